Background: an optimization exercise with open tools, aiming at small area. Do not read the settings as production practice. Where RTL was checked, it was by simulation tests only, not by an equivalence proof against the original. The runs stand in the order in which they began. Some may have run side by side, so a run need not build on the results above it, and the first need not be the original design. Not every run is shown, and edits may drop behaviour that the tests do not exercise. The RTL of runs 2 to 6, 12 and 13 was laid out without a check of its function. No activity file was given, so power comes from the tool's default toggle rates.

===== design/flow/config.mk =====
export PLATFORM = sky130hd
export DESIGN_NAME = conv_top
export DESIGN_NICKNAME = conv_top
export VERILOG_FILES = /design/flow/design.v
export SDC_FILE = /design/flow/constraint.sdc
export NUM_CORES = 4
export LEC_CHECK = 0
export CAP_MARGIN = 20
export CORE_MARGIN = 2
export CORE_UTILIZATION = 55
export CTS_CLUSTER_DIAMETER = 50
export CTS_CLUSTER_SIZE = 10
export SLEW_MARGIN = 20

===== design/flow/constraint.sdc =====
create_clock -name core_clock -period 12.5 [get_ports {clk}]
set_input_delay 2.5000 -clock core_clock [delete_from_list [all_inputs] [get_ports {clk}]]
set_output_delay 2.5000 -clock core_clock [all_outputs]
set_load 0.01 [all_outputs]

===== design/flow/design.v =====
`default_nettype none
package conv_pkg;
    localparam int PIX_W    = 20;    
    localparam int FRAC_W   = 16;
    localparam int ACC_W    = 40;    
    localparam int ADDR_W   = 12;    
    localparam int NUM_TAPS = 9;     
    typedef logic signed [PIX_W-1:0] pix_t;
    function automatic logic [PIX_W-1:0] kernel_w(input logic kernel, input logic [3:0] index);
        logic [PIX_W-1:0] w;
        case ({kernel, index})
            5'h00: w = 20'h0A89E;  5'h01: w = 20'h092D5;  5'h02: w = 20'h06D43;
            5'h03: w = 20'h01004;  5'h04: w = 20'hF8F71;  5'h05: w = 20'hF6E54;
            5'h06: w = 20'hFA6D7;  5'h07: w = 20'hFC834;  5'h08: w = 20'hFAC19;
            5'h10: w = 20'hFDB55;  5'h11: w = 20'h02992;  5'h12: w = 20'hFC994;
            5'h13: w = 20'h050FD;  5'h14: w = 20'h02F20;  5'h15: w = 20'h0202D;
            5'h16: w = 20'h03BD7;  5'h17: w = 20'hFD369;  5'h18: w = 20'h05E68;
            default: w = '0;
        endcase
        kernel_w = w;
    endfunction
    function automatic logic [PIX_W-1:0] kernel_bias(input logic kernel);
        kernel_bias = kernel ? 20'hF7295 : 20'h01310;
    endfunction
    localparam logic [2:0] SEL_NONE  = 3'd0;
    localparam logic [2:0] SEL_L0_K0 = 3'd1;    
    localparam logic [2:0] SEL_L0_K1 = 3'd2;
    localparam logic [2:0] SEL_L1_K0 = 3'd3;    
    localparam logic [2:0] SEL_L1_K1 = 3'd4;
    typedef struct packed {
        pix_t       pixel;    
        logic [3:0] index;    
        logic       valid;
        logic       first;    
        logic       last;     
    } tap_t;
    typedef struct packed {
        pix_t              data;
        logic [ADDR_W-1:0] waddr;
        logic              kernel;
        logic              valid;
    } pool_t;
endpackage
`default_nettype wire
`default_nettype none
module conv_mac
#(
    parameter int          ACCW = 25,
    parameter logic [19:0] BC   = '0      
) (
    input  wire        clk,
    input  wire [19:0] x,
    input  wire        en,       
    input  wire        neg,      
    input  wire        bias,     
    input  wire        clr,      
    input  wire        sh,       
    output logic [19:0] res
);
    logic [ACCW-1:0] acc;
    logic [19:0]     xo;
    logic [ACCW-1:0] op;
    logic [ACCW-1:0] sum;
    assign xo  = (x & {20{en}}) | (BC & {20{bias}});
    assign op  = {{(ACCW-20){xo[19]}}, xo} ^ {ACCW{neg}};
    assign sum = (clr ? '0 : acc) + op + ACCW'(neg);
    always_ff @(posedge clk) begin
        acc <= sh ? {sum[ACCW-1], sum[ACCW-1:1]} : sum;
    end
    assign res = acc[19:0];
endmodule
`default_nettype wire
`default_nettype none
module conv_top
#(
    parameter int IMG_BITS = 6    
) (
    input  wire               clk,
    input  wire               rst,
    input  wire               ready,
    input  wire [19:0]        idata,
    input  wire [19:0]        cdata_rd,
    output logic              busy,
    output logic              cwr,
    output logic              crd,
    output logic [11:0] iaddr,
    output logic [11:0] caddr_wr,
    output logic [11:0] caddr_rd,
    output logic [19:0]       cdata_wr,
    output logic [2:0]        csel
);
    localparam int ACCW = 24;
    logic [7-1:0] cyc;        
    logic [11:0]     pix;        
    logic            flag;       
    logic [17-1:0]     ctl;
    always_comb begin
        case (cyc)
            7'd0: ctl = 17'b01101100110000011;
            7'd1: ctl = 17'b10011100000000000;
            7'd2: ctl = 17'b10001000000000000;
            7'd3: ctl = 17'b00001000000000000;
            7'd4: ctl = 17'b01011010000000000;
            7'd5: ctl = 17'b10101110100000000;
            7'd6: ctl = 17'b01001000100000000;
            7'd7: ctl = 17'b00101000100000000;
            7'd8: ctl = 17'b00011000101000000;
            7'd9: ctl = 17'b10001000101000000;
            7'd10: ctl = 17'b10011010100000000;
            7'd11: ctl = 17'b10100000100000000;
            7'd12: ctl = 17'b00010000110000000;
            7'd13: ctl = 17'b00100000111000000;
            7'd14: ctl = 17'b01011100100000000;
            7'd15: ctl = 17'b01101110110000000;
            7'd16: ctl = 17'b01001100101000000;
            7'd17: ctl = 17'b10001000100000000;
            7'd18: ctl = 17'b00011000110000000;
            7'd19: ctl = 17'b10100000100000000;
            7'd20: ctl = 17'b10010000101000000;
            7'd21: ctl = 17'b00001110100000000;
            7'd22: ctl = 17'b01101100110000000;
            7'd23: ctl = 17'b01011000110000000;
            7'd24: ctl = 17'b01000000111000000;
            7'd25: ctl = 17'b10101010100000000;
            7'd26: ctl = 17'b00011000101000000;
            7'd27: ctl = 17'b10001100110000000;
            7'd28: ctl = 17'b01001000110000000;
            7'd29: ctl = 17'b10011010110000000;
            7'd30: ctl = 17'b01010000101000000;
            7'd31: ctl = 17'b10101000110000000;
            7'd32: ctl = 17'b00001110110000000;
            7'd33: ctl = 17'b01101100000000000;
            7'd34: ctl = 17'b10001100000000000;
            7'd35: ctl = 17'b10011010000000000;
            7'd36: ctl = 17'b00011110000000000;
            7'd37: ctl = 17'b00100000101000000;
            7'd38: ctl = 17'b10011100100000000;
            7'd39: ctl = 17'b10001000100000000;
            7'd40: ctl = 17'b01011110111000000;
            7'd41: ctl = 17'b10101000110000000;
            7'd42: ctl = 17'b01101000110000000;
            7'd43: ctl = 17'b01001010101000000;
            7'd44: ctl = 17'b10011100100000000;
            7'd45: ctl = 17'b10001000101000000;
            7'd46: ctl = 17'b00101000100000000;
            7'd47: ctl = 17'b00001000110000000;
            7'd48: ctl = 17'b00011100000000000;
            7'd49: ctl = 17'b01011110000000000;
            7'd50: ctl = 17'b10101000000000000;
            7'd51: ctl = 17'b01101010000000000;
            7'd52: ctl = 17'b01001100101000000;
            7'd53: ctl = 17'b01011110110000000;
            7'd54: ctl = 17'b10101000110000000;
            7'd55: ctl = 17'b10000001100000000;
            7'd56: ctl = 17'b00011100101000000;
            7'd57: ctl = 17'b00001100100000000;
            7'd58: ctl = 17'b01101100100000000;
            7'd59: ctl = 17'b10011000110000000;
            7'd60: ctl = 17'b01000000110000000;
            7'd61: ctl = 17'b00100000101000000;
            7'd62: ctl = 17'b01010000100000000;
            7'd63: ctl = 17'b10001010001100000;
            7'd64: ctl = 17'b10000000000010000;
            7'd65: ctl = 17'b10000000000001001;
            7'd66: ctl = 17'b10000000000000101;
            7'd67: ctl = 17'b10000000000010010;
            7'd68: ctl = 17'b10000000000001011;
            7'd69: ctl = 17'b10000000000000111;
            default: ctl = '0;
        endcase
    end
    logic rm, rp, cm, cp, nz0, ng0, sh0, bs0, nz1, ng1, sh1, bs1, wr, rd, pw, kb, pb;
    assign {rm, rp, cm, cp, nz0, ng0, sh0, bs0, nz1, ng1, sh1, bs1, wr, rd, pw, kb, pb} = ctl;
    logic last_cyc;
    assign last_cyc = (cyc == 7'd69);
    always_ff @(posedge clk or posedge rst) begin
        if (rst)
            busy <= 1'b0;
        else if (busy)
            busy <= !(last_cyc && (pix == 12'hFFF));
        else
            busy <= ready;
    end
    always_ff @(posedge clk) begin
        if (!busy || last_cyc)
            cyc <= '0;
        else
            cyc <= cyc + 1'b1;
        if (!busy)
            pix <= '0;
        else if (last_cyc)
            pix <= pix + 1'b1;
    end
    logic [5:0] row, col, nrow, ncol;
    logic       pad;
    assign row  = {pix[11:7], pix[1]};
    assign col  = {pix[6:2],  pix[0]};
    assign nrow = row + {{5{rm}}, rm | rp};
    assign ncol = col + {{5{cm}}, cm | cp};
    assign pad  = (rm && row == 6'd0) || (rp && row == 6'd63) ||
                  (cm && col == 6'd0) || (cp && col == 6'd63);
    assign iaddr = {nrow, ncol};
    logic            clr;
    logic [19:0]     res0, res1;
    assign clr = (cyc == '0);
    conv_mac #(.ACCW(ACCW), .BC(20'h02621)) u_mac0 (
        .clk (clk), .x (idata), .en (nz0 && !pad), .neg (ng0), .bias (bs0),
        .clr (clr), .sh (sh0), .res (res0)
    );
    conv_mac #(.ACCW(ACCW), .BC(20'hEE52B)) u_mac1 (
        .clk (clk), .x (idata), .en (nz1 && !pad), .neg (ng1), .bias (bs1),
        .clr (clr), .sh (sh1), .res (res1)
    );
    logic [19:0] res;
    logic [18:0] val;
    logic        gt;
    assign res = kb ? res1 : res0;
    assign val = res[19] ? 19'd0 : res[18:0];        
    assign gt  = val > cdata_rd[18:0];
    always_ff @(posedge clk) begin
        if (rd)
            flag <= gt || (pix[1:0] == 2'd0);        
    end
    assign cwr      = busy && (wr || (pw && flag));
    assign crd      = busy && rd;
    assign csel     = {pb & kb, pb ^ kb, ~kb};
    assign caddr_rd = {2'b00, pix[11:7], pix[6:2]};
    assign caddr_wr = pb ? caddr_rd : {pix[11:7], pix[1], pix[6:2], pix[0]};
    assign cdata_wr = {1'b0, val};
endmodule
`default_nettype wire

===== design/flow/run.sh =====
#!/bin/bash
# synth_recipe.tcl (not shown) runs the flow's synth.tcl, then flattens the netlist and writes it again
# the make line also repeats each setting of config.mk as NAME=value (left out here)
make -C /OpenROAD-flow-scripts/flow DESIGN_CONFIG=/design/flow/config.mk WORK_HOME=/design/flow/orfs CLKGATE_MAP_FILE= SYNTH_SCRIPT=/design/flow/synth_recipe.tcl finish

==> results of run 1 <==
[Yosys cell counts, types with 3 or more instances]
master	count	area, um2
nand2_1	111	417
a21oi_1	99	495
nor2_1	97	364
ha_1	86	1080
dfxtp_1	84	1680
xnor2_1	81	709
o21ai_0	60	300
inv_1	58	218
and2_1	49	307
clkbuf_1	45	169
a21o_1	38	285
mux2i_1	32	320
nand3_1	21	105
xor2_1	21	184
mux2_2	20	225
nand4_1	19	119
nor3_1	16	80.1
a211oi_1	13	97.6
buf_4	13	97.6
nor2b_1	11	68.8
o21a_1	11	82.6
and3_1	10	62.6
a31oi_1	9	56.3
nand2b_1	9	56.3
or3_1	8	50.1
buf_1	7	26.3
nor4_1	7	43.8
o2111ai_1	7	61.3
o211ai_1	6	45.0
a22oi_1	5	37.5
clkinv_1	5	18.8
o21bai_1	5	37.5
o22ai_1	5	31.3
a41o_1	4	40.0
a41oi_1	4	35.0
and4_1	4	35.0
buf_2	4	20.0
fa_1	4	80.1
o31ai_1	4	30.0
or2_2	4	25.0
a2111oi_0	3	26.3
nand3b_1	3	22.5
o22a_1	3	26.3
or4_1	3	22.5
[state kept, by name (all words and copies together) (netlist names)]
| name | cells |
|---|---|
| pix | 12 |
| cyc | 7 |
| u_mac0.acc | 24 |
| ctl | 17 |
| busy | 1 |
| u_mac1.acc | 24 |
| flag | 1 |
[per-layer routing]
layer | wire length, um | vias to the layer above | track usage [%]
met4 | 619 | 0 | 9.57
met5 | 0 | - | 0
met1 | 11700 | 3956 | 40.0
li1 | - | 4209 | -
met3 | 1760 | 42 | 5.13
met2 | 11900 | 302 | 50.6
[worst max-delay path by stage]
stage | from | endpoint | slack [ps] | cells past startpoint
after floorplan | idata[0] | u_mac1.acc[22]$_DFF_P_ | 7380 | 13
after global placement | idata[0] | u_mac1.acc[22]$_DFF_P_ | 6400 | 14
after detailed placement | idata[0] | u_mac1.acc[22]$_DFF_P_ | 6430 | 14
after CTS | idata[0] | u_mac1.acc[22]$_DFF_P_ | 6790 | 14
after global routing | idata[0] | u_mac1.acc[22]$_DFF_P_ | 6510 | 14
final | idata[0] | u_mac1.acc[22]$_DFF_P_ | 6730 | 14
[critical path: cells and delay by family]
family / cells / cell delay (ps)
AO/OA/AOI/OAI: 6 / 1540
AND/OR/NAND/NOR: 4 / 860
buffers and inverters: 1 / 530
multiplexers: 1 / 290
adder cells (fa/ha/maj): 1 / 220
XOR/XNOR: 1 / 90
[per-stage QoR]
step | setup WS, ps | area [um2] | hold slack (ps)
6_report | 6730 | 10200 | 486
5_1_grt | 6510 | 10200 | 513
4_1_cts | 6790 | 10200 | 482
3_5_place_dp | 6430 | 9860 | 465
3_3_place_gp | 6400 | 9860 | 451
2_1_floorplan | 7380 | 8860 | 427
[final cells by class]
class                           instances  area, um2
Multi-Input combinational cell        939       6560
Timing Repair Buffer                  107       1050
Clock buffer                            9        225
Clock inverter                          7       78.8
Sequential cell                        86       1740
Tap cell                              216        270
Fill cell                            1485       5670
Inverter                               63        236
[kinds of logic (layout without fill, tap and decap cells)]
kind of cell / count (synthesis) / in the layout / synth area share (%)
simple gates: 381 / 381 / 21.0
compound gates: 309 / 309 / 23.3
buf+inv: 134 / 186 / 6.35
xor+xnor: 103 / 103 / 10.3
fa+ha+maj: 90 / 90 / 13.1
flops: 86 / 86 / 19.6
mux: 53 / 53 / 6.29
other cells: 1 / 3 / 0.0424
==> results.txt, run 1 <==
die width - 131 um
yosys warns - 3
vias post-DR - 8509
routability congestion estimate from global placement - 0.962
RSZ-0062 raised after global routing - false
DP HPWL - 19300 um
crit path DAT - 6020 ps
Routed Antenna Nets - 0
Synth cell types - 82
synthesized netlist cell count - 1157
number of synthesized flops with an enable pin - 1
# DRC - 0
Num CTS Buffers - 9
vias in the first global route - 7830
IO buf count - 100
min-delay src - ctl[3]$_SDFF_PP0_
Max Transition Viols Final - 0
Max Freq - 173 MHz
First-pass DRT Iterations - 5
Cell Chain, Critical Path - clkdlybuf4s50_1 > nand2_1 > nor4_1 > a21o_1 > fa_1 > nor2b_1 > o2111ai_1 > nand3_1 > a22o_1 > a21oi_1 > o31ai_1 > a31oi_1 > xnor2_1 > mux2_1
crit start category - input pin
setup repair bufs after CTS - 0
CP required - 12750 ps
Post-Syn Area - 8850 um2
via/cell ratio - 5.96
Relative slew margins - 27.6%
run status - no timing/DRC/antenna violations
hold_buf cts - 0
wire per inst - 18.2 um
Initial Utilization - 55.9%
Hold Fails Final Rpt - 0
first-pass GRT wire length - 40500 um
ys flop type - dfxtp_1
Total GRT Usage - 30.3%
# IOs - 105
CTS tree - done
Post-layout nets - 1339
Final period util - 46.2%
Hold Path Cell Cnt - 0
setup violators final - 0
Final Util - 64.2%
Hold WC Path Type - flip-flop to flip-flop
Non-Filler Instances - 1427
r2r endpoint - u_mac1.acc[22]$_DFF_P_
Routed WL - 26000 um
Worst R2R Setup Slack - 7630 ps
Seq/Total Area, Yosys - 19.6%
asr flop ratio synth - 1.16%
Max-Cap Viols - 0
GR Overflow Total - 0
worst r2r path cells - 17
Sum Neg Setup Slack - 0 ps
antenna violations before repair - 0
core area - 15800 um2
Crit Path Category - input pin to flip-flop
Clk Latency, worst-skew pair - 360 ps
hold endpoint - flag$_DFFE_PP_
commonest non-fill, non-tap cell in the layout - nand2_1
Post-Syn Area per Cell - 7.65 um2
buffers from clock root to sink, at most - 2
reg-to-reg startpoint - ctl[16]$_DFF_P_
Setup Skew - 11.3 ps
synthesis-to-finish area growth - 14.8%
largest net degree at the start of global routing - 53
full die area - 17100 um2
CP endpoint kind - flip-flop
worst slew pin tran - 1080 ps
share of cells above drive strength 1 - 5.12%
slowest CP cell - clkdlybuf4s50_1
Reg clk slew, reported paths - 80 ps
Die H - 131 um
DRT iter0 DRCs - 583
dpl cells - 1411
clk root buf - clkbuf_16
commonest non-fill, non-tap cells in the layout - 111 x nand2_1, 100 x clkdlybuf4s50_1, 99 x a21oi_1, 97 x nor2_1, 86 x ha_1
max incr delay on CP - 530 ps
H-tree depth - 3
n_diodes - 0
post-layout minimum cycle time - 5770 ps
Core Rows - 46
synthesis-stage register bit count - 86
Crit Path Max Fanout - 4
PostCTS Resize Cnt - 0
Sink Count - 86
Power of run 1 is left out: the tool's default activity adds up to more than one toggle a clock period on the data nets, which glitch-free logic cannot reach.
==> inputs of run 2 (changes only) <==
==> design/flow/design.v (replaced) <==
`default_nettype none
package conv_pkg;
    localparam int PIX_W    = 20;    
    localparam int FRAC_W   = 16;
    localparam int ACC_W    = 40;    
    localparam int ADDR_W   = 12;    
    localparam int NUM_TAPS = 9;     
    typedef logic signed [PIX_W-1:0] pix_t;
    function automatic logic [PIX_W-1:0] kernel_w(input logic kernel, input logic [3:0] index);
        logic [PIX_W-1:0] w;
        case ({kernel, index})
            5'h00: w = 20'h0A89E;  5'h01: w = 20'h092D5;  5'h02: w = 20'h06D43;
            5'h03: w = 20'h01004;  5'h04: w = 20'hF8F71;  5'h05: w = 20'hF6E54;
            5'h06: w = 20'hFA6D7;  5'h07: w = 20'hFC834;  5'h08: w = 20'hFAC19;
            5'h10: w = 20'hFDB55;  5'h11: w = 20'h02992;  5'h12: w = 20'hFC994;
            5'h13: w = 20'h050FD;  5'h14: w = 20'h02F20;  5'h15: w = 20'h0202D;
            5'h16: w = 20'h03BD7;  5'h17: w = 20'hFD369;  5'h18: w = 20'h05E68;
            default: w = '0;
        endcase
        kernel_w = w;
    endfunction
    function automatic logic [PIX_W-1:0] kernel_bias(input logic kernel);
        kernel_bias = kernel ? 20'hF7295 : 20'h01310;
    endfunction
    localparam logic [2:0] SEL_NONE  = 3'd0;
    localparam logic [2:0] SEL_L0_K0 = 3'd1;    
    localparam logic [2:0] SEL_L0_K1 = 3'd2;
    localparam logic [2:0] SEL_L1_K0 = 3'd3;    
    localparam logic [2:0] SEL_L1_K1 = 3'd4;
    typedef struct packed {
        pix_t       pixel;    
        logic [3:0] index;    
        logic       valid;
        logic       first;    
        logic       last;     
    } tap_t;
    typedef struct packed {
        pix_t              data;
        logic [ADDR_W-1:0] waddr;
        logic              kernel;
        logic              valid;
    } pool_t;
endpackage
`default_nettype wire
`default_nettype none
module conv_mac
#(
    parameter int          ACCW = 25,
    parameter logic [19:0] BC   = '0      
) (
    input  wire        clk,
    input  wire [19:0] x,
    input  wire        en,       
    input  wire        neg,      
    input  wire        bias,     
    input  wire        clr,      
    input  wire        sh,       
    output logic [19:0] res
);
    logic [ACCW-1:0] acc;
    logic [19:0]     xo;
    logic [ACCW-1:0] a, b, s;
    logic [ACCW:0]   c;
    assign xo = (x & {20{en}}) | (BC & {20{bias}});
    always_comb begin
        for (int i = 0; i < ACCW; i++) begin
            a[i] = acc[i] & ~clr;
            b[i] = ((i < 20) ? xo[i] : xo[19]) ^ neg;
        end
        c[0] = neg;
        for (int i = 0; i < ACCW; i++) begin
            s[i]   = a[i] ^ b[i] ^ c[i];
            c[i+1] = (a[i] & b[i]) | (c[i] & (a[i] ^ b[i]));
        end
    end
    always_ff @(posedge clk) begin
        acc <= sh ? {s[ACCW-1], s[ACCW-1:1]} : s;
    end
    assign res = acc[19:0];
endmodule
`default_nettype wire
`default_nettype none
module conv_rom (
    input  wire [6:0] c,
    output logic [18:0] o
);
  logic new_n27, new_n28, new_n29, new_n30, new_n31, new_n32, new_n33,
    new_n34, new_n35, new_n36, new_n37, new_n38, new_n39, new_n40, new_n41,
    new_n42, new_n43, new_n44, new_n45, new_n46, new_n47, new_n48, new_n49,
    new_n50, new_n51, new_n52, new_n53, new_n54, new_n55, new_n56, new_n57,
    new_n58, new_n59, new_n60, new_n61, new_n62, new_n63, new_n64, new_n65,
    new_n66, new_n67, new_n68, new_n69, new_n70, new_n71, new_n72, new_n73,
    new_n74, new_n75, new_n76, new_n77, new_n78, new_n79, new_n80, new_n81,
    new_n83, new_n84, new_n85, new_n86, new_n87, new_n88, new_n89, new_n90,
    new_n91, new_n92, new_n93, new_n94, new_n95, new_n96, new_n97, new_n98,
    new_n99, new_n100, new_n101, new_n102, new_n103, new_n104, new_n107,
    new_n108, new_n110, new_n111, new_n112, new_n113, new_n114, new_n115,
    new_n116, new_n117, new_n118, new_n119, new_n120, new_n121, new_n122,
    new_n123, new_n124, new_n125, new_n126, new_n127, new_n128, new_n129,
    new_n130, new_n131, new_n132, new_n133, new_n134, new_n135, new_n136,
    new_n137, new_n138, new_n140, new_n141, new_n142, new_n143, new_n144,
    new_n145, new_n146, new_n147, new_n149, new_n150, new_n151, new_n152,
    new_n153, new_n154, new_n156, new_n157, new_n158, new_n159, new_n160,
    new_n161, new_n162, new_n163, new_n164, new_n165, new_n166, new_n167,
    new_n168, new_n170, new_n171, new_n172, new_n173, new_n174, new_n175,
    new_n176, new_n177, new_n178, new_n179, new_n180, new_n181, new_n182,
    new_n183, new_n185, new_n187, new_n188, new_n189, new_n190, new_n191,
    new_n192, new_n193, new_n194, new_n195, new_n197, new_n198, new_n199,
    new_n200, new_n201, new_n202, new_n203, new_n205, new_n206, new_n207,
    new_n208, new_n209, new_n210, new_n211, new_n212, new_n213, new_n214,
    new_n215, new_n217, new_n219, new_n220, new_n224;
  assign new_n27 = ~c[1] & ~c[0];
  assign new_n28 = ~c[2] & new_n27;
  assign new_n29 = ~c[5] & new_n28;
  assign new_n30 = ~c[5] & ~c[4];
  assign new_n31 = ~c[3] & new_n27;
  assign new_n32 = new_n30 & new_n31;
  assign new_n33 = ~c[4] & ~c[2];
  assign new_n34 = ~c[5] & ~c[3];
  assign new_n35 = new_n33 & new_n34;
  assign new_n36 = c[6] & ~new_n35;
  assign new_n37 = c[2] & ~new_n30;
  assign new_n38 = ~c[3] & c[1];
  assign new_n39 = new_n37 & new_n38;
  assign new_n40 = c[3] & ~new_n37;
  assign new_n41 = ~c[1] & c[0];
  assign new_n42 = ~c[5] & ~c[2];
  assign new_n43 = c[4] & ~c[3];
  assign new_n44 = ~new_n42 & new_n43;
  assign new_n45 = new_n41 & ~new_n44;
  assign new_n46 = ~new_n40 & new_n45;
  assign new_n47 = ~new_n39 & ~new_n46;
  assign new_n48 = c[2] & c[1];
  assign new_n49 = ~c[0] & new_n48;
  assign new_n50 = new_n47 & new_n49;
  assign new_n51 = c[5] & c[4];
  assign new_n52 = c[2] & c[0];
  assign new_n53 = new_n51 & new_n52;
  assign new_n54 = ~new_n29 & ~new_n53;
  assign new_n55 = ~c[3] & ~new_n54;
  assign new_n56 = c[1] & c[0];
  assign new_n57 = c[5] & new_n33;
  assign new_n58 = ~new_n43 & ~new_n57;
  assign new_n59 = new_n56 & ~new_n58;
  assign new_n60 = ~c[5] & c[3];
  assign new_n61 = c[1] & new_n60;
  assign new_n62 = ~c[4] & new_n61;
  assign new_n63 = c[2] & new_n62;
  assign new_n64 = ~new_n59 & ~new_n63;
  assign new_n65 = c[4] & ~c[1];
  assign new_n66 = ~c[2] & c[0];
  assign new_n67 = c[2] & ~c[0];
  assign new_n68 = ~new_n66 & ~new_n67;
  assign new_n69 = new_n60 & ~new_n68;
  assign new_n70 = new_n65 & new_n69;
  assign new_n71 = ~c[4] & c[3];
  assign new_n72 = c[5] & new_n27;
  assign new_n73 = new_n71 & new_n72;
  assign new_n74 = new_n48 & new_n51;
  assign new_n75 = ~c[6] & ~new_n74;
  assign new_n76 = ~new_n73 & new_n75;
  assign new_n77 = ~new_n70 & new_n76;
  assign new_n78 = new_n64 & new_n77;
  assign new_n79 = ~new_n55 & new_n78;
  assign new_n80 = ~new_n50 & new_n79;
  assign new_n81 = ~new_n36 & ~new_n80;
  assign o[17] = new_n32 | new_n81;
  assign new_n83 = ~new_n47 & new_n51;
  assign new_n84 = c[4] & c[2];
  assign new_n85 = ~c[4] & c[0];
  assign new_n86 = ~new_n84 & ~new_n85;
  assign new_n87 = new_n37 & new_n86;
  assign new_n88 = ~new_n62 & ~new_n87;
  assign new_n89 = c[1] & ~c[0];
  assign new_n90 = ~new_n42 & ~new_n89;
  assign new_n91 = new_n42 & new_n89;
  assign new_n92 = c[4] & ~new_n91;
  assign new_n93 = ~new_n90 & new_n92;
  assign new_n94 = new_n88 & ~new_n93;
  assign new_n95 = ~c[5] & c[4];
  assign new_n96 = new_n56 & ~new_n95;
  assign new_n97 = ~new_n39 & new_n96;
  assign new_n98 = c[5] & ~c[3];
  assign new_n99 = new_n66 & new_n98;
  assign new_n100 = ~c[6] & ~new_n99;
  assign new_n101 = ~new_n97 & new_n100;
  assign new_n102 = new_n94 & new_n101;
  assign new_n103 = ~new_n83 & new_n102;
  assign new_n104 = ~o[17] & new_n103;
  assign o[18] = ~new_n29 & new_n104;
  assign o[0] = new_n32 & new_n36;
  assign new_n107 = c[6] & new_n35;
  assign new_n108 = new_n41 & new_n107;
  assign o[4] = o[0] | new_n108;
  assign new_n110 = c[1] & ~new_n98;
  assign new_n111 = ~new_n60 & new_n110;
  assign new_n112 = c[3] & c[0];
  assign new_n113 = ~new_n95 & new_n112;
  assign new_n114 = ~new_n31 & ~new_n113;
  assign new_n115 = ~c[2] & ~new_n114;
  assign new_n116 = ~new_n111 & ~new_n115;
  assign new_n117 = ~new_n61 & ~new_n74;
  assign new_n118 = ~new_n116 & ~new_n117;
  assign new_n119 = ~new_n30 & ~new_n111;
  assign new_n120 = new_n52 & ~new_n119;
  assign new_n121 = new_n51 & ~new_n89;
  assign new_n122 = new_n110 & new_n121;
  assign new_n123 = ~c[6] & ~new_n122;
  assign new_n124 = ~c[1] & new_n67;
  assign new_n125 = c[5] & new_n124;
  assign new_n126 = ~new_n33 & ~new_n84;
  assign new_n127 = new_n31 & ~new_n126;
  assign new_n128 = ~new_n125 & ~new_n127;
  assign new_n129 = new_n123 & new_n128;
  assign new_n130 = ~new_n120 & new_n129;
  assign new_n131 = ~new_n118 & new_n130;
  assign new_n132 = ~new_n86 & new_n98;
  assign new_n133 = new_n47 & new_n132;
  assign new_n134 = c[3] & new_n89;
  assign new_n135 = new_n94 & new_n134;
  assign new_n136 = ~new_n133 & ~new_n135;
  assign new_n137 = new_n131 & new_n136;
  assign new_n138 = ~new_n36 & ~new_n137;
  assign o[16] = o[4] | new_n138;
  assign new_n140 = c[4] & new_n67;
  assign new_n141 = ~new_n41 & ~new_n140;
  assign new_n142 = new_n98 & ~new_n141;
  assign new_n143 = ~new_n27 & ~new_n56;
  assign new_n144 = new_n60 & new_n84;
  assign new_n145 = new_n143 & new_n144;
  assign new_n146 = ~new_n142 & ~new_n145;
  assign new_n147 = new_n116 & new_n146;
  assign o[15] = new_n137 & new_n147;
  assign new_n149 = new_n51 & new_n89;
  assign new_n150 = ~c[4] & ~new_n98;
  assign new_n151 = new_n28 & new_n150;
  assign new_n152 = ~new_n149 & ~new_n151;
  assign new_n153 = new_n47 & new_n152;
  assign new_n154 = new_n64 & new_n153;
  assign o[14] = ~c[6] & ~new_n154;
  assign new_n156 = c[3] & ~new_n67;
  assign new_n157 = ~c[1] & ~new_n66;
  assign new_n158 = new_n95 & new_n157;
  assign new_n159 = ~new_n156 & new_n158;
  assign new_n160 = ~new_n71 & ~new_n159;
  assign new_n161 = ~c[1] & new_n68;
  assign new_n162 = ~new_n160 & new_n161;
  assign new_n163 = new_n120 & new_n162;
  assign new_n164 = c[3] & c[2];
  assign new_n165 = ~new_n38 & ~new_n164;
  assign new_n166 = ~new_n88 & new_n165;
  assign new_n167 = new_n123 & ~new_n159;
  assign new_n168 = ~new_n166 & new_n167;
  assign o[13] = ~new_n163 & new_n168;
  assign new_n170 = new_n61 & new_n94;
  assign new_n171 = ~new_n44 & ~new_n58;
  assign new_n172 = ~c[3] & c[2];
  assign new_n173 = ~new_n95 & new_n172;
  assign new_n174 = ~new_n171 & ~new_n173;
  assign new_n175 = new_n41 & ~new_n174;
  assign new_n176 = ~new_n87 & ~new_n121;
  assign new_n177 = new_n38 & ~new_n176;
  assign new_n178 = new_n111 & new_n140;
  assign new_n179 = new_n124 & new_n150;
  assign new_n180 = ~new_n178 & ~new_n179;
  assign new_n181 = ~new_n177 & new_n180;
  assign new_n182 = ~new_n175 & new_n181;
  assign new_n183 = ~new_n170 & new_n182;
  assign o[12] = ~c[6] & ~new_n183;
  assign new_n185 = ~c[6] & ~c[2];
  assign o[11] = new_n122 & new_n185;
  assign new_n187 = new_n62 & ~new_n67;
  assign new_n188 = ~new_n28 & ~new_n73;
  assign new_n189 = ~new_n56 & new_n57;
  assign new_n190 = ~new_n33 & new_n56;
  assign new_n191 = new_n34 & new_n190;
  assign new_n192 = ~new_n189 & ~new_n191;
  assign new_n193 = new_n188 & new_n192;
  assign new_n194 = ~new_n187 & new_n193;
  assign new_n195 = new_n146 & new_n194;
  assign o[10] = ~c[6] & ~new_n195;
  assign new_n197 = new_n34 & ~new_n48;
  assign new_n198 = ~new_n161 & new_n197;
  assign new_n199 = ~new_n177 & ~new_n198;
  assign new_n200 = ~new_n133 & new_n199;
  assign new_n201 = ~c[4] & ~new_n200;
  assign new_n202 = new_n121 & new_n164;
  assign new_n203 = ~c[6] & ~new_n202;
  assign o[9] = ~new_n201 & new_n203;
  assign new_n205 = ~new_n123 & ~new_n185;
  assign new_n206 = ~new_n69 & ~new_n99;
  assign new_n207 = new_n65 & ~new_n206;
  assign new_n208 = c[4] & c[3];
  assign new_n209 = new_n125 & ~new_n208;
  assign new_n210 = ~new_n42 & new_n56;
  assign new_n211 = new_n208 & new_n210;
  assign new_n212 = ~new_n209 & ~new_n211;
  assign new_n213 = ~new_n207 & new_n212;
  assign new_n214 = ~new_n118 & new_n213;
  assign new_n215 = ~new_n162 & new_n214;
  assign o[8] = ~new_n205 & ~new_n215;
  assign new_n217 = c[3] & new_n140;
  assign o[7] = new_n104 & new_n217;
  assign new_n219 = ~o[0] & new_n205;
  assign new_n220 = new_n35 & ~new_n89;
  assign o[2] = ~new_n219 | new_n220;
  assign o[6] = ~new_n36 & ~o[2];
  assign o[5] = new_n107 & ~new_n143;
  assign new_n224 = c[1] & new_n35;
  assign o[3] = ~new_n219 | new_n224;
  assign o[1] = new_n35 & o[10];
endmodule
`default_nettype wire
`default_nettype none
module conv_top
#(
    parameter int IMG_BITS = 6    
) (
    input  wire               clk,
    input  wire               rst,
    input  wire               ready,
    input  wire [19:0]        idata,
    input  wire [19:0]        cdata_rd,
    output logic              busy,
    output logic              cwr,
    output logic              crd,
    output logic [11:0]       iaddr,
    output logic [11:0]       caddr_wr,
    output logic [11:0]       caddr_rd,
    output logic [19:0]       cdata_wr,
    output logic [2:0]        csel
);
    localparam int ACCW = 24;
    logic [7-1:0]     cyc;        
    logic [11:0]     pix;        
    logic            flag;       
    logic rm, rp, cm, cp, ng0, nz0, sh0, bs0, ng1, nz1, sh1, bs1, wr, rd, pw, kb, pb, clr, lc;
    logic [19-1:0] ctl;
    conv_rom u_rom (.c (cyc), .o (ctl));
    assign {rm, rp, cm, cp, ng0, nz0, sh0, bs0, ng1, nz1, sh1, bs1, wr, rd, pw, kb, pb, clr, lc} = ctl;
    logic [12:0]     pc;         
    logic [11:0]     pix_inc;
    logic [7:0]   cc;         
    logic [7-1:0] cyc_inc;
    always_comb begin
        pc[0] = lc;
        for (int i = 0; i < 12; i++) begin
            pix_inc[i] = pix[i] ^ pc[i];
            pc[i+1]    = pix[i] & pc[i];
        end
        cc[0] = 1'b1;
        for (int i = 0; i < 7; i++) begin
            cyc_inc[i] = cyc[i] ^ cc[i];
            cc[i+1]    = cyc[i] & cc[i];
        end
    end
    always_ff @(posedge clk or posedge rst) begin
        if (rst)
            busy <= 1'b0;
        else if (busy)
            busy <= !(lc && pc[12]);
        else
            busy <= ready;
    end
    always_ff @(posedge clk) begin
        cyc <= (busy && !lc) ? cyc_inc : '0;
        pix <= busy ? pix_inc : 12'd0;
    end
    logic [5:0] row, col, nrow, ncol;
    logic [6:0] rt, ct;
    logic       pad;
    assign row = {pix[11:7], pix[1]};
    assign col = {pix[6:2],  pix[0]};
    always_comb begin
        rt[0] = rm | rp;
        ct[0] = cm | cp;
        for (int i = 0; i < 6; i++) begin
            nrow[i]  = row[i] ^ rt[i];
            ncol[i]  = col[i] ^ ct[i];
            rt[i+1]  = rt[i] & (row[i] ^ rm);
            ct[i+1]  = ct[i] & (col[i] ^ cm);
        end
    end
    assign pad   = rt[6] | ct[6];    
    assign iaddr = {nrow, ncol};
    logic        en0, en1;
    logic [19:0] res0, res1;
    assign en0 = nz0 & ~pad;
    assign en1 = nz1 & ~pad;
    conv_mac #(.ACCW(ACCW), .BC(20'h02621)) u_mac0 (
        .clk (clk), .x (idata), .en (en0), .neg (ng0), .bias (bs0),
        .clr (clr), .sh (sh0), .res (res0)
    );
    conv_mac #(.ACCW(ACCW), .BC(20'hEE52B)) u_mac1 (
        .clk (clk), .x (idata), .en (en1), .neg (ng1), .bias (bs1),
        .clr (clr), .sh (sh1), .res (res1)
    );
    logic [19:0] res;
    logic [18:0] val;
    logic [19:0] gc;             
    assign res = kb ? res1 : res0;
    assign val = res[19] ? 19'd0 : res[18:0];        
    always_comb begin
        gc[0] = 1'b0;
        for (int i = 0; i < 19; i++)
            gc[i+1] = (val[i] & ~cdata_rd[i]) | (gc[i] & (val[i] | ~cdata_rd[i]));
    end
    always_ff @(posedge clk) begin
        if (rd)
            flag <= gc[19] || (pix[1:0] == 2'd0);    
    end
    assign cwr      = busy && (wr || (pw && flag));
    assign crd      = busy && rd;
    assign csel     = {pb & kb, pb ^ kb, ~kb};
    assign caddr_rd = {2'b00, pix[11:7], pix[6:2]};
    assign caddr_wr = pb ? caddr_rd : {pix[11:7], pix[1], pix[6:2], pix[0]};
    assign cdata_wr = {1'b0, val};
endmodule
`default_nettype wire
==> design/flow/flow/run.sh (new file) <==
#!/bin/bash
set -euo pipefail
rm -rf scripts_area
cp -r "$FLOW_HOME/scripts" scripts_area
cp flow/abc_area.script scripts_area/abc_area.script
export BUFFER_PORTS_ARGS="-buffer_cell sky130_fd_sc_hd__buf_1"
bash standard.sh ABC_AREA=1 SCRIPTS_DIR="$PWD/scripts_area" > standard.log 2>&1
==> design/flow/flow/abc_area.script (new file) <==
strash
dch -f
map -a
topo
==> design/flow/standard.sh (new file) <==
#!/bin/bash
# synth_recipe.tcl (not shown) runs the flow's synth.tcl, then flattens the netlist and writes it again
# the make line also repeats each setting of config.mk as NAME=value (left out here)
make -C /OpenROAD-flow-scripts/flow DESIGN_CONFIG=/design/flow/config.mk WORK_HOME=/design/flow/orfs CLKGATE_MAP_FILE= SYNTH_SCRIPT=/design/flow/synth_recipe.tcl "${@:-finish}"
--- a/design/flow/config.mk
+++ b/design/flow/config.mk
@@ -6,4 +6,5 @@
 export NUM_CORES = 4
 export LEC_CHECK = 0
+export ABC_AREA = 1
 export CAP_MARGIN = 20
 export CORE_MARGIN = 2
removed: design/flow/run.sh
==> run 2 against run 1 <==
Net effect: largest cell class unchanged; via count is 30% lower; area after synthesis is 35% lower; critical path depth is 37 higher; register-to-register slack worse by 7400 ps; clock skew hardly changed; die area is 34% lower; fmax is 53% lower; critical path type is now flip-flop to flip-flop; still clean on timing, DRC and antenna; first-iteration DRC count is 34% lower; routed wire length is 32% lower.
==> results.txt, run 2 <==
# DRC - 0
max incr delay on CP - 420 ps
top post-synthesis cells by count - 158 x nand2_1, 103 x clkinv_1, 78 x nor2_1
Sink Count - 69
CP required - 12740 ps
synthesis-stage register bit count - 69
Max Transition Viols Final - 0
dpl cell area - 7130 um2
n_diodes - 0
CP top delay family - adder cells
Power Density - 159 nW/um2
Relative slew margins - 43.9%
share of cells above drive strength 1 - 25.4%
final worst slack - 275 ps
Sum Neg Setup Slack - 0 ps
worst slew pin tran - 833 ps
Seq/Total Area, Yosys - 24.2%
Crit Path Max Fanout - 4
DP HPWL - 13100 um
# IOs - 105
full die area - 11300 um2
Max-Cap Viols - 0
ys flop type - dfxtp_1
Reg clk slew, reported paths - 90 ps
Core Rows - 37
run status - no timing/DRC/antenna violations
Routed WL - 17600 um
top cell type's share of synthesized area - 23.3%
Crit Path Category - flip-flop to flip-flop
wire per inst - 16.0 um
yosys warns - 3
Initial Utilization - 56.3%
CP endpoint kind - flip-flop
routability congestion estimate from global placement - 0.894
post-synth top area cell - dfxtp_1
First-pass DRT Iterations - 5
RSZ-0062 raised after global routing - true
DRT iter0 DRCs - 386
Place WS - -464 ps
H-tree depth - 3
Post-layout nets - 1071
Clk Latency, worst-skew pair - 360 ps
setup violators final - 0
largest net degree at the start of global routing - 29
via/cell ratio - 5.43
synthesis-to-finish area growth - 35.7%
Lkg Pwr - 3.60 nW
slowest CP cell - fa_2
top cells by area, synth - dfxtp_1 23%, fa_1 15%, nand2_1 10%, xor2_1 7.5%, clkinv_1 6.7%
Final period util - 97.8%
commonest non-fill, non-tap cell in the layout - nand2_1
Finished Cell Area - 7820 um2
total power draw - 1.24 mW
IO buf count - 100
GR Overflow Total - 0
Post-Syn Area - 5760 um2
CTS tree - done
Routed Antenna Nets - 0
maximum vdd drop - 0.0000903 V
crit start category - flip-flop
CP most frequent cell - fa_2
die width - 106 um
Total GRT Usage - 31.7%
synthesized netlist cell count - 737
Non-Filler Instances - 1099
Buf/Inv on CP - 7
Hold WC Path Type - flip-flop to flip-flop
core area - 10200 um2
clk root buf - clkbuf_8
post-layout minimum cycle time - 12230 ps
asr flop ratio synth - 1.45%
first-pass GRT wire length - 28300 um
Die H - 106 um
number of synthesized flops with an enable pin - 1
crit path DAT - 12470 ps
vias in the first global route - 6046
antenna violations before repair - 0
commonest non-fill, non-tap cells in the layout - 148 x nand2_1, 115 x buf_4, 100 x buf_1, 89 x clkinv_1, 69 x nor2_1
vias post-DR - 5968
Max Freq - 81.8 MHz
most common cell in the synthesized netlist - nand2_1
dpl cells - 1062
Synth cell types - 37
Post-Syn Area per Cell - 7.81 um2
Hold Fails Final Rpt - 0
Num CTS Buffers - 9
buffers from clock root to sink, at most - 2
Setup Skew - 11.0 ps
-- run 2: power by group --
group	total [mW]	leakage, nW	internal [mW]	switching [mW]
Combinational	0.667	2.90	0.308	0.359
Clock	0.222	0.118	0.120	0.102
Sequential	0.354	0.580	0.313	0.0406
-- run 2: kinds of logic after synthesis --
logic type	after synthesis	synth area share [%]
AND/OR/NAND/NOR	269	18.6
multiplexers	35	6.08
adder cells (fa/ha/maj)	85	23.5
flip-flops	69	24.2
AO/OA/AOI/OAI	105	10.4
other	1	0.0651
buffers and inverters	116	8.41
XOR/XNOR	57	8.67
-- run 2: final cells by class --
class                      instances  area (um2)
clock buffer                      10         138
clock inverter                     6        92.6
fill                             748        2410
inverter                         103         413
multi-input combinational        554        4280
sequential                        69        1410
tap                              136         170
timing repair buffer             221        1320
-- run 2: worst reg2reg max path: cells and delay by family, from the launching register on --
| family | cells | cell delay (ps) |
|---|---|---|
| fa+ha+maj | 23 | 8450 |
| simple gates | 12 | 1370 |
| compound gates | 7 | 930 |
| buf+inv | 7 | 680 |
| xor+xnor | 2 | 350 |
| flops | 1 | 340 |
-- run 2: metrics by stage --
step	hold slack (ps)	utilization (%)
after floorplan	456	-
after global placement	536	69.7
after detailed placement	542	69.7
after CTS	556	73.3
after global routing	567	76.4
final	551	76.4
-- run 2: timing repair --
action                                  in CTS  in global routing
hold buffers                                 0                  0
endpoints found under the hold margin        0                  0
resized for setup                           15                 71
endpoints found under the setup margin       6                  6
pin swaps                                   16                 11
setup buffers                               11                 11
-- run 2: per-layer routing --
layer	wire (um)	GRT usage (%)	vias to the layer above
met5	0	0	-
met4	702	15.4	0
met3	1060	5.52	62
met2	9130	56.9	260
met1	6740	36.1	2811
li1	-	-	2835
-- run 2: final timing paths --
path,cells past startpoint,startpoint,slack [ps],to
min in group asynchronous,2,rst,1930,busy$_DFF_PP0_
setup reg to reg,51,cyc[0]$_SDFF_PN0_,270,u_mac0.acc[22]$_DFF_P_
hold / removal,2,cyc[0]$_SDFF_PN0_,550,cyc[0]$_SDFF_PN0_
setup / recovery,51,cyc[0]$_SDFF_PN0_,270,u_mac0.acc[22]$_DFF_P_
max in group asynchronous,2,rst,10490,busy$_DFF_PP0_
hold reg to reg,2,cyc[0]$_SDFF_PN0_,550,cyc[0]$_SDFF_PN0_
==> inputs of run 3 (changes only) <==
--- a/design/flow/config.mk
+++ b/design/flow/config.mk
@@ -12,3 +12,4 @@
 export CTS_CLUSTER_DIAMETER = 50
 export CTS_CLUSTER_SIZE = 10
+export GPL_TIMING_DRIVEN = 0
 export SLEW_MARGIN = 20
==> run 3 against run 2 <==
Net effect: still clean on timing, DRC and antenna; clock-buffer cell count rose by 2; sequential power about the same; critical path depth unchanged; combinational power shrank 6.1%; area after synthesis did not move; final area is 4.4% lower; clock skew increased by 2.9 ps; final cell count decreased by 5.6%; via count fell by 5.9%; non-clock buffer count down 61; worst hold slack worse by 62 ps; register-to-register slack lost 100 ps; critical endpoint unchanged; largest cell class unchanged.
==> results.txt, run 3 <==
vias post-DR - 5618
top post-synthesis cells by count - 158 x nand2_1, 103 x clkinv_1, 78 x nor2_1
Setup Skew - 13.9 ps
core area - 10200 um2
GR Overflow Total - 0
Relative slew margins - 40.2%
run status - no timing/DRC/antenna violations
Crit Path Category - flip-flop to flip-flop
full die area - 11300 um2
Hold WC Path Type - flip-flop to flip-flop
routability congestion estimate from global placement - 0.903
wire per inst - 15.8 um
Non-Filler Instances - 1038
Hold Fails Final Rpt - 0
Lkg Pwr - 3.31 nW
Max Transition Viols Final - 0
Synth cell types - 37
post-synth top area cell - dfxtp_1
number of fill cells in the layout - 838
multi-input logic area - 4370 um2
setup violators final - 0
min-delay src - cyc[0]$_SDFF_PN0_
Max-Cap Viols - 0
slowest CP cell - dfxtp_4
die width - 106 um
Worst R2R Setup Slack - 170 ps
yosys warns - 3
largest net degree at the start of global routing - 46
dpl cells - 978
Crit Path Max Fanout - 4
# IOs - 105
Reg clk slew, reported paths - 80 ps
Final period util - 98.6%
top cells by area, synth - dfxtp_1 23%, fa_1 15%, nand2_1 10%, xor2_1 7.5%, clkinv_1 6.7%
RSZ-0062 raised after global routing - true
share of cells above drive strength 1 - 21.6%
worst slew pin tran - 888 ps
# DRC - 0
vias in the first global route - 5686
IO buf count - 100
Sink Count - 69
First-pass DRT Iterations - 5
synthesized netlist cell count - 737
crit start category - flip-flop
crit path DAT - 12540 ps
ys flop type - dfxtp_1
commonest non-fill, non-tap cell in the layout - nand2_1
Num CTS Buffers - 9
Initial Utilization - 56.3%
Max Freq - 81.1 MHz
total power draw - 1.17 mW
most common cell in the synthesized netlist - nand2_1
post-layout minimum cycle time - 12330 ps
Routed Antenna Nets - 0
buffers from clock root to sink, at most - 2
first-pass GRT wire length - 26300 um
commonest non-fill, non-tap cells in the layout - 147 x nand2_1, 100 x buf_1, 82 x clkinv_1, 66 x nor2_1, 60 x dfxtp_1
synthesis-to-finish area growth - 29.7%
n_diodes - 0
Total GRT Usage - 29.4%
Sequential Area - 1420 um2
DP HPWL - 11600 um
CP most frequent cell - fa_2
via/cell ratio - 5.41
Post-layout nets - 1010
CP required - 12720 ps
maximum vdd drop - 0.0000809 V
Post-Syn Area - 5760 um2
critical path startpoint - cyc[4]$_SDFF_PN0_
top cell type's share of synthesized area - 23.3%
CP endpoint kind - flip-flop
reg-to-reg startpoint - cyc[4]$_SDFF_PN0_
number of synthesized flops with an enable pin - 1
clk root buf - clkbuf_8
Power Density - 156 nW/um2
Clk Latency, worst-skew pair - 370 ps
asr flop ratio synth - 1.45%
Core Rows - 37
antenna violations before repair - 0
synthesis-stage register bit count - 69
Post-Syn Area per Cell - 7.81 um2
max incr delay on CP - 430 ps
Die H - 106 um
Seq/Total Area, Yosys - 24.2%
Routed WL - 16400 um
H-tree depth - 3
CTS tree - done
DRT iter0 DRCs - 272
[run 3: final timing paths]
kind	depth (start not counted)	endpoint
max reg2reg	51	u_mac0.acc[22]$_DFF_P_
max in group asynchronous	2	busy$_DFF_PP0_
min in group asynchronous	2	busy$_DFF_PP0_
min reg2reg	1	cyc[0]$_SDFF_PN0_
min	1	cyc[0]$_SDFF_PN0_
max	51	u_mac0.acc[22]$_DFF_P_
[run 3: report_power, final]
part           switching, mW  total (mW)  internal [mW]
clock                 0.0946       0.185         0.0902
sequential            0.0417       0.355          0.313
combinational          0.336       0.626          0.290
[run 3: cell families after synthesis]
kind of cell	Yosys count	share of synthesized area (%)
other	1	0.0651
XOR/XNOR	57	8.67
buffers and inverters	116	8.41
AO/OA/AOI/OAI	105	10.4
AND/OR/NAND/NOR	269	18.6
flip-flops	69	24.2
adder cells (fa/ha/maj)	85	23.5
multiplexers	35	6.08
[run 3: per-stage QoR]
stage | util [%] | TNS [ps] | hold slack (ps) | setup slack [ps] | cell area, um2
after floorplan | - | 0 | 456 | 18.4 | 5900
after global placement | 63.0 | -8680 | 478 | -1360 | 6440
after detailed placement | 64.0 | -11170 | 494 | -1660 | 6550
after CTS | 69.5 | -21.8 | 512 | -21.8 | 7110
after global routing | 73.0 | -542 | 500 | -276 | 7470
final | 73.0 | 0 | 489 | 173 | 7470
[run 3: timing repair]
action / CTS / global route
setup endpoints to repair: 11 / 6
setup buffers: 28 / 16
pin swaps: 21 / 40
endpoints found under the hold margin: 0 / 0
hold buffers: 0 / 0
gates resized for setup: 40 / 67
[run 3: metal layers]
layer	wire length, um	track usage [%]	vias to the layer above
li1	-	-	2691
met5	0	0	-
met1	6450	34.3	2659
met2	8470	52.8	224
met3	1020	3.86	44
met4	481	14.3	0
[run 3: layout make-up]
cell class / count / share of cell area [%]
Clock buffer: 12 / 2.23
Multi-Input combinational cell: 554 / 58.5
Sequential cell: 69 / 19.0
Inverter: 103 / 5.95
Buffer: 13 / 1.31
Clock inverter: 4 / 0.369
Timing Repair Buffer: 147 / 10.4
Tap cell: 136 / 2.28
[run 3: worst max-delay path, delay by kind of cell (launching register included)]
family,cells,cell delay [ps]
xor+xnor,2,340
flops,1,430
compound gates,8,1060
simple gates,10,1390
buf+inv,8,630
fa+ha+maj,23,8360
==> inputs of run 4 (changes only) <==
==> design/flow/design.v (replaced) <==
`default_nettype none
package conv_pkg;
    localparam int PIX_W    = 20;    
    localparam int FRAC_W   = 16;
    localparam int ACC_W    = 40;    
    localparam int ADDR_W   = 12;    
    localparam int NUM_TAPS = 9;     
    typedef logic signed [PIX_W-1:0] pix_t;
    function automatic logic [PIX_W-1:0] kernel_w(input logic kernel, input logic [3:0] index);
        logic [PIX_W-1:0] w;
        case ({kernel, index})
            5'h00: w = 20'h0A89E;  5'h01: w = 20'h092D5;  5'h02: w = 20'h06D43;
            5'h03: w = 20'h01004;  5'h04: w = 20'hF8F71;  5'h05: w = 20'hF6E54;
            5'h06: w = 20'hFA6D7;  5'h07: w = 20'hFC834;  5'h08: w = 20'hFAC19;
            5'h10: w = 20'hFDB55;  5'h11: w = 20'h02992;  5'h12: w = 20'hFC994;
            5'h13: w = 20'h050FD;  5'h14: w = 20'h02F20;  5'h15: w = 20'h0202D;
            5'h16: w = 20'h03BD7;  5'h17: w = 20'hFD369;  5'h18: w = 20'h05E68;
            default: w = '0;
        endcase
        kernel_w = w;
    endfunction
    function automatic logic [PIX_W-1:0] kernel_bias(input logic kernel);
        kernel_bias = kernel ? 20'hF7295 : 20'h01310;
    endfunction
    localparam logic [2:0] SEL_NONE  = 3'd0;
    localparam logic [2:0] SEL_L0_K0 = 3'd1;    
    localparam logic [2:0] SEL_L0_K1 = 3'd2;
    localparam logic [2:0] SEL_L1_K0 = 3'd3;    
    localparam logic [2:0] SEL_L1_K1 = 3'd4;
    typedef struct packed {
        pix_t       pixel;    
        logic [3:0] index;    
        logic       valid;
        logic       first;    
        logic       last;     
    } tap_t;
    typedef struct packed {
        pix_t              data;
        logic [ADDR_W-1:0] waddr;
        logic              kernel;
        logic              valid;
    } pool_t;
endpackage
`default_nettype wire
`default_nettype none
module conv_mac
#(
    parameter int          ACCW = 25,
    parameter logic [19:0] BC   = '0      
) (
    input  wire        clk,
    input  wire [19:0] x,
    input  wire        en,       
    input  wire        neg,      
    input  wire        bias,     
    input  wire        clr,      
    input  wire        sh,       
    output logic [19:0] res
);
    logic [ACCW-1:0] acc;
    logic [19:0]     xo;
    logic [ACCW-1:0] a, b, s;
    logic [ACCW:0]   c;
    assign xo = (x & {20{en}}) | (BC & {20{bias}});
    always_comb begin
        for (int i = 0; i < ACCW; i++) begin
            a[i] = acc[i] & ~clr;
            b[i] = ((i < 20) ? xo[i] : xo[19]) ^ neg;
        end
        c[0] = neg;
        for (int i = 0; i < ACCW; i++) begin
            s[i]   = a[i] ^ b[i] ^ c[i];
            c[i+1] = (a[i] & b[i]) | (c[i] & (a[i] ^ b[i]));
        end
    end
    always_ff @(posedge clk) begin
        acc <= sh ? {s[ACCW-1], s[ACCW-1:1]} : s;
    end
    assign res = acc[19:0];
endmodule
`default_nettype wire
`default_nettype none
module conv_rom (
    input  wire [6:0] c,
    output logic [18:0] o
);
  logic new_n27, new_n28, new_n29, new_n30, new_n31, new_n32, new_n33,
    new_n34, new_n35, new_n36, new_n37, new_n38, new_n39, new_n40, new_n41,
    new_n42, new_n43, new_n44, new_n45, new_n46, new_n47, new_n48, new_n49,
    new_n50, new_n51, new_n52, new_n53, new_n54, new_n55, new_n56, new_n57,
    new_n58, new_n59, new_n60, new_n61, new_n62, new_n63, new_n64, new_n65,
    new_n66, new_n67, new_n68, new_n69, new_n70, new_n71, new_n72, new_n73,
    new_n74, new_n75, new_n76, new_n77, new_n78, new_n80, new_n81, new_n82,
    new_n83, new_n84, new_n85, new_n86, new_n87, new_n88, new_n90, new_n91,
    new_n92, new_n93, new_n94, new_n95, new_n96, new_n98, new_n99,
    new_n100, new_n101, new_n102, new_n103, new_n104, new_n105, new_n106,
    new_n107, new_n108, new_n109, new_n110, new_n111, new_n112, new_n113,
    new_n114, new_n115, new_n116, new_n117, new_n118, new_n119, new_n120,
    new_n121, new_n123, new_n124, new_n125, new_n126, new_n127, new_n128,
    new_n129, new_n130, new_n131, new_n132, new_n133, new_n134, new_n135,
    new_n136, new_n138, new_n139, new_n140, new_n141, new_n142, new_n143,
    new_n144, new_n145, new_n146, new_n147, new_n148, new_n149, new_n150,
    new_n151, new_n152, new_n154, new_n155, new_n156, new_n157, new_n158,
    new_n160, new_n161, new_n162, new_n163, new_n164, new_n165, new_n166,
    new_n167, new_n168, new_n169, new_n170, new_n171, new_n172, new_n173,
    new_n174, new_n175, new_n176, new_n177, new_n178, new_n180, new_n181,
    new_n182, new_n183, new_n184, new_n185, new_n186, new_n187, new_n188,
    new_n189, new_n190, new_n191, new_n193, new_n194, new_n195, new_n196,
    new_n197, new_n198, new_n199, new_n201, new_n202, new_n203, new_n205,
    new_n206, new_n207, new_n208, new_n209, new_n210, new_n213, new_n215,
    new_n217;
  assign new_n27 = c[4] & c[3];
  assign new_n28 = c[5] & ~c[1];
  assign new_n29 = c[2] & ~c[0];
  assign new_n30 = new_n28 & new_n29;
  assign new_n31 = ~c[2] & ~c[0];
  assign new_n32 = c[2] & c[0];
  assign new_n33 = ~new_n31 & ~new_n32;
  assign new_n34 = ~c[4] & ~c[3];
  assign new_n35 = c[5] & c[4];
  assign new_n36 = ~c[1] & ~new_n35;
  assign new_n37 = ~new_n34 & new_n36;
  assign new_n38 = ~new_n33 & new_n37;
  assign new_n39 = ~new_n30 & ~new_n38;
  assign new_n40 = ~new_n27 & ~new_n39;
  assign new_n41 = c[3] & ~c[2];
  assign new_n42 = c[5] & c[1];
  assign new_n43 = ~new_n31 & new_n42;
  assign new_n44 = new_n41 & ~new_n43;
  assign new_n45 = ~new_n40 & new_n44;
  assign new_n46 = c[1] & new_n35;
  assign new_n47 = ~c[3] & ~c[0];
  assign new_n48 = c[3] & c[0];
  assign new_n49 = ~new_n47 & ~new_n48;
  assign new_n50 = ~new_n31 & new_n49;
  assign new_n51 = new_n46 & new_n50;
  assign new_n52 = ~c[5] & c[1];
  assign new_n53 = ~c[4] & new_n52;
  assign new_n54 = ~c[5] & ~c[4];
  assign new_n55 = ~c[1] & c[0];
  assign new_n56 = ~new_n54 & new_n55;
  assign new_n57 = c[3] & c[2];
  assign new_n58 = ~new_n56 & new_n57;
  assign new_n59 = ~new_n53 & new_n58;
  assign new_n60 = ~new_n51 & new_n59;
  assign new_n61 = ~c[3] & new_n54;
  assign new_n62 = c[6] & new_n61;
  assign new_n63 = ~c[2] & new_n62;
  assign new_n64 = ~c[4] & ~c[2];
  assign new_n65 = c[5] & new_n64;
  assign new_n66 = new_n49 & new_n65;
  assign new_n67 = ~new_n63 & ~new_n66;
  assign new_n68 = ~c[5] & new_n32;
  assign new_n69 = new_n27 & new_n68;
  assign new_n70 = c[3] & new_n42;
  assign new_n71 = ~c[4] & c[0];
  assign new_n72 = ~new_n52 & new_n71;
  assign new_n73 = ~new_n70 & new_n72;
  assign new_n74 = ~new_n69 & ~new_n73;
  assign new_n75 = new_n67 & ~new_n74;
  assign new_n76 = new_n31 & ~new_n52;
  assign new_n77 = new_n34 & ~new_n76;
  assign new_n78 = ~new_n62 & ~new_n77;
  assign o[1] = new_n61 & new_n78;
  assign new_n80 = ~new_n35 & ~new_n54;
  assign new_n81 = c[2] & ~c[1];
  assign new_n82 = ~new_n31 & ~new_n81;
  assign new_n83 = new_n80 & new_n82;
  assign new_n84 = ~new_n46 & ~new_n83;
  assign new_n85 = ~c[3] & new_n84;
  assign new_n86 = ~o[1] & new_n85;
  assign new_n87 = ~new_n75 & new_n86;
  assign new_n88 = ~new_n60 & ~new_n87;
  assign o[14] = ~new_n45 & new_n88;
  assign new_n90 = c[1] & new_n67;
  assign new_n91 = ~c[1] & ~new_n62;
  assign new_n92 = c[4] & c[2];
  assign new_n93 = ~new_n64 & ~new_n92;
  assign new_n94 = new_n47 & ~new_n93;
  assign new_n95 = new_n35 & new_n48;
  assign new_n96 = ~c[2] & ~c[1];
  assign o[11] = new_n95 & new_n96;
  assign new_n98 = ~new_n94 & ~o[11];
  assign new_n99 = new_n91 & new_n98;
  assign new_n100 = ~new_n90 & ~new_n99;
  assign new_n101 = c[1] & ~new_n34;
  assign new_n102 = ~new_n65 & new_n71;
  assign new_n103 = new_n101 & new_n102;
  assign new_n104 = c[4] & new_n81;
  assign new_n105 = ~new_n27 & new_n68;
  assign new_n106 = ~new_n104 & new_n105;
  assign new_n107 = ~new_n30 & ~new_n106;
  assign new_n108 = ~new_n103 & new_n107;
  assign new_n109 = ~new_n100 & new_n108;
  assign new_n110 = ~c[4] & new_n109;
  assign new_n111 = ~c[5] & ~c[1];
  assign new_n112 = ~new_n41 & new_n111;
  assign new_n113 = ~new_n110 & new_n112;
  assign new_n114 = ~new_n63 & ~new_n95;
  assign new_n115 = c[3] & new_n52;
  assign new_n116 = ~c[3] & new_n28;
  assign new_n117 = c[2] & new_n116;
  assign new_n118 = ~new_n115 & ~new_n117;
  assign new_n119 = ~c[4] & ~new_n118;
  assign new_n120 = new_n114 & ~new_n119;
  assign new_n121 = ~new_n113 & new_n120;
  assign o[13] = o[14] | new_n121;
  assign new_n123 = ~c[3] & new_n35;
  assign new_n124 = ~c[2] & c[1];
  assign new_n125 = ~new_n123 & new_n124;
  assign new_n126 = ~new_n28 & ~new_n125;
  assign new_n127 = c[1] & ~c[0];
  assign new_n128 = new_n57 & ~new_n127;
  assign new_n129 = new_n126 & ~new_n128;
  assign new_n130 = c[5] & new_n37;
  assign new_n131 = ~c[0] & ~new_n130;
  assign new_n132 = ~new_n129 & new_n131;
  assign new_n133 = ~o[13] & new_n132;
  assign new_n134 = new_n104 & ~o[13];
  assign new_n135 = ~new_n75 & ~new_n132;
  assign new_n136 = ~new_n134 & new_n135;
  assign o[18] = ~new_n133 & ~new_n136;
  assign new_n138 = new_n32 & new_n123;
  assign new_n139 = new_n43 & ~new_n93;
  assign new_n140 = ~new_n29 & ~new_n57;
  assign new_n141 = new_n53 & ~new_n140;
  assign new_n142 = ~new_n139 & ~new_n141;
  assign new_n143 = ~new_n138 & new_n142;
  assign new_n144 = new_n50 & new_n101;
  assign new_n145 = ~new_n63 & ~new_n144;
  assign new_n146 = new_n143 & new_n145;
  assign new_n147 = new_n27 & new_n33;
  assign new_n148 = new_n47 & ~new_n92;
  assign new_n149 = ~new_n147 & ~new_n148;
  assign new_n150 = new_n111 & ~new_n149;
  assign new_n151 = ~c[0] & new_n130;
  assign new_n152 = ~new_n150 & ~new_n151;
  assign o[17] = ~new_n146 | ~new_n152;
  assign new_n154 = new_n27 & new_n52;
  assign new_n155 = new_n31 & new_n154;
  assign new_n156 = new_n109 & ~new_n155;
  assign new_n157 = ~new_n70 & ~new_n116;
  assign new_n158 = new_n92 & ~new_n157;
  assign o[16] = ~new_n156 | new_n158;
  assign new_n160 = ~new_n27 & new_n28;
  assign new_n161 = c[4] & ~new_n31;
  assign new_n162 = new_n52 & new_n161;
  assign new_n163 = ~new_n160 & ~new_n162;
  assign new_n164 = new_n49 & ~new_n163;
  assign new_n165 = ~c[1] & new_n69;
  assign new_n166 = new_n29 & new_n123;
  assign new_n167 = new_n32 & new_n53;
  assign new_n168 = ~new_n166 & ~new_n167;
  assign new_n169 = ~new_n165 & new_n168;
  assign new_n170 = ~new_n164 & new_n169;
  assign new_n171 = ~new_n64 & new_n170;
  assign new_n172 = ~new_n48 & new_n64;
  assign new_n173 = ~new_n171 & ~new_n172;
  assign new_n174 = ~c[1] & new_n31;
  assign new_n175 = ~new_n52 & ~new_n174;
  assign new_n176 = ~c[3] & ~new_n175;
  assign new_n177 = new_n157 & ~new_n176;
  assign new_n178 = ~new_n173 & new_n177;
  assign o[15] = new_n156 & new_n178;
  assign new_n180 = ~c[4] & ~new_n48;
  assign new_n181 = new_n81 & new_n180;
  assign new_n182 = o[13] & new_n181;
  assign new_n183 = ~new_n35 & new_n47;
  assign new_n184 = ~new_n112 & ~new_n183;
  assign new_n185 = ~new_n84 & ~new_n184;
  assign new_n186 = new_n55 & new_n65;
  assign new_n187 = ~new_n33 & new_n154;
  assign new_n188 = ~new_n138 & ~new_n187;
  assign new_n189 = ~new_n186 & new_n188;
  assign new_n190 = ~new_n51 & new_n189;
  assign new_n191 = ~new_n185 & new_n190;
  assign o[12] = new_n182 | ~new_n191;
  assign new_n193 = ~c[2] & new_n53;
  assign new_n194 = ~new_n174 & ~new_n193;
  assign new_n195 = new_n35 & new_n128;
  assign new_n196 = ~new_n42 & ~new_n111;
  assign new_n197 = ~new_n124 & new_n196;
  assign new_n198 = ~new_n32 & ~new_n197;
  assign new_n199 = ~new_n78 & new_n198;
  assign o[9] = ~new_n195 & ~new_n199;
  assign new_n201 = ~new_n194 & o[9];
  assign new_n202 = ~new_n43 & new_n65;
  assign new_n203 = new_n170 & ~new_n202;
  assign o[10] = new_n201 | ~new_n203;
  assign new_n205 = new_n147 & ~new_n196;
  assign new_n206 = new_n96 & new_n123;
  assign new_n207 = ~new_n93 & new_n115;
  assign new_n208 = ~new_n206 & ~new_n207;
  assign new_n209 = c[0] & ~new_n208;
  assign new_n210 = ~new_n205 & ~new_n209;
  assign o[8] = new_n40 | ~new_n210;
  assign o[7] = new_n27 & new_n30;
  assign new_n213 = c[1] & ~new_n33;
  assign o[6] = ~new_n114 & new_n213;
  assign new_n215 = ~new_n55 & ~new_n127;
  assign o[5] = new_n63 & new_n215;
  assign new_n217 = ~c[1] & new_n62;
  assign o[4] = new_n33 & new_n217;
  assign o[3] = new_n114 | ~new_n126;
  assign o[0] = new_n29 & new_n217;
  assign o[2] = ~o[6];
endmodule
`default_nettype wire
`default_nettype none
module conv_top
#(
    parameter int IMG_BITS = 6    
) (
    input  wire               clk,
    input  wire               rst,
    input  wire               ready,
    input  wire [19:0]        idata,
    input  wire [19:0]        cdata_rd,
    output logic              busy,
    output logic              cwr,
    output logic              crd,
    output logic [11:0]       iaddr,
    output logic [11:0]       caddr_wr,
    output logic [11:0]       caddr_rd,
    output logic [19:0]       cdata_wr,
    output logic [2:0]        csel
);
    localparam int ACCW = 24;
    logic [7-1:0]     cyc;        
    logic [11:0]     pix;        
    logic            flag;       
    logic rm, rp, cm, cp, ng0, nz0, sh0, bs0, ng1, nz1, sh1, bs1, wr, rd, pw, kb, pb, clr, lc;
    logic [19-1:0] rom_o, ctl;
    logic [7-1:0] cyc_nx;
    conv_rom u_rom (.c (cyc_nx), .o (rom_o));
    assign {rm, rp, cm, cp, ng0, nz0, sh0, bs0, ng1, nz1, sh1, bs1, wr, rd, pw, kb, pb, clr, lc} = ctl;
    logic [12:0]     pc;         
    logic [11:0]     pix_inc;
    logic [7:0]   cc;         
    logic [7-1:0] cyc_inc;
    always_comb begin
        pc[0] = lc;
        for (int i = 0; i < 12; i++) begin
            pix_inc[i] = pix[i] ^ pc[i];
            pc[i+1]    = pix[i] & pc[i];
        end
        cc[0] = 1'b1;
        for (int i = 0; i < 7; i++) begin
            cyc_inc[i] = cyc[i] ^ cc[i];
            cc[i+1]    = cyc[i] & cc[i];
        end
    end
    always_ff @(posedge clk or posedge rst) begin
        if (rst)
            busy <= 1'b0;
        else if (busy)
            busy <= !(lc && pc[12]);
        else
            busy <= ready;
    end
    assign cyc_nx = (busy && !lc) ? cyc_inc : '0;
    always_ff @(posedge clk) begin
        cyc <= cyc_nx;
        ctl <= rom_o;
        pix <= busy ? pix_inc : 12'd0;
    end
    logic [5:0] row, col, nrow, ncol;
    logic [6:0] rt, ct;
    logic       pad;
    assign row = {pix[11:7], pix[1]};
    assign col = {pix[6:2],  pix[0]};
    always_comb begin
        rt[0] = rm | rp;
        ct[0] = cm | cp;
        for (int i = 0; i < 6; i++) begin
            nrow[i]  = row[i] ^ rt[i];
            ncol[i]  = col[i] ^ ct[i];
            rt[i+1]  = rt[i] & (row[i] ^ rm);
            ct[i+1]  = ct[i] & (col[i] ^ cm);
        end
    end
    assign pad   = rt[6] | ct[6];    
    assign iaddr = {nrow, ncol};
    logic        en0, en1;
    logic [19:0] res0, res1;
    assign en0 = nz0 & ~pad;
    assign en1 = nz1 & ~pad;
    conv_mac #(.ACCW(ACCW), .BC(20'h02621)) u_mac0 (
        .clk (clk), .x (idata), .en (en0), .neg (ng0), .bias (bs0),
        .clr (clr), .sh (sh0), .res (res0)
    );
    conv_mac #(.ACCW(ACCW), .BC(20'hEE52B)) u_mac1 (
        .clk (clk), .x (idata), .en (en1), .neg (ng1), .bias (bs1),
        .clr (clr), .sh (sh1), .res (res1)
    );
    logic [19:0] res;
    logic [18:0] val;
    logic [19:0] gc;             
    assign res = kb ? res1 : res0;
    assign val = res[19] ? 19'd0 : res[18:0];        
    always_comb begin
        gc[0] = 1'b0;
        for (int i = 0; i < 19; i++)
            gc[i+1] = (val[i] & ~cdata_rd[i]) | (gc[i] & (val[i] | ~cdata_rd[i]));
    end
    always_ff @(posedge clk) begin
        if (rd)
            flag <= gc[19] || (pix[1:0] == 2'd0);    
    end
    assign cwr      = busy && (wr || (pw && flag));
    assign crd      = busy && rd;
    assign csel     = {pb & kb, pb ^ kb, ~kb};
    assign caddr_rd = {2'b00, pix[11:7], pix[6:2]};
    assign caddr_wr = pb ? caddr_rd : {pix[11:7], pix[1], pix[6:2], pix[0]};
    assign cdata_wr = {1'b0, val};
endmodule
`default_nettype wire
--- a/design/flow/config.mk
+++ b/design/flow/config.mk
@@ -12,4 +12,3 @@
 export CTS_CLUSTER_DIAMETER = 50
 export CTS_CLUSTER_SIZE = 10
-export GPL_TIMING_DRIVEN = 0
 export SLEW_MARGIN = 20
==> run 4 against run 3 <==
Net effect: routed wire length up 8.9%; global-route usage rose by 1.1 points; fmax grew 2.4%; first-iteration DRC count is 51% higher; critical endpoint unchanged.
==> results.txt, run 4 <==
mux contribution to synthesized area - 0.320%
routability congestion estimate from global placement - 1.00
Die H - 111 um
Total GRT Usage - 30.4%
Routed WL - 17900 um
Crit Path Category - input pin to flip-flop
top cell type's share of synthesized area - 27.5%
post-synth top area cell - dfxtp_1
commonest non-fill, non-tap cells in the layout - 208 x nand2_1, 125 x clkinv_1, 100 x buf_1, 86 x dfxtp_1, 77 x o21ai_0
Clk Latency, worst-skew pair - 350 ps
synthesis-stage register bit count - 88
asr flop ratio synth - 1.14%
Compound-Gate Fraction of Synth Area - 12.7%
buffers from clock root to sink, at most - 2
antenna violations before repair - 0
wire per inst - 16.6 um
Hold Fails Final Rpt - 0
Max Transition Viols Final - 0
xor/xnor share of the synthesized area - 7.70%
commonest non-fill, non-tap cell in the layout - nand2_1
Setup crit end - u_mac0.acc[22]$_DFF_P_
share of cells above drive strength 1 - 2.99%
simple-gate share of the synthesized area - 18.6%
ys flop type - dfxtp_1
CP top delay family - adder cells
Post-Syn Area per Cell - 7.60 um2
r2r endpoint - u_mac1.acc[22]$_DFF_P_
max incr delay on CP - 420 ps
Post-Syn Area - 6260 um2
reg-to-reg startpoint - ctl[16]$_DFF_P_
RSZ-0062 raised after global routing - false
Crit Path Max Fanout - 3
via/cell ratio - 5.54
number of synthesized flops with an enable pin - 1
Sink Count - 88
synthesized netlist cell count - 824
top post-synthesis cells by count - 208 x nand2_1, 126 x clkinv_1, 86 x dfxtp_1
DP HPWL - 13900 um
Synth cell types - 35
Routed Antenna Nets - 0
IO buf count - 100
Post-layout nets - 1051
most common cell in the synthesized netlist - nand2_1
hold_buf cts - 0
crit path DAT - 12230 ps
vias post-DR - 5959
clk root buf - clkbuf_16
Seq/Total Area, Yosys - 28.4%
Finished Cell Area - 7090 um2
Initial Utilization - 57.0%
Buf/Inv on CP - 3
Final Util - 64.5%
worst r2r path cells - 38
first-pass GRT wire length - 29800 um
Core Rows - 38
Num CTS Buffers - 9
Sum Neg Setup Slack - 0 ps
largest net degree at the start of global routing - 28
# DRC - 0
GR Overflow Total - 0
multi-input logic area - 3920 um2
Hold WC Path Type - flip-flop to flip-flop
n_diodes - 0
# IOs - 105
dpl cell area - 6750 um2
CP most frequent cell - fa_1
First-pass DRT Iterations - 6
full die area - 12300 um2
CTS tree - done
Worst R2R Setup Slack - 630 ps
H-tree depth - 3
CP endpoint kind - flip-flop
Adder-Cell Fraction of Synth Area - 23.1%
Sequential Area - 1780 um2
setup violators final - 0
slowest CP cell - fa_1
Relative slew margins - 38.2%
vias in the first global route - 6064
Max-Cap Viols - 0
worst slew pin tran - 926 ps
number of fill cells in the layout - 955
Final period util - 96.3%
Setup Skew - 6.99 ps
Max Freq - 83.1 MHz
largest family of logic cells by synthesized area - adder cells
synthesis-to-finish area growth - 13.3%
DRT iter0 DRCs - 410
CP required - 12700 ps
post-layout minimum cycle time - 12030 ps
top cells by area, synth - dfxtp_1 28%, fa_1 14%, nand2_1 12%, clkinv_1 7.6%, xor2_1 7.3%
yosys warns - 3
die width - 111 um
core area - 11000 um2
crit start category - input pin
number of cells on the critical path - 31
Reg clk slew, reported paths - 60 ps
run status - no timing/DRC/antenna violations
critical path startpoint - idata[0]
[run 4: what timing repair did]
action | CTS | global route
endpoints found under the hold margin | 0 | 0
setup endpoints to repair | 0 | 4
gates resized for setup | 0 | 4
setup buffers | 0 | 3
[run 4: cell type report]
cell class / count / share of cell area [%]
multi-input cells: 599 / 55.3
clock buffers: 12 / 3.62
clock inverters: 4 / 0.741
well taps: 140 / 2.47
flip-flops and latches: 88 / 25.1
repair buffers: 107 / 6.04
inverters: 126 / 6.72
[run 4: how the worst min path moves through the flow]
stage	from	end	slack, ps	depth (start not counted)
global route	ctl[5]$_DFF_P_	flag$_DFFE_PP_	510	0
floorplan	ctl[0]$_DFF_P_	busy$_DFF_PP0_	440	1
finish	ctl[0]$_DFF_P_	busy$_DFF_PP0_	500	1
global placement	ctl[5]$_DFF_P_	flag$_DFFE_PP_	460	0
CTS	ctl[0]$_DFF_P_	busy$_DFF_PP0_	500	1
detailed placement	ctl[5]$_DFF_P_	flag$_DFFE_PP_	470	0
[run 4: cells by family after synthesis]
group,count (synthesis)
compound gates,149
other cells,1
simple gates,298
mux,2
fa+ha+maj,92
buf+inv,139
flops,88
xor+xnor,55
[run 4: per-layer routing]
layer  vias to the layer above  GRT usage [%]  share of wire, %
li1                       2830              -                 -
met1                      2739           34.7                37
met2                       312           52.5                49
met3                        78           6.18               7.2
met4                         0           18.4               6.2
met5                         -              0                 0
[run 4: per-stage QoR]
stage                     hold slack [ps]  instances  setup slack (ps)
after global placement                459       1057               403
final                                 499       1076               466
after global routing                  506       1076              63.3
after CTS                             496       1073               427
after floorplan                       439        826               808
after detailed placement              468       1057               133
Power of run 4 is left out: the tool's default activity adds up to more than one toggle a clock period on the data nets, which glitch-free logic cannot reach.
==> inputs of run 5 (changes only) <==
==> design/flow/design.v (replaced) <==
`default_nettype none
package conv_pkg;
    localparam int PIX_W    = 20;    
    localparam int FRAC_W   = 16;
    localparam int ACC_W    = 40;    
    localparam int ADDR_W   = 12;    
    localparam int NUM_TAPS = 9;     
    typedef logic signed [PIX_W-1:0] pix_t;
    function automatic logic [PIX_W-1:0] kernel_w(input logic kernel, input logic [3:0] index);
        logic [PIX_W-1:0] w;
        case ({kernel, index})
            5'h00: w = 20'h0A89E;  5'h01: w = 20'h092D5;  5'h02: w = 20'h06D43;
            5'h03: w = 20'h01004;  5'h04: w = 20'hF8F71;  5'h05: w = 20'hF6E54;
            5'h06: w = 20'hFA6D7;  5'h07: w = 20'hFC834;  5'h08: w = 20'hFAC19;
            5'h10: w = 20'hFDB55;  5'h11: w = 20'h02992;  5'h12: w = 20'hFC994;
            5'h13: w = 20'h050FD;  5'h14: w = 20'h02F20;  5'h15: w = 20'h0202D;
            5'h16: w = 20'h03BD7;  5'h17: w = 20'hFD369;  5'h18: w = 20'h05E68;
            default: w = '0;
        endcase
        kernel_w = w;
    endfunction
    function automatic logic [PIX_W-1:0] kernel_bias(input logic kernel);
        kernel_bias = kernel ? 20'hF7295 : 20'h01310;
    endfunction
    localparam logic [2:0] SEL_NONE  = 3'd0;
    localparam logic [2:0] SEL_L0_K0 = 3'd1;    
    localparam logic [2:0] SEL_L0_K1 = 3'd2;
    localparam logic [2:0] SEL_L1_K0 = 3'd3;    
    localparam logic [2:0] SEL_L1_K1 = 3'd4;
    typedef struct packed {
        pix_t       pixel;    
        logic [3:0] index;    
        logic       valid;
        logic       first;    
        logic       last;     
    } tap_t;
    typedef struct packed {
        pix_t              data;
        logic [ADDR_W-1:0] waddr;
        logic              kernel;
        logic              valid;
    } pool_t;
endpackage
`default_nettype wire
`default_nettype none
module conv_mac
#(
    parameter int          ACCW = 25,
    parameter logic [19:0] BC   = '0      
) (
    input  wire        clk,
    input  wire [19:0] x,
    input  wire        en,       
    input  wire        neg,      
    input  wire        bias,     
    input  wire        clr,      
    input  wire        sh,       
    output logic [19:0] res
);
    logic [ACCW-1:0] acc;
    logic [19:0]     xo;
    logic [ACCW-1:0] a, b, s;
    logic [ACCW:0]   c;
    assign xo = (x & {20{en}}) | (BC & {20{bias}});
    always_comb begin
        for (int i = 0; i < ACCW; i++) begin
            a[i] = acc[i] & ~clr;
            b[i] = ((i < 20) ? xo[i] : xo[19]) ^ neg;
        end
        c[0] = neg;
        for (int i = 0; i < ACCW; i++) begin
            s[i]   = a[i] ^ b[i] ^ c[i];
            c[i+1] = (a[i] & b[i]) | (c[i] & (a[i] ^ b[i]));
        end
    end
    always_ff @(posedge clk) begin
        acc <= sh ? {s[ACCW-1], s[ACCW-1:1]} : s;
    end
    assign res = acc[19:0];
endmodule
`default_nettype wire
`default_nettype none
module conv_rom_a (
    input  wire [6:0] c,
    output logic [10:0] o
);
  logic new_n19, new_n20, new_n21, new_n22, new_n23, new_n24, new_n25,
    new_n26, new_n27, new_n28, new_n29, new_n30, new_n31, new_n32, new_n33,
    new_n34, new_n35, new_n36, new_n37, new_n38, new_n39, new_n40, new_n41,
    new_n42, new_n43, new_n44, new_n45, new_n46, new_n47, new_n48, new_n49,
    new_n50, new_n51, new_n52, new_n53, new_n54, new_n55, new_n56, new_n57,
    new_n58, new_n59, new_n60, new_n61, new_n62, new_n63, new_n64, new_n65,
    new_n66, new_n67, new_n68, new_n69, new_n70, new_n72, new_n73, new_n74,
    new_n75, new_n76, new_n78, new_n79, new_n80, new_n81, new_n82, new_n83,
    new_n84, new_n85, new_n86, new_n87, new_n88, new_n89, new_n90, new_n91,
    new_n92, new_n93, new_n94, new_n95, new_n96, new_n97, new_n98, new_n99,
    new_n100, new_n101, new_n102, new_n103, new_n104, new_n105, new_n106,
    new_n107, new_n108, new_n109, new_n110, new_n111, new_n112, new_n113,
    new_n114, new_n115, new_n116, new_n117, new_n118, new_n119, new_n120,
    new_n121, new_n122, new_n124, new_n125, new_n126, new_n127, new_n128,
    new_n129, new_n130, new_n131, new_n132, new_n133, new_n134, new_n135,
    new_n136, new_n137, new_n138, new_n139, new_n140, new_n141, new_n144,
    new_n145, new_n146, new_n147, new_n148, new_n149, new_n150, new_n151,
    new_n152, new_n153, new_n154, new_n155, new_n157, new_n158, new_n159,
    new_n160, new_n161, new_n162, new_n163, new_n166, new_n167, new_n168,
    new_n169, new_n170, new_n171, new_n172, new_n173, new_n174, new_n175;
  assign new_n19 = c[5] & c[4];
  assign new_n20 = c[2] & c[0];
  assign new_n21 = new_n19 & new_n20;
  assign new_n22 = ~c[4] & c[3];
  assign new_n23 = c[1] & ~new_n22;
  assign new_n24 = ~c[2] & ~c[0];
  assign new_n25 = ~new_n23 & new_n24;
  assign new_n26 = ~c[5] & new_n25;
  assign new_n27 = ~new_n21 & ~new_n26;
  assign new_n28 = ~c[4] & c[0];
  assign new_n29 = c[5] & ~c[3];
  assign new_n30 = new_n28 & ~new_n29;
  assign new_n31 = ~c[2] & c[0];
  assign new_n32 = c[5] & c[3];
  assign new_n33 = new_n31 & ~new_n32;
  assign new_n34 = ~new_n30 & new_n33;
  assign new_n35 = ~new_n19 & ~new_n30;
  assign new_n36 = c[1] & ~new_n35;
  assign new_n37 = ~new_n34 & ~new_n36;
  assign new_n38 = new_n27 & new_n37;
  assign new_n39 = c[4] & ~c[3];
  assign new_n40 = ~c[0] & new_n39;
  assign new_n41 = ~c[1] & new_n40;
  assign new_n42 = c[2] & ~c[0];
  assign new_n43 = ~c[3] & new_n42;
  assign new_n44 = ~new_n41 & new_n43;
  assign new_n45 = new_n38 & ~new_n44;
  assign new_n46 = ~c[3] & ~new_n27;
  assign new_n47 = c[1] & c[0];
  assign new_n48 = c[5] & ~c[4];
  assign new_n49 = ~c[2] & new_n48;
  assign new_n50 = ~new_n39 & ~new_n49;
  assign new_n51 = new_n47 & ~new_n50;
  assign new_n52 = ~c[1] & ~c[0];
  assign new_n53 = c[3] & new_n48;
  assign new_n54 = new_n52 & new_n53;
  assign new_n55 = ~c[6] & ~new_n54;
  assign new_n56 = ~new_n51 & new_n55;
  assign new_n57 = ~c[5] & ~new_n40;
  assign new_n58 = ~new_n22 & new_n42;
  assign new_n59 = new_n57 & new_n58;
  assign new_n60 = c[0] & new_n48;
  assign new_n61 = c[2] & c[1];
  assign new_n62 = ~new_n19 & ~new_n22;
  assign new_n63 = new_n61 & ~new_n62;
  assign new_n64 = ~new_n60 & new_n63;
  assign new_n65 = c[3] & ~c[1];
  assign new_n66 = new_n34 & new_n65;
  assign new_n67 = ~new_n64 & ~new_n66;
  assign new_n68 = ~new_n59 & new_n67;
  assign new_n69 = new_n56 & new_n68;
  assign new_n70 = ~new_n46 & new_n69;
  assign o[10] = new_n45 & new_n70;
  assign new_n72 = ~c[3] & ~new_n20;
  assign new_n73 = ~c[5] & ~c[4];
  assign new_n74 = ~new_n61 & new_n73;
  assign new_n75 = new_n72 & new_n74;
  assign new_n76 = c[6] & ~new_n75;
  assign o[9] = ~new_n70 & ~new_n76;
  assign new_n78 = c[1] & new_n19;
  assign new_n79 = c[3] & new_n61;
  assign new_n80 = ~new_n38 & new_n79;
  assign new_n81 = ~c[3] & ~c[1];
  assign new_n82 = new_n24 & new_n81;
  assign new_n83 = ~c[5] & new_n20;
  assign new_n84 = ~new_n82 & ~new_n83;
  assign new_n85 = ~c[4] & ~new_n84;
  assign new_n86 = c[3] & c[1];
  assign new_n87 = new_n24 & ~new_n73;
  assign new_n88 = new_n86 & new_n87;
  assign new_n89 = ~new_n85 & ~new_n88;
  assign new_n90 = ~new_n80 & new_n89;
  assign new_n91 = new_n78 & new_n90;
  assign new_n92 = ~c[3] & c[1];
  assign new_n93 = c[0] & new_n65;
  assign new_n94 = ~new_n92 & ~new_n93;
  assign new_n95 = ~new_n73 & ~new_n94;
  assign new_n96 = new_n73 & new_n86;
  assign new_n97 = ~c[0] & new_n78;
  assign new_n98 = ~new_n96 & ~new_n97;
  assign new_n99 = ~new_n95 & new_n98;
  assign new_n100 = c[2] & ~new_n99;
  assign new_n101 = ~c[2] & new_n57;
  assign new_n102 = ~new_n28 & ~new_n101;
  assign new_n103 = new_n81 & ~new_n102;
  assign new_n104 = ~c[2] & new_n22;
  assign new_n105 = new_n52 & new_n104;
  assign new_n106 = ~new_n51 & ~new_n105;
  assign new_n107 = ~new_n103 & new_n106;
  assign new_n108 = ~new_n100 & new_n107;
  assign new_n109 = ~new_n91 & new_n108;
  assign new_n110 = c[2] & ~c[1];
  assign new_n111 = ~new_n57 & new_n110;
  assign new_n112 = new_n109 & new_n111;
  assign new_n113 = c[0] & new_n96;
  assign new_n114 = ~c[6] & ~new_n113;
  assign new_n115 = new_n90 & new_n114;
  assign new_n116 = new_n48 & new_n92;
  assign new_n117 = ~new_n45 & new_n116;
  assign new_n118 = ~c[2] & new_n117;
  assign new_n119 = new_n45 & new_n51;
  assign new_n120 = ~new_n118 & ~new_n119;
  assign new_n121 = new_n115 & new_n120;
  assign new_n122 = ~new_n112 & new_n121;
  assign o[8] = ~new_n76 & ~new_n122;
  assign new_n124 = c[3] & ~new_n42;
  assign new_n125 = ~new_n92 & ~new_n124;
  assign new_n126 = c[5] & new_n125;
  assign new_n127 = new_n31 & new_n32;
  assign new_n128 = ~new_n41 & ~new_n127;
  assign new_n129 = ~new_n126 & new_n128;
  assign new_n130 = ~c[0] & ~new_n65;
  assign new_n131 = ~new_n93 & ~new_n130;
  assign new_n132 = ~c[5] & ~c[3];
  assign new_n133 = c[4] & c[2];
  assign new_n134 = ~new_n32 & new_n133;
  assign new_n135 = ~new_n132 & new_n134;
  assign new_n136 = ~new_n131 & new_n135;
  assign new_n137 = ~c[4] & new_n31;
  assign new_n138 = ~new_n132 & ~new_n137;
  assign new_n139 = ~new_n81 & ~new_n138;
  assign new_n140 = ~new_n136 & ~new_n139;
  assign new_n141 = new_n129 & new_n140;
  assign o[7] = new_n115 & new_n141;
  assign o[6] = ~c[6] & ~new_n109;
  assign new_n144 = new_n78 & new_n109;
  assign new_n145 = ~c[1] & ~new_n20;
  assign new_n146 = new_n22 & ~new_n61;
  assign new_n147 = ~new_n145 & new_n146;
  assign new_n148 = c[4] & ~c[1];
  assign new_n149 = ~new_n31 & new_n148;
  assign new_n150 = new_n125 & new_n149;
  assign new_n151 = ~new_n147 & ~new_n150;
  assign new_n152 = ~c[5] & ~new_n151;
  assign new_n153 = new_n44 & new_n126;
  assign new_n154 = ~c[6] & ~new_n153;
  assign new_n155 = ~new_n152 & new_n154;
  assign o[5] = ~new_n144 & new_n155;
  assign new_n157 = c[3] & new_n148;
  assign new_n158 = ~new_n144 & ~new_n157;
  assign new_n159 = c[5] & c[2];
  assign new_n160 = ~new_n158 & new_n159;
  assign new_n161 = new_n75 & new_n84;
  assign new_n162 = ~c[6] & ~new_n161;
  assign new_n163 = ~new_n117 & new_n162;
  assign o[2] = ~new_n160 & new_n163;
  assign o[4] = new_n144 & o[2];
  assign new_n166 = ~new_n25 & ~new_n54;
  assign new_n167 = new_n47 & new_n132;
  assign new_n168 = ~new_n137 & new_n167;
  assign new_n169 = ~new_n113 & ~new_n168;
  assign new_n170 = new_n166 & new_n169;
  assign new_n171 = c[0] & new_n29;
  assign new_n172 = ~new_n49 & ~new_n171;
  assign new_n173 = ~new_n47 & ~new_n172;
  assign new_n174 = ~new_n136 & ~new_n173;
  assign new_n175 = new_n170 & new_n174;
  assign o[3] = ~c[6] & ~new_n175;
  assign o[1] = o[8] & new_n157;
  assign o[0] = new_n75 & new_n162;
endmodule
`default_nettype wire
`default_nettype none
module conv_rom_b (
    input  wire [6:0] c,
    output logic [7:0] o
);
  logic new_n16, new_n17, new_n18, new_n19, new_n20, new_n21, new_n22,
    new_n23, new_n24, new_n25, new_n26, new_n27, new_n28, new_n29, new_n30,
    new_n31, new_n32, new_n33, new_n34, new_n35, new_n36, new_n37, new_n38,
    new_n39, new_n40, new_n41, new_n42, new_n43, new_n44, new_n45, new_n47,
    new_n48, new_n49, new_n50, new_n51, new_n52, new_n53, new_n54, new_n55,
    new_n56, new_n57, new_n59, new_n60, new_n61, new_n62, new_n63, new_n64,
    new_n65, new_n67, new_n69, new_n71;
  assign new_n16 = c[5] & c[4];
  assign new_n17 = ~c[0] & new_n16;
  assign new_n18 = ~c[5] & ~c[4];
  assign new_n19 = c[2] & ~c[0];
  assign new_n20 = ~new_n18 & new_n19;
  assign new_n21 = ~new_n16 & ~new_n20;
  assign new_n22 = ~new_n17 & ~new_n21;
  assign new_n23 = ~c[3] & new_n22;
  assign new_n24 = c[1] & ~new_n23;
  assign new_n25 = ~c[2] & c[0];
  assign new_n26 = ~new_n19 & ~new_n25;
  assign new_n27 = ~c[5] & c[4];
  assign new_n28 = new_n26 & ~new_n27;
  assign new_n29 = ~new_n26 & new_n27;
  assign new_n30 = ~new_n28 & ~new_n29;
  assign new_n31 = ~c[4] & ~new_n20;
  assign new_n32 = new_n30 & ~new_n31;
  assign new_n33 = c[3] & ~new_n22;
  assign new_n34 = new_n32 & new_n33;
  assign new_n35 = new_n24 & ~new_n34;
  assign new_n36 = ~c[3] & c[0];
  assign new_n37 = ~new_n30 & new_n36;
  assign new_n38 = c[5] & new_n25;
  assign new_n39 = ~c[6] & ~c[5];
  assign new_n40 = ~c[3] & ~new_n39;
  assign new_n41 = new_n19 & ~new_n40;
  assign new_n42 = ~new_n38 & ~new_n41;
  assign new_n43 = ~c[4] & ~new_n42;
  assign new_n44 = ~c[1] & ~new_n43;
  assign new_n45 = ~new_n37 & new_n44;
  assign o[7] = ~new_n35 & ~new_n45;
  assign new_n47 = ~c[1] & new_n32;
  assign new_n48 = ~c[3] & ~new_n47;
  assign new_n49 = ~new_n20 & new_n30;
  assign new_n50 = ~c[1] & ~new_n16;
  assign new_n51 = ~new_n49 & new_n50;
  assign new_n52 = ~c[5] & c[0];
  assign new_n53 = ~new_n16 & ~new_n52;
  assign new_n54 = c[1] & ~new_n53;
  assign new_n55 = new_n30 & new_n54;
  assign new_n56 = c[3] & ~new_n55;
  assign new_n57 = ~new_n51 & new_n56;
  assign o[6] = ~new_n48 & ~new_n57;
  assign new_n59 = c[6] & ~c[3];
  assign new_n60 = new_n18 & new_n59;
  assign new_n61 = ~c[2] & new_n60;
  assign new_n62 = c[1] & ~c[0];
  assign new_n63 = new_n61 & new_n62;
  assign new_n64 = new_n22 & new_n26;
  assign new_n65 = new_n24 & new_n64;
  assign o[1] = ~new_n63 & ~new_n65;
  assign new_n67 = ~c[1] & new_n60;
  assign o[3] = ~new_n26 & new_n67;
  assign new_n69 = new_n61 & ~new_n62;
  assign o[4] = ~o[3] & new_n69;
  assign new_n71 = ~c[2] & new_n67;
  assign o[2] = ~new_n65 & ~new_n71;
  assign o[0] = new_n19 & new_n67;
  assign o[5] = ~o[1];
endmodule
`default_nettype wire
`default_nettype none
module conv_top
#(
    parameter int IMG_BITS = 6    
) (
    input  wire               clk,
    input  wire               rst,
    input  wire               ready,
    input  wire [19:0]        idata,
    input  wire [19:0]        cdata_rd,
    output logic              busy,
    output logic              cwr,
    output logic              crd,
    output logic [11:0]       iaddr,
    output logic [11:0]       caddr_wr,
    output logic [11:0]       caddr_rd,
    output logic [19:0]       cdata_wr,
    output logic [2:0]        csel
);
    localparam int ACCW = 24;
    logic [7-1:0]     cyc;        
    logic [11:0]     pix;        
    logic            flag;       
    logic rm, rp, cm, cp, ng0, nz0, bs0, ng1, nz1, bs1, clr;
    logic sh0, sh1, wr, rd, pw, kb, pb, lc;
    logic [11-1:0] rom_a, ctl;
    logic [8-1:0] rom_b;
    logic [7-1:0] cyc_nx;
    conv_rom_a u_rom_a (.c (cyc_nx), .o (rom_a));
    conv_rom_b u_rom_b (.c (cyc), .o (rom_b));
    assign {rm, rp, cm, cp, ng0, nz0, bs0, ng1, nz1, bs1, clr} = ctl;
    assign {sh0, sh1, wr, rd, pw, kb, pb, lc} = rom_b;
    logic [12:0]     pc;         
    logic [11:0]     pix_inc;
    logic [7:0]   cc;         
    logic [7-1:0] cyc_inc;
    always_comb begin
        pc[0] = lc;
        for (int i = 0; i < 12; i++) begin
            pix_inc[i] = pix[i] ^ pc[i];
            pc[i+1]    = pix[i] & pc[i];
        end
        cc[0] = 1'b1;
        for (int i = 0; i < 7; i++) begin
            cyc_inc[i] = cyc[i] ^ cc[i];
            cc[i+1]    = cyc[i] & cc[i];
        end
    end
    always_ff @(posedge clk or posedge rst) begin
        if (rst)
            busy <= 1'b0;
        else if (busy)
            busy <= !(lc && pc[12]);
        else
            busy <= ready;
    end
    assign cyc_nx = (busy && !lc) ? cyc_inc : '0;
    always_ff @(posedge clk) begin
        cyc <= cyc_nx;
        ctl <= rom_a;
        pix <= busy ? pix_inc : 12'd0;
    end
    logic [5:0] row, col, nrow, ncol;
    logic [6:0] rt, ct;
    logic       pad;
    assign row = {pix[11:7], pix[1]};
    assign col = {pix[6:2],  pix[0]};
    always_comb begin
        rt[0] = rm | rp;
        ct[0] = cm | cp;
        for (int i = 0; i < 6; i++) begin
            nrow[i]  = row[i] ^ rt[i];
            ncol[i]  = col[i] ^ ct[i];
            rt[i+1]  = rt[i] & (row[i] ^ rm);
            ct[i+1]  = ct[i] & (col[i] ^ cm);
        end
    end
    assign pad   = rt[6] | ct[6];    
    assign iaddr = {nrow, ncol};
    logic        en0, en1;
    logic [19:0] res0, res1;
    assign en0 = nz0 & ~pad;
    assign en1 = nz1 & ~pad;
    conv_mac #(.ACCW(ACCW), .BC(20'h02621)) u_mac0 (
        .clk (clk), .x (idata), .en (en0), .neg (ng0), .bias (bs0),
        .clr (clr), .sh (sh0), .res (res0)
    );
    conv_mac #(.ACCW(ACCW), .BC(20'hEE52B)) u_mac1 (
        .clk (clk), .x (idata), .en (en1), .neg (ng1), .bias (bs1),
        .clr (clr), .sh (sh1), .res (res1)
    );
    logic [19:0] res;
    logic [18:0] val;
    logic [19:0] gc;             
    assign res = kb ? res1 : res0;
    assign val = res[19] ? 19'd0 : res[18:0];        
    always_comb begin
        gc[0] = 1'b0;
        for (int i = 0; i < 19; i++)
            gc[i+1] = (val[i] & ~cdata_rd[i]) | (gc[i] & (val[i] | ~cdata_rd[i]));
    end
    always_ff @(posedge clk) begin
        if (rd)
            flag <= gc[19] || (pix[1:0] == 2'd0);    
    end
    assign cwr      = busy && (wr || (pw && flag));
    assign crd      = busy && rd;
    assign csel     = {pb & kb, pb ^ kb, ~kb};
    assign caddr_rd = {2'b00, pix[11:7], pix[6:2]};
    assign caddr_wr = pb ? caddr_rd : {pix[11:7], pix[1], pix[6:2], pix[0]};
    assign cdata_wr = {1'b0, val};
endmodule
`default_nettype wire
==> run 5 against run 4 <==
Net effect: global-route usage fell by 2.7 points; critical endpoint is now u_mac1.acc[22]$_DFF_P_; core utilization decreased by 2.2 points; clock skew increased by 4.9 ps; clock-buffer cell count rose by 2; largest cell class unchanged; final area is 5.0% lower.
==> results.txt, run 5 <==
number of synthesized flops with an enable pin - 1
Reg clk slew, reported paths - 80 ps
post-synth top area cell - dfxtp_1
DRT iter0 DRCs - 320
RSZ-0062 raised after global routing - false
synthesis-stage register bit count - 80
top post-synthesis cells by count - 157 x nand2_1, 112 x clkinv_1, 90 x nor2_1
yosys warns - 3
DP HPWL - 11900 um
Sequential Area - 1620 um2
# DRC - 0
Crit Path Max Fanout - 3
critical path startpoint - idata[0]
PostCTS Resize Cnt - 0
vias post-DR - 5507
Place WS - 132 ps
Initial Utilization - 56.1%
worst slew pin tran - 913 ps
synthesis-to-finish area growth - 11.3%
GR Overflow Total - 0
Core Rows - 38
slowest CP cell - fa_1
clk root buf - clkbuf_8
max incr delay on CP - 460 ps
Total GRT Usage - 27.7%
buffers from clock root to sink, at most - 2
reg-to-reg startpoint - ctl[10]$_DFF_P_
Clk Latency, worst-skew pair - 370 ps
Setup crit end - u_mac1.acc[22]$_DFF_P_
routability congestion estimate from global placement - 0.892
ys flop type - dfxtp_1
Num CTS Buffers - 9
Non-Filler Instances - 1030
Hold Fails Final Rpt - 0
xor/xnor share of the synthesized area - 7.96%
Post-Syn Area - 6050 um2
die width - 109 um
vias in the first global route - 5468
largest family of logic cells by synthesized area - adder cells
Max Freq - 82.9 MHz
full die area - 11900 um2
Sum Neg Setup Slack - 0 ps
Die H - 109 um
run status - no timing/DRC/antenna violations
via/cell ratio - 5.35
Adder-Cell Fraction of Synth Area - 21.6%
IO buf count - 100
commonest non-fill, non-tap cell in the layout - nand2_1
top cells by area, synth - dfxtp_1 26%, fa_1 15%, nand2_1 9.7%, xor2_1 7.4%, clkinv_1 6.9%
top cell type's share of synthesized area - 25.8%
CTS tree - done
number of fill cells in the layout - 992
first-pass GRT wire length - 25500 um
asr flop ratio synth - 1.25%
Worst R2R Setup Slack - 600 ps
CP endpoint kind - flip-flop
First-pass DRT Iterations - 6
worst r2r path cells - 40
Compound-Gate Fraction of Synth Area - 10.5%
antenna violations before repair - 0
r2r endpoint - u_mac0.acc[22]$_DFF_P_
Post-Syn Area per Cell - 7.78 um2
synthesized netlist cell count - 778
setup violators final - 0
setup repair bufs after CTS - 0
core area - 10800 um2
CP most frequent cell - fa_1
H-tree depth - 3
Crit Path Category - input pin to flip-flop
Relative slew margins - 38.8%
most common cell in the synthesized netlist - nand2_1
Post-layout nets - 995
# IOs - 105
Routed Antenna Nets - 0
Max-Cap Viols - 0
Max Transition Viols Final - 0
simple-gate share of the synthesized area - 18.6%
Setup Skew - 11.9 ps
crit path DAT - 12310 ps
commonest non-fill, non-tap cells in the layout - 156 x nand2_1, 111 x clkinv_1, 100 x buf_1, 90 x nor2_1, 78 x dfxtp_1
Seq/Total Area, Yosys - 26.7%
share of cells above drive strength 1 - 2.81%
Routed WL - 15400 um
largest net degree at the start of global routing - 40
Sink Count - 80
hold_buf cts - 0
final worst slack - 434 ps
post-layout minimum cycle time - 12070 ps
n_diodes - 0
Synth cell types - 36
dpl cells - 1015
multi-input logic area - 3930 um2
mux contribution to synthesized area - 5.96%
CP required - 12740 ps
crit start category - input pin
wire per inst - 15.0 um
Final period util - 96.5%
Hold WC Path Type - flip-flop to flip-flop
==> run 5: cell types whose count changed in the layout (fill, tap and decap cells not counted), sizes merged, moves of 3 or more <==
cell	previous run	this run
mux2i	2	36
nor4	1	6
nand2	208	157
a21oi	51	56
nand3	13	16
dfxtp	86	78
clkinv	128	112
ha	33	22
nor2	63	90
o21ai	79	43
a31oi	5	2
==> run 5: worst min path at each step <==
stage / from / endpoint / slack (ps) / depth (start not counted)
floorplan: u_mac1.acc[0]$_DFF_P_ / u_mac1.acc[0]$_DFF_P_ / 570 / 4
global placement: busy$_DFF_PP0_ / busy$_DFF_PP0_ / 560 / 2
detailed placement: busy$_DFF_PP0_ / busy$_DFF_PP0_ / 580 / 2
CTS: busy$_DFF_PP0_ / busy$_DFF_PP0_ / 600 / 2
global route: busy$_DFF_PP0_ / busy$_DFF_PP0_ / 670 / 2
finish: busy$_DFF_PP0_ / busy$_DFF_PP0_ / 600 / 2
==> run 5: kinds of logic after synthesis <==
kind of cell,after synthesis
adders and majority gates,81
DFF,80
other,1
AOI/OAI and AO/OA,117
buffers and inverters,125
and+or+nand+nor,283
muxes,36
xor gates and xnor gates,55
==> run 5: area by class of cell <==
class / count / share of cell area (%)
Clock buffer: 14 / 2.27
Clock inverter: 1 / 0.0743
Inverter: 112 / 6.24
Multi-Input combinational cell: 575 / 58.3
Sequential cell: 80 / 24.0
Tap cell: 140 / 2.60
Timing Repair Buffer: 108 / 6.47
==> run 5: per-layer routing <==
layer,GRT usage [%],vias up,part of all wire [%],wire length [um]
met5,0,-,0,0
met4,12.7,0,2.7,409
met3,4.30,31,5.8,899
met2,48.9,193,50,7740
met1,33.0,2568,41,6380
li1,-,2715,-,-
==> run 5: per-stage QoR <==
step / hold WS [ps] / utilization (%) / instance area, um2
floorplan: 571 / - / 6060
global placement: 564 / 60.9 / 6570
detailed placement: 580 / 60.9 / 6570
CTS: 602 / 62.4 / 6730
global route: 668 / 62.4 / 6730
finish: 604 / 62.4 / 6730
==> run 5: critical path, delay by kind of cell <==
family | cells | cell delay, ps
xor gates and xnor gates | 2 | 380
AOI/OAI and AO/OA | 3 | 430
adders and majority gates | 22 | 8560
buffers and inverters | 4 | 340
and+or+nand+nor | 1 | 100
Power of run 5 is not shown: the default activity estimate is doubtful for this run.
==> inputs of run 6 (changes only) <==
--- a/design/flow/config.mk
+++ b/design/flow/config.mk
@@ -10,4 +10,5 @@
 export CORE_MARGIN = 2
 export CORE_UTILIZATION = 55
+export CTS_BUF_LIST = sky130_fd_sc_hd__clkbuf_8
 export CTS_CLUSTER_DIAMETER = 50
 export CTS_CLUSTER_SIZE = 10
==> run 6 against run 5 <==
Net effect: fmax about the same; setup slack barely moved; flip-flop and latch count stayed put; critical path depth unchanged; synthesized cell count stayed put; critical endpoint unchanged; highest routed layer unchanged.
==> results.txt, run 6 <==
die width - 109 um
slowest CP cell - fa_1
final worst slack - 434 ps
clk root buf - clkbuf_8
n_diodes - 0
Reg clk slew, reported paths - 80 ps
full die area - 11900 um2
largest net degree at the start of global routing - 40
post-layout minimum cycle time - 12070 ps
hold endpoint - busy$_DFF_PP0_
share of cells above drive strength 1 - 2.81%
Place WS - 132 ps
DRT iter0 DRCs - 302
top cell type's share of synthesized area - 25.8%
yosys warns - 3
commonest non-fill, non-tap cells in the layout - 156 x nand2_1, 111 x clkinv_1, 100 x buf_1, 90 x nor2_1, 78 x dfxtp_1
core area - 10800 um2
Routed WL - 15400 um
reg-to-reg startpoint - ctl[10]$_DFF_P_
Core Rows - 38
worst r2r path cells - 40
post-synth top area cell - dfxtp_1
Post-layout nets - 995
vias in the first global route - 5468
routability congestion estimate from global placement - 0.892
Final Util - 62.4%
Sequential Area - 1620 um2
commonest non-fill, non-tap cell in the layout - nand2_1
Sum Neg Setup Slack - 0 ps
Num CTS Buffers - 9
Adder-Cell Fraction of Synth Area - 21.6%
xor/xnor share of the synthesized area - 7.96%
# IOs - 105
Post-Syn Area - 6050 um2
crit start category - input pin
Sink Count - 80
Final period util - 96.5%
Setup Skew - 11.1 ps
setup violators final - 0
Crit Path Category - input pin to flip-flop
Hold Fails Final Rpt - 0
number of fill cells in the layout - 992
Max Freq - 82.9 MHz
simple-gate share of the synthesized area - 18.6%
r2r endpoint - u_mac0.acc[22]$_DFF_P_
Clk Latency, worst-skew pair - 370 ps
Synth cell types - 36
Initial Utilization - 56.1%
crit path DAT - 12310 ps
# DRC - 0
synthesis-stage register bit count - 80
max incr delay on CP - 460 ps
multi-input logic area - 3930 um2
CP required - 12740 ps
number of synthesized flops with an enable pin - 1
worst slew pin tran - 908 ps
Seq/Total Area, Yosys - 26.7%
Post-Syn Area per Cell - 7.78 um2
top post-synthesis cells by count - 157 x nand2_1, 112 x clkinv_1, 90 x nor2_1
buffers from clock root to sink, at most - 2
Die H - 109 um
IO buf count - 100
mux contribution to synthesized area - 5.96%
Worst R2R Setup Slack - 650 ps
CP endpoint kind - flip-flop
CP most frequent cell - fa_1
asr flop ratio synth - 1.25%
vias post-DR - 5485
GR Overflow Total - 0
First-pass DRT Iterations - 6
synthesized netlist cell count - 778
top cells by area, synth - dfxtp_1 26%, fa_1 15%, nand2_1 9.7%, xor2_1 7.4%, clkinv_1 6.9%
WHS - 604 ps
min-delay src - busy$_DFF_PP0_
CTS tree - done
via/cell ratio - 5.33
Total GRT Usage - 27.7%
wire per inst - 15.0 um
Max Transition Viols Final - 0
synthesis-to-finish area growth - 11.3%
Relative slew margins - 39.1%
run status - no timing/DRC/antenna violations
Hold Path Cell Cnt - 2
CP top delay family - adder cells
RSZ-0062 raised after global routing - false
most common cell in the synthesized netlist - nand2_1
DP HPWL - 11900 um
largest family of logic cells by synthesized area - adder cells
Compound-Gate Fraction of Synth Area - 10.5%
first-pass GRT wire length - 25500 um
H-tree depth - 3
Buf/Inv on CP - 4
Routed Antenna Nets - 0
antenna violations before repair - 0
Max-Cap Viols - 0
Hold WC Path Type - flip-flop to flip-flop
Crit Path Max Fanout - 3
ys flop type - dfxtp_1
-- run 6: cell count changes in the layout (fill, tap and decap cells not counted) --
cell	before	now
inv_1	0	4
clkbuf_1	4	0
-- run 6: kinds of logic after synthesis --
group                    Yosys count
AO/OA/AOI/OAI                    117
XOR/XNOR                          55
adder cells (fa/ha/maj)           81
buffers and inverters            125
flip-flops                        80
multiplexers                      36
other                              1
AND/OR/NAND/NOR                  283
-- run 6: layout make-up --
cell class / count / area share [%]
multi-input cells: 575 / 58.3
flip-flops and latches: 80 / 24.0
repair buffers: 108 / 6.47
inverters: 112 / 6.24
well taps: 140 / 2.60
clock buffers: 10 / 2.04
clock inverters: 5 / 0.297
-- run 6: stage by stage --
step	cell area (um2)	instances
floorplan	6060	780
global placement	6570	1015
detailed placement	6570	1015
CTS	6730	1030
global route	6730	1030
finish	6730	1030
-- run 6: what timing repair did --
item,CTS,global route
gates resized for setup,0,4
endpoints found under the setup margin,0,3
hold buffers,0,0
setup buffers,0,0
-- run 6: worst register-to-register path: cells and delay by family (launching register included) --
kind | cells | cell delay [ps]
xor gates and xnor gates | 2 | 410
DFF | 1 | 450
buffers and inverters | 5 | 620
and+or+nand+nor | 5 | 710
AOI/OAI and AO/OA | 6 | 1090
adders and majority gates | 22 | 8500
-- run 6: worst max-delay path by stage --
stage / from / endpoint / slack, ps / cells past startpoint
after floorplan: idata[0] / u_mac0.acc[22]$_DFF_P_ / 690 / 31
after global placement: idata[0] / u_mac1.acc[22]$_DFF_P_ / 270 / 32
after detailed placement: idata[0] / u_mac1.acc[22]$_DFF_P_ / 130 / 32
after CTS: ctl[10]$_DFF_P_ / u_mac1.acc[22]$_DFF_P_ / 370 / 40
after global routing: idata[0] / u_mac1.acc[22]$_DFF_P_ / 20 / 32
final: idata[0] / u_mac1.acc[22]$_DFF_P_ / 430 / 32
-- run 6: layer usage --
| metal | GRT usage, % | part of all wire [%] |
|---|---|---|
| met1 | 33.0 | 41 |
| met2 | 48.9 | 50 |
| met3 | 4.30 | 5.6 |
| met5 | 0 | 0 |
| met4 | 12.7 | 2.6 |
Power of run 6 is not shown: the default activity estimate is doubtful for this run.
==> inputs of run 7 (changes only) <==
--- a/design/flow/design.v
+++ b/design/flow/design.v
@@ -62,9 +62,13 @@
     logic [ACCW-1:0] a, b, s;
     logic [ACCW:0]   c;
-    assign xo = (x & {20{en}}) | (BC & {20{bias}});
+    logic            pos, ngx, one;
+    assign pos = en & ~neg;      
+    assign ngx = en &  neg;      
+    assign one = ~en & neg;      
+    assign xo  = (x & {20{pos}}) | (~x & {20{ngx}}) | {20{one}} | (BC & {20{bias}});
     always_comb begin
         for (int i = 0; i < ACCW; i++) begin
             a[i] = acc[i] & ~clr;
-            b[i] = ((i < 20) ? xo[i] : xo[19]) ^ neg;
+            b[i] = (i < 20) ? xo[i] : xo[19];
         end
         c[0] = neg;
@@ -91,178 +95,168 @@
     new_n50, new_n51, new_n52, new_n53, new_n54, new_n55, new_n56, new_n57,
     new_n58, new_n59, new_n60, new_n61, new_n62, new_n63, new_n64, new_n65,
-    new_n66, new_n67, new_n68, new_n69, new_n70, new_n72, new_n73, new_n74,
-    new_n75, new_n76, new_n78, new_n79, new_n80, new_n81, new_n82, new_n83,
-    new_n84, new_n85, new_n86, new_n87, new_n88, new_n89, new_n90, new_n91,
-    new_n92, new_n93, new_n94, new_n95, new_n96, new_n97, new_n98, new_n99,
+    new_n66, new_n67, new_n68, new_n69, new_n70, new_n71, new_n72, new_n73,
+    new_n74, new_n75, new_n76, new_n77, new_n78, new_n80, new_n81, new_n82,
+    new_n83, new_n84, new_n85, new_n86, new_n87, new_n88, new_n89, new_n90,
+    new_n91, new_n92, new_n93, new_n94, new_n95, new_n96, new_n97, new_n99,
     new_n100, new_n101, new_n102, new_n103, new_n104, new_n105, new_n106,
     new_n107, new_n108, new_n109, new_n110, new_n111, new_n112, new_n113,
     new_n114, new_n115, new_n116, new_n117, new_n118, new_n119, new_n120,
-    new_n121, new_n122, new_n124, new_n125, new_n126, new_n127, new_n128,
-    new_n129, new_n130, new_n131, new_n132, new_n133, new_n134, new_n135,
-    new_n136, new_n137, new_n138, new_n139, new_n140, new_n141, new_n144,
-    new_n145, new_n146, new_n147, new_n148, new_n149, new_n150, new_n151,
-    new_n152, new_n153, new_n154, new_n155, new_n157, new_n158, new_n159,
-    new_n160, new_n161, new_n162, new_n163, new_n166, new_n167, new_n168,
-    new_n169, new_n170, new_n171, new_n172, new_n173, new_n174, new_n175;
-  assign new_n19 = c[5] & c[4];
-  assign new_n20 = c[2] & c[0];
-  assign new_n21 = new_n19 & new_n20;
-  assign new_n22 = ~c[4] & c[3];
-  assign new_n23 = c[1] & ~new_n22;
-  assign new_n24 = ~c[2] & ~c[0];
-  assign new_n25 = ~new_n23 & new_n24;
-  assign new_n26 = ~c[5] & new_n25;
-  assign new_n27 = ~new_n21 & ~new_n26;
-  assign new_n28 = ~c[4] & c[0];
-  assign new_n29 = c[5] & ~c[3];
-  assign new_n30 = new_n28 & ~new_n29;
-  assign new_n31 = ~c[2] & c[0];
-  assign new_n32 = c[5] & c[3];
-  assign new_n33 = new_n31 & ~new_n32;
-  assign new_n34 = ~new_n30 & new_n33;
-  assign new_n35 = ~new_n19 & ~new_n30;
+    new_n121, new_n122, new_n123, new_n124, new_n125, new_n126, new_n127,
+    new_n128, new_n129, new_n130, new_n131, new_n132, new_n133, new_n134,
+    new_n135, new_n138, new_n139, new_n140, new_n141, new_n142, new_n143,
+    new_n144, new_n145, new_n146, new_n148, new_n149, new_n150, new_n151,
+    new_n152, new_n153, new_n154, new_n155, new_n156, new_n157, new_n161,
+    new_n162, new_n163, new_n164, new_n165, new_n166;
+  assign new_n19 = ~c[5] & ~c[4];
+  assign new_n20 = ~c[3] & c[2];
+  assign new_n21 = ~new_n19 & new_n20;
+  assign new_n22 = ~c[5] & ~c[2];
+  assign new_n23 = c[4] & ~c[3];
+  assign new_n24 = ~new_n22 & new_n23;
+  assign new_n25 = c[3] & new_n19;
+  assign new_n26 = c[3] & ~c[2];
+  assign new_n27 = ~new_n25 & ~new_n26;
+  assign new_n28 = ~new_n24 & new_n27;
+  assign new_n29 = c[2] & ~new_n28;
+  assign new_n30 = ~new_n21 & ~new_n29;
+  assign new_n31 = c[5] & c[4];
+  assign new_n32 = c[2] & ~new_n31;
+  assign new_n33 = ~c[0] & new_n32;
+  assign new_n34 = new_n30 & new_n33;
+  assign new_n35 = ~new_n25 & ~new_n31;
   assign new_n36 = c[1] & ~new_n35;
-  assign new_n37 = ~new_n34 & ~new_n36;
-  assign new_n38 = new_n27 & new_n37;
-  assign new_n39 = c[4] & ~c[3];
-  assign new_n40 = ~c[0] & new_n39;
-  assign new_n41 = ~c[1] & new_n40;
-  assign new_n42 = c[2] & ~c[0];
-  assign new_n43 = ~c[3] & new_n42;
-  assign new_n44 = ~new_n41 & new_n43;
-  assign new_n45 = new_n38 & ~new_n44;
-  assign new_n46 = ~c[3] & ~new_n27;
-  assign new_n47 = c[1] & c[0];
-  assign new_n48 = c[5] & ~c[4];
-  assign new_n49 = ~c[2] & new_n48;
-  assign new_n50 = ~new_n39 & ~new_n49;
-  assign new_n51 = new_n47 & ~new_n50;
-  assign new_n52 = ~c[1] & ~c[0];
-  assign new_n53 = c[3] & new_n48;
-  assign new_n54 = new_n52 & new_n53;
-  assign new_n55 = ~c[6] & ~new_n54;
-  assign new_n56 = ~new_n51 & new_n55;
-  assign new_n57 = ~c[5] & ~new_n40;
-  assign new_n58 = ~new_n22 & new_n42;
-  assign new_n59 = new_n57 & new_n58;
-  assign new_n60 = c[0] & new_n48;
-  assign new_n61 = c[2] & c[1];
-  assign new_n62 = ~new_n19 & ~new_n22;
-  assign new_n63 = new_n61 & ~new_n62;
-  assign new_n64 = ~new_n60 & new_n63;
-  assign new_n65 = c[3] & ~c[1];
-  assign new_n66 = new_n34 & new_n65;
-  assign new_n67 = ~new_n64 & ~new_n66;
-  assign new_n68 = ~new_n59 & new_n67;
-  assign new_n69 = new_n56 & new_n68;
-  assign new_n70 = ~new_n46 & new_n69;
-  assign o[10] = new_n45 & new_n70;
-  assign new_n72 = ~c[3] & ~new_n20;
-  assign new_n73 = ~c[5] & ~c[4];
-  assign new_n74 = ~new_n61 & new_n73;
-  assign new_n75 = new_n72 & new_n74;
-  assign new_n76 = c[6] & ~new_n75;
-  assign o[9] = ~new_n70 & ~new_n76;
-  assign new_n78 = c[1] & new_n19;
-  assign new_n79 = c[3] & new_n61;
-  assign new_n80 = ~new_n38 & new_n79;
-  assign new_n81 = ~c[3] & ~c[1];
-  assign new_n82 = new_n24 & new_n81;
-  assign new_n83 = ~c[5] & new_n20;
-  assign new_n84 = ~new_n82 & ~new_n83;
-  assign new_n85 = ~c[4] & ~new_n84;
-  assign new_n86 = c[3] & c[1];
-  assign new_n87 = new_n24 & ~new_n73;
-  assign new_n88 = new_n86 & new_n87;
-  assign new_n89 = ~new_n85 & ~new_n88;
-  assign new_n90 = ~new_n80 & new_n89;
-  assign new_n91 = new_n78 & new_n90;
-  assign new_n92 = ~c[3] & c[1];
-  assign new_n93 = c[0] & new_n65;
-  assign new_n94 = ~new_n92 & ~new_n93;
-  assign new_n95 = ~new_n73 & ~new_n94;
-  assign new_n96 = new_n73 & new_n86;
-  assign new_n97 = ~c[0] & new_n78;
-  assign new_n98 = ~new_n96 & ~new_n97;
-  assign new_n99 = ~new_n95 & new_n98;
-  assign new_n100 = c[2] & ~new_n99;
-  assign new_n101 = ~c[2] & new_n57;
-  assign new_n102 = ~new_n28 & ~new_n101;
-  assign new_n103 = new_n81 & ~new_n102;
-  assign new_n104 = ~c[2] & new_n22;
-  assign new_n105 = new_n52 & new_n104;
-  assign new_n106 = ~new_n51 & ~new_n105;
-  assign new_n107 = ~new_n103 & new_n106;
-  assign new_n108 = ~new_n100 & new_n107;
-  assign new_n109 = ~new_n91 & new_n108;
-  assign new_n110 = c[2] & ~c[1];
-  assign new_n111 = ~new_n57 & new_n110;
-  assign new_n112 = new_n109 & new_n111;
-  assign new_n113 = c[0] & new_n96;
-  assign new_n114 = ~c[6] & ~new_n113;
-  assign new_n115 = new_n90 & new_n114;
-  assign new_n116 = new_n48 & new_n92;
-  assign new_n117 = ~new_n45 & new_n116;
-  assign new_n118 = ~c[2] & new_n117;
-  assign new_n119 = new_n45 & new_n51;
-  assign new_n120 = ~new_n118 & ~new_n119;
-  assign new_n121 = new_n115 & new_n120;
-  assign new_n122 = ~new_n112 & new_n121;
-  assign o[8] = ~new_n76 & ~new_n122;
-  assign new_n124 = c[3] & ~new_n42;
-  assign new_n125 = ~new_n92 & ~new_n124;
-  assign new_n126 = c[5] & new_n125;
-  assign new_n127 = new_n31 & new_n32;
-  assign new_n128 = ~new_n41 & ~new_n127;
-  assign new_n129 = ~new_n126 & new_n128;
-  assign new_n130 = ~c[0] & ~new_n65;
-  assign new_n131 = ~new_n93 & ~new_n130;
-  assign new_n132 = ~c[5] & ~c[3];
-  assign new_n133 = c[4] & c[2];
-  assign new_n134 = ~new_n32 & new_n133;
-  assign new_n135 = ~new_n132 & new_n134;
-  assign new_n136 = ~new_n131 & new_n135;
-  assign new_n137 = ~c[4] & new_n31;
-  assign new_n138 = ~new_n132 & ~new_n137;
-  assign new_n139 = ~new_n81 & ~new_n138;
-  assign new_n140 = ~new_n136 & ~new_n139;
-  assign new_n141 = new_n129 & new_n140;
-  assign o[7] = new_n115 & new_n141;
-  assign o[6] = ~c[6] & ~new_n109;
-  assign new_n144 = new_n78 & new_n109;
-  assign new_n145 = ~c[1] & ~new_n20;
-  assign new_n146 = new_n22 & ~new_n61;
-  assign new_n147 = ~new_n145 & new_n146;
-  assign new_n148 = c[4] & ~c[1];
-  assign new_n149 = ~new_n31 & new_n148;
-  assign new_n150 = new_n125 & new_n149;
-  assign new_n151 = ~new_n147 & ~new_n150;
-  assign new_n152 = ~c[5] & ~new_n151;
-  assign new_n153 = new_n44 & new_n126;
-  assign new_n154 = ~c[6] & ~new_n153;
+  assign new_n37 = c[2] & new_n36;
+  assign new_n38 = ~c[1] & ~c[0];
+  assign new_n39 = ~c[5] & new_n38;
+  assign new_n40 = ~c[3] & ~c[2];
+  assign new_n41 = new_n39 & new_n40;
+  assign new_n42 = ~c[6] & ~new_n41;
+  assign new_n43 = ~new_n37 & new_n42;
+  assign new_n44 = c[5] & ~c[4];
+  assign new_n45 = ~c[0] & new_n44;
+  assign new_n46 = c[3] & ~c[1];
+  assign new_n47 = new_n45 & new_n46;
+  assign new_n48 = ~c[2] & new_n44;
+  assign new_n49 = ~c[4] & ~new_n48;
+  assign new_n50 = c[4] & c[3];
+  assign new_n51 = c[1] & c[0];
+  assign new_n52 = ~new_n50 & new_n51;
+  assign new_n53 = ~new_n49 & new_n52;
+  assign new_n54 = ~new_n47 & ~new_n53;
+  assign new_n55 = new_n43 & new_n54;
+  assign new_n56 = ~new_n34 & new_n55;
+  assign new_n57 = c[2] & new_n45;
+  assign new_n58 = c[5] & c[2];
+  assign new_n59 = ~new_n22 & ~new_n58;
+  assign new_n60 = c[4] & c[0];
+  assign new_n61 = ~new_n59 & new_n60;
+  assign new_n62 = ~new_n57 & ~new_n61;
+  assign new_n63 = c[1] & ~c[0];
+  assign new_n64 = c[4] & c[2];
+  assign new_n65 = new_n63 & new_n64;
+  assign new_n66 = ~new_n36 & ~new_n65;
+  assign new_n67 = new_n62 & new_n66;
+  assign new_n68 = new_n56 & new_n67;
+  assign new_n69 = c[5] & ~c[3];
+  assign new_n70 = ~c[1] & c[0];
+  assign new_n71 = new_n69 & new_n70;
+  assign new_n72 = ~new_n39 & ~new_n71;
+  assign new_n73 = ~c[2] & ~new_n72;
+  assign new_n74 = ~c[5] & c[3];
+  assign new_n75 = c[1] & ~new_n69;
+  assign new_n76 = ~new_n74 & new_n75;
+  assign new_n77 = c[0] & new_n76;
+  assign new_n78 = ~new_n73 & ~new_n77;
+  assign o[10] = new_n68 & new_n78;
+  assign new_n80 = ~c[3] & new_n38;
+  assign new_n81 = ~new_n40 & ~new_n80;
+  assign new_n82 = new_n19 & ~new_n81;
+  assign new_n83 = c[6] & ~new_n82;
+  assign new_n84 = ~c[4] & new_n40;
+  assign new_n85 = ~c[5] & new_n52;
+  assign new_n86 = ~new_n84 & new_n85;
+  assign new_n87 = new_n48 & ~new_n51;
+  assign new_n88 = ~c[2] & new_n38;
+  assign new_n89 = ~new_n71 & ~new_n88;
+  assign new_n90 = ~new_n47 & new_n89;
+  assign new_n91 = ~new_n87 & new_n90;
+  assign new_n92 = ~new_n86 & new_n91;
+  assign new_n93 = new_n64 & ~new_n92;
+  assign new_n94 = ~c[1] & new_n26;
+  assign new_n95 = ~new_n62 & new_n94;
+  assign new_n96 = ~new_n93 & ~new_n95;
+  assign new_n97 = new_n56 & new_n96;
+  assign o[9] = ~new_n83 & ~new_n97;
+  assign new_n99 = ~c[0] & ~new_n40;
+  assign new_n100 = ~new_n50 & new_n99;
+  assign new_n101 = ~new_n32 & new_n100;
+  assign new_n102 = new_n92 & ~new_n101;
+  assign new_n103 = new_n46 & new_n59;
+  assign new_n104 = ~c[4] & new_n26;
+  assign new_n105 = ~new_n103 & ~new_n104;
+  assign new_n106 = c[0] & ~new_n105;
+  assign new_n107 = ~c[3] & ~new_n89;
+  assign new_n108 = ~new_n65 & ~new_n76;
+  assign new_n109 = ~new_n107 & new_n108;
+  assign new_n110 = ~new_n106 & new_n109;
+  assign new_n111 = ~c[5] & new_n50;
+  assign new_n112 = ~new_n110 & new_n111;
+  assign new_n113 = new_n102 & ~new_n112;
+  assign new_n114 = new_n84 & new_n113;
+  assign new_n115 = c[5] & new_n114;
+  assign new_n116 = c[3] & new_n63;
+  assign new_n117 = new_n67 & new_n116;
+  assign new_n118 = ~new_n21 & ~new_n58;
+  assign new_n119 = ~new_n84 & new_n118;
+  assign new_n120 = new_n38 & ~new_n119;
+  assign new_n121 = c[3] & new_n51;
+  assign new_n122 = new_n31 & new_n121;
+  assign new_n123 = ~c[6] & ~new_n122;
+  assign new_n124 = c[2] & new_n19;
+  assign new_n125 = c[0] & new_n124;
+  assign new_n126 = new_n50 & new_n58;
+  assign new_n127 = ~c[0] & new_n126;
+  assign new_n128 = ~new_n125 & ~new_n127;
+  assign new_n129 = new_n123 & new_n128;
+  assign new_n130 = ~new_n120 & new_n129;
+  assign new_n131 = ~new_n117 & new_n130;
+  assign new_n132 = ~new_n115 & new_n131;
+  assign new_n133 = new_n49 & new_n121;
+  assign new_n134 = ~new_n93 & ~new_n133;
+  assign new_n135 = new_n132 & new_n134;
+  assign o[8] = ~new_n83 & ~new_n135;
+  assign o[7] = new_n110 & new_n132;
+  assign new_n138 = c[1] & ~new_n30;
+  assign new_n139 = new_n28 & new_n70;
+  assign new_n140 = new_n31 & new_n63;
+  assign new_n141 = ~c[4] & ~new_n69;
+  assign new_n142 = new_n88 & new_n141;
+  assign new_n143 = ~new_n140 & ~new_n142;
+  assign new_n144 = ~new_n53 & new_n143;
+  assign new_n145 = ~new_n139 & new_n144;
+  assign new_n146 = ~new_n138 & new_n145;
+  assign o[6] = ~c[6] & ~new_n146;
+  assign new_n148 = ~c[1] & new_n21;
+  assign new_n149 = new_n102 & new_n148;
+  assign new_n150 = ~new_n26 & new_n39;
+  assign new_n151 = c[4] & ~new_n150;
+  assign new_n152 = new_n29 & new_n70;
+  assign new_n153 = ~c[2] & new_n36;
+  assign new_n154 = ~c[4] & ~new_n153;
   assign new_n155 = ~new_n152 & new_n154;
-  assign o[5] = ~new_n144 & new_n155;
-  assign new_n157 = c[3] & new_n148;
-  assign new_n158 = ~new_n144 & ~new_n157;
-  assign new_n159 = c[5] & c[2];
-  assign new_n160 = ~new_n158 & new_n159;
-  assign new_n161 = new_n75 & new_n84;
-  assign new_n162 = ~c[6] & ~new_n161;
-  assign new_n163 = ~new_n117 & new_n162;
-  assign o[2] = ~new_n160 & new_n163;
-  assign o[4] = new_n144 & o[2];
-  assign new_n166 = ~new_n25 & ~new_n54;
-  assign new_n167 = new_n47 & new_n132;
-  assign new_n168 = ~new_n137 & new_n167;
-  assign new_n169 = ~new_n113 & ~new_n168;
-  assign new_n170 = new_n166 & new_n169;
-  assign new_n171 = c[0] & new_n29;
-  assign new_n172 = ~new_n49 & ~new_n171;
-  assign new_n173 = ~new_n47 & ~new_n172;
-  assign new_n174 = ~new_n136 & ~new_n173;
-  assign new_n175 = new_n170 & new_n174;
-  assign o[3] = ~c[6] & ~new_n175;
-  assign o[1] = o[8] & new_n157;
-  assign o[0] = new_n75 & new_n162;
+  assign new_n156 = ~new_n151 & ~new_n155;
+  assign new_n157 = new_n123 & ~new_n156;
+  assign o[5] = ~new_n149 & new_n157;
+  assign o[4] = new_n43 & new_n122;
+  assign o[3] = ~c[6] & ~new_n113;
+  assign new_n161 = new_n45 & new_n138;
+  assign new_n162 = new_n80 & new_n124;
+  assign new_n163 = ~new_n63 & new_n126;
+  assign new_n164 = ~c[6] & ~new_n163;
+  assign new_n165 = ~new_n162 & new_n164;
+  assign new_n166 = ~new_n161 & new_n165;
+  assign o[2] = ~new_n114 & new_n166;
+  assign o[1] = new_n68 & new_n126;
+  assign o[0] = new_n80 & o[6];
 endmodule
 `default_nettype wire
@@ -431,9 +425,10 @@
         .clr (clr), .sh (sh1), .res (res1)
     );
-    logic [19:0] res;
     logic [18:0] val;
     logic [19:0] gc;             
-    assign res = kb ? res1 : res0;
-    assign val = res[19] ? 19'd0 : res[18:0];        
+    logic        k0, k1;
+    assign k0  = ~kb & ~res0[19];                    
+    assign k1  =  kb & ~res1[19];
+    assign val = (res0[18:0] & {19{k0}}) | (res1[18:0] & {19{k1}});
     always_comb begin
         gc[0] = 1'b0;
==> design/flow/flow/abc_area.script (replaced) <==
strash
&get -n
&deepsyn -T 60
&put
dch -f
amap
topo
--- a/design/flow/config.mk
+++ b/design/flow/config.mk
@@ -10,5 +10,4 @@
 export CORE_MARGIN = 2
 export CORE_UTILIZATION = 55
-export CTS_BUF_LIST = sky130_fd_sc_hd__clkbuf_8
 export CTS_CLUSTER_DIAMETER = 50
 export CTS_CLUSTER_SIZE = 10
==> run 7 against run 6 <==
Net effect: core utilization grew 2.1 points; area after synthesis shrank 3.0%; clock skew rose by 3.3 ps; via count is 3.2% higher; first-iteration DRC count is 5.6% higher; sequential share of layout area up 0.26 points; flip-flop and latch count stayed put; register-to-register slack worse by 80 ps; fmax decreased by 0.82%; clock-buffer cell count grew 3; routed wire length up 4.4%; critical endpoint is now u_mac0.acc[22]$_DFF_P_; highest routed layer unchanged.
==> results.txt, run 7 <==
run status - no timing/DRC/antenna violations
synthesis-stage register bit count - 80
Setup Skew - 14.4 ps
worst r2r path cells - 41
DRT iter0 DRCs - 319
Routed Antenna Nets - 0
DP HPWL - 12000 um
Buf/Inv on CP - 4
CP required - 12720 ps
Die H - 107 um
crit path DAT - 12380 ps
GR Overflow Total - 0
CTS tree - done
RSZ-0062 raised after global routing - false
Final period util - 97.3%
commonest non-fill, non-tap cell in the layout - clkinv_1
share of cells above drive strength 1 - 4.15%
setup repair bufs after CTS - 0
post-synth top area cell - dfxtp_1
synthesized netlist cell count - 727
commonest non-fill, non-tap cells in the layout - 136 x clkinv_1, 100 x buf_1, 90 x o22ai_1, 82 x nor2_1, 78 x dfxtp_1
wire per inst - 16.4 um
routability congestion estimate from global placement - 0.949
Hold WC Path Type - flip-flop to flip-flop
Max Freq - 82.2 MHz
yosys warns - 3
Sink Count - 80
Reg clk slew, reported paths - 80 ps
die width - 107 um
CP most frequent cell - fa_1
slowest CP cell - fa_1
Worst R2R Setup Slack - 570 ps
Clk Latency, worst-skew pair - 360 ps
CP endpoint kind - flip-flop
Num CTS Buffers - 9
first-pass GRT wire length - 26500 um
ys flop type - dfxtp_1
Synth cell types - 46
core area - 10300 um2
Core Rows - 37
Initial Utilization - 56.8%
CP top delay family - adder cells
WHS - 549 ps
vias in the first global route - 5608
top cells by area, synth - dfxtp_1 27%, fa_1 16%, o22ai_1 9.6%, clkinv_1 8.7%, nor2_1 5.2%
n_diodes - 0
full die area - 11500 um2
Total GRT Usage - 29.3%
setup violators final - 0
antenna violations before repair - 0
Crit Path Max Fanout - 3
Relative slew margins - 54.5%
Sum Neg Setup Slack - 0 ps
Hold Path Cell Cnt - 1
Crit Path Category - input pin to flip-flop
Hold Fails Final Rpt - 0
vias post-DR - 5660
dpl cell area - 6420 um2
most common cell in the synthesized netlist - clkinv_1
via/cell ratio - 5.78
Max Transition Viols Final - 0
post-layout minimum cycle time - 12170 ps
max incr delay on CP - 420 ps
# IOs - 105
# DRC - 0
buffers from clock root to sink, at most - 2
largest net degree at the start of global routing - 41
crit start category - input pin
min-delay src - busy$_DFF_PP0_
Finished Cell Area - 6660 um2
Seq/Total Area, Yosys - 27.6%
synthesis-to-finish area growth - 13.5%
number of synthesized flops with an enable pin - 1
reg-to-reg startpoint - ctl[10]$_DFF_P_
Max-Cap Viols - 0
First-pass DRT Iterations - 5
hold endpoint - busy$_DFF_PP0_
IO buf count - 100
worst slew pin tran - 678 ps
asr flop ratio synth - 1.25%
H-tree depth - 3
clk root buf - clkbuf_8
Post-Syn Area per Cell - 8.07 um2
Post-layout nets - 951
r2r endpoint - u_mac0.acc[22]$_DFF_P_
Post-Syn Area - 5870 um2
Routed WL - 16100 um
top cell type's share of synthesized area - 26.6%
top post-synthesis cells by count - 136 x clkinv_1, 90 x o22ai_1, 82 x nor2_1
[run 7: cell type report]
| type | instances | area, um2 |
|---|---|---|
| tap | 136 | 170 |
| timing repair buffer | 112 | 465 |
| fill | 935 | 3660 |
| clock inverter | 3 | 65.1 |
| clock buffer | 13 | 149 |
| sequential | 80 | 1620 |
| inverter | 136 | 510 |
| multi-input combinational | 500 | 3680 |
[run 7: kinds of logic (layout without fill, tap and decap cells)]
| family | after synthesis | after routing | share of synthesized area, % |
|---|---|---|---|
| AOI/OAI and AO/OA | 212 | 212 | 23.1 |
| xor gates and xnor gates | 3 | 3 | 0.448 |
| adders and majority gates | 69 | 69 | 20.6 |
| buffers and inverters | 149 | 264 | 10.4 |
| DFF | 80 | 80 | 27.6 |
| other | 1 | 3 | 0.0639 |
| and+or+nand+nor | 213 | 213 | 17.9 |
[run 7: worst max-delay path by stage]
stage	startpoint	cells past startpoint	end	slack (ps)
after floorplan	idata[0]	32	u_mac1.acc[22]$_DFF_P_	500
after CTS	idata[0]	33	u_mac1.acc[22]$_DFF_P_	140
after global routing	idata[0]	33	u_mac0.acc[22]$_DFF_P_	20
after detailed placement	idata[0]	33	u_mac1.acc[22]$_DFF_P_	-230
after global placement	idata[0]	33	u_mac1.acc[22]$_DFF_P_	-8
final	idata[0]	33	u_mac0.acc[22]$_DFF_P_	330
[run 7: repair_timing]
action,in CTS,in global routing
hold buffers,0,0
setup endpoints to repair,0,4
endpoints found under the hold margin,0,0
resized for setup,0,9
[run 7: layer usage]
metal	global-route usage (%)	share of wire, %
met5	0	0
met3	4.12	6.8
met2	50.8	49
met4	11.5	2.6
met1	36.7	42
[run 7: stage by stage]
stage	std cells	setup WS (ps)	util, %
after global routing	980	23.1	64.5
final	980	335	64.5
after floorplan	729	504	-
after detailed placement	964	-226	62.2
after CTS	980	138	64.2
after global placement	964	-8.35	62.2
Power of run 7 is not shown: the default activity estimate is doubtful for this run.
==> inputs of run 8 (changes only) <==
--- a/design/flow/design.v
+++ b/design/flow/design.v
@@ -69,5 +69,5 @@
     always_comb begin
         for (int i = 0; i < ACCW; i++) begin
-            a[i] = acc[i] & ~clr;
+            a[i] = acc[i];
             b[i] = (i < 20) ? xo[i] : xo[19];
         end
@@ -79,5 +79,5 @@
     end
     always_ff @(posedge clk) begin
-        acc <= sh ? {s[ACCW-1], s[ACCW-1:1]} : s;
+        acc <= clr ? '0 : sh ? {s[ACCW-1], s[ACCW-1:1]} : s;
     end
     assign res = acc[19:0];
@@ -87,176 +87,172 @@
 module conv_rom_a (
     input  wire [6:0] c,
-    output logic [10:0] o
+    output logic [9:0] o
 );
-  logic new_n19, new_n20, new_n21, new_n22, new_n23, new_n24, new_n25,
-    new_n26, new_n27, new_n28, new_n29, new_n30, new_n31, new_n32, new_n33,
-    new_n34, new_n35, new_n36, new_n37, new_n38, new_n39, new_n40, new_n41,
-    new_n42, new_n43, new_n44, new_n45, new_n46, new_n47, new_n48, new_n49,
-    new_n50, new_n51, new_n52, new_n53, new_n54, new_n55, new_n56, new_n57,
-    new_n58, new_n59, new_n60, new_n61, new_n62, new_n63, new_n64, new_n65,
-    new_n66, new_n67, new_n68, new_n69, new_n70, new_n71, new_n72, new_n73,
-    new_n74, new_n75, new_n76, new_n77, new_n78, new_n80, new_n81, new_n82,
-    new_n83, new_n84, new_n85, new_n86, new_n87, new_n88, new_n89, new_n90,
-    new_n91, new_n92, new_n93, new_n94, new_n95, new_n96, new_n97, new_n99,
-    new_n100, new_n101, new_n102, new_n103, new_n104, new_n105, new_n106,
-    new_n107, new_n108, new_n109, new_n110, new_n111, new_n112, new_n113,
+  logic new_n18, new_n19, new_n20, new_n21, new_n22, new_n23, new_n24,
+    new_n25, new_n26, new_n27, new_n28, new_n29, new_n30, new_n31, new_n32,
+    new_n33, new_n34, new_n35, new_n36, new_n37, new_n38, new_n39, new_n40,
+    new_n41, new_n42, new_n43, new_n44, new_n45, new_n46, new_n47, new_n48,
+    new_n49, new_n50, new_n51, new_n52, new_n53, new_n54, new_n55, new_n56,
+    new_n57, new_n58, new_n59, new_n60, new_n61, new_n62, new_n63, new_n64,
+    new_n65, new_n66, new_n67, new_n68, new_n69, new_n70, new_n71, new_n72,
+    new_n73, new_n74, new_n75, new_n76, new_n77, new_n78, new_n80, new_n81,
+    new_n82, new_n83, new_n84, new_n85, new_n87, new_n88, new_n89, new_n90,
+    new_n91, new_n92, new_n93, new_n94, new_n95, new_n96, new_n97, new_n98,
+    new_n99, new_n100, new_n101, new_n102, new_n103, new_n104, new_n105,
+    new_n106, new_n107, new_n108, new_n109, new_n110, new_n111, new_n112,
     new_n114, new_n115, new_n116, new_n117, new_n118, new_n119, new_n120,
     new_n121, new_n122, new_n123, new_n124, new_n125, new_n126, new_n127,
-    new_n128, new_n129, new_n130, new_n131, new_n132, new_n133, new_n134,
-    new_n135, new_n138, new_n139, new_n140, new_n141, new_n142, new_n143,
-    new_n144, new_n145, new_n146, new_n148, new_n149, new_n150, new_n151,
-    new_n152, new_n153, new_n154, new_n155, new_n156, new_n157, new_n161,
-    new_n162, new_n163, new_n164, new_n165, new_n166;
-  assign new_n19 = ~c[5] & ~c[4];
-  assign new_n20 = ~c[3] & c[2];
-  assign new_n21 = ~new_n19 & new_n20;
-  assign new_n22 = ~c[5] & ~c[2];
-  assign new_n23 = c[4] & ~c[3];
-  assign new_n24 = ~new_n22 & new_n23;
-  assign new_n25 = c[3] & new_n19;
-  assign new_n26 = c[3] & ~c[2];
-  assign new_n27 = ~new_n25 & ~new_n26;
-  assign new_n28 = ~new_n24 & new_n27;
-  assign new_n29 = c[2] & ~new_n28;
-  assign new_n30 = ~new_n21 & ~new_n29;
-  assign new_n31 = c[5] & c[4];
-  assign new_n32 = c[2] & ~new_n31;
-  assign new_n33 = ~c[0] & new_n32;
-  assign new_n34 = new_n30 & new_n33;
-  assign new_n35 = ~new_n25 & ~new_n31;
-  assign new_n36 = c[1] & ~new_n35;
-  assign new_n37 = c[2] & new_n36;
-  assign new_n38 = ~c[1] & ~c[0];
-  assign new_n39 = ~c[5] & new_n38;
-  assign new_n40 = ~c[3] & ~c[2];
-  assign new_n41 = new_n39 & new_n40;
-  assign new_n42 = ~c[6] & ~new_n41;
-  assign new_n43 = ~new_n37 & new_n42;
-  assign new_n44 = c[5] & ~c[4];
-  assign new_n45 = ~c[0] & new_n44;
-  assign new_n46 = c[3] & ~c[1];
-  assign new_n47 = new_n45 & new_n46;
-  assign new_n48 = ~c[2] & new_n44;
-  assign new_n49 = ~c[4] & ~new_n48;
-  assign new_n50 = c[4] & c[3];
-  assign new_n51 = c[1] & c[0];
-  assign new_n52 = ~new_n50 & new_n51;
-  assign new_n53 = ~new_n49 & new_n52;
-  assign new_n54 = ~new_n47 & ~new_n53;
-  assign new_n55 = new_n43 & new_n54;
-  assign new_n56 = ~new_n34 & new_n55;
-  assign new_n57 = c[2] & new_n45;
-  assign new_n58 = c[5] & c[2];
-  assign new_n59 = ~new_n22 & ~new_n58;
-  assign new_n60 = c[4] & c[0];
-  assign new_n61 = ~new_n59 & new_n60;
-  assign new_n62 = ~new_n57 & ~new_n61;
-  assign new_n63 = c[1] & ~c[0];
-  assign new_n64 = c[4] & c[2];
-  assign new_n65 = new_n63 & new_n64;
-  assign new_n66 = ~new_n36 & ~new_n65;
-  assign new_n67 = new_n62 & new_n66;
-  assign new_n68 = new_n56 & new_n67;
-  assign new_n69 = c[5] & ~c[3];
-  assign new_n70 = ~c[1] & c[0];
-  assign new_n71 = new_n69 & new_n70;
-  assign new_n72 = ~new_n39 & ~new_n71;
-  assign new_n73 = ~c[2] & ~new_n72;
-  assign new_n74 = ~c[5] & c[3];
-  assign new_n75 = c[1] & ~new_n69;
-  assign new_n76 = ~new_n74 & new_n75;
-  assign new_n77 = c[0] & new_n76;
-  assign new_n78 = ~new_n73 & ~new_n77;
-  assign o[10] = new_n68 & new_n78;
-  assign new_n80 = ~c[3] & new_n38;
-  assign new_n81 = ~new_n40 & ~new_n80;
-  assign new_n82 = new_n19 & ~new_n81;
-  assign new_n83 = c[6] & ~new_n82;
-  assign new_n84 = ~c[4] & new_n40;
-  assign new_n85 = ~c[5] & new_n52;
-  assign new_n86 = ~new_n84 & new_n85;
-  assign new_n87 = new_n48 & ~new_n51;
-  assign new_n88 = ~c[2] & new_n38;
-  assign new_n89 = ~new_n71 & ~new_n88;
-  assign new_n90 = ~new_n47 & new_n89;
-  assign new_n91 = ~new_n87 & new_n90;
-  assign new_n92 = ~new_n86 & new_n91;
-  assign new_n93 = new_n64 & ~new_n92;
-  assign new_n94 = ~c[1] & new_n26;
-  assign new_n95 = ~new_n62 & new_n94;
-  assign new_n96 = ~new_n93 & ~new_n95;
-  assign new_n97 = new_n56 & new_n96;
-  assign o[9] = ~new_n83 & ~new_n97;
-  assign new_n99 = ~c[0] & ~new_n40;
-  assign new_n100 = ~new_n50 & new_n99;
-  assign new_n101 = ~new_n32 & new_n100;
-  assign new_n102 = new_n92 & ~new_n101;
-  assign new_n103 = new_n46 & new_n59;
-  assign new_n104 = ~c[4] & new_n26;
-  assign new_n105 = ~new_n103 & ~new_n104;
-  assign new_n106 = c[0] & ~new_n105;
-  assign new_n107 = ~c[3] & ~new_n89;
-  assign new_n108 = ~new_n65 & ~new_n76;
-  assign new_n109 = ~new_n107 & new_n108;
-  assign new_n110 = ~new_n106 & new_n109;
-  assign new_n111 = ~c[5] & new_n50;
-  assign new_n112 = ~new_n110 & new_n111;
-  assign new_n113 = new_n102 & ~new_n112;
-  assign new_n114 = new_n84 & new_n113;
-  assign new_n115 = c[5] & new_n114;
-  assign new_n116 = c[3] & new_n63;
-  assign new_n117 = new_n67 & new_n116;
-  assign new_n118 = ~new_n21 & ~new_n58;
-  assign new_n119 = ~new_n84 & new_n118;
-  assign new_n120 = new_n38 & ~new_n119;
-  assign new_n121 = c[3] & new_n51;
-  assign new_n122 = new_n31 & new_n121;
-  assign new_n123 = ~c[6] & ~new_n122;
-  assign new_n124 = c[2] & new_n19;
-  assign new_n125 = c[0] & new_n124;
-  assign new_n126 = new_n50 & new_n58;
-  assign new_n127 = ~c[0] & new_n126;
-  assign new_n128 = ~new_n125 & ~new_n127;
-  assign new_n129 = new_n123 & new_n128;
-  assign new_n130 = ~new_n120 & new_n129;
-  assign new_n131 = ~new_n117 & new_n130;
-  assign new_n132 = ~new_n115 & new_n131;
-  assign new_n133 = new_n49 & new_n121;
-  assign new_n134 = ~new_n93 & ~new_n133;
-  assign new_n135 = new_n132 & new_n134;
-  assign o[8] = ~new_n83 & ~new_n135;
-  assign o[7] = new_n110 & new_n132;
-  assign new_n138 = c[1] & ~new_n30;
-  assign new_n139 = new_n28 & new_n70;
-  assign new_n140 = new_n31 & new_n63;
-  assign new_n141 = ~c[4] & ~new_n69;
-  assign new_n142 = new_n88 & new_n141;
-  assign new_n143 = ~new_n140 & ~new_n142;
-  assign new_n144 = ~new_n53 & new_n143;
-  assign new_n145 = ~new_n139 & new_n144;
-  assign new_n146 = ~new_n138 & new_n145;
-  assign o[6] = ~c[6] & ~new_n146;
-  assign new_n148 = ~c[1] & new_n21;
-  assign new_n149 = new_n102 & new_n148;
-  assign new_n150 = ~new_n26 & new_n39;
-  assign new_n151 = c[4] & ~new_n150;
-  assign new_n152 = new_n29 & new_n70;
-  assign new_n153 = ~c[2] & new_n36;
-  assign new_n154 = ~c[4] & ~new_n153;
-  assign new_n155 = ~new_n152 & new_n154;
-  assign new_n156 = ~new_n151 & ~new_n155;
-  assign new_n157 = new_n123 & ~new_n156;
-  assign o[5] = ~new_n149 & new_n157;
-  assign o[4] = new_n43 & new_n122;
-  assign o[3] = ~c[6] & ~new_n113;
-  assign new_n161 = new_n45 & new_n138;
-  assign new_n162 = new_n80 & new_n124;
-  assign new_n163 = ~new_n63 & new_n126;
-  assign new_n164 = ~c[6] & ~new_n163;
-  assign new_n165 = ~new_n162 & new_n164;
-  assign new_n166 = ~new_n161 & new_n165;
-  assign o[2] = ~new_n114 & new_n166;
-  assign o[1] = new_n68 & new_n126;
-  assign o[0] = new_n80 & o[6];
+    new_n128, new_n129, new_n131, new_n132, new_n133, new_n134, new_n135,
+    new_n136, new_n137, new_n138, new_n139, new_n140, new_n141, new_n142,
+    new_n144, new_n145, new_n146, new_n147, new_n148, new_n149, new_n150,
+    new_n151, new_n152, new_n153, new_n154, new_n155, new_n156, new_n159,
+    new_n160, new_n163;
+  assign new_n18 = ~c[2] & c[1];
+  assign new_n19 = c[4] & c[2];
+  assign new_n20 = ~c[3] & ~c[0];
+  assign new_n21 = c[3] & c[1];
+  assign new_n22 = ~new_n20 & ~new_n21;
+  assign new_n23 = ~new_n19 & ~new_n22;
+  assign new_n24 = ~c[5] & ~new_n23;
+  assign new_n25 = ~new_n18 & ~new_n24;
+  assign new_n26 = c[4] & c[3];
+  assign new_n27 = c[1] & c[0];
+  assign new_n28 = new_n26 & ~new_n27;
+  assign new_n29 = c[2] & c[0];
+  assign new_n30 = ~c[2] & ~c[0];
+  assign new_n31 = ~new_n29 & ~new_n30;
+  assign new_n32 = new_n28 & new_n31;
+  assign new_n33 = ~new_n25 & ~new_n32;
+  assign new_n34 = c[3] & c[0];
+  assign new_n35 = c[5] & ~c[3];
+  assign new_n36 = c[4] & ~c[0];
+  assign new_n37 = ~new_n35 & ~new_n36;
+  assign new_n38 = ~new_n34 & new_n37;
+  assign new_n39 = c[4] & c[1];
+  assign new_n40 = c[5] & ~new_n39;
+  assign new_n41 = ~new_n38 & new_n40;
+  assign new_n42 = ~new_n33 & ~new_n41;
+  assign new_n43 = ~c[6] & ~new_n42;
+  assign new_n44 = ~c[5] & new_n26;
+  assign new_n45 = c[5] & c[1];
+  assign new_n46 = ~c[3] & new_n45;
+  assign new_n47 = ~new_n44 & ~new_n46;
+  assign new_n48 = new_n19 & new_n47;
+  assign new_n49 = ~c[3] & ~c[1];
+  assign new_n50 = ~new_n21 & ~new_n49;
+  assign new_n51 = new_n36 & ~new_n50;
+  assign new_n52 = ~c[4] & ~c[1];
+  assign new_n53 = c[0] & new_n52;
+  assign new_n54 = c[5] & ~new_n20;
+  assign new_n55 = ~new_n34 & new_n54;
+  assign new_n56 = ~new_n53 & ~new_n55;
+  assign new_n57 = ~new_n51 & new_n56;
+  assign new_n58 = new_n48 & ~new_n57;
+  assign new_n59 = ~c[2] & c[0];
+  assign new_n60 = ~c[4] & new_n45;
+  assign new_n61 = new_n59 & new_n60;
+  assign new_n62 = ~c[3] & c[1];
+  assign new_n63 = c[4] & new_n62;
+  assign new_n64 = ~new_n61 & ~new_n63;
+  assign new_n65 = ~new_n58 & new_n64;
+  assign new_n66 = c[0] & ~new_n65;
+  assign new_n67 = new_n43 & ~new_n66;
+  assign new_n68 = c[4] & new_n45;
+  assign new_n69 = new_n35 & new_n59;
+  assign new_n70 = ~new_n68 & ~new_n69;
+  assign new_n71 = new_n67 & new_n70;
+  assign new_n72 = ~c[5] & c[2];
+  assign new_n73 = ~new_n62 & new_n72;
+  assign new_n74 = ~c[2] & new_n20;
+  assign new_n75 = c[5] & ~c[2];
+  assign new_n76 = ~new_n74 & ~new_n75;
+  assign new_n77 = ~new_n73 & new_n76;
+  assign new_n78 = new_n57 & new_n77;
+  assign o[9] = new_n71 & ~new_n78;
+  assign new_n80 = ~c[1] & ~c[0];
+  assign new_n81 = c[2] & ~new_n80;
+  assign new_n82 = ~c[5] & ~c[4];
+  assign new_n83 = ~c[3] & new_n82;
+  assign new_n84 = ~new_n81 & new_n83;
+  assign new_n85 = c[6] & ~new_n84;
+  assign o[8] = ~new_n67 & ~new_n85;
+  assign new_n87 = ~new_n26 & new_n27;
+  assign new_n88 = c[3] & new_n82;
+  assign new_n89 = ~c[4] & new_n31;
+  assign new_n90 = new_n46 & new_n89;
+  assign new_n91 = c[3] & ~new_n51;
+  assign new_n92 = new_n48 & new_n91;
+  assign new_n93 = ~new_n90 & ~new_n92;
+  assign new_n94 = ~new_n88 & new_n93;
+  assign new_n95 = new_n87 & ~new_n94;
+  assign new_n96 = new_n18 & new_n70;
+  assign new_n97 = ~new_n57 & new_n96;
+  assign new_n98 = ~new_n53 & ~new_n87;
+  assign new_n99 = new_n72 & ~new_n98;
+  assign new_n100 = new_n52 & new_n74;
+  assign new_n101 = ~new_n99 & ~new_n100;
+  assign new_n102 = new_n34 & new_n68;
+  assign new_n103 = ~c[6] & ~new_n102;
+  assign new_n104 = c[3] & new_n27;
+  assign new_n105 = ~new_n80 & ~new_n104;
+  assign new_n106 = c[5] & c[2];
+  assign new_n107 = ~new_n105 & new_n106;
+  assign new_n108 = new_n103 & ~new_n107;
+  assign new_n109 = new_n101 & new_n108;
+  assign new_n110 = ~new_n97 & new_n109;
+  assign new_n111 = ~new_n95 & new_n110;
+  assign new_n112 = ~new_n58 & new_n111;
+  assign o[7] = ~new_n85 & ~new_n112;
+  assign new_n114 = new_n28 & new_n81;
+  assign new_n115 = ~new_n87 & ~new_n114;
+  assign new_n116 = ~c[5] & ~new_n115;
+  assign new_n117 = ~c[0] & new_n19;
+  assign new_n118 = new_n35 & new_n117;
+  assign new_n119 = ~c[1] & new_n55;
+  assign new_n120 = ~new_n118 & ~new_n119;
+  assign new_n121 = ~new_n116 & new_n120;
+  assign new_n122 = c[2] & ~new_n121;
+  assign new_n123 = c[3] & ~new_n45;
+  assign new_n124 = ~new_n59 & new_n123;
+  assign new_n125 = ~c[5] & new_n49;
+  assign new_n126 = ~new_n36 & new_n125;
+  assign new_n127 = new_n47 & ~new_n126;
+  assign new_n128 = ~new_n124 & new_n127;
+  assign new_n129 = ~new_n122 & ~new_n128;
+  assign o[6] = new_n111 & new_n129;
+  assign new_n131 = ~new_n50 & ~new_n82;
+  assign new_n132 = ~new_n21 & new_n82;
+  assign new_n133 = new_n81 & ~new_n132;
+  assign new_n134 = ~new_n131 & new_n133;
+  assign new_n135 = ~new_n61 & ~new_n134;
+  assign new_n136 = ~c[4] & c[1];
+  assign new_n137 = ~c[2] & ~new_n136;
+  assign new_n138 = new_n38 & new_n137;
+  assign new_n139 = ~new_n53 & ~new_n68;
+  assign new_n140 = ~new_n34 & ~new_n139;
+  assign new_n141 = ~new_n138 & ~new_n140;
+  assign new_n142 = new_n135 & new_n141;
+  assign o[5] = ~c[6] & ~new_n142;
+  assign new_n144 = new_n52 & new_n75;
+  assign new_n145 = new_n30 & ~new_n39;
+  assign new_n146 = ~new_n144 & ~new_n145;
+  assign new_n147 = new_n121 & new_n146;
+  assign new_n148 = new_n80 & ~new_n82;
+  assign new_n149 = new_n147 & new_n148;
+  assign new_n150 = ~c[1] & new_n29;
+  assign new_n151 = ~new_n18 & ~new_n150;
+  assign new_n152 = new_n88 & ~new_n151;
+  assign new_n153 = c[4] & ~new_n59;
+  assign new_n154 = new_n125 & new_n153;
+  assign new_n155 = new_n103 & ~new_n154;
+  assign new_n156 = ~new_n152 & new_n155;
+  assign o[4] = ~new_n149 & new_n156;
+  assign o[3] = new_n43 & new_n102;
+  assign new_n159 = new_n84 & ~new_n100;
+  assign new_n160 = ~c[6] & ~new_n159;
+  assign o[1] = new_n93 & new_n160;
+  assign o[2] = ~new_n147 & o[1];
+  assign new_n163 = c[3] & new_n117;
+  assign o[0] = new_n71 & new_n163;
 endmodule
 `default_nettype wire
@@ -353,16 +349,15 @@
     output logic [2:0]        csel
 );
-    localparam int ACCW = 24;
     logic [7-1:0]     cyc;        
     logic [11:0]     pix;        
     logic            flag;       
-    logic rm, rp, cm, cp, ng0, nz0, bs0, ng1, nz1, bs1, clr;
+    logic rm, rp, cm, cp, ng0, nz0, bs0, ng1, nz1, bs1;
     logic sh0, sh1, wr, rd, pw, kb, pb, lc;
-    logic [11-1:0] rom_a, ctl;
+    logic [10-1:0] rom_a, ctl;
     logic [8-1:0] rom_b;
     logic [7-1:0] cyc_nx;
     conv_rom_a u_rom_a (.c (cyc_nx), .o (rom_a));
     conv_rom_b u_rom_b (.c (cyc), .o (rom_b));
-    assign {rm, rp, cm, cp, ng0, nz0, bs0, ng1, nz1, bs1, clr} = ctl;
+    assign {rm, rp, cm, cp, ng0, nz0, bs0, ng1, nz1, bs1} = ctl;
     assign {sh0, sh1, wr, rd, pw, kb, pb, lc} = rom_b;
     logic [12:0]     pc;         
@@ -417,9 +412,11 @@
     assign en0 = nz0 & ~pad;
     assign en1 = nz1 & ~pad;
-    conv_mac #(.ACCW(ACCW), .BC(20'h02621)) u_mac0 (
+    logic clr;
+    assign clr = lc | ~busy;    
+    conv_mac #(.ACCW(24), .BC(20'h02621)) u_mac0 (
         .clk (clk), .x (idata), .en (en0), .neg (ng0), .bias (bs0),
         .clr (clr), .sh (sh0), .res (res0)
     );
-    conv_mac #(.ACCW(ACCW), .BC(20'hEE52B)) u_mac1 (
+    conv_mac #(.ACCW(23), .BC(20'hEE52B)) u_mac1 (
         .clk (clk), .x (idata), .en (en1), .neg (ng1), .bias (bs1),
         .clr (clr), .sh (sh1), .res (res1)
==> run 8 against run 7 <==
Net effect: still clean; flip-flop and latch count shrank 2; non-clock buffer count grew 1; critical path depth shrank 2; register-to-register slack gained 220 ps; via count shrank 4.7%; final area shrank 4.6%; die area shrank 5.9%; critical path type unchanged; core utilization grew 0.82 points; clock skew is essentially flat; clock-buffer cell count shrank 3.
==> results.txt, run 8 <==
run status - no timing/DRC/antenna violations
Setup Skew - 14.5 ps
Routed Antenna Nets - 0
Hold Path Cell Cnt - 1
worst slew pin tran - 929 ps
First-pass DRT Iterations - 7
full die area - 10800 um2
number of synthesized flops with an enable pin - 1
share of cells above drive strength 1 - 6.55%
Sum Neg Setup Slack - 0 ps
flip-flop count of the largest register after layout - 24
top cells by area, synth - dfxtp_1 28%, fa_1 16%, o22ai_1 12%, clkinv_1 9.5%, ha_1 6.1%
routing usage on met2 - 51.5%
first-pass GRT wire length - 25000 um
Initial Utilization - 56.6%
synthesis-stage register bit count - 78
ys flop type - dfxtp_1
DP HPWL - 11500 um
reg-to-reg startpoint - pix[2]$_SDFF_PN0_
Hold WC Path Type - flip-flop to flip-flop
DRT iter0 DRCs - 324
routability congestion estimate from global placement - 0.904
r2r endpoint - u_mac1.acc[21]$_SDFF_PP0_
CP most frequent cell - fa_1
post-layout minimum cycle time - 12120 ps
routing usage on met3 - 5.33%
yosys warns - 3
IO buf count - 100
crit path DAT - 12340 ps
Post-layout nets - 904
M1 GR Usage - 33.5%
post-synth top area cell - dfxtp_1
asr flop ratio synth - 1.28%
via/cell ratio - 5.82
commonest non-fill, non-tap cells in the layout - 139 x clkinv_1, 106 x o22ai_1, 99 x buf_1, 77 x nor2_1, 76 x dfxtp_1
die width - 104 um
vias post-DR - 5393
Num CTS Buffers - 9
synthesized netlist cell count - 676
# DRC - 0
GR Overflow Total - 0
core area - 9730 um2
Final period util - 96.9%
Hold Fails Final Rpt - 0
Sink Count - 78
Seq/Total Area, Yosys - 28.6%
Worst R2R Setup Slack - 790 ps
largest register by flop count - u_mac0.acc
crit start category - input pin
Setup crit end - u_mac1.acc[21]$_SDFF_PP0_
# IOs - 105
antenna violations before repair - 0
Routed WL - 15200 um
Max Freq - 82.5 MHz
vias in the first global route - 5259
Relative slew margins - 37.9%
RSZ-0062 raised after global routing - false
Total GRT Usage - 28.6%
worst r2r path cells - 39
synthesis-to-finish area growth - 15.4%
Crit Path Category - input pin to flip-flop
Clk Latency, worst-skew pair - 360 ps
most common cell in the synthesized netlist - clkinv_1
largest net degree at the start of global routing - 24
setup violators final - 0
CP required - 12720 ps
slowest CP cell - fa_1
commonest non-fill, non-tap cell in the layout - clkinv_1
H-tree depth - 3
Reg clk slew, reported paths - 80 ps
wire per inst - 16.4 um
top post-synthesis cells by count - 139 x clkinv_1, 106 x o22ai_1, 78 x nor2_1
hold_buf cts - 0
n_diodes - 0
CTS tree - done
Max Transition Viols Final - 0
buffers from clock root to sink, at most - 2
Top Usage Layer GRT - met2
CP endpoint kind - flip-flop
Max-Cap Viols - 0
Post-Syn Area - 5510 um2
Synth cell types - 39
Post-Syn Area per Cell - 8.15 um2
clk root buf - clkbuf_8
Core Rows - 36
critical path startpoint - idata[0]
top cell type's share of synthesized area - 27.6%
Die H - 104 um
Crit Path Max Fanout - 3
max incr delay on CP - 470 ps
run 8: worst min-delay path by stage:
stage / startpoint / slack (ps) / end
2_1_floorplan: cyc[6]$_DFF_P_ / 500 / cyc[6]$_DFF_P_
3_3_place_gp: busy$_DFF_PP0_ / 500 / busy$_DFF_PP0_
3_5_place_dp: busy$_DFF_PP0_ / 510 / busy$_DFF_PP0_
4_1_cts: busy$_DFF_PP0_ / 530 / busy$_DFF_PP0_
5_1_grt: busy$_DFF_PP0_ / 570 / busy$_DFF_PP0_
6_report: busy$_DFF_PP0_ / 520 / busy$_DFF_PP0_
run 8: kinds of logic after synthesis:
kind of cell,synth area share (%)
DFF,28.6
adders and majority gates,22.5
other,0.0681
buffers and inverters,11.2
and+or+nand+nor,12.8
AOI/OAI and AO/OA,24.8
run 8: area by class of cell:
| cell class | count | area, um2 |
|---|---|---|
| Multi-Input combinational cell | 448 | 3390 |
| Timing Repair Buffer | 113 | 478 |
| Clock inverter | 6 | 83.8 |
| Fill cell | 872 | 3370 |
| Inverter | 139 | 522 |
| Sequential cell | 78 | 1580 |
| Tap cell | 133 | 166 |
| Clock buffer | 10 | 138 |
run 8: per-layer routing:
layer,wire length [um],part of all wire [%],up-vias
met5,0,0,-
met1,5940,39,2536
met2,7790,51,232
met4,459,3.0,0
li1,-,-,2582
met3,1020,6.7,43
run 8: worst max-delay path: cells and delay by family:
kind,cells,cell delay [ps]
compound gates,4,600
buf+inv,4,350
simple gates,1,70
fa+ha+maj,22,8810
run 8: through the flow:
stage / cell area, um2 / std cells / util [%] / hold slack, ps / setup WS (ps)
6_report: 6360 / 927 / 65.3 / 524 / 382
5_1_grt: 6360 / 927 / 65.3 / 575 / 17.2
4_1_cts: 6310 / 927 / 64.8 / 527 / 26.4
3_5_place_dp: 6060 / 911 / 62.3 / 514 / -578
3_3_place_gp: 6050 / 910 / 62.2 / 501 / -470
2_1_floorplan: 5520 / 678 / - / 503 / 49.1
run 8: repair_timing:
| action | CTS | global route |
|---|---|---|
| endpoints found under the hold margin | 0 | 0 |
| pin swaps | 0 | 3 |
| setup endpoints to repair | 4 | 5 |
| setup buffers | 0 | 0 |
| cloned | 0 | 0 |
| gates resized for setup | 9 | 17 |
Power of run 8 is not shown: the default activity estimate is doubtful for this run.
==> inputs of run 9 (changes only) <==
==> design/flow/design.v (replaced) <==
`default_nettype none
package conv_pkg;
    localparam int PIX_W    = 20;    
    localparam int FRAC_W   = 16;
    localparam int ACC_W    = 40;    
    localparam int ADDR_W   = 12;    
    localparam int NUM_TAPS = 9;     
    typedef logic signed [PIX_W-1:0] pix_t;
    function automatic logic [PIX_W-1:0] kernel_w(input logic kernel, input logic [3:0] index);
        logic [PIX_W-1:0] w;
        case ({kernel, index})
            5'h00: w = 20'h0A89E;  5'h01: w = 20'h092D5;  5'h02: w = 20'h06D43;
            5'h03: w = 20'h01004;  5'h04: w = 20'hF8F71;  5'h05: w = 20'hF6E54;
            5'h06: w = 20'hFA6D7;  5'h07: w = 20'hFC834;  5'h08: w = 20'hFAC19;
            5'h10: w = 20'hFDB55;  5'h11: w = 20'h02992;  5'h12: w = 20'hFC994;
            5'h13: w = 20'h050FD;  5'h14: w = 20'h02F20;  5'h15: w = 20'h0202D;
            5'h16: w = 20'h03BD7;  5'h17: w = 20'hFD369;  5'h18: w = 20'h05E68;
            default: w = '0;
        endcase
        kernel_w = w;
    endfunction
    function automatic logic [PIX_W-1:0] kernel_bias(input logic kernel);
        kernel_bias = kernel ? 20'hF7295 : 20'h01310;
    endfunction
    localparam logic [2:0] SEL_NONE  = 3'd0;
    localparam logic [2:0] SEL_L0_K0 = 3'd1;    
    localparam logic [2:0] SEL_L0_K1 = 3'd2;
    localparam logic [2:0] SEL_L1_K0 = 3'd3;    
    localparam logic [2:0] SEL_L1_K1 = 3'd4;
    typedef struct packed {
        pix_t       pixel;    
        logic [3:0] index;    
        logic       valid;
        logic       first;    
        logic       last;     
    } tap_t;
    typedef struct packed {
        pix_t              data;
        logic [ADDR_W-1:0] waddr;
        logic              kernel;
        logic              valid;
    } pool_t;
endpackage
`default_nettype wire
`default_nettype none
module conv_mac
#(
    parameter int          ACCW = 25,
    parameter logic [19:0] BC   = '0      
) (
    input  wire        clk,
    input  wire [19:0] x,
    input  wire        en,       
    input  wire        neg,      
    input  wire        bias,     
    input  wire        clr,      
    input  wire        sh,       
    output logic [19:0] res
);
    logic [ACCW-1:0] acc;
    logic [19:0]     xo;
    logic [ACCW-1:0] a, b, s;
    logic [ACCW:0]   c;
    logic            pos, ngx, one;
    assign pos = en & ~neg;      
    assign ngx = en &  neg;      
    assign one = ~en & neg;      
    assign xo  = (x & {20{pos}}) | (~x & {20{ngx}}) | {20{one}} | (BC & {20{bias}});
    always_comb begin
        for (int i = 0; i < ACCW; i++) begin
            a[i] = acc[i];
            b[i] = (i < 20) ? xo[i] : xo[19];
        end
        c[0] = neg;
        for (int i = 0; i < ACCW; i++) begin
            s[i]   = a[i] ^ b[i] ^ c[i];
            c[i+1] = (a[i] & b[i]) | (c[i] & (a[i] ^ b[i]));
        end
    end
    always_ff @(posedge clk) begin
        acc <= clr ? '0 : sh ? {s[ACCW-1], s[ACCW-1:1]} : s;
    end
    assign res = acc[19:0];
endmodule
`default_nettype wire
`default_nettype none
module conv_rom_a (
    input  wire [6:0] c,
    output logic [7:0] o
);
  logic new_n16, new_n17, new_n18, new_n19, new_n20, new_n21, new_n22,
    new_n23, new_n24, new_n25, new_n26, new_n27, new_n28, new_n29, new_n30,
    new_n31, new_n32, new_n33, new_n34, new_n35, new_n36, new_n37, new_n38,
    new_n39, new_n40, new_n41, new_n42, new_n43, new_n44, new_n45, new_n46,
    new_n47, new_n48, new_n49, new_n50, new_n51, new_n52, new_n53, new_n54,
    new_n55, new_n56, new_n57, new_n58, new_n59, new_n60, new_n61, new_n62,
    new_n63, new_n64, new_n65, new_n66, new_n67, new_n68, new_n69, new_n70,
    new_n71, new_n72, new_n73, new_n74, new_n75, new_n76, new_n78, new_n79,
    new_n80, new_n81, new_n82, new_n83, new_n84, new_n85, new_n86, new_n87,
    new_n88, new_n89, new_n90, new_n91, new_n92, new_n93, new_n94, new_n95,
    new_n97, new_n98, new_n99, new_n100, new_n101, new_n102, new_n103,
    new_n104, new_n105, new_n106, new_n107, new_n108, new_n109, new_n110,
    new_n111, new_n112, new_n113, new_n114, new_n115, new_n116, new_n117,
    new_n118, new_n120, new_n121, new_n122, new_n123, new_n124, new_n125,
    new_n126, new_n127, new_n128, new_n129, new_n130, new_n131, new_n132,
    new_n133, new_n134, new_n135, new_n136, new_n137, new_n139, new_n140,
    new_n141, new_n142, new_n143, new_n144, new_n145, new_n146, new_n147,
    new_n148, new_n150, new_n151, new_n152, new_n154, new_n155, new_n156,
    new_n157, new_n158, new_n160, new_n161, new_n162, new_n163, new_n164,
    new_n165, new_n166, new_n167, new_n168, new_n169, new_n170;
  assign new_n16 = ~c[5] & c[3];
  assign new_n17 = c[1] & ~c[0];
  assign new_n18 = ~c[4] & c[2];
  assign new_n19 = c[0] & new_n16;
  assign new_n20 = new_n18 & ~new_n19;
  assign new_n21 = ~c[4] & ~c[2];
  assign new_n22 = c[5] & ~c[3];
  assign new_n23 = c[5] & ~c[1];
  assign new_n24 = ~new_n22 & ~new_n23;
  assign new_n25 = new_n21 & new_n24;
  assign new_n26 = ~new_n20 & ~new_n25;
  assign new_n27 = ~new_n17 & ~new_n26;
  assign new_n28 = c[4] & new_n17;
  assign new_n29 = ~new_n27 & ~new_n28;
  assign new_n30 = new_n16 & ~new_n29;
  assign new_n31 = c[1] & c[0];
  assign new_n32 = ~c[3] & new_n31;
  assign new_n33 = ~c[4] & new_n32;
  assign new_n34 = ~new_n25 & new_n33;
  assign new_n35 = ~c[5] & ~c[3];
  assign new_n36 = c[5] & c[3];
  assign new_n37 = ~new_n35 & ~new_n36;
  assign new_n38 = c[4] & ~c[2];
  assign new_n39 = c[1] & new_n38;
  assign new_n40 = ~c[1] & c[0];
  assign new_n41 = c[2] & new_n40;
  assign new_n42 = ~new_n39 & ~new_n41;
  assign new_n43 = ~new_n37 & ~new_n42;
  assign new_n44 = ~new_n34 & ~new_n43;
  assign new_n45 = ~new_n30 & new_n44;
  assign new_n46 = ~new_n16 & new_n40;
  assign new_n47 = ~c[1] & new_n18;
  assign new_n48 = ~new_n20 & ~new_n47;
  assign new_n49 = ~new_n46 & ~new_n48;
  assign new_n50 = c[5] & ~new_n38;
  assign new_n51 = new_n31 & new_n50;
  assign new_n52 = ~new_n18 & ~new_n51;
  assign new_n53 = ~new_n49 & ~new_n52;
  assign new_n54 = ~c[4] & c[3];
  assign new_n55 = ~new_n22 & ~new_n54;
  assign new_n56 = new_n17 & new_n55;
  assign new_n57 = c[2] & new_n56;
  assign new_n58 = ~c[3] & new_n18;
  assign new_n59 = ~new_n39 & ~new_n58;
  assign new_n60 = ~c[4] & c[0];
  assign new_n61 = new_n59 & ~new_n60;
  assign new_n62 = new_n22 & ~new_n61;
  assign new_n63 = ~new_n57 & ~new_n62;
  assign new_n64 = ~new_n53 & new_n63;
  assign new_n65 = ~c[1] & ~c[0];
  assign new_n66 = new_n37 & new_n65;
  assign new_n67 = c[4] & ~new_n66;
  assign new_n68 = new_n22 & ~new_n67;
  assign new_n69 = new_n64 & new_n68;
  assign new_n70 = ~c[1] & new_n21;
  assign new_n71 = c[4] & c[2];
  assign new_n72 = new_n40 & new_n71;
  assign new_n73 = ~new_n70 & ~new_n72;
  assign new_n74 = c[3] & ~new_n73;
  assign new_n75 = ~new_n69 & ~new_n74;
  assign new_n76 = new_n45 & new_n75;
  assign o[7] = ~c[6] & ~new_n76;
  assign new_n78 = ~c[1] & new_n38;
  assign new_n79 = c[0] & new_n78;
  assign new_n80 = ~new_n28 & ~new_n79;
  assign new_n81 = new_n22 & ~new_n80;
  assign new_n82 = c[2] & new_n65;
  assign new_n83 = ~new_n71 & ~new_n82;
  assign new_n84 = new_n32 & ~new_n83;
  assign new_n85 = ~c[0] & new_n58;
  assign new_n86 = new_n55 & new_n65;
  assign new_n87 = ~new_n85 & ~new_n86;
  assign new_n88 = ~new_n84 & new_n87;
  assign new_n89 = c[5] & new_n25;
  assign new_n90 = c[1] & new_n18;
  assign new_n91 = ~new_n78 & ~new_n90;
  assign new_n92 = new_n16 & ~new_n91;
  assign new_n93 = ~new_n89 & ~new_n92;
  assign new_n94 = new_n88 & new_n93;
  assign new_n95 = ~new_n81 & new_n94;
  assign o[6] = ~c[6] & ~new_n95;
  assign new_n97 = c[5] & ~new_n59;
  assign new_n98 = ~c[2] & new_n16;
  assign new_n99 = c[1] & new_n98;
  assign new_n100 = c[0] & ~new_n99;
  assign new_n101 = ~new_n97 & new_n100;
  assign new_n102 = ~new_n16 & ~new_n38;
  assign new_n103 = c[1] & ~new_n102;
  assign new_n104 = new_n101 & new_n103;
  assign new_n105 = ~new_n56 & ~new_n66;
  assign new_n106 = ~c[4] & ~new_n105;
  assign new_n107 = ~new_n24 & new_n71;
  assign new_n108 = ~new_n98 & ~new_n107;
  assign new_n109 = ~c[0] & ~new_n108;
  assign new_n110 = ~new_n106 & ~new_n109;
  assign new_n111 = ~new_n104 & new_n110;
  assign new_n112 = new_n17 & new_n21;
  assign new_n113 = new_n18 & new_n31;
  assign new_n114 = ~new_n18 & new_n40;
  assign new_n115 = ~new_n113 & ~new_n114;
  assign new_n116 = ~new_n112 & new_n115;
  assign new_n117 = new_n36 & ~new_n116;
  assign new_n118 = new_n111 & ~new_n117;
  assign o[5] = ~c[6] & ~new_n118;
  assign new_n120 = new_n40 & new_n45;
  assign new_n121 = ~new_n84 & ~new_n120;
  assign new_n122 = ~c[5] & ~new_n121;
  assign new_n123 = new_n36 & new_n78;
  assign new_n124 = new_n64 & ~new_n123;
  assign new_n125 = c[2] & ~new_n36;
  assign new_n126 = ~c[0] & ~new_n125;
  assign new_n127 = ~new_n124 & new_n126;
  assign new_n128 = ~new_n37 & new_n47;
  assign new_n129 = c[1] & new_n22;
  assign new_n130 = ~new_n67 & new_n129;
  assign new_n131 = new_n35 & new_n38;
  assign new_n132 = ~c[0] & ~new_n131;
  assign new_n133 = ~new_n130 & new_n132;
  assign new_n134 = ~new_n101 & ~new_n133;
  assign new_n135 = ~new_n128 & ~new_n134;
  assign new_n136 = ~new_n127 & new_n135;
  assign new_n137 = ~new_n122 & new_n136;
  assign o[4] = ~c[6] & ~new_n137;
  assign new_n139 = ~c[5] & ~new_n83;
  assign new_n140 = ~new_n111 & new_n139;
  assign new_n141 = c[3] & new_n79;
  assign new_n142 = new_n21 & ~new_n31;
  assign new_n143 = ~new_n39 & ~new_n142;
  assign new_n144 = new_n35 & ~new_n143;
  assign new_n145 = new_n22 & new_n72;
  assign new_n146 = ~c[6] & ~new_n145;
  assign new_n147 = ~new_n144 & new_n146;
  assign new_n148 = ~new_n141 & new_n147;
  assign o[3] = ~new_n140 & new_n148;
  assign new_n150 = ~new_n67 & ~new_n98;
  assign new_n151 = new_n65 & ~new_n150;
  assign new_n152 = new_n124 & ~new_n151;
  assign o[2] = ~c[6] & ~new_n152;
  assign new_n154 = new_n36 & ~new_n83;
  assign new_n155 = ~c[5] & new_n33;
  assign new_n156 = ~c[3] & new_n47;
  assign new_n157 = ~c[6] & ~new_n156;
  assign new_n158 = ~new_n155 & new_n157;
  assign o[1] = ~new_n154 & new_n158;
  assign new_n160 = c[0] & ~new_n129;
  assign new_n161 = ~new_n16 & new_n17;
  assign new_n162 = c[2] & ~new_n161;
  assign new_n163 = ~new_n160 & new_n162;
  assign new_n164 = new_n35 & new_n40;
  assign new_n165 = new_n31 & new_n36;
  assign new_n166 = ~new_n164 & ~new_n165;
  assign new_n167 = ~c[2] & ~new_n166;
  assign new_n168 = new_n67 & ~new_n167;
  assign new_n169 = ~new_n163 & new_n168;
  assign new_n170 = ~c[6] & ~new_n27;
  assign o[0] = ~new_n169 & new_n170;
endmodule
`default_nettype wire
`default_nettype none
module conv_rom_b (
    input  wire [6:0] c,
    output logic [7:0] o
);
  logic new_n16, new_n17, new_n18, new_n19, new_n20, new_n21, new_n22,
    new_n23, new_n24, new_n25, new_n26, new_n27, new_n28, new_n29, new_n30,
    new_n31, new_n32, new_n33, new_n34, new_n35, new_n36, new_n37, new_n38,
    new_n39, new_n40, new_n41, new_n42, new_n43, new_n44, new_n46, new_n47,
    new_n48, new_n49, new_n50, new_n51, new_n52, new_n53, new_n54, new_n55,
    new_n56, new_n57, new_n58, new_n59, new_n60, new_n62, new_n63, new_n64,
    new_n67, new_n70;
  assign new_n16 = ~c[2] & ~c[0];
  assign new_n17 = c[5] & ~c[4];
  assign new_n18 = ~c[3] & new_n17;
  assign new_n19 = ~new_n16 & new_n18;
  assign new_n20 = ~c[1] & ~new_n19;
  assign new_n21 = c[5] & c[3];
  assign new_n22 = c[0] & new_n21;
  assign new_n23 = c[2] & c[0];
  assign new_n24 = ~new_n16 & ~new_n23;
  assign new_n25 = ~c[4] & ~new_n16;
  assign new_n26 = c[5] & ~new_n25;
  assign new_n27 = new_n24 & ~new_n26;
  assign new_n28 = new_n22 & new_n27;
  assign new_n29 = ~c[4] & ~c[3];
  assign new_n30 = ~new_n21 & ~new_n29;
  assign new_n31 = c[4] & c[3];
  assign new_n32 = ~c[5] & ~c[2];
  assign new_n33 = ~new_n31 & new_n32;
  assign new_n34 = ~c[0] & ~new_n33;
  assign new_n35 = new_n30 & new_n34;
  assign new_n36 = ~new_n17 & new_n23;
  assign new_n37 = ~new_n30 & new_n36;
  assign new_n38 = ~new_n35 & ~new_n37;
  assign new_n39 = ~new_n28 & new_n38;
  assign new_n40 = new_n16 & ~new_n29;
  assign new_n41 = new_n39 & new_n40;
  assign new_n42 = new_n20 & ~new_n41;
  assign new_n43 = c[1] & new_n39;
  assign new_n44 = ~c[6] & ~new_n43;
  assign o[7] = ~new_n42 & new_n44;
  assign new_n46 = ~new_n18 & ~new_n24;
  assign new_n47 = c[1] & ~new_n46;
  assign new_n48 = ~c[5] & new_n31;
  assign new_n49 = ~new_n22 & new_n24;
  assign new_n50 = ~new_n48 & new_n49;
  assign new_n51 = new_n47 & ~new_n50;
  assign new_n52 = ~new_n24 & new_n26;
  assign new_n53 = ~c[4] & ~c[0];
  assign new_n54 = c[1] & ~new_n53;
  assign new_n55 = c[0] & new_n31;
  assign new_n56 = ~new_n29 & ~new_n55;
  assign new_n57 = ~new_n54 & new_n56;
  assign new_n58 = ~new_n27 & new_n57;
  assign new_n59 = ~new_n52 & new_n58;
  assign new_n60 = ~new_n51 & ~new_n59;
  assign o[6] = ~c[6] & ~new_n60;
  assign new_n62 = c[6] & new_n29;
  assign new_n63 = new_n32 & new_n62;
  assign new_n64 = new_n20 & new_n62;
  assign o[0] = new_n23 & new_n64;
  assign o[2] = ~new_n47 & new_n63;
  assign new_n67 = c[1] & o[2];
  assign o[3] = o[0] | new_n67;
  assign o[4] = new_n24 & new_n64;
  assign new_n70 = c[6] & ~o[4];
  assign o[1] = o[3] | ~new_n70;
  assign o[5] = new_n63 & ~o[1];
endmodule
`default_nettype wire
`default_nettype none
module conv_top
#(
    parameter int IMG_BITS = 6    
) (
    input  wire               clk,
    input  wire               rst,
    input  wire               ready,
    input  wire [19:0]        idata,
    input  wire [19:0]        cdata_rd,
    output logic              busy,
    output logic              cwr,
    output logic              crd,
    output logic [11:0]       iaddr,
    output logic [11:0]       caddr_wr,
    output logic [11:0]       caddr_rd,
    output logic [19:0]       cdata_wr,
    output logic [2:0]        csel
);
    logic [7-1:0]     cyc;        
    logic [11:0]     pix;        
    logic            flag;       
    logic rm, rp, cm, cp, p0, q0, p1, q1;
    logic sh0, sh1, wr, rd, pw, kb, pb, lc;
    logic [8-1:0] rom_a, ctl;
    logic [8-1:0] rom_b;
    logic [7-1:0] cyc_nx;
    conv_rom_a u_rom_a (.c (cyc_nx), .o (rom_a));
    conv_rom_b u_rom_b (.c (cyc), .o (rom_b));
    assign {rm, rp, cm, cp, p0, q0, p1, q1} = ctl;
    assign {sh0, sh1, wr, rd, pw, kb, pb, lc} = rom_b;
    logic [12:0]     pc;         
    logic [11:0]     pix_inc;
    logic [7:0]   cc;         
    logic [7-1:0] cyc_inc;
    always_comb begin
        pc[0] = lc;
        for (int i = 0; i < 12; i++) begin
            pix_inc[i] = pix[i] ^ pc[i];
            pc[i+1]    = pix[i] & pc[i];
        end
        cc[0] = 1'b1;
        for (int i = 0; i < 7; i++) begin
            cyc_inc[i] = cyc[i] ^ cc[i];
            cc[i+1]    = cyc[i] & cc[i];
        end
    end
    always_ff @(posedge clk or posedge rst) begin
        if (rst)
            busy <= 1'b0;
        else if (busy)
            busy <= !(lc && pc[12]);
        else
            busy <= ready;
    end
    assign cyc_nx = (busy && !lc) ? cyc_inc : '0;
    always_ff @(posedge clk) begin
        cyc <= cyc_nx;
        ctl <= rom_a;
        pix <= busy ? pix_inc : 12'd0;
    end
    logic [5:0] row, col, nrow, ncol;
    logic [6:0] rt, ct;
    logic       pad;
    assign row = {pix[11:7], pix[1]};
    assign col = {pix[6:2],  pix[0]};
    always_comb begin
        rt[0] = rm | rp;
        ct[0] = cm | cp;
        for (int i = 0; i < 6; i++) begin
            nrow[i]  = row[i] ^ rt[i];
            ncol[i]  = col[i] ^ ct[i];
            rt[i+1]  = rt[i] & (row[i] ^ rm);
            ct[i+1]  = ct[i] & (col[i] ^ cm);
        end
    end
    assign pad   = rt[6] | ct[6];    
    assign iaddr = {nrow, ncol};
    logic        en0, en1;
    logic [19:0] res0, res1;
    logic nz0, ng0, bs0, nz1, ng1, bs1;
    assign nz0 = p0;
    assign ng0 = p0 & q0;
    assign bs0 = ~p0 & q0;
    assign nz1 = p1;
    assign ng1 = p1 & q1;
    assign bs1 = ~p1 & q1;
    assign en0 = nz0 & ~pad;
    assign en1 = nz1 & ~pad;
    logic clr;
    assign clr = lc | ~busy;    
    conv_mac #(.ACCW(23), .BC(20'h02621)) u_mac0 (
        .clk (clk), .x (idata), .en (en0), .neg (ng0), .bias (bs0),
        .clr (clr), .sh (sh0), .res (res0)
    );
    conv_mac #(.ACCW(23), .BC(20'hEE52B)) u_mac1 (
        .clk (clk), .x (idata), .en (en1), .neg (ng1), .bias (bs1),
        .clr (clr), .sh (sh1), .res (res1)
    );
    logic [18:0] val;
    logic [19:0] gc;             
    logic        k0, k1;
    assign k0  = ~kb & ~res0[19];                    
    assign k1  =  kb & ~res1[19];
    assign val = (res0[18:0] & {19{k0}}) | (res1[18:0] & {19{k1}});
    always_comb begin
        gc[0] = 1'b0;
        for (int i = 0; i < 19; i++)
            gc[i+1] = (val[i] & ~cdata_rd[i]) | (gc[i] & (val[i] | ~cdata_rd[i]));
    end
    always_ff @(posedge clk) begin
        if (rd)
            flag <= gc[19] || (pix[1:0] == 2'd0);    
    end
    assign cwr      = busy && (wr || (pw && flag));
    assign crd      = busy && rd;
    assign csel     = {pb & kb, pb ^ kb, ~kb};
    assign caddr_rd = {2'b00, pix[11:7], pix[6:2]};
    assign caddr_wr = pb ? caddr_rd : {pix[11:7], pix[1], pix[6:2], pix[0]};
    assign cdata_wr = {1'b0, val};
endmodule
`default_nettype wire
--- a/design/flow/flow/run.sh
+++ b/design/flow/flow/run.sh
@@ -5,3 +5,4 @@
 cp flow/abc_area.script scripts_area/abc_area.script
 export BUFFER_PORTS_ARGS="-buffer_cell sky130_fd_sc_hd__buf_1"
+export CTS_ARGS="-sink_clustering_enable -repair_clock_nets -sink_clustering_size 10 -sink_clustering_max_diameter 50 -dont_use_dummy_load"
 bash standard.sh ABC_AREA=1 SCRIPTS_DIR="$PWD/scripts_area" > standard.log 2>&1
==> run 9 against run 8 <==
Net effect: clock skew increased by 8.4 ps; register-to-register slack got worse by 90 ps; still clean; largest cell class unchanged; flip-flop and latch count decreased by 3.
==> results.txt, run 9 <==
Setup Skew - 22.9 ps
synthesis-to-finish area growth - 13.2%
Post-Syn Area per Cell - 7.83 um2
ys flop type - dfxtp_1
PostCTS Resize Cnt - 4
wire per inst - 15.7 um
Post-Syn Area - 5440 um2
die width - 103 um
Core Rows - 36
run status - no timing/DRC/antenna violations
largest net degree at the start of global routing - 23
crit path DAT - 12270 ps
antenna violations before repair - 0
DRT iter0 DRCs - 195
hold_buf cts - 0
Seq/Total Area, Yosys - 27.9%
min-delay src - busy$_DFF_PP0_
Final period util - 96.6%
Hold Fails Final Rpt - 0
DP HPWL - 11300 um
most common cell in the synthesized netlist - clkinv_1
share of cells above drive strength 1 - 4.22%
Routed Antenna Nets - 0
top cell type's share of synthesized area - 26.9%
post-layout minimum cycle time - 12080 ps
routability congestion estimate from global placement - 0.999
CP endpoint kind - flip-flop
reg-to-reg startpoint - ctl[5]$_DFF_P_
Hold WC Path Type - flip-flop to flip-flop
CTS tree - done
core area - 9680 um2
commonest non-fill, non-tap cells in the layout - 145 x clkinv_1, 103 x o22ai_1, 100 x buf_1, 97 x nor2_1, 73 x dfxtp_1
full die area - 10700 um2
First-pass DRT Iterations - 4
Die H - 103 um
buffers from clock root to sink, at most - 2
n_diodes - 0
Final Util - 63.6%
Post-layout nets - 919
number of synthesized flops with an enable pin - 1
commonest non-fill, non-tap cell in the layout - clkinv_1
first-pass GRT wire length - 23200 um
RSZ-0062 raised after global routing - false
worst slew pin tran - 856 ps
Reg clk slew, reported paths - 80 ps
vias post-DR - 5345
Crit Path Max Fanout - 4
post-synth top area cell - dfxtp_1
asr flop ratio synth - 1.33%
H-tree depth - 3
Sink Count - 75
Routed WL - 14700 um
Initial Utilization - 56.2%
# DRC - 0
Crit Path Category - input pin to flip-flop
Num CTS Buffers - 9
Total GRT Usage - 28.4%
# IOs - 105
vias in the first global route - 5033
Max Freq - 82.8 MHz
synthesis-stage register bit count - 75
dpl cells - 930
CP most frequent cell - fa_1
via/cell ratio - 5.69
max incr delay on CP - 430 ps
slowest CP cell - fa_1
setup repair bufs after CTS - 0
crit start category - input pin
CP required - 12690 ps
Clk Latency, worst-skew pair - 360 ps
setup violators final - 0
clk root buf - clkbuf_8
Max Transition Viols Final - 0
GR Overflow Total - 0
top cells by area, synth - dfxtp_1 27%, fa_1 16%, o22ai_1 12%, clkinv_1 10%, nor2_1 6.8%
Max-Cap Viols - 0
Non-Filler Instances - 939
number of fill cells in the layout - 872
yosys warns - 3
Relative slew margins - 42.8%
IO buf count - 100
synthesized netlist cell count - 695
top post-synthesis cells by count - 145 x clkinv_1, 103 x o22ai_1, 98 x nor2_1
critical path startpoint - idata[0]
Synth cell types - 35
## run 9: kinds of logic after synthesis
logic type | share of synthesized area [%]
AO/OA/AOI/OAI | 24.3
adder cells (fa/ha/maj) | 21.7
buffers and inverters | 11.8
flip-flops | 27.9
other | 0.0689
AND/OR/NAND/NOR | 14.3
## run 9: layer usage
layer / GRT usage [%] / share of wire, % / wire [um]
met5: 0 / 0 / 0
met4: 12.1 / 2.3 / 342
met3: 5.65 / 6.9 / 1020
met2: 50.0 / 51 / 7560
met1: 33.6 / 39 / 5800
## run 9: path summary, 6_finish.rpt
path,to,slack (ps),cells after the start
setup / recovery,u_mac0.acc[21]$_SDFF_PP0_,420,32
hold / removal,busy$_DFF_PP0_,530,1
setup reg to reg,u_mac1.acc[21]$_SDFF_PP0_,700,39
hold reg to reg,busy$_DFF_PP0_,530,1
max in group asynchronous,busy$_DFF_PP0_,10490,2
min in group asynchronous,busy$_DFF_PP0_,1930,2
## run 9: layout make-up
class	count	area, um2	share of cell area, %
clock buffers	9	124	2.01
inverters	145	544	8.83
multi-input cells	464	3340	54.2
flip-flops and latches	75	1520	24.6
well taps	133	166	2.70
repair buffers	113	473	7.67
## run 9: metrics by stage
| step | hold slack (ps) | instance area, um2 | TNS (ps) | setup slack [ps] |
|---|---|---|---|---|
| after floorplan | 538 | 5450 | 0 | 128 |
| after global placement | 512 | 6000 | -647 | -316 |
| final | 526 | 6160 | 0 | 422 |
| after global routing | 557 | 6160 | 0 | 22.4 |
| after detailed placement | 515 | 6000 | -1050 | -448 |
| after CTS | 527 | 6130 | 0 | 48.3 |
## run 9: critical path: cells and delay by family
kind                     cells  cell delay (ps)
adder cells (fa/ha/maj)     22             8680
AO/OA/AOI/OAI                4              560
buffers and inverters        4              350
AND/OR/NAND/NOR              2              180
Power of run 9 is not shown: the default activity estimate is doubtful for this run.
==> inputs of run 10 (changes only) <==
==> design/flow/flow/run.sh (replaced) <==
#!/bin/bash
set -euo pipefail
rm -rf scripts_area
cp -r "$FLOW_HOME/scripts" scripts_area
cp flow/abc_area.script scripts_area/abc_area.script
export BUFFER_PORTS_ARGS="-buffer_cell sky130_fd_sc_hd__buf_1"
export CTS_ARGS="-sink_clustering_enable -repair_clock_nets -sink_clustering_size 30 -sink_clustering_max_diameter 150 -dont_use_dummy_load"
bash standard.sh ABC_AREA=1 SCRIPTS_DIR="$PWD/scripts_area" > standard.log 2>&1
==> run 10 against run 9 <==
Net effect: via count is the same; non-clock buffer count is the same; sequential share of layout area is the same; register-to-register slack is essentially flat; die area is the same; global-route usage is the same; final cell count is the same; core utilization is the same; clock skew is the same; final area is the same; critical endpoint unchanged; highest routed layer unchanged.
==> results.txt, run 10 <==
Setup crit end - u_mac0.acc[21]$_SDFF_PP0_
Core Rows - 36
synthesis-to-finish area growth - 13.2%
Clk Latency, worst-skew pair - 360 ps
post-layout minimum cycle time - 12080 ps
CP endpoint kind - flip-flop
most common cell in the synthesized netlist - clkinv_1
core area - 9680 um2
asr flop ratio synth - 1.33%
Die H - 103 um
top post-synthesis cells by count - 145 x clkinv_1, 103 x o22ai_1, 98 x nor2_1
Relative slew margins - 42.8%
First-pass DRT Iterations - 4
Post-Syn Area - 5440 um2
via/cell ratio - 5.69
final worst slack - 422 ps
Final period util - 96.6%
full die area - 10700 um2
run status - no timing/DRC/antenna violations
post-synth top area cell - dfxtp_1
Sum Neg Setup Slack - 0 ps
Num CTS Buffers - 9
Sink Count - 75
Synth cell types - 35
CTS tree - done
Routed Antenna Nets - 0
CP most frequent cell - fa_1
# IOs - 105
Post-layout nets - 919
max incr delay on CP - 430 ps
routability congestion estimate from global placement - 0.999
GR Overflow Total - 0
Crit Path Category - input pin to flip-flop
setup violators final - 0
IO buf count - 100
worst r2r path cells - 39
Setup Skew - 22.9 ps
number of synthesized flops with an enable pin - 1
CP required - 12690 ps
Place WS - -448 ps
wire per inst - 15.7 um
slowest CP cell - fa_1
Max-Cap Viols - 0
top cells by area, synth - dfxtp_1 27%, fa_1 16%, o22ai_1 12%, clkinv_1 10%, nor2_1 6.8%
commonest non-fill, non-tap cell in the layout - clkinv_1
Seq/Total Area, Yosys - 27.9%
Worst R2R Setup Slack - 700 ps
number of cells on the critical path - 32
buffers from clock root to sink, at most - 2
Buf/Inv on CP - 4
Hold WC Path Type - flip-flop to flip-flop
WHS - 526 ps
synthesis-stage register bit count - 75
crit start category - input pin
yosys warns - 3
Initial Utilization - 56.2%
Final Util - 63.6%
largest net degree at the start of global routing - 23
Max Freq - 82.8 MHz
Hold Fails Final Rpt - 0
die width - 103 um
setup repair bufs after CTS - 0
crit path DAT - 12270 ps
n_diodes - 0
vias in the first global route - 5033
synthesized netlist cell count - 695
vias post-DR - 5345
top cell type's share of synthesized area - 26.9%
Total GRT Usage - 28.4%
commonest non-fill, non-tap cells in the layout - 145 x clkinv_1, 103 x o22ai_1, 100 x buf_1, 97 x nor2_1, 73 x dfxtp_1
worst slew pin tran - 856 ps
antenna violations before repair - 0
DP HPWL - 11300 um
hold_buf cts - 0
DRT iter0 DRCs - 195
ys flop type - dfxtp_1
CP top delay family - adder cells
Routed WL - 14700 um
Reg clk slew, reported paths - 80 ps
H-tree depth - 3
Crit Path Max Fanout - 4
# DRC - 0
critical path startpoint - idata[0]
Post-Syn Area per Cell - 7.83 um2
min-delay src - busy$_DFF_PP0_
reg-to-reg startpoint - ctl[5]$_DFF_P_
first-pass GRT wire length - 23200 um
clk root buf - clkbuf_8
r2r endpoint - u_mac1.acc[21]$_SDFF_PP0_
share of cells above drive strength 1 - 4.22%
Max Transition Viols Final - 0
RSZ-0062 raised after global routing - false
## run 10: worst reg2reg max path, delay by kind of cell, from the launching register on
kind,cells,cell delay [ps]
compound gates,8,1250
flops,1,360
fa+ha+maj,22,8780
simple gates,6,990
buf+inv,3,260
## run 10: timing repair
item | in CTS | in global routing
endpoints found under the setup margin | 2 | 3
cloned | 0 | 0
gates resized for setup | 4 | 9
## run 10: worst min path at each step
| stage | endpoint | slack, ps | cells after the start |
|---|---|---|---|
| 2_1_floorplan | busy$_DFF_PP0_ | 540 | 1 |
| 3_3_place_gp | busy$_DFF_PP0_ | 510 | 1 |
| 3_5_place_dp | busy$_DFF_PP0_ | 520 | 1 |
| 4_1_cts | busy$_DFF_PP0_ | 530 | 1 |
| 5_1_grt | busy$_DFF_PP0_ | 560 | 1 |
| 6_report | busy$_DFF_PP0_ | 530 | 1 |
## run 10: logic make-up after synthesis
family                   share of synthesized area [%]
AO/OA/AOI/OAI                                     24.3
AND/OR/NAND/NOR                                   14.3
buffers and inverters                             11.8
flip-flops                                        27.9
adder cells (fa/ha/maj)                           21.7
other                                           0.0689
## run 10: per-layer routing
layer	vias up	GRT usage (%)	wire length, um
met3	29	5.65	1020
met5	-	0	0
li1	2638	-	-
met2	207	50.0	7560
met4	0	12.1	342
met1	2471	33.6	5800
## run 10: cell type report
class | instances | area (um2)
fillers | 872 | 3520
clock buffers | 9 | 124
multi-input cells | 464 | 3340
inverters | 145 | 544
repair buffers | 113 | 473
well taps | 133 | 166
flip-flops and latches | 75 | 1520
## run 10: through the flow
stage | cell area [um2] | cells
after floorplan | 5450 | 697
after global placement | 6000 | 930
after detailed placement | 6000 | 930
after CTS | 6130 | 939
after global routing | 6160 | 939
final | 6160 | 939
Power of run 10 is not shown: the default activity estimate is doubtful for this run.
==> inputs of run 11 (changes only) <==
==> design/flow/flow/run.sh (replaced) <==
#!/bin/bash
set -euo pipefail
rm -rf scripts_area
cp -r "$FLOW_HOME/scripts" scripts_area
cp flow/abc_area.script scripts_area/abc_area.script
export BUFFER_PORTS_ARGS="-buffer_cell sky130_fd_sc_hd__buf_1"
export CTS_ARGS="-sink_clustering_enable -repair_clock_nets -sink_clustering_size 10 -sink_clustering_max_diameter 50 -dont_use_dummy_load"
bash standard.sh ABC_AREA=1 SCRIPTS_DIR="$PWD/scripts_area" > standard.log 2>&1
==> run 11 against run 10 <==
Net effect: clock skew did not move; largest cell class unchanged; via count unchanged; critical path type unchanged; critical endpoint unchanged; core utilization unchanged; final cell count unchanged; still clean on timing, DRC and antenna; routed wire length is the same.
==> results.txt, run 11 <==
Crit Path Category - input pin to flip-flop
Hold Path Cell Cnt - 1
Final period util - 96.6%
Synth cell types - 35
H-tree depth - 3
Total GRT Usage - 28.4%
Num CTS Buffers - 9
synthesis-to-finish area growth - 13.2%
max incr delay on CP - 430 ps
largest net degree at the start of global routing - 23
Setup Skew - 22.9 ps
hold endpoint - busy$_DFF_PP0_
buffers from clock root to sink, at most - 2
Crit Path Max Fanout - 4
number of cells on the critical path - 32
Max Transition Viols Final - 0
hold_buf cts - 0
WHS - 526 ps
core area - 9680 um2
worst slew pin tran - 856 ps
crit start category - input pin
DRT iter0 DRCs - 195
# IOs - 105
First-pass DRT Iterations - 4
RSZ-0062 raised after global routing - false
r2r endpoint - u_mac1.acc[21]$_SDFF_PP0_
# DRC - 0
Routed Antenna Nets - 0
share of cells above drive strength 1 - 4.22%
IO buf count - 100
routability congestion estimate from global placement - 0.999
top post-synthesis cells by count - 145 x clkinv_1, 103 x o22ai_1, 98 x nor2_1
dpl cell area - 6000 um2
Seq/Total Area, Yosys - 27.9%
DP HPWL - 11300 um
Finished Cell Area - 6160 um2
clk root buf - clkbuf_8
Worst R2R Setup Slack - 700 ps
synthesis-stage register bit count - 75
Reg clk slew, reported paths - 80 ps
Routed WL - 14700 um
vias post-DR - 5345
final worst slack - 422 ps
number of fill cells in the layout - 872
CTS tree - done
Post-layout nets - 919
Hold Fails Final Rpt - 0
synthesized netlist cell count - 695
Place WS - -448 ps
full die area - 10700 um2
min-delay src - busy$_DFF_PP0_
Initial Utilization - 56.2%
Clk Latency, worst-skew pair - 360 ps
die width - 103 um
worst r2r path cells - 39
Sum Neg Setup Slack - 0 ps
Max Freq - 82.8 MHz
Max-Cap Viols - 0
slowest CP cell - fa_1
CP endpoint kind - flip-flop
Sequential Area - 1520 um2
n_diodes - 0
Buf/Inv on CP - 4
GR Overflow Total - 0
post-synth top area cell - dfxtp_1
yosys warns - 3
commonest non-fill, non-tap cell in the layout - clkinv_1
asr flop ratio synth - 1.33%
vias in the first global route - 5033
via/cell ratio - 5.69
reg-to-reg startpoint - ctl[5]$_DFF_P_
Die H - 103 um
Hold WC Path Type - flip-flop to flip-flop
number of synthesized flops with an enable pin - 1
crit path DAT - 12270 ps
antenna violations before repair - 0
Post-Syn Area per Cell - 7.83 um2
wire per inst - 15.7 um
most common cell in the synthesized netlist - clkinv_1
Relative slew margins - 42.8%
run status - no timing/DRC/antenna violations
top cells by area, synth - dfxtp_1 27%, fa_1 16%, o22ai_1 12%, clkinv_1 10%, nor2_1 6.8%
CP top delay family - adder cells
post-layout minimum cycle time - 12080 ps
setup violators final - 0
CP required - 12690 ps
top cell type's share of synthesized area - 26.9%
first-pass GRT wire length - 23200 um
ys flop type - dfxtp_1
CP most frequent cell - fa_1
Post-Syn Area - 5440 um2
Core Rows - 36
Sink Count - 75
multi-input logic area - 3340 um2
commonest non-fill, non-tap cells in the layout - 145 x clkinv_1, 103 x o22ai_1, 100 x buf_1, 97 x nor2_1, 73 x dfxtp_1
-- run 11: cell type report --
| cell class | count | area share [%] |
|---|---|---|
| clock buffer | 9 | 2.01 |
| sequential | 75 | 24.6 |
| tap | 133 | 2.70 |
| inverter | 145 | 8.83 |
| multi-input combinational | 464 | 54.2 |
| timing repair buffer | 113 | 7.67 |
-- run 11: kinds of logic (layout without fill, tap and decap cells) --
group | after synthesis | count (layout) | synth area share (%)
buffers and inverters | 158 | 267 | 11.8
adders and majority gates | 68 | 68 | 21.7
AOI/OAI and AO/OA | 211 | 211 | 24.3
other | 1 | 3 | 0.0689
and+or+nand+nor | 182 | 182 | 14.3
DFF | 75 | 75 | 27.9
-- run 11: repair_timing --
item,CTS,global route
setup buffers,0,0
gates resized for setup,4,9
endpoints found under the setup margin,2,3
-- run 11: worst reg2reg max path: cells and delay by family (launching register included) --
kind	cells	cell delay, ps
DFF	1	360
adders and majority gates	22	8780
and+or+nand+nor	6	990
AOI/OAI and AO/OA	8	1250
buffers and inverters	3	260
-- run 11: how the worst max path moves through the flow --
stage / from / end / slack, ps
floorplan: idata[0] / u_mac1.acc[21]$_SDFF_PP0_ / 130
global placement: idata[0] / u_mac1.acc[21]$_SDFF_PP0_ / -320
detailed placement: idata[0] / u_mac1.acc[21]$_SDFF_PP0_ / -450
CTS: idata[0] / u_mac1.acc[21]$_SDFF_PP0_ / 50
global route: idata[0] / u_mac0.acc[21]$_SDFF_PP0_ / 20
finish: idata[0] / u_mac0.acc[21]$_SDFF_PP0_ / 420
-- run 11: layer usage --
layer  part of all wire (%)  vias to the layer above  global-route usage, %
met5                      0                        -                      0
met4                    2.3                        0                   12.1
met3                    6.9                       29                   5.65
met2                     51                      207                   50.0
met1                     39                     2471                   33.6
li1                       -                     2638                      -
-- run 11: through the flow --
stage,util (%),instances
global route,63.6,939
finish,63.6,939
detailed placement,61.9,930
floorplan,-,697
global placement,61.9,930
CTS,63.3,939
Power of run 11 is not shown: the default activity estimate is doubtful for this run.
==> inputs of run 12 (changes only) <==
--- a/design/flow/design.v
+++ b/design/flow/design.v
@@ -396,10 +396,22 @@
     always_ff @(posedge clk) begin
         cyc <= cyc_nx;
-        ctl <= rom_a;
-        pix <= busy ? pix_inc : 12'd0;
+        ctl <= ctl_nx;
+        pix <= pix_nx;
     end
+    logic [11:0] pix_nx;
+    logic [5:0]  row_n, col_n;
+    logic        rm_n, rp_n, cm_n, cp_n, p0_n, q0_n, p1_n, q1_n, pad_n;
+    logic [8-1:0] ctl_nx;
+    assign {rm_n, rp_n, cm_n, cp_n, p0_n, q0_n, p1_n, q1_n} = rom_a;
+    assign pix_nx = busy ? pix_inc : 12'd0;
+    assign row_n  = {pix_nx[11:7], pix_nx[1]};
+    assign col_n  = {pix_nx[6:2],  pix_nx[0]};
+    assign pad_n  = (rm_n && row_n == 6'd0) || (rp_n && row_n == 6'd63) ||
+                    (cm_n && col_n == 6'd0) || (cp_n && col_n == 6'd63);
+    assign ctl_nx = {rm_n, rp_n, cm_n, cp_n,
+                     p0_n & ~pad_n, q0_n & ~(p0_n & pad_n),
+                     p1_n & ~pad_n, q1_n & ~(p1_n & pad_n)};
     logic [5:0] row, col, nrow, ncol;
     logic [6:0] rt, ct;
-    logic       pad;
     assign row = {pix[11:7], pix[1]};
     assign col = {pix[6:2],  pix[0]};
@@ -414,5 +426,4 @@
         end
     end
-    assign pad   = rt[6] | ct[6];    
     assign iaddr = {nrow, ncol};
     logic        en0, en1;
@@ -425,6 +436,6 @@
     assign ng1 = p1 & q1;
     assign bs1 = ~p1 & q1;
-    assign en0 = nz0 & ~pad;
-    assign en1 = nz1 & ~pad;
+    assign en0 = nz0;
+    assign en1 = nz1;
     logic clr;
     assign clr = lc | ~busy;    
==> run 12 against run 11 <==
Net effect: still clean on timing, DRC and antenna; die area rose by 1.1%; via count is 1.8% higher; core utilization increased by 0.52 points; synthesized cell count fell by 2.3%; sequential share of layout area is 0.31 points lower; clock skew is 6.7 ps lower; area after synthesis grew 1.1%; clock-buffer cell count stayed put; flip-flop and latch count unchanged; critical path type unchanged; critical endpoint unchanged.
==> results.txt, run 12 <==
full die area - 10800 um2
Hold WC Path Type - flip-flop to flip-flop
synthesis-stage register bit count - 75
Adder-Cell Fraction of Synth Area - 21.5%
run status - no timing/DRC/antenna violations
n_diodes - 0
setup violators final - 0
IO buf count - 100
Buf/Inv on CP - 4
Synth cell types - 44
setup repair bufs after CTS - 0
antenna violations before repair - 0
DRT iter0 DRCs - 410
hold_buf cts - 0
vias post-DR - 5439
xor/xnor share of the synthesized area - 0%
die width - 104 um
via/cell ratio - 5.91
Total GRT Usage - 28.3%
wire per inst - 16.3 um
# IOs - 105
Compound-Gate Fraction of Synth Area - 26.6%
first-pass GRT wire length - 25000 um
top layer reached by signal wires - met4
crit path DAT - 12320 ps
First-pass DRT Iterations - 7
Max Transition Viols Final - 0
Post-layout nets - 901
commonest non-fill, non-tap cell in the layout - clkinv_1
Hold Fails Final Rpt - 0
Post-Syn Area per Cell - 8.10 um2
simple-gate share of the synthesized area - 12.5%
crit start category - input pin
Core Rows - 36
wire length on met2 - 7510 um
CTS tree - done
top cells by area, synth - dfxtp_1 27%, fa_1 16%, o22ai_1 10%, clkinv_1 10%, ha_1 5.5%
Reg clk slew, reported paths - 70 ps
Num CTS Buffers - 9
CP required - 12690 ps
DP HPWL - 11500 um
Initial Utilization - 56.6%
mux contribution to synthesized area - 0%
# DRC - 0
buffers from clock root to sink, at most - 2
CP endpoint kind - flip-flop
number of fill cells in the layout - 856
top cell type's share of synthesized area - 26.6%
most common cell in the synthesized netlist - clkinv_1
worst slew pin tran - 897 ps
multi-input logic area - 3420 um2
routability congestion estimate from global placement - 0.935
Max-Cap Viols - 0
Non-Filler Instances - 921
max incr delay on CP - 440 ps
commonest non-fill, non-tap cells in the layout - 147 x clkinv_1, 100 x buf_1, 92 x o22ai_1, 73 x dfxtp_1, 68 x nor2_1
Routed WL - 15000 um
asr flop ratio synth - 1.33%
largest net degree at the start of global routing - 23
yosys warns - 3
synthesized netlist cell count - 679
H-tree depth - 3
CP top delay family - adder cells
synthesis-to-finish area growth - 13.4%
met1 WL - 6030 um
share of cells above drive strength 1 - 5.20%
Crit Path Category - input pin to flip-flop
dpl cells - 912
slowest CP cell - fa_1
vias in the first global route - 5344
clk root buf - clkbuf_8
Setup Skew - 16.2 ps
Max Freq - 82.4 MHz
Final period util - 97.1%
Relative slew margins - 40.1%
largest family of logic cells by synthesized area - compound AO/OA/AOI/OAI gates
Seq/Total Area, Yosys - 27.6%
post-layout minimum cycle time - 12140 ps
Crit Path Max Fanout - 3
Sequential Area - 1520 um2
Sum Neg Setup Slack - 0 ps
post-synth top area cell - dfxtp_1
GR Overflow Total - 0
Clk Latency, worst-skew pair - 350 ps
core area - 9730 um2
met3 WL post-DR - 903 um
ys flop type - dfxtp_1
CP most frequent cell - fa_1
Sink Count - 75
Routed Antenna Nets - 0
top post-synthesis cells by count - 147 x clkinv_1, 92 x o22ai_1, 73 x dfxtp_1
number of synthesized flops with an enable pin - 1
Post-Syn Area - 5500 um2
Die H - 104 um
[run 12: final cells by class]
class,instances,area share [%]
Inverter,147,8.84
Clock buffer,9,1.98
Multi-Input combinational cell,446,54.8
Sequential cell,75,24.3
Tap cell,133,2.67
Timing Repair Buffer,111,7.40
[run 12: path summary, 6_finish.rpt]
kind | from | to | slack [ps] | depth (start not counted)
setup / recovery | idata[0] | u_mac0.acc[21]$_SDFF_PP0_ | 360 | 32
hold / removal | busy$_DFF_PP0_ | busy$_DFF_PP0_ | 600 | 1
setup reg to reg | ctl[2]$_DFF_P_ | u_mac0.acc[21]$_SDFF_PP0_ | 1740 | 32
hold reg to reg | busy$_DFF_PP0_ | busy$_DFF_PP0_ | 600 | 1
max in group asynchronous | rst | busy$_DFF_PP0_ | 10480 | 2
min in group asynchronous | rst | busy$_DFF_PP0_ | 1940 | 2
[run 12: logic make-up (layout without fill, tap and decap cells)]
kind of cell | count (synthesis) | in the layout
AO/OA/AOI/OAI | 217 | 217
buffers and inverters | 160 | 267
AND/OR/NAND/NOR | 158 | 158
flip-flops | 75 | 75
adder cells (fa/ha/maj) | 68 | 68
other | 1 | 3
[run 12: repair_timing]
item,4_1_cts,5_1_grt
pin swaps,0,4
resized for setup,9,17
setup endpoints to repair,4,5
[run 12: worst reg2reg max path: cells and delay by family (launching register included)]
family                     cells  cell delay, ps
and+or+nand+nor                2             290
DFF                            1             550
buffers and inverters          3             310
adders and majority gates     22            8820
AOI/OAI and AO/OA              5             640
[run 12: metal layers]
metal | global-route usage (%) | vias up
li1 | - | 2621
met1 | 34.3 | 2526
met2 | 48.9 | 234
met4 | 14.4 | 0
met3 | 4.26 | 58
met5 | 0 | -
[run 12: stage by stage]
| stage | setup slack [ps] | hold slack [ps] | utilization, % | instance area (um2) |
|---|---|---|---|---|
| after floorplan | 155 | 574 | - | 5510 |
| after global placement | -335 | 574 | 62.0 | 6030 |
| after detailed placement | -508 | 607 | 62.1 | 6040 |
| after CTS | 48.5 | 609 | 63.6 | 6180 |
| after global routing | -25.3 | 646 | 64.2 | 6240 |
| final | 363 | 600 | 64.2 | 6240 |
Power of run 12 is not shown: the default activity estimate is doubtful for this run.
==> inputs of run 13 (changes only) <==
--- a/design/flow/design.v
+++ b/design/flow/design.v
@@ -78,7 +78,9 @@
         end
     end
+    logic [ACCW-1:0] accn;
     always_ff @(posedge clk) begin
-        acc <= clr ? '0 : sh ? {s[ACCW-1], s[ACCW-1:1]} : s;
+        accn <= ~(clr ? '0 : sh ? {s[ACCW-1], s[ACCW-1:1]} : s);
     end
+    assign acc = ~accn;
     assign res = acc[19:0];
 endmodule
@@ -396,22 +398,10 @@
     always_ff @(posedge clk) begin
         cyc <= cyc_nx;
-        ctl <= ctl_nx;
-        pix <= pix_nx;
+        ctl <= rom_a;
+        pix <= busy ? pix_inc : 12'd0;
     end
-    logic [11:0] pix_nx;
-    logic [5:0]  row_n, col_n;
-    logic        rm_n, rp_n, cm_n, cp_n, p0_n, q0_n, p1_n, q1_n, pad_n;
-    logic [8-1:0] ctl_nx;
-    assign {rm_n, rp_n, cm_n, cp_n, p0_n, q0_n, p1_n, q1_n} = rom_a;
-    assign pix_nx = busy ? pix_inc : 12'd0;
-    assign row_n  = {pix_nx[11:7], pix_nx[1]};
-    assign col_n  = {pix_nx[6:2],  pix_nx[0]};
-    assign pad_n  = (rm_n && row_n == 6'd0) || (rp_n && row_n == 6'd63) ||
-                    (cm_n && col_n == 6'd0) || (cp_n && col_n == 6'd63);
-    assign ctl_nx = {rm_n, rp_n, cm_n, cp_n,
-                     p0_n & ~pad_n, q0_n & ~(p0_n & pad_n),
-                     p1_n & ~pad_n, q1_n & ~(p1_n & pad_n)};
     logic [5:0] row, col, nrow, ncol;
     logic [6:0] rt, ct;
+    logic       pad;
     assign row = {pix[11:7], pix[1]};
     assign col = {pix[6:2],  pix[0]};
@@ -426,4 +416,5 @@
         end
     end
+    assign pad   = rt[6] | ct[6];    
     assign iaddr = {nrow, ncol};
     logic        en0, en1;
@@ -436,6 +427,6 @@
     assign ng1 = p1 & q1;
     assign bs1 = ~p1 & q1;
-    assign en0 = nz0;
-    assign en1 = nz1;
+    assign en0 = nz0 & ~pad;
+    assign en1 = nz1 & ~pad;
     logic clr;
     assign clr = lc | ~busy;    
==> run 13 against run 12 <==
Net effect: still clean; routed wire length down 2.8%; clock-buffer cell count did not move; synthesized cell count decreased by 4.3%; non-clock buffer count down 4; setup slack better by 37 ps; clock skew grew 13 ps; worst hold slack worse by 34 ps; final area decreased by 2.7%; core utilization shrank 1.2 points; critical path depth rose by 1.
==> results.txt, run 13 <==
run status - no timing/DRC/antenna violations
top post-synthesis cells by count - 103 x clkinv_1, 98 x nor2_1, 73 x dfxtp_1
Sink Count - 75
worst slew pin tran - 912 ps
CTS tree - done
via/cell ratio - 5.89
Sequential Area - 1520 um2
Synth cell types - 40
post-synth top area cell - dfxtp_1
Crit Path Max Fanout - 4
commonest non-fill, non-tap cells in the layout - 103 x clkinv_1, 100 x buf_1, 98 x nor2_1, 73 x dfxtp_1, 59 x o22ai_1
number of synthesized flops with an enable pin - 1
Hold WC Path Type - flip-flop to flip-flop
M1 GR Usage - 38.5%
synthesis-stage register bit count - 75
Routed Antenna Nets - 0
CP endpoint kind - flip-flop
CP required - 12720 ps
Num CTS Buffers - 9
routing usage on met2 - 43.2%
crit start category - input pin
max incr delay on CP - 440 ps
Die H - 103 um
core area - 9640 um2
Relative slew margins - 39.1%
H-tree depth - 3
Final Util - 63.0%
Post-Syn Area per Cell - 8.31 um2
Post-layout nets - 868
dpl cell area - 5910 um2
RSZ-0062 raised after global routing - false
DP HPWL - 11200 um
Finished Cell Area - 6070 um2
CP most frequent cell - fa_1
commonest non-fill, non-tap cell in the layout - clkinv_1
most common cell in the synthesized netlist - clkinv_1
asr flop ratio synth - 1.33%
first-pass GRT wire length - 22800 um
share of cells above drive strength 1 - 4.37%
# IOs - 105
DRT iter0 DRCs - 276
crit path DAT - 12320 ps
multi-input logic area - 3450 um2
buffers from clock root to sink, at most - 2
Crit Path Category - input pin to flip-flop
Post-Syn Area - 5400 um2
First-pass DRT Iterations - 5
Max Transition Viols Final - 0
vias in the first global route - 4845
top cells by area, synth - dfxtp_1 27%, fa_1 16%, o22a_1 7.8%, clkinv_1 7.2%, o22ai_1 6.8%
vias post-DR - 5226
min-delay src - busy$_DFF_PP0_
Core Rows - 36
IO buf count - 100
GR Overflow Total - 0
antenna violations before repair - 0
Top Usage Layer GRT - met2
reg-to-reg startpoint - pix[1]$_SDFF_PN0_
Clk Latency, worst-skew pair - 360 ps
Hold Fails Final Rpt - 0
wire per inst - 16.4 um
Non-Filler Instances - 888
ys flop type - dfxtp_1
full die area - 10600 um2
die width - 103 um
Total GRT Usage - 28.0%
setup repair bufs after CTS - 0
largest net degree at the start of global routing - 23
top cell type's share of synthesized area - 27.0%
worst r2r path cells - 40
routing usage on met3 - 6.85%
clk root buf - clkbuf_8
Reg clk slew, reported paths - 60 ps
dpl cells - 879
slowest CP cell - fa_1
Final period util - 96.8%
# DRC - 0
Max Freq - 82.6 MHz
critical path startpoint - idata[0]
setup violators final - 0
Max-Cap Viols - 0
yosys warns - 3
n_diodes - 0
synthesized netlist cell count - 650
synthesis-to-finish area growth - 12.4%
Initial Utilization - 56.0%
routability congestion estimate from global placement - 0.964
number of fill cells in the layout - 915
post-layout minimum cycle time - 12100 ps
Hold Path Cell Cnt - 1
Routed WL - 14600 um
Seq/Total Area, Yosys - 28.1%
Setup Skew - 29.0 ps
==> run 13: cell count changes after synthesis, moves of 4 or more <==
cell,change
o22ai_1,-33
clkinv_1,-44
o22a_1,+24
o21ai_0,-7
nor2b_1,+5
a21oi_1,+20
nand2_1,-4
nor2_1,+28
==> run 13: logic make-up (layout without fill, tap and decap cells) <==
family          Yosys count  after routing  share of synthesized area [%]
simple gates            177            177                           13.8
other cells               1              3                         0.0694
compound gates          213            213                           27.2
fa+ha+maj                68             68                           21.9
buf+inv                 116            219                           8.96
flops                    75             75                           28.1
==> run 13: what timing repair did <==
item / 4_1_cts / 5_1_grt
pin swaps: 0 / 1
gates resized for setup: 7 / 11
endpoints found under the setup margin: 3 / 4
hold buffers: 0 / 0
==> run 13: routing by layer <==
layer / vias up / wire length, um
met3: 34 / 1160
li1: 2522 / -
met1: 2441 / 6500
met4: 0 / 282
met2: 229 / 6660
met5: - / 0
==> run 13: through the flow <==
step / setup slack [ps] / setup TNS (ps) / hold slack (ps)
final: 400 / 0 / 566
after detailed placement: -561 / -2210 / 552
after global placement: -392 / -1280 / 540
after global routing: 52.7 / 0 / 599
after CTS: 0.474 / 0 / 562
after floorplan: 49.6 / 0 / 555
==> run 13: area by class of cell <==
type | instances | area share, %
multi-input cells | 461 | 56.8
flip-flops and latches | 75 | 25.0
repair buffers | 107 | 7.05
inverters | 103 | 6.37
well taps | 133 | 2.74
clock buffers | 9 | 2.04
==> run 13: final timing paths <==
| check | to | slack, ps |
|---|---|---|
| worst max register to register | u_mac1.accn[21]$_DFF_P_ | 730 |
| worst min register to register | busy$_DFF_PP0_ | 570 |
| min in group asynchronous | busy$_DFF_PP0_ | 1960 |
| worst min-delay path | busy$_DFF_PP0_ | 570 |
| worst max-delay path | u_mac1.accn[21]$_DFF_P_ | 400 |
| max in group asynchronous | busy$_DFF_PP0_ | 10460 |
==> run 13: worst max-delay path: cells and delay by family <==
kind	cells	cell delay, ps
AND/OR/NAND/NOR	2	220
adder cells (fa/ha/maj)	22	8690
AO/OA/AOI/OAI	5	550
buffers and inverters	4	350
Power of run 13 is not shown: the default activity estimate is doubtful for this run.
==> inputs of run 14 (changes only) <==
--- a/design/flow/design.v
+++ b/design/flow/design.v
@@ -371,14 +371,16 @@
     assign {rm, rp, cm, cp, p0, q0, p1, q1} = ctl;
     assign {sh0, sh1, wr, rd, pw, kb, pb, lc} = rom_b;
-    logic [12:0]     pc;         
+    logic [9:0]      blk_nx;
+    logic [1:0]      sub_nx;
     logic [11:0]     pix_inc;
+    logic            blk_adv, img_end;
+    assign blk_adv = lc & pix[1] & pix[0];
+    assign img_end = blk_adv & (pix[11:2] == 10'h200);
+    assign sub_nx  = {pix[1] ^ (lc & pix[0]), pix[0] ^ lc};
+    assign blk_nx  = {pix[10:2], ~(pix[11] ^ pix[8]) ^ (pix[10:2] == 9'h1FF)};
+    assign pix_inc = {blk_adv ? blk_nx : pix[11:2], sub_nx};
     logic [7:0]   cc;         
     logic [7-1:0] cyc_inc;
     always_comb begin
-        pc[0] = lc;
-        for (int i = 0; i < 12; i++) begin
-            pix_inc[i] = pix[i] ^ pc[i];
-            pc[i+1]    = pix[i] & pc[i];
-        end
         cc[0] = 1'b1;
         for (int i = 0; i < 7; i++) begin
@@ -391,5 +393,5 @@
             busy <= 1'b0;
         else if (busy)
-            busy <= !(lc && pc[12]);
+            busy <= !img_end;
         else
             busy <= ready;
==> run 14 against run 13 <==
Net effect: still clean on timing, DRC and antenna; clock-buffer cell count unchanged; global-route usage up 1.5 points; non-clock buffer count up 4; critical path depth unchanged; area after synthesis down 1.8%; highest routed layer unchanged; first-iteration DRC count up 1.4%; via count up 2.4%.
==> results.txt, run 14 <==
final worst slack - 388 ps
n_diodes - 0
CTS tree - done
number of fill cells in the layout - 832
vias post-DR - 5351
largest net degree at the start of global routing - 23
synthesis-stage register bit count - 75
slowest CP cell - fa_1
Worst R2R Setup Slack - 640 ps
# IOs - 105
top post-synthesis cells by count - 112 x clkinv_1, 96 x nor2_1, 73 x dfxtp_1
Finished Cell Area - 6010 um2
crit start category - input pin
hold_buf cts - 0
max incr delay on CP - 450 ps
# DRC - 0
Post-Syn Area per Cell - 8.17 um2
simple-gate share of the synthesized area - 12.5%
CP required - 12710 ps
share of cells above drive strength 1 - 5.27%
setup violators final - 0
DP HPWL - 11400 um
CP top delay family - adder cells
Sequential Area - 1520 um2
antenna violations before repair - 0
mux contribution to synthesized area - 0%
DRT iter0 DRCs - 280
Max-Cap Viols - 0
GR Overflow Total - 0
Final Util - 64.8%
CP most frequent cell - fa_1
Adder-Cell Fraction of Synth Area - 19.7%
post-synth top area cell - dfxtp_1
asr flop ratio synth - 1.33%
Core Rows - 35
Max Freq - 82.6 MHz
Routed WL - 14900 um
top cells by area, synth - dfxtp_1 28%, fa_1 17%, o22ai_1 8.1%, clkinv_1 7.9%, o22a_1 7.8%
buffers from clock root to sink, at most - 2
first-pass GRT wire length - 24000 um
number of synthesized flops with an enable pin - 1
Synth cell types - 38
multi-input logic area - 3330 um2
commonest non-fill, non-tap cells in the layout - 112 x clkinv_1, 100 x buf_1, 96 x nor2_1, 73 x dfxtp_1, 69 x o22ai_1
First-pass DRT Iterations - 5
Setup Skew - 36.0 ps
routability congestion estimate from global placement - 0.928
synthesized netlist cell count - 650
top cell type's share of synthesized area - 27.5%
Place WS - -499 ps
most common cell in the synthesized netlist - clkinv_1
Crit Path Max Fanout - 4
H-tree depth - 3
dpl cells - 879
synthesis-to-finish area growth - 13.3%
vias in the first global route - 5018
clk root buf - clkbuf_8
Routed Antenna Nets - 0
crit path DAT - 12320 ps
Hold Fails Final Rpt - 0
Num CTS Buffers - 9
Clk Latency, worst-skew pair - 360 ps
Final period util - 96.9%
Buf/Inv on CP - 4
setup repair bufs after CTS - 0
Reg clk slew, reported paths - 80 ps
Sink Count - 75
Compound-Gate Fraction of Synth Area - 29.4%
Total GRT Usage - 29.5%
worst slew pin tran - 905 ps
IO buf count - 100
Post-layout nets - 861
run status - no timing/DRC/antenna violations
full die area - 10500 um2
xor/xnor share of the synthesized area - 0%
die width - 102 um
Relative slew margins - 39.5%
CP endpoint kind - flip-flop
via/cell ratio - 6.03
largest family of logic cells by synthesized area - compound AO/OA/AOI/OAI gates
Non-Filler Instances - 888
yosys warns - 3
core area - 9280 um2
Post-Syn Area - 5310 um2
wire per inst - 16.8 um
RSZ-0062 raised after global routing - false
Die H - 102 um
dpl cell area - 5840 um2
Initial Utilization - 57.2%
commonest non-fill, non-tap cell in the layout - clkinv_1
Crit Path Category - input pin to flip-flop
post-layout minimum cycle time - 12110 ps
Hold WC Path Type - flip-flop to flip-flop
ys flop type - dfxtp_1
Max Transition Viols Final - 0
Seq/Total Area, Yosys - 28.6%
[run 14: cell types whose count changed in the layout (fill, tap and decap cells not counted), moves of 5 or more]
cell / previous run / this run
nor2b_1: 14 / 2
o22ai_1: 59 / 69
o21a_1: 5 / 0
clkinv_1: 103 / 112
a22oi_1: 6 / 11
ha_1: 24 / 13
nand2_1: 36 / 31
a21oi_1: 37 / 44
[run 14: metal layers]
layer | vias to the layer above | GRT usage (%) | share of wire, %
met4 | 0 | 9.74 | 1.5
li1 | 2556 | - | -
met1 | 2542 | 39.7 | 44
met5 | - | 0 | 0
met3 | 25 | 5.54 | 7.4
met2 | 228 | 48.3 | 48
[run 14: path summary, 6_finish.rpt]
check | end | from | cells after the start
min in group asynchronous | busy$_DFF_PP0_ | rst | 2
setup reg to reg | u_mac1.accn[22]$_DFF_P_ | pix[1]$_SDFF_PN0_ | 42
hold reg to reg | pix[4]$_SDFFE_PN0P_ | pix[3]$_SDFFE_PN0P_ | 2
hold / removal | pix[4]$_SDFFE_PN0P_ | pix[3]$_SDFFE_PN0P_ | 2
max in group asynchronous | busy$_DFF_PP0_ | rst | 2
setup / recovery | u_mac1.accn[22]$_DFF_P_ | idata[0] | 33
[run 14: logic make-up after synthesis]
kind of cell    Yosys count
compound gates          231
fa+ha+maj                57
buf+inv                 125
flops                    75
other cells               1
simple gates            161
[run 14: repair_timing]
| action | CTS | global route |
|---|---|---|
| endpoints found under the setup margin | 3 | 6 |
| gates resized for setup | 5 | 16 |
| pin swaps | 0 | 0 |
[run 14: metrics by stage]
stage / hold WS [ps] / setup TNS [ps]
floorplan: 504 / 0
global placement: 560 / -1150
detailed placement: 576 / -1990
CTS: 566 / 0
global route: 603 / 0
finish: 583 / 0
[run 14: worst register-to-register path: cells and delay by family, from the launching register on]
kind	cells	cell delay, ps
DFF	1	450
buffers and inverters	5	470
adders and majority gates	22	8750
and+or+nand+nor	7	850
AOI/OAI and AO/OA	8	1240
[run 14: layout make-up]
cell class,count,share of cell area (%)
repair buffers,111,7.61
well taps,129,2.68
clock buffers,9,2.06
flip-flops and latches,75,25.2
multi-input cells,452,55.4
inverters,112,6.99
Power of run 14 is not shown: the default activity estimate is doubtful for this run.
==> inputs of run 15 (changes only) <==
==> design/flow/flow/run.sh (replaced) <==
#!/bin/bash
set -euo pipefail
rm -rf scripts_area
cp -r "$FLOW_HOME/scripts" scripts_area
cp flow/abc_area.script scripts_area/abc_area.script
export BUFFER_PORTS_ARGS="-buffer_cell sky130_fd_sc_hd__buf_1"
export CTS_ARGS="-sink_clustering_enable -repair_clock_nets -sink_clustering_size 40 -sink_clustering_max_diameter 300 -sink_clustering_levels 1 -dont_use_dummy_load -buf_list sky130_fd_sc_hd__clkbuf_8"
bash standard.sh ABC_AREA=1 SCRIPTS_DIR="$PWD/scripts_area" > standard.log 2>&1
==> run 15 against run 14 <==
Net effect: sequential share of layout area did not move; routed wire length did not move; area after synthesis did not move; critical endpoint unchanged; critical path type unchanged; largest cell class unchanged; worst hold slack did not move; flip-flop and latch count did not move; critical path depth did not move; fmax did not move; setup slack did not move; via count did not move; still clean on timing, DRC and antenna; final area did not move; register-to-register slack barely moved.
==> results.txt, run 15 <==
Max Freq - 82.6 MHz
yosys warns - 3
wire per inst - 16.8 um
Crit Path Category - input pin to flip-flop
clk root buf - clkbuf_8
antenna violations before repair - 0
commonest non-fill, non-tap cell in the layout - clkinv_1
most common cell in the synthesized netlist - clkinv_1
post-synth top area cell - dfxtp_1
dpl cells - 879
WHS - 583 ps
Non-Filler Instances - 888
DP HPWL - 11400 um
Initial Utilization - 57.2%
die width - 102 um
Hold Fails Final Rpt - 0
# DRC - 0
Post-Syn Area per Cell - 8.17 um2
n_diodes - 0
Seq/Total Area, Yosys - 28.6%
synthesis-to-finish area growth - 13.3%
Setup Skew - 36.0 ps
Die H - 102 um
largest net degree at the start of global routing - 23
hold_buf cts - 0
first-pass GRT wire length - 24000 um
number of fill cells in the layout - 832
top cells by area, synth - dfxtp_1 28%, fa_1 17%, o22ai_1 8.1%, clkinv_1 7.9%, o22a_1 7.8%
crit start category - input pin
CP most frequent cell - fa_1
met1 WL - 6490 um
top layer reached by signal wires - met4
Core Rows - 35
setup violators final - 0
Relative slew margins - 39.5%
worst slew pin tran - 905 ps
Final period util - 96.9%
vias post-DR - 5351
top cell type's share of synthesized area - 27.5%
buffers from clock root to sink, at most - 2
CTS tree - done
Hold WC Path Type - flip-flop to flip-flop
Max Transition Viols Final - 0
routability congestion estimate from global placement - 0.928
crit path DAT - 12320 ps
multi-input logic area - 3330 um2
wire length on met2 - 7080 um
Routed Antenna Nets - 0
IO buf count - 100
commonest non-fill, non-tap cells in the layout - 112 x clkinv_1, 100 x buf_1, 96 x nor2_1, 73 x dfxtp_1, 69 x o22ai_1
DRT iter0 DRCs - 280
asr flop ratio synth - 1.33%
vias in the first global route - 5018
synthesis-stage register bit count - 75
CP required - 12710 ps
run status - no timing/DRC/antenna violations
Sequential Area - 1520 um2
First-pass DRT Iterations - 5
met3 WL post-DR - 1110 um
Sum Neg Setup Slack - 0 ps
RSZ-0062 raised after global routing - false
# IOs - 105
Post-layout nets - 861
core area - 9280 um2
Reg clk slew, reported paths - 80 ps
Max-Cap Viols - 0
H-tree depth - 3
Crit Path Max Fanout - 4
GR Overflow Total - 0
Synth cell types - 38
max incr delay on CP - 450 ps
CP endpoint kind - flip-flop
Total GRT Usage - 29.5%
synthesized netlist cell count - 650
top post-synthesis cells by count - 112 x clkinv_1, 96 x nor2_1, 73 x dfxtp_1
Num CTS Buffers - 9
slowest CP cell - fa_1
number of synthesized flops with an enable pin - 1
full die area - 10500 um2
via/cell ratio - 6.03
share of cells above drive strength 1 - 5.27%
Routed WL - 14900 um
Post-Syn Area - 5310 um2
Sink Count - 75
post-layout minimum cycle time - 12110 ps
ys flop type - dfxtp_1
Clk Latency, worst-skew pair - 360 ps
-- run 15: cell counts in the layout (fill, tap and decap cells not counted) --
Identical to the previous run, type by type.
-- run 15: metrics by stage --
step | util [%] | area, um2 | setup slack (ps)
CTS | 64.4 | 5970 | 17.1
floorplan | - | 5320 | 117
global route | 64.8 | 6010 | 18.3
detailed placement | 62.9 | 5840 | -499
global placement | 62.9 | 5840 | -302
finish | 64.8 | 6010 | 388
-- run 15: path summary, 6_finish.rpt --
path                                     start                       to  slack, ps  cells past startpoint
hold / removal             pix[3]$_SDFFE_PN0P_      pix[4]$_SDFFE_PN0P_        580                      2
setup reg to reg             pix[1]$_SDFF_PN0_  u_mac1.accn[22]$_DFF_P_        640                     42
max in group asynchronous                  rst           busy$_DFF_PP0_      10460                      2
setup / recovery                      idata[0]  u_mac1.accn[22]$_DFF_P_        390                     33
min in group asynchronous                  rst           busy$_DFF_PP0_       1960                      2
hold reg to reg            pix[3]$_SDFFE_PN0P_      pix[4]$_SDFFE_PN0P_        580                      2
-- run 15: worst max-delay path: cells and delay by family --
family                     cells  cell delay, ps
AOI/OAI and AO/OA              3             170
and+or+nand+nor                4             560
buffers and inverters          4             360
adders and majority gates     22            8750
-- run 15: cells by family (layout without fill, tap and decap cells) --
logic type | after synthesis | count (layout) | synth area share [%]
AOI/OAI and AO/OA | 231 | 231 | 29.4
adders and majority gates | 57 | 57 | 19.7
buffers and inverters | 125 | 232 | 9.76
DFF | 75 | 75 | 28.6
other | 1 | 3 | 0.0707
and+or+nand+nor | 161 | 161 | 12.5
-- run 15: area by class of cell --
cell class	count	area share, %
multi-input combinational	452	55.4
inverter	112	6.99
tap	129	2.68
timing repair buffer	111	7.61
sequential	75	25.2
clock buffer	9	2.06
-- run 15: routing by layer --
layer	global-route usage, %	vias up
met5	0	-
met2	48.3	228
met1	39.7	2542
met3	5.54	25
li1	-	2556
met4	9.74	0
-- run 15: repair_timing --
action | 4_1_cts | 5_1_grt
pin swaps | 0 | 0
setup buffers | 0 | 0
resized for setup | 5 | 16
setup endpoints to repair | 3 | 6
Power of run 15 is not shown: the default activity estimate is doubtful for this run.
==> inputs of run 16 (changes only) <==
==> design/flow/flow/run.sh (replaced) <==
#!/bin/bash
set -euo pipefail
rm -rf scripts_area
cp -r "$FLOW_HOME/scripts" scripts_area
cp flow/abc_area.script scripts_area/abc_area.script
export BUFFER_PORTS_ARGS="-buffer_cell sky130_fd_sc_hd__buf_1"
export CTS_ARGS="-repair_clock_nets -dont_use_dummy_load -buf_list sky130_fd_sc_hd__clkbuf_8"
bash standard.sh ABC_AREA=1 SCRIPTS_DIR="$PWD/scripts_area" > standard.log 2>&1
==> run 16 against run 15 <==
Net effect: flip-flop and latch count did not move; first-iteration DRC count did not move; critical path depth did not move; final area did not move; synthesized cell count did not move; clock skew did not move; final cell count did not move; critical path type unchanged; critical endpoint unchanged.
==> results.txt, run 16 <==
run status - no timing/DRC/antenna violations
vias in the first global route - 5018
CP endpoint kind - flip-flop
ys flop type - dfxtp_1
RSZ-0062 raised after global routing - false
Routed Antenna Nets - 0
Num CTS Buffers - 9
synthesis-to-finish area growth - 13.3%
wire per inst - 16.8 um
H-tree depth - 3
Routed WL - 14900 um
Crit Path Category - input pin to flip-flop
die width - 102 um
n_diodes - 0
Hold Fails Final Rpt - 0
crit path DAT - 12320 ps
IO buf count - 100
DRT iter0 DRCs - 280
Max-Cap Viols - 0
first-pass GRT wire length - 24000 um
reg-to-reg startpoint - pix[1]$_SDFF_PN0_
vias post-DR - 5351
clk root buf - clkbuf_8
Crit Path Max Fanout - 4
Setup Skew - 36.0 ps
# DRC - 0
number of synthesized flops with an enable pin - 1
Place WS - -499 ps
top post-synthesis cells by count - 112 x clkinv_1, 96 x nor2_1, 73 x dfxtp_1
crit start category - input pin
Non-Filler Instances - 888
top cells by area, synth - dfxtp_1 28%, fa_1 17%, o22ai_1 8.1%, clkinv_1 7.9%, o22a_1 7.8%
CP most frequent cell - fa_1
Worst R2R Setup Slack - 640 ps
Sum Neg Setup Slack - 0 ps
# IOs - 105
First-pass DRT Iterations - 5
share of cells above drive strength 1 - 5.27%
post-synth top area cell - dfxtp_1
antenna violations before repair - 0
buffers from clock root to sink, at most - 2
synthesized netlist cell count - 650
yosys warns - 3
full die area - 10500 um2
Max Transition Viols Final - 0
Initial Utilization - 57.2%
max incr delay on CP - 450 ps
r2r endpoint - u_mac1.accn[22]$_DFF_P_
dpl cells - 879
Die H - 102 um
Sink Count - 75
Post-Syn Area per Cell - 8.17 um2
Synth cell types - 38
most common cell in the synthesized netlist - clkinv_1
post-layout minimum cycle time - 12110 ps
Seq/Total Area, Yosys - 28.6%
Core Rows - 35
Post-Syn Area - 5310 um2
hold_buf cts - 0
routability congestion estimate from global placement - 0.928
worst r2r path cells - 42
core area - 9280 um2
final worst slack - 388 ps
GR Overflow Total - 0
Setup crit end - u_mac1.accn[22]$_DFF_P_
Final period util - 96.9%
Hold Path Cell Cnt - 2
CTS tree - done
Hold WC Path Type - flip-flop to flip-flop
Reg clk slew, reported paths - 80 ps
setup repair bufs after CTS - 0
slowest CP cell - fa_1
Post-layout nets - 861
critical path startpoint - idata[0]
asr flop ratio synth - 1.33%
Total GRT Usage - 29.5%
worst slew pin tran - 905 ps
via/cell ratio - 6.03
largest net degree at the start of global routing - 23
setup violators final - 0
synthesis-stage register bit count - 75
Relative slew margins - 39.5%
commonest non-fill, non-tap cell in the layout - clkinv_1
CP required - 12710 ps
Clk Latency, worst-skew pair - 360 ps
Max Freq - 82.6 MHz
top cell type's share of synthesized area - 27.5%
commonest non-fill, non-tap cells in the layout - 112 x clkinv_1, 100 x buf_1, 96 x nor2_1, 73 x dfxtp_1, 69 x o22ai_1
DP HPWL - 11400 um
[run 16: cell counts after synthesis]
No cell type changed its count.
[run 16: layout make-up]
class / count / area, um2
sequential: 75 / 1520
tap: 129 / 161
inverter: 112 / 420
timing repair buffer: 111 / 458
multi-input combinational: 452 / 3330
fill: 832 / 3270
clock buffer: 9 / 124
[run 16: cells by family after synthesis]
family,Yosys count,share of synthesized area (%)
buf+inv,125,9.76
flops,75,28.6
compound gates,231,29.4
fa+ha+maj,57,19.7
simple gates,161,12.5
other cells,1,0.0707
[run 16: worst max-delay path: cells and delay by family]
family / cells / cell delay (ps)
buffers and inverters: 4 / 360
and+or+nand+nor: 4 / 560
adders and majority gates: 22 / 8750
AOI/OAI and AO/OA: 3 / 170
[run 16: through the flow]
step / hold slack, ps / util [%] / cell area (um2)
2_1_floorplan: 504 / - / 5320
3_3_place_gp: 560 / 62.9 / 5840
3_5_place_dp: 576 / 62.9 / 5840
4_1_cts: 566 / 64.4 / 5970
5_1_grt: 603 / 64.8 / 6010
6_report: 583 / 64.8 / 6010
[run 16: per-layer routing]
layer	wire (um)	share of wire, %	track usage, %	vias up
met5	0	0	0	-
met4	226	1.5	9.74	0
met3	1110	7.4	5.54	25
met2	7080	48	48.3	228
met1	6490	44	39.7	2542
li1	-	-	-	2556
[run 16: repair_timing]
action / in CTS / in global routing
setup endpoints to repair: 3 / 6
gates cloned: 0 / 0
gates resized for setup: 5 / 16
[run 16: worst min path at each step]
stage                                    from             endpoint  slack, ps
after floorplan             pix[1]$_SDFF_PN0_    pix[1]$_SDFF_PN0_        500
after global placement    pix[3]$_SDFFE_PN0P_  pix[3]$_SDFFE_PN0P_        560
after detailed placement  pix[7]$_SDFFE_PN0P_  pix[7]$_SDFFE_PN0P_        580
after CTS                 pix[3]$_SDFFE_PN0P_  pix[4]$_SDFFE_PN0P_        570
after global routing      pix[3]$_SDFFE_PN0P_  pix[4]$_SDFFE_PN0P_        600
final                     pix[3]$_SDFFE_PN0P_  pix[4]$_SDFFE_PN0P_        580
Power of run 16 is not shown: the default activity estimate is doubtful for this run.
==> inputs of run 17 (changes only) <==
==> design/flow/flow/run.sh (replaced) <==
#!/bin/bash
set -euo pipefail
rm -rf scripts_area
cp -r "$FLOW_HOME/scripts" scripts_area
cp flow/abc_area.script scripts_area/abc_area.script
export BUFFER_PORTS_ARGS="-buffer_cell sky130_fd_sc_hd__buf_1"
export CTS_ARGS="-sink_clustering_enable -repair_clock_nets -sink_clustering_size 10 -sink_clustering_max_diameter 50 -dont_use_dummy_load"
bash standard.sh ABC_AREA=1 SCRIPTS_DIR="$PWD/scripts_area" > standard.log 2>&1
--- a/design/flow/config.mk
+++ b/design/flow/config.mk
@@ -12,3 +12,4 @@
 export CTS_CLUSTER_DIAMETER = 50
 export CTS_CLUSTER_SIZE = 10
+export GPL_TIMING_DRIVEN = 0
 export SLEW_MARGIN = 20
==> run 17 against run 16 <==
Net effect: still clean; die area stayed put; first-iteration DRC count grew 29%; fmax grew 0.48%; clock skew down 0.57 ps; clock-buffer cell count unchanged; via count is 0.32% higher; register-to-register slack improved by 20 ps; worst hold slack got worse by 74 ps.
==> results.txt, run 17 <==
largest net degree at the start of global routing - 23
Crit Path Max Fanout - 4
Seq/Total Area, Yosys - 28.6%
run status - no timing/DRC/antenna violations
GR Overflow Total - 0
Buf/Inv on CP - 4
xor/xnor share of the synthesized area - 0%
Crit Path Category - input pin to flip-flop
CP endpoint kind - flip-flop
DP HPWL - 11400 um
CP required - 12720 ps
setup violators final - 0
Sum Neg Setup Slack - 0 ps
multi-input logic area - 3390 um2
Final period util - 96.4%
H-tree depth - 3
Post-Syn Area per Cell - 8.17 um2
Synth cell types - 38
synthesis-to-finish area growth - 14.9%
# DRC - 0
most common cell in the synthesized netlist - clkinv_1
asr flop ratio synth - 1.33%
max incr delay on CP - 440 ps
Setup Skew - 35.4 ps
Final Util - 65.7%
dpl cell area - 5870 um2
Hold Path Cell Cnt - 1
Max Transition Viols Final - 0
routability congestion estimate from global placement - 0.943
largest family of logic cells by synthesized area - compound AO/OA/AOI/OAI gates
CTS tree - done
Max Freq - 83.0 MHz
Initial Utilization - 57.2%
number of synthesized flops with an enable pin - 1
Post-layout nets - 864
IO buf count - 100
RSZ-0062 raised after global routing - false
r2r endpoint - u_mac1.accn[22]$_DFF_P_
via/cell ratio - 6.02
simple-gate share of the synthesized area - 12.5%
post-synth top area cell - dfxtp_1
slowest CP cell - fa_2
ys flop type - dfxtp_1
DRT iter0 DRCs - 361
vias in the first global route - 5096
synthesis-stage register bit count - 75
First-pass DRT Iterations - 5
CP top delay family - adder cells
buffers from clock root to sink, at most - 2
Core Rows - 35
top post-synthesis cells by count - 112 x clkinv_1, 96 x nor2_1, 73 x dfxtp_1
Hold Fails Final Rpt - 0
Compound-Gate Fraction of Synth Area - 29.4%
post-layout minimum cycle time - 12050 ps
mux contribution to synthesized area - 0%
yosys warns - 3
wire per inst - 16.9 um
Routed Antenna Nets - 0
reg-to-reg startpoint - pix[7]$_SDFFE_PN0P_
die width - 102 um
full die area - 10500 um2
Max-Cap Viols - 0
WHS - 510 ps
antenna violations before repair - 0
worst r2r path cells - 43
first-pass GRT wire length - 24300 um
share of cells above drive strength 1 - 7.48%
vias post-DR - 5368
synthesized netlist cell count - 650
Worst R2R Setup Slack - 660 ps
commonest non-fill, non-tap cell in the layout - clkinv_1
top cell type's share of synthesized area - 27.5%
Sequential Area - 1520 um2
Finished Cell Area - 6100 um2
worst slew pin tran - 948 ps
clk root buf - clkbuf_8
Num CTS Buffers - 9
n_diodes - 0
Total GRT Usage - 29.7%
Clk Latency, worst-skew pair - 360 ps
crit start category - input pin
Adder-Cell Fraction of Synth Area - 19.7%
Hold WC Path Type - flip-flop to flip-flop
crit path DAT - 12280 ps
Post-Syn Area - 5310 um2
# IOs - 105
number of fill cells in the layout - 854
Sink Count - 75
Reg clk slew, reported paths - 60 ps
commonest non-fill, non-tap cells in the layout - 110 x clkinv_1, 100 x buf_1, 92 x nor2_1, 71 x dfxtp_1, 69 x o22ai_1
hold endpoint - pix[1]$_SDFF_PN0_
hold_buf cts - 0
Relative slew margins - 36.8%
Routed WL - 15100 um
min-delay src - pix[1]$_SDFF_PN0_
Die H - 102 um
top cells by area, synth - dfxtp_1 28%, fa_1 17%, o22ai_1 8.1%, clkinv_1 7.9%, o22a_1 7.8%
core area - 9280 um2
-- run 17: cell counts after synthesis --
No cell type changed its count.
-- run 17: worst register-to-register path, delay by kind of cell, from the launching register on --
kind                       cells  cell delay (ps)
buffers and inverters          5              490
AOI/OAI and AO/OA              8             1050
DFF                            1              360
and+or+nand+nor                8             1080
adders and majority gates     22             8720
-- run 17: worst max-delay path by stage --
| stage | startpoint | to | slack, ps | cells past startpoint |
|---|---|---|---|---|
| after floorplan | idata[0] | u_mac1.accn[22]$_DFF_P_ | 120 | 32 |
| after global placement | pix[7]$_SDFFE_PN0P_ | u_mac1.accn[22]$_DFF_P_ | -1340 | 40 |
| after detailed placement | pix[7]$_SDFFE_PN0P_ | u_mac1.accn[22]$_DFF_P_ | -1030 | 42 |
| after CTS | idata[0] | u_mac1.accn[22]$_DFF_P_ | 20 | 33 |
| after global routing | idata[0] | u_mac1.accn[22]$_DFF_P_ | 10 | 33 |
| final | idata[0] | u_mac1.accn[22]$_DFF_P_ | 450 | 33 |
-- run 17: kinds of logic after synthesis --
kind of cell,count (synthesis)
other,1
AO/OA/AOI/OAI,231
AND/OR/NAND/NOR,161
buffers and inverters,125
adder cells (fa/ha/maj),57
flip-flops,75
-- run 17: final cells by class --
| cell class | instances | share of cell area [%] |
|---|---|---|
| Inverter | 112 | 6.90 |
| Multi-Input combinational cell | 452 | 55.6 |
| Sequential cell | 75 | 24.9 |
| Buffer | 13 | 1.60 |
| Timing Repair Buffer | 101 | 6.28 |
| Tap cell | 129 | 2.65 |
| Clock buffer | 9 | 2.03 |
-- run 17: through the flow --
stage	setup WS [ps]	std cells
3_5_place_dp	-1030	881
4_1_cts	17.8	891
6_report	446	891
5_1_grt	9.55	891
3_3_place_gp	-1340	881
2_1_floorplan	117	652
-- run 17: timing repair --
item / CTS / global route
gates cloned: 0 / 0
setup buffers: 1 / 0
setup endpoints to repair: 8 / 6
resized for setup: 13 / 22
pin swaps: 1 / 3
-- run 17: layer usage --
layer | global-route usage [%] | vias up | part of all wire, %
met3 | 4.99 | 31 | 7.3
met5 | 0 | - | 0
met2 | 49.2 | 239 | 48
met1 | 40.2 | 2535 | 43
met4 | 8.82 | 0 | 1.9
li1 | - | 2563 | -
Power of run 17 is not shown: the default activity estimate is doubtful for this run.
==> inputs of run 18 (changes only) <==
--- a/design/flow/config.mk
+++ b/design/flow/config.mk
@@ -9,7 +9,6 @@
 export CAP_MARGIN = 20
 export CORE_MARGIN = 2
-export CORE_UTILIZATION = 55
+export CORE_UTILIZATION = 65
 export CTS_CLUSTER_DIAMETER = 50
 export CTS_CLUSTER_SIZE = 10
-export GPL_TIMING_DRIVEN = 0
 export SLEW_MARGIN = 20
==> run 18 against run 17 <==
Net effect: synthesized cell count stayed put; area after synthesis did not move; critical endpoint is now u_mac1.accn[21]$_DFF_P_; still clean on timing, DRC and antenna; die area shrank 15%; highest routed layer unchanged; final area down 1.5%; largest cell class unchanged; global-route usage up 7.2 points; flip-flop and latch count stayed put; core utilization grew 11 points; fmax is 0.51% lower; routed wire length increased by 5.1%; clock-buffer cell count unchanged; worst hold slack improved by 79 ps; via count is 5.0% higher.
==> results.txt, run 18 <==
Sink Count - 75
top cell type's share of synthesized area - 27.5%
CP top delay family - adder cells
post-synth top area cell - dfxtp_1
first-pass GRT wire length - 25500 um
DP HPWL - 11600 um
crit start category - input pin
yosys warns - 3
crit path DAT - 12340 ps
clk root buf - clkbuf_8
Max Freq - 82.5 MHz
Sum Neg Setup Slack - 0 ps
Crit Path Max Fanout - 4
post-layout minimum cycle time - 12120 ps
hold_buf cts - 0
Core Rows - 32
vias in the first global route - 5468
Setup Skew - 28.6 ps
synthesis-stage register bit count - 75
antenna violations before repair - 0
H-tree depth - 3
Post-layout nets - 862
commonest non-fill, non-tap cell in the layout - clkinv_1
Post-Syn Area - 5310 um2
Relative slew margins - 38.6%
Hold Fails Final Rpt - 0
buffers from clock root to sink, at most - 2
Final period util - 96.9%
number of synthesized flops with an enable pin - 1
Post-Syn Area per Cell - 8.17 um2
RSZ-0062 raised after global routing - false
Total GRT Usage - 36.8%
full die area - 8900 um2
DRT iter0 DRCs - 524
# IOs - 105
Die H - 94.4 um
IO buf count - 100
Buf/Inv on CP - 4
Final Util - 76.9%
most common cell in the synthesized netlist - clkinv_1
Reg clk slew, reported paths - 70 ps
CP most frequent cell - fa_1
Crit Path Category - input pin to flip-flop
largest net degree at the start of global routing - 23
slowest CP cell - fa_1
CP required - 12720 ps
ys flop type - dfxtp_1
Max-Cap Viols - 0
share of cells above drive strength 1 - 6.05%
top cells by area, synth - dfxtp_1 28%, fa_1 17%, o22ai_1 8.1%, clkinv_1 7.9%, o22a_1 7.8%
Num CTS Buffers - 9
Routed Antenna Nets - 0
# DRC - 0
commonest non-fill, non-tap cells in the layout - 111 x clkinv_1, 100 x buf_1, 94 x nor2_1, 73 x dfxtp_1, 69 x o22ai_1
asr flop ratio synth - 1.33%
die width - 94.4 um
Seq/Total Area, Yosys - 28.6%
First-pass DRT Iterations - 5
routability congestion estimate from global placement - 0.871
via/cell ratio - 6.54
top post-synthesis cells by count - 112 x clkinv_1, 96 x nor2_1, 73 x dfxtp_1
Synth cell types - 38
worst slew pin tran - 919 ps
CP endpoint kind - flip-flop
setup repair bufs after CTS - 0
run status - no timing/DRC/antenna violations
Initial Utilization - 68.0%
Clk Latency, worst-skew pair - 360 ps
Max Transition Viols Final - 0
CTS tree - done
synthesis-to-finish area growth - 13.2%
Routed WL - 15800 um
vias post-DR - 5635
wire per inst - 18.4 um
max incr delay on CP - 440 ps
core area - 7810 um2
synthesized netlist cell count - 650
setup violators final - 0
Hold WC Path Type - flip-flop to flip-flop
n_diodes - 0
GR Overflow Total - 0
==> run 18: area by class of cell <==
class	count	area, um2
multi-input combinational	452	3350
timing repair buffer	112	465
fill	545	1800
tap	102	128
inverter	112	420
clock buffer	9	124
sequential	75	1520
==> run 18: cells by family after synthesis <==
group | synth area share, %
other cells | 0.0707
buf+inv | 9.76
flops | 28.6
fa+ha+maj | 19.7
simple gates | 12.5
compound gates | 29.4
==> run 18: routing by layer <==
metal	up-vias	wire (um)	GRT usage [%]
li1	2563	-	-
met1	2600	6020	45.2
met2	405	7610	63.0
met3	67	1710	8.14
met4	0	499	15.1
met5	-	0	0
==> run 18: final timing paths <==
check	start	endpoint	slack, ps	cells past startpoint
min	pix[3]$_SDFFE_PN0P_	pix[3]$_SDFFE_PN0P_	590	2
max	idata[0]	u_mac1.accn[21]$_DFF_P_	380	33
max reg2reg	pix[7]$_SDFFE_PN0P_	u_mac1.accn[21]$_DFF_P_	590	43
max in group asynchronous	rst	busy$_DFF_PP0_	10490	2
min in group asynchronous	rst	busy$_DFF_PP0_	1930	2
min reg2reg	pix[3]$_SDFFE_PN0P_	pix[3]$_SDFFE_PN0P_	590	2
==> run 18: metrics by stage <==
stage	area [um2]	hold slack, ps	cells	setup WS, ps
finish	6010	589	862	385
global route	6010	616	862	10.4
CTS	5960	580	862	20.6
detailed placement	5810	570	853	-511
floorplan	5320	504	652	117
global placement	5810	556	853	-280
==> run 18: timing repair <==
item,CTS,global route
endpoints found under the hold margin,0,0
setup endpoints to repair,4,6
resized for setup,10,16
==> run 18: tightest hold or removal path, stage by stage (launching register included) <==
cell      delay [ps]
dfxtp_1          330
clkinv_1         110
o22ai_1           90
Power of run 18 is not shown: the default activity estimate is doubtful for this run.
==> inputs of run 19 (changes only) <==
==> design/flow/design.v (replaced) <==
`default_nettype none
package conv_pkg;
    localparam int PIX_W    = 20;    
    localparam int FRAC_W   = 16;
    localparam int ACC_W    = 40;    
    localparam int ADDR_W   = 12;    
    localparam int NUM_TAPS = 9;     
    typedef logic signed [PIX_W-1:0] pix_t;
    function automatic logic [PIX_W-1:0] kernel_w(input logic kernel, input logic [3:0] index);
        logic [PIX_W-1:0] w;
        case ({kernel, index})
            5'h00: w = 20'h0A89E;  5'h01: w = 20'h092D5;  5'h02: w = 20'h06D43;
            5'h03: w = 20'h01004;  5'h04: w = 20'hF8F71;  5'h05: w = 20'hF6E54;
            5'h06: w = 20'hFA6D7;  5'h07: w = 20'hFC834;  5'h08: w = 20'hFAC19;
            5'h10: w = 20'hFDB55;  5'h11: w = 20'h02992;  5'h12: w = 20'hFC994;
            5'h13: w = 20'h050FD;  5'h14: w = 20'h02F20;  5'h15: w = 20'h0202D;
            5'h16: w = 20'h03BD7;  5'h17: w = 20'hFD369;  5'h18: w = 20'h05E68;
            default: w = '0;
        endcase
        kernel_w = w;
    endfunction
    function automatic logic [PIX_W-1:0] kernel_bias(input logic kernel);
        kernel_bias = kernel ? 20'hF7295 : 20'h01310;
    endfunction
    localparam logic [2:0] SEL_NONE  = 3'd0;
    localparam logic [2:0] SEL_L0_K0 = 3'd1;    
    localparam logic [2:0] SEL_L0_K1 = 3'd2;
    localparam logic [2:0] SEL_L1_K0 = 3'd3;    
    localparam logic [2:0] SEL_L1_K1 = 3'd4;
    typedef struct packed {
        pix_t       pixel;    
        logic [3:0] index;    
        logic       valid;
        logic       first;    
        logic       last;     
    } tap_t;
    typedef struct packed {
        pix_t              data;
        logic [ADDR_W-1:0] waddr;
        logic              kernel;
        logic              valid;
    } pool_t;
endpackage
`default_nettype wire
`default_nettype none
module conv_mac
#(
    parameter int          ACCW = 25,
    parameter logic [19:0] BC   = '0      
) (
    input  wire        clk,
    input  wire [19:0] x,
    input  wire        en,       
    input  wire        neg,      
    input  wire        bias,     
    input  wire        clr,      
    input  wire        sh,       
    output logic [19:0] res
);
    logic [ACCW-1:0] acc;
    logic [19:0]     xo;
    logic [ACCW-1:0] a, b, s;
    logic [ACCW:0]   c;
    logic            pos, ngx, one;
    assign pos = en & ~neg;      
    assign ngx = en &  neg;      
    assign one = ~en & neg;      
    assign xo  = (x & {20{pos}}) | (~x & {20{ngx}}) | {20{one}} | (BC & {20{bias}});
    always_comb begin
        for (int i = 0; i < ACCW; i++) begin
            a[i] = acc[i];
            b[i] = (i < 20) ? xo[i] : xo[19];
        end
        c[0] = neg;
        for (int i = 0; i < ACCW; i++) begin
            s[i]   = a[i] ^ b[i] ^ c[i];
            c[i+1] = (a[i] & b[i]) | (c[i] & (a[i] ^ b[i]));
        end
    end
    logic [ACCW-1:0] accn;
    always_ff @(posedge clk) begin
        accn <= ~(clr ? '0 : sh ? {s[ACCW-1], s[ACCW-1:1]} : s);
    end
    assign acc = ~accn;
    assign res = acc[19:0];
endmodule
`default_nettype wire
`default_nettype none
module conv_rom_a (
    input  wire [6:0] c,
    output logic [7:0] o
);
  logic new_n16, new_n17, new_n18, new_n19, new_n20, new_n21, new_n22,
    new_n23, new_n24, new_n25, new_n26, new_n27, new_n28, new_n29, new_n30,
    new_n31, new_n32, new_n33, new_n34, new_n35, new_n36, new_n37, new_n38,
    new_n39, new_n40, new_n41, new_n42, new_n43, new_n44, new_n45, new_n46,
    new_n47, new_n48, new_n49, new_n50, new_n51, new_n52, new_n53, new_n54,
    new_n55, new_n56, new_n57, new_n58, new_n59, new_n60, new_n61, new_n62,
    new_n63, new_n64, new_n65, new_n66, new_n67, new_n69, new_n70, new_n71,
    new_n72, new_n73, new_n74, new_n75, new_n76, new_n78, new_n79, new_n80,
    new_n81, new_n82, new_n83, new_n84, new_n85, new_n86, new_n87, new_n88,
    new_n89, new_n90, new_n91, new_n92, new_n93, new_n94, new_n95, new_n96,
    new_n97, new_n98, new_n100, new_n101, new_n102, new_n103, new_n104,
    new_n105, new_n106, new_n107, new_n108, new_n109, new_n110, new_n111,
    new_n112, new_n113, new_n114, new_n115, new_n116, new_n118, new_n119,
    new_n120, new_n121, new_n122, new_n123, new_n124, new_n126, new_n127,
    new_n128, new_n129, new_n130, new_n131, new_n132, new_n133, new_n134,
    new_n135, new_n136, new_n137, new_n138, new_n139, new_n140, new_n141,
    new_n142, new_n143, new_n144, new_n145, new_n146, new_n147, new_n148,
    new_n149, new_n150, new_n151, new_n152, new_n153, new_n155, new_n156,
    new_n157, new_n158, new_n159, new_n160;
  assign new_n16 = ~c[4] & c[3];
  assign new_n17 = c[5] & c[0];
  assign new_n18 = ~c[1] & new_n17;
  assign new_n19 = new_n16 & new_n18;
  assign new_n20 = c[4] & ~c[1];
  assign new_n21 = ~new_n17 & new_n20;
  assign new_n22 = ~new_n19 & ~new_n21;
  assign new_n23 = ~c[2] & ~new_n22;
  assign new_n24 = ~c[5] & ~c[0];
  assign new_n25 = ~new_n17 & ~new_n24;
  assign new_n26 = c[2] & ~c[1];
  assign new_n27 = ~c[5] & c[1];
  assign new_n28 = ~new_n26 & ~new_n27;
  assign new_n29 = ~new_n25 & ~new_n28;
  assign new_n30 = ~c[4] & ~c[3];
  assign new_n31 = c[5] & c[3];
  assign new_n32 = ~new_n30 & ~new_n31;
  assign new_n33 = ~c[1] & ~c[0];
  assign new_n34 = ~c[4] & ~new_n33;
  assign new_n35 = ~new_n32 & ~new_n34;
  assign new_n36 = new_n29 & new_n35;
  assign new_n37 = ~c[5] & c[0];
  assign new_n38 = c[1] & ~new_n37;
  assign new_n39 = c[2] & new_n38;
  assign new_n40 = new_n32 & new_n39;
  assign new_n41 = c[4] & c[0];
  assign new_n42 = ~c[3] & c[1];
  assign new_n43 = ~new_n41 & new_n42;
  assign new_n44 = new_n25 & new_n43;
  assign new_n45 = ~new_n40 & ~new_n44;
  assign new_n46 = ~new_n36 & new_n45;
  assign new_n47 = ~new_n23 & new_n46;
  assign new_n48 = ~c[3] & new_n17;
  assign new_n49 = ~c[1] & ~new_n48;
  assign new_n50 = ~new_n26 & ~new_n41;
  assign new_n51 = ~new_n49 & ~new_n50;
  assign new_n52 = c[1] & ~c[0];
  assign new_n53 = ~c[4] & new_n52;
  assign new_n54 = c[2] & c[1];
  assign new_n55 = ~c[5] & ~new_n54;
  assign new_n56 = new_n30 & new_n55;
  assign new_n57 = new_n53 & ~new_n56;
  assign new_n58 = ~new_n51 & ~new_n57;
  assign new_n59 = ~c[4] & new_n25;
  assign new_n60 = c[3] & c[2];
  assign new_n61 = new_n59 & new_n60;
  assign new_n62 = ~c[2] & ~c[1];
  assign new_n63 = ~new_n17 & new_n30;
  assign new_n64 = new_n62 & new_n63;
  assign new_n65 = ~c[6] & ~new_n64;
  assign new_n66 = ~new_n61 & new_n65;
  assign new_n67 = new_n58 & new_n66;
  assign o[7] = new_n47 & new_n67;
  assign new_n69 = c[2] & c[0];
  assign new_n70 = c[5] & c[2];
  assign new_n71 = ~c[0] & ~new_n70;
  assign new_n72 = ~new_n69 & ~new_n71;
  assign new_n73 = new_n25 & new_n72;
  assign new_n74 = c[1] & ~new_n73;
  assign new_n75 = new_n59 & new_n74;
  assign new_n76 = new_n47 & ~new_n75;
  assign o[6] = ~c[6] & ~new_n76;
  assign new_n78 = new_n26 & new_n37;
  assign new_n79 = ~new_n38 & ~new_n78;
  assign new_n80 = new_n16 & ~new_n79;
  assign new_n81 = c[3] & ~new_n24;
  assign new_n82 = ~c[3] & ~new_n18;
  assign new_n83 = ~new_n59 & new_n82;
  assign new_n84 = ~new_n81 & ~new_n83;
  assign new_n85 = ~new_n80 & ~new_n84;
  assign new_n86 = new_n16 & new_n79;
  assign new_n87 = c[2] & ~new_n86;
  assign new_n88 = ~new_n85 & ~new_n87;
  assign new_n89 = ~c[3] & c[2];
  assign new_n90 = new_n33 & new_n89;
  assign new_n91 = new_n17 & new_n26;
  assign new_n92 = c[5] & ~c[2];
  assign new_n93 = ~c[0] & ~new_n92;
  assign new_n94 = new_n28 & new_n93;
  assign new_n95 = ~new_n91 & ~new_n94;
  assign new_n96 = ~new_n90 & new_n95;
  assign new_n97 = c[4] & ~new_n96;
  assign new_n98 = ~new_n88 & ~new_n97;
  assign o[5] = ~c[6] & ~new_n98;
  assign new_n100 = c[6] & new_n56;
  assign new_n101 = ~new_n24 & new_n74;
  assign new_n102 = c[4] & new_n101;
  assign new_n103 = ~new_n53 & ~new_n102;
  assign new_n104 = ~c[5] & ~new_n103;
  assign new_n105 = c[3] & c[1];
  assign new_n106 = new_n92 & new_n105;
  assign new_n107 = ~c[6] & ~new_n90;
  assign new_n108 = ~new_n106 & new_n107;
  assign new_n109 = new_n16 & new_n28;
  assign new_n110 = c[3] & c[0];
  assign new_n111 = c[4] & ~new_n42;
  assign new_n112 = ~new_n110 & new_n111;
  assign new_n113 = ~new_n109 & ~new_n112;
  assign new_n114 = new_n108 & new_n113;
  assign new_n115 = ~o[5] & new_n114;
  assign new_n116 = ~new_n104 & new_n115;
  assign o[4] = new_n100 | new_n116;
  assign new_n118 = new_n24 & new_n26;
  assign new_n119 = ~c[4] & ~new_n118;
  assign new_n120 = ~c[3] & new_n29;
  assign new_n121 = ~c[0] & new_n106;
  assign new_n122 = c[4] & ~new_n121;
  assign new_n123 = ~new_n120 & new_n122;
  assign new_n124 = ~new_n119 & ~new_n123;
  assign o[3] = new_n65 & ~new_n124;
  assign new_n126 = ~new_n23 & ~new_n118;
  assign new_n127 = ~c[3] & new_n95;
  assign new_n128 = ~c[5] & new_n54;
  assign new_n129 = ~new_n33 & ~new_n128;
  assign new_n130 = c[4] & ~new_n129;
  assign new_n131 = ~new_n127 & new_n130;
  assign new_n132 = new_n73 & new_n127;
  assign new_n133 = new_n30 & new_n72;
  assign new_n134 = new_n31 & new_n62;
  assign new_n135 = ~new_n19 & new_n134;
  assign new_n136 = ~new_n80 & ~new_n135;
  assign new_n137 = ~new_n133 & new_n136;
  assign new_n138 = ~new_n132 & new_n137;
  assign new_n139 = ~new_n131 & new_n138;
  assign new_n140 = ~new_n126 & ~new_n139;
  assign new_n141 = new_n95 & ~new_n101;
  assign new_n142 = ~c[5] & c[3];
  assign new_n143 = ~new_n141 & new_n142;
  assign new_n144 = ~new_n27 & new_n89;
  assign new_n145 = new_n119 & new_n144;
  assign new_n146 = ~c[2] & new_n44;
  assign new_n147 = ~new_n16 & ~new_n60;
  assign new_n148 = new_n18 & ~new_n147;
  assign new_n149 = ~new_n146 & ~new_n148;
  assign new_n150 = ~new_n145 & new_n149;
  assign new_n151 = ~new_n102 & new_n150;
  assign new_n152 = ~new_n143 & new_n151;
  assign new_n153 = ~new_n140 & new_n152;
  assign o[2] = ~c[6] & ~new_n153;
  assign new_n155 = ~new_n52 & ~new_n69;
  assign new_n156 = c[1] & new_n70;
  assign new_n157 = new_n30 & ~new_n156;
  assign new_n158 = ~new_n155 & new_n157;
  assign new_n159 = new_n35 & new_n60;
  assign new_n160 = ~c[6] & ~new_n159;
  assign o[1] = ~new_n158 & new_n160;
  assign o[0] = ~c[6] & ~new_n139;
endmodule
`default_nettype wire
`default_nettype none
module conv_rom_b (
    input  wire [6:0] c,
    output logic [7:0] o
);
  logic new_n16, new_n17, new_n18, new_n19, new_n20, new_n21, new_n22,
    new_n23, new_n24, new_n25, new_n26, new_n27, new_n28, new_n29, new_n30,
    new_n31, new_n32, new_n33, new_n34, new_n35, new_n36, new_n37, new_n38,
    new_n39, new_n40, new_n41, new_n42, new_n43, new_n44, new_n46, new_n47,
    new_n48, new_n49, new_n50, new_n51, new_n52, new_n53, new_n54, new_n55,
    new_n56, new_n57, new_n58, new_n60, new_n61, new_n62, new_n63, new_n65,
    new_n66, new_n68;
  assign new_n16 = ~c[2] & ~c[0];
  assign new_n17 = ~c[4] & ~c[3];
  assign new_n18 = new_n16 & ~new_n17;
  assign new_n19 = ~c[5] & ~c[3];
  assign new_n20 = c[4] & ~new_n19;
  assign new_n21 = c[3] & c[2];
  assign new_n22 = ~new_n20 & ~new_n21;
  assign new_n23 = c[5] & c[3];
  assign new_n24 = ~c[0] & ~new_n23;
  assign new_n25 = ~new_n22 & new_n24;
  assign new_n26 = new_n18 & ~new_n25;
  assign new_n27 = c[5] & new_n17;
  assign new_n28 = ~new_n16 & new_n27;
  assign new_n29 = ~c[1] & ~new_n28;
  assign new_n30 = ~new_n26 & new_n29;
  assign new_n31 = c[2] & c[0];
  assign new_n32 = ~new_n16 & ~new_n31;
  assign new_n33 = ~c[5] & ~c[4];
  assign new_n34 = c[5] & ~c[0];
  assign new_n35 = c[3] & ~new_n34;
  assign new_n36 = ~new_n33 & new_n35;
  assign new_n37 = new_n32 & new_n36;
  assign new_n38 = ~c[4] & new_n37;
  assign new_n39 = c[4] & new_n23;
  assign new_n40 = ~new_n19 & ~new_n39;
  assign new_n41 = new_n31 & ~new_n40;
  assign new_n42 = c[1] & ~new_n25;
  assign new_n43 = ~new_n41 & new_n42;
  assign new_n44 = ~new_n38 & new_n43;
  assign o[7] = ~new_n30 & ~new_n44;
  assign new_n46 = new_n32 & ~new_n36;
  assign new_n47 = new_n20 & ~new_n46;
  assign new_n48 = ~new_n17 & new_n31;
  assign new_n49 = ~new_n20 & ~new_n48;
  assign new_n50 = ~c[1] & ~new_n49;
  assign new_n51 = ~new_n47 & new_n50;
  assign new_n52 = c[0] & new_n27;
  assign new_n53 = ~new_n37 & ~new_n52;
  assign new_n54 = c[1] & ~new_n53;
  assign new_n55 = c[4] & c[1];
  assign new_n56 = ~c[5] & ~new_n55;
  assign new_n57 = new_n18 & new_n56;
  assign new_n58 = ~new_n54 & ~new_n57;
  assign o[6] = new_n51 | ~new_n58;
  assign new_n60 = c[6] & ~c[4];
  assign new_n61 = new_n19 & new_n60;
  assign new_n62 = ~c[2] & new_n61;
  assign new_n63 = c[1] & c[0];
  assign o[2] = new_n62 & ~new_n63;
  assign new_n65 = c[1] & o[2];
  assign new_n66 = ~c[1] & new_n61;
  assign o[4] = new_n32 & new_n66;
  assign new_n68 = new_n62 & ~o[4];
  assign o[5] = ~new_n65 & new_n68;
  assign o[0] = new_n31 & new_n66;
  assign o[3] = new_n65 | o[0];
  assign o[1] = ~o[5];
endmodule
`default_nettype wire
`default_nettype none
module conv_top
#(
    parameter int IMG_BITS = 6    
) (
    input  wire               clk,
    input  wire               rst,
    input  wire               ready,
    input  wire [19:0]        idata,
    input  wire [19:0]        cdata_rd,
    output logic              busy,
    output logic              cwr,
    output logic              crd,
    output logic [11:0]       iaddr,
    output logic [11:0]       caddr_wr,
    output logic [11:0]       caddr_rd,
    output logic [19:0]       cdata_wr,
    output logic [2:0]        csel
);
    logic [7-1:0]     cyc;        
    logic [11:0]     pix;        
    logic            flag;       
    logic rm, rp, cm, cp, p0, q0, p1, q1;
    logic sh0, sh1, wr, rd, pw, kb, pb, lc;
    logic [8-1:0] rom_a, ctl;
    logic [8-1:0] rom_b;
    logic [7-1:0] cyc_nx;
    conv_rom_a u_rom_a (.c (cyc_nx), .o (rom_a));
    conv_rom_b u_rom_b (.c (cyc), .o (rom_b));
    assign {rm, rp, cm, cp, p0, q0, p1, q1} = ctl;
    assign {sh0, sh1, wr, rd, pw, kb, pb, lc} = rom_b;
    logic [9:0]      blk_nx;
    logic [1:0]      sub_nx;
    logic [11:0]     pix_inc;
    logic            blk_adv, img_end;
    assign blk_adv = lc & pix[1] & pix[0];
    assign img_end = blk_adv & (pix[11:2] == 10'h200);
    assign sub_nx  = {pix[1] ^ (lc & pix[0]), pix[0] ^ lc};
    assign blk_nx  = {pix[10:2], ~(pix[11] ^ pix[8]) ^ (pix[10:2] == 9'h1FF)};
    assign pix_inc = {blk_adv ? blk_nx : pix[11:2], sub_nx};
    logic [7:0]   cc;         
    logic [7-1:0] cyc_inc;
    always_comb begin
        cc[0] = 1'b1;
        for (int i = 0; i < 7; i++) begin
            cyc_inc[i] = cyc[i] ^ cc[i];
            cc[i+1]    = cyc[i] & cc[i];
        end
    end
    always_ff @(posedge clk or posedge rst) begin
        if (rst)
            busy <= 1'b0;
        else if (busy)
            busy <= !img_end;
        else
            busy <= ready;
    end
    assign cyc_nx = (busy && !lc) ? cyc_inc : '0;
    always_ff @(posedge clk) begin
        cyc <= cyc_nx;
        ctl <= rom_a;
        pix <= busy ? pix_inc : 12'd0;
    end
    logic [5:0] row, col, nrow, ncol;
    logic [6:0] rt, ct;
    logic       pad;
    assign row = {pix[11:7], pix[1]};
    assign col = {pix[6:2],  pix[0]};
    always_comb begin
        rt[0] = rm | rp;
        ct[0] = cm | cp;
        for (int i = 0; i < 6; i++) begin
            nrow[i]  = row[i] ^ rt[i];
            ncol[i]  = col[i] ^ ct[i];
            rt[i+1]  = rt[i] & (row[i] ^ rm);
            ct[i+1]  = ct[i] & (col[i] ^ cm);
        end
    end
    assign pad   = rt[6] | ct[6];    
    assign iaddr = {nrow, ncol};
    logic        en0, en1;
    logic [19:0] res0, res1;
    logic nz0, ng0, bs0, nz1, ng1, bs1;
    assign nz0 = p0;
    assign ng0 = p0 & q0;
    assign bs0 = ~p0 & q0;
    assign nz1 = p1;
    assign ng1 = p1 & q1;
    assign bs1 = ~p1 & q1;
    assign en0 = nz0 & ~pad;
    assign en1 = nz1 & ~pad;
    logic clr;
    assign clr = lc | ~busy;    
    conv_mac #(.ACCW(23), .BC(20'h02621)) u_mac0 (
        .clk (clk), .x (idata), .en (en0), .neg (ng0), .bias (bs0),
        .clr (clr), .sh (sh0), .res (res0)
    );
    conv_mac #(.ACCW(23), .BC(20'hEE52B)) u_mac1 (
        .clk (clk), .x (idata), .en (en1), .neg (ng1), .bias (bs1),
        .clr (clr), .sh (sh1), .res (res1)
    );
    logic [18:0] val;
    logic [19:0] gc;             
    logic        k0, k1;
    assign k0  = ~kb & ~res0[19];                    
    assign k1  =  kb & ~res1[19];
    assign val = (res0[18:0] & {19{k0}}) | (res1[18:0] & {19{k1}});
    always_comb begin
        gc[0] = 1'b0;
        for (int i = 0; i < 19; i++)
            gc[i+1] = (val[i] & ~cdata_rd[i]) | (gc[i] & (val[i] | ~cdata_rd[i]));
    end
    always_ff @(posedge clk) begin
        if (rd)
            flag <= gc[19] || (pix[1:0] == 2'd0);    
    end
    assign cwr      = busy && (wr || (pw && flag));
    assign crd      = busy && rd;
    assign csel     = {pb & kb, pb ^ kb, ~kb};
    assign caddr_rd = {2'b00, pix[11:7], pix[6:2]};
    assign caddr_wr = pb ? caddr_rd : {pix[11:7], pix[1], pix[6:2], pix[0]};
    assign cdata_wr = {1'b0, val};
endmodule
`default_nettype wire
==> design/flow/flow/abc_area.script (replaced) <==
strash
&get -n
&deepsyn -T 60
&put
dch -f
amap -m
topo
--- a/design/flow/config.mk
+++ b/design/flow/config.mk
@@ -9,5 +9,5 @@
 export CAP_MARGIN = 20
 export CORE_MARGIN = 2
-export CORE_UTILIZATION = 65
+export CORE_UTILIZATION = 55
 export CTS_CLUSTER_DIAMETER = 50
 export CTS_CLUSTER_SIZE = 10
==> run 19 against run 18 <==
Net effect: clock-buffer cell count unchanged; critical path depth stayed put; via count down 6.5%; area after synthesis is 0.59% lower; fmax increased by 0.61%; final area fell by 0.35%; flip-flop and latch count unchanged; critical endpoint is now u_mac0.accn[21]$_DFF_P_; die area up 17%; highest routed layer unchanged; synthesized cell count increased by 0.77%; critical path type unchanged; routed wire length shrank 8.0%.
==> results.txt, run 19 <==
run status - no timing/DRC/antenna violations
die width - 102 um
Max Freq - 83.0 MHz
Seq/Total Area, Yosys - 28.7%
vias post-DR - 5268
Die H - 102 um
Buf/Inv on CP - 5
synthesis-to-finish area growth - 13.4%
worst r2r path cells - 39
setup violators final - 0
via/cell ratio - 5.89
Top Usage Layer GRT - met2
crit start category - input pin
yosys warns - 3
routing usage on met2 - 51.6%
first-pass GRT wire length - 23400 um
WHS - 581 ps
# IOs - 105
IO buf count - 100
Hold Path Cell Cnt - 2
Clk Latency, worst-skew pair - 360 ps
Sum Neg Setup Slack - 0 ps
core area - 9280 um2
Post-Syn Area - 5280 um2
top post-synthesis cells by count - 114 x nor2_1, 105 x clkinv_1, 73 x dfxtp_1
Hold Fails Final Rpt - 0
M1 GR Usage - 34.3%
n_diodes - 0
Initial Utilization - 56.8%
DP HPWL - 11000 um
number of synthesized flops with an enable pin - 1
Post-layout nets - 866
H-tree depth - 3
routing usage on met3 - 4.04%
Num CTS Buffers - 9
Max-Cap Viols - 0
commonest non-fill, non-tap cells in the layout - 114 x nor2_1, 104 x clkinv_1, 100 x buf_1, 73 x dfxtp_1, 67 x o22ai_1
Post-Syn Area per Cell - 8.06 um2
number of cells on the critical path - 33
Core Rows - 35
CP most frequent cell - fa_1
slowest CP cell - fa_1
asr flop ratio synth - 1.33%
CP required - 12710 ps
dpl cells - 885
Final Util - 64.5%
antenna violations before repair - 0
Non-Filler Instances - 894
synthesized netlist cell count - 655
Max Transition Viols Final - 0
largest net degree at the start of global routing - 23
GR Overflow Total - 0
Crit Path Category - input pin to flip-flop
most common cell in the synthesized netlist - nor2_1
clk root buf - clkbuf_8
commonest non-fill, non-tap cell in the layout - nor2_1
CP top delay family - adder cells
routability congestion estimate from global placement - 0.972
share of cells above drive strength 1 - 5.36%
Hold WC Path Type - flip-flop to flip-flop
Routed Antenna Nets - 0
worst slew pin tran - 975 ps
crit path DAT - 12250 ps
# DRC - 0
CTS tree - done
Total GRT Usage - 28.6%
Reg clk slew, reported paths - 70 ps
synthesis-stage register bit count - 75
top cell type's share of synthesized area - 27.7%
ys flop type - dfxtp_1
max incr delay on CP - 440 ps
RSZ-0062 raised after global routing - false
wire per inst - 16.3 um
buffers from clock root to sink, at most - 2
Setup Skew - 38.2 ps
Synth cell types - 39
First-pass DRT Iterations - 5
post-layout minimum cycle time - 12040 ps
CP endpoint kind - flip-flop
full die area - 10400 um2
Final period util - 96.3%
Relative slew margins - 34.8%
Crit Path Max Fanout - 3
vias in the first global route - 5088
Sink Count - 75
DRT iter0 DRCs - 207
top cells by area, synth - dfxtp_1 28%, fa_1 17%, nor2_1 8.1%, o22ai_1 7.9%, clkinv_1 7.5%
Worst R2R Setup Slack - 1000 ps
Routed WL - 14600 um
post-synth top area cell - dfxtp_1
==> run 19: through the flow <==
stage / instance area, um2 / setup slack (ps)
floorplan: 5280 / 58.6
global placement: 5810 / -381
detailed placement: 5810 / -519
CTS: 5950 / 11.4
global route: 5980 / 41.8
finish: 5980 / 458
==> run 19: final timing paths <==
path | from | end
setup / recovery | idata[0] | u_mac0.accn[21]$_DFF_P_
hold / removal | u_mac1.accn[22]$_DFF_P_ | u_mac1.accn[22]$_DFF_P_
setup reg to reg | pix[7]$_SDFFE_PN0P_ | u_mac0.accn[21]$_DFF_P_
hold reg to reg | u_mac1.accn[22]$_DFF_P_ | u_mac1.accn[22]$_DFF_P_
max in group asynchronous | rst | busy$_DFF_PP0_
min in group asynchronous | rst | busy$_DFF_PP0_
==> run 19: logic make-up (layout without fill, tap and decap cells) <==
kind of cell | Yosys count | count (layout) | share of synthesized area (%)
buffers and inverters | 118 | 226 | 9.32
flip-flops | 75 | 75 | 28.7
AND/OR/NAND/NOR | 196 | 196 | 15.5
adder cells (fa/ha/maj) | 56 | 56 | 19.5
AO/OA/AOI/OAI | 209 | 209 | 26.8
other | 1 | 3 | 0.0711
==> run 19: timing repair <==
action                                  in CTS  in global routing
hold buffers                                 0                  0
setup buffers                                0                  0
resized for setup                            7                 14
endpoints found under the setup margin       4                  6
pin swaps                                    0                  0
==> run 19: per-layer routing <==
metal | part of all wire [%] | routed length (um)
met1 | 40 | 5890
met2 | 50 | 7330
met3 | 6.6 | 955
met4 | 2.7 | 392
met5 | 0 | 0
==> run 19: layout make-up <==
type                       instances  area (um2)
sequential                        75        1520
multi-input combinational        464        3320
clock buffer                       9         124
tap                              129         161
timing repair buffer             112         465
fill                             860        3300
inverter                         105         394
==> run 19: worst min-delay path: stages (launching register included) <==
cell     delay, ps
dfxtp_1        330
a21oi_1         70
o21ai_1        140
Power of run 19 is not shown: the default activity estimate is doubtful for this run.
==> inputs of run 20 (changes only) <==
--- a/design/flow/design.v
+++ b/design/flow/design.v
@@ -60,5 +60,5 @@
     logic [ACCW-1:0] acc;
     logic [19:0]     xo;
-    logic [ACCW-1:0] a, b, s;
+    logic [ACCW-1:0] sa, a, b, s;
     logic [ACCW:0]   c;
     logic            pos, ngx, one;
@@ -69,5 +69,5 @@
     always_comb begin
         for (int i = 0; i < ACCW; i++) begin
-            a[i] = acc[i];
+            a[i] = sh ? sa[i] : acc[i];
             b[i] = (i < 20) ? xo[i] : xo[19];
         end
@@ -80,8 +80,9 @@
     logic [ACCW-1:0] accn;
     always_ff @(posedge clk) begin
-        accn <= ~(clr ? '0 : sh ? {s[ACCW-1], s[ACCW-1:1]} : s);
+        accn <= ~(clr ? '0 : s);
     end
     assign acc = ~accn;
-    assign res = acc[19:0];
+    assign sa  = {acc[ACCW-1], acc[ACCW-1:1]};
+    assign res = acc[20:1];
 endmodule
 `default_nettype wire
@@ -267,64 +268,63 @@
     new_n23, new_n24, new_n25, new_n26, new_n27, new_n28, new_n29, new_n30,
     new_n31, new_n32, new_n33, new_n34, new_n35, new_n36, new_n37, new_n38,
-    new_n39, new_n40, new_n41, new_n42, new_n43, new_n44, new_n46, new_n47,
+    new_n39, new_n40, new_n41, new_n43, new_n44, new_n45, new_n46, new_n47,
     new_n48, new_n49, new_n50, new_n51, new_n52, new_n53, new_n54, new_n55,
-    new_n56, new_n57, new_n58, new_n60, new_n61, new_n62, new_n63, new_n65,
-    new_n66, new_n68;
-  assign new_n16 = ~c[2] & ~c[0];
-  assign new_n17 = ~c[4] & ~c[3];
-  assign new_n18 = new_n16 & ~new_n17;
-  assign new_n19 = ~c[5] & ~c[3];
-  assign new_n20 = c[4] & ~new_n19;
-  assign new_n21 = c[3] & c[2];
-  assign new_n22 = ~new_n20 & ~new_n21;
-  assign new_n23 = c[5] & c[3];
-  assign new_n24 = ~c[0] & ~new_n23;
-  assign new_n25 = ~new_n22 & new_n24;
-  assign new_n26 = new_n18 & ~new_n25;
-  assign new_n27 = c[5] & new_n17;
-  assign new_n28 = ~new_n16 & new_n27;
-  assign new_n29 = ~c[1] & ~new_n28;
-  assign new_n30 = ~new_n26 & new_n29;
-  assign new_n31 = c[2] & c[0];
-  assign new_n32 = ~new_n16 & ~new_n31;
-  assign new_n33 = ~c[5] & ~c[4];
-  assign new_n34 = c[5] & ~c[0];
-  assign new_n35 = c[3] & ~new_n34;
-  assign new_n36 = ~new_n33 & new_n35;
-  assign new_n37 = new_n32 & new_n36;
-  assign new_n38 = ~c[4] & new_n37;
-  assign new_n39 = c[4] & new_n23;
-  assign new_n40 = ~new_n19 & ~new_n39;
-  assign new_n41 = new_n31 & ~new_n40;
-  assign new_n42 = c[1] & ~new_n25;
-  assign new_n43 = ~new_n41 & new_n42;
-  assign new_n44 = ~new_n38 & new_n43;
-  assign o[7] = ~new_n30 & ~new_n44;
-  assign new_n46 = new_n32 & ~new_n36;
-  assign new_n47 = new_n20 & ~new_n46;
-  assign new_n48 = ~new_n17 & new_n31;
-  assign new_n49 = ~new_n20 & ~new_n48;
-  assign new_n50 = ~c[1] & ~new_n49;
-  assign new_n51 = ~new_n47 & new_n50;
-  assign new_n52 = c[0] & new_n27;
-  assign new_n53 = ~new_n37 & ~new_n52;
-  assign new_n54 = c[1] & ~new_n53;
-  assign new_n55 = c[4] & c[1];
-  assign new_n56 = ~c[5] & ~new_n55;
-  assign new_n57 = new_n18 & new_n56;
+    new_n56, new_n57, new_n58, new_n59, new_n61, new_n62, new_n63, new_n64,
+    new_n66;
+  assign new_n16 = c[1] & c[0];
+  assign new_n17 = ~c[5] & c[4];
+  assign new_n18 = ~c[3] & ~new_n17;
+  assign new_n19 = c[3] & new_n17;
+  assign new_n20 = ~new_n18 & ~new_n19;
+  assign new_n21 = c[4] & ~new_n20;
+  assign new_n22 = new_n16 & new_n21;
+  assign new_n23 = ~c[3] & ~c[0];
+  assign new_n24 = c[3] & c[0];
+  assign new_n25 = ~new_n23 & ~new_n24;
+  assign new_n26 = c[2] & ~c[1];
+  assign new_n27 = new_n25 & new_n26;
+  assign new_n28 = c[1] & new_n23;
+  assign new_n29 = ~new_n27 & ~new_n28;
+  assign new_n30 = c[5] & ~c[4];
+  assign new_n31 = ~new_n29 & new_n30;
+  assign new_n32 = ~c[2] & ~c[1];
+  assign new_n33 = c[0] & new_n32;
+  assign new_n34 = new_n20 & new_n33;
+  assign new_n35 = ~new_n16 & ~new_n32;
+  assign new_n36 = ~c[2] & c[0];
+  assign new_n37 = ~c[5] & c[3];
+  assign new_n38 = ~new_n36 & new_n37;
+  assign new_n39 = ~new_n35 & new_n38;
+  assign new_n40 = ~new_n34 & ~new_n39;
+  assign new_n41 = ~new_n31 & new_n40;
+  assign o[7] = new_n22 | ~new_n41;
+  assign new_n43 = c[2] & c[1];
+  assign new_n44 = ~new_n29 & ~new_n43;
+  assign new_n45 = new_n21 & new_n44;
+  assign new_n46 = c[5] & ~c[1];
+  assign new_n47 = ~new_n43 & ~new_n46;
+  assign new_n48 = ~c[0] & ~new_n47;
+  assign new_n49 = ~c[5] & new_n36;
+  assign new_n50 = ~new_n48 & ~new_n49;
+  assign new_n51 = ~c[4] & c[3];
+  assign new_n52 = ~new_n50 & new_n51;
+  assign new_n53 = new_n26 & new_n48;
+  assign new_n54 = ~new_n21 & new_n53;
+  assign new_n55 = ~new_n25 & new_n43;
+  assign new_n56 = ~new_n33 & ~new_n55;
+  assign new_n57 = new_n17 & ~new_n56;
   assign new_n58 = ~new_n54 & ~new_n57;
-  assign o[6] = new_n51 | ~new_n58;
-  assign new_n60 = c[6] & ~c[4];
-  assign new_n61 = new_n19 & new_n60;
-  assign new_n62 = ~c[2] & new_n61;
-  assign new_n63 = c[1] & c[0];
-  assign o[2] = new_n62 & ~new_n63;
-  assign new_n65 = c[1] & o[2];
-  assign new_n66 = ~c[1] & new_n61;
-  assign o[4] = new_n32 & new_n66;
-  assign new_n68 = new_n62 & ~o[4];
-  assign o[5] = ~new_n65 & new_n68;
-  assign o[0] = new_n31 & new_n66;
-  assign o[3] = new_n65 | o[0];
+  assign new_n59 = ~new_n52 & new_n58;
+  assign o[6] = new_n45 | ~new_n59;
+  assign new_n61 = c[6] & ~c[5];
+  assign new_n62 = new_n18 & new_n61;
+  assign new_n63 = ~c[2] & new_n62;
+  assign new_n64 = ~new_n33 & ~new_n35;
+  assign o[5] = new_n63 & new_n64;
+  assign new_n66 = new_n62 & ~new_n64;
+  assign o[4] = new_n29 & new_n66;
+  assign o[3] = new_n44 & new_n62;
+  assign o[2] = ~new_n16 & new_n63;
+  assign o[0] = new_n27 & new_n62;
   assign o[1] = ~o[5];
 endmodule
==> run 20 against run 19 <==
Net effect: area after synthesis up 0.71%; flip-flop and latch count unchanged; core utilization down 0.49 points; final cell count up 0.34%; via count up 1.9%; sequential share of layout area up 0.074 points.
==> results.txt, run 20 <==
run status - no timing/DRC/antenna violations
Finished Cell Area - 5970 um2
GR Overflow Total - 0
Sum Neg Setup Slack - 0 ps
min-delay src - pix[4]$_SDFFE_PN0P_
clk root buf - clkbuf_8
Hold Fails Final Rpt - 0
CP required - 12730 ps
Setup Skew - 27.1 ps
Routed WL - 14800 um
DRT iter0 DRCs - 241
final worst slack - 865 ps
CTS tree - done
worst r2r path cells - 37
wire per inst - 16.5 um
CP endpoint kind - flip-flop
top post-synthesis cells by count - 103 x o22ai_1, 99 x clkinv_1, 81 x nor2_1
reg-to-reg startpoint - pix[1]$_SDFF_PN0_
top cells by area, synth - dfxtp_1 28%, fa_1 17%, o22ai_1 12%, clkinv_1 7.0%, nor2_1 5.7%
dpl cell area - 5840 um2
hold endpoint - pix[5]$_SDFFE_PN0P_
via/cell ratio - 5.99
vias in the first global route - 4917
Max Freq - 85.9 MHz
Sink Count - 75
ys flop type - dfxtp_1
synthesis-stage register bit count - 75
r2r endpoint - u_mac1.accn[21]$_DFF_P_
number of synthesized flops with an enable pin - 1
IO buf count - 100
DP HPWL - 10900 um
Num CTS Buffers - 9
Post-layout nets - 869
Crit Path Category - input pin to flip-flop
largest net degree at the start of global routing - 44
Die H - 102 um
synthesized netlist cell count - 661
Hold WC Path Type - flip-flop to flip-flop
Synth cell types - 40
Hold Path Cell Cnt - 2
first-pass GRT wire length - 23700 um
Reg clk slew, reported paths - 80 ps
full die area - 10500 um2
Total GRT Usage - 29.0%
First-pass DRT Iterations - 5
PostCTS Resize Cnt - 0
synthesis-to-finish area growth - 12.3%
core area - 9330 um2
yosys warns - 3
n_diodes - 0
commonest non-fill, non-tap cell in the layout - o22ai_1
Crit Path Max Fanout - 3
asr flop ratio synth - 1.33%
# DRC - 0
H-tree depth - 3
buffers from clock root to sink, at most - 2
most common cell in the synthesized netlist - o22ai_1
share of cells above drive strength 1 - 2.73%
# IOs - 105
setup violators final - 0
RSZ-0062 raised after global routing - false
Relative slew margins - 46.1%
die width - 102 um
post-synth top area cell - dfxtp_1
Max Transition Viols Final - 0
Final period util - 93.1%
hold_buf cts - 0
routability congestion estimate from global placement - 0.978
antenna violations before repair - 0
Seq/Total Area, Yosys - 28.5%
slowest CP cell - fa_1
Worst R2R Setup Slack - 890 ps
post-layout minimum cycle time - 11630 ps
Initial Utilization - 57.0%
max incr delay on CP - 450 ps
Core Rows - 35
worst slew pin tran - 806 ps
Place WS - 586 ps
top cell type's share of synthesized area - 27.5%
Post-Syn Area per Cell - 8.04 um2
Routed Antenna Nets - 0
crit path DAT - 11860 ps
setup repair bufs after CTS - 0
Max-Cap Viols - 0
commonest non-fill, non-tap cells in the layout - 103 x o22ai_1, 100 x buf_1, 99 x clkinv_1, 80 x nor2_1, 75 x nand2_1
crit start category - input pin
vias post-DR - 5370
Post-Syn Area - 5310 um2
Clk Latency, worst-skew pair - 350 ps
CP most frequent cell - fa_1
-- run 20: cell count changes in the layout (fill, tap and decap cells not counted), sizes merged, moves of 5 or more --
cell and change:
a31oi -6, a21oi -13, nor2 -33, o22ai +36, a211oi +6, a22oi +5
o22a -18, clkinv -5, nor4 -5, nand2 +39, nor3 -7
-- run 20: kinds of logic (layout without fill, tap and decap cells) --
kind of cell / Yosys count / after routing / synth area share [%]
flip-flops: 75 / 75 / 28.5
AO/OA/AOI/OAI: 223 / 223 / 28.0
other: 1 / 3 / 0.0706
adder cells (fa/ha/maj): 56 / 56 / 19.4
buffers and inverters: 112 / 217 / 8.83
AND/OR/NAND/NOR: 194 / 194 / 15.2
-- run 20: cell type report --
type	count	area [um2]
sequential	75	1520
inverter	99	372
timing repair buffer	109	443
tap	129	161
clock buffer	9	124
fill	853	3360
multi-input combinational	476	3350
-- run 20: layer usage --
layer	part of all wire, %	routed length, um	GRT usage, %
met4	1.1	163	7.90
met1	46	6820	42.2
met2	45	6700	44.5
met3	7.4	1100	5.34
met5	0	0	0
-- run 20: worst max-delay path by stage --
stage                      startpoint                       to  slack, ps
detailed placement           idata[0]  u_mac0.accn[21]$_DFF_P_        590
finish                       idata[0]  u_mac0.accn[21]$_DFF_P_        870
floorplan                    idata[0]  u_mac0.accn[21]$_DFF_P_       1190
global placement             idata[0]  u_mac0.accn[21]$_DFF_P_        690
global route        pix[1]$_SDFF_PN0_  u_mac1.accn[21]$_DFF_P_        320
CTS                 pix[1]$_SDFF_PN0_  u_mac1.accn[21]$_DFF_P_        890
-- run 20: metrics by stage --
step | instances | hold slack [ps] | util [%]
final | 897 | 574 | 64.0
after global routing | 897 | 600 | 64.0
after CTS | 897 | 567 | 64.0
after detailed placement | 888 | 570 | 62.6
after global placement | 888 | 561 | 62.6
after floorplan | 663 | 510 | -
-- run 20: critical path: cells and delay by family --
family                   cells  cell delay (ps)
AO/OA/AOI/OAI                1               80
adder cells (fa/ha/maj)     22             8530
buffers and inverters        5              420
AND/OR/NAND/NOR              2              340
Power of run 20 is not shown: the default activity estimate is doubtful for this run.
==> inputs of run 21 (changes only) <==
--- a/design/flow/config.mk
+++ b/design/flow/config.mk
@@ -12,3 +12,4 @@
 export CTS_CLUSTER_DIAMETER = 50
 export CTS_CLUSTER_SIZE = 10
+export GPL_TIMING_DRIVEN = 0
 export SLEW_MARGIN = 20
==> run 21 against run 20 <==
Net effect: final cell count is 0.67% higher; sequential share of layout area decreased by 0.40 points; critical path depth increased by 6; synthesized cell count unchanged; first-iteration DRC count increased by 33%; register-to-register slack got worse by 370 ps; worst hold slack gained 9.2 ps; fmax fell by 2.9%; largest cell class unchanged.
==> results.txt, run 21 <==
Clk Latency, worst-skew pair - 360 ps
Routed WL - 15200 um
GR Overflow Total - 0
core area - 9330 um2
Hold WC Path Type - flip-flop to flip-flop
number of synthesized flops with an enable pin - 1
Seq/Total Area, Yosys - 28.5%
ys flop type - dfxtp_1
CP required - 12720 ps
Total GRT Usage - 29.5%
full die area - 10500 um2
setup repair bufs after CTS - 0
# IOs - 105
die width - 102 um
Die H - 102 um
commonest non-fill, non-tap cells in the layout - 103 x o22ai_1, 100 x buf_1, 99 x clkinv_1, 79 x nor2_1, 75 x nand2_1
post-layout minimum cycle time - 11980 ps
wire per inst - 16.8 um
Reg clk slew, reported paths - 90 ps
worst r2r path cells - 36
Routed Antenna Nets - 0
vias in the first global route - 5037
First-pass DRT Iterations - 7
Synth cell types - 40
synthesis-to-finish area growth - 14.1%
top post-synthesis cells by count - 103 x o22ai_1, 99 x clkinv_1, 81 x nor2_1
Sequential Area - 1520 um2
largest net degree at the start of global routing - 24
commonest non-fill, non-tap cell in the layout - o22ai_1
r2r endpoint - u_mac1.accn[21]$_DFF_P_
synthesis-stage register bit count - 75
DRT iter0 DRCs - 320
critical path startpoint - pix[1]$_SDFF_PN0_
CTS tree - done
n_diodes - 0
dpl cells - 894
most common cell in the synthesized netlist - o22ai_1
worst slew pin tran - 923 ps
antenna violations before repair - 0
hold endpoint - pix[5]$_SDFFE_PN0P_
Initial Utilization - 57.0%
H-tree depth - 3
Relative slew margins - 38.4%
top cell type's share of synthesized area - 27.5%
routability congestion estimate from global placement - 0.994
crit path DAT - 12200 ps
asr flop ratio synth - 1.33%
Buf/Inv on CP - 4
Worst R2R Setup Slack - 520 ps
Hold Fails Final Rpt - 0
top cells by area, synth - dfxtp_1 28%, fa_1 17%, o22ai_1 12%, clkinv_1 7.0%, nor2_1 5.7%
run status - no timing/DRC/antenna violations
slowest CP cell - o21ai_2
Post-Syn Area - 5310 um2
Num CTS Buffers - 9
IO buf count - 100
PostCTS Resize Cnt - 0
Max-Cap Viols - 0
RSZ-0062 raised after global routing - false
DP HPWL - 11100 um
CP most frequent cell - fa_1
Setup Skew - 30.1 ps
Post-Syn Area per Cell - 8.04 um2
Max Freq - 83.4 MHz
CP endpoint kind - flip-flop
Hold Path Cell Cnt - 2
clk root buf - clkbuf_8
share of cells above drive strength 1 - 3.88%
Crit Path Category - flip-flop to flip-flop
post-synth top area cell - dfxtp_1
setup violators final - 0
hold_buf cts - 0
Post-layout nets - 875
Non-Filler Instances - 903
reg-to-reg startpoint - pix[1]$_SDFF_PN0_
synthesized netlist cell count - 661
buffers from clock root to sink, at most - 2
min-delay src - pix[4]$_SDFFE_PN0P_
first-pass GRT wire length - 24100 um
via/cell ratio - 6.07
Final period util - 95.9%
max incr delay on CP - 620 ps
Max Transition Viols Final - 0
multi-input logic area - 3370 um2
number of fill cells in the layout - 870
Crit Path Max Fanout - 13
Core Rows - 35
yosys warns - 3
# DRC - 0
CP top delay family - adder cells
crit start category - flip-flop
vias post-DR - 5481
Sink Count - 75
==> run 21: changes by cell type in the layout (fill, tap and decap cells not counted), sizes merged <==
cell,previous run,this run
buf,109,115
==> run 21: area by class of cell <==
cell class | instances | area share, %
clock buffer | 9 | 2.04
buffer | 13 | 1.61
inverter | 99 | 6.13
tap | 129 | 2.66
multi-input combinational | 476 | 55.6
timing repair buffer | 102 | 6.89
sequential | 75 | 25.0
==> run 21: per-layer routing <==
layer | GRT usage [%] | share of wire, %
met1 | 41.8 | 45
met2 | 47.2 | 46
met3 | 4.45 | 7.7
met4 | 8.62 | 1.3
met5 | 0 | 0
==> run 21: logic make-up after synthesis <==
logic type	share of synthesized area, %
AO/OA/AOI/OAI	28.0
adder cells (fa/ha/maj)	19.4
buffers and inverters	8.83
flip-flops	28.5
other	0.0706
AND/OR/NAND/NOR	15.2
==> run 21: metrics by stage <==
step	hold slack, ps	worst slack (ps)	instance area, um2	util (%)	TNS [ps]
4_1_cts	580	575	6060	65.0	0
6_report	583	516	6060	65.0	0
3_3_place_gp	562	-76.9	5860	62.8	-76.9
5_1_grt	623	104	6060	65.0	0
2_1_floorplan	510	1190	5320	-	0
3_5_place_dp	574	533	5940	63.7	0
==> run 21: worst max-delay path by stage <==
| stage | cells past startpoint | slack [ps] | endpoint |
|---|---|---|---|
| floorplan | 29 | 1190 | u_mac0.accn[21]$_DFF_P_ |
| global placement | 36 | -80 | u_mac1.accn[21]$_DFF_P_ |
| detailed placement | 30 | 530 | u_mac0.accn[21]$_DFF_P_ |
| CTS | 36 | 580 | u_mac1.accn[21]$_DFF_P_ |
| global route | 36 | 100 | u_mac1.accn[21]$_DFF_P_ |
| finish | 36 | 520 | u_mac1.accn[21]$_DFF_P_ |
==> run 21: tightest hold or removal path, stage by stage (launching register included) <==
cell and delay [ps]:
dfxtp_1 340, clkinv_1 120, o22ai_1 100
Power of run 21 is not shown: the default activity estimate is doubtful for this run.
==> inputs of run 22 (changes only) <==
--- a/design/flow/config.mk
+++ b/design/flow/config.mk
@@ -12,4 +12,4 @@
 export CTS_CLUSTER_DIAMETER = 50
 export CTS_CLUSTER_SIZE = 10
-export GPL_TIMING_DRIVEN = 0
+export GPL_ROUTABILITY_DRIVEN = 0
 export SLEW_MARGIN = 20
==> run 22 against run 21 <==
Net effect: still clean; first-iteration DRC count rose by 41%; flip-flop and latch count unchanged; routed wire length is 3.1% lower; setup slack gained 290 ps; critical path depth decreased by 6; clock-buffer cell count unchanged; worst hold slack lost 9.2 ps; fmax is 2.4% higher; register-to-register slack better by 470 ps; synthesized cell count unchanged; global-route usage is 1.2 points lower; die area unchanged; largest cell class unchanged.
==> results.txt, run 22 <==
run status - no timing/DRC/antenna violations
Die H - 102 um
synthesis-to-finish area growth - 12.1%
Final period util - 93.6%
Clk Latency, worst-skew pair - 350 ps
full die area - 10500 um2
Final Util - 63.9%
IO buf count - 100
CP required - 12710 ps
clk root buf - clkbuf_8
Max Transition Viols Final - 0
Crit Path Category - input pin to flip-flop
worst slew pin tran - 823 ps
core area - 9330 um2
first-pass GRT wire length - 23000 um
synthesized netlist cell count - 661
top post-synthesis cells by count - 103 x o22ai_1, 99 x clkinv_1, 81 x nor2_1
Worst R2R Setup Slack - 990 ps
Initial Utilization - 57.0%
Reg clk slew, reported paths - 60 ps
First-pass DRT Iterations - 6
DRT iter0 DRCs - 452
PostCTS Resize Cnt - 0
CP top delay family - adder cells
number of fill cells in the layout - 877
slowest CP cell - fa_1
Seq/Total Area, Yosys - 28.5%
Core Rows - 35
via/cell ratio - 5.98
top cell type's share of synthesized area - 27.5%
Max Freq - 85.5 MHz
vias in the first global route - 4727
synthesis-stage register bit count - 75
CP endpoint kind - flip-flop
number of synthesized flops with an enable pin - 1
WHS - 574 ps
Sum Neg Setup Slack - 0 ps
Buf/Inv on CP - 5
Post-layout nets - 868
share of cells above drive strength 1 - 2.61%
antenna violations before repair - 0
RSZ-0062 raised after global routing - false
most common cell in the synthesized netlist - o22ai_1
Routed WL - 14700 um
Hold WC Path Type - flip-flop to flip-flop
wire per inst - 16.4 um
commonest non-fill, non-tap cell in the layout - o22ai_1
Sink Count - 75
Synth cell types - 40
crit start category - input pin
commonest non-fill, non-tap cells in the layout - 103 x o22ai_1, 100 x buf_1, 99 x clkinv_1, 80 x nor2_1, 75 x nand2_1
n_diodes - 0
# IOs - 105
crit path DAT - 11910 ps
top cells by area, synth - dfxtp_1 28%, fa_1 17%, o22ai_1 12%, clkinv_1 7.0%, nor2_1 5.7%
H-tree depth - 3
asr flop ratio synth - 1.33%
setup violators final - 0
post-synth top area cell - dfxtp_1
CTS tree - done
Hold Fails Final Rpt - 0
Total GRT Usage - 28.3%
Post-Syn Area - 5310 um2
vias post-DR - 5361
hold_buf cts - 0
buffers from clock root to sink, at most - 2
CP most frequent cell - fa_1
post-layout minimum cycle time - 11700 ps
max incr delay on CP - 430 ps
DP HPWL - 10800 um
Num CTS Buffers - 9
Setup Skew - 27.0 ps
# DRC - 0
ys flop type - dfxtp_1
Crit Path Max Fanout - 3
Post-Syn Area per Cell - 8.04 um2
yosys warns - 3
die width - 102 um
largest net degree at the start of global routing - 44
Routed Antenna Nets - 0
Max-Cap Viols - 0
GR Overflow Total - 0
setup repair bufs after CTS - 0
Relative slew margins - 45.0%
-- run 22: cell counts after synthesis --
Identical to the previous run, type by type.
-- run 22: worst register-to-register path, delay by kind of cell (launching register included) --
family	cells	cell delay, ps
adder cells (fa/ha/maj)	22	8590
AND/OR/NAND/NOR	6	960
flip-flops	1	440
buffers and inverters	5	630
AO/OA/AOI/OAI	4	790
-- run 22: final timing paths --
check | startpoint | endpoint | depth (start not counted)
worst max-delay path | idata[0] | u_mac0.accn[21]$_DFF_P_ | 30
worst min-delay path | pix[4]$_SDFFE_PN0P_ | pix[4]$_SDFFE_PN0P_ | 2
worst max register to register | pix[1]$_SDFF_PN0_ | u_mac1.accn[21]$_DFF_P_ | 37
worst min register to register | pix[4]$_SDFFE_PN0P_ | pix[4]$_SDFFE_PN0P_ | 2
max in group asynchronous | rst | busy$_DFF_PP0_ | 2
min in group asynchronous | rst | busy$_DFF_PP0_ | 2
-- run 22: final cells by class --
| type | count | area (um2) | area share, % |
|---|---|---|---|
| clock buffers | 9 | 124 | 2.08 |
| inverters | 99 | 372 | 6.24 |
| multi-input cells | 476 | 3350 | 56.2 |
| flip-flops and latches | 75 | 1520 | 25.4 |
| well taps | 129 | 161 | 2.71 |
| repair buffers | 108 | 435 | 7.31 |
-- run 22: stage by stage --
step	area [um2]	cells	worst slack, ps
finish	5960	896	801
global route	5960	896	477
CTS	5960	896	828
detailed placement	5840	887	546
global placement	5840	887	670
floorplan	5320	663	1190
-- run 22: cells by family (layout without fill, tap and decap cells) --
logic type                 after synthesis  after routing  share of synthesized area [%]
buffers and inverters                  112            216                           8.83
adders and majority gates               56             56                           19.4
and+or+nand+nor                        194            194                           15.2
AOI/OAI and AO/OA                      223            223                           28.0
other                                    1              3                         0.0706
DFF                                     75             75                           28.5
-- run 22: layer usage --
metal	track usage [%]	share of wire, %	vias up
met4	8.51	2.0	0
met1	41.6	45	2471
met5	0	0	-
li1	-	-	2593
met3	4.24	8.1	32
met2	43.3	45	265
Power of run 22 is not shown: the default activity estimate is doubtful for this run.

afterwards: timing with drivers on the ports:
Ports are ideal in the flow. The routed layouts listed here were re-timed in OpenROAD.
Step 1 sets driving cells, clkbuf_16 on the clock port and buf_2 on the other inputs (assumed; they add their load-dependent delay and slew).
Step 2, shift: input delay + t, output delay - t, t = (earliest + latest rising clock arrival at the registers) / 2. This alone moves slack from input paths to output paths.
Slacks: ideal ports / drivers / drivers and shift; pairs: ideal ports / drivers.
run | shift t [ns] | slack for setup (ns) | worst hold slack (ns) | latest minus earliest clock arrival (ns) | cell pins on the clock port's net
run 1 | 0.402 | 6.730 / 6.720 / 6.318 | 0.486 / 0.486 / 0.486 | 0.011 / 0.012 | 1
run 2 | 0.394 | 0.275 / 0.275 / 0.275 | 0.551 / 0.551 / 0.551 | 0.011 / 0.011 | 1
run 3 | 0.398 | 0.173 / 0.173 / 0.173 | 0.489 / 0.489 / 0.489 | 0.014 / 0.014 | 1
run 4 | 0.382 | 0.466 / 0.482 / 0.100 | 0.499 / 0.499 / 0.499 | 0.008 / 0.007 | 1
run 5 | 0.398 | 0.434 / 0.447 / 0.049 | 0.604 / 0.604 / 0.604 | 0.012 / 0.012 | 1
run 6 | 0.398 | 0.434 / 0.447 / 0.049 | 0.604 / 0.604 / 0.604 | 0.011 / 0.011 | 1
run 7 | 0.388 | 0.335 / 0.327 / -0.061 | 0.549 / 0.549 / 0.549 | 0.015 / 0.014 | 1
run 8 | 0.386 | 0.382 / 0.386 / 0.000 | 0.524 / 0.524 / 0.524 | 0.014 / 0.015 | 1
run 9 | 0.383 | 0.422 / 0.436 / 0.053 | 0.526 / 0.526 / 0.526 | 0.023 / 0.023 | 1
run 10 | 0.383 | 0.422 / 0.436 / 0.053 | 0.526 / 0.526 / 0.526 | 0.023 / 0.023 | 1
run 11 | 0.383 | 0.422 / 0.436 / 0.053 | 0.526 / 0.526 / 0.526 | 0.023 / 0.023 | 1
run 12 | 0.376 | 0.363 / 0.374 / -0.002 | 0.600 / 0.600 / 0.600 | 0.017 / 0.016 | 1
run 13 | 0.381 | 0.400 / 0.414 / 0.034 | 0.566 / 0.566 / 0.566 | 0.029 / 0.029 | 1
run 14 | 0.378 | 0.388 / 0.396 / 0.018 | 0.583 / 0.583 / 0.583 | 0.036 / 0.036 | 1
run 15 | 0.378 | 0.388 / 0.396 / 0.018 | 0.583 / 0.583 / 0.583 | 0.036 / 0.036 | 1
run 16 | 0.378 | 0.388 / 0.396 / 0.018 | 0.583 / 0.583 / 0.583 | 0.036 / 0.036 | 1
run 17 | 0.367 | 0.446 / 0.447 / 0.080 | 0.510 / 0.510 / 0.510 | 0.035 / 0.035 | 1
run 18 | 0.377 | 0.385 / 0.392 / 0.015 | 0.589 / 0.589 / 0.589 | 0.028 / 0.029 | 1
run 19 | 0.375 | 0.458 / 0.472 / 0.097 | 0.581 / 0.581 / 0.581 | 0.038 / 0.038 | 1
run 20 | 0.373 | 0.865 / 0.869 / 0.495 | 0.574 / 0.574 / 0.574 | 0.027 / 0.027 | 1
run 21 | 0.376 | 0.516 / 0.516 / 0.444 | 0.583 / 0.583 / 0.583 | 0.030 / 0.030 | 1
run 22 | 0.377 | 0.801 / 0.809 / 0.432 | 0.574 / 0.574 / 0.574 | 0.027 / 0.027 | 1
Met with ideal ports but missed after step 2: setup timing in run 7 and run 12. For run 1, which loses most, drivers alone change the setup slack by -0.010 ns; drivers and shift together by -0.412 ns.
